From an optimization exercise on the open Yosys and OpenROAD flow, aimed at small area, a short achievable clock period and few clock cycles per item; shortcuts taken in it are not production practice. RTL that was checked went through simulation tests only; none was proved equivalent to the original. The runs stand in the order in which they began. Some may have run side by side, so a run need not build on the results above it, and the first need not be the original design. Some runs may be left out. An edit can pass the tests and still lose a function that they never use. For runs 5, 12, 13, 18, 23, 24 and 26, only the layout was checked, not whether the RTL still works. Power figures rest on the tool's default switching activity, not on a simulated workload.

--- design.v ---
package fp32_pkg;
  localparam int EXP_W    = 8;
  localparam int MAN_W    = 23;
  localparam int SIG_W    = MAN_W + 1;
  localparam int PROD_W   = 2 * SIG_W;
  localparam int EXPS_W   = 10;
  localparam int EXP_BIAS = 127;
  localparam logic [31:0] QNAN = 32'h7FC0_0000;
  localparam int FLAG_W         = 3;
  localparam int FLAG_INVALID   = 2;
  localparam int FLAG_OVERFLOW  = 1;
  localparam int FLAG_UNDERFLOW = 0;
  typedef logic signed [EXPS_W-1:0] exps_t;
  localparam exps_t EXPS_ZERO = '0;
  localparam exps_t EXPS_ONE  = 10'sd1;
  localparam exps_t EXPS_BIAS = 10'sd127;
  localparam exps_t EXPS_MAX  = 10'sd255;
  typedef enum logic [1:0] {
    FP_NORM = 2'd0,
    FP_ZERO = 2'd1,
    FP_INF  = 2'd2,
    FP_NAN  = 2'd3
  } fp_class_t;
  typedef struct packed {
    logic              sign;
    exps_t             exp;
    logic [PROD_W-1:0] prod;
    fp_class_t         cls;
  } mul_s1_t;
  typedef struct packed {
    logic             sign;
    exps_t            exp;
    logic [SIG_W-1:0] sig;
    logic             guard;
    logic             round;
    logic             sticky;
    fp_class_t        cls;
  } mul_s2_t;
  function automatic fp_class_t classify(input logic [31:0] x);
    if (x[30:23] == '1) begin
      if (x[22:0] != '0) classify = fp32_pkg::FP_NAN;
      else               classify = fp32_pkg::FP_INF;
    end else if (x[30:23] == '0) begin
      classify = fp32_pkg::FP_ZERO;
    end else begin
      classify = fp32_pkg::FP_NORM;
    end
  endfunction
endpackage
module fp32_round_pack (
  input  logic                     sign,
  input  logic signed [fp32_pkg::EXPS_W-1:0] exp,
  input  logic [fp32_pkg::SIG_W-1:0]         sig,
  input  logic                     guard,
  input  logic                     round,
  input  logic                     sticky,
  output logic [31:0]              word,
  output logic                     overflow,
  output logic                     underflow
);
  logic                     round_up;
  logic [fp32_pkg::SIG_W:0]           sig_rnd;
  logic signed [fp32_pkg::EXPS_W-1:0] exp_rnd;
  logic [fp32_pkg::MAN_W-1:0]         man;
  always_comb begin
    round_up = guard & (round | sticky | sig[0]);
    sig_rnd  = {1'b0, sig} + {{fp32_pkg::SIG_W{1'b0}}, round_up};
    exp_rnd  = sig_rnd[fp32_pkg::SIG_W] ? (exp + fp32_pkg::EXPS_ONE) : exp;
    man      = sig_rnd[fp32_pkg::SIG_W] ? sig_rnd[fp32_pkg::MAN_W:1] : sig_rnd[fp32_pkg::MAN_W-1:0];
    overflow  = 1'b0;
    underflow = 1'b0;
    word      = {sign, exp_rnd[fp32_pkg::EXP_W-1:0], man};
    if (exp_rnd <= fp32_pkg::EXPS_ZERO) begin
      underflow = 1'b1;
      word      = {sign, {(fp32_pkg::EXP_W + fp32_pkg::MAN_W){1'b0}}};
    end else if (exp_rnd >= fp32_pkg::EXPS_MAX) begin
      overflow = 1'b1;
      word     = {sign, {fp32_pkg::EXP_W{1'b1}}, {fp32_pkg::MAN_W{1'b0}}};
    end
  end
endmodule
module fp32_mul_pipe #(
  parameter logic [31:0] QNAN = fp32_pkg::QNAN
) (
  input  logic        clk,
  input  logic        rst_n,
  input  logic        in_valid,
  output logic        in_ready,
  input  logic [31:0] A,
  input  logic [31:0] B,
  output logic        out_valid,
  input  logic        out_ready,
  output logic [31:0] result,
  output logic [2:0]  flags
);
  logic      adv;
  fp32_pkg::fp_class_t cls_a;
  fp32_pkg::fp_class_t cls_b;
  logic    s1_vld;
  logic    s2_vld;
  fp32_pkg::mul_s1_t s1;
  fp32_pkg::mul_s1_t s1_nxt;
  fp32_pkg::mul_s2_t s2;
  fp32_pkg::mul_s2_t s2_nxt;
  logic [31:0]       rp_word;
  logic              rp_overflow;
  logic              rp_underflow;
  logic [31:0]       res_nxt;
  logic [fp32_pkg::FLAG_W-1:0] flg_nxt;
  assign adv      = !out_valid || out_ready;
  assign in_ready = adv;
  always_comb begin
    cls_a  = fp32_pkg::classify(A);
    cls_b  = fp32_pkg::classify(B);
    s1_nxt = '0;
    s1_nxt.sign = A[31] ^ B[31];
    s1_nxt.exp  = fp32_pkg::exps_t'({2'b00, A[30:23]}) + fp32_pkg::exps_t'({2'b00, B[30:23]}) - fp32_pkg::EXPS_BIAS;
    s1_nxt.prod = {{fp32_pkg::SIG_W{1'b0}}, 1'b1, A[22:0]} * {{fp32_pkg::SIG_W{1'b0}}, 1'b1, B[22:0]};
    if (cls_a == fp32_pkg::FP_NAN || cls_b == fp32_pkg::FP_NAN ||
        (cls_a == fp32_pkg::FP_INF && cls_b == fp32_pkg::FP_ZERO) ||
        (cls_a == fp32_pkg::FP_ZERO && cls_b == fp32_pkg::FP_INF)) begin
      s1_nxt.cls = fp32_pkg::FP_NAN;
    end else if (cls_a == fp32_pkg::FP_INF || cls_b == fp32_pkg::FP_INF) begin
      s1_nxt.cls = fp32_pkg::FP_INF;
    end else if (cls_a == fp32_pkg::FP_ZERO || cls_b == fp32_pkg::FP_ZERO) begin
      s1_nxt.cls = fp32_pkg::FP_ZERO;
    end else begin
      s1_nxt.cls = fp32_pkg::FP_NORM;
    end
  end
  always_comb begin
    s2_nxt      = '0;
    s2_nxt.sign = s1.sign;
    s2_nxt.cls  = s1.cls;
    if (s1.prod[fp32_pkg::PROD_W-1]) begin
      s2_nxt.exp    = s1.exp + fp32_pkg::EXPS_ONE;
      s2_nxt.sig    = s1.prod[fp32_pkg::PROD_W-1 -: fp32_pkg::SIG_W];
      s2_nxt.guard  = s1.prod[fp32_pkg::PROD_W-fp32_pkg::SIG_W-1];
      s2_nxt.round  = s1.prod[fp32_pkg::PROD_W-fp32_pkg::SIG_W-2];
      s2_nxt.sticky = |s1.prod[fp32_pkg::PROD_W-fp32_pkg::SIG_W-3:0];
    end else begin
      s2_nxt.exp    = s1.exp;
      s2_nxt.sig    = s1.prod[fp32_pkg::PROD_W-2 -: fp32_pkg::SIG_W];
      s2_nxt.guard  = s1.prod[fp32_pkg::PROD_W-fp32_pkg::SIG_W-2];
      s2_nxt.round  = s1.prod[fp32_pkg::PROD_W-fp32_pkg::SIG_W-3];
      s2_nxt.sticky = |s1.prod[fp32_pkg::PROD_W-fp32_pkg::SIG_W-4:0];
    end
  end
  fp32_round_pack u_round_pack (
    .sign      (s2.sign),
    .exp       (s2.exp),
    .sig       (s2.sig),
    .guard     (s2.guard),
    .round     (s2.round),
    .sticky    (s2.sticky),
    .word      (rp_word),
    .overflow  (rp_overflow),
    .underflow (rp_underflow)
  );
  always_comb begin
    res_nxt = rp_word;
    flg_nxt = '0;
    unique case (s2.cls)
      fp32_pkg::FP_NAN: begin
        res_nxt                = QNAN;
        flg_nxt[fp32_pkg::FLAG_INVALID]  = 1'b1;
      end
      fp32_pkg::FP_INF: begin
        res_nxt = {s2.sign, {fp32_pkg::EXP_W{1'b1}}, {fp32_pkg::MAN_W{1'b0}}};
      end
      fp32_pkg::FP_ZERO: begin
        res_nxt = {s2.sign, {(fp32_pkg::EXP_W + fp32_pkg::MAN_W){1'b0}}};
      end
      default: begin
        flg_nxt[fp32_pkg::FLAG_OVERFLOW]  = rp_overflow;
        flg_nxt[fp32_pkg::FLAG_UNDERFLOW] = rp_underflow;
      end
    endcase
  end
  always_ff @(posedge clk or negedge rst_n) begin
    if (!rst_n) begin
      s1_vld    <= 1'b0;
      s2_vld    <= 1'b0;
      out_valid <= 1'b0;
      s1        <= '0;
      s2        <= '0;
      result    <= '0;
      flags     <= '0;
    end else if (adv) begin
      s1_vld    <= in_valid;
      s2_vld    <= s1_vld;
      out_valid <= s2_vld;
      s1        <= s1_nxt;
      s2        <= s2_nxt;
      if (s2_vld) begin
        result <= res_nxt;
        flags  <= flg_nxt;
      end
    end
  end
endmodule
--- run.sh ---
#!/bin/bash
# synth_recipe.tcl (not shown) runs the flow's synth.tcl, then flattens the netlist and writes it again
# the make line also repeats each setting of config.mk as NAME=value (left out here)
make -C /OpenROAD-flow-scripts/flow DESIGN_CONFIG=/design/flow/config.mk WORK_HOME=/design/flow/orfs CLKGATE_MAP_FILE= SYNTH_SCRIPT=/design/flow/synth_recipe.tcl finish
--- config.mk ---
export PLATFORM = sky130hd
export DESIGN_NAME = fp32_mul_pipe
export DESIGN_NICKNAME = fp32_mul_pipe
export VERILOG_FILES = /design/flow/design.v
export SDC_FILE = /design/flow/constraint.sdc
export NUM_CORES = 4
export LEC_CHECK = 0
export CAP_MARGIN = 20
export CORE_MARGIN = 2
export CORE_UTILIZATION = 40
export SLEW_MARGIN = 20
--- constraint.sdc ---
create_clock -name core_clock -period 8.0 [get_ports {clk}]
set_input_delay 1.6000 -clock core_clock [delete_from_list [all_inputs] [get_ports {clk}]]
set_output_delay 1.6000 -clock core_clock [all_outputs]
set_load 0.01 [all_outputs]
==> results.txt, run 1 <==
global-route wire length before repair 113 mm; Post-Syn Instances 2852; Setup Skew 0.0122 ns; Worst-Margin Slew 0.984 ns; worst reg2reg path depth 11; placed cells 3943; Initial DRC Count 1271; WL/cell 17.5 um; number of flops mapped to enable cells by yosys 0; GPL Wtd Cong 0.907; count of state elements after synthesis 139; CP arrival 8.08 ns; Max clock buf depth 2; vias 19.9k; outcome timing/DRC/antenna clean; Critical Path RT 8.30 ns; distinct cell type count after synthesis 69; most used cell, CP fa_1; vias in the first global route 21.3k; Initial Util about two fifths; Die Span X 257 um; ant diodes 0; Placed Area about 30000 sq um; Slew Limit Fails 0; Compound-Gate Fraction of Synth Area 7.68%; Final min period 7.78 ns; largest net degree at the start of global routing 111; fin util 49.3%; setup_tns 0 ns; hold wc startpoint s1[6]; I/O pins 105; Final Instance Area 31200 sq um; initial antenna violation count 1; sequential fraction of the synthesis area a little over an eighth; Fmax 0.128 GHz; Worst Setup End Kind register; Top delay family on crit path adder cells; DR vias/cell 4.98; multiplexer area fraction after synthesis roughly 1.1%; Slowest cell on crit path fa_1; total track usage about a fifth; Finish-stage setup viols 0; worst-skew pair later-pin latency 0.42 ns; Yosys top cell by area fa_1; Synth area leaders fa_1, dfrtp_1, ha_1, inv_1, and2_1; Area growth syn-to-layout 21.6%; Port Buf Inserts 104; CP Depth 26; layout cell share with drive strength beyond 1 between 10% and 20%; syn_area_per_cell between 9 and 10 sq um; Buf/Inv on CP 8; slowest stage delay, CP 0.56 ns; Final ANT Viol Nets 0; die area between 60000 and 70000 sq um; Congestion Overflow GR 0; die height 257 um; Netlist Area Pre-Place 25700 sq um; router iterations before antenna repair 5; Rows slightly above 90; DP Wirelength 59.6 mm; CP max FO 13; R2R Path Start s2[4]; Min-Delay Path Depth 2; HP Class reg2reg; Reg clk slew, reported paths around 0.06 ns; H-tree levels 4; Adder-Cell Fraction of Synth Area 47.0%; Setup CP Type in2reg; Rel. slew slack 34.4%; XOR/XNOR share of the synthesized area between 2 and 3%; clk sinks 139; Worst Setup SP B[14]; Synth top area share 37.7%; Simple-Gate Fraction of Synth Area 17.3%; YS warnings 2; ys flop type dfrtp_1; Async SR Flop Fraction 100%; crit share post-route 97.3%; Post-Layout Cell Count 4000; startpoint class of the critical path input port; final WL 69.9 mm; CTS Root Cell clkbuf_16; # nets final 3883; largest family of logic cells by synthesized area adder cells; Num CTS Buffers 17; Fin. Hold Viols 0; drt drc 0; Max-Cap Viols 0; CTS tree built; Core Footprint about 63000 sq um
## worst register-to-register path, stage by stage, from the launching register on
cell	delay, ns
dfrtp_1	0.38
and2_1	0.15
ha_1	0.31
nand4_4	0.21
nor2_4	0.19
nand3_1	0.55
nor4b_1	0.52
a21oi_1	0.14
o41ai_4	0.43
nor4_4	0.05
buf_4	0.23
a221o_1	0.32
## synth_stat cells (3+ instances only)
master and instances:
a211oi_1 7, a21o_1 41, a21oi_1 85, a221o_1 3, a221oi_1 3, a22o_1 7, a31oi_1 3, a32o_1 16
and2_1 267, and3_1 15, clkbuf_1 138, dfrtp_1 139, fa_1 483, ha_1 191, inv_1 563, mux2i_1 26
nand2_1 422, nand2b_1 7, nand3_1 24, nand3b_1 3, nand4_1 27, nor2_1 92, nor2b_1 3, nor3_1 8
nor4_1 18, o211ai_1 13, o21a_1 9, o21ai_0 87, o21ai_1 3, o21bai_1 6, o22a_1 3, o31ai_1 4
or3_1 4, xnor2_1 46, xor2_1 41
## layer usage
metal	GRT usage (%)	wire length, um	up-vias
li1	-	-	9282
met1	29.4	31600	10100
met2	35.7	33500	511
met3	3.10	3700	75
met4	4.43	1130	2
met5	0	13	-
## registers in the layout, summed over array words and instances, names as in the netlist
signal / cells
s1: 61
s2: 40
result: 32
flags: 3
out_valid: 1
s1_vld: 1
s2_vld: 1
## cell usage in the layout (no fill, tap or decap), drive strengths merged, types with 4 or more instances in the layout
master,synthesis,final
nand2,423,423
and3,15,15
buf,5,310
o21a,9,9
o21bai,6,6
xor2,41,41
clkdlybuf4s50,0,77
nor4,20,20
xnor2,46,46
o21ai,90,90
nor3,9,9
and2,267,267
and4,4,4
fa,483,483
clkbuf,138,23
o211ai,13,13
or3,4,4
a21o,41,41
clkinv,2,4
a22o,7,7
nand2b,7,7
nor2,93,93
a21oi,85,85
or2,4,4
ha,191,191
nand3,25,25
o31ai,4,4
inv,564,566
dlygate4sd2,0,7
a32o,16,16
dlymetal6s2s,0,18
dfrtp,139,139
mux2i,26,26
a211oi,7,7
nand4,28,28
## cells by family (layout without fill, tap and decap cells)
family | count (synthesis) | in the layout
buffers and inverters | 709 | 1011
DFF | 139 | 139
muxes | 28 | 28
xor gates and xnor gates | 87 | 87
adders and majority gates | 674 | 674
and+or+nand+nor | 908 | 908
AOI/OAI and AO/OA | 307 | 307
## worst paths after layout
kind                       slack (ns)    endpoint
hold / removal                   0.46       s1[6]
max in group asynchronous        5.43      s1[22]
hold reg to reg                  0.46       s1[6]
setup / recovery                 0.22      s1[42]
setup reg to reg                 4.42  result[22]
min in group asynchronous        1.15  result[21]
## through the flow
stage                     hold WS [ns]  worst slack (ns)
final                            0.463             0.218
after global routing             0.490           -0.0432
after CTS                        0.465          0.000933
after detailed placement         0.449            -0.875
after global placement           0.445            -0.741
after floorplan                  0.430             0.229
## timing repair
action                     4_1_cts  5_1_grt
hold endpoints to repair         0        0
setup buffers                    7       19
cloned                           0        1
setup endpoints to repair       16       17
hold buffers                     0        0
resized for setup               54      136
pin swaps                       21       74
## cell type report
class                   instances  area, sq um
clock buffers                  23          478
clock inverters                 9          111
fillers                      5983        32100
inverters                     566         2130
multi-input cells            2004        20000
flip-flops and latches        139         3480
well taps                     846         1060
repair buffers                413         3930
Testbench counts, summed over its fixed seeds: cycles 24,008, items 8,000.
Power of run 1 is not shown: default switching activity piles up to over one toggle a cycle in this logic, so the estimate is an artifact.
==> run 2: changes to the inputs <==
==> design.v (replaced) <==
package fp32_pkg;
  localparam logic [31:0] QNAN = 32'h7FC0_0000;
endpackage
module fp32_round_pack #(
  parameter int          K    = 21,
  parameter logic [31:0] QNAN = 32'h7FC0_0000
) (
  input  logic [47-K:0]     hia,
  input  logic [47-K:0]     hib,
  input  logic              cin,
  input  logic              tie0,
  input  logic              tie1,
  input  logic              sign,
  input  logic signed [9:0] exp,
  input  logic [1:0]        cls,     
  output logic [31:0]       result,
  output logic [2:0]        flags
);
  logic [47-K:0] y, z;
  logic          n;
  logic [22:0]   frac0, frac1, frac;
  logic signed [9:0] exp1;
  logic          uf0, uf1, of0, of1, uf, of;
  logic [7:0]    ebits;
  always_comb begin
    y = hia + hib + {{(47-K){1'b0}}, cin};
    z = hia + hib + {{(47-K){1'b0}}, cin} + ((48-K)'(1) << (22 - K));
    n = y[47-K];
    frac0 = y[45-K:23-K];
    frac0[0] = frac0[0] & ~tie0;
    frac1 = z[46-K:24-K];
    frac1[0] = frac1[0] & ~tie1;
    frac = n ? frac1 : frac0;
    exp1 = exp + 10'sd1;
    uf0  = (exp  <= 10'sd0);
    uf1  = (exp1 <= 10'sd0);
    of0  = (exp  >= 10'sd255);
    of1  = (exp1 >= 10'sd255);
    uf   = n ? uf1 : uf0;
    of   = n ? of1 : of0;
    ebits = n ? exp1[7:0] : exp[7:0];
    unique case (cls)
      2'd3: begin
        result = QNAN;
        flags  = 3'b100;
      end
      2'd2: begin
        result = {sign, 8'hFF, 23'h0};
        flags  = 3'b000;
      end
      2'd1: begin
        result = {sign, 31'h0};
        flags  = 3'b000;
      end
      default: begin
        if (uf) begin
          result = {sign, 31'h0};
          flags  = 3'b001;
        end else if (of) begin
          result = {sign, 8'hFF, 23'h0};
          flags  = 3'b010;
        end else begin
          result = {sign, ebits, frac};
          flags  = 3'b000;
        end
      end
    endcase
  end
endmodule
module fp32_mul_pipe #(
  parameter logic [31:0] QNAN = fp32_pkg::QNAN
) (
  input  logic        clk,
  input  logic        rst_n,
  input  logic        in_valid,
  output logic        in_ready,
  input  logic [31:0] A,
  input  logic [31:0] B,
  output logic        out_valid,
  input  logic        out_ready,
  output logic [31:0] result,
  output logic [2:0]  flags
);
  localparam int NR = 54;
  localparam int HW = 27;
  logic adv;
  logic [NR-1:0] rd, rq;
  logic [HW-1:0] hia, hib;
  logic ck;
  logic sign_d, sign_q, tie0_d, tie0_q, tie1_d, tie1_q, ck_q;
  logic [1:0] cls_d, cls_q;
  logic signed [9:0] exp_d, exp_q;
  logic bo0, bt0, bn0;
  logic pp0_0;
  logic pp0_1;
  logic pp0_2;
  logic pp0_3;
  logic pp0_4;
  logic pp0_5;
  logic pp0_6;
  logic pp0_7;
  logic pp0_8;
  logic pp0_9;
  logic pp0_10;
  logic pp0_11;
  logic pp0_12;
  logic pp0_13;
  logic pp0_14;
  logic pp0_15;
  logic pp0_16;
  logic pp0_17;
  logic pp0_18;
  logic pp0_19;
  logic pp0_20;
  logic pp0_21;
  logic pp0_22;
  logic pp0_23;
  logic pp0_24;
  logic ns0;
  logic bo1, bt1, bn1;
  logic pp1_0;
  logic pp1_1;
  logic pp1_2;
  logic pp1_3;
  logic pp1_4;
  logic pp1_5;
  logic pp1_6;
  logic pp1_7;
  logic pp1_8;
  logic pp1_9;
  logic pp1_10;
  logic pp1_11;
  logic pp1_12;
  logic pp1_13;
  logic pp1_14;
  logic pp1_15;
  logic pp1_16;
  logic pp1_17;
  logic pp1_18;
  logic pp1_19;
  logic pp1_20;
  logic pp1_21;
  logic pp1_22;
  logic pp1_23;
  logic pp1_24;
  logic ns1;
  logic bo2, bt2, bn2;
  logic pp2_0;
  logic pp2_1;
  logic pp2_2;
  logic pp2_3;
  logic pp2_4;
  logic pp2_5;
  logic pp2_6;
  logic pp2_7;
  logic pp2_8;
  logic pp2_9;
  logic pp2_10;
  logic pp2_11;
  logic pp2_12;
  logic pp2_13;
  logic pp2_14;
  logic pp2_15;
  logic pp2_16;
  logic pp2_17;
  logic pp2_18;
  logic pp2_19;
  logic pp2_20;
  logic pp2_21;
  logic pp2_22;
  logic pp2_23;
  logic pp2_24;
  logic ns2;
  logic bo3, bt3, bn3;
  logic pp3_0;
  logic pp3_1;
  logic pp3_2;
  logic pp3_3;
  logic pp3_4;
  logic pp3_5;
  logic pp3_6;
  logic pp3_7;
  logic pp3_8;
  logic pp3_9;
  logic pp3_10;
  logic pp3_11;
  logic pp3_12;
  logic pp3_13;
  logic pp3_14;
  logic pp3_15;
  logic pp3_16;
  logic pp3_17;
  logic pp3_18;
  logic pp3_19;
  logic pp3_20;
  logic pp3_21;
  logic pp3_22;
  logic pp3_23;
  logic pp3_24;
  logic ns3;
  logic bo4, bt4, bn4;
  logic pp4_0;
  logic pp4_1;
  logic pp4_2;
  logic pp4_3;
  logic pp4_4;
  logic pp4_5;
  logic pp4_6;
  logic pp4_7;
  logic pp4_8;
  logic pp4_9;
  logic pp4_10;
  logic pp4_11;
  logic pp4_12;
  logic pp4_13;
  logic pp4_14;
  logic pp4_15;
  logic pp4_16;
  logic pp4_17;
  logic pp4_18;
  logic pp4_19;
  logic pp4_20;
  logic pp4_21;
  logic pp4_22;
  logic pp4_23;
  logic pp4_24;
  logic ns4;
  logic bo5, bt5, bn5;
  logic pp5_0;
  logic pp5_1;
  logic pp5_2;
  logic pp5_3;
  logic pp5_4;
  logic pp5_5;
  logic pp5_6;
  logic pp5_7;
  logic pp5_8;
  logic pp5_9;
  logic pp5_10;
  logic pp5_11;
  logic pp5_12;
  logic pp5_13;
  logic pp5_14;
  logic pp5_15;
  logic pp5_16;
  logic pp5_17;
  logic pp5_18;
  logic pp5_19;
  logic pp5_20;
  logic pp5_21;
  logic pp5_22;
  logic pp5_23;
  logic pp5_24;
  logic ns5;
  logic bo6, bt6, bn6;
  logic pp6_0;
  logic pp6_1;
  logic pp6_2;
  logic pp6_3;
  logic pp6_4;
  logic pp6_5;
  logic pp6_6;
  logic pp6_7;
  logic pp6_8;
  logic pp6_9;
  logic pp6_10;
  logic pp6_11;
  logic pp6_12;
  logic pp6_13;
  logic pp6_14;
  logic pp6_15;
  logic pp6_16;
  logic pp6_17;
  logic pp6_18;
  logic pp6_19;
  logic pp6_20;
  logic pp6_21;
  logic pp6_22;
  logic pp6_23;
  logic pp6_24;
  logic ns6;
  logic bo7, bt7, bn7;
  logic pp7_0;
  logic pp7_1;
  logic pp7_2;
  logic pp7_3;
  logic pp7_4;
  logic pp7_5;
  logic pp7_6;
  logic pp7_7;
  logic pp7_8;
  logic pp7_9;
  logic pp7_10;
  logic pp7_11;
  logic pp7_12;
  logic pp7_13;
  logic pp7_14;
  logic pp7_15;
  logic pp7_16;
  logic pp7_17;
  logic pp7_18;
  logic pp7_19;
  logic pp7_20;
  logic pp7_21;
  logic pp7_22;
  logic pp7_23;
  logic pp7_24;
  logic ns7;
  logic bo8, bt8, bn8;
  logic pp8_0;
  logic pp8_1;
  logic pp8_2;
  logic pp8_3;
  logic pp8_4;
  logic pp8_5;
  logic pp8_6;
  logic pp8_7;
  logic pp8_8;
  logic pp8_9;
  logic pp8_10;
  logic pp8_11;
  logic pp8_12;
  logic pp8_13;
  logic pp8_14;
  logic pp8_15;
  logic pp8_16;
  logic pp8_17;
  logic pp8_18;
  logic pp8_19;
  logic pp8_20;
  logic pp8_21;
  logic pp8_22;
  logic pp8_23;
  logic pp8_24;
  logic ns8;
  logic bo9, bt9, bn9;
  logic pp9_0;
  logic pp9_1;
  logic pp9_2;
  logic pp9_3;
  logic pp9_4;
  logic pp9_5;
  logic pp9_6;
  logic pp9_7;
  logic pp9_8;
  logic pp9_9;
  logic pp9_10;
  logic pp9_11;
  logic pp9_12;
  logic pp9_13;
  logic pp9_14;
  logic pp9_15;
  logic pp9_16;
  logic pp9_17;
  logic pp9_18;
  logic pp9_19;
  logic pp9_20;
  logic pp9_21;
  logic pp9_22;
  logic pp9_23;
  logic pp9_24;
  logic ns9;
  logic bo10, bt10, bn10;
  logic pp10_0;
  logic pp10_1;
  logic pp10_2;
  logic pp10_3;
  logic pp10_4;
  logic pp10_5;
  logic pp10_6;
  logic pp10_7;
  logic pp10_8;
  logic pp10_9;
  logic pp10_10;
  logic pp10_11;
  logic pp10_12;
  logic pp10_13;
  logic pp10_14;
  logic pp10_15;
  logic pp10_16;
  logic pp10_17;
  logic pp10_18;
  logic pp10_19;
  logic pp10_20;
  logic pp10_21;
  logic pp10_22;
  logic pp10_23;
  logic pp10_24;
  logic ns10;
  logic bo11, bt11;
  logic pp11_0;
  logic pp11_1;
  logic pp11_2;
  logic pp11_3;
  logic pp11_4;
  logic pp11_5;
  logic pp11_6;
  logic pp11_7;
  logic pp11_8;
  logic pp11_9;
  logic pp11_10;
  logic pp11_11;
  logic pp11_12;
  logic pp11_13;
  logic pp11_14;
  logic pp11_15;
  logic pp11_16;
  logic pp11_17;
  logic pp11_18;
  logic pp11_19;
  logic pp11_20;
  logic pp11_21;
  logic pp11_22;
  logic pp11_23;
  logic pp11_24;
  logic ix0;
  logic ix1;
  logic hs0, hc0;
  logic hs1, hc1;
  logic fs2, fc2;
  logic hs3, hc3;
  logic fs4, fc4;
  logic hs5, hc5;
  logic fs6, fc6;
  logic fs7, fc7;
  logic hs8, hc8;
  logic fs9, fc9;
  logic fs10, fc10;
  logic hs11, hc11;
  logic fs12, fc12;
  logic fs13, fc13;
  logic fs14, fc14;
  logic fs15, fc15;
  logic fs16, fc16;
  logic fs17, fc17;
  logic hs18, hc18;
  logic fs19, fc19;
  logic fs20, fc20;
  logic fs21, fc21;
  logic fs22, fc22;
  logic fs23, fc23;
  logic fs24, fc24;
  logic fs25, fc25;
  logic fs26, fc26;
  logic fs27, fc27;
  logic fs28, fc28;
  logic fs29, fc29;
  logic fs30, fc30;
  logic fs31, fc31;
  logic fs32, fc32;
  logic fs33, fc33;
  logic fs34, fc34;
  logic fs35, fc35;
  logic fs36, fc36;
  logic fs37, fc37;
  logic hs38, hc38;
  logic fs39, fc39;
  logic fs40, fc40;
  logic fs41, fc41;
  logic fs42, fc42;
  logic fs43, fc43;
  logic hs44, hc44;
  logic fs45, fc45;
  logic fs46, fc46;
  logic fs47, fc47;
  logic hs48, hc48;
  logic fs49, fc49;
  logic hs50, hc50;
  logic hs51, hc51;
  logic hs52, hc52;
  logic fs53, fc53;
  logic hs54, hc54;
  logic fs55, fc55;
  logic hs56, hc56;
  logic fs57, fc57;
  logic fs58, fc58;
  logic hs59, hc59;
  logic fs60, fc60;
  logic fs61, fc61;
  logic hs62, hc62;
  logic fs63, fc63;
  logic fs64, fc64;
  logic fs65, fc65;
  logic fs66, fc66;
  logic fs67, fc67;
  logic fs68, fc68;
  logic fs69, fc69;
  logic fs70, fc70;
  logic fs71, fc71;
  logic fs72, fc72;
  logic fs73, fc73;
  logic fs74, fc74;
  logic fs75, fc75;
  logic fs76, fc76;
  logic fs77, fc77;
  logic fs78, fc78;
  logic fs79, fc79;
  logic fs80, fc80;
  logic fs81, fc81;
  logic fs82, fc82;
  logic fs83, fc83;
  logic fs84, fc84;
  logic fs85, fc85;
  logic fs86, fc86;
  logic fs87, fc87;
  logic fs88, fc88;
  logic fs89, fc89;
  logic fs90, fc90;
  logic fs91, fc91;
  logic fs92, fc92;
  logic fs93, fc93;
  logic fs94, fc94;
  logic fs95, fc95;
  logic fs96, fc96;
  logic fs97, fc97;
  logic fs98, fc98;
  logic fs99, fc99;
  logic fs100, fc100;
  logic fs101, fc101;
  logic fs102, fc102;
  logic fs103, fc103;
  logic fs104, fc104;
  logic fs105, fc105;
  logic fs106, fc106;
  logic fs107, fc107;
  logic fs108, fc108;
  logic fs109, fc109;
  logic fs110, fc110;
  logic fs111, fc111;
  logic fs112, fc112;
  logic fs113, fc113;
  logic fs114, fc114;
  logic fs115, fc115;
  logic fs116, fc116;
  logic fs117, fc117;
  logic fs118, fc118;
  logic fs119, fc119;
  logic fs120, fc120;
  logic fs121, fc121;
  logic fs122, fc122;
  logic fs123, fc123;
  logic fs124, fc124;
  logic hs125, hc125;
  logic fs126, fc126;
  logic fs127, fc127;
  logic fs128, fc128;
  logic hs129, hc129;
  logic fs130, fc130;
  logic hs131, hc131;
  logic hs132, hc132;
  logic hs133, hc133;
  logic fs134, fc134;
  logic hs135, hc135;
  logic fs136, fc136;
  logic hs137, hc137;
  logic fs138, fc138;
  logic fs139, fc139;
  logic fs140, fc140;
  logic fs141, fc141;
  logic fs142, fc142;
  logic fs143, fc143;
  logic fs144, fc144;
  logic fs145, fc145;
  logic fs146, fc146;
  logic fs147, fc147;
  logic fs148, fc148;
  logic fs149, fc149;
  logic fs150, fc150;
  logic fs151, fc151;
  logic fs152, fc152;
  logic fs153, fc153;
  logic fs154, fc154;
  logic fs155, fc155;
  logic fs156, fc156;
  logic fs157, fc157;
  logic fs158, fc158;
  logic fs159, fc159;
  logic fs160, fc160;
  logic fs161, fc161;
  logic fs162, fc162;
  logic fs163, fc163;
  logic fs164, fc164;
  logic fs165, fc165;
  logic fs166, fc166;
  logic fs167, fc167;
  logic fs168, fc168;
  logic fs169, fc169;
  logic fs170, fc170;
  logic fs171, fc171;
  logic fs172, fc172;
  logic fs173, fc173;
  logic fs174, fc174;
  logic fs175, fc175;
  logic fs176, fc176;
  logic fs177, fc177;
  logic fs178, fc178;
  logic fs179, fc179;
  logic fs180, fc180;
  logic fs181, fc181;
  logic fs182, fc182;
  logic fs183, fc183;
  logic fs184, fc184;
  logic fs185, fc185;
  logic fs186, fc186;
  logic fs187, fc187;
  logic fs188, fc188;
  logic fs189, fc189;
  logic fs190, fc190;
  logic fs191, fc191;
  logic fs192, fc192;
  logic fs193, fc193;
  logic fs194, fc194;
  logic fs195, fc195;
  logic fs196, fc196;
  logic fs197, fc197;
  logic fs198, fc198;
  logic fs199, fc199;
  logic fs200, fc200;
  logic fs201, fc201;
  logic fs202, fc202;
  logic hs203, hc203;
  logic fs204, fc204;
  logic hs205, hc205;
  logic hs206, hc206;
  logic hs207, hc207;
  logic fs208, fc208;
  logic fs209, fc209;
  logic fs210, fc210;
  logic fs211, fc211;
  logic fs212, fc212;
  logic fs213, fc213;
  logic fs214, fc214;
  logic fs215, fc215;
  logic fs216, fc216;
  logic fs217, fc217;
  logic fs218, fc218;
  logic fs219, fc219;
  logic fs220, fc220;
  logic fs221, fc221;
  logic fs222, fc222;
  logic fs223, fc223;
  logic fs224, fc224;
  logic fs225, fc225;
  logic fs226, fc226;
  logic fs227, fc227;
  logic fs228, fc228;
  logic fs229, fc229;
  logic fs230, fc230;
  logic fs231, fc231;
  logic fs232, fc232;
  logic fs233, fc233;
  logic fs234, fc234;
  logic fs235, fc235;
  logic fs236, fc236;
  logic fs237, fc237;
  logic fs238, fc238;
  logic fs239, fc239;
  logic fs240, fc240;
  logic fs241, fc241;
  logic fs242, fc242;
  logic fs243, fc243;
  logic fs244, fc244;
  logic fs245, fc245;
  logic fs246, fc246;
  logic fs247, fc247;
  logic hs248, hc248;
  logic hs249, hc249;
  logic hs250, hc250;
  logic fs251, fc251;
  logic fs252, fc252;
  logic fs253, fc253;
  logic fs254, fc254;
  logic fs255, fc255;
  logic fs256, fc256;
  logic fs257, fc257;
  logic fs258, fc258;
  logic fs259, fc259;
  logic fs260, fc260;
  logic fs261, fc261;
  logic fs262, fc262;
  logic fs263, fc263;
  logic fs264, fc264;
  logic fs265, fc265;
  logic fs266, fc266;
  logic fs267, fc267;
  logic fs268, fc268;
  logic fs269, fc269;
  logic fs270, fc270;
  logic fs271, fc271;
  logic fs272, fc272;
  logic fs273, fc273;
  logic fs274, fc274;
  logic fs275, fc275;
  logic fs276, fc276;
  logic fs277, fc277;
  logic fs278, fc278;
  logic fs279, fc279;
  logic fs280, fc280;
  logic fs281, fc281;
  logic fs282, fc282;
  logic fs283, fc283;
  logic fs284, fc284;
  logic fs285, fc285;
  logic fs286, fc286;
  logic fs287, fc287;
  logic fs288, fc288;
  logic fs289, fc289;
  logic fs290, fc290;
  logic fs291, fc291;
  logic fs292, fc292;
  logic fs293, fc293;
  logic hs294, hc294;
  assign adv      = !out_valid || out_ready;
  assign in_ready = adv;
  assign bo0 = B[0] ^ 0;
  assign bt0 = B[1] & ~B[0];
  assign bn0 = B[1];
  assign pp0_0 = ((bo0 & A[0]) ^ bn0);
  assign pp0_1 = (((bo0 & A[1]) | (bt0 & A[0])) ^ bn0);
  assign pp0_2 = (((bo0 & A[2]) | (bt0 & A[1])) ^ bn0);
  assign pp0_3 = (((bo0 & A[3]) | (bt0 & A[2])) ^ bn0);
  assign pp0_4 = (((bo0 & A[4]) | (bt0 & A[3])) ^ bn0);
  assign pp0_5 = (((bo0 & A[5]) | (bt0 & A[4])) ^ bn0);
  assign pp0_6 = (((bo0 & A[6]) | (bt0 & A[5])) ^ bn0);
  assign pp0_7 = (((bo0 & A[7]) | (bt0 & A[6])) ^ bn0);
  assign pp0_8 = (((bo0 & A[8]) | (bt0 & A[7])) ^ bn0);
  assign pp0_9 = (((bo0 & A[9]) | (bt0 & A[8])) ^ bn0);
  assign pp0_10 = (((bo0 & A[10]) | (bt0 & A[9])) ^ bn0);
  assign pp0_11 = (((bo0 & A[11]) | (bt0 & A[10])) ^ bn0);
  assign pp0_12 = (((bo0 & A[12]) | (bt0 & A[11])) ^ bn0);
  assign pp0_13 = (((bo0 & A[13]) | (bt0 & A[12])) ^ bn0);
  assign pp0_14 = (((bo0 & A[14]) | (bt0 & A[13])) ^ bn0);
  assign pp0_15 = (((bo0 & A[15]) | (bt0 & A[14])) ^ bn0);
  assign pp0_16 = (((bo0 & A[16]) | (bt0 & A[15])) ^ bn0);
  assign pp0_17 = (((bo0 & A[17]) | (bt0 & A[16])) ^ bn0);
  assign pp0_18 = (((bo0 & A[18]) | (bt0 & A[17])) ^ bn0);
  assign pp0_19 = (((bo0 & A[19]) | (bt0 & A[18])) ^ bn0);
  assign pp0_20 = (((bo0 & A[20]) | (bt0 & A[19])) ^ bn0);
  assign pp0_21 = (((bo0 & A[21]) | (bt0 & A[20])) ^ bn0);
  assign pp0_22 = (((bo0 & A[22]) | (bt0 & A[21])) ^ bn0);
  assign pp0_23 = ((bo0 | (bt0 & A[22])) ^ bn0);
  assign pp0_24 = (bt0 ^ bn0);
  assign ns0 = ~bn0;
  assign bo1 = B[2] ^ B[1];
  assign bt1 = (B[3] & ~B[2] & ~B[1]) | (~B[3] & B[2] & B[1]);
  assign bn1 = B[3];
  assign pp1_0 = ((bo1 & A[0]) ^ bn1);
  assign pp1_1 = (((bo1 & A[1]) | (bt1 & A[0])) ^ bn1);
  assign pp1_2 = (((bo1 & A[2]) | (bt1 & A[1])) ^ bn1);
  assign pp1_3 = (((bo1 & A[3]) | (bt1 & A[2])) ^ bn1);
  assign pp1_4 = (((bo1 & A[4]) | (bt1 & A[3])) ^ bn1);
  assign pp1_5 = (((bo1 & A[5]) | (bt1 & A[4])) ^ bn1);
  assign pp1_6 = (((bo1 & A[6]) | (bt1 & A[5])) ^ bn1);
  assign pp1_7 = (((bo1 & A[7]) | (bt1 & A[6])) ^ bn1);
  assign pp1_8 = (((bo1 & A[8]) | (bt1 & A[7])) ^ bn1);
  assign pp1_9 = (((bo1 & A[9]) | (bt1 & A[8])) ^ bn1);
  assign pp1_10 = (((bo1 & A[10]) | (bt1 & A[9])) ^ bn1);
  assign pp1_11 = (((bo1 & A[11]) | (bt1 & A[10])) ^ bn1);
  assign pp1_12 = (((bo1 & A[12]) | (bt1 & A[11])) ^ bn1);
  assign pp1_13 = (((bo1 & A[13]) | (bt1 & A[12])) ^ bn1);
  assign pp1_14 = (((bo1 & A[14]) | (bt1 & A[13])) ^ bn1);
  assign pp1_15 = (((bo1 & A[15]) | (bt1 & A[14])) ^ bn1);
  assign pp1_16 = (((bo1 & A[16]) | (bt1 & A[15])) ^ bn1);
  assign pp1_17 = (((bo1 & A[17]) | (bt1 & A[16])) ^ bn1);
  assign pp1_18 = (((bo1 & A[18]) | (bt1 & A[17])) ^ bn1);
  assign pp1_19 = (((bo1 & A[19]) | (bt1 & A[18])) ^ bn1);
  assign pp1_20 = (((bo1 & A[20]) | (bt1 & A[19])) ^ bn1);
  assign pp1_21 = (((bo1 & A[21]) | (bt1 & A[20])) ^ bn1);
  assign pp1_22 = (((bo1 & A[22]) | (bt1 & A[21])) ^ bn1);
  assign pp1_23 = ((bo1 | (bt1 & A[22])) ^ bn1);
  assign pp1_24 = (bt1 ^ bn1);
  assign ns1 = ~bn1;
  assign bo2 = B[4] ^ B[3];
  assign bt2 = (B[5] & ~B[4] & ~B[3]) | (~B[5] & B[4] & B[3]);
  assign bn2 = B[5];
  assign pp2_0 = ((bo2 & A[0]) ^ bn2);
  assign pp2_1 = (((bo2 & A[1]) | (bt2 & A[0])) ^ bn2);
  assign pp2_2 = (((bo2 & A[2]) | (bt2 & A[1])) ^ bn2);
  assign pp2_3 = (((bo2 & A[3]) | (bt2 & A[2])) ^ bn2);
  assign pp2_4 = (((bo2 & A[4]) | (bt2 & A[3])) ^ bn2);
  assign pp2_5 = (((bo2 & A[5]) | (bt2 & A[4])) ^ bn2);
  assign pp2_6 = (((bo2 & A[6]) | (bt2 & A[5])) ^ bn2);
  assign pp2_7 = (((bo2 & A[7]) | (bt2 & A[6])) ^ bn2);
  assign pp2_8 = (((bo2 & A[8]) | (bt2 & A[7])) ^ bn2);
  assign pp2_9 = (((bo2 & A[9]) | (bt2 & A[8])) ^ bn2);
  assign pp2_10 = (((bo2 & A[10]) | (bt2 & A[9])) ^ bn2);
  assign pp2_11 = (((bo2 & A[11]) | (bt2 & A[10])) ^ bn2);
  assign pp2_12 = (((bo2 & A[12]) | (bt2 & A[11])) ^ bn2);
  assign pp2_13 = (((bo2 & A[13]) | (bt2 & A[12])) ^ bn2);
  assign pp2_14 = (((bo2 & A[14]) | (bt2 & A[13])) ^ bn2);
  assign pp2_15 = (((bo2 & A[15]) | (bt2 & A[14])) ^ bn2);
  assign pp2_16 = (((bo2 & A[16]) | (bt2 & A[15])) ^ bn2);
  assign pp2_17 = (((bo2 & A[17]) | (bt2 & A[16])) ^ bn2);
  assign pp2_18 = (((bo2 & A[18]) | (bt2 & A[17])) ^ bn2);
  assign pp2_19 = (((bo2 & A[19]) | (bt2 & A[18])) ^ bn2);
  assign pp2_20 = (((bo2 & A[20]) | (bt2 & A[19])) ^ bn2);
  assign pp2_21 = (((bo2 & A[21]) | (bt2 & A[20])) ^ bn2);
  assign pp2_22 = (((bo2 & A[22]) | (bt2 & A[21])) ^ bn2);
  assign pp2_23 = ((bo2 | (bt2 & A[22])) ^ bn2);
  assign pp2_24 = (bt2 ^ bn2);
  assign ns2 = ~bn2;
  assign bo3 = B[6] ^ B[5];
  assign bt3 = (B[7] & ~B[6] & ~B[5]) | (~B[7] & B[6] & B[5]);
  assign bn3 = B[7];
  assign pp3_0 = ((bo3 & A[0]) ^ bn3);
  assign pp3_1 = (((bo3 & A[1]) | (bt3 & A[0])) ^ bn3);
  assign pp3_2 = (((bo3 & A[2]) | (bt3 & A[1])) ^ bn3);
  assign pp3_3 = (((bo3 & A[3]) | (bt3 & A[2])) ^ bn3);
  assign pp3_4 = (((bo3 & A[4]) | (bt3 & A[3])) ^ bn3);
  assign pp3_5 = (((bo3 & A[5]) | (bt3 & A[4])) ^ bn3);
  assign pp3_6 = (((bo3 & A[6]) | (bt3 & A[5])) ^ bn3);
  assign pp3_7 = (((bo3 & A[7]) | (bt3 & A[6])) ^ bn3);
  assign pp3_8 = (((bo3 & A[8]) | (bt3 & A[7])) ^ bn3);
  assign pp3_9 = (((bo3 & A[9]) | (bt3 & A[8])) ^ bn3);
  assign pp3_10 = (((bo3 & A[10]) | (bt3 & A[9])) ^ bn3);
  assign pp3_11 = (((bo3 & A[11]) | (bt3 & A[10])) ^ bn3);
  assign pp3_12 = (((bo3 & A[12]) | (bt3 & A[11])) ^ bn3);
  assign pp3_13 = (((bo3 & A[13]) | (bt3 & A[12])) ^ bn3);
  assign pp3_14 = (((bo3 & A[14]) | (bt3 & A[13])) ^ bn3);
  assign pp3_15 = (((bo3 & A[15]) | (bt3 & A[14])) ^ bn3);
  assign pp3_16 = (((bo3 & A[16]) | (bt3 & A[15])) ^ bn3);
  assign pp3_17 = (((bo3 & A[17]) | (bt3 & A[16])) ^ bn3);
  assign pp3_18 = (((bo3 & A[18]) | (bt3 & A[17])) ^ bn3);
  assign pp3_19 = (((bo3 & A[19]) | (bt3 & A[18])) ^ bn3);
  assign pp3_20 = (((bo3 & A[20]) | (bt3 & A[19])) ^ bn3);
  assign pp3_21 = (((bo3 & A[21]) | (bt3 & A[20])) ^ bn3);
  assign pp3_22 = (((bo3 & A[22]) | (bt3 & A[21])) ^ bn3);
  assign pp3_23 = ((bo3 | (bt3 & A[22])) ^ bn3);
  assign pp3_24 = (bt3 ^ bn3);
  assign ns3 = ~bn3;
  assign bo4 = B[8] ^ B[7];
  assign bt4 = (B[9] & ~B[8] & ~B[7]) | (~B[9] & B[8] & B[7]);
  assign bn4 = B[9];
  assign pp4_0 = ((bo4 & A[0]) ^ bn4);
  assign pp4_1 = (((bo4 & A[1]) | (bt4 & A[0])) ^ bn4);
  assign pp4_2 = (((bo4 & A[2]) | (bt4 & A[1])) ^ bn4);
  assign pp4_3 = (((bo4 & A[3]) | (bt4 & A[2])) ^ bn4);
  assign pp4_4 = (((bo4 & A[4]) | (bt4 & A[3])) ^ bn4);
  assign pp4_5 = (((bo4 & A[5]) | (bt4 & A[4])) ^ bn4);
  assign pp4_6 = (((bo4 & A[6]) | (bt4 & A[5])) ^ bn4);
  assign pp4_7 = (((bo4 & A[7]) | (bt4 & A[6])) ^ bn4);
  assign pp4_8 = (((bo4 & A[8]) | (bt4 & A[7])) ^ bn4);
  assign pp4_9 = (((bo4 & A[9]) | (bt4 & A[8])) ^ bn4);
  assign pp4_10 = (((bo4 & A[10]) | (bt4 & A[9])) ^ bn4);
  assign pp4_11 = (((bo4 & A[11]) | (bt4 & A[10])) ^ bn4);
  assign pp4_12 = (((bo4 & A[12]) | (bt4 & A[11])) ^ bn4);
  assign pp4_13 = (((bo4 & A[13]) | (bt4 & A[12])) ^ bn4);
  assign pp4_14 = (((bo4 & A[14]) | (bt4 & A[13])) ^ bn4);
  assign pp4_15 = (((bo4 & A[15]) | (bt4 & A[14])) ^ bn4);
  assign pp4_16 = (((bo4 & A[16]) | (bt4 & A[15])) ^ bn4);
  assign pp4_17 = (((bo4 & A[17]) | (bt4 & A[16])) ^ bn4);
  assign pp4_18 = (((bo4 & A[18]) | (bt4 & A[17])) ^ bn4);
  assign pp4_19 = (((bo4 & A[19]) | (bt4 & A[18])) ^ bn4);
  assign pp4_20 = (((bo4 & A[20]) | (bt4 & A[19])) ^ bn4);
  assign pp4_21 = (((bo4 & A[21]) | (bt4 & A[20])) ^ bn4);
  assign pp4_22 = (((bo4 & A[22]) | (bt4 & A[21])) ^ bn4);
  assign pp4_23 = ((bo4 | (bt4 & A[22])) ^ bn4);
  assign pp4_24 = (bt4 ^ bn4);
  assign ns4 = ~bn4;
  assign bo5 = B[10] ^ B[9];
  assign bt5 = (B[11] & ~B[10] & ~B[9]) | (~B[11] & B[10] & B[9]);
  assign bn5 = B[11];
  assign pp5_0 = ((bo5 & A[0]) ^ bn5);
  assign pp5_1 = (((bo5 & A[1]) | (bt5 & A[0])) ^ bn5);
  assign pp5_2 = (((bo5 & A[2]) | (bt5 & A[1])) ^ bn5);
  assign pp5_3 = (((bo5 & A[3]) | (bt5 & A[2])) ^ bn5);
  assign pp5_4 = (((bo5 & A[4]) | (bt5 & A[3])) ^ bn5);
  assign pp5_5 = (((bo5 & A[5]) | (bt5 & A[4])) ^ bn5);
  assign pp5_6 = (((bo5 & A[6]) | (bt5 & A[5])) ^ bn5);
  assign pp5_7 = (((bo5 & A[7]) | (bt5 & A[6])) ^ bn5);
  assign pp5_8 = (((bo5 & A[8]) | (bt5 & A[7])) ^ bn5);
  assign pp5_9 = (((bo5 & A[9]) | (bt5 & A[8])) ^ bn5);
  assign pp5_10 = (((bo5 & A[10]) | (bt5 & A[9])) ^ bn5);
  assign pp5_11 = (((bo5 & A[11]) | (bt5 & A[10])) ^ bn5);
  assign pp5_12 = (((bo5 & A[12]) | (bt5 & A[11])) ^ bn5);
  assign pp5_13 = (((bo5 & A[13]) | (bt5 & A[12])) ^ bn5);
  assign pp5_14 = (((bo5 & A[14]) | (bt5 & A[13])) ^ bn5);
  assign pp5_15 = (((bo5 & A[15]) | (bt5 & A[14])) ^ bn5);
  assign pp5_16 = (((bo5 & A[16]) | (bt5 & A[15])) ^ bn5);
  assign pp5_17 = (((bo5 & A[17]) | (bt5 & A[16])) ^ bn5);
  assign pp5_18 = (((bo5 & A[18]) | (bt5 & A[17])) ^ bn5);
  assign pp5_19 = (((bo5 & A[19]) | (bt5 & A[18])) ^ bn5);
  assign pp5_20 = (((bo5 & A[20]) | (bt5 & A[19])) ^ bn5);
  assign pp5_21 = (((bo5 & A[21]) | (bt5 & A[20])) ^ bn5);
  assign pp5_22 = (((bo5 & A[22]) | (bt5 & A[21])) ^ bn5);
  assign pp5_23 = ((bo5 | (bt5 & A[22])) ^ bn5);
  assign pp5_24 = (bt5 ^ bn5);
  assign ns5 = ~bn5;
  assign bo6 = B[12] ^ B[11];
  assign bt6 = (B[13] & ~B[12] & ~B[11]) | (~B[13] & B[12] & B[11]);
  assign bn6 = B[13];
  assign pp6_0 = ((bo6 & A[0]) ^ bn6);
  assign pp6_1 = (((bo6 & A[1]) | (bt6 & A[0])) ^ bn6);
  assign pp6_2 = (((bo6 & A[2]) | (bt6 & A[1])) ^ bn6);
  assign pp6_3 = (((bo6 & A[3]) | (bt6 & A[2])) ^ bn6);
  assign pp6_4 = (((bo6 & A[4]) | (bt6 & A[3])) ^ bn6);
  assign pp6_5 = (((bo6 & A[5]) | (bt6 & A[4])) ^ bn6);
  assign pp6_6 = (((bo6 & A[6]) | (bt6 & A[5])) ^ bn6);
  assign pp6_7 = (((bo6 & A[7]) | (bt6 & A[6])) ^ bn6);
  assign pp6_8 = (((bo6 & A[8]) | (bt6 & A[7])) ^ bn6);
  assign pp6_9 = (((bo6 & A[9]) | (bt6 & A[8])) ^ bn6);
  assign pp6_10 = (((bo6 & A[10]) | (bt6 & A[9])) ^ bn6);
  assign pp6_11 = (((bo6 & A[11]) | (bt6 & A[10])) ^ bn6);
  assign pp6_12 = (((bo6 & A[12]) | (bt6 & A[11])) ^ bn6);
  assign pp6_13 = (((bo6 & A[13]) | (bt6 & A[12])) ^ bn6);
  assign pp6_14 = (((bo6 & A[14]) | (bt6 & A[13])) ^ bn6);
  assign pp6_15 = (((bo6 & A[15]) | (bt6 & A[14])) ^ bn6);
  assign pp6_16 = (((bo6 & A[16]) | (bt6 & A[15])) ^ bn6);
  assign pp6_17 = (((bo6 & A[17]) | (bt6 & A[16])) ^ bn6);
  assign pp6_18 = (((bo6 & A[18]) | (bt6 & A[17])) ^ bn6);
  assign pp6_19 = (((bo6 & A[19]) | (bt6 & A[18])) ^ bn6);
  assign pp6_20 = (((bo6 & A[20]) | (bt6 & A[19])) ^ bn6);
  assign pp6_21 = (((bo6 & A[21]) | (bt6 & A[20])) ^ bn6);
  assign pp6_22 = (((bo6 & A[22]) | (bt6 & A[21])) ^ bn6);
  assign pp6_23 = ((bo6 | (bt6 & A[22])) ^ bn6);
  assign pp6_24 = (bt6 ^ bn6);
  assign ns6 = ~bn6;
  assign bo7 = B[14] ^ B[13];
  assign bt7 = (B[15] & ~B[14] & ~B[13]) | (~B[15] & B[14] & B[13]);
  assign bn7 = B[15];
  assign pp7_0 = ((bo7 & A[0]) ^ bn7);
  assign pp7_1 = (((bo7 & A[1]) | (bt7 & A[0])) ^ bn7);
  assign pp7_2 = (((bo7 & A[2]) | (bt7 & A[1])) ^ bn7);
  assign pp7_3 = (((bo7 & A[3]) | (bt7 & A[2])) ^ bn7);
  assign pp7_4 = (((bo7 & A[4]) | (bt7 & A[3])) ^ bn7);
  assign pp7_5 = (((bo7 & A[5]) | (bt7 & A[4])) ^ bn7);
  assign pp7_6 = (((bo7 & A[6]) | (bt7 & A[5])) ^ bn7);
  assign pp7_7 = (((bo7 & A[7]) | (bt7 & A[6])) ^ bn7);
  assign pp7_8 = (((bo7 & A[8]) | (bt7 & A[7])) ^ bn7);
  assign pp7_9 = (((bo7 & A[9]) | (bt7 & A[8])) ^ bn7);
  assign pp7_10 = (((bo7 & A[10]) | (bt7 & A[9])) ^ bn7);
  assign pp7_11 = (((bo7 & A[11]) | (bt7 & A[10])) ^ bn7);
  assign pp7_12 = (((bo7 & A[12]) | (bt7 & A[11])) ^ bn7);
  assign pp7_13 = (((bo7 & A[13]) | (bt7 & A[12])) ^ bn7);
  assign pp7_14 = (((bo7 & A[14]) | (bt7 & A[13])) ^ bn7);
  assign pp7_15 = (((bo7 & A[15]) | (bt7 & A[14])) ^ bn7);
  assign pp7_16 = (((bo7 & A[16]) | (bt7 & A[15])) ^ bn7);
  assign pp7_17 = (((bo7 & A[17]) | (bt7 & A[16])) ^ bn7);
  assign pp7_18 = (((bo7 & A[18]) | (bt7 & A[17])) ^ bn7);
  assign pp7_19 = (((bo7 & A[19]) | (bt7 & A[18])) ^ bn7);
  assign pp7_20 = (((bo7 & A[20]) | (bt7 & A[19])) ^ bn7);
  assign pp7_21 = (((bo7 & A[21]) | (bt7 & A[20])) ^ bn7);
  assign pp7_22 = (((bo7 & A[22]) | (bt7 & A[21])) ^ bn7);
  assign pp7_23 = ((bo7 | (bt7 & A[22])) ^ bn7);
  assign pp7_24 = (bt7 ^ bn7);
  assign ns7 = ~bn7;
  assign bo8 = B[16] ^ B[15];
  assign bt8 = (B[17] & ~B[16] & ~B[15]) | (~B[17] & B[16] & B[15]);
  assign bn8 = B[17];
  assign pp8_0 = ((bo8 & A[0]) ^ bn8);
  assign pp8_1 = (((bo8 & A[1]) | (bt8 & A[0])) ^ bn8);
  assign pp8_2 = (((bo8 & A[2]) | (bt8 & A[1])) ^ bn8);
  assign pp8_3 = (((bo8 & A[3]) | (bt8 & A[2])) ^ bn8);
  assign pp8_4 = (((bo8 & A[4]) | (bt8 & A[3])) ^ bn8);
  assign pp8_5 = (((bo8 & A[5]) | (bt8 & A[4])) ^ bn8);
  assign pp8_6 = (((bo8 & A[6]) | (bt8 & A[5])) ^ bn8);
  assign pp8_7 = (((bo8 & A[7]) | (bt8 & A[6])) ^ bn8);
  assign pp8_8 = (((bo8 & A[8]) | (bt8 & A[7])) ^ bn8);
  assign pp8_9 = (((bo8 & A[9]) | (bt8 & A[8])) ^ bn8);
  assign pp8_10 = (((bo8 & A[10]) | (bt8 & A[9])) ^ bn8);
  assign pp8_11 = (((bo8 & A[11]) | (bt8 & A[10])) ^ bn8);
  assign pp8_12 = (((bo8 & A[12]) | (bt8 & A[11])) ^ bn8);
  assign pp8_13 = (((bo8 & A[13]) | (bt8 & A[12])) ^ bn8);
  assign pp8_14 = (((bo8 & A[14]) | (bt8 & A[13])) ^ bn8);
  assign pp8_15 = (((bo8 & A[15]) | (bt8 & A[14])) ^ bn8);
  assign pp8_16 = (((bo8 & A[16]) | (bt8 & A[15])) ^ bn8);
  assign pp8_17 = (((bo8 & A[17]) | (bt8 & A[16])) ^ bn8);
  assign pp8_18 = (((bo8 & A[18]) | (bt8 & A[17])) ^ bn8);
  assign pp8_19 = (((bo8 & A[19]) | (bt8 & A[18])) ^ bn8);
  assign pp8_20 = (((bo8 & A[20]) | (bt8 & A[19])) ^ bn8);
  assign pp8_21 = (((bo8 & A[21]) | (bt8 & A[20])) ^ bn8);
  assign pp8_22 = (((bo8 & A[22]) | (bt8 & A[21])) ^ bn8);
  assign pp8_23 = ((bo8 | (bt8 & A[22])) ^ bn8);
  assign pp8_24 = (bt8 ^ bn8);
  assign ns8 = ~bn8;
  assign bo9 = B[18] ^ B[17];
  assign bt9 = (B[19] & ~B[18] & ~B[17]) | (~B[19] & B[18] & B[17]);
  assign bn9 = B[19];
  assign pp9_0 = ((bo9 & A[0]) ^ bn9);
  assign pp9_1 = (((bo9 & A[1]) | (bt9 & A[0])) ^ bn9);
  assign pp9_2 = (((bo9 & A[2]) | (bt9 & A[1])) ^ bn9);
  assign pp9_3 = (((bo9 & A[3]) | (bt9 & A[2])) ^ bn9);
  assign pp9_4 = (((bo9 & A[4]) | (bt9 & A[3])) ^ bn9);
  assign pp9_5 = (((bo9 & A[5]) | (bt9 & A[4])) ^ bn9);
  assign pp9_6 = (((bo9 & A[6]) | (bt9 & A[5])) ^ bn9);
  assign pp9_7 = (((bo9 & A[7]) | (bt9 & A[6])) ^ bn9);
  assign pp9_8 = (((bo9 & A[8]) | (bt9 & A[7])) ^ bn9);
  assign pp9_9 = (((bo9 & A[9]) | (bt9 & A[8])) ^ bn9);
  assign pp9_10 = (((bo9 & A[10]) | (bt9 & A[9])) ^ bn9);
  assign pp9_11 = (((bo9 & A[11]) | (bt9 & A[10])) ^ bn9);
  assign pp9_12 = (((bo9 & A[12]) | (bt9 & A[11])) ^ bn9);
  assign pp9_13 = (((bo9 & A[13]) | (bt9 & A[12])) ^ bn9);
  assign pp9_14 = (((bo9 & A[14]) | (bt9 & A[13])) ^ bn9);
  assign pp9_15 = (((bo9 & A[15]) | (bt9 & A[14])) ^ bn9);
  assign pp9_16 = (((bo9 & A[16]) | (bt9 & A[15])) ^ bn9);
  assign pp9_17 = (((bo9 & A[17]) | (bt9 & A[16])) ^ bn9);
  assign pp9_18 = (((bo9 & A[18]) | (bt9 & A[17])) ^ bn9);
  assign pp9_19 = (((bo9 & A[19]) | (bt9 & A[18])) ^ bn9);
  assign pp9_20 = (((bo9 & A[20]) | (bt9 & A[19])) ^ bn9);
  assign pp9_21 = (((bo9 & A[21]) | (bt9 & A[20])) ^ bn9);
  assign pp9_22 = (((bo9 & A[22]) | (bt9 & A[21])) ^ bn9);
  assign pp9_23 = ((bo9 | (bt9 & A[22])) ^ bn9);
  assign pp9_24 = (bt9 ^ bn9);
  assign ns9 = ~bn9;
  assign bo10 = B[20] ^ B[19];
  assign bt10 = (B[21] & ~B[20] & ~B[19]) | (~B[21] & B[20] & B[19]);
  assign bn10 = B[21];
  assign pp10_0 = ((bo10 & A[0]) ^ bn10);
  assign pp10_1 = (((bo10 & A[1]) | (bt10 & A[0])) ^ bn10);
  assign pp10_2 = (((bo10 & A[2]) | (bt10 & A[1])) ^ bn10);
  assign pp10_3 = (((bo10 & A[3]) | (bt10 & A[2])) ^ bn10);
  assign pp10_4 = (((bo10 & A[4]) | (bt10 & A[3])) ^ bn10);
  assign pp10_5 = (((bo10 & A[5]) | (bt10 & A[4])) ^ bn10);
  assign pp10_6 = (((bo10 & A[6]) | (bt10 & A[5])) ^ bn10);
  assign pp10_7 = (((bo10 & A[7]) | (bt10 & A[6])) ^ bn10);
  assign pp10_8 = (((bo10 & A[8]) | (bt10 & A[7])) ^ bn10);
  assign pp10_9 = (((bo10 & A[9]) | (bt10 & A[8])) ^ bn10);
  assign pp10_10 = (((bo10 & A[10]) | (bt10 & A[9])) ^ bn10);
  assign pp10_11 = (((bo10 & A[11]) | (bt10 & A[10])) ^ bn10);
  assign pp10_12 = (((bo10 & A[12]) | (bt10 & A[11])) ^ bn10);
  assign pp10_13 = (((bo10 & A[13]) | (bt10 & A[12])) ^ bn10);
  assign pp10_14 = (((bo10 & A[14]) | (bt10 & A[13])) ^ bn10);
  assign pp10_15 = (((bo10 & A[15]) | (bt10 & A[14])) ^ bn10);
  assign pp10_16 = (((bo10 & A[16]) | (bt10 & A[15])) ^ bn10);
  assign pp10_17 = (((bo10 & A[17]) | (bt10 & A[16])) ^ bn10);
  assign pp10_18 = (((bo10 & A[18]) | (bt10 & A[17])) ^ bn10);
  assign pp10_19 = (((bo10 & A[19]) | (bt10 & A[18])) ^ bn10);
  assign pp10_20 = (((bo10 & A[20]) | (bt10 & A[19])) ^ bn10);
  assign pp10_21 = (((bo10 & A[21]) | (bt10 & A[20])) ^ bn10);
  assign pp10_22 = (((bo10 & A[22]) | (bt10 & A[21])) ^ bn10);
  assign pp10_23 = ((bo10 | (bt10 & A[22])) ^ bn10);
  assign pp10_24 = (bt10 ^ bn10);
  assign ns10 = ~bn10;
  assign bo11 = B[22] ^ B[21];
  assign bt11 = ~B[22] & ~B[21];
  assign pp11_0 = ~(bo11 & A[0]);
  assign pp11_1 = ~((bo11 & A[1]) | (bt11 & A[0]));
  assign pp11_2 = ~((bo11 & A[2]) | (bt11 & A[1]));
  assign pp11_3 = ~((bo11 & A[3]) | (bt11 & A[2]));
  assign pp11_4 = ~((bo11 & A[4]) | (bt11 & A[3]));
  assign pp11_5 = ~((bo11 & A[5]) | (bt11 & A[4]));
  assign pp11_6 = ~((bo11 & A[6]) | (bt11 & A[5]));
  assign pp11_7 = ~((bo11 & A[7]) | (bt11 & A[6]));
  assign pp11_8 = ~((bo11 & A[8]) | (bt11 & A[7]));
  assign pp11_9 = ~((bo11 & A[9]) | (bt11 & A[8]));
  assign pp11_10 = ~((bo11 & A[10]) | (bt11 & A[9]));
  assign pp11_11 = ~((bo11 & A[11]) | (bt11 & A[10]));
  assign pp11_12 = ~((bo11 & A[12]) | (bt11 & A[11]));
  assign pp11_13 = ~((bo11 & A[13]) | (bt11 & A[12]));
  assign pp11_14 = ~((bo11 & A[14]) | (bt11 & A[13]));
  assign pp11_15 = ~((bo11 & A[15]) | (bt11 & A[14]));
  assign pp11_16 = ~((bo11 & A[16]) | (bt11 & A[15]));
  assign pp11_17 = ~((bo11 & A[17]) | (bt11 & A[16]));
  assign pp11_18 = ~((bo11 & A[18]) | (bt11 & A[17]));
  assign pp11_19 = ~((bo11 & A[19]) | (bt11 & A[18]));
  assign pp11_20 = ~((bo11 & A[20]) | (bt11 & A[19]));
  assign pp11_21 = ~((bo11 & A[21]) | (bt11 & A[20]));
  assign pp11_22 = ~((bo11 & A[22]) | (bt11 & A[21]));
  assign pp11_23 = ~(bo11 | (bt11 & A[22]));
  assign pp11_24 = ~bt11;
  assign ix0 = ~A[1];
  assign ix1 = ~A[1];
  assign hs0 = pp0_16 ^ pp1_14;
  assign hc0 = pp0_16 & pp1_14;
  assign hs1 = pp0_17 ^ pp1_15;
  assign hc1 = pp0_17 & pp1_15;
  assign fs2 = pp0_18 ^ pp1_16 ^ pp2_14;
  assign fc2 = (pp0_18 & pp1_16) | (pp0_18 & pp2_14) | (pp1_16 & pp2_14);
  assign hs3 = pp3_12 ^ pp4_10;
  assign hc3 = pp3_12 & pp4_10;
  assign fs4 = pp0_19 ^ pp1_17 ^ pp2_15;
  assign fc4 = (pp0_19 & pp1_17) | (pp0_19 & pp2_15) | (pp1_17 & pp2_15);
  assign hs5 = pp3_13 ^ pp4_11;
  assign hc5 = pp3_13 & pp4_11;
  assign fs6 = pp0_20 ^ pp1_18 ^ pp2_16;
  assign fc6 = (pp0_20 & pp1_18) | (pp0_20 & pp2_16) | (pp1_18 & pp2_16);
  assign fs7 = pp3_14 ^ pp4_12 ^ pp5_10;
  assign fc7 = (pp3_14 & pp4_12) | (pp3_14 & pp5_10) | (pp4_12 & pp5_10);
  assign hs8 = pp6_8 ^ pp7_6;
  assign hc8 = pp6_8 & pp7_6;
  assign fs9 = pp0_21 ^ pp1_19 ^ pp2_17;
  assign fc9 = (pp0_21 & pp1_19) | (pp0_21 & pp2_17) | (pp1_19 & pp2_17);
  assign fs10 = pp3_15 ^ pp4_13 ^ pp5_11;
  assign fc10 = (pp3_15 & pp4_13) | (pp3_15 & pp5_11) | (pp4_13 & pp5_11);
  assign hs11 = pp6_9 ^ pp7_7;
  assign hc11 = pp6_9 & pp7_7;
  assign fs12 = pp0_22 ^ pp1_20 ^ pp2_18;
  assign fc12 = (pp0_22 & pp1_20) | (pp0_22 & pp2_18) | (pp1_20 & pp2_18);
  assign fs13 = pp3_16 ^ pp4_14 ^ pp5_12;
  assign fc13 = (pp3_16 & pp4_14) | (pp3_16 & pp5_12) | (pp4_14 & pp5_12);
  assign fs14 = pp6_10 ^ pp7_8 ^ pp8_6;
  assign fc14 = (pp6_10 & pp7_8) | (pp6_10 & pp8_6) | (pp7_8 & pp8_6);
  assign fs15 = 1'b1 ^ pp0_23 ^ pp1_21;
  assign fc15 = (1'b1 & pp0_23) | (1'b1 & pp1_21) | (pp0_23 & pp1_21);
  assign fs16 = pp2_19 ^ pp3_17 ^ pp4_15;
  assign fc16 = (pp2_19 & pp3_17) | (pp2_19 & pp4_15) | (pp3_17 & pp4_15);
  assign fs17 = pp5_13 ^ pp6_11 ^ pp7_9;
  assign fc17 = (pp5_13 & pp6_11) | (pp5_13 & pp7_9) | (pp6_11 & pp7_9);
  assign hs18 = pp8_7 ^ pp9_5;
  assign hc18 = pp8_7 & pp9_5;
  assign fs19 = pp0_24 ^ pp1_22 ^ pp2_20;
  assign fc19 = (pp0_24 & pp1_22) | (pp0_24 & pp2_20) | (pp1_22 & pp2_20);
  assign fs20 = pp3_18 ^ pp4_16 ^ pp5_14;
  assign fc20 = (pp3_18 & pp4_16) | (pp3_18 & pp5_14) | (pp4_16 & pp5_14);
  assign fs21 = pp6_12 ^ pp7_10 ^ pp8_8;
  assign fc21 = (pp6_12 & pp7_10) | (pp6_12 & pp8_8) | (pp7_10 & pp8_8);
  assign fs22 = pp9_6 ^ pp10_4 ^ pp11_2;
  assign fc22 = (pp9_6 & pp10_4) | (pp9_6 & pp11_2) | (pp10_4 & pp11_2);
  assign fs23 = ns0 ^ pp1_23 ^ pp2_21;
  assign fc23 = (ns0 & pp1_23) | (ns0 & pp2_21) | (pp1_23 & pp2_21);
  assign fs24 = pp3_19 ^ pp4_17 ^ pp5_15;
  assign fc24 = (pp3_19 & pp4_17) | (pp3_19 & pp5_15) | (pp4_17 & pp5_15);
  assign fs25 = pp6_13 ^ pp7_11 ^ pp8_9;
  assign fc25 = (pp6_13 & pp7_11) | (pp6_13 & pp8_9) | (pp7_11 & pp8_9);
  assign fs26 = pp9_7 ^ pp10_5 ^ pp11_3;
  assign fc26 = (pp9_7 & pp10_5) | (pp9_7 & pp11_3) | (pp10_5 & pp11_3);
  assign fs27 = pp1_24 ^ pp2_22 ^ pp3_20;
  assign fc27 = (pp1_24 & pp2_22) | (pp1_24 & pp3_20) | (pp2_22 & pp3_20);
  assign fs28 = pp4_18 ^ pp5_16 ^ pp6_14;
  assign fc28 = (pp4_18 & pp5_16) | (pp4_18 & pp6_14) | (pp5_16 & pp6_14);
  assign fs29 = pp7_12 ^ pp8_10 ^ pp9_8;
  assign fc29 = (pp7_12 & pp8_10) | (pp7_12 & pp9_8) | (pp8_10 & pp9_8);
  assign fs30 = pp10_6 ^ pp11_4 ^ A[2];
  assign fc30 = (pp10_6 & pp11_4) | (pp10_6 & A[2]) | (pp11_4 & A[2]);
  assign fs31 = ns1 ^ pp2_23 ^ pp3_21;
  assign fc31 = (ns1 & pp2_23) | (ns1 & pp3_21) | (pp2_23 & pp3_21);
  assign fs32 = pp4_19 ^ pp5_17 ^ pp6_15;
  assign fc32 = (pp4_19 & pp5_17) | (pp4_19 & pp6_15) | (pp5_17 & pp6_15);
  assign fs33 = pp7_13 ^ pp8_11 ^ pp9_9;
  assign fc33 = (pp7_13 & pp8_11) | (pp7_13 & pp9_9) | (pp8_11 & pp9_9);
  assign fs34 = pp10_7 ^ pp11_5 ^ A[3];
  assign fc34 = (pp10_7 & pp11_5) | (pp10_7 & A[3]) | (pp11_5 & A[3]);
  assign fs35 = 1'b1 ^ pp2_24 ^ pp3_22;
  assign fc35 = (1'b1 & pp2_24) | (1'b1 & pp3_22) | (pp2_24 & pp3_22);
  assign fs36 = pp4_20 ^ pp5_18 ^ pp6_16;
  assign fc36 = (pp4_20 & pp5_18) | (pp4_20 & pp6_16) | (pp5_18 & pp6_16);
  assign fs37 = pp7_14 ^ pp8_12 ^ pp9_10;
  assign fc37 = (pp7_14 & pp8_12) | (pp7_14 & pp9_10) | (pp8_12 & pp9_10);
  assign hs38 = pp10_8 ^ pp11_6;
  assign hc38 = pp10_8 & pp11_6;
  assign fs39 = ns2 ^ pp3_23 ^ pp4_21;
  assign fc39 = (ns2 & pp3_23) | (ns2 & pp4_21) | (pp3_23 & pp4_21);
  assign fs40 = pp5_19 ^ pp6_17 ^ pp7_15;
  assign fc40 = (pp5_19 & pp6_17) | (pp5_19 & pp7_15) | (pp6_17 & pp7_15);
  assign fs41 = pp8_13 ^ pp9_11 ^ pp10_9;
  assign fc41 = (pp8_13 & pp9_11) | (pp8_13 & pp10_9) | (pp9_11 & pp10_9);
  assign fs42 = 1'b1 ^ pp3_24 ^ pp4_22;
  assign fc42 = (1'b1 & pp3_24) | (1'b1 & pp4_22) | (pp3_24 & pp4_22);
  assign fs43 = pp5_20 ^ pp6_18 ^ pp7_16;
  assign fc43 = (pp5_20 & pp6_18) | (pp5_20 & pp7_16) | (pp6_18 & pp7_16);
  assign hs44 = pp8_14 ^ pp9_12;
  assign hc44 = pp8_14 & pp9_12;
  assign fs45 = ns3 ^ pp4_23 ^ pp5_21;
  assign fc45 = (ns3 & pp4_23) | (ns3 & pp5_21) | (pp4_23 & pp5_21);
  assign fs46 = pp6_19 ^ pp7_17 ^ pp8_15;
  assign fc46 = (pp6_19 & pp7_17) | (pp6_19 & pp8_15) | (pp7_17 & pp8_15);
  assign fs47 = 1'b1 ^ pp4_24 ^ pp5_22;
  assign fc47 = (1'b1 & pp4_24) | (1'b1 & pp5_22) | (pp4_24 & pp5_22);
  assign hs48 = pp6_20 ^ pp7_18;
  assign hc48 = pp6_20 & pp7_18;
  assign fs49 = ns4 ^ pp5_23 ^ pp6_21;
  assign fc49 = (ns4 & pp5_23) | (ns4 & pp6_21) | (pp5_23 & pp6_21);
  assign hs50 = 1'b1 ^ pp5_24;
  assign hc50 = 1'b1 & pp5_24;
  assign hs51 = pp0_10 ^ pp1_8;
  assign hc51 = pp0_10 & pp1_8;
  assign hs52 = pp0_11 ^ pp1_9;
  assign hc52 = pp0_11 & pp1_9;
  assign fs53 = pp0_12 ^ pp1_10 ^ pp2_8;
  assign fc53 = (pp0_12 & pp1_10) | (pp0_12 & pp2_8) | (pp1_10 & pp2_8);
  assign hs54 = pp3_6 ^ pp4_4;
  assign hc54 = pp3_6 & pp4_4;
  assign fs55 = pp0_13 ^ pp1_11 ^ pp2_9;
  assign fc55 = (pp0_13 & pp1_11) | (pp0_13 & pp2_9) | (pp1_11 & pp2_9);
  assign hs56 = pp3_7 ^ pp4_5;
  assign hc56 = pp3_7 & pp4_5;
  assign fs57 = pp0_14 ^ pp1_12 ^ pp2_10;
  assign fc57 = (pp0_14 & pp1_12) | (pp0_14 & pp2_10) | (pp1_12 & pp2_10);
  assign fs58 = pp3_8 ^ pp4_6 ^ pp5_4;
  assign fc58 = (pp3_8 & pp4_6) | (pp3_8 & pp5_4) | (pp4_6 & pp5_4);
  assign hs59 = pp6_2 ^ pp7_0;
  assign hc59 = pp6_2 & pp7_0;
  assign fs60 = pp0_15 ^ pp1_13 ^ pp2_11;
  assign fc60 = (pp0_15 & pp1_13) | (pp0_15 & pp2_11) | (pp1_13 & pp2_11);
  assign fs61 = pp3_9 ^ pp4_7 ^ pp5_5;
  assign fc61 = (pp3_9 & pp4_7) | (pp3_9 & pp5_5) | (pp4_7 & pp5_5);
  assign hs62 = pp6_3 ^ pp7_1;
  assign hc62 = pp6_3 & pp7_1;
  assign fs63 = pp2_12 ^ pp3_10 ^ pp4_8;
  assign fc63 = (pp2_12 & pp3_10) | (pp2_12 & pp4_8) | (pp3_10 & pp4_8);
  assign fs64 = pp5_6 ^ pp6_4 ^ pp7_2;
  assign fc64 = (pp5_6 & pp6_4) | (pp5_6 & pp7_2) | (pp6_4 & pp7_2);
  assign fs65 = pp8_0 ^ bn8 ^ hs0;
  assign fc65 = (pp8_0 & bn8) | (pp8_0 & hs0) | (bn8 & hs0);
  assign fs66 = pp2_13 ^ pp3_11 ^ pp4_9;
  assign fc66 = (pp2_13 & pp3_11) | (pp2_13 & pp4_9) | (pp3_11 & pp4_9);
  assign fs67 = pp5_7 ^ pp6_5 ^ pp7_3;
  assign fc67 = (pp5_7 & pp6_5) | (pp5_7 & pp7_3) | (pp6_5 & pp7_3);
  assign fs68 = pp8_1 ^ hs1 ^ hc0;
  assign fc68 = (pp8_1 & hs1) | (pp8_1 & hc0) | (hs1 & hc0);
  assign fs69 = pp5_8 ^ pp6_6 ^ pp7_4;
  assign fc69 = (pp5_8 & pp6_6) | (pp5_8 & pp7_4) | (pp6_6 & pp7_4);
  assign fs70 = pp8_2 ^ pp9_0 ^ bn9;
  assign fc70 = (pp8_2 & pp9_0) | (pp8_2 & bn9) | (pp9_0 & bn9);
  assign fs71 = fs2 ^ hs3 ^ hc1;
  assign fc71 = (fs2 & hs3) | (fs2 & hc1) | (hs3 & hc1);
  assign fs72 = pp5_9 ^ pp6_7 ^ pp7_5;
  assign fc72 = (pp5_9 & pp6_7) | (pp5_9 & pp7_5) | (pp6_7 & pp7_5);
  assign fs73 = pp8_3 ^ pp9_1 ^ fs4;
  assign fc73 = (pp8_3 & pp9_1) | (pp8_3 & fs4) | (pp9_1 & fs4);
  assign fs74 = hs5 ^ fc2 ^ hc3;
  assign fc74 = (hs5 & fc2) | (hs5 & hc3) | (fc2 & hc3);
  assign fs75 = pp8_4 ^ pp9_2 ^ pp10_0;
  assign fc75 = (pp8_4 & pp9_2) | (pp8_4 & pp10_0) | (pp9_2 & pp10_0);
  assign fs76 = bn10 ^ fs6 ^ fs7;
  assign fc76 = (bn10 & fs6) | (bn10 & fs7) | (fs6 & fs7);
  assign fs77 = hs8 ^ fc4 ^ hc5;
  assign fc77 = (hs8 & fc4) | (hs8 & hc5) | (fc4 & hc5);
  assign fs78 = pp8_5 ^ pp9_3 ^ pp10_1;
  assign fc78 = (pp8_5 & pp9_3) | (pp8_5 & pp10_1) | (pp9_3 & pp10_1);
  assign fs79 = fs9 ^ fs10 ^ hs11;
  assign fc79 = (fs9 & fs10) | (fs9 & hs11) | (fs10 & hs11);
  assign fs80 = fc6 ^ fc7 ^ hc8;
  assign fc80 = (fc6 & fc7) | (fc6 & hc8) | (fc7 & hc8);
  assign fs81 = pp9_4 ^ pp10_2 ^ pp11_0;
  assign fc81 = (pp9_4 & pp10_2) | (pp9_4 & pp11_0) | (pp10_2 & pp11_0);
  assign fs82 = fs12 ^ fs13 ^ fs14;
  assign fc82 = (fs12 & fs13) | (fs12 & fs14) | (fs13 & fs14);
  assign fs83 = fc9 ^ fc10 ^ hc11;
  assign fc83 = (fc9 & fc10) | (fc9 & hc11) | (fc10 & hc11);
  assign fs84 = pp10_3 ^ pp11_1 ^ fs15;
  assign fc84 = (pp10_3 & pp11_1) | (pp10_3 & fs15) | (pp11_1 & fs15);
  assign fs85 = fs16 ^ fs17 ^ hs18;
  assign fc85 = (fs16 & fs17) | (fs16 & hs18) | (fs17 & hs18);
  assign fs86 = fc12 ^ fc13 ^ fc14;
  assign fc86 = (fc12 & fc13) | (fc12 & fc14) | (fc13 & fc14);
  assign fs87 = A[0] ^ fs19 ^ fs20;
  assign fc87 = (A[0] & fs19) | (A[0] & fs20) | (fs19 & fs20);
  assign fs88 = fs21 ^ fs22 ^ fc15;
  assign fc88 = (fs21 & fs22) | (fs21 & fc15) | (fs22 & fc15);
  assign fs89 = fc16 ^ fc17 ^ hc18;
  assign fc89 = (fc16 & fc17) | (fc16 & hc18) | (fc17 & hc18);
  assign fs90 = ix0 ^ fs23 ^ fs24;
  assign fc90 = (ix0 & fs23) | (ix0 & fs24) | (fs23 & fs24);
  assign fs91 = fs25 ^ fs26 ^ fc19;
  assign fc91 = (fs25 & fs26) | (fs25 & fc19) | (fs26 & fc19);
  assign fs92 = fc20 ^ fc21 ^ fc22;
  assign fc92 = (fc20 & fc21) | (fc20 & fc22) | (fc21 & fc22);
  assign fs93 = ix1 ^ fs27 ^ fs28;
  assign fc93 = (ix1 & fs27) | (ix1 & fs28) | (fs27 & fs28);
  assign fs94 = fs29 ^ fs30 ^ fc23;
  assign fc94 = (fs29 & fs30) | (fs29 & fc23) | (fs30 & fc23);
  assign fs95 = fc24 ^ fc25 ^ fc26;
  assign fc95 = (fc24 & fc25) | (fc24 & fc26) | (fc25 & fc26);
  assign fs96 = A[1] ^ fs31 ^ fs32;
  assign fc96 = (A[1] & fs31) | (A[1] & fs32) | (fs31 & fs32);
  assign fs97 = fs33 ^ fs34 ^ fc27;
  assign fc97 = (fs33 & fs34) | (fs33 & fc27) | (fs34 & fc27);
  assign fs98 = fc28 ^ fc29 ^ fc30;
  assign fc98 = (fc28 & fc29) | (fc28 & fc30) | (fc29 & fc30);
  assign fs99 = A[4] ^ fs35 ^ fs36;
  assign fc99 = (A[4] & fs35) | (A[4] & fs36) | (fs35 & fs36);
  assign fs100 = fs37 ^ hs38 ^ fc31;
  assign fc100 = (fs37 & hs38) | (fs37 & fc31) | (hs38 & fc31);
  assign fs101 = fc32 ^ fc33 ^ fc34;
  assign fc101 = (fc32 & fc33) | (fc32 & fc34) | (fc33 & fc34);
  assign fs102 = pp11_7 ^ A[5] ^ fs39;
  assign fc102 = (pp11_7 & A[5]) | (pp11_7 & fs39) | (A[5] & fs39);
  assign fs103 = fs40 ^ fs41 ^ fc35;
  assign fc103 = (fs40 & fs41) | (fs40 & fc35) | (fs41 & fc35);
  assign fs104 = fc36 ^ fc37 ^ hc38;
  assign fc104 = (fc36 & fc37) | (fc36 & hc38) | (fc37 & hc38);
  assign fs105 = pp10_10 ^ pp11_8 ^ A[6];
  assign fc105 = (pp10_10 & pp11_8) | (pp10_10 & A[6]) | (pp11_8 & A[6]);
  assign fs106 = fs42 ^ fs43 ^ hs44;
  assign fc106 = (fs42 & fs43) | (fs42 & hs44) | (fs43 & hs44);
  assign fs107 = fc39 ^ fc40 ^ fc41;
  assign fc107 = (fc39 & fc40) | (fc39 & fc41) | (fc40 & fc41);
  assign fs108 = pp9_13 ^ pp10_11 ^ pp11_9;
  assign fc108 = (pp9_13 & pp10_11) | (pp9_13 & pp11_9) | (pp10_11 & pp11_9);
  assign fs109 = A[7] ^ fs45 ^ fs46;
  assign fc109 = (A[7] & fs45) | (A[7] & fs46) | (fs45 & fs46);
  assign fs110 = fc42 ^ fc43 ^ hc44;
  assign fc110 = (fc42 & fc43) | (fc42 & hc44) | (fc43 & hc44);
  assign fs111 = pp8_16 ^ pp9_14 ^ pp10_12;
  assign fc111 = (pp8_16 & pp9_14) | (pp8_16 & pp10_12) | (pp9_14 & pp10_12);
  assign fs112 = pp11_10 ^ A[8] ^ fs47;
  assign fc112 = (pp11_10 & A[8]) | (pp11_10 & fs47) | (A[8] & fs47);
  assign fs113 = hs48 ^ fc45 ^ fc46;
  assign fc113 = (hs48 & fc45) | (hs48 & fc46) | (fc45 & fc46);
  assign fs114 = pp7_19 ^ pp8_17 ^ pp9_15;
  assign fc114 = (pp7_19 & pp8_17) | (pp7_19 & pp9_15) | (pp8_17 & pp9_15);
  assign fs115 = pp10_13 ^ pp11_11 ^ A[9];
  assign fc115 = (pp10_13 & pp11_11) | (pp10_13 & A[9]) | (pp11_11 & A[9]);
  assign fs116 = fs49 ^ fc47 ^ hc48;
  assign fc116 = (fs49 & fc47) | (fs49 & hc48) | (fc47 & hc48);
  assign fs117 = pp6_22 ^ pp7_20 ^ pp8_18;
  assign fc117 = (pp6_22 & pp7_20) | (pp6_22 & pp8_18) | (pp7_20 & pp8_18);
  assign fs118 = pp9_16 ^ pp10_14 ^ pp11_12;
  assign fc118 = (pp9_16 & pp10_14) | (pp9_16 & pp11_12) | (pp10_14 & pp11_12);
  assign fs119 = A[10] ^ hs50 ^ fc49;
  assign fc119 = (A[10] & hs50) | (A[10] & fc49) | (hs50 & fc49);
  assign fs120 = ns5 ^ pp6_23 ^ pp7_21;
  assign fc120 = (ns5 & pp6_23) | (ns5 & pp7_21) | (pp6_23 & pp7_21);
  assign fs121 = pp8_19 ^ pp9_17 ^ pp10_15;
  assign fc121 = (pp8_19 & pp9_17) | (pp8_19 & pp10_15) | (pp9_17 & pp10_15);
  assign fs122 = pp11_13 ^ A[11] ^ hc50;
  assign fc122 = (pp11_13 & A[11]) | (pp11_13 & hc50) | (A[11] & hc50);
  assign fs123 = 1'b1 ^ pp6_24 ^ pp7_22;
  assign fc123 = (1'b1 & pp6_24) | (1'b1 & pp7_22) | (pp6_24 & pp7_22);
  assign fs124 = pp8_20 ^ pp9_18 ^ pp10_16;
  assign fc124 = (pp8_20 & pp9_18) | (pp8_20 & pp10_16) | (pp9_18 & pp10_16);
  assign hs125 = pp11_14 ^ A[12];
  assign hc125 = pp11_14 & A[12];
  assign fs126 = ns6 ^ pp7_23 ^ pp8_21;
  assign fc126 = (ns6 & pp7_23) | (ns6 & pp8_21) | (pp7_23 & pp8_21);
  assign fs127 = pp9_19 ^ pp10_17 ^ pp11_15;
  assign fc127 = (pp9_19 & pp10_17) | (pp9_19 & pp11_15) | (pp10_17 & pp11_15);
  assign fs128 = 1'b1 ^ pp7_24 ^ pp8_22;
  assign fc128 = (1'b1 & pp7_24) | (1'b1 & pp8_22) | (pp7_24 & pp8_22);
  assign hs129 = pp9_20 ^ pp10_18;
  assign hc129 = pp9_20 & pp10_18;
  assign fs130 = ns7 ^ pp8_23 ^ pp9_21;
  assign fc130 = (ns7 & pp8_23) | (ns7 & pp9_21) | (pp8_23 & pp9_21);
  assign hs131 = 1'b1 ^ pp8_24;
  assign hc131 = 1'b1 & pp8_24;
  assign hs132 = pp0_6 ^ pp1_4;
  assign hc132 = pp0_6 & pp1_4;
  assign hs133 = pp0_7 ^ pp1_5;
  assign hc133 = pp0_7 & pp1_5;
  assign fs134 = pp0_8 ^ pp1_6 ^ pp2_4;
  assign fc134 = (pp0_8 & pp1_6) | (pp0_8 & pp2_4) | (pp1_6 & pp2_4);
  assign hs135 = pp3_2 ^ pp4_0;
  assign hc135 = pp3_2 & pp4_0;
  assign fs136 = pp0_9 ^ pp1_7 ^ pp2_5;
  assign fc136 = (pp0_9 & pp1_7) | (pp0_9 & pp2_5) | (pp1_7 & pp2_5);
  assign hs137 = pp3_3 ^ pp4_1;
  assign hc137 = pp3_3 & pp4_1;
  assign fs138 = pp2_6 ^ pp3_4 ^ pp4_2;
  assign fc138 = (pp2_6 & pp3_4) | (pp2_6 & pp4_2) | (pp3_4 & pp4_2);
  assign fs139 = pp5_0 ^ bn5 ^ hs51;
  assign fc139 = (pp5_0 & bn5) | (pp5_0 & hs51) | (bn5 & hs51);
  assign fs140 = pp2_7 ^ pp3_5 ^ pp4_3;
  assign fc140 = (pp2_7 & pp3_5) | (pp2_7 & pp4_3) | (pp3_5 & pp4_3);
  assign fs141 = pp5_1 ^ hs52 ^ hc51;
  assign fc141 = (pp5_1 & hs52) | (pp5_1 & hc51) | (hs52 & hc51);
  assign fs142 = pp5_2 ^ pp6_0 ^ bn6;
  assign fc142 = (pp5_2 & pp6_0) | (pp5_2 & bn6) | (pp6_0 & bn6);
  assign fs143 = fs53 ^ hs54 ^ hc52;
  assign fc143 = (fs53 & hs54) | (fs53 & hc52) | (hs54 & hc52);
  assign fs144 = pp5_3 ^ pp6_1 ^ fs55;
  assign fc144 = (pp5_3 & pp6_1) | (pp5_3 & fs55) | (pp6_1 & fs55);
  assign fs145 = hs56 ^ fc53 ^ hc54;
  assign fc145 = (hs56 & fc53) | (hs56 & hc54) | (fc53 & hc54);
  assign fs146 = bn7 ^ fs57 ^ fs58;
  assign fc146 = (bn7 & fs57) | (bn7 & fs58) | (fs57 & fs58);
  assign fs147 = hs59 ^ fc55 ^ hc56;
  assign fc147 = (hs59 & fc55) | (hs59 & hc56) | (fc55 & hc56);
  assign fs148 = fs60 ^ fs61 ^ hs62;
  assign fc148 = (fs60 & fs61) | (fs60 & hs62) | (fs61 & hs62);
  assign fs149 = fc57 ^ fc58 ^ hc59;
  assign fc149 = (fc57 & fc58) | (fc57 & hc59) | (fc58 & hc59);
  assign fs150 = fs63 ^ fs64 ^ fc60;
  assign fc150 = (fs63 & fs64) | (fs63 & fc60) | (fs64 & fc60);
  assign fs151 = fc61 ^ hc62 ^ fs65;
  assign fc151 = (fc61 & hc62) | (fc61 & fs65) | (hc62 & fs65);
  assign fs152 = fs66 ^ fs67 ^ fc63;
  assign fc152 = (fs66 & fs67) | (fs66 & fc63) | (fs67 & fc63);
  assign fs153 = fc64 ^ fs68 ^ fc65;
  assign fc153 = (fc64 & fs68) | (fc64 & fc65) | (fs68 & fc65);
  assign fs154 = fs69 ^ fs70 ^ fc66;
  assign fc154 = (fs69 & fs70) | (fs69 & fc66) | (fs70 & fc66);
  assign fs155 = fc67 ^ fs71 ^ fc68;
  assign fc155 = (fc67 & fs71) | (fc67 & fc68) | (fs71 & fc68);
  assign fs156 = fs72 ^ fc69 ^ fc70;
  assign fc156 = (fs72 & fc69) | (fs72 & fc70) | (fc69 & fc70);
  assign fs157 = fs73 ^ fs74 ^ fc71;
  assign fc157 = (fs73 & fs74) | (fs73 & fc71) | (fs74 & fc71);
  assign fs158 = fs75 ^ fc72 ^ fs76;
  assign fc158 = (fs75 & fc72) | (fs75 & fs76) | (fc72 & fs76);
  assign fs159 = fs77 ^ fc73 ^ fc74;
  assign fc159 = (fs77 & fc73) | (fs77 & fc74) | (fc73 & fc74);
  assign fs160 = fs78 ^ fc75 ^ fs79;
  assign fc160 = (fs78 & fc75) | (fs78 & fs79) | (fc75 & fs79);
  assign fs161 = fs80 ^ fc76 ^ fc77;
  assign fc161 = (fs80 & fc76) | (fs80 & fc77) | (fc76 & fc77);
  assign fs162 = fs81 ^ fc78 ^ fs82;
  assign fc162 = (fs81 & fc78) | (fs81 & fs82) | (fc78 & fs82);
  assign fs163 = fs83 ^ fc79 ^ fc80;
  assign fc163 = (fs83 & fc79) | (fs83 & fc80) | (fc79 & fc80);
  assign fs164 = fc81 ^ fs84 ^ fs85;
  assign fc164 = (fc81 & fs84) | (fc81 & fs85) | (fs84 & fs85);
  assign fs165 = fs86 ^ fc82 ^ fc83;
  assign fc165 = (fs86 & fc82) | (fs86 & fc83) | (fc82 & fc83);
  assign fs166 = fs87 ^ fs88 ^ fs89;
  assign fc166 = (fs87 & fs88) | (fs87 & fs89) | (fs88 & fs89);
  assign fs167 = fc84 ^ fc85 ^ fc86;
  assign fc167 = (fc84 & fc85) | (fc84 & fc86) | (fc85 & fc86);
  assign fs168 = fs90 ^ fs91 ^ fs92;
  assign fc168 = (fs90 & fs91) | (fs90 & fs92) | (fs91 & fs92);
  assign fs169 = fc87 ^ fc88 ^ fc89;
  assign fc169 = (fc87 & fc88) | (fc87 & fc89) | (fc88 & fc89);
  assign fs170 = fs93 ^ fs94 ^ fs95;
  assign fc170 = (fs93 & fs94) | (fs93 & fs95) | (fs94 & fs95);
  assign fs171 = fc90 ^ fc91 ^ fc92;
  assign fc171 = (fc90 & fc91) | (fc90 & fc92) | (fc91 & fc92);
  assign fs172 = fs96 ^ fs97 ^ fs98;
  assign fc172 = (fs96 & fs97) | (fs96 & fs98) | (fs97 & fs98);
  assign fs173 = fc93 ^ fc94 ^ fc95;
  assign fc173 = (fc93 & fc94) | (fc93 & fc95) | (fc94 & fc95);
  assign fs174 = fs99 ^ fs100 ^ fs101;
  assign fc174 = (fs99 & fs100) | (fs99 & fs101) | (fs100 & fs101);
  assign fs175 = fc96 ^ fc97 ^ fc98;
  assign fc175 = (fc96 & fc97) | (fc96 & fc98) | (fc97 & fc98);
  assign fs176 = fs102 ^ fs103 ^ fs104;
  assign fc176 = (fs102 & fs103) | (fs102 & fs104) | (fs103 & fs104);
  assign fs177 = fc99 ^ fc100 ^ fc101;
  assign fc177 = (fc99 & fc100) | (fc99 & fc101) | (fc100 & fc101);
  assign fs178 = fs105 ^ fs106 ^ fs107;
  assign fc178 = (fs105 & fs106) | (fs105 & fs107) | (fs106 & fs107);
  assign fs179 = fc102 ^ fc103 ^ fc104;
  assign fc179 = (fc102 & fc103) | (fc102 & fc104) | (fc103 & fc104);
  assign fs180 = fs108 ^ fc105 ^ fs109;
  assign fc180 = (fs108 & fc105) | (fs108 & fs109) | (fc105 & fs109);
  assign fs181 = fs110 ^ fc106 ^ fc107;
  assign fc181 = (fs110 & fc106) | (fs110 & fc107) | (fc106 & fc107);
  assign fs182 = fs111 ^ fc108 ^ fs112;
  assign fc182 = (fs111 & fc108) | (fs111 & fs112) | (fc108 & fs112);
  assign fs183 = fs113 ^ fc109 ^ fc110;
  assign fc183 = (fs113 & fc109) | (fs113 & fc110) | (fc109 & fc110);
  assign fs184 = fs114 ^ fs115 ^ fc111;
  assign fc184 = (fs114 & fs115) | (fs114 & fc111) | (fs115 & fc111);
  assign fs185 = fs116 ^ fc112 ^ fc113;
  assign fc185 = (fs116 & fc112) | (fs116 & fc113) | (fc112 & fc113);
  assign fs186 = fs117 ^ fs118 ^ fc114;
  assign fc186 = (fs117 & fs118) | (fs117 & fc114) | (fs118 & fc114);
  assign fs187 = fc115 ^ fs119 ^ fc116;
  assign fc187 = (fc115 & fs119) | (fc115 & fc116) | (fs119 & fc116);
  assign fs188 = fs120 ^ fs121 ^ fc117;
  assign fc188 = (fs120 & fs121) | (fs120 & fc117) | (fs121 & fc117);
  assign fs189 = fc118 ^ fs122 ^ fc119;
  assign fc189 = (fc118 & fs122) | (fc118 & fc119) | (fs122 & fc119);
  assign fs190 = fs123 ^ fs124 ^ hs125;
  assign fc190 = (fs123 & fs124) | (fs123 & hs125) | (fs124 & hs125);
  assign fs191 = fc120 ^ fc121 ^ fc122;
  assign fc191 = (fc120 & fc121) | (fc120 & fc122) | (fc121 & fc122);
  assign fs192 = A[13] ^ fs126 ^ fs127;
  assign fc192 = (A[13] & fs126) | (A[13] & fs127) | (fs126 & fs127);
  assign fs193 = fc123 ^ fc124 ^ hc125;
  assign fc193 = (fc123 & fc124) | (fc123 & hc125) | (fc124 & hc125);
  assign fs194 = pp11_16 ^ A[14] ^ fs128;
  assign fc194 = (pp11_16 & A[14]) | (pp11_16 & fs128) | (A[14] & fs128);
  assign fs195 = hs129 ^ fc126 ^ fc127;
  assign fc195 = (hs129 & fc126) | (hs129 & fc127) | (fc126 & fc127);
  assign fs196 = pp10_19 ^ pp11_17 ^ A[15];
  assign fc196 = (pp10_19 & pp11_17) | (pp10_19 & A[15]) | (pp11_17 & A[15]);
  assign fs197 = fs130 ^ fc128 ^ hc129;
  assign fc197 = (fs130 & fc128) | (fs130 & hc129) | (fc128 & hc129);
  assign fs198 = pp9_22 ^ pp10_20 ^ pp11_18;
  assign fc198 = (pp9_22 & pp10_20) | (pp9_22 & pp11_18) | (pp10_20 & pp11_18);
  assign fs199 = A[16] ^ hs131 ^ fc130;
  assign fc199 = (A[16] & hs131) | (A[16] & fc130) | (hs131 & fc130);
  assign fs200 = ns8 ^ pp9_23 ^ pp10_21;
  assign fc200 = (ns8 & pp9_23) | (ns8 & pp10_21) | (pp9_23 & pp10_21);
  assign fs201 = pp11_19 ^ A[17] ^ hc131;
  assign fc201 = (pp11_19 & A[17]) | (pp11_19 & hc131) | (A[17] & hc131);
  assign fs202 = 1'b1 ^ pp9_24 ^ pp10_22;
  assign fc202 = (1'b1 & pp9_24) | (1'b1 & pp10_22) | (pp9_24 & pp10_22);
  assign hs203 = pp11_20 ^ A[18];
  assign hc203 = pp11_20 & A[18];
  assign fs204 = ns9 ^ pp10_23 ^ pp11_21;
  assign fc204 = (ns9 & pp10_23) | (ns9 & pp11_21) | (pp10_23 & pp11_21);
  assign hs205 = 1'b1 ^ pp10_24;
  assign hc205 = 1'b1 & pp10_24;
  assign hs206 = pp0_4 ^ pp1_2;
  assign hc206 = pp0_4 & pp1_2;
  assign hs207 = pp0_5 ^ pp1_3;
  assign hc207 = pp0_5 & pp1_3;
  assign fs208 = pp2_2 ^ pp3_0 ^ bn3;
  assign fc208 = (pp2_2 & pp3_0) | (pp2_2 & bn3) | (pp3_0 & bn3);
  assign fs209 = pp2_3 ^ pp3_1 ^ hs133;
  assign fc209 = (pp2_3 & pp3_1) | (pp2_3 & hs133) | (pp3_1 & hs133);
  assign fs210 = bn4 ^ fs134 ^ hs135;
  assign fc210 = (bn4 & fs134) | (bn4 & hs135) | (fs134 & hs135);
  assign fs211 = fs136 ^ hs137 ^ fc134;
  assign fc211 = (fs136 & hs137) | (fs136 & fc134) | (hs137 & fc134);
  assign fs212 = fs138 ^ fc136 ^ hc137;
  assign fc212 = (fs138 & fc136) | (fs138 & hc137) | (fc136 & hc137);
  assign fs213 = fs140 ^ fc138 ^ fs141;
  assign fc213 = (fs140 & fc138) | (fs140 & fs141) | (fc138 & fs141);
  assign fs214 = fs142 ^ fc140 ^ fs143;
  assign fc214 = (fs142 & fc140) | (fs142 & fs143) | (fc140 & fs143);
  assign fs215 = fc142 ^ fs144 ^ fs145;
  assign fc215 = (fc142 & fs144) | (fc142 & fs145) | (fs144 & fs145);
  assign fs216 = fs146 ^ fs147 ^ fc144;
  assign fc216 = (fs146 & fs147) | (fs146 & fc144) | (fs147 & fc144);
  assign fs217 = fs148 ^ fs149 ^ fc146;
  assign fc217 = (fs148 & fs149) | (fs148 & fc146) | (fs149 & fc146);
  assign fs218 = fs150 ^ fc148 ^ fc149;
  assign fc218 = (fs150 & fc148) | (fs150 & fc149) | (fc148 & fc149);
  assign fs219 = fs152 ^ fc150 ^ fs153;
  assign fc219 = (fs152 & fc150) | (fs152 & fs153) | (fc150 & fs153);
  assign fs220 = fs154 ^ fc152 ^ fs155;
  assign fc220 = (fs154 & fc152) | (fs154 & fs155) | (fc152 & fs155);
  assign fs221 = fs156 ^ fc154 ^ fs157;
  assign fc221 = (fs156 & fc154) | (fs156 & fs157) | (fc154 & fs157);
  assign fs222 = fc156 ^ fs158 ^ fs159;
  assign fc222 = (fc156 & fs158) | (fc156 & fs159) | (fs158 & fs159);
  assign fs223 = fs160 ^ fs161 ^ fc158;
  assign fc223 = (fs160 & fs161) | (fs160 & fc158) | (fs161 & fc158);
  assign fs224 = fs162 ^ fs163 ^ fc160;
  assign fc224 = (fs162 & fs163) | (fs162 & fc160) | (fs163 & fc160);
  assign fs225 = fs164 ^ fs165 ^ fc162;
  assign fc225 = (fs164 & fs165) | (fs164 & fc162) | (fs165 & fc162);
  assign fs226 = fs166 ^ fs167 ^ fc164;
  assign fc226 = (fs166 & fs167) | (fs166 & fc164) | (fs167 & fc164);
  assign fs227 = fs168 ^ fs169 ^ fc166;
  assign fc227 = (fs168 & fs169) | (fs168 & fc166) | (fs169 & fc166);
  assign fs228 = fs170 ^ fs171 ^ fc168;
  assign fc228 = (fs170 & fs171) | (fs170 & fc168) | (fs171 & fc168);
  assign fs229 = fs172 ^ fs173 ^ fc170;
  assign fc229 = (fs172 & fs173) | (fs172 & fc170) | (fs173 & fc170);
  assign fs230 = fs174 ^ fs175 ^ fc172;
  assign fc230 = (fs174 & fs175) | (fs174 & fc172) | (fs175 & fc172);
  assign fs231 = fs176 ^ fs177 ^ fc174;
  assign fc231 = (fs176 & fs177) | (fs176 & fc174) | (fs177 & fc174);
  assign fs232 = fs178 ^ fs179 ^ fc176;
  assign fc232 = (fs178 & fs179) | (fs178 & fc176) | (fs179 & fc176);
  assign fs233 = fs180 ^ fs181 ^ fc178;
  assign fc233 = (fs180 & fs181) | (fs180 & fc178) | (fs181 & fc178);
  assign fs234 = fs182 ^ fs183 ^ fc180;
  assign fc234 = (fs182 & fs183) | (fs182 & fc180) | (fs183 & fc180);
  assign fs235 = fs184 ^ fs185 ^ fc182;
  assign fc235 = (fs184 & fs185) | (fs184 & fc182) | (fs185 & fc182);
  assign fs236 = fs186 ^ fc184 ^ fs187;
  assign fc236 = (fs186 & fc184) | (fs186 & fs187) | (fc184 & fs187);
  assign fs237 = fs188 ^ fc186 ^ fs189;
  assign fc237 = (fs188 & fc186) | (fs188 & fs189) | (fc186 & fs189);
  assign fs238 = fs190 ^ fc188 ^ fs191;
  assign fc238 = (fs190 & fc188) | (fs190 & fs191) | (fc188 & fs191);
  assign fs239 = fs192 ^ fs193 ^ fc190;
  assign fc239 = (fs192 & fs193) | (fs192 & fc190) | (fs193 & fc190);
  assign fs240 = fs194 ^ fs195 ^ fc192;
  assign fc240 = (fs194 & fs195) | (fs194 & fc192) | (fs195 & fc192);
  assign fs241 = fs196 ^ fs197 ^ fc194;
  assign fc241 = (fs196 & fs197) | (fs196 & fc194) | (fs197 & fc194);
  assign fs242 = fs198 ^ fc196 ^ fs199;
  assign fc242 = (fs198 & fc196) | (fs198 & fs199) | (fc196 & fs199);
  assign fs243 = fs200 ^ fc198 ^ fs201;
  assign fc243 = (fs200 & fc198) | (fs200 & fs201) | (fc198 & fs201);
  assign fs244 = fs202 ^ hs203 ^ fc200;
  assign fc244 = (fs202 & hs203) | (fs202 & fc200) | (hs203 & fc200);
  assign fs245 = A[19] ^ fs204 ^ fc202;
  assign fc245 = (A[19] & fs204) | (A[19] & fc202) | (fs204 & fc202);
  assign fs246 = pp11_22 ^ A[20] ^ hs205;
  assign fc246 = (pp11_22 & A[20]) | (pp11_22 & hs205) | (A[20] & hs205);
  assign fs247 = ns10 ^ pp11_23 ^ A[21];
  assign fc247 = (ns10 & pp11_23) | (ns10 & A[21]) | (pp11_23 & A[21]);
  assign hs248 = 1'b1 ^ pp11_24;
  assign hc248 = 1'b1 & pp11_24;
  assign hs249 = pp0_2 ^ pp1_0;
  assign hc249 = pp0_2 & pp1_0;
  assign hs250 = pp0_3 ^ pp1_1;
  assign hc250 = pp0_3 & pp1_1;
  assign fs251 = pp2_0 ^ bn2 ^ hs206;
  assign fc251 = (pp2_0 & bn2) | (pp2_0 & hs206) | (bn2 & hs206);
  assign fs252 = pp2_1 ^ hs207 ^ hc206;
  assign fc252 = (pp2_1 & hs207) | (pp2_1 & hc206) | (hs207 & hc206);
  assign fs253 = fs208 ^ hs132 ^ hc207;
  assign fc253 = (fs208 & hs132) | (fs208 & hc207) | (hs132 & hc207);
  assign fs254 = hc132 ^ fc208 ^ fs209;
  assign fc254 = (hc132 & fc208) | (hc132 & fs209) | (fc208 & fs209);
  assign fs255 = hc133 ^ fs210 ^ fc209;
  assign fc255 = (hc133 & fs210) | (hc133 & fc209) | (fs210 & fc209);
  assign fs256 = hc135 ^ fs211 ^ fc210;
  assign fc256 = (hc135 & fs211) | (hc135 & fc210) | (fs211 & fc210);
  assign fs257 = fs212 ^ fs139 ^ fc211;
  assign fc257 = (fs212 & fs139) | (fs212 & fc211) | (fs139 & fc211);
  assign fs258 = fc139 ^ fc212 ^ fs213;
  assign fc258 = (fc139 & fc212) | (fc139 & fs213) | (fc212 & fs213);
  assign fs259 = fc141 ^ fs214 ^ fc213;
  assign fc259 = (fc141 & fs214) | (fc141 & fc213) | (fs214 & fc213);
  assign fs260 = fc143 ^ fs215 ^ fc214;
  assign fc260 = (fc143 & fs215) | (fc143 & fc214) | (fs215 & fc214);
  assign fs261 = fc145 ^ fs216 ^ fc215;
  assign fc261 = (fc145 & fs216) | (fc145 & fc215) | (fs216 & fc215);
  assign fs262 = fc147 ^ fs217 ^ fc216;
  assign fc262 = (fc147 & fs217) | (fc147 & fc216) | (fs217 & fc216);
  assign fs263 = fs218 ^ fs151 ^ fc217;
  assign fc263 = (fs218 & fs151) | (fs218 & fc217) | (fs151 & fc217);
  assign fs264 = fc151 ^ fc218 ^ fs219;
  assign fc264 = (fc151 & fc218) | (fc151 & fs219) | (fc218 & fs219);
  assign fs265 = fc153 ^ fs220 ^ fc219;
  assign fc265 = (fc153 & fs220) | (fc153 & fc219) | (fs220 & fc219);
  assign fs266 = fc155 ^ fs221 ^ fc220;
  assign fc266 = (fc155 & fs221) | (fc155 & fc220) | (fs221 & fc220);
  assign fs267 = fc157 ^ fs222 ^ fc221;
  assign fc267 = (fc157 & fs222) | (fc157 & fc221) | (fs222 & fc221);
  assign fs268 = fc159 ^ fs223 ^ fc222;
  assign fc268 = (fc159 & fs223) | (fc159 & fc222) | (fs223 & fc222);
  assign fs269 = fc161 ^ fs224 ^ fc223;
  assign fc269 = (fc161 & fs224) | (fc161 & fc223) | (fs224 & fc223);
  assign fs270 = fc163 ^ fs225 ^ fc224;
  assign fc270 = (fc163 & fs225) | (fc163 & fc224) | (fs225 & fc224);
  assign fs271 = fc165 ^ fs226 ^ fc225;
  assign fc271 = (fc165 & fs226) | (fc165 & fc225) | (fs226 & fc225);
  assign fs272 = fc167 ^ fs227 ^ fc226;
  assign fc272 = (fc167 & fs227) | (fc167 & fc226) | (fs227 & fc226);
  assign fs273 = fc169 ^ fs228 ^ fc227;
  assign fc273 = (fc169 & fs228) | (fc169 & fc227) | (fs228 & fc227);
  assign fs274 = fc171 ^ fs229 ^ fc228;
  assign fc274 = (fc171 & fs229) | (fc171 & fc228) | (fs229 & fc228);
  assign fs275 = fc173 ^ fs230 ^ fc229;
  assign fc275 = (fc173 & fs230) | (fc173 & fc229) | (fs230 & fc229);
  assign fs276 = fc175 ^ fs231 ^ fc230;
  assign fc276 = (fc175 & fs231) | (fc175 & fc230) | (fs231 & fc230);
  assign fs277 = fc177 ^ fs232 ^ fc231;
  assign fc277 = (fc177 & fs232) | (fc177 & fc231) | (fs232 & fc231);
  assign fs278 = fc179 ^ fs233 ^ fc232;
  assign fc278 = (fc179 & fs233) | (fc179 & fc232) | (fs233 & fc232);
  assign fs279 = fc181 ^ fs234 ^ fc233;
  assign fc279 = (fc181 & fs234) | (fc181 & fc233) | (fs234 & fc233);
  assign fs280 = fc183 ^ fs235 ^ fc234;
  assign fc280 = (fc183 & fs235) | (fc183 & fc234) | (fs235 & fc234);
  assign fs281 = fc185 ^ fs236 ^ fc235;
  assign fc281 = (fc185 & fs236) | (fc185 & fc235) | (fs236 & fc235);
  assign fs282 = fc187 ^ fs237 ^ fc236;
  assign fc282 = (fc187 & fs237) | (fc187 & fc236) | (fs237 & fc236);
  assign fs283 = fc189 ^ fs238 ^ fc237;
  assign fc283 = (fc189 & fs238) | (fc189 & fc237) | (fs238 & fc237);
  assign fs284 = fs239 ^ fc191 ^ fc238;
  assign fc284 = (fs239 & fc191) | (fs239 & fc238) | (fc191 & fc238);
  assign fs285 = fc193 ^ fs240 ^ fc239;
  assign fc285 = (fc193 & fs240) | (fc193 & fc239) | (fs240 & fc239);
  assign fs286 = fc195 ^ fs241 ^ fc240;
  assign fc286 = (fc195 & fs241) | (fc195 & fc240) | (fs241 & fc240);
  assign fs287 = fc197 ^ fs242 ^ fc241;
  assign fc287 = (fc197 & fs242) | (fc197 & fc241) | (fs242 & fc241);
  assign fs288 = fc199 ^ fs243 ^ fc242;
  assign fc288 = (fc199 & fs243) | (fc199 & fc242) | (fs243 & fc242);
  assign fs289 = fs244 ^ fc201 ^ fc243;
  assign fc289 = (fs244 & fc201) | (fs244 & fc243) | (fc201 & fc243);
  assign fs290 = hc203 ^ fs245 ^ fc244;
  assign fc290 = (hc203 & fs245) | (hc203 & fc244) | (fs245 & fc244);
  assign fs291 = fc204 ^ fs246 ^ fc245;
  assign fc291 = (fc204 & fs246) | (fc204 & fc245) | (fs246 & fc245);
  assign fs292 = fs247 ^ hc205 ^ fc246;
  assign fc292 = (fs247 & hc205) | (fs247 & fc246) | (hc205 & fc246);
  assign fs293 = A[22] ^ hs248 ^ fc247;
  assign fc293 = (A[22] & hs248) | (A[22] & fc247) | (hs248 & fc247);
  assign hs294 = 1'b1 ^ hc248;
  assign hc294 = 1'b1 & hc248;
  logic [20:0] loa, lob;
  logic [21:0] lo_sum;
  assign loa = {fs267, fs266, fs265, fs264, fs263, fs262, fs261, fs260, fs259, fs258, fs257, fs256, fs255, fs254, fs253, fs252, fs251, hs250, hs249, pp0_1, pp0_0};
  assign lob = {fc266, fc265, fc264, fc263, fc262, fc261, fc260, fc259, fc258, fc257, fc256, fc255, fc254, fc253, fc252, fc251, hc250, hc249, bn1, 1'b0, bn0};
  assign lo_sum = {1'b0, loa} + {1'b0, lob};
  assign ck = lo_sum[21];
  assign rd[0] = fs268;
  assign rd[1] = fc267;
  assign rd[2] = fs269;
  assign rd[3] = fc268;
  assign rd[4] = fs270;
  assign rd[5] = fc269;
  assign rd[6] = fs271;
  assign rd[7] = fc270;
  assign rd[8] = fs272;
  assign rd[9] = fc271;
  assign rd[10] = fs273;
  assign rd[11] = fc272;
  assign rd[12] = fs274;
  assign rd[13] = fc273;
  assign rd[14] = fs275;
  assign rd[15] = fc274;
  assign rd[16] = fs276;
  assign rd[17] = fc275;
  assign rd[18] = fs277;
  assign rd[19] = fc276;
  assign rd[20] = fs278;
  assign rd[21] = fc277;
  assign rd[22] = fs279;
  assign rd[23] = fc278;
  assign rd[24] = fs280;
  assign rd[25] = fc279;
  assign rd[26] = fs281;
  assign rd[27] = fc280;
  assign rd[28] = fs282;
  assign rd[29] = fc281;
  assign rd[30] = fs283;
  assign rd[31] = fc282;
  assign rd[32] = fs284;
  assign rd[33] = fc283;
  assign rd[34] = fs285;
  assign rd[35] = fc284;
  assign rd[36] = fs286;
  assign rd[37] = fc285;
  assign rd[38] = fs287;
  assign rd[39] = fc286;
  assign rd[40] = fs288;
  assign rd[41] = fc287;
  assign rd[42] = fs289;
  assign rd[43] = fc288;
  assign rd[44] = fs290;
  assign rd[45] = fc289;
  assign rd[46] = fs291;
  assign rd[47] = fc290;
  assign rd[48] = fs292;
  assign rd[49] = fc291;
  assign rd[50] = fs293;
  assign rd[51] = fc292;
  assign rd[52] = hs294;
  assign rd[53] = fc293;
  logic a_zero, b_zero, a_inf, b_inf, a_nan, b_nan;
  logic [23:0] lza, lzb, oha, ohb;
  assign a_zero = (A[30:23] == 8'h00);
  assign b_zero = (B[30:23] == 8'h00);
  assign a_inf  = (A[30:23] == 8'hFF) && (A[22:0] == 23'h0);
  assign b_inf  = (B[30:23] == 8'hFF) && (B[22:0] == 23'h0);
  assign a_nan  = (A[30:23] == 8'hFF) && (A[22:0] != 23'h0);
  assign b_nan  = (B[30:23] == 8'hFF) && (B[22:0] != 23'h0);
  always_comb begin
    if (a_nan || b_nan || (a_inf && b_zero) || (a_zero && b_inf)) cls_d = 2'd3;
    else if (a_inf || b_inf)                                       cls_d = 2'd2;
    else if (a_zero || b_zero)                                     cls_d = 2'd1;
    else                                                           cls_d = 2'd0;
  end
  assign sign_d = A[31] ^ B[31];
  assign exp_d  = {2'b00, A[30:23]} + {2'b00, B[30:23]} - 10'd127;
  always_comb begin
    lza[0] = 1'b1;
    lzb[0] = 1'b1;
    for (int i = 1; i < 24; i++) begin
      lza[i] = lza[i-1] & ~A[i-1];
      lzb[i] = lzb[i-1] & ~B[i-1];
    end
    for (int i = 0; i < 23; i++) begin
      oha[i] = lza[i] & A[i];
      ohb[i] = lzb[i] & B[i];
    end
    oha[23] = lza[23];
    ohb[23] = lzb[23];
    tie0_d = 1'b0;
    tie1_d = 1'b0;
    for (int i = 0; i <= 22; i++) tie0_d = tie0_d | (oha[i] & ohb[22-i]);
    for (int i = 0; i <= 23; i++) tie1_d = tie1_d | (oha[i] & ohb[23-i]);
  end
  always_ff @(posedge clk or negedge rst_n) begin
    if (!rst_n) out_valid <= 1'b0;
    else if (adv) out_valid <= in_valid;
  end
  always_ff @(posedge clk) begin
    if (adv) begin
      rq     <= rd;
      ck_q   <= ck;
      sign_q <= sign_d;
      tie0_q <= tie0_d;
      tie1_q <= tie1_d;
      cls_q  <= cls_d;
      exp_q  <= exp_d;
    end
  end
  assign hia = {rq[52], rq[50], rq[48], rq[46], rq[44], rq[42], rq[40], rq[38], rq[36], rq[34], rq[32], rq[30], rq[28], rq[26], rq[24], rq[22], rq[20], rq[18], rq[16], rq[14], rq[12], rq[10], rq[8], rq[6], rq[4], rq[2], rq[0]};
  assign hib = {rq[53], rq[51], rq[49], rq[47], rq[45], rq[43], rq[41], rq[39], rq[37], rq[35], rq[33], rq[31], rq[29], rq[27], rq[25], rq[23], rq[21], rq[19], rq[17], rq[15], rq[13], rq[11], rq[9], rq[7], rq[5], rq[3], rq[1]};
  fp32_round_pack #(.K(21), .QNAN(QNAN)) u_round_pack (
    .hia    (hia),
    .hib    (hib),
    .cin    (ck_q),
    .tie0   (tie0_q),
    .tie1   (tie1_q),
    .sign   (sign_q),
    .exp    (exp_q),
    .cls    (cls_q),
    .result (result),
    .flags  (flags)
  );
endmodule
==> results.txt, run 2 <==
outcome timing/DRC/antenna clean; CP Depth 15 (-42%); HP Class reg2reg; die area 60300 sq um (-8.9%); Initial DRC Count 3222 (+150%); Final min period 6.82 ns (-0.965 ns); crit share post-route 85.2% (-12 points); distinct cell type count after synthesis 78 (+13%); switching power 4.08 mW; Critical path destination ck_q; worst-skew pair later-pin latency 0.38 ns (-0.04 ns); Sw Share 51.9%; setup_tns 0 ns (unchanged); CP Cell Sequence clkdlybuf4s50_1, buf_4, nand2_1, buf_4, a211oi_1, nor2_1, a221oi_1, fa_1, fa_1, fa_1, ha_1, o21ai_0, a21oi_1, o31ai_1, a31oi_1; Worst-Margin Slew 1.22 ns (+0.233 ns); Fmax 0.147 GHz (+14%); GPL Wtd Cong 0.994 (+9.6%); layout cell share with drive strength beyond 1 5.81% (-8.6 points); sequential fraction of the synthesis area 9.11% (-4.4 points); Flop pwr share 12.0%; commonest non-fill, non-tap cell in the layout a21oi_1; RSZ-0062 raised after global routing false; Rel. slew slack 18.9% (-16 points); Setup Skew 0.00830 ns (-0.00389 ns); Max-Cap Viols 0 (unchanged); Worst Setup End Kind register; Slew Limit Fails 0 (unchanged); die height 246 um (-4.5%); largest family of logic cells by synthesized area adder cells; Area growth syn-to-layout 6.25%; worst reg2reg path depth 2 (-9); number of fillers in the final layout 5831 (-2.5%); Final ANT Viol Nets 0 (unchanged); VDD IR max 0.293 mV; # nets final 3387 (-13%); ys flop type edfxtp_1; YS warnings 2 (unchanged); top cells by count, synth a21oi_1, clkbuf_1, nor2_1, fa_1, inv_1; CTS Hold Bufs 0 (unchanged); cell with the most instances after synthesis a21oi_1; number of flops mapped to enable cells by yosys 70 (+70); Post-Layout Cell Count 3696 (-7.6%); DR vias/cell 6.36 (+28%); Setup CP Type in2reg; Largest Register rq; Fin. Hold Viols 0 (unchanged); initial antenna violation count 4 (+3); Initial Util 40.5% (-0.061 points); Netlist Area Pre-Place 23400 sq um (-9.0%); Synth top area share 23.3% (-14 points); slowest stage delay, CP 0.67 ns (+0.11 ns); syn_area_per_cell 7.59 sq um (-16%); clk sinks 71 (-49%); CTS resizes 0 (-100%); Buf/Inv on CP 3 (-5); Top delay family on crit path adder cells; vias in the first global route 22.1k (+4.0%); Reg clk slew, reported paths 0.07 ns (about the same); top flop regs rq: 54 flops, exp_q: 10 flops, cls_q: 2 flops; R2R Path Start out_valid; most frequent cells in the layout a21oi_1, nor2_1, fa_1; count of state elements after synthesis 71 (-49%); placed cells 3677 (-6.7%); internal power 3.79 mW; multiplexer area fraction after synthesis 0.750% (-0.35 points); Finish-stage setup viols 0 (unchanged); overall power 7.87 mW; Worst Setup SP B[10]; Post CTS Setup Buffer Count 0 (-7); Congestion Overflow GR 0 (unchanged); Fin Hold WS 0.763 ns (+0.300 ns); H-tree levels 3 (-1); total track usage 30.3% (+9.0 points); Rows 88 (-4.3%); Yosys top cell by area fa_1; Critical Path RT 8.10 ns (-0.20 ns); Async SR Flop Fraction 1.41% (-99 points); startpoint class of the critical path input port; CTS Root Cell clkbuf_16; CP arrival 6.92 ns (-1.16 ns); Post-Syn Instances 3076 (+7.9%); Placed Area 24600 sq um (-17%); Pleak 9.68 nW; WL/cell 25.1 um (+43%); Adder-Cell Fraction of Synth Area 32.0% (-15 points); Synth area leaders fa_1, edfxtp_1, a21oi_1, ha_1, clkbuf_1; Power Dens Cells 317 nW/um^2; PnR worst setup slack 1.18 ns (+0.965 ns); largest net degree at the start of global routing 78 (-30%); Final Instance Area 24800 sq um (-21%); Num CTS Buffers 9 (-8); worst slack, placed 0.882 ns (+1.76 ns); drt drc 0 (unchanged); Max clock buf depth 2 (unchanged); global-route wire length before repair 139 mm (+23%); CP max FO 42 (+29); Compound-Gate Fraction of Synth Area 30.4% (+23 points); Port Buf Inserts 104 (unchanged); Simple-Gate Fraction of Synth Area 13.9% (-3.4 points); fin util 43.0% (-6.3 points); vias 23.5k (+18%); DP Wirelength 68.3 mm (+14%); Core Footprint 57700 sq um (-8.9%); Gate power share 83.3%; CTS tree built; I/O pins 105 (unchanged); clock share of power 4.7%; Die Span X 246 um (-4.5%); most used cell, CP fa_1; max reg flops 54 (-11%); XOR/XNOR share of the synthesized area 3.71% (+0.74 points); final WL 92.6 mm (+32%); FF-to-FF End rq[11]; reg2reg setup slack 6.24 ns (+1.82 ns); router iterations before antenna repair 7 (+2); Slowest cell on crit path clkdlybuf4s50_1
run 2: power by group through the flow:
stage               Combinational (mW)  Clock [mW]  Sequential [mW]
global route                      7.47       0.400            0.972
floorplan                         4.64           0            0.908
detailed placement                6.53           0            0.954
global placement                  6.39           0            0.950
finish                            6.56       0.371            0.946
CTS                               6.58       0.386            0.947
run 2: logic make-up after synthesis:
group	count (synthesis)
fa+ha+maj	443
mux	17
simple gates	720
xor+xnor	99
flops	71
compound gates	1103
buf+inv	623
run 2: final cells by class:
cell class	count	area [sq um]	area share, %
timing repair buffer	198	1590	6.41
tap	765	957	3.86
sequential	71	2130	8.57
antenna	5	12.5	0.0504
multi-input combinational	2382	18900	76.1
inverter	261	980	3.95
clock inverter	4	25.0	0.101
clock buffer	10	229	0.923
run 2: worst min path at each step:
stage | start | cells past startpoint | slack (ns) | to
6_report | out_valid | 2 | 0.76 | out_valid
5_1_grt | out_valid | 2 | 0.82 | out_valid
4_1_cts | out_valid | 2 | 0.78 | out_valid
3_5_place_dp | out_valid | 2 | 0.76 | out_valid
3_3_place_gp | out_valid | 2 | 0.74 | out_valid
2_1_floorplan | rst_n | 0 | 1.30 | out_valid
run 2: worst register-to-register path, cell delays in order, from the launching register on:
cell      delay [ns]
dfrtp_1         0.40
nand2b_4        0.27
buf_4           0.63
run 2: routing by layer:
| layer | up-vias | share of wire (%) | global-route usage (%) |
|---|---|---|---|
| li1 | 10600 | - | - |
| met1 | 11400 | 40 | 39.4 |
| met2 | 1251 | 45 | 48.1 |
| met3 | 250 | 8.6 | 4.27 |
| met4 | 2 | 6.4 | 17.9 |
| met5 | - | 0.014 | 0 |
Testbench counts for the RTL of run 2, summed over its fixed seeds: cycles 8,008, items 8,000.
==> run 3: changes to the inputs <==
--- a/config.mk
+++ b/config.mk
@@ -7,5 +7,6 @@
 export LEC_CHECK = 0
 export CAP_MARGIN = 20
 export CORE_MARGIN = 2
-export CORE_UTILIZATION = 40
+export CORE_UTILIZATION = 55
+export SETUP_SLACK_MARGIN = 2
 export SLEW_MARGIN = 20
==> results.txt, run 3 <==
ys flop type edfxtp_1; number of flops mapped to enable cells by yosys 70 (unchanged); Synth area leaders fa_1, edfxtp_1, a21oi_1, ha_1, clkbuf_1; CTS tree built; Num CTS Buffers 9 (unchanged); Netlist Area Pre-Place 23400 sq um (unchanged); layout cell share with drive strength beyond 1 7.96% (+2.2 points); outcome timing/DRC/antenna clean; total track usage 39.8% (+9.5 points); final WL 87.3 mm (-5.7%); PnR worst setup slack 1.84 ns (+0.658 ns); drt drc 0 (unchanged); RSZ-0062 raised after global routing true; startpoint class of the critical path input port; top cells by count, synth a21oi_1, clkbuf_1, nor2_1, fa_1, inv_1; count of state elements after synthesis 71 (unchanged); Finish-stage setup viols 0 (unchanged); number of fillers in the final layout 3906 (-33%); Fin Hold WS 0.768 ns (+0.00517 ns); area of the multi-input gates 19100 sq um (+1.1%); Fmax 0.162 GHz (+11%); crit share post-route 77.0% (-8.2 points); worst-skew pair later-pin latency 0.38 ns (about the same); Initial Util 55.7% (+15 points); syn_area_per_cell 7.59 sq um (unchanged); Area growth syn-to-layout 6.88%; router iterations before antenna repair 8 (+1); clk sinks 71 (unchanged); die area 44100 sq um (-27%); most used routing layer met2; max reg flops 54 (unchanged); Port Buf Inserts 104 (unchanged); Placed Area 24300 sq um (-0.98%); Worst Setup SP B[1]; Max clock buf depth 2 (unchanged); DR vias/cell 6.77 (+6.4%); Worst-Margin Slew 1.07 ns (-0.147 ns); met2 GRT Util 61.7% (+14 points); VDD IR max 0.798 mV (+170%); top flop regs rq: 54 flops, exp_q: 10 flops, cls_q: 2 flops; Final Instance Area 25000 sq um (+0.59%); global-route wire length before repair 134 mm (-3.2%); I/O pins 105 (unchanged); Core Footprint 41900 sq um (-27%); die height 210 um (-14%); distinct cell type count after synthesis 78 (unchanged); GPL Wtd Cong 0.981 (-1.3%); H-tree levels 3 (unchanged); CP arrival 6.27 ns (-0.65 ns); Async SR Flop Fraction 1.41% (unchanged); largest net degree at the start of global routing 81 (+3.8%); routing usage on met1 50.6% (+11 points); cell with the most instances after synthesis a21oi_1; Final min period 6.16 ns (-0.658 ns); worst slack, placed 0.774 ns (-0.108 ns); DP Wirelength 63.3 mm (-7.2%); met3 global-route usage 7.99% (+3.7 points); Largest Register rq; HP Class reg2reg; Final ANT Viol Nets 0 (unchanged); overall power 8.14 mW (+3.4%); Max-Cap Viols 0 (unchanged); Reg clk slew, reported paths 0.07 ns (about the same); hold wc startpoint out_valid; sequential fraction of the synthesis area 9.11% (unchanged); Rel. slew slack 28.7% (+9.9 points); CTS Root Cell clkbuf_16; Critical Path RT 8.11 ns (about the same); Initial DRC Count 3024 (-6.1%); Setup CP Type in2reg; ant diodes 0 (-5); Synth top area share 23.3% (unchanged); Post-Syn Instances 3076 (unchanged); R2R Path Start out_valid; Slew Limit Fails 0 (unchanged); setup_tns 0 ns (unchanged); # nets final 3398 (+0.32%); vias 23.5k (+0.12%); Rows 75 (-15%); Power Dens Cells 326 nW/um^2 (+2.8%); FF/Latch Area 2130 sq um (unchanged); initial antenna violation count 2 (-2); most frequent cells in the layout a21oi_1, nor2_1, fa_1; Setup Skew 0.0152 ns (+0.00689 ns); CP max FO 54 (+29%); Worst Setup End Kind register; YS warnings 2 (unchanged); commonest non-fill, non-tap cell in the layout a21oi_1; CTS Hold Bufs 0 (unchanged); Yosys top cell by area fa_1; Congestion Overflow GR 0 (unchanged); Die Span X 210 um (-14%); Fin. Hold Viols 0 (unchanged); Pleak 9.82 nW (+1.5%); vias in the first global route 22.3k (+0.60%); WL/cell 25.1 um (+0.18%)
run 3: cell families after synthesis:
logic type	count (synthesis)	synth area share, %
muxes	17	0.750
AOI/OAI and AO/OA	1103	30.4
adders and majority gates	443	32.0
and+or+nand+nor	720	13.9
xor gates and xnor gates	99	3.71
buffers and inverters	623	10.1
DFF	71	9.11
run 3: per-layer routing:
metal,part of all wire (%),up-vias,wire length [um]
met3,9.6,330,8390
met1,38,11200,33400
met5,0.014,-,12
met2,44,1411,38400
li1,-,10600,-
met4,8.2,2,7170
run 3: final timing paths:
check / to / slack [ns] / cells past startpoint
min in group asynchronous: out_valid / 1.38 / 1
hold reg to reg: out_valid / 0.77 / 2
setup reg to reg: rq[10] / 6.30 / 2
hold / removal: out_valid / 0.77 / 2
setup / recovery: ck_q / 1.84 / 14
max in group asynchronous: out_valid / 6.52 / 1
run 3: layout make-up:
cell class	instances	share of cell area, %
Tap cell	539	2.70
Multi-Input combinational cell	2382	76.5
Inverter	261	4.03
Clock inverter	5	0.100
Sequential cell	71	8.52
Timing Repair Buffer	209	7.19
Clock buffer	11	0.932
run 3: report_power, final:
part / switching [mW] / internal (mW)
logic: 3.81 / 3.02
registers: 0.146 / 0.807
clock network: 0.159 / 0.206
run 3: repair_timing:
action                     in CTS  in global routing
setup endpoints to repair      66                 50
cloned                          0                  1
gates resized for setup        55                 54
setup buffers                  10                  4
pin swaps                       3                  8
run 3: stage by stage:
step                      std cells  util, %
after global routing           3478     59.5
after detailed placement       3447     58.0
after global placement         3447     58.0
after floorplan                3076        -
after CTS                      3473     59.1
final                          3478     59.5
run 3: worst max-delay path, cell delays in order:
cell and delay [ns]:
clkbuf_8 0.25, buf_12 0.26, maj3_1 0.37, o22ai_2 0.20
fa_1 0.54, fa_2 0.66, fa_1 0.47, fa_1 0.55
inv_1 0.05, fa_1 0.51, ha_4 0.22, a2111oi_4 0.30
buf_4 0.16, a31oi_1 0.06
==> run 4: changes to the inputs <==
--- a/config.mk
+++ b/config.mk
@@ -8,5 +8,5 @@
 export CAP_MARGIN = 20
 export CORE_MARGIN = 2
 export CORE_UTILIZATION = 55
-export SETUP_SLACK_MARGIN = 2
+export SETUP_SLACK_MARGIN = 3
 export SLEW_MARGIN = 20
==> results.txt, run 4 <==
outcome timing/DRC/antenna clean; Post-Syn Instances 3076 (unchanged); syn_area_per_cell 7.59 sq um (unchanged); Initial DRC Count 3796 (+26%); Fin. Hold Viols 0 (unchanged); startpoint class of the critical path input port; GPL Wtd Cong 0.996 (+1.5%); final WL 107 mm (+22%); Fmax 0.177 GHz (+9.1%); Area growth syn-to-layout 29.6%; Flop pwr share 9.3% (-2.4 points); worst-skew pair later-pin latency 0.40 ns (+0.02 ns); Netlist Area Pre-Place 23400 sq um (unchanged); initial antenna violation count 0 (-2); WHS Endpoint out_valid; clock share of power 4.4% (about the same); top flop regs rq: 54 flops, exp_q: 10 flops, cls_q: 2 flops; Setup Skew 0.0231 ns (+0.00793 ns); vias 26.1k (+11%); distinct cell type count after synthesis 78 (unchanged); Final ANT Viol Nets 0 (unchanged); I/O pins 105 (unchanged); Synth area leaders fa_1, edfxtp_1, a21oi_1, ha_1, clkbuf_1; Yosys top cell by area fa_1; router iterations before antenna repair 7 (-1); Core Footprint 41900 sq um (unchanged); internal power 5.14 mW (+28%); metal2 WL 44.7 mm (+17%); count of state elements after synthesis 71 (unchanged); global-route wire length before repair 155 mm (+15%); setup_tns 0 ns (unchanged); Setup CP Type in2reg; Worst-Margin Slew 1.04 ns (-0.0317 ns); fin util 72.2% (+13 points); Initial Util 55.7% (unchanged); YS warnings 2 (unchanged); Worst Setup SP A[14]; top cells by count, synth a21oi_1, clkbuf_1, nor2_1, fa_1, inv_1; R2R Path Start out_valid; Congestion Overflow GR 0 (unchanged); commonest non-fill, non-tap cell in the layout a21oi_1; CTS Hold Bufs 0 (unchanged); Min-Delay Path Depth 2 (unchanged); Sw Share 49.5% (-0.99 points); Worst Setup End Kind register; # nets final 3610 (+6.2%); max reg flops 54 (unchanged); Gate power share 86.4% (+2.6 points); WL/cell 29.0 um (+15%); most frequent cells in the layout a21oi_1, nor2_1, inv_1; drt drc 0 (unchanged); Rel. slew slack 30.3% (+1.5 points); wire length on met1 36.7 mm (+10%); cell with the most instances after synthesis a21oi_1; CP max FO 32 (-41%); die height 210 um (unchanged); Num CTS Buffers 9 (unchanged); largest net degree at the start of global routing 68 (-16%); Max clock buf depth 2 (unchanged); hold wc startpoint out_valid; CP arrival 5.79 ns (-0.48 ns); sequential fraction of the synthesis area 9.11% (unchanged); DR vias/cell 7.07 (+4.5%); total track usage 47.1% (+7.2 points); worst reg2reg path depth 2 (unchanged); RSZ-0062 raised after global routing true; Post-Layout Cell Count 3691 (+6.1%); met3 wire len 13.7 mm (+63%); Critical Path RT 8.14 ns (+0.03 ns); Finish-stage setup viols 0 (unchanged); CTS Root Cell clkbuf_16; Pleak 12.1 nW (+24%); Synth top area share 23.3% (unchanged); crit share post-route 70.6% (-6.4 points); CTS tree built; Power Dens Cells 336 nW/um^2 (+3.1%); die area 44100 sq um (unchanged); vias in the first global route 24.4k (+9.3%); number of flops mapped to enable cells by yosys 70 (unchanged); Port Buf Inserts 104 (unchanged); HP Class reg2reg; switching power 5.05 mW (+23%); DP Wirelength 66.4 mm (+4.8%); layout cell share with drive strength beyond 1 25.2% (+17 points); Max-Cap Viols 0 (unchanged); reg2reg setup slack 6.26 ns (-0.04 ns); FF-to-FF End rq[8]; placed cells 3447 (unchanged); Async SR Flop Fraction 1.41% (unchanged); DR top layer met5; Fin Hold WS 0.690 ns (-0.0772 ns); Largest Register rq; Rows 75 (unchanged); Slew Limit Fails 0 (unchanged); Reg clk slew, reported paths 0.08 ns (about the same); VDD IR max 0.403 mV (-49%); H-tree levels 3 (unchanged); clk sinks 71 (unchanged); Final min period 5.65 ns (-0.513 ns); Die Span X 210 um (unchanged); ys flop type edfxtp_1
run 4: area by class of cell:
cell class	instances	area, sq um
Inverter	261	1090
Fill cell	3115	11700
Sequential cell	71	2130
Tap cell	539	674
Clock inverter	6	75.1
Timing Repair inverter	1	8.76
Timing Repair Buffer	414	5330
Antenna cell	1	2.50
Multi-Input combinational cell	2388	20700
Clock buffer	10	229
run 4: stage by stage:
step / worst slack (ns) / instance area (sq um) / total power, mW
4_1_cts: 2.34 / 28900 / 9.16
3_3_place_gp: 1.20 / 24600 / 7.57
3_5_place_dp: 1.16 / 24600 / 7.74
5_1_grt: 2.26 / 30300 / 11.0
2_1_floorplan: 2.13 / 24700 / 5.84
6_report: 2.35 / 30300 / 10.2
run 4: power by group through the flow:
stage	Sequential [mW]	Clock, mW	Combinational, mW
floorplan	0.907	0	4.93
global placement	0.947	0	6.62
detailed placement	0.951	0	6.78
CTS	0.936	0.451	7.77
global route	0.963	0.463	9.61
finish	0.945	0.444	8.80
run 4: what timing repair did:
item	in CTS	in global routing
setup buffers	134	46
pin swaps	119	105
gates cloned	39	8
gates resized for setup	671	222
setup endpoints to repair	78	68
run 4: cell families after synthesis:
| family | share of synthesized area (%) |
|---|---|
| xor gates and xnor gates | 3.71 |
| AOI/OAI and AO/OA | 30.4 |
| and+or+nand+nor | 13.9 |
| adders and majority gates | 32.0 |
| DFF | 9.11 |
| muxes | 0.750 |
| buffers and inverters | 10.1 |
run 4: routing by layer:
layer,GRT usage (%),vias to the layer above
li1,-,11100
met1,57.0,12300
met2,69.8,2060
met3,14.2,630
met4,37.6,2
met5,0,-
run 4: worst max-delay path by stage:
stage,end,slack [ns],cells after the start
CTS,ck_q,2.34,15
floorplan,ck_q,2.13,18
detailed placement,ck_q,1.16,18
finish,ck_q,2.35,18
global route,ck_q,2.26,20
global placement,ck_q,1.20,18
run 4: critical path: stages:
cell and delay (ns):
buf_8 0.16, buf_12 0.24, a21oi_1 0.10, a21oi_1 0.15, o22ai_2 0.11, fa_1 0.55, inv_1 0.07, fa_1 0.50
inv_1 0.05, fa_2 0.54, fa_1 0.41, inv_1 0.08, fa_1 0.42, ha_2 0.23, a2111oi_4 0.30, nand2b_1 0.10
o21ai_1 0.09, a31oi_1 0.05
==> run 5: changes to the inputs <==
--- a/design.v
+++ b/design.v
@@ -81,8 +81,8 @@
   output logic [31:0] result,
   output logic [2:0]  flags
 );
-  localparam int NR = 54;
-  localparam int HW = 27;
+  localparam int NR = 72;
+  localparam int HW = 36;
   logic adv;
   logic [NR-1:0] rd, rq;
   logic [HW-1:0] hia, hib;
@@ -1650,66 +1650,84 @@
   assign fc293 = (A[22] & hs248) | (A[22] & fc247) | (hs248 & fc247);
   assign hs294 = 1'b1 ^ hc248;
   assign hc294 = 1'b1 & hc248;
-  logic [20:0] loa, lob;
-  logic [21:0] lo_sum;
-  assign loa = {fs267, fs266, fs265, fs264, fs263, fs262, fs261, fs260, fs259, fs258, fs257, fs256, fs255, fs254, fs253, fs252, fs251, hs250, hs249, pp0_1, pp0_0};
-  assign lob = {fc266, fc265, fc264, fc263, fc262, fc261, fc260, fc259, fc258, fc257, fc256, fc255, fc254, fc253, fc252, fc251, hc250, hc249, bn1, 1'b0, bn0};
+  logic [11:0] loa, lob;
+  logic [12:0] lo_sum;
+  assign loa = {fs258, fs257, fs256, fs255, fs254, fs253, fs252, fs251, hs250, hs249, pp0_1, pp0_0};
+  assign lob = {fc257, fc256, fc255, fc254, fc253, fc252, fc251, hc250, hc249, bn1, 1'b0, bn0};
   assign lo_sum = {1'b0, loa} + {1'b0, lob};
-  assign ck = lo_sum[21];
-  assign rd[0] = fs268;
-  assign rd[1] = fc267;
-  assign rd[2] = fs269;
-  assign rd[3] = fc268;
-  assign rd[4] = fs270;
-  assign rd[5] = fc269;
-  assign rd[6] = fs271;
-  assign rd[7] = fc270;
-  assign rd[8] = fs272;
-  assign rd[9] = fc271;
-  assign rd[10] = fs273;
-  assign rd[11] = fc272;
-  assign rd[12] = fs274;
-  assign rd[13] = fc273;
-  assign rd[14] = fs275;
-  assign rd[15] = fc274;
-  assign rd[16] = fs276;
-  assign rd[17] = fc275;
-  assign rd[18] = fs277;
-  assign rd[19] = fc276;
-  assign rd[20] = fs278;
-  assign rd[21] = fc277;
-  assign rd[22] = fs279;
-  assign rd[23] = fc278;
-  assign rd[24] = fs280;
-  assign rd[25] = fc279;
-  assign rd[26] = fs281;
-  assign rd[27] = fc280;
-  assign rd[28] = fs282;
-  assign rd[29] = fc281;
-  assign rd[30] = fs283;
-  assign rd[31] = fc282;
-  assign rd[32] = fs284;
-  assign rd[33] = fc283;
-  assign rd[34] = fs285;
-  assign rd[35] = fc284;
-  assign rd[36] = fs286;
-  assign rd[37] = fc285;
-  assign rd[38] = fs287;
-  assign rd[39] = fc286;
-  assign rd[40] = fs288;
-  assign rd[41] = fc287;
-  assign rd[42] = fs289;
-  assign rd[43] = fc288;
-  assign rd[44] = fs290;
-  assign rd[45] = fc289;
-  assign rd[46] = fs291;
-  assign rd[47] = fc290;
-  assign rd[48] = fs292;
-  assign rd[49] = fc291;
-  assign rd[50] = fs293;
-  assign rd[51] = fc292;
-  assign rd[52] = hs294;
-  assign rd[53] = fc293;
+  assign ck = lo_sum[12];
+  assign rd[0] = fs259;
+  assign rd[1] = fc258;
+  assign rd[2] = fs260;
+  assign rd[3] = fc259;
+  assign rd[4] = fs261;
+  assign rd[5] = fc260;
+  assign rd[6] = fs262;
+  assign rd[7] = fc261;
+  assign rd[8] = fs263;
+  assign rd[9] = fc262;
+  assign rd[10] = fs264;
+  assign rd[11] = fc263;
+  assign rd[12] = fs265;
+  assign rd[13] = fc264;
+  assign rd[14] = fs266;
+  assign rd[15] = fc265;
+  assign rd[16] = fs267;
+  assign rd[17] = fc266;
+  assign rd[18] = fs268;
+  assign rd[19] = fc267;
+  assign rd[20] = fs269;
+  assign rd[21] = fc268;
+  assign rd[22] = fs270;
+  assign rd[23] = fc269;
+  assign rd[24] = fs271;
+  assign rd[25] = fc270;
+  assign rd[26] = fs272;
+  assign rd[27] = fc271;
+  assign rd[28] = fs273;
+  assign rd[29] = fc272;
+  assign rd[30] = fs274;
+  assign rd[31] = fc273;
+  assign rd[32] = fs275;
+  assign rd[33] = fc274;
+  assign rd[34] = fs276;
+  assign rd[35] = fc275;
+  assign rd[36] = fs277;
+  assign rd[37] = fc276;
+  assign rd[38] = fs278;
+  assign rd[39] = fc277;
+  assign rd[40] = fs279;
+  assign rd[41] = fc278;
+  assign rd[42] = fs280;
+  assign rd[43] = fc279;
+  assign rd[44] = fs281;
+  assign rd[45] = fc280;
+  assign rd[46] = fs282;
+  assign rd[47] = fc281;
+  assign rd[48] = fs283;
+  assign rd[49] = fc282;
+  assign rd[50] = fs284;
+  assign rd[51] = fc283;
+  assign rd[52] = fs285;
+  assign rd[53] = fc284;
+  assign rd[54] = fs286;
+  assign rd[55] = fc285;
+  assign rd[56] = fs287;
+  assign rd[57] = fc286;
+  assign rd[58] = fs288;
+  assign rd[59] = fc287;
+  assign rd[60] = fs289;
+  assign rd[61] = fc288;
+  assign rd[62] = fs290;
+  assign rd[63] = fc289;
+  assign rd[64] = fs291;
+  assign rd[65] = fc290;
+  assign rd[66] = fs292;
+  assign rd[67] = fc291;
+  assign rd[68] = fs293;
+  assign rd[69] = fc292;
+  assign rd[70] = hs294;
+  assign rd[71] = fc293;
   logic a_zero, b_zero, a_inf, b_inf, a_nan, b_nan;
   logic [23:0] lza, lzb, oha, ohb;
   assign a_zero = (A[30:23] == 8'h00);
@@ -1759,9 +1777,9 @@
       exp_q  <= exp_d;
     end
   end
-  assign hia = {rq[52], rq[50], rq[48], rq[46], rq[44], rq[42], rq[40], rq[38], rq[36], rq[34], rq[32], rq[30], rq[28], rq[26], rq[24], rq[22], rq[20], rq[18], rq[16], rq[14], rq[12], rq[10], rq[8], rq[6], rq[4], rq[2], rq[0]};
-  assign hib = {rq[53], rq[51], rq[49], rq[47], rq[45], rq[43], rq[41], rq[39], rq[37], rq[35], rq[33], rq[31], rq[29], rq[27], rq[25], rq[23], rq[21], rq[19], rq[17], rq[15], rq[13], rq[11], rq[9], rq[7], rq[5], rq[3], rq[1]};
-  fp32_round_pack #(.K(21), .QNAN(QNAN)) u_round_pack (
+  assign hia = {rq[70], rq[68], rq[66], rq[64], rq[62], rq[60], rq[58], rq[56], rq[54], rq[52], rq[50], rq[48], rq[46], rq[44], rq[42], rq[40], rq[38], rq[36], rq[34], rq[32], rq[30], rq[28], rq[26], rq[24], rq[22], rq[20], rq[18], rq[16], rq[14], rq[12], rq[10], rq[8], rq[6], rq[4], rq[2], rq[0]};
+  assign hib = {rq[71], rq[69], rq[67], rq[65], rq[63], rq[61], rq[59], rq[57], rq[55], rq[53], rq[51], rq[49], rq[47], rq[45], rq[43], rq[41], rq[39], rq[37], rq[35], rq[33], rq[31], rq[29], rq[27], rq[25], rq[23], rq[21], rq[19], rq[17], rq[15], rq[13], rq[11], rq[9], rq[7], rq[5], rq[3], rq[1]};
+  fp32_round_pack #(.K(12), .QNAN(QNAN)) u_round_pack (
     .hia    (hia),
     .hib    (hib),
     .cin    (ck_q),
--- a/config.mk
+++ b/config.mk
@@ -7,6 +7,6 @@
 export LEC_CHECK = 0
 export CAP_MARGIN = 20
 export CORE_MARGIN = 2
-export CORE_UTILIZATION = 55
-export SETUP_SLACK_MARGIN = 3
+export CORE_UTILIZATION = 45
+export SETUP_SLACK_MARGIN = 2
 export SLEW_MARGIN = 20
==> results.txt, run 5 <==
multiplexer area fraction after synthesis 0.827% (+0.077 points); max reg flops 72 (+33%); drt drc 0 (unchanged); Area growth syn-to-layout 11.1%; vias 21.6k (-17%); number of fillers in the final layout 4609 (+48%); Synth top area share 23.1% (-0.19 points); most frequent cells in the layout nor2_1, inv_1, fa_1; number of flops mapped to enable cells by yosys 88 (+26%); worst-skew pair later-pin latency 0.37 ns (-0.03 ns); Congestion Overflow GR 0 (unchanged); Max-Cap Viols 0 (unchanged); VDD IR max 0.179 mV (-56%); Initial DRC Count 2718 (-28%); CTS tree built; Rel. slew slack 25.2% (-5.1 points); Largest Register rq; DR vias/cell 6.49 (-8.3%); Netlist Area Pre-Place 21600 sq um (-7.3%); vias in the first global route 20.6k (-15%); Yosys top cell by area fa_1; worst slack, placed 1.06 ns (-0.102 ns); RSZ-0062 raised after global routing true; cell with the most instances after synthesis nor2_1; Setup CP Type reg2out; DP Wirelength 61.4 mm (-7.4%); largest family of logic cells by synthesized area compound AO/OA/AOI/OAI gates; Finish-stage setup viols 0 (unchanged); Rows 80 (+6.7%); count of state elements after synthesis 89 (+25%); final WL 83.8 mm (-22%); Reg clk slew, reported paths 0.07 ns (about the same); Core Footprint 47600 sq um (+14%); HP Class reg2reg; outcome timing/DRC/antenna clean; CP Cell Sequence ha_4, nand3_1, o22ai_4, o211ai_1, a21o_1, a211o_1, or4_4, nor4_4, buf_4, buf_4, buf_4, nand2_1, o21ai_1, a32oi_1, nor2_1, clkdlybuf4s50_1; setup_tns 0 ns (unchanged); CTS Root Cell clkbuf_16; most used cell, CP buf_4; sequential fraction of the synthesis area 12.3% (+3.2 points); CP arrival 4.35 ns (-1.44 ns); Buf/Inv on CP 4 (-1); layout cell share with drive strength beyond 1 11.1% (-14 points); Adder-Cell Fraction of Synth Area 28.9% (-3.1 points); Compound-Gate Fraction of Synth Area 29.5% (-0.95 points); YS warnings 2 (unchanged); total track usage 33.3% (-14 points); PnR worst setup slack 2.05 ns (-0.299 ns); Num CTS Buffers 9 (unchanged); Worst-Margin Slew 1.12 ns (+0.0834 ns); Post-Syn Instances 2771 (-9.9%); Final ANT Viol Nets 0 (unchanged); clk sinks 89 (+25%); Critical Path RT 6.40 ns (-1.74 ns); Worst Setup End Kind output pin; Max clock buf depth 2 (unchanged); Port Buf Inserts 104 (unchanged); H-tree levels 3 (unchanged); Final min period 5.95 ns (+0.299 ns); Fin. Hold Viols 0 (unchanged); Die Span X 223 um (+6.3%); area of the multi-input gates 17400 sq um (-16%); global-route wire length before repair 127 mm (-18%); startpoint class of the critical path register; # nets final 3123 (-13%); Slew Limit Fails 0 (unchanged); FF/Latch Area 2670 sq um (+25%); Slowest cell on crit path clkdlybuf4s50_1; top cells by count, synth nor2_1, clkbuf_1, inv_1, fa_1, o21ai_0; slowest stage delay, CP 0.54 ns (about the same); router iterations before antenna repair 7 (unchanged); Top delay family on crit path compound AO/OA/AOI/OAI gates; Pleak 9.67 nW (-20%); Setup Skew 0.00539 ns (-0.0177 ns); ys flop type edfxtp_1; die height 223 um (+6.3%); largest net degree at the start of global routing 63 (-7.4%); distinct cell type count after synthesis 97 (+24%); commonest non-fill, non-tap cell in the layout nor2_1; syn_area_per_cell 7.81 sq um (+2.9%); Synth area leaders fa_1, edfxtp_1, a211oi_1, a22oi_1, nor2_1; XOR/XNOR share of the synthesized area 3.28% (-0.43 points); I/O pins 105 (unchanged); die area 49900 sq um (+13%); Initial Util 45.4% (-10 points); initial antenna violation count 6 (+6); Post-Layout Cell Count 3327 (-9.9%); CP max FO 6 (-81%); crit share post-route 74.3% (+3.7 points); top flop regs rq: 72 flops, exp_q: 10 flops, cls_q: 2 flops; Simple-Gate Fraction of Synth Area 15.2% (+1.3 points); Power Dens Cells 349 nW/um^2 (+3.7%); Async SR Flop Fraction 1.12% (-0.28 points); GPL Wtd Cong 0.984 (-1.2%); placed cells 3286 (-4.7%); WL/cell 25.2 um (-13%); Fmax 0.168 GHz (-5.0%)
## run 5: cell count changes after synthesis, sizes merged, moves of 40 or more
cell,delta
a22oi,+53
o21ai,+54
nor2,+64
o311a,-52
a211oi,+83
a21oi,-176
o22ai,-103
nor2b,-43
nand2,-40
maj3,-47
## run 5: final cells by class
cell class	instances	share of cell area, %
clock inverter	6	0.187
tap	615	3.20
multi-input combinational	2128	72.4
antenna	3	0.0312
sequential	89	11.1
inverter	253	3.96
timing repair buffer	224	8.24
clock buffer	9	0.936
## run 5: final timing paths
kind	cells after the start	slack, ns	end	from
worst max-delay path	16	2.05	result[13]	rq[11]
worst min-delay path	2	0.82	out_valid	out_valid
worst max register to register	2	6.09	rq[56]	out_valid
worst min register to register	2	0.82	out_valid	out_valid
max in group asynchronous	1	6.53	out_valid	rst_n
min in group asynchronous	1	1.37	out_valid	rst_n
## run 5: cell families (layout without fill, tap and decap cells)
kind of cell | Yosys count | after routing
compound gates | 950 | 951
simple gates | 726 | 729
buf+inv | 558 | 492
fa+ha+maj | 350 | 350
flops | 89 | 89
xor+xnor | 81 | 81
mux | 17 | 17
other cells | 0 | 3
## run 5: through the flow
step	hold slack, ns	total power, mW	cell area (sq um)	utilization [%]
after floorplan	1.30	5.58	21600	-
after global placement	0.831	7.25	23000	48.3
after detailed placement	0.834	7.42	23000	48.3
after CTS	0.852	8.19	23800	49.9
after global routing	0.889	9.25	24000	50.5
final	0.824	8.39	24100	50.5
## run 5: per-layer routing
layer  part of all wire, %  vias to the layer above  GRT usage [%]
li1                      -                     9659              -
met2                    43                     1317           51.6
met1                    40                    10400           44.2
met3                    12                      236           8.48
met5                 0.032                        -              0
met4                   4.7                        4           14.0
## run 5: report_power, final
part	leakage, nW	internal (mW)	switching (mW)
logic	8.64	2.78	4.07
registers	0.900	1.01	0.130
clock network	0.124	0.210	0.194
## run 5: what timing repair did
item / 4_1_cts / 5_1_grt
endpoints found under the hold margin: 0 / 0
pin swaps: 21 / 14
setup buffers: 16 / 2
gates cloned: 3 / 2
setup endpoints to repair: 80 / 69
gates resized for setup: 117 / 92
hold buffers: 0 / 0
## run 5: worst min-delay path, stage by stage (launching register included)
cell      delay (ns)
dfrtp_1         0.39
nand2b_4        0.25
nand2b_1        0.15
==> run 6: changes to the inputs <==
--- a/design.v
+++ b/design.v
@@ -81,7 +81,7 @@
   output logic [31:0] result,
   output logic [2:0]  flags
 );
-  localparam int NR = 72;
+  localparam int NR = 93;
   localparam int HW = 36;
   logic adv;
   logic [NR-1:0] rd, rq;
@@ -1588,48 +1588,6 @@
   assign fc262 = (fc147 & fs217) | (fc147 & fc216) | (fs217 & fc216);
   assign fs263 = fs218 ^ fs151 ^ fc217;
   assign fc263 = (fs218 & fs151) | (fs218 & fc217) | (fs151 & fc217);
-  assign fs264 = fc151 ^ fc218 ^ fs219;
-  assign fc264 = (fc151 & fc218) | (fc151 & fs219) | (fc218 & fs219);
-  assign fs265 = fc153 ^ fs220 ^ fc219;
-  assign fc265 = (fc153 & fs220) | (fc153 & fc219) | (fs220 & fc219);
-  assign fs266 = fc155 ^ fs221 ^ fc220;
-  assign fc266 = (fc155 & fs221) | (fc155 & fc220) | (fs221 & fc220);
-  assign fs267 = fc157 ^ fs222 ^ fc221;
-  assign fc267 = (fc157 & fs222) | (fc157 & fc221) | (fs222 & fc221);
-  assign fs268 = fc159 ^ fs223 ^ fc222;
-  assign fc268 = (fc159 & fs223) | (fc159 & fc222) | (fs223 & fc222);
-  assign fs269 = fc161 ^ fs224 ^ fc223;
-  assign fc269 = (fc161 & fs224) | (fc161 & fc223) | (fs224 & fc223);
-  assign fs270 = fc163 ^ fs225 ^ fc224;
-  assign fc270 = (fc163 & fs225) | (fc163 & fc224) | (fs225 & fc224);
-  assign fs271 = fc165 ^ fs226 ^ fc225;
-  assign fc271 = (fc165 & fs226) | (fc165 & fc225) | (fs226 & fc225);
-  assign fs272 = fc167 ^ fs227 ^ fc226;
-  assign fc272 = (fc167 & fs227) | (fc167 & fc226) | (fs227 & fc226);
-  assign fs273 = fc169 ^ fs228 ^ fc227;
-  assign fc273 = (fc169 & fs228) | (fc169 & fc227) | (fs228 & fc227);
-  assign fs274 = fc171 ^ fs229 ^ fc228;
-  assign fc274 = (fc171 & fs229) | (fc171 & fc228) | (fs229 & fc228);
-  assign fs275 = fc173 ^ fs230 ^ fc229;
-  assign fc275 = (fc173 & fs230) | (fc173 & fc229) | (fs230 & fc229);
-  assign fs276 = fc175 ^ fs231 ^ fc230;
-  assign fc276 = (fc175 & fs231) | (fc175 & fc230) | (fs231 & fc230);
-  assign fs277 = fc177 ^ fs232 ^ fc231;
-  assign fc277 = (fc177 & fs232) | (fc177 & fc231) | (fs232 & fc231);
-  assign fs278 = fc179 ^ fs233 ^ fc232;
-  assign fc278 = (fc179 & fs233) | (fc179 & fc232) | (fs233 & fc232);
-  assign fs279 = fc181 ^ fs234 ^ fc233;
-  assign fc279 = (fc181 & fs234) | (fc181 & fc233) | (fs234 & fc233);
-  assign fs280 = fc183 ^ fs235 ^ fc234;
-  assign fc280 = (fc183 & fs235) | (fc183 & fc234) | (fs235 & fc234);
-  assign fs281 = fc185 ^ fs236 ^ fc235;
-  assign fc281 = (fc185 & fs236) | (fc185 & fc235) | (fs236 & fc235);
-  assign fs282 = fc187 ^ fs237 ^ fc236;
-  assign fc282 = (fc187 & fs237) | (fc187 & fc236) | (fs237 & fc236);
-  assign fs283 = fc189 ^ fs238 ^ fc237;
-  assign fc283 = (fc189 & fs238) | (fc189 & fc237) | (fs238 & fc237);
-  assign fs284 = fs239 ^ fc191 ^ fc238;
-  assign fc284 = (fs239 & fc191) | (fs239 & fc238) | (fc191 & fc238);
   assign fs285 = fc193 ^ fs240 ^ fc239;
   assign fc285 = (fc193 & fs240) | (fc193 & fc239) | (fs240 & fc239);
   assign fs286 = fc195 ^ fs241 ^ fc240;
@@ -1656,78 +1614,99 @@
   assign lob = {fc257, fc256, fc255, fc254, fc253, fc252, fc251, hc250, hc249, bn1, 1'b0, bn0};
   assign lo_sum = {1'b0, loa} + {1'b0, lob};
   assign ck = lo_sum[12];
-  assign rd[0] = fs259;
-  assign rd[1] = fc258;
-  assign rd[2] = fs260;
-  assign rd[3] = fc259;
-  assign rd[4] = fs261;
-  assign rd[5] = fc260;
-  assign rd[6] = fs262;
-  assign rd[7] = fc261;
-  assign rd[8] = fs263;
-  assign rd[9] = fc262;
-  assign rd[10] = fs264;
-  assign rd[11] = fc263;
-  assign rd[12] = fs265;
-  assign rd[13] = fc264;
-  assign rd[14] = fs266;
-  assign rd[15] = fc265;
-  assign rd[16] = fs267;
-  assign rd[17] = fc266;
-  assign rd[18] = fs268;
-  assign rd[19] = fc267;
-  assign rd[20] = fs269;
-  assign rd[21] = fc268;
-  assign rd[22] = fs270;
-  assign rd[23] = fc269;
-  assign rd[24] = fs271;
-  assign rd[25] = fc270;
-  assign rd[26] = fs272;
-  assign rd[27] = fc271;
-  assign rd[28] = fs273;
-  assign rd[29] = fc272;
-  assign rd[30] = fs274;
-  assign rd[31] = fc273;
-  assign rd[32] = fs275;
-  assign rd[33] = fc274;
-  assign rd[34] = fs276;
-  assign rd[35] = fc275;
-  assign rd[36] = fs277;
-  assign rd[37] = fc276;
-  assign rd[38] = fs278;
-  assign rd[39] = fc277;
-  assign rd[40] = fs279;
-  assign rd[41] = fc278;
-  assign rd[42] = fs280;
-  assign rd[43] = fc279;
-  assign rd[44] = fs281;
-  assign rd[45] = fc280;
-  assign rd[46] = fs282;
-  assign rd[47] = fc281;
-  assign rd[48] = fs283;
-  assign rd[49] = fc282;
-  assign rd[50] = fs284;
-  assign rd[51] = fc283;
-  assign rd[52] = fs285;
-  assign rd[53] = fc284;
-  assign rd[54] = fs286;
-  assign rd[55] = fc285;
-  assign rd[56] = fs287;
-  assign rd[57] = fc286;
-  assign rd[58] = fs288;
-  assign rd[59] = fc287;
-  assign rd[60] = fs289;
-  assign rd[61] = fc288;
-  assign rd[62] = fs290;
-  assign rd[63] = fc289;
-  assign rd[64] = fs291;
-  assign rd[65] = fc290;
-  assign rd[66] = fs292;
-  assign rd[67] = fc291;
-  assign rd[68] = fs293;
-  assign rd[69] = fc292;
-  assign rd[70] = hs294;
-  assign rd[71] = fc293;
+  assign rd[0] = fc151;
+  assign rd[1] = fc218;
+  assign rd[2] = fs219;
+  assign rd[3] = fc153;
+  assign rd[4] = fs220;
+  assign rd[5] = fc219;
+  assign rd[6] = fc155;
+  assign rd[7] = fs221;
+  assign rd[8] = fc220;
+  assign rd[9] = fc157;
+  assign rd[10] = fs222;
+  assign rd[11] = fc221;
+  assign rd[12] = fc159;
+  assign rd[13] = fs223;
+  assign rd[14] = fc222;
+  assign rd[15] = fc161;
+  assign rd[16] = fs224;
+  assign rd[17] = fc223;
+  assign rd[18] = fc163;
+  assign rd[19] = fs225;
+  assign rd[20] = fc224;
+  assign rd[21] = fc165;
+  assign rd[22] = fs226;
+  assign rd[23] = fc225;
+  assign rd[24] = fc167;
+  assign rd[25] = fs227;
+  assign rd[26] = fc226;
+  assign rd[27] = fc169;
+  assign rd[28] = fs228;
+  assign rd[29] = fc227;
+  assign rd[30] = fc171;
+  assign rd[31] = fs229;
+  assign rd[32] = fc228;
+  assign rd[33] = fc173;
+  assign rd[34] = fs230;
+  assign rd[35] = fc229;
+  assign rd[36] = fc175;
+  assign rd[37] = fs231;
+  assign rd[38] = fc230;
+  assign rd[39] = fc177;
+  assign rd[40] = fs232;
+  assign rd[41] = fc231;
+  assign rd[42] = fc179;
+  assign rd[43] = fs233;
+  assign rd[44] = fc232;
+  assign rd[45] = fc181;
+  assign rd[46] = fs234;
+  assign rd[47] = fc233;
+  assign rd[48] = fc183;
+  assign rd[49] = fs235;
+  assign rd[50] = fc234;
+  assign rd[51] = fc185;
+  assign rd[52] = fs236;
+  assign rd[53] = fc235;
+  assign rd[54] = fc187;
+  assign rd[55] = fs237;
+  assign rd[56] = fc236;
+  assign rd[57] = fc189;
+  assign rd[58] = fs238;
+  assign rd[59] = fc237;
+  assign rd[60] = fs239;
+  assign rd[61] = fc191;
+  assign rd[62] = fc238;
+  assign rd[63] = fs259;
+  assign rd[64] = fc258;
+  assign rd[65] = fs260;
+  assign rd[66] = fc259;
+  assign rd[67] = fs261;
+  assign rd[68] = fc260;
+  assign rd[69] = fs262;
+  assign rd[70] = fc261;
+  assign rd[71] = fs263;
+  assign rd[72] = fc262;
+  assign rd[73] = fc263;
+  assign rd[74] = fs285;
+  assign rd[75] = fs286;
+  assign rd[76] = fc285;
+  assign rd[77] = fs287;
+  assign rd[78] = fc286;
+  assign rd[79] = fs288;
+  assign rd[80] = fc287;
+  assign rd[81] = fs289;
+  assign rd[82] = fc288;
+  assign rd[83] = fs290;
+  assign rd[84] = fc289;
+  assign rd[85] = fs291;
+  assign rd[86] = fc290;
+  assign rd[87] = fs292;
+  assign rd[88] = fc291;
+  assign rd[89] = fs293;
+  assign rd[90] = fc292;
+  assign rd[91] = hs294;
+  assign rd[92] = fc293;
   logic a_zero, b_zero, a_inf, b_inf, a_nan, b_nan;
   logic [23:0] lza, lzb, oha, ohb;
   assign a_zero = (A[30:23] == 8'h00);
@@ -1777,8 +1756,50 @@
       exp_q  <= exp_d;
     end
   end
-  assign hia = {rq[70], rq[68], rq[66], rq[64], rq[62], rq[60], rq[58], rq[56], rq[54], rq[52], rq[50], rq[48], rq[46], rq[44], rq[42], rq[40], rq[38], rq[36], rq[34], rq[32], rq[30], rq[28], rq[26], rq[24], rq[22], rq[20], rq[18], rq[16], rq[14], rq[12], rq[10], rq[8], rq[6], rq[4], rq[2], rq[0]};
-  assign hib = {rq[71], rq[69], rq[67], rq[65], rq[63], rq[61], rq[59], rq[57], rq[55], rq[53], rq[51], rq[49], rq[47], rq[45], rq[43], rq[41], rq[39], rq[37], rq[35], rq[33], rq[31], rq[29], rq[27], rq[25], rq[23], rq[21], rq[19], rq[17], rq[15], rq[13], rq[11], rq[9], rq[7], rq[5], rq[3], rq[1]};
+  assign fs264 = rq[0] ^ rq[1] ^ rq[2];
+  assign fc264 = (rq[0] & rq[1]) | (rq[0] & rq[2]) | (rq[1] & rq[2]);
+  assign fs265 = rq[3] ^ rq[4] ^ rq[5];
+  assign fc265 = (rq[3] & rq[4]) | (rq[3] & rq[5]) | (rq[4] & rq[5]);
+  assign fs266 = rq[6] ^ rq[7] ^ rq[8];
+  assign fc266 = (rq[6] & rq[7]) | (rq[6] & rq[8]) | (rq[7] & rq[8]);
+  assign fs267 = rq[9] ^ rq[10] ^ rq[11];
+  assign fc267 = (rq[9] & rq[10]) | (rq[9] & rq[11]) | (rq[10] & rq[11]);
+  assign fs268 = rq[12] ^ rq[13] ^ rq[14];
+  assign fc268 = (rq[12] & rq[13]) | (rq[12] & rq[14]) | (rq[13] & rq[14]);
+  assign fs269 = rq[15] ^ rq[16] ^ rq[17];
+  assign fc269 = (rq[15] & rq[16]) | (rq[15] & rq[17]) | (rq[16] & rq[17]);
+  assign fs270 = rq[18] ^ rq[19] ^ rq[20];
+  assign fc270 = (rq[18] & rq[19]) | (rq[18] & rq[20]) | (rq[19] & rq[20]);
+  assign fs271 = rq[21] ^ rq[22] ^ rq[23];
+  assign fc271 = (rq[21] & rq[22]) | (rq[21] & rq[23]) | (rq[22] & rq[23]);
+  assign fs272 = rq[24] ^ rq[25] ^ rq[26];
+  assign fc272 = (rq[24] & rq[25]) | (rq[24] & rq[26]) | (rq[25] & rq[26]);
+  assign fs273 = rq[27] ^ rq[28] ^ rq[29];
+  assign fc273 = (rq[27] & rq[28]) | (rq[27] & rq[29]) | (rq[28] & rq[29]);
+  assign fs274 = rq[30] ^ rq[31] ^ rq[32];
+  assign fc274 = (rq[30] & rq[31]) | (rq[30] & rq[32]) | (rq[31] & rq[32]);
+  assign fs275 = rq[33] ^ rq[34] ^ rq[35];
+  assign fc275 = (rq[33] & rq[34]) | (rq[33] & rq[35]) | (rq[34] & rq[35]);
+  assign fs276 = rq[36] ^ rq[37] ^ rq[38];
+  assign fc276 = (rq[36] & rq[37]) | (rq[36] & rq[38]) | (rq[37] & rq[38]);
+  assign fs277 = rq[39] ^ rq[40] ^ rq[41];
+  assign fc277 = (rq[39] & rq[40]) | (rq[39] & rq[41]) | (rq[40] & rq[41]);
+  assign fs278 = rq[42] ^ rq[43] ^ rq[44];
+  assign fc278 = (rq[42] & rq[43]) | (rq[42] & rq[44]) | (rq[43] & rq[44]);
+  assign fs279 = rq[45] ^ rq[46] ^ rq[47];
+  assign fc279 = (rq[45] & rq[46]) | (rq[45] & rq[47]) | (rq[46] & rq[47]);
+  assign fs280 = rq[48] ^ rq[49] ^ rq[50];
+  assign fc280 = (rq[48] & rq[49]) | (rq[48] & rq[50]) | (rq[49] & rq[50]);
+  assign fs281 = rq[51] ^ rq[52] ^ rq[53];
+  assign fc281 = (rq[51] & rq[52]) | (rq[51] & rq[53]) | (rq[52] & rq[53]);
+  assign fs282 = rq[54] ^ rq[55] ^ rq[56];
+  assign fc282 = (rq[54] & rq[55]) | (rq[54] & rq[56]) | (rq[55] & rq[56]);
+  assign fs283 = rq[57] ^ rq[58] ^ rq[59];
+  assign fc283 = (rq[57] & rq[58]) | (rq[57] & rq[59]) | (rq[58] & rq[59]);
+  assign fs284 = rq[60] ^ rq[61] ^ rq[62];
+  assign fc284 = (rq[60] & rq[61]) | (rq[60] & rq[62]) | (rq[61] & rq[62]);
+  assign hia = {rq[91], rq[89], rq[87], rq[85], rq[83], rq[81], rq[79], rq[77], rq[75], rq[74], fs284, fs283, fs282, fs281, fs280, fs279, fs278, fs277, fs276, fs275, fs274, fs273, fs272, fs271, fs270, fs269, fs268, fs267, fs266, fs265, fs264, rq[71], rq[69], rq[67], rq[65], rq[63]};
+  assign hib = {rq[92], rq[90], rq[88], rq[86], rq[84], rq[82], rq[80], rq[78], rq[76], fc284, fc283, fc282, fc281, fc280, fc279, fc278, fc277, fc276, fc275, fc274, fc273, fc272, fc271, fc270, fc269, fc268, fc267, fc266, fc265, fc264, rq[73], rq[72], rq[70], rq[68], rq[66], rq[64]};
   fp32_round_pack #(.K(12), .QNAN(QNAN)) u_round_pack (
     .hia    (hia),
     .hib    (hib),
--- a/config.mk
+++ b/config.mk
@@ -5,8 +5,10 @@
 export SDC_FILE = /design/flow/constraint.sdc
 export NUM_CORES = 4
 export LEC_CHECK = 0
+export ABC_AREA = 1
 export CAP_MARGIN = 20
 export CORE_MARGIN = 2
 export CORE_UTILIZATION = 45
-export SETUP_SLACK_MARGIN = 2
+export SETUP_SLACK_MARGIN = 2.5
 export SLEW_MARGIN = 20
+export TNS_END_PERCENT = 5
==> results.txt, run 6 <==
Rows 78 (-2.5%); CTS tree built; RSZ-0062 raised after global routing true; Slowest cell on crit path fa_1; Largest Register rq; ys flop type edfxtp_1; Core Footprint 45200 sq um (-5.2%); Fmax 0.173 GHz (+2.8%); most used routing layer met2; drt drc 0 (unchanged); vias in the first global route 18.8k (-8.9%); I/O pins 105 (unchanged); die height 217 um (-2.7%); die area 47200 sq um (-5.3%); syn_area_per_cell 7.90 sq um (+1.1%); FF/Latch Area 3300 sq um (+24%); Worst-Margin Slew 1.06 ns (-0.0619 ns); Num CTS Buffers 9 (unchanged); most frequent cells in the layout inv_1, nand2_1, xor2_1; router iterations before antenna repair 5 (-2); count of state elements after synthesis 110 (+24%); CP arrival 5.90 ns (+1.55 ns); YS warnings 2 (unchanged); Worst Setup End Kind register; crit share post-route 72.3% (-2.0 points); Max-Cap Viols 0 (unchanged); Buf/Inv on CP 6 (+2); Final ANT Viol Nets 0 (unchanged); HP Class reg2reg; vias 18.7k (-13%); CP Cell Sequence clkdlybuf4s50_1, buf_6, nor2_1, inv_1, nand2_1, nand2_1, buf_4, o22ai_1, xor2_1, fa_1, inv_1, fa_1, inv_1, fa_1, fa_1; Post-Syn Instances 2594 (-6.4%); area of the multi-input gates 15500 sq um (-11%); Area growth syn-to-layout 14.8%; Synth top area share 24.4% (+1.3 points); Port Buf Inserts 104 (unchanged); most used cell, CP fa_1; setup_tns 0 ns (unchanged); total track usage 30.8% (-2.5 points); startpoint class of the critical path input port; Initial Util 45.3% (-0.091 points); cell with the most instances after synthesis inv_1; Critical Path RT 8.12 ns (+1.72 ns); DP Wirelength 54.2 mm (-12%); number of flops mapped to enable cells by yosys 109 (+24%); Async SR Flop Fraction 0.909% (-0.21 points); met3 global-route usage 4.44% (-4.0 points); CP max FO 20 (+14); top flop regs rq: 93 flops, exp_q: 10 flops, cls_q: 2 flops; distinct cell type count after synthesis 56 (-42%); Setup Skew 0.0101 ns (+0.00475 ns); Congestion Overflow GR 0 (unchanged); Max clock buf depth 2 (unchanged); worst-skew pair later-pin latency 0.38 ns (about the same); layout cell share with drive strength beyond 1 10.8% (-0.34 points); routing usage on met1 40.9% (-3.3 points); Finish-stage setup viols 0 (unchanged); Netlist Area Pre-Place 20500 sq um (-5.4%); GPL Wtd Cong 1.00 (+1.9%); outcome timing/DRC/antenna clean; Final min period 5.78 ns (-0.162 ns); H-tree levels 3 (unchanged); Fin Hold WS 0.877 ns (+0.0525 ns); WL/cell 22.2 um (-12%); Fin. Hold Viols 0 (unchanged); Slew Limit Fails 0 (unchanged); Top delay family on crit path adder cells; commonest non-fill, non-tap cell in the layout inv_1; ant diodes 0 (-3); top cells by count, synth inv_1, nand2_1, xor2_1, o22ai_1, fa_1; largest net degree at the start of global routing 46 (-27%); clk sinks 110 (+24%); Rel. slew slack 29.0% (+3.8 points); DR vias/cell 5.72 (-12%); Reg clk slew, reported paths 0.08 ns (about the same); Yosys top cell by area fa_1; Synth area leaders fa_1, edfxtp_1, xor2_1, inv_1, o22ai_1; Initial DRC Count 1876 (-31%); final WL 72.4 mm (-14%); initial antenna violation count 1 (-5); max reg flops 93 (+29%); Setup CP Type in2reg; number of fillers in the final layout 4343 (-5.8%); met2 GRT Util 49.5% (-2.1 points); CTS Root Cell clkbuf_16; Die Span X 217 um (-2.7%); global-route wire length before repair 110 mm (-13%); slowest stage delay, CP 0.54 ns (about the same); # nets final 3077 (-1.5%); sequential fraction of the synthesis area 16.1% (+3.8 points); CTS Hold Bufs 0 (unchanged)
==> run 6: cell count changes after synthesis, moves of 158 or more <==
cell / before / now
nor2_1: 340 / 161
clkbuf_1: 257 / 96
a22oi_1: 174 / 0
o22ai_1: 22 / 265
o21ai_0: 232 / 74
xor2_1: 35 / 278
nand2_1: 187 / 421
a211oi_1: 186 / 1
inv_1: 252 / 454
==> run 6: final cells by class <==
class	count	share of cell area (%)
Multi-Input combinational cell	1862	66.0
Timing Repair inverter	5	0.154
Clock inverter	7	0.436
Sequential cell	110	14.0
Tap cell	600	3.19
Clock buffer	9	0.957
Timing Repair Buffer	183	7.22
Inverter	488	8.01
==> run 6: final timing paths <==
path	from	end	slack (ns)	cells past startpoint
max	B[9]	rq[22]	2.22	15
min	out_valid	out_valid	0.88	2
max reg2reg	out_valid	exp_q[7]	5.63	3
min reg2reg	out_valid	out_valid	0.88	2
max in group asynchronous	rst_n	out_valid	6.54	1
min in group asynchronous	rst_n	out_valid	1.36	1
==> run 6: stage by stage <==
stage / setup WS, ns / std cells / util [%] / cell area, sq um
global route: 2.11 / 3264 / 52.1 / 23500
floorplan: 2.66 / 2594 / - / 20500
global placement: 1.49 / 3212 / 49.0 / 22100
CTS: 2.26 / 3253 / 51.0 / 23000
detailed placement: 1.36 / 3212 / 49.0 / 22100
finish: 2.22 / 3264 / 52.1 / 23500
==> run 6: kinds of logic (layout without fill, tap and decap cells) <==
family | after synthesis | count (layout) | synth area share [%]
mux | 3 | 3 | 0.147
flops | 110 | 110 | 16.1
fa+ha+maj | 350 | 350 | 30.5
simple gates | 792 | 796 | 16.9
xor+xnor | 285 | 285 | 12.2
compound gates | 428 | 428 | 12.5
buf+inv | 626 | 692 | 11.6
==> run 6: layer usage <==
layer / vias up / routed length (um) / share of wire [%]
li1: 8510 / - / -
met1: 8958 / 29100 / 40
met2: 985 / 32900 / 45
met3: 225 / 6330 / 8.7
met4: 0 / 4090 / 5.6
met5: - / 0 / 0
==> run 6: what timing repair did <==
| item | in CTS | in global routing |
|---|---|---|
| endpoints found under the setup margin | 96 | 84 |
| setup buffers | 18 | 9 |
| pin swaps | 8 | 11 |
| gates resized for setup | 104 | 97 |
| gates cloned | 7 | 2 |
==> run 6: worst min-delay path, stage by stage, from the launching register on <==
cell	delay (ns)
dfrtp_1	0.41
nand2_4	0.29
nand2_1	0.14
Testbench counts for the RTL of run 6, summed over its fixed seeds: cycles 8,008, items 8,000.
Power of run 6 is not shown: the default activity estimate is doubtful for this run.
==> run 7: changes to the inputs <==
--- a/config.mk
+++ b/config.mk
@@ -9,6 +9,6 @@
 export CAP_MARGIN = 20
 export CORE_MARGIN = 2
 export CORE_UTILIZATION = 45
-export SETUP_SLACK_MARGIN = 2.5
+export SETUP_SLACK_MARGIN = 3
 export SLEW_MARGIN = 20
 export TNS_END_PERCENT = 5
==> results.txt, run 7 <==
Initial Util 45.3% (unchanged); Area growth syn-to-layout 20.5%; most used cell, CP fa_1; Placed Area 22200 sq um (+0.19%); Core Footprint 45200 sq um (unchanged); Post-Syn Instances 2594 (unchanged); HP Class reg2reg; total track usage 31.6% (+0.74 points); most frequent cells in the layout inv_1, nand2_1, xor2_1; Yosys top cell by area fa_1; top flop regs rq: 93 flops, exp_q: 10 flops, cls_q: 2 flops; worst-skew pair later-pin latency 0.36 ns (-0.02 ns); RSZ-0062 raised after global routing true; Worst Setup SP A[12]; Worst-Margin Slew 0.999 ns (-0.0597 ns); YS warnings 2 (unchanged); Largest Register rq; Adder-Cell Fraction of Synth Area 30.5% (unchanged); H-tree levels 3 (unchanged); WL/cell 22.0 um (-0.78%); CP max FO 26 (+30%); Final Instance Area 24700 sq um (+5.0%); count of state elements after synthesis 110 (unchanged); Fin Hold WS 0.856 ns (-0.0209 ns); outcome timing/DRC/antenna clean; routing usage on met1 41.4% (+0.48 points); crit share post-route 67.0% (-5.3 points); Port Buf Inserts 104 (unchanged); Rows 78 (unchanged); Initial DRC Count 1788 (-4.7%); top cells by count, synth inv_1, nand2_1, xor2_1, o22ai_1, fa_1; I/O pins 105 (unchanged); final WL 73.6 mm (+1.7%); Reg clk slew, reported paths 0.08 ns (about the same); CTS Root Cell clkbuf_16; largest net degree at the start of global routing 81 (+76%); clk sinks 110 (unchanged); Netlist Area Pre-Place 20500 sq um (unchanged); largest family of logic cells by synthesized area adder cells; layout cell share with drive strength beyond 1 18.7% (+7.9 points); hold wc startpoint out_valid; die height 217 um (unchanged); ant diodes 0 (unchanged); sequential fraction of the synthesis area 16.1% (unchanged); Rel. slew slack 33.4% (+4.4 points); router iterations before antenna repair 9 (+4); Finish-stage setup viols 0 (unchanged); met2 GRT Util 50.4% (+0.88 points); Compound-Gate Fraction of Synth Area 12.5% (unchanged); Die Span X 217 um (unchanged); Final min period 5.36 ns (-0.427 ns); Slowest cell on crit path clkdlybuf4s50_1; CTS tree built; die area 47200 sq um (unchanged); GPL Wtd Cong 1.00 (-0.11%); Worst Setup End Kind register; Congestion Overflow GR 0 (unchanged); Async SR Flop Fraction 0.909% (unchanged); cell with the most instances after synthesis inv_1; most used routing layer met2; Synth top area share 24.4% (unchanged); global-route wire length before repair 114 mm (+3.0%); Slew Limit Fails 0 (unchanged); distinct cell type count after synthesis 56 (unchanged); Setup CP Type in2reg; Fin. Hold Viols 0 (unchanged); Num CTS Buffers 9 (unchanged); Simple-Gate Fraction of Synth Area 16.9% (unchanged); multiplexer area fraction after synthesis 0.147% (unchanged); # nets final 3158 (+2.6%); Synth area leaders fa_1, edfxtp_1, xor2_1, inv_1, o22ai_1; setup_tns 0 ns (unchanged); initial antenna violation count 1 (unchanged); drt drc 0 (unchanged); Setup Skew 0.00741 ns (-0.00273 ns); Fmax 0.187 GHz (+8.0%); DR vias/cell 5.73 (+0.20%); number of flops mapped to enable cells by yosys 109 (unchanged); R2R Path Start out_valid; startpoint class of the critical path input port; Final ANT Viol Nets 0 (unchanged); slowest stage delay, CP 0.64 ns (+0.10 ns); Max clock buf depth 2 (unchanged); commonest non-fill, non-tap cell in the layout inv_1; ys flop type edfxtp_1; met3 global-route usage 5.23% (+0.78 points); vias in the first global route 19.5k (+3.8%); vias 19.2k (+2.7%); DP Wirelength 54.2 mm (about the same); CP Cell Sequence clkdlybuf4s50_1, clkinv_2, o22ai_1, xor2_1, fa_1, inv_1, fa_1, inv_1, fa_1, inv_1, fa_1; Max-Cap Viols 0 (unchanged); fin util 54.6% (+2.6 points); Critical Path RT 8.12 ns (about the same); CP arrival 5.47 ns (-0.43 ns); syn_area_per_cell 7.90 sq um (unchanged); XOR/XNOR share of the synthesized area 12.2% (unchanged); max reg flops 93 (unchanged)
==> run 7: cell counts after synthesis <==
Identical to the previous run, type by type.
==> run 7: final cells by class <==
class / instances / area (sq um)
clock buffer: 9 / 225
clock inverter: 7 / 88.8
fill: 4215 / 20500
inverter: 488 / 1940
multi-input combinational: 1862 / 16000
sequential: 110 / 3300
tap: 600 / 751
timing repair buffer: 263 / 2320
timing repair inverter: 6 / 43.8
==> run 7: logic make-up after synthesis <==
logic type | after synthesis
buffers and inverters | 626
multiplexers | 3
AO/OA/AOI/OAI | 428
AND/OR/NAND/NOR | 792
XOR/XNOR | 285
flip-flops | 110
adder cells (fa/ha/maj) | 350
==> run 7: per-stage QoR <==
| stage | instances | setup slack, ns |
|---|---|---|
| global route | 3345 | 2.50 |
| floorplan | 2594 | 2.75 |
| finish | 3345 | 2.64 |
| global placement | 3212 | 1.62 |
| CTS | 3335 | 2.74 |
| detailed placement | 3212 | 1.58 |
==> run 7: repair_timing <==
action / in CTS / in global routing
gates cloned: 13 / 0
pin swaps: 75 / 46
setup buffers: 94 / 10
setup endpoints to repair: 121 / 95
hold endpoints to repair: 0 / 0
resized for setup: 419 / 64
hold buffers: 0 / 0
==> run 7: path summary, 6_finish.rpt <==
check | end | slack [ns] | depth (start not counted)
worst max-delay path | rq[69] | 2.64 | 11
worst min-delay path | out_valid | 0.86 | 2
worst max register to register | exp_q[4] | 5.95 | 2
worst min register to register | out_valid | 0.86 | 2
max in group asynchronous | out_valid | 6.52 | 1
min in group asynchronous | out_valid | 1.38 | 1
==> run 7: critical path: cells and delay by family <==
family          cells  cell delay [ns]
fa+ha+maj           4             2.01
buf+inv             5             1.29
xor+xnor            1             0.19
compound gates      1             0.34
==> run 7: metal layers <==
layer  part of all wire (%)  wire length (um)  vias to the layer above
li1                       -                 -                     8682
met5                      0                 0                        -
met1                     41             30300                     9239
met2                     45             33000                     1010
met4                    5.9              4320                        0
met3                    8.2              6000                      248
Power of run 7 is not shown: the default activity estimate is doubtful for this run.
==> run 8: changes to the inputs <==
==> flow/run.sh (new file) <==
#!/bin/bash
# The standard layout, with the port buffers that global placement inserts made plain
# buffers (sky130_fd_sc_hd__buf_2) instead of the delay cell that buffer_ports picks.
set -euo pipefail
export BUFFER_PORTS_ARGS="-buffer_cell sky130_fd_sc_hd__buf_2"
bash standard.sh finish > standard_flow.log 2>&1
==> standard.sh (new file) <==
#!/bin/bash
# synth_recipe.tcl (not shown) runs the flow's synth.tcl, then flattens the netlist and writes it again
# the make line also repeats each setting of config.mk as NAME=value (left out here)
make -C /OpenROAD-flow-scripts/flow DESIGN_CONFIG=/design/flow/config.mk WORK_HOME=/design/flow/orfs CLKGATE_MAP_FILE= SYNTH_SCRIPT=/design/flow/synth_recipe.tcl "${@:-finish}"
--- a/config.mk
+++ b/config.mk
@@ -9,6 +9,5 @@
 export CAP_MARGIN = 20
 export CORE_MARGIN = 2
 export CORE_UTILIZATION = 45
-export SETUP_SLACK_MARGIN = 3
+export SETUP_SLACK_MARGIN = 2
 export SLEW_MARGIN = 20
-export TNS_END_PERCENT = 5
removed: run.sh
==> results.txt, run 8 <==
outcome timing/DRC/antenna clean; most used routing layer met2; GPL Wtd Cong 0.940 (-6.2%); H-tree levels 3 (unchanged); cell with the most instances after synthesis inv_1; Rel. slew slack 17.9% (-15 points); CTS tree built; top cells by count, synth inv_1, nand2_1, xor2_1, o22ai_1, fa_1; largest net degree at the start of global routing 57 (-30%); Max-Cap Viols 0 (unchanged); Area growth syn-to-layout 6.78%; DR vias/cell 5.73 (about the same); syn_area_per_cell 7.90 sq um (unchanged); startpoint class of the critical path input port; met2 GRT Util 46.6% (-3.8 points); die height 217 um (unchanged); routing usage on met1 38.1% (-3.2 points); Port Buf Inserts 104 (unchanged); Rows 78 (unchanged); Num CTS Buffers 9 (unchanged); commonest non-fill, non-tap cell in the layout inv_1; HP Class reg2reg; ant diodes 0 (unchanged); Yosys top cell by area fa_1; vias 18.4k (-3.9%); Reg clk slew, reported paths 0.08 ns (about the same); Setup Skew 0.00944 ns (+0.00203 ns); YS warnings 2 (unchanged); most used cell, CP fa_1; Fmax 0.170 GHz (-9.2%); Final Instance Area 21900 sq um (-11%); vias in the first global route 18.5k (-5.5%); Synth area leaders fa_1, edfxtp_1, xor2_1, inv_1, o22ai_1; CP max FO 24 (-7.7%); CP arrival 6.00 ns (+0.53 ns); final WL 69.1 mm (-6.1%); DP Wirelength 52.5 mm (-3.1%); Placed Area 21500 sq um (-3.1%); # nets final 3029 (-4.1%); clk sinks 110 (unchanged); Die Span X 217 um (unchanged); die area 47200 sq um (unchanged); max reg flops 93 (unchanged); RSZ-0062 raised after global routing true; count of state elements after synthesis 110 (unchanged); Async SR Flop Fraction 0.909% (unchanged); router iterations before antenna repair 6 (-3); global-route wire length before repair 106 mm (-6.9%); Initial Util 45.3% (unchanged); Top delay family on crit path adder cells; fin util 48.4% (-6.2 points); drt drc 0 (unchanged); worst-skew pair later-pin latency 0.37 ns (about the same); Worst Setup End Kind register; Finish-stage setup viols 0 (unchanged); Buf/Inv on CP 4 (-1); Largest Register rq; total track usage 29.3% (-2.3 points); Congestion Overflow GR 0 (unchanged); Final min period 5.90 ns (+0.541 ns); Worst-Margin Slew 1.23 ns (+0.231 ns); slowest stage delay, CP 0.94 ns (+0.30 ns); met3 global-route usage 5.93% (+0.70 points); Netlist Area Pre-Place 20500 sq um (unchanged); number of flops mapped to enable cells by yosys 109 (unchanged); initial antenna violation count 0 (-1); Slowest cell on crit path inv_1; CTS Hold Bufs 0 (unchanged); Synth top area share 24.4% (unchanged); top flop regs rq: 93 flops, exp_q: 10 flops, cls_q: 2 flops; Setup CP Type in2reg; CP Cell Sequence buf_2, inv_1, nand2_1, o21ai_1, buf_4, o22ai_1, xor2_1, fa_1, fa_1, inv_1, fa_1, fa_1; CTS Root Cell clkbuf_16; sequential fraction of the synthesis area 16.1% (unchanged); crit share post-route 73.7% (+6.8 points); I/O pins 105 (unchanged); setup_tns 0 ns (unchanged); Slew Limit Fails 0 (unchanged); Post-Syn Instances 2594 (unchanged); Critical Path RT 8.10 ns (-0.02 ns); ys flop type edfxtp_1; layout cell share with drive strength beyond 1 8.64% (-10 points); Initial DRC Count 1743 (-2.5%); Core Footprint 45200 sq um (unchanged); Fin. Hold Viols 0 (unchanged); most frequent cells in the layout inv_1, nand2_1, xor2_1; WL/cell 21.5 um (-2.4%); distinct cell type count after synthesis 56 (unchanged); Max clock buf depth 2 (unchanged); Final ANT Viol Nets 0 (unchanged)
==> run 8: cell counts after synthesis <==
No cell type changed its count.
==> run 8: kinds of logic (layout without fill, tap and decap cells) <==
logic type,Yosys count,count (layout),synth area share [%]
adder cells (fa/ha/maj),350,350,30.5
flip-flops,110,110,16.1
AND/OR/NAND/NOR,792,792,16.9
multiplexers,3,3,0.147
AO/OA/AOI/OAI,428,428,12.5
buffers and inverters,626,648,11.6
XOR/XNOR,285,285,12.2
==> run 8: cell type report <==
| type | instances | area (sq um) |
|---|---|---|
| repair buffers | 144 | 828 |
| clock inverters | 7 | 103 |
| flip-flops and latches | 110 | 3300 |
| multi-input cells | 1858 | 14800 |
| fillers | 4473 | 23300 |
| well taps | 600 | 751 |
| clock buffers | 9 | 225 |
| inverters | 488 | 1850 |
==> run 8: timing repair <==
item / in CTS / in global routing
setup endpoints to repair: 16 / 55
gates resized for setup: 1 / 5
pin swaps: 0 / 1
setup buffers: 0 / 5
endpoints found under the hold margin: 0 / 0
==> run 8: through the flow <==
stage          worst slack (ns)  hold WS (ns)  std cells
3_3_place_gp               1.71         0.676       3194
3_5_place_dp               1.63         0.685       3195
4_1_cts                    2.02         0.693       3211
2_1_floorplan              2.39          1.30       2594
6_report                   2.10         0.674       3216
5_1_grt                    1.97         0.685       3216
==> run 8: per-layer routing <==
| metal | up-vias | share of wire [%] |
|---|---|---|
| met2 | 1006 | 45 |
| li1 | 8398 | - |
| met1 | 8804 | 41 |
| met4 | 0 | 5.2 |
| met5 | - | 0 |
| met3 | 226 | 9.2 |
==> run 8: final timing paths <==
kind                            from         to  slack (ns)  depth (start not counted)
max in group asynchronous      rst_n  out_valid        6.91                          1
min in group asynchronous      rst_n  out_valid        1.00                          1
hold reg to reg            out_valid     sign_q        0.67                          1
setup reg to reg           out_valid     rq[81]        5.78                          3
hold / removal             out_valid     sign_q        0.67                          1
setup / recovery               B[19]     rq[34]        2.10                         12
Power of run 8 is not shown: the default activity estimate is doubtful for this run.
==> run 9: changes to the inputs <==
==> run.sh (new file) <==
#!/bin/bash
# synth_recipe.tcl (not shown) runs the flow's synth.tcl, then flattens the netlist and writes it again
# the make line also repeats each setting of config.mk as NAME=value (left out here)
make -C /OpenROAD-flow-scripts/flow DESIGN_CONFIG=/design/flow/config.mk WORK_HOME=/design/flow/orfs CLKGATE_MAP_FILE= SYNTH_SCRIPT=/design/flow/synth_recipe.tcl finish
removed: flow/run.sh
removed: standard.sh
==> results.txt, run 9 <==
outcome timing/DRC/antenna clean; ys flop type edfxtp_1; count of state elements after synthesis 110 (unchanged); commonest non-fill, non-tap cell in the layout inv_1; WHS Endpoint out_valid; FF-to-FF End rq[9]; most used cell, CP nand3_1; Fin Hold WS 0.831 ns (+0.157 ns); # nets final 3068 (+1.3%); Area growth syn-to-layout 12.5%; top flop regs rq: 93 flops, exp_q: 10 flops, cls_q: 2 flops; Buf/Inv on CP 3 (-1); Rows 78 (unchanged); largest net degree at the start of global routing 48 (-16%); total track usage 29.9% (+0.64 points); Final min period 5.91 ns (+0.00926 ns); cell with the most instances after synthesis inv_1; number of flops mapped to enable cells by yosys 109 (unchanged); Core Footprint 45200 sq um (unchanged); CP Cell Sequence fa_1, ha_2, nand2_1, inv_1, nand3_1, nor2_1, nand3_1, nand4_1, nand2_1, inv_1, nand3_1, nor2_1, nand3_1, xor2_1, a21oi_1, clkdlybuf4s50_1; final WL 71.1 mm (+2.9%); Reg clk slew, reported paths 0.10 ns (+0.02 ns); Synth top area share 24.4% (unchanged); Setup Skew 0.0140 ns (+0.00452 ns); GPL Wtd Cong 1.01 (+7.5%); crit share post-route 73.8% (+0.12 points); CTS Root Cell clkbuf_16; sequential fraction of the synthesis area 16.1% (unchanged); worst-skew pair later-pin latency 0.38 ns (about the same); top cells by count, synth inv_1, nand2_1, xor2_1, o22ai_1, fa_1; Critical Path RT 6.40 ns (-1.70 ns); Finish-stage setup viols 0 (unchanged); setup_tns 0 ns (unchanged); worst reg2reg path depth 3 (unchanged); Port Buf Inserts 104 (unchanged); Initial Util 45.3% (unchanged); number of fillers in the final layout 4436 (-0.83%); Synth area leaders fa_1, edfxtp_1, xor2_1, inv_1, o22ai_1; most frequent cells in the layout inv_1, nand2_1, xor2_1; max reg flops 93 (unchanged); syn_area_per_cell 7.90 sq um (unchanged); CP arrival 4.31 ns (-1.69 ns); Largest Register rq; reg2reg setup slack 5.69 ns (-0.09 ns); clk sinks 110 (unchanged); ant diodes 0 (unchanged); vias in the first global route 18.8k (+1.9%); die height 217 um (unchanged); Die Span X 217 um (unchanged); Max clock buf depth 2 (unchanged); DP Wirelength 54.3 mm (+3.3%); vias 18.6k (+0.85%); CP max FO 7 (-71%); Post-Syn Instances 2594 (unchanged); Rel. slew slack 31.5% (+14 points); HP Class reg2reg; Worst Setup End Kind output pin; Setup CP Type reg2out; H-tree levels 3 (unchanged); router iterations before antenna repair 6 (unchanged); I/O pins 105 (unchanged); Fmax 0.169 GHz (-0.16%); YS warnings 2 (unchanged); DR vias/cell 5.71 (-0.36%); RSZ-0062 raised after global routing true; Worst-Margin Slew 1.03 ns (-0.203 ns); CTS tree built; Top delay family on crit path simple AND/OR/NAND/NOR gates; die area 47200 sq um (unchanged); Congestion Overflow GR 0 (unchanged); Max-Cap Viols 0 (unchanged); Final ANT Viol Nets 0 (unchanged); WL/cell 21.8 um (+1.6%); startpoint class of the critical path register; fin util 51.0% (+2.6 points); Slew Limit Fails 0 (unchanged); initial antenna violation count 1 (+1); Async SR Flop Fraction 0.909% (unchanged); Num CTS Buffers 9 (unchanged); Min-Delay Path Depth 2 (+1); Yosys top cell by area fa_1; layout cell share with drive strength beyond 1 8.96% (+0.33 points); R2R Path Start out_valid; hold wc startpoint out_valid; drt drc 0 (unchanged); distinct cell type count after synthesis 56 (unchanged); slowest stage delay, CP 0.58 ns (-0.36 ns); Fin. Hold Viols 0 (unchanged); Netlist Area Pre-Place 20500 sq um (unchanged); Slowest cell on crit path clkdlybuf4s50_1; global-route wire length before repair 108 mm (+2.3%); Initial DRC Count 1666 (-4.4%)
## run 9: cell counts after synthesis
Identical to the previous run, type by type.
## run 9: cells by family after synthesis
kind of cell | count (synthesis) | share of synthesized area [%]
XOR/XNOR | 285 | 12.2
adder cells (fa/ha/maj) | 350 | 30.5
AO/OA/AOI/OAI | 428 | 12.5
buffers and inverters | 626 | 11.6
multiplexers | 3 | 0.147
AND/OR/NAND/NOR | 792 | 16.9
flip-flops | 110 | 16.1
## run 9: worst max path at each step
stage	slack, ns	to	start	cells after the start
finish	2.09	result[15]	rq[37]	16
global route	1.92	result[30]	rq[60]	16
CTS	2.01	result[8]	rq[51]	15
detailed placement	1.49	rq[25]	B[11]	11
global placement	1.58	rq[25]	B[11]	11
floorplan	2.39	in_ready	out_ready	2
## run 9: tightest hold or removal path, stage by stage (launching register included)
cell     delay, ns
dfrtp_1       0.40
nand2_4       0.25
nand2_1       0.15
## run 9: stage by stage
| stage | setup slack (ns) | cells | area, sq um |
|---|---|---|---|
| floorplan | 2.39 | 2594 | 20500 |
| CTS | 2.01 | 3231 | 22500 |
| detailed placement | 1.49 | 3211 | 22100 |
| finish | 2.09 | 3255 | 23100 |
| global placement | 1.58 | 3211 | 22100 |
| global route | 1.92 | 3255 | 23100 |
## run 9: metal layers
| metal | up-vias | track usage [%] | wire, um |
|---|---|---|---|
| met5 | - | 0 | 57 |
| met4 | 2 | 13.9 | 3820 |
| met3 | 217 | 5.20 | 5890 |
| met2 | 937 | 48.1 | 32100 |
| met1 | 8957 | 39.3 | 29300 |
| li1 | 8477 | - | - |
## run 9: repair_timing
item,CTS,global route
endpoints found under the setup margin,51,63
setup buffers,3,19
hold buffers,0,0
pin swaps,3,8
gates cloned,1,5
gates resized for setup,11,99
## run 9: layout make-up
cell class	count	area [sq um]	area share, %
clock buffers	9	225	0.977
clock inverters	7	77.6	0.336
inverters	488	1870	8.11
multi-input cells	1862	15200	65.9
flip-flops and latches	110	3300	14.3
well taps	600	751	3.26
repair buffers	177	1640	7.09
repair inverters	2	10.0	0.0434
Power of run 9 is not shown: the default activity estimate is doubtful for this run.
==> run 10: changes to the inputs <==
--- a/config.mk
+++ b/config.mk
@@ -9,5 +9,6 @@
 export CAP_MARGIN = 20
 export CORE_MARGIN = 2
 export CORE_UTILIZATION = 45
-export SETUP_SLACK_MARGIN = 2
+export SETUP_SLACK_MARGIN = 3.5
 export SLEW_MARGIN = 20
+export TNS_END_PERCENT = 1
==> results.txt, run 10 <==
Worst Setup End Kind register; count of state elements after synthesis 110 (unchanged); drt drc 0 (unchanged); DR vias/cell 5.78 (+1.2%); outcome timing/DRC/antenna clean; Max-Cap Viols 0 (unchanged); RSZ-0062 raised after global routing true; number of flops mapped to enable cells by yosys 109 (unchanged); Min-Delay Path Depth 2 (unchanged); ys flop type edfxtp_1; number of fillers in the final layout 4081 (-8.0%); YS warnings 2 (unchanged); vias 19.4k (+4.4%); # nets final 3168 (+3.3%); Critical Path RT 8.10 ns (+1.70 ns); Setup Skew 0.0172 ns (+0.00326 ns); Post-Syn Instances 2594 (unchanged); Synth area leaders fa_1, edfxtp_1, xor2_1, inv_1, o22ai_1; most frequent cells in the layout inv_1, nand2_1, xor2_1; Setup CP Type in2reg; DP Wirelength 54.1 mm (-0.31%); initial antenna violation count 3 (+2); top flop regs rq: 93 flops, exp_q: 10 flops, cls_q: 2 flops; CTS tree built; H-tree levels 3 (unchanged); setup_tns 0 ns (unchanged); Synth top area share 24.4% (unchanged); Initial Util 45.3% (unchanged); Final min period 5.33 ns (-0.576 ns); total track usage 31.6% (+1.7 points); distinct cell type count after synthesis 56 (unchanged); Fmax 0.188 GHz (+11%); largest net degree at the start of global routing 82 (+71%); HP Class reg2reg; Num CTS Buffers 9 (unchanged); Slew Limit Fails 0 (unchanged); top cells by count, synth inv_1, nand2_1, xor2_1, o22ai_1, fa_1; global-route wire length before repair 114 mm (+5.2%); Async SR Flop Fraction 0.909% (unchanged); Die Span X 217 um (unchanged); Rows 78 (unchanged); Final ANT Viol Nets 0 (unchanged); GPL Wtd Cong 0.955 (-5.4%); Area growth syn-to-layout 23.9%; worst-skew pair later-pin latency 0.38 ns (about the same); cell with the most instances after synthesis inv_1; Yosys top cell by area fa_1; die area 47200 sq um (unchanged); crit share post-route 66.6% (-7.2 points); worst reg2reg path depth 2 (-1); Fin. Hold Viols 0 (unchanged); reg2reg setup slack 5.92 ns (+0.23 ns); Buf/Inv on CP 6 (+3); syn_area_per_cell 7.90 sq um (unchanged); layout cell share with drive strength beyond 1 21.4% (+12 points); max reg flops 93 (unchanged); Rel. slew slack 33.3% (+1.8 points); router iterations before antenna repair 6 (unchanged); CTS Root Cell clkbuf_16; CP Depth 13 (-3); Reg clk slew, reported paths 0.07 ns (-0.03 ns); Netlist Area Pre-Place 20500 sq um (unchanged); startpoint class of the critical path input port; Slowest cell on crit path fa_1; vias in the first global route 19.4k (+3.3%); CP Cell Sequence clkdlybuf4s50_1, buf_12, clkinvlp_4, buf_4, o21ai_4, buf_4, o22ai_1, xor2_1, fa_1, inv_1, fa_1, fa_1, fa_1; Initial DRC Count 2104 (+26%); Congestion Overflow GR 0 (unchanged); I/O pins 105 (unchanged); Top delay family on crit path adder cells; sequential fraction of the synthesis area 16.1% (unchanged); die height 217 um (unchanged); slowest stage delay, CP 0.60 ns (+0.02 ns); Worst-Margin Slew 1.00 ns (-0.0266 ns); commonest non-fill, non-tap cell in the layout inv_1; Max clock buf depth 2 (unchanged); CP arrival 5.43 ns (+1.12 ns); CP max FO 7 (unchanged); Finish-stage setup viols 0 (unchanged); most used cell, CP fa_1; clk sinks 110 (unchanged); Largest Register rq; final WL 75.2 mm (+5.7%); WL/cell 22.4 um (+2.6%); Port Buf Inserts 104 (unchanged); Core Footprint 45200 sq um (unchanged)
run 10: cell counts after synthesis:
No cell type changed its count.
run 10: final timing paths:
| path | from | end |
|---|---|---|
| setup / recovery | B[13] | rq[37] |
| hold / removal | out_valid | out_valid |
| setup reg to reg | out_valid | rq[75] |
| hold reg to reg | out_valid | out_valid |
| max in group asynchronous | rst_n | out_valid |
| min in group asynchronous | rst_n | out_valid |
run 10: layout make-up:
type / instances / area [sq um] / share of cell area [%]
Timing Repair Buffer: 268 / 2480 / 9.76
Clock inverter: 7 / 56.3 / 0.222
Tap cell: 600 / 751 / 2.96
Timing Repair inverter: 7 / 50.0 / 0.197
Inverter: 488 / 1970 / 7.75
Clock buffer: 9 / 225 / 0.888
Sequential cell: 110 / 3300 / 13.0
Multi-Input combinational cell: 1866 / 16500 / 65.2
Antenna cell: 1 / 2.50 / 0.00986
run 10: what timing repair did:
item,CTS,global route
hold buffers,0,0
hold endpoints to repair,0,0
setup buffers,84,27
gates cloned,17,2
resized for setup,436,164
pin swaps,95,109
setup endpoints to repair,126,124
run 10: stage by stage:
| step | area, sq um | util (%) | hold slack, ns | setup slack (ns) | cells |
|---|---|---|---|---|---|
| 2_1_floorplan | 20900 | - | 1.30 | 3.15 | 2594 |
| 3_3_place_gp | 22300 | 49.2 | 0.837 | 1.67 | 3209 |
| 3_5_place_dp | 22300 | 49.2 | 0.831 | 1.61 | 3209 |
| 4_1_cts | 24700 | 54.6 | 0.849 | 2.75 | 3326 |
| 5_1_grt | 25400 | 56.1 | 0.932 | 2.61 | 3355 |
| 6_report | 25400 | 56.2 | 0.845 | 2.67 | 3356 |
run 10: worst register-to-register path, cell delays in order (launching register included):
cell     delay, ns
dfrtp_1       0.42
nand2_4       0.36
buf_4         0.83
run 10: metal layers:
| layer | wire (um) | part of all wire, % | global-route usage [%] |
|---|---|---|---|
| met1 | 30400 | 40 | 41.6 |
| met2 | 33300 | 44 | 49.3 |
| met3 | 6500 | 8.6 | 5.32 |
| met4 | 4930 | 6.6 | 18.4 |
| met5 | 0 | 0 | 0 |
run 10: kinds of logic (layout without fill, tap and decap cells):
logic type	count (synthesis)	in the layout	share of synthesized area (%)
adder cells (fa/ha/maj)	350	350	30.5
XOR/XNOR	285	285	12.2
flip-flops	110	110	16.1
AO/OA/AOI/OAI	428	431	12.5
multiplexers	3	3	0.147
AND/OR/NAND/NOR	792	797	16.9
other	0	1	0
buffers and inverters	626	779	11.6
Power of run 10 is not shown: default switching activity piles up to over one toggle a cycle in this logic, so the estimate is an artifact.
==> run 11: changes to the inputs <==
==> flow/run.sh (new file) <==
#!/bin/bash
# The standard layout, with the port buffers that global placement inserts made plain
# buffers (sky130_fd_sc_hd__buf_2) instead of the delay cell that buffer_ports picks.
set -euo pipefail
export BUFFER_PORTS_ARGS="-buffer_cell sky130_fd_sc_hd__buf_2"
bash standard.sh finish > standard_flow.log 2>&1
==> standard.sh (new file) <==
#!/bin/bash
# synth_recipe.tcl (not shown) runs the flow's synth.tcl, then flattens the netlist and writes it again
# the make line also repeats each setting of config.mk as NAME=value (left out here)
make -C /OpenROAD-flow-scripts/flow DESIGN_CONFIG=/design/flow/config.mk WORK_HOME=/design/flow/orfs CLKGATE_MAP_FILE= SYNTH_SCRIPT=/design/flow/synth_recipe.tcl "${@:-finish}"
--- a/config.mk
+++ b/config.mk
@@ -9,6 +9,6 @@
 export CAP_MARGIN = 20
 export CORE_MARGIN = 2
 export CORE_UTILIZATION = 45
-export SETUP_SLACK_MARGIN = 3.5
+export SETUP_SLACK_MARGIN = 3
 export SLEW_MARGIN = 20
-export TNS_END_PERCENT = 1
+export TNS_END_PERCENT = 5
removed: run.sh
==> results.txt, run 11 <==
outcome timing/DRC/antenna clean; CP arrival 5.37 ns (-0.06 ns); Rows 78 (unchanged); Critical Path RT 8.09 ns (about the same); Largest Register rq; top flop regs rq: 93 flops, exp_q: 10 flops, cls_q: 2 flops; max reg flops 93 (unchanged); die height 217 um (unchanged); CTS Root Cell clkbuf_16; # nets final 3139 (-0.92%); number of fillers in the final layout 4183 (+2.5%); Worst Setup SP A[22]; Min-Delay Path Depth 2 (unchanged); Num CTS Buffers 9 (unchanged); Reg clk slew, reported paths 0.08 ns (about the same); GPL Wtd Cong 0.987 (+3.3%); Finish-stage setup viols 0 (unchanged); crit share post-route 65.9% (-0.74 points); Netlist Area Pre-Place 20500 sq um (unchanged); DR vias/cell 5.84 (+1.0%); HP Class reg2reg; layout cell share with drive strength beyond 1 22.8% (+1.4 points); Final ANT Viol Nets 0 (unchanged); worst-skew pair later-pin latency 0.36 ns (-0.02 ns); initial antenna violation count 0 (-3); most frequent cells in the layout inv_1, nand2_1, xor2_1; total track usage 31.5% (-0.10 points); H-tree levels 3 (unchanged); worst reg2reg path depth 2 (unchanged); vias 19.4k (+0.13%); Setup CP Type in2reg; CTS Hold Bufs 0 (unchanged); Setup Skew 0.00721 ns (-0.0100 ns); Post-Syn Instances 2594 (unchanged); startpoint class of the critical path input port; sequential fraction of the synthesis area 16.1% (unchanged); vias in the first global route 19.5k (+0.14%); setup_tns 0 ns (unchanged); Rel. slew slack 27.1% (-6.2 points); FF/Latch Area 3300 sq um (unchanged); top cells by count, synth inv_1, nand2_1, xor2_1, o22ai_1, fa_1; reg2reg setup slack 5.93 ns (about the same); YS warnings 2 (unchanged); Critical path destination rq[16]; Die Span X 217 um (unchanged); Worst Setup End Kind register; FF-to-FF End rq[81]; ys flop type edfxtp_1; Async SR Flop Fraction 0.909% (unchanged); count of state elements after synthesis 110 (unchanged); ant diodes 0 (-1); I/O pins 105 (unchanged); Initial DRC Count 2108 (+0.19%); CP max FO 24 (+17); Core Footprint 45200 sq um (unchanged); Worst-Margin Slew 1.09 ns (+0.0924 ns); die area 47200 sq um (unchanged); fin util 54.3% (-1.9 points); final WL 74.9 mm (-0.45%); Area growth syn-to-layout 19.7%; Slew Limit Fails 0 (unchanged); R2R Path Start out_valid; DP Wirelength 52.8 mm (-2.4%); router iterations before antenna repair 5 (-1); cell with the most instances after synthesis inv_1; Fin. Hold Viols 0 (unchanged); Yosys top cell by area fa_1; Port Buf Inserts 104 (unchanged); WL/cell 22.5 um (+0.45%); number of flops mapped to enable cells by yosys 109 (unchanged); Congestion Overflow GR 0 (unchanged); clk sinks 110 (unchanged); syn_area_per_cell 7.90 sq um (unchanged); commonest non-fill, non-tap cell in the layout inv_1; drt drc 0 (unchanged); Max clock buf depth 2 (unchanged); Fmax 0.190 GHz (+1.1%); Max-Cap Viols 0 (unchanged); CTS tree built; global-route wire length before repair 114 mm (about the same); area of the multi-input gates 16500 sq um (-0.28%); Synth top area share 24.4% (unchanged); Synth area leaders fa_1, edfxtp_1, xor2_1, inv_1, o22ai_1; largest net degree at the start of global routing 79 (-3.7%); RSZ-0062 raised after global routing true; Final min period 5.27 ns (-0.0590 ns); distinct cell type count after synthesis 56 (unchanged); Initial Util 45.3% (unchanged)
## run 11: cells by family (layout without fill, tap and decap cells)
| kind of cell | count (synthesis) | count (layout) | synth area share, % |
|---|---|---|---|
| simple gates | 792 | 797 | 16.9 |
| buf+inv | 626 | 751 | 11.6 |
| compound gates | 428 | 430 | 12.5 |
| fa+ha+maj | 350 | 350 | 30.5 |
| xor+xnor | 285 | 285 | 12.2 |
| flops | 110 | 110 | 16.1 |
| mux | 3 | 3 | 0.147 |
## run 11: stage by stage
stage               setup WS (ns)  hold slack [ns]  instances  instance area, sq um
floorplan                    2.75             1.30       2594                 20600
global placement             1.50            0.840       3189                 21500
detailed placement           1.48            0.855       3189                 21500
CTS                          2.83            0.873       3301                 23700
global route                 2.66            0.943       3326                 24500
finish                       2.73            0.847       3326                 24500
## run 11: worst max-delay path: stages
cell        delay (ns)
buf_2             0.25
clkinvlp_4        0.56
o21ai_0           0.55
xor2_1            0.26
fa_1              0.52
fa_1              0.58
inv_1             0.05
fa_1              0.47
fa_1              0.49
## run 11: layout make-up
class                      instances  area share [%]
inverter                         488            7.83
sequential                       110            13.4
clock buffer                       9           0.918
multi-input combinational       1865            67.3
timing repair inverter            10           0.281
clock inverter                     7           0.439
tap                              600            3.06
timing repair buffer             237            6.75
## run 11: worst min path at each step
stage / start / endpoint
after CTS: out_valid / out_valid
final: out_valid / out_valid
after floorplan: rst_n / out_valid
after global routing: out_valid / out_valid
after global placement: out_valid / out_valid
after detailed placement: out_valid / out_valid
## run 11: repair_timing
| item | CTS | global route |
|---|---|---|
| pin swaps | 92 | 105 |
| gates cloned | 16 | 1 |
| resized for setup | 276 | 171 |
| setup endpoints to repair | 112 | 82 |
| setup buffers | 80 | 24 |
## run 11: layer usage
metal | track usage, % | wire [um]
met5 | 0 | 0
met4 | 15.4 | 4310
met3 | 6.19 | 7070
met2 | 49.6 | 33200
met1 | 41.6 | 30300
Power of run 11 is left out for the same reason.
==> run 12: changes to the inputs <==
==> design.v: back to that of run 5 <==
==> results.txt, run 12 <==
Die Span X 214 um (-1.7%); final WL 72.7 mm (-2.9%); slowest stage delay, CP 0.56 ns (-0.02 ns); max reg flops 72 (-23%); Yosys top cell by area fa_1; die area 45700 sq um (-3.4%); DP Wirelength 50.9 mm (-3.5%); YS warnings 2 (unchanged); Top delay family on crit path adder cells; FF/Latch Area 2670 sq um (-19%); CP Cell Sequence buf_16, nand2_4, inv_4, nor2_4, clkinvlp_4, buf_6, buf_4, o22ai_1, xor2_1, fa_1, fa_2, fa_2, fa_2, inv_2, fa_2; CP max FO 5 (-79%); Max-Cap Viols 0 (unchanged); clk sinks 89 (-19%); Congestion Overflow GR 0 (unchanged); area of the multi-input gates 15800 sq um (-4.4%); Fmax 0.191 GHz (+0.66%); number of fillers in the final layout 3975 (-5.0%); most frequent cells in the layout inv_1, nand2_1, xor2_1; Netlist Area Pre-Place 19800 sq um (-3.4%); Buf/Inv on CP 6 (+3); syn_area_per_cell 7.77 sq um (-1.6%); CTS Root Cell clkbuf_16; Final min period 5.24 ns (-0.0343 ns); I/O pins 105 (unchanged); worst-skew pair later-pin latency 0.35 ns (about the same); Post-Syn Instances 2546 (-1.9%); router iterations before antenna repair 6 (+1); Fin Hold WS 0.945 ns (+0.0975 ns); Fin. Hold Viols 0 (unchanged); Max clock buf depth 2 (unchanged); DR vias/cell 5.81 (-0.47%); top cells by count, synth inv_1, nand2_1, xor2_1, o22ai_1, fa_1; Rows 76 (-2.6%); Critical Path RT 8.09 ns (about the same); Area growth syn-to-layout 19.7% (about the same); HP Class reg2reg; count of state elements after synthesis 89 (-19%); vias 19.1k (-1.9%); setup_tns 0 ns (unchanged); global-route wire length before repair 109 mm (-4.2%); Reg clk slew, reported paths 0.07 ns (about the same); Synth area leaders fa_1, edfxtp_1, xor2_1, o22ai_1, inv_1; Synth top area share 25.3% (+0.87 points); Final ANT Viol Nets 0 (unchanged); sequential fraction of the synthesis area 13.5% (-2.6 points); GPL Wtd Cong 0.984 (-0.32%); top flop regs rq: 72 flops, exp_q: 10 flops, cls_q: 2 flops; Finish-stage setup viols 0 (unchanged); drt drc 0 (unchanged); Slew Limit Fails 0 (unchanged); CP arrival 5.33 ns (-0.04 ns); Pleak 11.1 nW; outcome timing/DRC/antenna clean; Setup Skew 0.00832 ns (+0.00111 ns); Initial Util 45.7% (+0.39 points); Async SR Flop Fraction 1.12% (+0.21 points); H-tree levels 3 (unchanged); most used cell, CP fa_2; crit share post-route 65.5% (-0.43 points); WL/cell 22.2 um (-1.4%); die height 214 um (-1.7%); layout cell share with drive strength beyond 1 19.4% (-3.4 points); Rel. slew slack 33.4% (+6.3 points); ant diodes 0 (unchanged); commonest non-fill, non-tap cell in the layout inv_1; Power Dens Cells 383 nW/um^2; CTS tree built; Core Footprint 43300 sq um (-4.2%); Slowest cell on crit path fa_2; largest net degree at the start of global routing 47 (-41%); ys flop type edfxtp_1; cell with the most instances after synthesis inv_1; distinct cell type count after synthesis 56 (unchanged); Largest Register rq; startpoint class of the critical path input port; Worst Setup End Kind register; initial antenna violation count 0 (unchanged); total track usage 31.9% (+0.36 points); VDD IR max 0.186 mV; Num CTS Buffers 9 (unchanged); Worst-Margin Slew 0.989 ns (-0.103 ns); number of flops mapped to enable cells by yosys 88 (-19%); Port Buf Inserts 104 (unchanged); Setup CP Type in2reg; RSZ-0062 raised after global routing true; vias in the first global route 18.6k (-4.6%); Initial DRC Count 2313 (+9.7%); # nets final 3106 (-1.1%)
## run 12: worst register-to-register path: cells and delay by family (launching register included)
kind,cells,cell delay (ns)
AND/OR/NAND/NOR,1,0.12
flip-flops,1,0.41
buffers and inverters,2,1.05
## run 12: cell type report
class                   count  area share, %
flip-flops and latches     89           11.3
multi-input cells        1849           66.6
inverters                 479           8.26
well taps                 585           3.09
repair inverters            8          0.238
clock inverters             7          0.306
repair buffers            252           9.27
clock buffers               9          0.951
## run 12: path summary, 6_finish.rpt
kind	startpoint	end	slack (ns)	cells past startpoint
min reg2reg	out_valid	out_valid	0.94	3
max reg2reg	out_valid	rq[56]	6.04	3
min in group asynchronous	rst_n	out_valid	1.01	1
min	out_valid	out_valid	0.94	3
max in group asynchronous	rst_n	out_valid	6.91	1
max	B[15]	rq[34]	2.76	15
## run 12: cell families after synthesis
group | synth area share (%)
AND/OR/NAND/NOR | 17.9
buffers and inverters | 11.9
AO/OA/AOI/OAI | 12.5
adder cells (fa/ha/maj) | 31.6
XOR/XNOR | 12.4
multiplexers | 0.152
flip-flops | 13.5
## run 12: what timing repair did
item                                    in CTS  in global routing
gates resized for setup                    198                 95
hold buffers                                 0                  0
setup buffers                               82                 25
cloned                                      18                  3
endpoints found under the setup margin      95                 88
pin swaps                                   59                 61
hold endpoints to repair                     0                  0
## run 12: layer usage
| layer | GRT usage, % | share of wire, % | wire (um) | vias to the layer above |
|---|---|---|---|---|
| met2 | 49.5 | 43 | 31400 | 1219 |
| li1 | - | - | - | 8498 |
| met4 | 18.9 | 7.4 | 5350 | 0 |
| met5 | 0 | 0 | 0 | - |
| met1 | 41.4 | 39 | 28400 | 9033 |
| met3 | 6.22 | 10 | 7580 | 309 |
## run 12: power by group
| group | total, mW | switching [mW] | internal (mW) |
|---|---|---|---|
| clock network | 0.409 | 0.189 | 0.219 |
| logic | 7.47 | 4.66 | 2.82 |
| registers | 1.18 | 0.0838 | 1.09 |
| total | 9.06 | 4.93 | 4.13 |
## run 12: per-stage QoR
| step | power (mW) | area [sq um] | instances | util [%] | worst slack [ns] |
|---|---|---|---|---|---|
| 2_1_floorplan | 6.27 | 20400 | 2546 | - | 2.69 |
| 3_3_place_gp | 8.07 | 21000 | 3134 | 48.5 | 1.48 |
| 3_5_place_dp | 8.27 | 21000 | 3134 | 48.5 | 1.40 |
| 4_1_cts | 8.87 | 23000 | 3250 | 53.2 | 2.79 |
| 5_1_grt | 10.2 | 23700 | 3278 | 54.7 | 2.71 |
| 6_report | 9.06 | 23700 | 3278 | 54.7 | 2.76 |
==> run 13: too many edits to list; what changed since run 12 <==
design.v: 1794 -> 1539 lines; modules unchanged: 1
  fp32_fa: new, 10 lines
  fp32_ha: new, 9 lines
  fp32_mul_pipe: edited, 1725 -> 1451 lines, shown in part
==> module fp32_fa as of run 13 <==
module fp32_fa (
  input  logic a,
  input  logic b,
  input  logic c,
  output logic s,
  output logic co
);
  assign s  = a ^ b ^ c;
  assign co = (a & b) | (a & c) | (b & c);
endmodule
==> module fp32_ha as of run 13 <==
module fp32_ha (
  input  logic a,
  input  logic b,
  output logic s,
  output logic co
);
  assign s  = a ^ b;
  assign co = a & b;
endmodule
==> module fp32_mul_pipe as of run 13, first 97 of 1451 lines <==
module fp32_mul_pipe #(
  parameter logic [31:0] QNAN = fp32_pkg::QNAN
) (
  input  logic        clk,
  input  logic        rst_n,
  input  logic        in_valid,
  output logic        in_ready,
  input  logic [31:0] A,
  input  logic [31:0] B,
  output logic        out_valid,
  input  logic        out_ready,
  output logic [31:0] result,
  output logic [2:0]  flags
);
  localparam int NR = 93;
  localparam int HW = 36;
  logic adv;
  logic [NR-1:0] rd, rq;
  logic [HW-1:0] hia, hib;
  logic ck;
  logic sign_d, sign_q, tie0_d, tie0_q, tie1_d, tie1_q, ck_q;
  logic [1:0] cls_d, cls_q;
  logic signed [9:0] exp_d, exp_q;
  logic bo0, bt0, bn0;
  logic pp0_0;
  logic pp0_1;
  logic pp0_2;
  logic pp0_3;
  logic pp0_4;
  logic pp0_5;
  logic pp0_6;
  logic pp0_7;
  logic pp0_8;
  logic pp0_9;
  logic pp0_10;
  logic pp0_11;
  logic pp0_12;
  logic pp0_13;
  logic pp0_14;
  logic pp0_15;
  logic pp0_16;
  logic pp0_17;
  logic pp0_18;
  logic pp0_19;
  logic pp0_20;
  logic pp0_21;
  logic pp0_22;
  logic pp0_23;
  logic pp0_24;
  logic ns0;
  logic bo1, bt1, bn1;
  logic pp1_0;
  logic pp1_1;
  logic pp1_2;
  logic pp1_3;
  logic pp1_4;
  logic pp1_5;
  logic pp1_6;
  logic pp1_7;
  logic pp1_8;
  logic pp1_9;
  logic pp1_10;
  logic pp1_11;
  logic pp1_12;
  logic pp1_13;
  logic pp1_14;
  logic pp1_15;
  logic pp1_16;
  logic pp1_17;
  logic pp1_18;
  logic pp1_19;
  logic pp1_20;
  logic pp1_21;
  logic pp1_22;
  logic pp1_23;
  logic pp1_24;
  logic ns1;
  logic bo2, bt2, bn2;
  logic pp2_0;
  logic pp2_1;
  logic pp2_2;
  logic pp2_3;
  logic pp2_4;
  logic pp2_5;
  logic pp2_6;
  logic pp2_7;
  logic pp2_8;
  logic pp2_9;
  logic pp2_10;
  logic pp2_11;
  logic pp2_12;
  logic pp2_13;
  logic pp2_14;
  logic pp2_15;
  logic pp2_16;
  logic pp2_17;
  logic pp2_18;
--- a/config.mk
+++ b/config.mk
@@ -9,6 +9,8 @@
 export CAP_MARGIN = 20
 export CORE_MARGIN = 2
 export CORE_UTILIZATION = 45
-export SETUP_SLACK_MARGIN = 3
+export SETUP_SLACK_MARGIN = 2.5
 export SLEW_MARGIN = 20
+export SYNTH_HIERARCHICAL = 1
+export SYNTH_MINIMUM_KEEP_SIZE = 0
 export TNS_END_PERCENT = 5
==> results.txt, run 13 <==
outcome timing/DRC/antenna clean; Max-Cap Viols 0 (unchanged); Slew Limit Fails 0 (unchanged); Rel. slew slack 26.6% (-6.8 points); Netlist Area Pre-Place 20100 sq um (+1.5%); Async SR Flop Fraction 0.909% (-0.21 points); clk sinks 110 (+24%); die area 46300 sq um (+1.5%); CTS tree built; Worst Setup End Kind register; Die Span X 215 um (+0.76%); layout cell share with drive strength beyond 1 15.0% (-4.4 points); worst-skew pair later-pin latency 0.39 ns (+0.04 ns); Setup Skew 0.0172 ns (+0.00892 ns); number of fillers in the final layout 4327 (+8.9%); syn_area_per_cell 8.45 sq um (+8.8%); top flop regs rq: 93 flops, exp_q: 10 flops, cls_q: 2 flops; # nets final 2844 (-8.4%); Yosys top cell by area fa_1; Buf/Inv on CP 3 (-3); max reg flops 93 (+29%); Synth top area share 26.3% (+1.0 points); most used cell, CP fa_1; Congestion Overflow GR 0 (unchanged); number of flops mapped to enable cells by yosys 109 (+24%); metal2 WL 30.4 mm (-3.2%); wire length on met1 27.7 mm (-2.5%); H-tree levels 3 (unchanged); Top delay family on crit path adder cells; router iterations before antenna repair 8 (+2); CP max FO 21 (+16); crit share post-route 68.8% (+3.3 points); Synth area leaders fa_1, edfxtp_1, xor2_1, o22ai_1, nand2_1; CTS Root Cell clkbuf_16; die height 215 um (+0.76%); Port Buf Inserts 104 (unchanged); total track usage 28.7% (-3.1 points); Final min period 5.50 ns (+0.267 ns); Reg clk slew, reported paths 0.09 ns (+0.02 ns); Largest Register rq; Initial DRC Count 1707 (-26%); met3 wire len 6.39 mm (-16%); initial antenna violation count 1 (+1); ys flop type edfxtp_1; Final ANT Viol Nets 0 (unchanged); startpoint class of the critical path input port; Finish-stage setup viols 0 (unchanged); Fin. Hold Viols 0 (unchanged); Critical Path RT 8.14 ns (+0.05 ns); CTS Hold Bufs 0 (unchanged); area of the multi-input gates 15800 sq um (about the same); CP arrival 5.65 ns (+0.32 ns); most frequent cells in the layout nand2_1, xor2_1, fa_1; CP Cell Sequence buf_2, inv_1, nor2_1, inv_1, o22ai_1, xor2_1, ha_1, fa_1, fa_1, fa_1, ha_1, a21oi_1, o21ai_0, a21oi_1, o41ai_1; vias 17.7k (-7.4%); commonest non-fill, non-tap cell in the layout nand2_1; Rows 77 (+1.3%); top cells by count, synth nand2_1, xor2_1, fa_1, o22ai_1, inv_1; Max clock buf depth 2 (unchanged); Setup CP Type in2reg; Area growth syn-to-layout 9.04%; I/O pins 105 (unchanged); sequential fraction of the synthesis area 16.4% (+2.9 points); count of state elements after synthesis 110 (+24%); slowest stage delay, CP 0.67 ns (+0.11 ns); YS warnings 8 (+6); WL/cell 22.3 um (+0.49%); vias in the first global route 17.9k (-3.6%); FF/Latch Area 3300 sq um (+24%); DR vias/cell 5.86 (+0.79%); largest net degree at the start of global routing 78 (+66%); drt drc 0 (unchanged); Num CTS Buffers 9 (unchanged); GPL Wtd Cong 0.926 (-5.8%); Worst-Margin Slew 1.10 ns (+0.109 ns); DR top layer met5; Fmax 0.182 GHz (-4.9%); cell with the most instances after synthesis nand2_1; HP Class reg2reg; setup_tns 0 ns (unchanged); Core Footprint 44100 sq um (+2.0%); global-route wire length before repair 103 mm (-5.5%); ant diodes 0 (unchanged); final WL 67.1 mm (-7.7%); Post-Syn Instances 2376 (-6.7%); RSZ-0062 raised after global routing true; Initial Util 45.5% (-0.19 points); Slowest cell on crit path inv_1; DP Wirelength 50.0 mm (-1.8%); distinct cell type count after synthesis 53 (-5.4%)
run 13: cell types whose count changed in the layout (fill, tap and decap cells not counted), moves of 23 or more:
cell / delta
fa_1: +23
o22ai_1: +32
o22ai_2: -31
inv_1: -200
nor2_1: +27
nand2_2: +25
buf_4: -67
run 13: per-stage QoR:
| stage | utilization, % | instances | worst slack, ns | hold slack (ns) | cell area [sq um] |
|---|---|---|---|---|---|
| after floorplan | - | 2387 | 2.78 | 1.30 | 20100 |
| after global placement | 47.6 | 2976 | 1.74 | 0.883 | 21000 |
| after detailed placement | 47.6 | 2976 | 1.79 | 0.926 | 21000 |
| after CTS | 48.6 | 2999 | 2.48 | 0.941 | 21500 |
| after global routing | 49.6 | 3012 | 2.34 | 0.971 | 21900 |
| final | 49.6 | 3012 | 2.50 | 0.890 | 21900 |
run 13: layer usage:
layer / GRT usage [%] / vias up
met3: 6.07 / 161
met4: 11.5 / 2
met2: 45.7 / 967
met1: 38.4 / 8509
met5: 0 / -
li1: - / 8012
run 13: repair_timing:
action,CTS,global route
resized for setup,20,79
gates cloned,4,1
setup endpoints to repair,74,70
pin swaps,3,14
setup buffers,3,12
run 13: kinds of logic after synthesis:
| group | after synthesis | share of synthesized area (%) |
|---|---|---|
| simple gates | 844 | 19.5 |
| compound gates | 401 | 12.1 |
| buf+inv | 382 | 7.54 |
| fa+ha+maj | 361 | 32.4 |
| xor+xnor | 277 | 12.1 |
| flops | 110 | 16.4 |
| other cells | 1 | 0.0187 |
run 13: final cells by class:
| cell class | count | area share, % |
|---|---|---|
| multi-input cells | 1899 | 72.0 |
| flip-flops and latches | 110 | 15.1 |
| inverters | 246 | 4.25 |
| repair buffers | 148 | 3.91 |
| well taps | 592 | 3.38 |
| clock buffers | 10 | 1.05 |
| clock inverters | 6 | 0.286 |
| repair inverters | 1 | 0.0343 |
run 13: worst register-to-register path, delay by kind of cell (launching register included):
family | cells | cell delay (ns)
flip-flops | 1 | 0.41
AND/OR/NAND/NOR | 1 | 0.44
buffers and inverters | 1 | 0.86
run 13: path summary, 6_finish.rpt:
path	start	to	slack (ns)	depth (start not counted)
max	B[1]	ck_q	2.50	15
min	out_valid	out_valid	0.89	2
max reg2reg	out_valid	rq[29]	5.89	2
min reg2reg	out_valid	out_valid	0.89	2
max in group asynchronous	rst_n	out_valid	6.93	1
min in group asynchronous	rst_n	out_valid	0.99	1
run 13: modules after synthesis, one instance, submodules excluded, a selection:
module / flops+latches / times used / area (sq um)
fp32_ha: 0 / 32 / 12.5
fp32_mul_pipe: 110 / 1 / 10100
fp32_fa: 0 / 263 / 20.0
Power of run 13 is not shown: the default activity estimate is doubtful for this run.
==> run 14: changes to the inputs <==
--- a/design.v
+++ b/design.v
@@ -100,7 +100,7 @@
   output logic [31:0] result,
   output logic [2:0]  flags
 );
-  localparam int NR = 93;
+  localparam int NR = 72;
   localparam int HW = 36;
   logic adv;
   logic [NR-1:0] rd, rq;
@@ -1343,6 +1343,27 @@
   fp32_fa u_fa261 (.a(fc145), .b(fs216), .c(fc215), .s(fs261), .co(fc261));
   fp32_fa u_fa262 (.a(fc147), .b(fs217), .c(fc216), .s(fs262), .co(fc262));
   fp32_fa u_fa263 (.a(fs218), .b(fs151), .c(fc217), .s(fs263), .co(fc263));
+  fp32_fa u_fa264 (.a(fc151), .b(fc218), .c(fs219), .s(fs264), .co(fc264));
+  fp32_fa u_fa265 (.a(fc153), .b(fs220), .c(fc219), .s(fs265), .co(fc265));
+  fp32_fa u_fa266 (.a(fc155), .b(fs221), .c(fc220), .s(fs266), .co(fc266));
+  fp32_fa u_fa267 (.a(fc157), .b(fs222), .c(fc221), .s(fs267), .co(fc267));
+  fp32_fa u_fa268 (.a(fc159), .b(fs223), .c(fc222), .s(fs268), .co(fc268));
+  fp32_fa u_fa269 (.a(fc161), .b(fs224), .c(fc223), .s(fs269), .co(fc269));
+  fp32_fa u_fa270 (.a(fc163), .b(fs225), .c(fc224), .s(fs270), .co(fc270));
+  fp32_fa u_fa271 (.a(fc165), .b(fs226), .c(fc225), .s(fs271), .co(fc271));
+  fp32_fa u_fa272 (.a(fc167), .b(fs227), .c(fc226), .s(fs272), .co(fc272));
+  fp32_fa u_fa273 (.a(fc169), .b(fs228), .c(fc227), .s(fs273), .co(fc273));
+  fp32_fa u_fa274 (.a(fc171), .b(fs229), .c(fc228), .s(fs274), .co(fc274));
+  fp32_fa u_fa275 (.a(fc173), .b(fs230), .c(fc229), .s(fs275), .co(fc275));
+  fp32_fa u_fa276 (.a(fc175), .b(fs231), .c(fc230), .s(fs276), .co(fc276));
+  fp32_fa u_fa277 (.a(fc177), .b(fs232), .c(fc231), .s(fs277), .co(fc277));
+  fp32_fa u_fa278 (.a(fc179), .b(fs233), .c(fc232), .s(fs278), .co(fc278));
+  fp32_fa u_fa279 (.a(fc181), .b(fs234), .c(fc233), .s(fs279), .co(fc279));
+  fp32_fa u_fa280 (.a(fc183), .b(fs235), .c(fc234), .s(fs280), .co(fc280));
+  fp32_fa u_fa281 (.a(fc185), .b(fs236), .c(fc235), .s(fs281), .co(fc281));
+  fp32_fa u_fa282 (.a(fc187), .b(fs237), .c(fc236), .s(fs282), .co(fc282));
+  fp32_fa u_fa283 (.a(fc189), .b(fs238), .c(fc237), .s(fs283), .co(fc283));
+  fp32_fa u_fa284 (.a(fs239), .b(fc191), .c(fc238), .s(fs284), .co(fc284));
   fp32_fa u_fa285 (.a(fc193), .b(fs240), .c(fc239), .s(fs285), .co(fc285));
   fp32_fa u_fa286 (.a(fc195), .b(fs241), .c(fc240), .s(fs286), .co(fc286));
   fp32_fa u_fa287 (.a(fc197), .b(fs242), .c(fc241), .s(fs287), .co(fc287));
@@ -1359,99 +1380,78 @@
   assign lob = {fc257, fc256, fc255, fc254, fc253, fc252, fc251, hc250, hc249, bn1, 1'b0, bn0};
   assign lo_sum = {1'b0, loa} + {1'b0, lob};
   assign ck = lo_sum[12];
-  assign rd[0] = fc151;
-  assign rd[1] = fc218;
-  assign rd[2] = fs219;
-  assign rd[3] = fc153;
-  assign rd[4] = fs220;
-  assign rd[5] = fc219;
-  assign rd[6] = fc155;
-  assign rd[7] = fs221;
-  assign rd[8] = fc220;
-  assign rd[9] = fc157;
-  assign rd[10] = fs222;
-  assign rd[11] = fc221;
-  assign rd[12] = fc159;
-  assign rd[13] = fs223;
-  assign rd[14] = fc222;
-  assign rd[15] = fc161;
-  assign rd[16] = fs224;
-  assign rd[17] = fc223;
-  assign rd[18] = fc163;
-  assign rd[19] = fs225;
-  assign rd[20] = fc224;
-  assign rd[21] = fc165;
-  assign rd[22] = fs226;
-  assign rd[23] = fc225;
-  assign rd[24] = fc167;
-  assign rd[25] = fs227;
-  assign rd[26] = fc226;
-  assign rd[27] = fc169;
-  assign rd[28] = fs228;
-  assign rd[29] = fc227;
-  assign rd[30] = fc171;
-  assign rd[31] = fs229;
-  assign rd[32] = fc228;
-  assign rd[33] = fc173;
-  assign rd[34] = fs230;
-  assign rd[35] = fc229;
-  assign rd[36] = fc175;
-  assign rd[37] = fs231;
-  assign rd[38] = fc230;
-  assign rd[39] = fc177;
-  assign rd[40] = fs232;
-  assign rd[41] = fc231;
-  assign rd[42] = fc179;
-  assign rd[43] = fs233;
-  assign rd[44] = fc232;
-  assign rd[45] = fc181;
-  assign rd[46] = fs234;
-  assign rd[47] = fc233;
-  assign rd[48] = fc183;
-  assign rd[49] = fs235;
-  assign rd[50] = fc234;
-  assign rd[51] = fc185;
-  assign rd[52] = fs236;
-  assign rd[53] = fc235;
-  assign rd[54] = fc187;
-  assign rd[55] = fs237;
-  assign rd[56] = fc236;
-  assign rd[57] = fc189;
-  assign rd[58] = fs238;
-  assign rd[59] = fc237;
-  assign rd[60] = fs239;
-  assign rd[61] = fc191;
-  assign rd[62] = fc238;
-  assign rd[63] = fs259;
-  assign rd[64] = fc258;
-  assign rd[65] = fs260;
-  assign rd[66] = fc259;
-  assign rd[67] = fs261;
-  assign rd[68] = fc260;
-  assign rd[69] = fs262;
-  assign rd[70] = fc261;
-  assign rd[71] = fs263;
-  assign rd[72] = fc262;
-  assign rd[73] = fc263;
-  assign rd[74] = fs285;
-  assign rd[75] = fs286;
-  assign rd[76] = fc285;
-  assign rd[77] = fs287;
-  assign rd[78] = fc286;
-  assign rd[79] = fs288;
-  assign rd[80] = fc287;
-  assign rd[81] = fs289;
-  assign rd[82] = fc288;
-  assign rd[83] = fs290;
-  assign rd[84] = fc289;
-  assign rd[85] = fs291;
-  assign rd[86] = fc290;
-  assign rd[87] = fs292;
-  assign rd[88] = fc291;
-  assign rd[89] = fs293;
-  assign rd[90] = fc292;
-  assign rd[91] = hs294;
-  assign rd[92] = fc293;
+  assign rd[0] = fs259;
+  assign rd[1] = fc258;
+  assign rd[2] = fs260;
+  assign rd[3] = fc259;
+  assign rd[4] = fs261;
+  assign rd[5] = fc260;
+  assign rd[6] = fs262;
+  assign rd[7] = fc261;
+  assign rd[8] = fs263;
+  assign rd[9] = fc262;
+  assign rd[10] = fs264;
+  assign rd[11] = fc263;
+  assign rd[12] = fs265;
+  assign rd[13] = fc264;
+  assign rd[14] = fs266;
+  assign rd[15] = fc265;
+  assign rd[16] = fs267;
+  assign rd[17] = fc266;
+  assign rd[18] = fs268;
+  assign rd[19] = fc267;
+  assign rd[20] = fs269;
+  assign rd[21] = fc268;
+  assign rd[22] = fs270;
+  assign rd[23] = fc269;
+  assign rd[24] = fs271;
+  assign rd[25] = fc270;
+  assign rd[26] = fs272;
+  assign rd[27] = fc271;
+  assign rd[28] = fs273;
+  assign rd[29] = fc272;
+  assign rd[30] = fs274;
+  assign rd[31] = fc273;
+  assign rd[32] = fs275;
+  assign rd[33] = fc274;
+  assign rd[34] = fs276;
+  assign rd[35] = fc275;
+  assign rd[36] = fs277;
+  assign rd[37] = fc276;
+  assign rd[38] = fs278;
+  assign rd[39] = fc277;
+  assign rd[40] = fs279;
+  assign rd[41] = fc278;
+  assign rd[42] = fs280;
+  assign rd[43] = fc279;
+  assign rd[44] = fs281;
+  assign rd[45] = fc280;
+  assign rd[46] = fs282;
+  assign rd[47] = fc281;
+  assign rd[48] = fs283;
+  assign rd[49] = fc282;
+  assign rd[50] = fs284;
+  assign rd[51] = fc283;
+  assign rd[52] = fs285;
+  assign rd[53] = fc284;
+  assign rd[54] = fs286;
+  assign rd[55] = fc285;
+  assign rd[56] = fs287;
+  assign rd[57] = fc286;
+  assign rd[58] = fs288;
+  assign rd[59] = fc287;
+  assign rd[60] = fs289;
+  assign rd[61] = fc288;
+  assign rd[62] = fs290;
+  assign rd[63] = fc289;
+  assign rd[64] = fs291;
+  assign rd[65] = fc290;
+  assign rd[66] = fs292;
+  assign rd[67] = fc291;
+  assign rd[68] = fs293;
+  assign rd[69] = fc292;
+  assign rd[70] = hs294;
+  assign rd[71] = fc293;
   logic a_zero, b_zero, a_inf, b_inf, a_nan, b_nan;
   logic [23:0] lza, lzb, oha, ohb;
   assign a_zero = (A[30:23] == 8'h00);
@@ -1501,29 +1501,8 @@
       exp_q  <= exp_d;
     end
   end
-  fp32_fa u_fa264 (.a(rq[0]), .b(rq[1]), .c(rq[2]), .s(fs264), .co(fc264));
-  fp32_fa u_fa265 (.a(rq[3]), .b(rq[4]), .c(rq[5]), .s(fs265), .co(fc265));
-  fp32_fa u_fa266 (.a(rq[6]), .b(rq[7]), .c(rq[8]), .s(fs266), .co(fc266));
-  fp32_fa u_fa267 (.a(rq[9]), .b(rq[10]), .c(rq[11]), .s(fs267), .co(fc267));
-  fp32_fa u_fa268 (.a(rq[12]), .b(rq[13]), .c(rq[14]), .s(fs268), .co(fc268));
-  fp32_fa u_fa269 (.a(rq[15]), .b(rq[16]), .c(rq[17]), .s(fs269), .co(fc269));
-  fp32_fa u_fa270 (.a(rq[18]), .b(rq[19]), .c(rq[20]), .s(fs270), .co(fc270));
-  fp32_fa u_fa271 (.a(rq[21]), .b(rq[22]), .c(rq[23]), .s(fs271), .co(fc271));
-  fp32_fa u_fa272 (.a(rq[24]), .b(rq[25]), .c(rq[26]), .s(fs272), .co(fc272));
-  fp32_fa u_fa273 (.a(rq[27]), .b(rq[28]), .c(rq[29]), .s(fs273), .co(fc273));
-  fp32_fa u_fa274 (.a(rq[30]), .b(rq[31]), .c(rq[32]), .s(fs274), .co(fc274));
-  fp32_fa u_fa275 (.a(rq[33]), .b(rq[34]), .c(rq[35]), .s(fs275), .co(fc275));
-  fp32_fa u_fa276 (.a(rq[36]), .b(rq[37]), .c(rq[38]), .s(fs276), .co(fc276));
-  fp32_fa u_fa277 (.a(rq[39]), .b(rq[40]), .c(rq[41]), .s(fs277), .co(fc277));
-  fp32_fa u_fa278 (.a(rq[42]), .b(rq[43]), .c(rq[44]), .s(fs278), .co(fc278));
-  fp32_fa u_fa279 (.a(rq[45]), .b(rq[46]), .c(rq[47]), .s(fs279), .co(fc279));
-  fp32_fa u_fa280 (.a(rq[48]), .b(rq[49]), .c(rq[50]), .s(fs280), .co(fc280));
-  fp32_fa u_fa281 (.a(rq[51]), .b(rq[52]), .c(rq[53]), .s(fs281), .co(fc281));
-  fp32_fa u_fa282 (.a(rq[54]), .b(rq[55]), .c(rq[56]), .s(fs282), .co(fc282));
-  fp32_fa u_fa283 (.a(rq[57]), .b(rq[58]), .c(rq[59]), .s(fs283), .co(fc283));
-  fp32_fa u_fa284 (.a(rq[60]), .b(rq[61]), .c(rq[62]), .s(fs284), .co(fc284));
-  assign hia = {rq[91], rq[89], rq[87], rq[85], rq[83], rq[81], rq[79], rq[77], rq[75], rq[74], fs284, fs283, fs282, fs281, fs280, fs279, fs278, fs277, fs276, fs275, fs274, fs273, fs272, fs271, fs270, fs269, fs268, fs267, fs266, fs265, fs264, rq[71], rq[69], rq[67], rq[65], rq[63]};
-  assign hib = {rq[92], rq[90], rq[88], rq[86], rq[84], rq[82], rq[80], rq[78], rq[76], fc284, fc283, fc282, fc281, fc280, fc279, fc278, fc277, fc276, fc275, fc274, fc273, fc272, fc271, fc270, fc269, fc268, fc267, fc266, fc265, fc264, rq[73], rq[72], rq[70], rq[68], rq[66], rq[64]};
+  assign hia = {rq[70], rq[68], rq[66], rq[64], rq[62], rq[60], rq[58], rq[56], rq[54], rq[52], rq[50], rq[48], rq[46], rq[44], rq[42], rq[40], rq[38], rq[36], rq[34], rq[32], rq[30], rq[28], rq[26], rq[24], rq[22], rq[20], rq[18], rq[16], rq[14], rq[12], rq[10], rq[8], rq[6], rq[4], rq[2], rq[0]};
+  assign hib = {rq[71], rq[69], rq[67], rq[65], rq[63], rq[61], rq[59], rq[57], rq[55], rq[53], rq[51], rq[49], rq[47], rq[45], rq[43], rq[41], rq[39], rq[37], rq[35], rq[33], rq[31], rq[29], rq[27], rq[25], rq[23], rq[21], rq[19], rq[17], rq[15], rq[13], rq[11], rq[9], rq[7], rq[5], rq[3], rq[1]};
   fp32_round_pack #(.K(12), .QNAN(QNAN)) u_round_pack (
     .hia    (hia),
     .hib    (hib),
--- a/config.mk
+++ b/config.mk
@@ -9,7 +9,7 @@
 export CAP_MARGIN = 20
 export CORE_MARGIN = 2
 export CORE_UTILIZATION = 45
-export SETUP_SLACK_MARGIN = 2.5
+export SETUP_SLACK_MARGIN = 2
 export SLEW_MARGIN = 20
 export SYNTH_HIERARCHICAL = 1
 export SYNTH_MINIMUM_KEEP_SIZE = 0
==> results.txt, run 14 <==
number of fillers in the final layout 4209 (-2.7%); most frequent cells in the layout nand2_1, xor2_1, fa_1; Num CTS Buffers 9 (unchanged); drt drc 0 (unchanged); I/O pins 105 (unchanged); CP arrival 6.23 ns (+0.58 ns); router iterations before antenna repair 5 (-3); Pleak 9.18 nW; cell with the most instances after synthesis nand2_1; Post CTS Setup Buffer Count 0 (-3); number of flops mapped to enable cells by yosys 88 (-19%); Reg clk slew, reported paths 0.07 ns (-0.02 ns); Final min period 6.12 ns (+0.619 ns); Simple-Gate Fraction of Synth Area 20.2% (+0.63 points); Setup CP Type in2reg; initial antenna violation count 1 (unchanged); CTS tree built; Final ANT Viol Nets 0 (unchanged); GPL Wtd Cong 0.925 (about the same); Critical Path RT 8.11 ns (-0.03 ns); Die Span X 212 um (-1.6%); total track usage 28.2% (-0.54 points); outcome timing/DRC/antenna clean; crit share post-route 76.5% (+7.7 points); Synth area leaders fa_1, edfxtp_1, xor2_1, o22ai_1, nand2_1; Fin. Hold Viols 0 (unchanged); max reg flops 72 (-23%); Rows 76 (-1.3%); DP Wirelength 48.0 mm (-3.9%); XOR/XNOR share of the synthesized area 12.5% (+0.39 points); H-tree levels 3 (unchanged); Core Footprint 42900 sq um (-2.8%); Max-Cap Viols 0 (unchanged); Netlist Area Pre-Place 19500 sq um (-3.1%); ant diodes 0 (unchanged); clock share of power 5.1%; Adder-Cell Fraction of Synth Area 33.4% (+1.0 points); Largest Register rq; count of state elements after synthesis 89 (-19%); top cells by count, synth nand2_1, xor2_1, fa_1, o22ai_1, inv_1; ys flop type edfxtp_1; placed cells 2943 (-1.1%); Setup Skew 0.00853 ns (-0.00871 ns); Congestion Overflow GR 0 (unchanged); sequential fraction of the synthesis area 13.7% (-2.7 points); DR vias/cell 5.78 (-1.3%); Rel. slew slack 23.4% (-3.2 points); largest net degree at the start of global routing 48 (-38%); Port Buf Inserts 104 (unchanged); Flop pwr share 13.6%; startpoint class of the critical path input port; Max clock buf depth 2 (unchanged); Post-Layout Cell Count 2959 (-1.8%); top flop regs rq: 72 flops, exp_q: 10 flops, cls_q: 2 flops; CTS Hold Bufs 0 (unchanged); # nets final 2798 (-1.6%); vias 17.1k (-3.1%); Post-Syn Instances 2355 (-0.88%); switching power 4.66 mW; Worst Setup End Kind register; HP Class reg2reg; Initial Util 45.4% (-0.16 points); reg2reg setup slack 6.00 ns (+0.11 ns); setup_tns 0 ns (unchanged); worst slack, placed 1.34 ns (-0.447 ns); Area growth syn-to-layout 6.22%; Synth top area share 27.2% (+0.85 points); multiplexer area fraction after synthesis 0% (unchanged); YS warnings 8 (unchanged); Slew Limit Fails 0 (unchanged); worst-skew pair later-pin latency 0.37 ns (-0.02 ns); Compound-Gate Fraction of Synth Area 12.5% (+0.39 points); Finish-stage setup viols 0 (unchanged); CTS Root Cell clkbuf_16; distinct cell type count after synthesis 53 (unchanged); RSZ-0062 raised after global routing true; clk sinks 89 (-19%); Yosys top cell by area fa_1; layout cell share with drive strength beyond 1 11.4% (-3.5 points); CP max FO 23 (+9.5%); largest family of logic cells by synthesized area adder cells; die area 44900 sq um (-3.1%); Fmax 0.163 GHz (-10%); syn_area_per_cell 8.26 sq um (-2.3%); PnR worst setup slack 1.88 ns (-0.619 ns); internal power 4.05 mW; Initial DRC Count 1859 (+8.9%); VDD IR max 0.190 mV; die height 212 um (-1.6%); Async SR Flop Fraction 1.12% (+0.21 points); Power Dens Cells around 420 nW/um^2; overall power 8.71 mW; Sw Share a little over half; final WL 62.8 mm (-6.5%); WL/cell 21.2 um (-4.8%); Worst-Margin Slew 1.15 ns (+0.0478 ns); global-route wire length before repair 96.5 mm (-6.3%); vias in the first global route 16.9k (-5.6%); Gate power share 81.3%; commonest non-fill, non-tap cell in the layout nand2_1
-- run 14: modules after synthesis (local to each module, per instance), a selection --
module | flip-flops and latches | cells inside | area (sq um) | times used
fp32_fa | 0 | 1 | 20.0 | 263
fp32_mul_pipe | 89 | 1192 | 9440 | 1
fp32_ha | 0 | 1 | 12.5 | 32
-- run 14: final cells by class --
type	count	area, sq um	area share, %
Multi-Input combinational cell	1895	15300	74.2
Clock buffer	9	225	1.09
Sequential cell	89	2670	12.9
Tap cell	585	732	3.54
Clock inverter	7	82.6	0.400
Timing Repair Buffer	128	703	3.40
Inverter	246	923	4.47
-- run 14: timing repair --
action | CTS | global route
resized for setup | 2 | 3
gates cloned | 0 | 0
setup endpoints to repair | 16 | 28
-- run 14: power groups by stage --
| stage | combinational, mW | sequential, mW | clock, mW |
|---|---|---|---|
| 6_report | 7.08 | 1.19 | 0.441 |
| 5_1_grt | 8.09 | 1.21 | 0.468 |
| 4_1_cts | 7.08 | 1.19 | 0.452 |
| 3_5_place_dp | 7.07 | 1.20 | 0 |
| 3_3_place_gp | 6.88 | 1.20 | 0 |
| 2_1_floorplan | 5.21 | 1.16 | 0 |
-- run 14: cells by family after synthesis --
logic type,Yosys count
AOI/OAI and AO/OA,401
xor gates and xnor gates,277
adders and majority gates,361
buffers and inverters,382
DFF,89
other,1
and+or+nand+nor,844
-- run 14: path summary, 6_finish.rpt --
kind,to,cells past startpoint,startpoint
max reg2reg,exp_q[1],3,out_valid
max in group asynchronous,out_valid,1,rst_n
min reg2reg,out_valid,3,out_valid
max,rq[34],12,B[17]
min,out_valid,3,out_valid
min in group asynchronous,out_valid,1,rst_n
-- run 14: through the flow --
step / hold WS [ns] / area (sq um) / util, %
2_1_floorplan: 1.30 / 19500 / -
3_3_place_gp: 0.968 / 20300 / 47.4
3_5_place_dp: 0.986 / 20300 / 47.4
4_1_cts: 0.987 / 20700 / 48.2
5_1_grt: 0.991 / 20700 / 48.2
6_report: 0.952 / 20700 / 48.2
-- run 14: worst max-delay path, stage by stage --
cell,delay (ns)
buf_2,0.45
nor2_1,0.10
inv_1,0.20
nand2_1,0.10
nand2_1,0.79
o22ai_1,0.21
xor2_1,0.27
fa_1,0.47
fa_1,0.54
fa_1,0.45
fa_1,0.58
fa_1,0.43
-- run 14: per-layer routing --
layer  global-route usage, %  vias to the layer above  routed length (um)
met5                       0                        -                  13
met4                    9.40                        2                1910
met3                    5.50                      112                5730
met2                    44.9                      883               28600
met1                    38.5                     8258               26500
li1                        -                     7853                   -
Testbench counts for the RTL of run 14, summed over its fixed seeds: cycles 8,008, items 8,000.
==> run 15: changes to the inputs <==
--- a/config.mk
+++ b/config.mk
@@ -9,7 +9,7 @@
 export CAP_MARGIN = 20
 export CORE_MARGIN = 2
 export CORE_UTILIZATION = 45
-export SETUP_SLACK_MARGIN = 2
+export SETUP_SLACK_MARGIN = 3
 export SLEW_MARGIN = 20
 export SYNTH_HIERARCHICAL = 1
 export SYNTH_MINIMUM_KEEP_SIZE = 0
==> results.txt, run 15 <==
outcome timing/DRC/antenna clean; Initial Util 45.4% (unchanged); vias in the first global route 18.0k (+6.7%); WL/cell 23.6 um (+11%); Congestion Overflow GR 0 (unchanged); syn_area_per_cell 8.26 sq um (unchanged); Gate power share 82.4% (+1.1 points); Power Dens Cells 402 nW/um^2 (-4.7%); Post-Syn Instances 2355 (unchanged); distinct cell type count after synthesis 53 (unchanged); DP Wirelength 48.9 mm (+1.8%); clk sinks 89 (unchanged); Final min period 5.10 ns (-1.02 ns); H-tree levels 3 (unchanged); Worst Setup End Kind register; sequential fraction of the synthesis area 13.7% (unchanged); hold wc startpoint out_valid; Slew Limit Fails 0 (unchanged); commonest non-fill, non-tap cell in the layout nand2_1; Setup CP Type in2reg; Synth top area share 27.2% (unchanged); Netlist Area Pre-Place 19500 sq um (unchanged); Rows 76 (unchanged); met3 wire len 6.51 mm (+13%); I/O pins 105 (unchanged); Post-Layout Cell Count 3058 (+3.3%); R2R Path Start out_valid; switching power 5.01 mW (+7.5%); die area 44900 sq um (unchanged); Final ANT Viol Nets 0 (unchanged); router iterations before antenna repair 6 (+1); vias 18.4k (+7.8%); area of the multi-input gates 16600 sq um (+8.2%); setup_tns 0 ns (unchanged); internal power 4.32 mW (+6.9%); final WL 72.2 mm (+15%); cell with the most instances after synthesis nand2_1; Worst Setup SP B[1]; Initial DRC Count 2230 (+20%); largest net degree at the start of global routing 69 (+44%); Simple-Gate Fraction of Synth Area 20.2% (unchanged); Num CTS Buffers 9 (unchanged); CP arrival 5.21 ns (-1.02 ns); Rel. slew slack 42.7% (+19 points); FF/Latch Area 2670 sq um (unchanged); GPL Wtd Cong 0.915 (-1.1%); top flop regs rq: 72 flops, exp_q: 10 flops, cls_q: 2 flops; # nets final 2897 (+3.5%); CTS tree built; Worst-Margin Slew 0.860 ns (-0.286 ns); reg2reg setup slack 6.16 ns (+0.16 ns); global-route wire length before repair 107 mm (+11%); crit share post-route 63.8% (-13 points); clock share of power 4.7% (-0.4 points); number of flops mapped to enable cells by yosys 88 (unchanged); Adder-Cell Fraction of Synth Area 33.4% (unchanged); Port Buf Inserts 104 (unchanged); Die Span X 212 um (unchanged); DR vias/cell 6.03 (+4.3%); worst-skew pair later-pin latency 0.38 ns (about the same); CTS Root Cell clkbuf_16; Max clock buf depth 2 (unchanged); Pleak 10.0 nW (+9.3%); YS warnings 8 (unchanged); Async SR Flop Fraction 1.12% (unchanged); top cells by count, synth nand2_1, xor2_1, fa_1, o22ai_1, inv_1; fin util 54.2% (+6.0 points); initial antenna violation count 2 (+1); drt drc 0 (unchanged); Max-Cap Viols 0 (unchanged); XOR/XNOR share of the synthesized area 12.5% (unchanged); die height 212 um (unchanged); startpoint class of the critical path input port; most frequent cells in the layout nand2_1, xor2_1, fa_1; Core Footprint 42900 sq um (unchanged); PnR worst setup slack 2.90 ns (+1.02 ns); Largest Register rq; ant diodes 0 (unchanged); Compound-Gate Fraction of Synth Area 12.5% (unchanged); CP max FO 8 (-65%); layout cell share with drive strength beyond 1 22.1% (+11 points); number of fillers in the final layout 3975 (-5.6%); Yosys top cell by area fa_1; Fin. Hold Viols 0 (unchanged); RSZ-0062 raised after global routing true; multiplexer area fraction after synthesis 0% (unchanged); Reg clk slew, reported paths 0.07 ns (about the same); Critical Path RT 8.11 ns (about the same); HP Class reg2reg; total track usage 31.7% (+3.5 points); placed cells 2940 (-0.10%); DR top layer met4; worst slack, placed 1.45 ns (+0.109 ns); ys flop type edfxtp_1; Fmax 0.196 GHz (+20%); Area growth syn-to-layout 19.4%; wire length on met1 27.9 mm (+5.2%); largest family of logic cells by synthesized area adder cells; VDD IR max 0.250 mV (+31%); Fin Hold WS 0.752 ns (-0.200 ns); max reg flops 72 (unchanged); Finish-stage setup viols 0 (unchanged); Setup Skew 0.0139 ns (+0.00538 ns); Flop pwr share 12.9% (-0.7 points); count of state elements after synthesis 89 (unchanged); metal2 WL 32.9 mm (+15%); CTS Hold Bufs 0 (unchanged); Synth area leaders fa_1, edfxtp_1, xor2_1, o22ai_1, nand2_1; Sw Share 53.7% (+0.13 points)
## run 15: metrics by stage
step | area, sq um | total power [mW]
after global placement | 20400 | 8.09
after detailed placement | 20400 | 8.33
after global routing | 23200 | 10.4
final | 23200 | 9.33
after floorplan | 19700 | 6.37
after CTS | 22500 | 9.03
## run 15: cell families after synthesis
group | count (synthesis)
buffers and inverters | 382
and+or+nand+nor | 844
other | 1
xor gates and xnor gates | 277
DFF | 89
adders and majority gates | 361
AOI/OAI and AO/OA | 401
## run 15: power by group through the flow
| stage | logic, mW | registers (mW) | clock network (mW) |
|---|---|---|---|
| detailed placement | 7.13 | 1.19 | 0 |
| finish | 7.69 | 1.20 | 0.437 |
| CTS | 7.40 | 1.18 | 0.447 |
| global route | 8.73 | 1.22 | 0.463 |
| floorplan | 5.21 | 1.16 | 0 |
| global placement | 6.90 | 1.19 | 0 |
## run 15: layout make-up
type	count	area share, %
clock buffer	9	0.969
clock inverter	7	0.312
multi-input combinational	1907	71.4
inverter	246	4.50
timing repair inverter	9	0.258
sequential	89	11.5
timing repair buffer	206	7.93
tap	585	3.15
## run 15: path summary, 6_finish.rpt
check	end	depth (start not counted)
setup reg to reg	rq[53]	2
max in group asynchronous	out_valid	1
min in group asynchronous	out_valid	1
hold reg to reg	out_valid	2
setup / recovery	rq[14]	13
hold / removal	out_valid	2
## run 15: worst max-delay path: stages
cell        delay [ns]
buf_6             0.09
buf_12            0.12
clkinvlp_4        0.11
nor2_4            0.17
inv_4             0.06
buf_12            0.15
o22ai_2           0.11
xor2_1            0.27
fa_1              0.53
fa_1              0.53
fa_1              0.57
fa_1              0.43
fa_1              0.46
## run 15: layer usage
| metal | vias up | global-route usage (%) |
|---|---|---|
| met5 | - | 0 |
| met4 | 0 | 18.0 |
| met3 | 287 | 5.27 |
| met2 | 1142 | 50.5 |
| met1 | 8928 | 40.9 |
| li1 | 8082 | - |
## run 15: timing repair
| item | CTS | global route |
|---|---|---|
| pin swaps | 47 | 63 |
| gates cloned | 23 | 6 |
| setup buffers | 52 | 21 |
| endpoints found under the setup margin | 100 | 71 |
| resized for setup | 228 | 117 |
## run 15: Yosys stat by module, one instance, submodules excluded, excerpt
module / flip-flops and latches / area [sq um] / times used
fp32_fa: 0 / 20.0 / 263
fp32_ha: 0 / 12.5 / 32
fp32_mul_pipe: 89 / 9440 / 1
==> run 16: changes to the inputs <==
--- a/config.mk
+++ b/config.mk
@@ -8,8 +8,9 @@
 export ABC_AREA = 1
 export CAP_MARGIN = 20
 export CORE_MARGIN = 2
-export CORE_UTILIZATION = 45
-export SETUP_SLACK_MARGIN = 3
+export CORE_UTILIZATION = 65
+export PLACE_DENSITY = 0.75
+export SETUP_SLACK_MARGIN = 2.5
 export SLEW_MARGIN = 20
 export SYNTH_HIERARCHICAL = 1
 export SYNTH_MINIMUM_KEEP_SIZE = 0
==> results.txt, run 16 <==
outcome timing/DRC/antenna clean; max reg flops 72 (unchanged); HP Class reg2reg; R2R Path Start out_valid; RSZ-0062 raised after global routing true; number of fillers in the final layout 2480 (-38%); syn_area_per_cell 8.26 sq um (unchanged); Rows 63 (-17%); CP arrival 5.55 ns (+0.34 ns); distinct cell type count after synthesis 53 (unchanged); die area 31300 sq um (-30%); Area growth syn-to-layout 6.06%; Die Span X 177 um (-16%); Setup Skew 0.0140 ns (+0.0000816 ns); Critical Path RT 8.09 ns (-0.02 ns); YS warnings 8 (unchanged); Initial Util 65.8% (+20 points); drt drc 0 (unchanged); fin util 69.8% (+16 points); vias 17.8k (-3.4%); Port Buf Inserts 104 (unchanged); clk sinks 89 (unchanged); crit share post-route 68.2% (+4.4 points); initial antenna violation count 1 (-1); layout cell share with drive strength beyond 1 12.6% (-9.5 points); Fin Hold WS 0.746 ns (-0.00580 ns); Final ANT Viol Nets 0 (unchanged); Worst Setup SP B[9]; Slew Limit Fails 0 (unchanged); Fin. Hold Viols 0 (unchanged); CP max FO 30 (+22); most used cell, CP fa_1; Power Dens Cells 434 nW/um^2 (+8.2%); Core Footprint 29600 sq um (-31%); slowest stage delay, CP 0.63 ns (+0.06 ns); Final Instance Area 20600 sq um (-11%); startpoint class of the critical path input port; top cells by count, synth nand2_1, xor2_1, fa_1, o22ai_1, inv_1; worst-skew pair later-pin latency 0.36 ns (-0.02 ns); Synth area leaders fa_1, edfxtp_1, xor2_1, o22ai_1, nand2_1; Finish-stage setup viols 0 (unchanged); largest net degree at the start of global routing 72 (+4.3%); Slowest cell on crit path fa_1; CTS Root Cell clkbuf_16; I/O pins 105 (unchanged); final WL 61.3 mm (-15%); vias in the first global route 17.6k (-2.4%); Post-Syn Instances 2355 (unchanged); Reg clk slew, reported paths 0.07 ns (about the same); router iterations before antenna repair 7 (+1); Rel. slew slack 42.7% (+0.050 points); Yosys top cell by area fa_1; Worst Setup End Kind register; total track usage 39.5% (+7.8 points); Num CTS Buffers 9 (unchanged); area of the multi-input gates 15400 sq um (-6.9%); Max clock buf depth 2 (unchanged); Fmax 0.183 GHz (-6.5%); most frequent cells in the layout nand2_1, xor2_1, fa_1; Buf/Inv on CP 3 (-2); sequential fraction of the synthesis area 13.7% (unchanged); Worst-Margin Slew 0.859 ns (-0.000745 ns); ys flop type edfxtp_1; setup_tns 0 ns (unchanged); commonest non-fill, non-tap cell in the layout nand2_1; Final min period 5.45 ns (+0.352 ns); VDD IR max 0.233 mV (-6.9%); GPL Wtd Cong 0.969 (+5.9%); top flop regs rq: 72 flops, exp_q: 10 flops, cls_q: 2 flops; ant diodes 0 (unchanged); cell with the most instances after synthesis nand2_1; H-tree levels 3 (unchanged); Initial DRC Count 1952 (-12%); number of flops mapped to enable cells by yosys 88 (unchanged); global-route wire length before repair 94.7 mm (-11%); Largest Register rq; Top delay family on crit path adder cells; count of state elements after synthesis 89 (unchanged); Async SR Flop Fraction 1.12% (unchanged); DP Wirelength 46.5 mm (-5.0%); Congestion Overflow GR 0 (unchanged); Netlist Area Pre-Place 19500 sq um (unchanged); Max-Cap Viols 0 (unchanged); hold wc startpoint out_valid; CTS tree built; Pleak 9.22 nW (-8.0%); CP Cell Sequence buf_2, buf_12, nor2_2, inv_1, nand2_2, nand2_8, o21ai_0, xor2_1, fa_1, fa_1, fa_1, fa_1, fa_1; DR vias/cell 6.43 (+6.6%); Setup CP Type in2reg; Synth top area share 27.2% (unchanged); FF/Latch Area 2670 sq um (unchanged); die height 177 um (-16%); # nets final 2805 (-3.2%); WL/cell 22.1 um (-6.2%); Placed Area 20100 sq um (-1.5%)
-- run 16: cell counts after synthesis --
No cell type changed its count.
-- run 16: area by class of cell --
class                      count  area share [%]
tap                          390            2.36
sequential                    89            12.9
timing repair inverter         3          0.0970
multi-input combinational   1895            74.9
clock inverter                 6           0.327
inverter                     246            4.55
clock buffer                  10            1.11
timing repair buffer         132            3.75
-- run 16: stage by stage --
stage / power, mW / setup WS, ns / instances
final: 8.97 / 2.55 / 2771
after global routing: 9.93 / 2.46 / 2771
after CTS: 8.90 / 2.50 / 2766
after detailed placement: 8.42 / 1.39 / 2750
after global placement: 8.06 / 1.47 / 2750
after floorplan: 6.37 / 2.60 / 2366
-- run 16: timing repair --
item | CTS | global route
endpoints found under the hold margin | 0 | 0
resized for setup | 29 | 27
cloned | 0 | 3
endpoints found under the setup margin | 57 | 63
hold buffers | 0 | 0
setup buffers | 0 | 2
-- run 16: cells by family after synthesis --
family / Yosys count / share of synthesized area [%]
DFF: 89 / 13.7
AOI/OAI and AO/OA: 401 / 12.5
other: 1 / 0.0193
buffers and inverters: 382 / 7.79
adders and majority gates: 361 / 33.4
and+or+nand+nor: 844 / 20.2
xor gates and xnor gates: 277 / 12.5
-- run 16: worst register-to-register path, cell delays in order (launching register included) --
cell and delay (ns):
dfrtp_1 0.41, nand2_4 0.27, buf_4 0.72
-- run 16: routing by layer --
| metal | track usage [%] | share of wire [%] |
|---|---|---|
| met1 | 50.1 | 37 |
| met4 | 18.5 | 5.0 |
| met2 | 62.4 | 45 |
| met5 | 0 | 0.021 |
| met3 | 11.5 | 12 |
-- run 16: Yosys stat by module, one instance, submodules excluded, excerpt --
module / copies in the design / cell area [sq um]
fp32_fa: 263 / 20.0
fp32_ha: 32 / 12.5
fp32_mul_pipe: 1 / 9440
-- run 16: path summary, 6_finish.rpt --
kind | cells past startpoint | end | slack, ns
max in group asynchronous | 1 | out_valid | 6.92
min | 2 | out_valid | 0.75
min in group asynchronous | 1 | out_valid | 1.00
max | 13 | rq[42] | 2.55
max reg2reg | 2 | rq[65] | 6.15
min reg2reg | 2 | out_valid | 0.75
-- run 16: where the power goes --
part / total (mW) / internal (mW) / switching, mW
combinational: 7.36 / 2.78 / 4.57
sequential: 1.18 / 1.10 / 0.0792
clock: 0.432 / 0.244 / 0.188
total: 8.97 / 4.13 / 4.84
==> run 17: changes to the inputs <==
--- a/config.mk
+++ b/config.mk
@@ -8,8 +8,7 @@
 export ABC_AREA = 1
 export CAP_MARGIN = 20
 export CORE_MARGIN = 2
-export CORE_UTILIZATION = 65
-export PLACE_DENSITY = 0.75
+export CORE_UTILIZATION = 45
 export SETUP_SLACK_MARGIN = 2.5
 export SLEW_MARGIN = 20
 export SYNTH_HIERARCHICAL = 1
==> results.txt, run 17 <==
outcome timing/DRC/antenna clean; Simple-Gate Fraction of Synth Area 20.2% (unchanged); layout cell share with drive strength beyond 1 12.8% (+0.29 points); top cells by count, synth nand2_1, xor2_1, fa_1, o22ai_1, inv_1; Rows 76 (+21%); global-route wire length before repair 96.8 mm (+2.2%); startpoint class of the critical path input port; vias in the first global route 16.9k (-3.8%); internal power 4.07 mW (-1.5%); Synth area leaders fa_1, edfxtp_1, xor2_1, o22ai_1, nand2_1; Power Dens Cells 417 nW/um^2 (-4.1%); CTS tree built; most used cell, CP fa_1; Reg clk slew, reported paths 0.07 ns (about the same); switching power 4.68 mW (-3.3%); Slew Limit Fails 0 (unchanged); Compound-Gate Fraction of Synth Area 12.5% (unchanged); Async SR Flop Fraction 1.12% (unchanged); Largest Register rq; Core Footprint 42900 sq um (+45%); Initial DRC Count 1803 (-7.6%); DP Wirelength 48.0 mm (+3.4%); Max clock buf depth 2 (unchanged); VDD IR max 0.229 mV (-1.6%); Gate power share 81.4% (-0.6 points); Initial Util 45.4% (-20 points); vias 17.3k (-2.8%); sequential fraction of the synthesis area 13.7% (unchanged); Post-Syn Instances 2355 (unchanged); Rel. slew slack 47.3% (+4.6 points); largest family of logic cells by synthesized area adder cells; Final min period 5.42 ns (-0.0286 ns); crit share post-route 67.8% (-0.36 points); clock share of power 5.0% (+0.2 points); max reg flops 72 (unchanged); Critical Path RT 8.10 ns (about the same); Finish-stage setup viols 0 (unchanged); Max-Cap Viols 0 (unchanged); YS warnings 8 (unchanged); number of flops mapped to enable cells by yosys 88 (unchanged); CTS Root Cell clkbuf_16; Setup CP Type in2reg; worst-skew pair later-pin latency 0.37 ns (about the same); Worst-Margin Slew 0.786 ns (-0.0737 ns); distinct cell type count after synthesis 53 (unchanged); count of state elements after synthesis 89 (unchanged); FF-to-FF End exp_q[1]; die height 212 um (+20%); WL/cell 21.5 um (-2.9%); Setup Skew 0.0101 ns (-0.00388 ns); die area 44900 sq um (+43%); most frequent cells in the layout nand2_1, xor2_1, fa_1; cell with the most instances after synthesis nand2_1; overall power 8.74 mW (-2.5%); worst reg2reg path depth 3 (+1); final WL 63.8 mm (+4.0%); XOR/XNOR share of the synthesized area 12.5% (unchanged); top flop regs rq: 72 flops, exp_q: 10 flops, cls_q: 2 flops; setup_tns 0 ns (unchanged); # nets final 2806 (+0.036%); hold wc startpoint out_valid; slowest stage delay, CP 0.57 ns (-0.06 ns); I/O pins 105 (unchanged); PnR worst setup slack 2.58 ns (+0.0286 ns); Slowest cell on crit path fa_1; drt drc 0 (unchanged); syn_area_per_cell 8.26 sq um (unchanged); R2R Path Start out_valid; Synth top area share 27.2% (unchanged); HP Class reg2reg; Min-Delay Path Depth 3 (+1); total track usage 28.3% (-11 points); CTS Hold Bufs 0 (unchanged); Fmax 0.184 GHz (+0.53%); Area growth syn-to-layout 7.81%; Congestion Overflow GR 0 (unchanged); reg2reg setup slack 6.00 ns (-0.15 ns); Worst Setup End Kind register; commonest non-fill, non-tap cell in the layout nand2_1; CP max FO 28 (-6.7%); Pleak 9.23 nW (about the same); clk sinks 89 (unchanged); ant diodes 0 (unchanged); largest net degree at the start of global routing 48 (-33%); Sw Share 53.5% (-0.48 points); H-tree levels 3 (unchanged); Die Span X 212 um (+20%); RSZ-0062 raised after global routing true; Yosys top cell by area fa_1; DR vias/cell 5.84 (-9.2%); router iterations before antenna repair 5 (-2); multiplexer area fraction after synthesis 0% (unchanged); Flop pwr share 13.6% (+0.5 points); fin util 48.9% (-21 points); Final ANT Viol Nets 0 (unchanged); Port Buf Inserts 104 (unchanged); worst slack, placed 1.34 ns (-0.0557 ns); Num CTS Buffers 9 (unchanged); Fin. Hold Viols 0 (unchanged); WHS Endpoint out_valid; Fin Hold WS 0.952 ns (+0.206 ns); Adder-Cell Fraction of Synth Area 33.4% (unchanged); CP arrival 5.53 ns (-0.02 ns); CP Cell Sequence buf_2, buf_8, nand2_1, nand2_1, nand2_4, o22ai_1, xor2_1, fa_1, fa_1, fa_1, fa_1, fa_1; GPL Wtd Cong 0.925 (-4.5%); Netlist Area Pre-Place 19500 sq um (unchanged); ys flop type edfxtp_1; initial antenna violation count 1 (unchanged)
[run 17: critical path: cells and delay by family]
family	cells	cell delay, ns
xor gates and xnor gates	1	0.25
adders and majority gates	5	2.46
buffers and inverters	2	0.42
and+or+nand+nor	3	0.57
AOI/OAI and AO/OA	1	0.20
[run 17: how the worst max path moves through the flow]
| stage | endpoint | startpoint |
|---|---|---|
| finish | rq[26] | B[11] |
| global route | rq[24] | B[19] |
| CTS | ck_q | B[3] |
| detailed placement | rq[34] | B[19] |
| global placement | rq[28] | B[19] |
| floorplan | rq[34] | B[11] |
[run 17: per-module statistics from Yosys, one instance, submodules excluded, excerpt]
module	area (sq um)	copies in the design
fp32_mul_pipe	9440	1
fp32_fa	20.0	263
fp32_ha	12.5	32
[run 17: power by group through the flow]
stage / sequential, mW / clock, mW / combinational [mW]
3_3_place_gp: 1.20 / 0 / 6.88
4_1_cts: 1.19 / 0.452 / 7.09
3_5_place_dp: 1.20 / 0 / 7.07
5_1_grt: 1.21 / 0.467 / 8.13
6_report: 1.19 / 0.440 / 7.12
2_1_floorplan: 1.16 / 0 / 5.21
[run 17: routing by layer]
layer	GRT usage, %	up-vias	routed length [um]
met4	10.0	2	2170
met1	38.3	8436	26600
met3	5.92	129	5880
li1	-	7875	-
met5	0	-	13
met2	44.9	884	29100
[run 17: cells by family (layout without fill, tap and decap cells)]
logic type | after synthesis | count (layout)
xor+xnor | 277 | 277
compound gates | 401 | 401
flops | 89 | 89
buf+inv | 382 | 398
simple gates | 844 | 844
other cells | 1 | 12
fa+ha+maj | 361 | 361
[run 17: what timing repair did]
action / CTS / global route
endpoints found under the setup margin: 47 / 62
gates cloned: 0 / 5
gates resized for setup: 30 / 41
pin swaps: 0 / 1
setup buffers: 1 / 2
[run 17: metrics by stage]
| stage | area, sq um | instances |
|---|---|---|
| 2_1_floorplan | 19500 | 2366 |
| 3_3_place_gp | 20300 | 2943 |
| 3_5_place_dp | 20300 | 2943 |
| 4_1_cts | 20700 | 2960 |
| 5_1_grt | 21000 | 2967 |
| 6_report | 21000 | 2967 |
[run 17: cell type report]
cell class,count,area (sq um)
fillers,4173,21900
multi-input cells,1895,15500
flip-flops and latches,89,2670
inverters,246,952
repair buffers,132,820
well taps,585,732
clock buffers,9,225
clock inverters,7,82.6
repair inverters,4,22.5
==> run 18: changes to the inputs <==
--- a/design.v
+++ b/design.v
@@ -100,8 +100,8 @@
   output logic [31:0] result,
   output logic [2:0]  flags
 );
-  localparam int NR = 72;
-  localparam int HW = 36;
+  localparam int NR = 68;
+  localparam int HW = 34;
   logic adv;
   logic [NR-1:0] rd, rq;
   logic [HW-1:0] hia, hib;
@@ -1374,84 +1374,80 @@
   fp32_fa u_fa292 (.a(fs247), .b(hc205), .c(fc246), .s(fs292), .co(fc292));
   fp32_fa u_fa293 (.a(A[22]), .b(hs248), .c(fc247), .s(fs293), .co(fc293));
   fp32_ha u_ha294 (.a(1'b1), .b(hc248), .s(hs294), .co(hc294));
-  logic [11:0] loa, lob;
-  logic [12:0] lo_sum;
-  assign loa = {fs258, fs257, fs256, fs255, fs254, fs253, fs252, fs251, hs250, hs249, pp0_1, pp0_0};
-  assign lob = {fc257, fc256, fc255, fc254, fc253, fc252, fc251, hc250, hc249, bn1, 1'b0, bn0};
+  logic [13:0] loa, lob;
+  logic [14:0] lo_sum;
+  assign loa = {fs260, fs259, fs258, fs257, fs256, fs255, fs254, fs253, fs252, fs251, hs250, hs249, pp0_1, pp0_0};
+  assign lob = {fc259, fc258, fc257, fc256, fc255, fc254, fc253, fc252, fc251, hc250, hc249, bn1, 1'b0, bn0};
   assign lo_sum = {1'b0, loa} + {1'b0, lob};
-  assign ck = lo_sum[12];
-  assign rd[0] = fs259;
-  assign rd[1] = fc258;
-  assign rd[2] = fs260;
-  assign rd[3] = fc259;
-  assign rd[4] = fs261;
-  assign rd[5] = fc260;
-  assign rd[6] = fs262;
-  assign rd[7] = fc261;
-  assign rd[8] = fs263;
-  assign rd[9] = fc262;
-  assign rd[10] = fs264;
-  assign rd[11] = fc263;
-  assign rd[12] = fs265;
-  assign rd[13] = fc264;
-  assign rd[14] = fs266;
-  assign rd[15] = fc265;
-  assign rd[16] = fs267;
-  assign rd[17] = fc266;
-  assign rd[18] = fs268;
-  assign rd[19] = fc267;
-  assign rd[20] = fs269;
-  assign rd[21] = fc268;
-  assign rd[22] = fs270;
-  assign rd[23] = fc269;
-  assign rd[24] = fs271;
-  assign rd[25] = fc270;
-  assign rd[26] = fs272;
-  assign rd[27] = fc271;
-  assign rd[28] = fs273;
-  assign rd[29] = fc272;
-  assign rd[30] = fs274;
-  assign rd[31] = fc273;
-  assign rd[32] = fs275;
-  assign rd[33] = fc274;
-  assign rd[34] = fs276;
-  assign rd[35] = fc275;
-  assign rd[36] = fs277;
-  assign rd[37] = fc276;
-  assign rd[38] = fs278;
-  assign rd[39] = fc277;
-  assign rd[40] = fs279;
-  assign rd[41] = fc278;
-  assign rd[42] = fs280;
-  assign rd[43] = fc279;
-  assign rd[44] = fs281;
-  assign rd[45] = fc280;
-  assign rd[46] = fs282;
-  assign rd[47] = fc281;
-  assign rd[48] = fs283;
-  assign rd[49] = fc282;
-  assign rd[50] = fs284;
-  assign rd[51] = fc283;
-  assign rd[52] = fs285;
-  assign rd[53] = fc284;
-  assign rd[54] = fs286;
-  assign rd[55] = fc285;
-  assign rd[56] = fs287;
-  assign rd[57] = fc286;
-  assign rd[58] = fs288;
-  assign rd[59] = fc287;
-  assign rd[60] = fs289;
-  assign rd[61] = fc288;
-  assign rd[62] = fs290;
-  assign rd[63] = fc289;
-  assign rd[64] = fs291;
-  assign rd[65] = fc290;
-  assign rd[66] = fs292;
-  assign rd[67] = fc291;
-  assign rd[68] = fs293;
-  assign rd[69] = fc292;
-  assign rd[70] = hs294;
-  assign rd[71] = fc293;
+  assign ck = lo_sum[14];
+  assign rd[0] = fs261;
+  assign rd[1] = fc260;
+  assign rd[2] = fs262;
+  assign rd[3] = fc261;
+  assign rd[4] = fs263;
+  assign rd[5] = fc262;
+  assign rd[6] = fs264;
+  assign rd[7] = fc263;
+  assign rd[8] = fs265;
+  assign rd[9] = fc264;
+  assign rd[10] = fs266;
+  assign rd[11] = fc265;
+  assign rd[12] = fs267;
+  assign rd[13] = fc266;
+  assign rd[14] = fs268;
+  assign rd[15] = fc267;
+  assign rd[16] = fs269;
+  assign rd[17] = fc268;
+  assign rd[18] = fs270;
+  assign rd[19] = fc269;
+  assign rd[20] = fs271;
+  assign rd[21] = fc270;
+  assign rd[22] = fs272;
+  assign rd[23] = fc271;
+  assign rd[24] = fs273;
+  assign rd[25] = fc272;
+  assign rd[26] = fs274;
+  assign rd[27] = fc273;
+  assign rd[28] = fs275;
+  assign rd[29] = fc274;
+  assign rd[30] = fs276;
+  assign rd[31] = fc275;
+  assign rd[32] = fs277;
+  assign rd[33] = fc276;
+  assign rd[34] = fs278;
+  assign rd[35] = fc277;
+  assign rd[36] = fs279;
+  assign rd[37] = fc278;
+  assign rd[38] = fs280;
+  assign rd[39] = fc279;
+  assign rd[40] = fs281;
+  assign rd[41] = fc280;
+  assign rd[42] = fs282;
+  assign rd[43] = fc281;
+  assign rd[44] = fs283;
+  assign rd[45] = fc282;
+  assign rd[46] = fs284;
+  assign rd[47] = fc283;
+  assign rd[48] = fs285;
+  assign rd[49] = fc284;
+  assign rd[50] = fs286;
+  assign rd[51] = fc285;
+  assign rd[52] = fs287;
+  assign rd[53] = fc286;
+  assign rd[54] = fs288;
+  assign rd[55] = fc287;
+  assign rd[56] = fs289;
+  assign rd[57] = fc288;
+  assign rd[58] = fs290;
+  assign rd[59] = fc289;
+  assign rd[60] = fs291;
+  assign rd[61] = fc290;
+  assign rd[62] = fs292;
+  assign rd[63] = fc291;
+  assign rd[64] = fs293;
+  assign rd[65] = fc292;
+  assign rd[66] = hs294;
+  assign rd[67] = fc293;
   logic a_zero, b_zero, a_inf, b_inf, a_nan, b_nan;
   logic [23:0] lza, lzb, oha, ohb;
   assign a_zero = (A[30:23] == 8'h00);
@@ -1501,9 +1497,9 @@
       exp_q  <= exp_d;
     end
   end
-  assign hia = {rq[70], rq[68], rq[66], rq[64], rq[62], rq[60], rq[58], rq[56], rq[54], rq[52], rq[50], rq[48], rq[46], rq[44], rq[42], rq[40], rq[38], rq[36], rq[34], rq[32], rq[30], rq[28], rq[26], rq[24], rq[22], rq[20], rq[18], rq[16], rq[14], rq[12], rq[10], rq[8], rq[6], rq[4], rq[2], rq[0]};
-  assign hib = {rq[71], rq[69], rq[67], rq[65], rq[63], rq[61], rq[59], rq[57], rq[55], rq[53], rq[51], rq[49], rq[47], rq[45], rq[43], rq[41], rq[39], rq[37], rq[35], rq[33], rq[31], rq[29], rq[27], rq[25], rq[23], rq[21], rq[19], rq[17], rq[15], rq[13], rq[11], rq[9], rq[7], rq[5], rq[3], rq[1]};
-  fp32_round_pack #(.K(12), .QNAN(QNAN)) u_round_pack (
+  assign hia = {rq[66], rq[64], rq[62], rq[60], rq[58], rq[56], rq[54], rq[52], rq[50], rq[48], rq[46], rq[44], rq[42], rq[40], rq[38], rq[36], rq[34], rq[32], rq[30], rq[28], rq[26], rq[24], rq[22], rq[20], rq[18], rq[16], rq[14], rq[12], rq[10], rq[8], rq[6], rq[4], rq[2], rq[0]};
+  assign hib = {rq[67], rq[65], rq[63], rq[61], rq[59], rq[57], rq[55], rq[53], rq[51], rq[49], rq[47], rq[45], rq[43], rq[41], rq[39], rq[37], rq[35], rq[33], rq[31], rq[29], rq[27], rq[25], rq[23], rq[21], rq[19], rq[17], rq[15], rq[13], rq[11], rq[9], rq[7], rq[5], rq[3], rq[1]};
+  fp32_round_pack #(.K(14), .QNAN(QNAN)) u_round_pack (
     .hia    (hia),
     .hib    (hib),
     .cin    (ck_q),
==> results.txt, run 18 <==
total track usage 29.5% (+1.2 points); number of flops mapped to enable cells by yosys 84 (-4.5%); Fin. Hold Viols 0 (unchanged); WL/cell 22.1 um (+2.8%); Die Span X 211 um (-0.30%); count of state elements after synthesis 85 (-4.5%); die area 44600 sq um (-0.60%); R2R Path Start out_valid; Post-Layout Cell Count 3010 (+1.4%); WHS Endpoint out_valid; Worst Setup End Kind register; Final min period 5.47 ns (+0.0479 ns); Slowest cell on crit path fa_1; Synth top area share 27.3% (+0.17 points); Rel. slew slack 38.3% (-9.1 points); Async SR Flop Fraction 1.18% (+0.053 points); Critical Path RT 8.10 ns (about the same); Pleak 9.58 nW (+3.7%); Gate power share 82.1% (+0.7 points); layout cell share with drive strength beyond 1 12.2% (-0.66 points); reg2reg setup slack 6.25 ns (+0.25 ns); Flop pwr share 13.1% (-0.5 points); most frequent cells in the layout nand2_1, xor2_1, fa_1; Sw Share 54.2% (+0.68 points); commonest non-fill, non-tap cell in the layout nand2_1; Rows 75 (-1.3%); Area growth syn-to-layout 8.91%; YS warnings 8 (unchanged); drt drc 0 (unchanged); FF-to-FF End rq[63]; DR vias/cell 5.90 (+0.98%); CTS tree built; global-route wire length before repair 99.9 mm (+3.2%); most used cell, CP fa_1; VDD IR max 0.183 mV (-20%); Fmax 0.183 GHz (-0.87%); Synth area leaders fa_1, edfxtp_1, xor2_1, nand2_1, o22ai_1; Finish-stage setup viols 0 (unchanged); Worst-Margin Slew 0.926 ns (+0.140 ns); internal power 3.98 mW (-2.0%); clk sinks 85 (-4.5%); Post-Syn Instances 2415 (+2.5%); Setup CP Type in2reg; max reg flops 68 (-5.6%); clock share of power 4.9% (about the same); slowest stage delay, CP 0.58 ns (about the same); Fin Hold WS 0.629 ns (-0.322 ns); vias 17.8k (+2.4%); I/O pins 105 (unchanged); CTS Hold Bufs 0 (unchanged); crit share post-route 68.4% (+0.60 points); Max-Cap Viols 0 (unchanged); sequential fraction of the synthesis area 13.2% (-0.54 points); syn_area_per_cell 8.01 sq um (-3.1%); Core Footprint 42200 sq um (-1.5%); die height 211 um (-0.30%); top cells by count, synth nand2_1, xor2_1, fa_1, o22ai_1, inv_1; Yosys top cell by area fa_1; largest net degree at the start of global routing 75 (+56%); CP arrival 5.57 ns (+0.04 ns); Congestion Overflow GR 0 (unchanged); Setup Skew 0.00629 ns (-0.00383 ns); Min-Delay Path Depth 2 (-1); router iterations before antenna repair 7 (+2); switching power 4.71 mW (+0.70%); hold wc startpoint out_valid; Top delay family on crit path adder cells; outcome timing/DRC/antenna clean; number of fillers in the final layout 4128 (-1.1%); placed cells 2969 (+0.88%); Netlist Area Pre-Place 19300 sq um (-0.61%); Initial DRC Count 1904 (+5.6%); PnR worst setup slack 2.53 ns (-0.0479 ns); ys flop type edfxtp_1; Max clock buf depth 2 (unchanged); CP max FO 17 (-39%); cell with the most instances after synthesis nand2_1; top flop regs rq: 68 flops, exp_q: 10 flops, cls_q: 2 flops; startpoint class of the critical path input port; Final ANT Viol Nets 0 (unchanged); HP Class reg2reg; initial antenna violation count 1 (unchanged); setup_tns 0 ns (unchanged); worst-skew pair later-pin latency 0.36 ns (about the same); worst reg2reg path depth 2 (-1); GPL Wtd Cong 0.936 (+1.1%); Reg clk slew, reported paths 0.07 ns (about the same); vias in the first global route 17.2k (+1.4%); Buf/Inv on CP 2 (unchanged); Initial Util 45.8% (+0.43 points); # nets final 2894 (+3.1%); worst slack, placed 1.51 ns (+0.167 ns); Num CTS Buffers 9 (unchanged); CP Cell Sequence buf_2, nor2_1, inv_1, nand2_2, o22ai_1, xor2_1, fa_1, fa_1, fa_1, fa_1, fa_1; final WL 66.5 mm (+4.3%); DP Wirelength 50.2 mm (+4.4%); distinct cell type count after synthesis 48 (-9.4%); CTS Root Cell clkbuf_16; RSZ-0062 raised after global routing true; Slew Limit Fails 0 (unchanged); Largest Register rq; Power Dens Cells 413 nW/um^2 (-0.96%); Port Buf Inserts 104 (unchanged); H-tree levels 3 (unchanged)
-- run 18: cell count changes in the layout (fill, tap and decap cells not counted), moves of 6 or more --
| cell | change |
|---|---|
| nand3_1 | +30 |
| nand2_2 | -6 |
| xnor2_1 | +9 |
| clkinvlp_4 | +7 |
| nor2_1 | -12 |
| nor3_1 | +7 |
| a21oi_1 | -14 |
| xor2_1 | -8 |
| inv_1 | +44 |
| inv_2 | -10 |
| buf_4 | +25 |
| nand2_1 | +53 |
-- run 18: worst register-to-register path: stages, from the launching register on --
cell,delay (ns)
dfrtp_1,0.40
nand2_4,0.17
buf_4,0.71
-- run 18: per-module statistics from Yosys, one instance, submodules excluded, excerpt --
module         times used  cells
fp32_mul_pipe           1   1199
fp32_fa               263      1
fp32_ha                32      1
-- run 18: area by class of cell --
cell class	count	area [sq um]	share of cell area, %
Timing Repair Buffer	156	1010	4.80
Clock inverter	7	71.3	0.339
Inverter	285	1120	5.33
Sequential cell	85	2550	12.1
Multi-Input combinational cell	1922	15400	73.0
Clock buffer	9	225	1.07
Tap cell	539	674	3.20
Timing Repair inverter	6	37.5	0.178
Antenna cell	1	2.50	0.0119
-- run 18: worst max-delay path by stage --
stage / startpoint / to / cells past startpoint
6_report: B[17] / rq[20] / 11
5_1_grt: B[1] / ck_q / 14
4_1_cts: B[7] / rq[30] / 12
3_5_place_dp: B[5] / rq[26] / 12
3_3_place_gp: B[5] / rq[26] / 12
2_1_floorplan: B[21] / rq[24] / 12
-- run 18: metal layers --
metal / wire [um] / GRT usage [%]
met1: 27500 / 40.3
met2: 29600 / 46.0
met3: 6230 / 4.97
met4: 3170 / 13.1
met5: 0 / 0
-- run 18: per-stage QoR --
step | power (mW) | area, sq um | util (%)
floorplan | 6.31 | 19400 | -
global placement | 8.01 | 20300 | 48.1
detailed placement | 8.22 | 20300 | 48.1
CTS | 8.68 | 20800 | 49.2
global route | 9.75 | 21100 | 49.9
finish | 8.69 | 21100 | 49.9
-- run 18: power groups by stage --
stage | Combinational, mW | Clock, mW | Sequential (mW)
floorplan | 5.21 | 0 | 1.11
global placement | 6.86 | 0 | 1.15
detailed placement | 7.07 | 0 | 1.15
CTS | 7.11 | 0.436 | 1.14
global route | 8.14 | 0.452 | 1.15
finish | 7.13 | 0.423 | 1.14
-- run 18: repair_timing --
item	CTS	global route
endpoints found under the setup margin	51	71
endpoints found under the hold margin	0	0
cloned	1	6
setup buffers	5	11
resized for setup	35	36
pin swaps	0	1
-- run 18: cell families (layout without fill, tap and decap cells) --
logic type                 after synthesis  count (layout)  share of synthesized area (%)
other                                    1              13                         0.0194
DFF                                     85              85                           13.2
and+or+nand+nor                        896             896                           20.5
xor gates and xnor gates               278             278                           12.6
adders and majority gates              361             361                           33.6
buffers and inverters                  419             463                           8.33
AOI/OAI and AO/OA                      375             375                           11.7
==> run 19: changes to the inputs <==
==> design.v: back to that of run 14 <==
--- a/config.mk
+++ b/config.mk
@@ -8,8 +8,9 @@
 export ABC_AREA = 1
 export CAP_MARGIN = 20
 export CORE_MARGIN = 2
-export CORE_UTILIZATION = 45
-export SETUP_SLACK_MARGIN = 2.5
+export CORE_UTILIZATION = 55
+export PLACE_DENSITY = 0.7
+export SETUP_SLACK_MARGIN = 2.75
 export SLEW_MARGIN = 20
 export SYNTH_HIERARCHICAL = 1
 export SYNTH_MINIMUM_KEEP_SIZE = 0
==> results.txt, run 19 <==
outcome timing/DRC/antenna clean; GPL Wtd Cong 0.952 (+1.7%); number of flops mapped to enable cells by yosys 88 (+4.8%); Synth area leaders fa_1, edfxtp_1, xor2_1, o22ai_1, nand2_1; distinct cell type count after synthesis 53 (+10%); vias 18.1k (+1.8%); most frequent cells in the layout nand2_1, xor2_1, fa_1; clk sinks 89 (+4.7%); initial antenna violation count 1 (unchanged); H-tree levels 3 (unchanged); CP max FO 23 (+6); PnR worst setup slack 2.74 ns (+0.215 ns); Setup Skew 0.0127 ns (+0.00638 ns); reg2reg setup slack 6.12 ns (-0.13 ns); CTS Root Cell clkbuf_16; Setup CP Type in2reg; RSZ-0062 raised after global routing true; final WL 65.8 mm (-1.1%); # nets final 2849 (-1.6%); CP arrival 5.35 ns (-0.22 ns); cell with the most instances after synthesis nand2_1; R2R Path Start out_valid; syn_area_per_cell 8.26 sq um (+3.2%); ys flop type edfxtp_1; Slew Limit Fails 0 (unchanged); Slowest cell on crit path fa_1; Worst-Margin Slew 0.929 ns (+0.00286 ns); Synth top area share 27.2% (-0.17 points); CP Cell Sequence buf_4, nand2_2, nand2_1, nand2_8, o22ai_2, xor2_1, fa_1, fa_1, fa_1, fa_1, fa_1; DP Wirelength 46.4 mm (-7.6%); Post-Syn Instances 2355 (-2.5%); clock share of power 4.8% (about the same); hold wc startpoint out_valid; setup_tns 0 ns (unchanged); YS warnings 8 (unchanged); max reg flops 72 (+5.9%); FF-to-FF End rq[68]; drt drc 0 (unchanged); Power Dens Cells 408 nW/um^2 (-1.2%); worst reg2reg path depth 2 (unchanged); HP Class reg2reg; Worst Setup SP B[11]; slowest stage delay, CP 0.59 ns (about the same); global-route wire length before repair 99.1 mm (-0.72%); crit share post-route 65.7% (-2.7 points); Largest Register rq; top cells by count, synth nand2_1, xor2_1, fa_1, o22ai_1, inv_1; Worst Setup End Kind register; count of state elements after synthesis 89 (+4.7%); Sw Share 53.6% (-0.60 points); Async SR Flop Fraction 1.12% (-0.053 points); internal power 4.13 mW (+3.7%); Finish-stage setup viols 0 (unchanged); die height 192 um (-9.1%); layout cell share with drive strength beyond 1 16.9% (+4.7 points); Critical Path RT 8.09 ns (about the same); ant diodes 0 (-1); Port Buf Inserts 104 (unchanged); vias in the first global route 18.0k (+4.9%); die area 36900 sq um (-17%); worst slack, placed 1.38 ns (-0.125 ns); Flop pwr share 13.5% (+0.4 points); Initial DRC Count 2345 (+23%); Core Footprint 34700 sq um (-18%); Die Span X 192 um (-9.1%); CTS tree built; worst-skew pair later-pin latency 0.36 ns (about the same); DR vias/cell 6.27 (+6.4%); WL/cell 22.8 um (+3.3%); Critical path destination rq[24]; Congestion Overflow GR 0 (unchanged); Initial Util 56.1% (+10 points); total track usage 35.4% (+6.0 points); Area growth syn-to-layout 12.2%; Rel. slew slack 38.1% (-0.19 points); sequential fraction of the synthesis area 13.7% (+0.54 points); router iterations before antenna repair 8 (+1); I/O pins 105 (unchanged); VDD IR max 0.269 mV (+47%); Max-Cap Viols 0 (unchanged); Post-Layout Cell Count 2880 (-4.3%); most used cell, CP fa_1; startpoint class of the critical path input port; commonest non-fill, non-tap cell in the layout nand2_1; top flop regs rq: 72 flops, exp_q: 10 flops, cls_q: 2 flops; switching power 4.77 mW (+1.2%); Num CTS Buffers 9 (unchanged); Reg clk slew, reported paths 0.07 ns (about the same); Pleak 9.61 nW (+0.30%); placed cells 2814 (-5.2%); largest net degree at the start of global routing 70 (-6.7%); Final min period 5.26 ns (-0.215 ns); Netlist Area Pre-Place 19500 sq um (+0.61%); Final ANT Viol Nets 0 (unchanged); Fin. Hold Viols 0 (unchanged); Rows 68 (-9.3%); Max clock buf depth 2 (unchanged); Yosys top cell by area fa_1; Gate power share 81.6% (-0.5 points); Fmax 0.190 GHz (+4.1%)
run 19: cell count changes in the layout (fill, tap and decap cells not counted), moves of 11 or more:
cell     change
nand3_1     -30
nand2_1     -71
inv_1       -52
inv_2       +11
a21oi_1     +12
nand2_2     +16
o22ai_1     -22
o22ai_2     +21
run 19: area by class of cell:
| cell class | count | area (sq um) |
|---|---|---|
| Tap cell | 455 | 569 |
| Clock inverter | 7 | 72.6 |
| Inverter | 246 | 975 |
| Multi-Input combinational cell | 1900 | 15900 |
| Clock buffer | 9 | 225 |
| Sequential cell | 89 | 2670 |
| Fill cell | 3004 | 12900 |
| Timing Repair Buffer | 167 | 1350 |
| Timing Repair inverter | 7 | 42.5 |
run 19: cells by family after synthesis:
kind of cell / count (synthesis) / synth area share, %
flops: 89 / 13.7
other cells: 1 / 0.0193
compound gates: 401 / 12.5
simple gates: 844 / 20.2
xor+xnor: 277 / 12.5
buf+inv: 382 / 7.79
fa+ha+maj: 361 / 33.4
run 19: modules after synthesis, one instance, submodules excluded, excerpt:
module	flip-flops and latches	times used	cells inside	cell area [sq um]
fp32_fa	0	263	1	20.0
fp32_mul_pipe	89	1	1192	9440
fp32_ha	0	32	1	12.5
run 19: metrics by stage:
stage / util, % / total power [mW] / hold slack, ns / instance area, sq um
2_1_floorplan: - / 6.37 / 1.30 / 19500
3_3_place_gp: 58.2 / 7.95 / 0.709 / 20200
3_5_place_dp: 58.2 / 8.23 / 0.724 / 20200
4_1_cts: 60.8 / 8.73 / 0.741 / 21100
5_1_grt: 62.9 / 9.88 / 0.788 / 21800
6_report: 62.9 / 8.90 / 0.736 / 21800
run 19: worst min-delay path by stage:
stage | endpoint | slack, ns | cells after the start
2_1_floorplan | out_valid | 1.30 | 0
3_3_place_gp | out_valid | 0.71 | 2
3_5_place_dp | out_valid | 0.72 | 2
4_1_cts | out_valid | 0.74 | 2
5_1_grt | out_valid | 0.79 | 2
6_report | out_valid | 0.74 | 2
run 19: power by group through the flow:
| stage | sequential, mW | clock [mW] | combinational [mW] |
|---|---|---|---|
| 2_1_floorplan | 1.16 | 0 | 5.21 |
| 5_1_grt | 1.22 | 0.454 | 8.21 |
| 3_3_place_gp | 1.21 | 0 | 6.74 |
| 4_1_cts | 1.20 | 0.437 | 7.09 |
| 6_report | 1.20 | 0.430 | 7.27 |
| 3_5_place_dp | 1.21 | 0 | 7.02 |
run 19: timing repair:
item / CTS / global route
setup buffers: 12 / 21
cloned: 11 / 6
hold buffers: 0 / 0
hold endpoints to repair: 0 / 0
setup endpoints to repair: 92 / 72
pin swaps: 14 / 31
gates resized for setup: 95 / 97
run 19: critical path, delay by kind of cell:
kind                     cells  cell delay (ns)
AO/OA/AOI/OAI                1             0.16
XOR/XNOR                     1             0.24
adder cells (fa/ha/maj)      5             2.55
buffers and inverters        1             0.24
AND/OR/NAND/NOR              3             0.52
run 19: layer usage:
metal	vias up	routed length (um)	track usage [%]
li1	7977	-	-
met1	8562	25000	45.2
met2	1252	29200	56.1
met3	274	8010	9.14
met4	0	3560	17.4
met5	-	0	0
Testbench counts for the RTL of run 19, summed over its fixed seeds: cycles 8,008, items 8,000.
==> run 20: changes to the inputs <==
--- a/config.mk
+++ b/config.mk
@@ -9,8 +9,9 @@
 export CAP_MARGIN = 20
 export CORE_MARGIN = 2
 export CORE_UTILIZATION = 55
+export GPL_ROUTABILITY_DRIVEN = 0
 export PLACE_DENSITY = 0.7
-export SETUP_SLACK_MARGIN = 2.75
+export SETUP_SLACK_MARGIN = 2.5
 export SLEW_MARGIN = 20
 export SYNTH_HIERARCHICAL = 1
 export SYNTH_MINIMUM_KEEP_SIZE = 0
==> results.txt, run 20 <==
Largest Register rq; Async SR Flop Fraction 1.12% (unchanged); layout cell share with drive strength beyond 1 12.6% (-4.3 points); WL/cell 21.4 um (-6.1%); Worst-Margin Slew 0.940 ns (+0.0107 ns); Initial Util 56.1% (unchanged); CP max FO 12 (-48%); distinct cell type count after synthesis 53 (unchanged); overall power 8.76 mW (-1.6%); Reg clk slew, reported paths 0.07 ns (about the same); router iterations before antenna repair 7 (-1); Yosys top cell by area fa_1; Area growth syn-to-layout 6.82%; crit share post-route 69.7% (+4.0 points); worst reg2reg path depth 2 (unchanged); Post-Syn Instances 2355 (unchanged); Placed Area 20200 sq um (-0.15%); sequential fraction of the synthesis area 13.7% (unchanged); Critical path destination rq[22]; worst-skew pair later-pin latency 0.36 ns (about the same); ant diodes 0 (unchanged); largest net degree at the start of global routing 75 (+7.1%); Max clock buf depth 2 (unchanged); Congestion Overflow GR 0 (unchanged); placed cells 2811 (-0.11%); Post-Layout Cell Count 2834 (-1.6%); Fmax 0.179 GHz (-5.7%); # nets final 2803 (-1.6%); syn_area_per_cell 8.26 sq um (unchanged); number of fillers in the final layout 3117 (+3.8%); commonest non-fill, non-tap cell in the layout nand2_1; Initial DRC Count 1816 (-23%); setup_tns 0 ns (unchanged); FF/Latch Area 2670 sq um (unchanged); HP Class reg2reg; count of state elements after synthesis 89 (unchanged); CP arrival 5.67 ns (+0.32 ns); H-tree levels 3 (unchanged); Fin Hold WS 0.688 ns (-0.0476 ns); vias 17.6k (-2.5%); Final min period 5.58 ns (+0.320 ns); final WL 60.8 mm (-7.6%); Synth top area share 27.2% (unchanged); VDD IR max 0.298 mV (+11%); drt drc 0 (unchanged); Core Footprint 34700 sq um (unchanged); die area 36900 sq um (unchanged); max reg flops 72 (unchanged); number of flops mapped to enable cells by yosys 88 (unchanged); cell with the most instances after synthesis nand2_1; Rel. slew slack 37.4% (-0.71 points); DR vias/cell 6.21 (-0.93%); outcome timing/DRC/antenna clean; Num CTS Buffers 9 (unchanged); DP Wirelength 45.6 mm (-1.6%); reg2reg setup slack 6.16 ns (+0.04 ns); fin util 59.9% (-3.0 points); RSZ-0062 raised after global routing true; top cells by count, synth nand2_1, xor2_1, fa_1, o22ai_1, inv_1; clk sinks 89 (unchanged); R2R Path Start out_valid; Worst Setup End Kind register; Synth area leaders fa_1, edfxtp_1, xor2_1, o22ai_1, nand2_1; Worst Setup SP A[16]; Final Instance Area 20800 sq um (-4.8%); startpoint class of the critical path input port; Max-Cap Viols 0 (unchanged); Final ANT Viol Nets 0 (unchanged); Die Span X 192 um (unchanged); I/O pins 105 (unchanged); Finish-stage setup viols 0 (unchanged); top flop regs rq: 72 flops, exp_q: 10 flops, cls_q: 2 flops; Setup CP Type in2reg; total track usage 33.5% (-1.9 points); Rows 68 (unchanged); most frequent cells in the layout nand2_1, xor2_1, fa_1; Pleak 9.23 nW (-3.9%); Netlist Area Pre-Place 19500 sq um (unchanged); Power Dens Cells 421 nW/um^2 (+3.3%); CTS Root Cell clkbuf_16; Setup Skew 0.0107 ns (-0.00201 ns); FF-to-FF End exp_q[2]; die height 192 um (unchanged); YS warnings 8 (unchanged); Port Buf Inserts 104 (unchanged); global-route wire length before repair 95.0 mm (-4.2%); ys flop type edfxtp_1; CTS tree built; worst slack, placed 1.31 ns (-0.0662 ns); area of the multi-input gates 15500 sq um (-2.7%); Fin. Hold Viols 0 (unchanged); vias in the first global route 17.7k (-1.5%); CTS Hold Bufs 0 (unchanged); PnR worst setup slack 2.42 ns (-0.320 ns); initial antenna violation count 1 (unchanged); Critical Path RT 8.09 ns (about the same); Slew Limit Fails 0 (unchanged)
[run 20: cell counts after synthesis]
No cell type changed its count.
[run 20: logic make-up (layout without fill, tap and decap cells)]
family                     after synthesis  count (layout)  share of synthesized area, %
AOI/OAI and AO/OA                      401             401                          12.5
xor gates and xnor gates               277             277                          12.5
adders and majority gates              361             361                          33.4
buffers and inverters                  382             395                          7.79
DFF                                     89              89                          13.7
other                                    1              12                        0.0193
and+or+nand+nor                        844             844                          20.2
[run 20: power by group]
group,total [mW],leakage (nW),switching [mW],internal [mW]
logic,7.13,8.19,4.40,2.74
registers,1.20,0.902,0.0974,1.10
clock network,0.426,0.140,0.205,0.220
total,8.76,9.23,4.70,4.06
[run 20: final cells by class]
class	count	area share, %
Multi-Input combinational cell	1895	74.6
Sequential cell	89	12.8
Timing Repair inverter	3	0.0843
Inverter	246	4.53
Timing Repair Buffer	130	3.77
Clock inverter	7	0.355
Tap cell	455	2.74
Clock buffer	9	1.08
[run 20: critical path, stage by stage]
cell and delay (ns):
buf_2 0.33, clkinvlp_2 0.70, o22ai_1 0.35, xor2_1 0.22
fa_1 0.47, fa_1 0.56, fa_1 0.44, fa_1 0.57
fa_1 0.41
[run 20: worst min path at each step]
stage	start	to	cells after the start
after floorplan	rst_n	out_valid	0
after global placement	out_valid	out_valid	2
after detailed placement	out_valid	out_valid	2
after CTS	out_valid	out_valid	2
after global routing	out_valid	out_valid	2
final	out_valid	out_valid	2
[run 20: per-module statistics from Yosys, one instance, submodules excluded, excerpt]
module	times used	flip-flops and latches	area, sq um
fp32_mul_pipe	1	89	9440
fp32_fa	263	0	20.0
fp32_ha	32	0	12.5
[run 20: what timing repair did]
item / in CTS / in global routing
resized for setup: 35 / 35
endpoints found under the setup margin: 43 / 65
pin swaps: 1 / 1
setup buffers: 3 / 1
cloned: 2 / 1
[run 20: per-layer routing]
metal | vias up | global-route usage [%] | wire length [um]
met2 | 1079 | 52.9 | 27200
li1 | 7864 | - | -
met3 | 214 | 8.37 | 6750
met5 | - | 0 | 0
met1 | 8454 | 43.9 | 24200
met4 | 0 | 14.6 | 2620
==> run 21: changes to the inputs <==
--- a/config.mk
+++ b/config.mk
@@ -8,9 +8,8 @@
 export ABC_AREA = 1
 export CAP_MARGIN = 20
 export CORE_MARGIN = 2
-export CORE_UTILIZATION = 55
-export GPL_ROUTABILITY_DRIVEN = 0
-export PLACE_DENSITY = 0.7
+export CORE_UTILIZATION = 45
+export CTS_BUF_LIST = sky130_fd_sc_hd__clkbuf_4 sky130_fd_sc_hd__clkbuf_8
 export SETUP_SLACK_MARGIN = 2.5
 export SLEW_MARGIN = 20
 export SYNTH_HIERARCHICAL = 1
==> results.txt, run 21 <==
largest net degree at the start of global routing 48 (-36%); Slowest cell on crit path fa_1; number of fillers in the final layout 4207 (+35%); HP Class in2async; Critical Path RT 8.14 ns (+0.05 ns); placed cells 2943 (+4.7%); Final min period 5.51 ns (-0.0718 ns); Max-Cap Viols 0 (unchanged); FF-to-FF End rq[54]; router iterations before antenna repair 6 (-1); reg2reg setup slack 6.00 ns (-0.16 ns); RSZ-0062 raised after global routing true; distinct cell type count after synthesis 53 (unchanged); layout cell share with drive strength beyond 1 12.2% (-0.32 points); Yosys top cell by area fa_1; worst-skew pair later-pin latency 0.40 ns (+0.04 ns); Fin. Hold Viols 0 (unchanged); Num CTS Buffers 9 (unchanged); WL/cell 21.3 um (-0.64%); Worst-Margin Slew 1.05 ns (+0.109 ns); Buf/Inv on CP 2 (unchanged); ys flop type edfxtp_1; area of the multi-input gates 15400 sq um (-0.56%); Congestion Overflow GR 0 (unchanged); Die Span X 212 um (+10%); CP max FO 23 (+11); CP arrival 5.65 ns (-0.02 ns); Async SR Flop Fraction 1.12% (unchanged); Reg clk slew, reported paths 0.09 ns (+0.02 ns); vias in the first global route 16.9k (-4.5%); die height 212 um (+10%); drt drc 0 (unchanged); Post-Layout Cell Count 2961 (+4.5%); Area growth syn-to-layout 6.43%; H-tree levels 3 (unchanged); GPL Wtd Cong 0.925; Critical path destination rq[32]; final WL 63.1 mm (+3.8%); CTS Root Cell clkbuf_8; most used cell, CP fa_1; DP Wirelength 48.0 mm (+5.3%); Netlist Area Pre-Place 19500 sq um (unchanged); met2 GRT Util 44.9% (-7.9 points); worst reg2reg path depth 3 (+1); max reg flops 72 (unchanged); FF/Latch Area 2670 sq um (unchanged); Port Buf Inserts 104 (unchanged); clk sinks 89 (unchanged); Synth area leaders fa_1, edfxtp_1, xor2_1, o22ai_1, nand2_1; Synth top area share 27.2% (unchanged); VDD IR max 0.178 mV (-40%); sequential fraction of the synthesis area 13.7% (unchanged); global-route wire length before repair 96.9 mm (+1.9%); I/O pins 105 (unchanged); slowest stage delay, CP 0.58 ns (-0.12 ns); DR vias/cell 5.79 (-6.8%); ant diodes 0 (unchanged); most frequent cells in the layout nand2_1, xor2_1, fa_1; CTS tree built; routing usage on met1 38.3% (-5.6 points); outcome timing/DRC/antenna clean; fin util 48.3% (-12 points); top flop regs rq: 72 flops, exp_q: 10 flops, cls_q: 2 flops; vias 17.2k (-2.6%); Setup Skew 0.0139 ns (+0.00322 ns); Finish-stage setup viols 0 (unchanged); Pleak 9.17 nW (-0.65%); initial antenna violation count 1 (unchanged); Final ANT Viol Nets 0 (unchanged); # nets final 2800 (-0.11%); YS warnings 8 (unchanged); Top delay family on crit path adder cells; Worst Setup SP B[17]; Core Footprint 42900 sq um (+24%); Fmax 0.182 GHz (+1.3%); Max clock buf depth 2 (unchanged); Rows 76 (+12%); die area 44900 sq um (+22%); met3 global-route usage 5.87% (-2.5 points); commonest non-fill, non-tap cell in the layout nand2_1; crit share post-route 68.8% (-0.90 points); Initial Util 45.4% (-11 points); Setup CP Type in2reg; startpoint class of the critical path input port; number of flops mapped to enable cells by yosys 88 (unchanged); Initial DRC Count 1709 (-5.9%); Worst Setup End Kind register; Power Dens Cells 415 nW/um^2 (-1.4%); Rel. slew slack 30.0% (-7.3 points); CP Cell Sequence buf_4, inv_1, nand2_1, nand2_2, o22ai_1, xor2_1, fa_1, fa_1, fa_1, fa_1, fa_1; setup_tns 0 ns (unchanged); R2R Path Start out_valid; cell with the most instances after synthesis nand2_1; total track usage 28.3% (-5.2 points); syn_area_per_cell 8.26 sq um (unchanged); Largest Register rq; most used routing layer met2; Post-Syn Instances 2355 (unchanged); Slew Limit Fails 0 (unchanged); top cells by count, synth nand2_1, xor2_1, fa_1, o22ai_1, inv_1; count of state elements after synthesis 89 (unchanged); CP Depth 11 (+2)
## run 21: cell counts after synthesis
Identical to the previous run, type by type.
## run 21: modules after synthesis, one instance, submodules excluded, a selection
module / area [sq um] / cells / times used / flip-flops and latches
fp32_fa: 20.0 / 1 / 263 / 0
fp32_mul_pipe: 9440 / 1192 / 1 / 89
fp32_ha: 12.5 / 1 / 32 / 0
## run 21: layer usage
| layer | part of all wire (%) | up-vias |
|---|---|---|
| met5 | 0.021 | - |
| met4 | 3.4 | 2 |
| met3 | 9.5 | 131 |
| met2 | 45 | 859 |
| met1 | 42 | 8313 |
| li1 | - | 7850 |
## run 21: cells by family (layout without fill, tap and decap cells)
logic type      count (synthesis)  after routing  share of synthesized area (%)
simple gates                  844            844                           20.2
compound gates                401            401                           12.5
buf+inv                       382            392                           7.79
fa+ha+maj                     361            361                           33.4
xor+xnor                      277            277                           12.5
flops                          89             89                           13.7
other cells                     1             12                         0.0193
## run 21: what timing repair did
action	4_1_cts	5_1_grt
gates cloned	0	1
setup endpoints to repair	45	62
setup buffers	1	0
gates resized for setup	27	18
hold buffers	0	0
## run 21: cell type report
cell class / instances / share of cell area [%]
clock buffer: 9 / 0.598
clock inverter: 7 / 0.399
inverter: 246 / 4.49
multi-input combinational: 1895 / 74.5
sequential: 89 / 12.9
tap: 585 / 3.53
timing repair buffer: 129 / 3.61
timing repair inverter: 1 / 0.0242
## run 21: how the worst min path moves through the flow
stage,from,to,slack [ns]
floorplan,rst_n,out_valid,1.30
global placement,out_valid,out_valid,0.97
detailed placement,out_valid,out_valid,0.99
CTS,rst_n,out_valid,0.94
global route,rst_n,out_valid,0.94
finish,rst_n,out_valid,0.96
## run 21: power breakdown
group | switching (mW) | total (mW) | leakage [nW] | internal (mW)
Combinational | 4.38 | 7.09 | 8.17 | 2.70
Sequential | 0.0880 | 1.19 | 0.902 | 1.10
Clock | 0.178 | 0.328 | 0.104 | 0.150
Total | 4.65 | 8.60 | 9.17 | 3.95
## run 21: stage by stage
step	hold WS, ns	cell area (sq um)	power, mW	setup WS (ns)
finish	0.959	20700	8.60	2.49
global route	0.936	20700	9.68	2.41
CTS	0.936	20600	8.62	2.50
detailed placement	0.986	20300	8.27	1.34
global placement	0.968	20300	8.08	1.41
floorplan	1.30	19500	6.37	2.60
==> run 22: changes to the inputs <==
--- a/config.mk
+++ b/config.mk
@@ -6,12 +6,11 @@
 export NUM_CORES = 4
 export LEC_CHECK = 0
 export ABC_AREA = 1
-export CAP_MARGIN = 20
+export CAP_MARGIN = 5
 export CORE_MARGIN = 2
 export CORE_UTILIZATION = 45
-export CTS_BUF_LIST = sky130_fd_sc_hd__clkbuf_4 sky130_fd_sc_hd__clkbuf_8
 export SETUP_SLACK_MARGIN = 2.5
-export SLEW_MARGIN = 20
+export SLEW_MARGIN = 5
 export SYNTH_HIERARCHICAL = 1
 export SYNTH_MINIMUM_KEEP_SIZE = 0
 export TNS_END_PERCENT = 5
==> results.txt, run 22 <==
drt drc 0 (unchanged); Placed Area 20300 sq um (unchanged); Initial DRC Count 1803 (+5.5%); worst reg2reg path depth 3 (unchanged); clock share of power 5.0% (+1.2 points); Post-Syn Instances 2355 (unchanged); setup_tns 0 ns (unchanged); H-tree levels 3 (unchanged); RSZ-0062 raised after global routing true; Worst Setup End Kind register; Final ANT Viol Nets 0 (unchanged); internal power 4.07 mW (+2.9%); number of fillers in the final layout 4173 (-0.81%); Core Footprint 42900 sq um (unchanged); Critical Path RT 8.10 ns (-0.04 ns); Worst Setup SP B[11]; Max-Cap Viols 0 (unchanged); sequential fraction of the synthesis area 13.7% (unchanged); WL/cell 21.5 um (+0.90%); vias 17.3k (+1.0%); DR vias/cell 5.84 (+0.79%); Setup Skew 0.0101 ns (-0.00377 ns); FF-to-FF End exp_q[1]; Rows 76 (unchanged); Area growth syn-to-layout 7.81%; layout cell share with drive strength beyond 1 12.8% (+0.60 points); Largest Register rq; worst slack, placed 1.34 ns (unchanged); total track usage 28.3% (about the same); Worst-Margin Slew 0.786 ns (-0.263 ns); Fin. Hold Viols 0 (unchanged); largest net degree at the start of global routing 48 (unchanged); Initial Util 45.4% (unchanged); number of flops mapped to enable cells by yosys 88 (unchanged); startpoint class of the critical path input port; worst-skew pair later-pin latency 0.37 ns (-0.03 ns); Synth top area share 27.2% (unchanged); GPL Wtd Cong 0.925 (unchanged); CP arrival 5.53 ns (-0.12 ns); commonest non-fill, non-tap cell in the layout nand2_1; ant diodes 0 (unchanged); final WL 63.8 mm (+1.1%); outcome timing/DRC/antenna clean; top flop regs rq: 72 flops, exp_q: 10 flops, cls_q: 2 flops; Async SR Flop Fraction 1.12% (unchanged); Post-Layout Cell Count 2967 (+0.20%); Setup CP Type in2reg; Power Dens Cells 417 nW/um^2 (+0.36%); Final min period 5.42 ns (-0.0812 ns); max reg flops 72 (unchanged); CTS Root Cell clkbuf_16; I/O pins 105 (unchanged); Congestion Overflow GR 0 (unchanged); Fin Hold WS 0.952 ns (-0.00698 ns); Final Instance Area 21000 sq um (+1.3%); # nets final 2806 (+0.21%); PnR worst setup slack 2.58 ns (+0.0812 ns); distinct cell type count after synthesis 53 (unchanged); Slew Limit Fails 0 (unchanged); DP Wirelength 48.0 mm (unchanged); Reg clk slew, reported paths 0.07 ns (-0.02 ns); Fmax 0.184 GHz (+1.5%); Gate power share 81.4% (-1.0 points); crit share post-route 67.8% (-1.0 points); YS warnings 8 (unchanged); CP max FO 28 (+22%); placed cells 2943 (unchanged); switching power 4.68 mW (+0.63%); Port Buf Inserts 104 (unchanged); top cells by count, synth nand2_1, xor2_1, fa_1, o22ai_1, inv_1; Max clock buf depth 2 (unchanged); most frequent cells in the layout nand2_1, xor2_1, fa_1; Critical path destination rq[26]; die area 44900 sq um (unchanged); Num CTS Buffers 9 (unchanged); global-route wire length before repair 96.8 mm (about the same); ys flop type edfxtp_1; Yosys top cell by area fa_1; overall power 8.74 mW (+1.7%); Sw Share 53.5% (-0.54 points); R2R Path Start out_valid; Synth area leaders fa_1, edfxtp_1, xor2_1, o22ai_1, nand2_1; CTS tree built; Rel. slew slack 47.3% (+17 points); Die Span X 212 um (unchanged); Finish-stage setup viols 0 (unchanged); count of state elements after synthesis 89 (unchanged); initial antenna violation count 1 (unchanged); Flop pwr share 13.6% (-0.2 points); HP Class reg2reg; VDD IR max 0.229 mV (+28%); reg2reg setup slack 6.00 ns (about the same); router iterations before antenna repair 5 (-1); cell with the most instances after synthesis nand2_1; Netlist Area Pre-Place 19500 sq um (unchanged); fin util 48.9% (+0.62 points); clk sinks 89 (unchanged); vias in the first global route 16.9k (+0.0059%); Pleak 9.23 nW (+0.66%); die height 212 um (unchanged); syn_area_per_cell 8.26 sq um (unchanged)
run 22: changes by cell type in the layout (fill, tap and decap cells not counted), sizes merged:
cell / previous run / this run
buf: 129 / 130
clkbuf: 9 / 11
clkinvlp: 3 / 12
inv: 242 / 236
run 22: how the worst min path moves through the flow:
stage                    from         to  slack (ns)  cells past startpoint
detailed placement  out_valid  out_valid        0.99                      3
CTS                     rst_n  out_valid        0.99                      1
global placement    out_valid  out_valid        0.97                      3
floorplan               rst_n  out_valid        1.30                      0
global route            rst_n  out_valid        0.99                      1
finish              out_valid  out_valid        0.95                      3
run 22: worst max-delay path, stage by stage:
cell	delay [ns]
buf_2	0.13
buf_8	0.29
nand2_1	0.22
nand2_1	0.16
nand2_4	0.19
o22ai_1	0.20
xor2_1	0.25
fa_1	0.46
fa_1	0.57
fa_1	0.45
fa_1	0.57
fa_1	0.41
run 22: power groups by stage:
stage	registers, mW	clock network, mW	logic [mW]
2_1_floorplan	1.16	0	5.21
3_3_place_gp	1.20	0	6.88
3_5_place_dp	1.20	0	7.07
4_1_cts	1.19	0.452	7.09
5_1_grt	1.21	0.467	8.13
6_report	1.19	0.440	7.12
run 22: logic make-up after synthesis:
family / count (synthesis) / synth area share [%]
AOI/OAI and AO/OA: 401 / 12.5
and+or+nand+nor: 844 / 20.2
xor gates and xnor gates: 277 / 12.5
DFF: 89 / 13.7
adders and majority gates: 361 / 33.4
buffers and inverters: 382 / 7.79
other: 1 / 0.0193
run 22: layer usage:
metal / routed length [um] / vias to the layer above / GRT usage [%]
met5: 13 / - / 0
li1: - / 7875 / -
met1: 26600 / 8436 / 38.3
met3: 5880 / 129 / 5.92
met2: 29100 / 884 / 44.9
met4: 2170 / 2 / 10.0
run 22: Yosys stat by module (local to each module, per instance), excerpt:
| module | flops+latches | area, sq um | cells inside |
|---|---|---|---|
| fp32_fa | 0 | 20.0 | 1 |
| fp32_mul_pipe | 89 | 9440 | 1192 |
| fp32_ha | 0 | 12.5 | 1 |
run 22: final cells by class:
cell class	instances	area (sq um)	area share, %
multi-input cells	1895	15500	73.8
clock buffers	9	225	1.07
inverters	246	952	4.54
repair inverters	4	22.5	0.107
repair buffers	132	820	3.91
clock inverters	7	82.6	0.394
well taps	585	732	3.49
flip-flops and latches	89	2670	12.7
run 22: repair_timing:
| item | CTS | global route |
|---|---|---|
| gates cloned | 0 | 5 |
| hold buffers | 0 | 0 |
| setup buffers | 1 | 2 |
| setup endpoints to repair | 47 | 62 |
| resized for setup | 30 | 41 |
| pin swaps | 0 | 1 |
==> run 23: changes to the inputs <==
--- a/design.v
+++ b/design.v
@@ -37,10 +37,23 @@
 );
   logic [47-K:0] y, z;
   logic          n;
-  logic [22:0]   frac0, frac1, frac;
+  logic [22:0]   frac0, frac1;
+  logic [34:0]   res0, res1;
   logic signed [9:0] exp1;
-  logic          uf0, uf1, of0, of1, uf, of;
-  logic [7:0]    ebits;
+  logic          uf0, uf1, of0, of1;
+  function automatic logic [34:0] pack(input logic s, input logic [1:0] c, input logic u,
+                                       input logic o, input logic [7:0] e, input logic [22:0] f);
+    unique case (c)
+      2'd3:    pack = {3'b100, QNAN};
+      2'd2:    pack = {3'b000, s, 8'hFF, 23'h0};
+      2'd1:    pack = {3'b000, s, 31'h0};
+      default: begin
+        if (u)      pack = {3'b001, s, 31'h0};
+        else if (o) pack = {3'b010, s, 8'hFF, 23'h0};
+        else        pack = {3'b000, s, e, f};
+      end
+    endcase
+  endfunction
   always_comb begin
     y = hia + hib + {{(47-K){1'b0}}, cin};
     z = hia + hib + {{(47-K){1'b0}}, cin} + ((48-K)'(1) << (22 - K));
@@ -49,41 +62,14 @@
     frac0[0] = frac0[0] & ~tie0;
     frac1 = z[46-K:24-K];
     frac1[0] = frac1[0] & ~tie1;
-    frac = n ? frac1 : frac0;
     exp1 = exp + 10'sd1;
     uf0  = (exp  <= 10'sd0);
     uf1  = (exp1 <= 10'sd0);
     of0  = (exp  >= 10'sd255);
     of1  = (exp1 >= 10'sd255);
-    uf   = n ? uf1 : uf0;
-    of   = n ? of1 : of0;
-    ebits = n ? exp1[7:0] : exp[7:0];
-    unique case (cls)
-      2'd3: begin
-        result = QNAN;
-        flags  = 3'b100;
-      end
-      2'd2: begin
-        result = {sign, 8'hFF, 23'h0};
-        flags  = 3'b000;
-      end
-      2'd1: begin
-        result = {sign, 31'h0};
-        flags  = 3'b000;
-      end
-      default: begin
-        if (uf) begin
-          result = {sign, 31'h0};
-          flags  = 3'b001;
-        end else if (of) begin
-          result = {sign, 8'hFF, 23'h0};
-          flags  = 3'b010;
-        end else begin
-          result = {sign, ebits, frac};
-          flags  = 3'b000;
-        end
-      end
-    endcase
+    res0 = pack(sign, cls, uf0, of0, exp[7:0], frac0);
+    res1 = pack(sign, cls, uf1, of1, exp1[7:0], frac1);
+    {flags, result} = n ? res1 : res0;
   end
 endmodule
 module fp32_mul_pipe #(
@@ -100,7 +86,7 @@
   output logic [31:0] result,
   output logic [2:0]  flags
 );
-  localparam int NR = 72;
+  localparam int NR = 93;
   localparam int HW = 36;
   logic adv;
   logic [NR-1:0] rd, rq;
@@ -1343,27 +1329,6 @@
   fp32_fa u_fa261 (.a(fc145), .b(fs216), .c(fc215), .s(fs261), .co(fc261));
   fp32_fa u_fa262 (.a(fc147), .b(fs217), .c(fc216), .s(fs262), .co(fc262));
   fp32_fa u_fa263 (.a(fs218), .b(fs151), .c(fc217), .s(fs263), .co(fc263));
-  fp32_fa u_fa264 (.a(fc151), .b(fc218), .c(fs219), .s(fs264), .co(fc264));
-  fp32_fa u_fa265 (.a(fc153), .b(fs220), .c(fc219), .s(fs265), .co(fc265));
-  fp32_fa u_fa266 (.a(fc155), .b(fs221), .c(fc220), .s(fs266), .co(fc266));
-  fp32_fa u_fa267 (.a(fc157), .b(fs222), .c(fc221), .s(fs267), .co(fc267));
-  fp32_fa u_fa268 (.a(fc159), .b(fs223), .c(fc222), .s(fs268), .co(fc268));
-  fp32_fa u_fa269 (.a(fc161), .b(fs224), .c(fc223), .s(fs269), .co(fc269));
-  fp32_fa u_fa270 (.a(fc163), .b(fs225), .c(fc224), .s(fs270), .co(fc270));
-  fp32_fa u_fa271 (.a(fc165), .b(fs226), .c(fc225), .s(fs271), .co(fc271));
-  fp32_fa u_fa272 (.a(fc167), .b(fs227), .c(fc226), .s(fs272), .co(fc272));
-  fp32_fa u_fa273 (.a(fc169), .b(fs228), .c(fc227), .s(fs273), .co(fc273));
-  fp32_fa u_fa274 (.a(fc171), .b(fs229), .c(fc228), .s(fs274), .co(fc274));
-  fp32_fa u_fa275 (.a(fc173), .b(fs230), .c(fc229), .s(fs275), .co(fc275));
-  fp32_fa u_fa276 (.a(fc175), .b(fs231), .c(fc230), .s(fs276), .co(fc276));
-  fp32_fa u_fa277 (.a(fc177), .b(fs232), .c(fc231), .s(fs277), .co(fc277));
-  fp32_fa u_fa278 (.a(fc179), .b(fs233), .c(fc232), .s(fs278), .co(fc278));
-  fp32_fa u_fa279 (.a(fc181), .b(fs234), .c(fc233), .s(fs279), .co(fc279));
-  fp32_fa u_fa280 (.a(fc183), .b(fs235), .c(fc234), .s(fs280), .co(fc280));
-  fp32_fa u_fa281 (.a(fc185), .b(fs236), .c(fc235), .s(fs281), .co(fc281));
-  fp32_fa u_fa282 (.a(fc187), .b(fs237), .c(fc236), .s(fs282), .co(fc282));
-  fp32_fa u_fa283 (.a(fc189), .b(fs238), .c(fc237), .s(fs283), .co(fc283));
-  fp32_fa u_fa284 (.a(fs239), .b(fc191), .c(fc238), .s(fs284), .co(fc284));
   fp32_fa u_fa285 (.a(fc193), .b(fs240), .c(fc239), .s(fs285), .co(fc285));
   fp32_fa u_fa286 (.a(fc195), .b(fs241), .c(fc240), .s(fs286), .co(fc286));
   fp32_fa u_fa287 (.a(fc197), .b(fs242), .c(fc241), .s(fs287), .co(fc287));
@@ -1380,78 +1345,99 @@
   assign lob = {fc257, fc256, fc255, fc254, fc253, fc252, fc251, hc250, hc249, bn1, 1'b0, bn0};
   assign lo_sum = {1'b0, loa} + {1'b0, lob};
   assign ck = lo_sum[12];
-  assign rd[0] = fs259;
-  assign rd[1] = fc258;
-  assign rd[2] = fs260;
-  assign rd[3] = fc259;
-  assign rd[4] = fs261;
-  assign rd[5] = fc260;
-  assign rd[6] = fs262;
-  assign rd[7] = fc261;
-  assign rd[8] = fs263;
-  assign rd[9] = fc262;
-  assign rd[10] = fs264;
-  assign rd[11] = fc263;
-  assign rd[12] = fs265;
-  assign rd[13] = fc264;
-  assign rd[14] = fs266;
-  assign rd[15] = fc265;
-  assign rd[16] = fs267;
-  assign rd[17] = fc266;
-  assign rd[18] = fs268;
-  assign rd[19] = fc267;
-  assign rd[20] = fs269;
-  assign rd[21] = fc268;
-  assign rd[22] = fs270;
-  assign rd[23] = fc269;
-  assign rd[24] = fs271;
-  assign rd[25] = fc270;
-  assign rd[26] = fs272;
-  assign rd[27] = fc271;
-  assign rd[28] = fs273;
-  assign rd[29] = fc272;
-  assign rd[30] = fs274;
-  assign rd[31] = fc273;
-  assign rd[32] = fs275;
-  assign rd[33] = fc274;
-  assign rd[34] = fs276;
-  assign rd[35] = fc275;
-  assign rd[36] = fs277;
-  assign rd[37] = fc276;
-  assign rd[38] = fs278;
-  assign rd[39] = fc277;
-  assign rd[40] = fs279;
-  assign rd[41] = fc278;
-  assign rd[42] = fs280;
-  assign rd[43] = fc279;
-  assign rd[44] = fs281;
-  assign rd[45] = fc280;
-  assign rd[46] = fs282;
-  assign rd[47] = fc281;
-  assign rd[48] = fs283;
-  assign rd[49] = fc282;
-  assign rd[50] = fs284;
-  assign rd[51] = fc283;
-  assign rd[52] = fs285;
-  assign rd[53] = fc284;
-  assign rd[54] = fs286;
-  assign rd[55] = fc285;
-  assign rd[56] = fs287;
-  assign rd[57] = fc286;
-  assign rd[58] = fs288;
-  assign rd[59] = fc287;
-  assign rd[60] = fs289;
-  assign rd[61] = fc288;
-  assign rd[62] = fs290;
-  assign rd[63] = fc289;
-  assign rd[64] = fs291;
-  assign rd[65] = fc290;
-  assign rd[66] = fs292;
-  assign rd[67] = fc291;
-  assign rd[68] = fs293;
-  assign rd[69] = fc292;
-  assign rd[70] = hs294;
-  assign rd[71] = fc293;
+  assign rd[0] = fc151;
+  assign rd[1] = fc218;
+  assign rd[2] = fs219;
+  assign rd[3] = fc153;
+  assign rd[4] = fs220;
+  assign rd[5] = fc219;
+  assign rd[6] = fc155;
+  assign rd[7] = fs221;
+  assign rd[8] = fc220;
+  assign rd[9] = fc157;
+  assign rd[10] = fs222;
+  assign rd[11] = fc221;
+  assign rd[12] = fc159;
+  assign rd[13] = fs223;
+  assign rd[14] = fc222;
+  assign rd[15] = fc161;
+  assign rd[16] = fs224;
+  assign rd[17] = fc223;
+  assign rd[18] = fc163;
+  assign rd[19] = fs225;
+  assign rd[20] = fc224;
+  assign rd[21] = fc165;
+  assign rd[22] = fs226;
+  assign rd[23] = fc225;
+  assign rd[24] = fc167;
+  assign rd[25] = fs227;
+  assign rd[26] = fc226;
+  assign rd[27] = fc169;
+  assign rd[28] = fs228;
+  assign rd[29] = fc227;
+  assign rd[30] = fc171;
+  assign rd[31] = fs229;
+  assign rd[32] = fc228;
+  assign rd[33] = fc173;
+  assign rd[34] = fs230;
+  assign rd[35] = fc229;
+  assign rd[36] = fc175;
+  assign rd[37] = fs231;
+  assign rd[38] = fc230;
+  assign rd[39] = fc177;
+  assign rd[40] = fs232;
+  assign rd[41] = fc231;
+  assign rd[42] = fc179;
+  assign rd[43] = fs233;
+  assign rd[44] = fc232;
+  assign rd[45] = fc181;
+  assign rd[46] = fs234;
+  assign rd[47] = fc233;
+  assign rd[48] = fc183;
+  assign rd[49] = fs235;
+  assign rd[50] = fc234;
+  assign rd[51] = fc185;
+  assign rd[52] = fs236;
+  assign rd[53] = fc235;
+  assign rd[54] = fc187;
+  assign rd[55] = fs237;
+  assign rd[56] = fc236;
+  assign rd[57] = fc189;
+  assign rd[58] = fs238;
+  assign rd[59] = fc237;
+  assign rd[60] = fs239;
+  assign rd[61] = fc191;
+  assign rd[62] = fc238;
+  assign rd[63] = fs259;
+  assign rd[64] = fc258;
+  assign rd[65] = fs260;
+  assign rd[66] = fc259;
+  assign rd[67] = fs261;
+  assign rd[68] = fc260;
+  assign rd[69] = fs262;
+  assign rd[70] = fc261;
+  assign rd[71] = fs263;
+  assign rd[72] = fc262;
+  assign rd[73] = fc263;
+  assign rd[74] = fs285;
+  assign rd[75] = fs286;
+  assign rd[76] = fc285;
+  assign rd[77] = fs287;
+  assign rd[78] = fc286;
+  assign rd[79] = fs288;
+  assign rd[80] = fc287;
+  assign rd[81] = fs289;
+  assign rd[82] = fc288;
+  assign rd[83] = fs290;
+  assign rd[84] = fc289;
+  assign rd[85] = fs291;
+  assign rd[86] = fc290;
+  assign rd[87] = fs292;
+  assign rd[88] = fc291;
+  assign rd[89] = fs293;
+  assign rd[90] = fc292;
+  assign rd[91] = hs294;
+  assign rd[92] = fc293;
   logic a_zero, b_zero, a_inf, b_inf, a_nan, b_nan;
   logic [23:0] lza, lzb, oha, ohb;
   assign a_zero = (A[30:23] == 8'h00);
@@ -1501,8 +1487,29 @@
       exp_q  <= exp_d;
     end
   end
-  assign hia = {rq[70], rq[68], rq[66], rq[64], rq[62], rq[60], rq[58], rq[56], rq[54], rq[52], rq[50], rq[48], rq[46], rq[44], rq[42], rq[40], rq[38], rq[36], rq[34], rq[32], rq[30], rq[28], rq[26], rq[24], rq[22], rq[20], rq[18], rq[16], rq[14], rq[12], rq[10], rq[8], rq[6], rq[4], rq[2], rq[0]};
-  assign hib = {rq[71], rq[69], rq[67], rq[65], rq[63], rq[61], rq[59], rq[57], rq[55], rq[53], rq[51], rq[49], rq[47], rq[45], rq[43], rq[41], rq[39], rq[37], rq[35], rq[33], rq[31], rq[29], rq[27], rq[25], rq[23], rq[21], rq[19], rq[17], rq[15], rq[13], rq[11], rq[9], rq[7], rq[5], rq[3], rq[1]};
+  fp32_fa u_fa264 (.a(rq[0]), .b(rq[1]), .c(rq[2]), .s(fs264), .co(fc264));
+  fp32_fa u_fa265 (.a(rq[3]), .b(rq[4]), .c(rq[5]), .s(fs265), .co(fc265));
+  fp32_fa u_fa266 (.a(rq[6]), .b(rq[7]), .c(rq[8]), .s(fs266), .co(fc266));
+  fp32_fa u_fa267 (.a(rq[9]), .b(rq[10]), .c(rq[11]), .s(fs267), .co(fc267));
+  fp32_fa u_fa268 (.a(rq[12]), .b(rq[13]), .c(rq[14]), .s(fs268), .co(fc268));
+  fp32_fa u_fa269 (.a(rq[15]), .b(rq[16]), .c(rq[17]), .s(fs269), .co(fc269));
+  fp32_fa u_fa270 (.a(rq[18]), .b(rq[19]), .c(rq[20]), .s(fs270), .co(fc270));
+  fp32_fa u_fa271 (.a(rq[21]), .b(rq[22]), .c(rq[23]), .s(fs271), .co(fc271));
+  fp32_fa u_fa272 (.a(rq[24]), .b(rq[25]), .c(rq[26]), .s(fs272), .co(fc272));
+  fp32_fa u_fa273 (.a(rq[27]), .b(rq[28]), .c(rq[29]), .s(fs273), .co(fc273));
+  fp32_fa u_fa274 (.a(rq[30]), .b(rq[31]), .c(rq[32]), .s(fs274), .co(fc274));
+  fp32_fa u_fa275 (.a(rq[33]), .b(rq[34]), .c(rq[35]), .s(fs275), .co(fc275));
+  fp32_fa u_fa276 (.a(rq[36]), .b(rq[37]), .c(rq[38]), .s(fs276), .co(fc276));
+  fp32_fa u_fa277 (.a(rq[39]), .b(rq[40]), .c(rq[41]), .s(fs277), .co(fc277));
+  fp32_fa u_fa278 (.a(rq[42]), .b(rq[43]), .c(rq[44]), .s(fs278), .co(fc278));
+  fp32_fa u_fa279 (.a(rq[45]), .b(rq[46]), .c(rq[47]), .s(fs279), .co(fc279));
+  fp32_fa u_fa280 (.a(rq[48]), .b(rq[49]), .c(rq[50]), .s(fs280), .co(fc280));
+  fp32_fa u_fa281 (.a(rq[51]), .b(rq[52]), .c(rq[53]), .s(fs281), .co(fc281));
+  fp32_fa u_fa282 (.a(rq[54]), .b(rq[55]), .c(rq[56]), .s(fs282), .co(fc282));
+  fp32_fa u_fa283 (.a(rq[57]), .b(rq[58]), .c(rq[59]), .s(fs283), .co(fc283));
+  fp32_fa u_fa284 (.a(rq[60]), .b(rq[61]), .c(rq[62]), .s(fs284), .co(fc284));
+  assign hia = {rq[91], rq[89], rq[87], rq[85], rq[83], rq[81], rq[79], rq[77], rq[75], rq[74], fs284, fs283, fs282, fs281, fs280, fs279, fs278, fs277, fs276, fs275, fs274, fs273, fs272, fs271, fs270, fs269, fs268, fs267, fs266, fs265, fs264, rq[71], rq[69], rq[67], rq[65], rq[63]};
+  assign hib = {rq[92], rq[90], rq[88], rq[86], rq[84], rq[82], rq[80], rq[78], rq[76], fc284, fc283, fc282, fc281, fc280, fc279, fc278, fc277, fc276, fc275, fc274, fc273, fc272, fc271, fc270, fc269, fc268, fc267, fc266, fc265, fc264, rq[73], rq[72], rq[70], rq[68], rq[66], rq[64]};
   fp32_round_pack #(.K(12), .QNAN(QNAN)) u_round_pack (
     .hia    (hia),
     .hib    (hib),
--- a/config.mk
+++ b/config.mk
@@ -6,11 +6,11 @@
 export NUM_CORES = 4
 export LEC_CHECK = 0
 export ABC_AREA = 1
-export CAP_MARGIN = 5
+export CAP_MARGIN = 20
 export CORE_MARGIN = 2
 export CORE_UTILIZATION = 45
 export SETUP_SLACK_MARGIN = 2.5
-export SLEW_MARGIN = 5
+export SLEW_MARGIN = 20
 export SYNTH_HIERARCHICAL = 1
 export SYNTH_MINIMUM_KEEP_SIZE = 0
 export TNS_END_PERCENT = 5
==> results.txt, run 23 <==
RSZ-0062 raised after global routing true; Die Span X 216 um (+1.7%); Reg clk slew, reported paths 0.08 ns (about the same); Worst Setup End Kind register; Initial DRC Count 1828 (+1.4%); Initial Util 45.6% (+0.20 points); layout cell share with drive strength beyond 1 15.5% (+2.6 points); Max clock buf depth 2 (unchanged); router iterations before antenna repair 6 (+1); Final min period 5.44 ns (+0.0158 ns); GPL Wtd Cong 0.997 (+7.7%); HP Class reg2reg; drt drc 0 (unchanged); Netlist Area Pre-Place 20200 sq um (+3.6%); CTS tree built; Worst-Margin Slew 1.29 ns (+0.508 ns); I/O pins 105 (unchanged); Post-Syn Instances 2373 (+0.76%); DP Wirelength 50.3 mm (+4.6%); Synth area leaders fa_1, edfxtp_1, xor2_1, o22ai_1, nand2_1; Final Instance Area 22000 sq um (+5.0%); DR vias/cell 5.87 (+0.46%); worst-skew pair later-pin latency 0.40 ns (+0.03 ns); Placed Area 21100 sq um (+3.6%); Fmax 0.184 GHz (-0.29%); max reg flops 93 (+29%); Fin. Hold Viols 0 (unchanged); cell with the most instances after synthesis nand2_1; syn_area_per_cell 8.49 sq um (+2.8%); startpoint class of the critical path input port; Yosys top cell by area fa_1; WL/cell 22.5 um (+4.5%); placed cells 2970 (+0.92%); Slew Limit Fails 0 (unchanged); Setup CP Type in2reg; commonest non-fill, non-tap cell in the layout nand2_1; crit share post-route 68.0% (+0.20 points); ant diodes 0 (unchanged); # nets final 2838 (+1.1%); Final ANT Viol Nets 0 (unchanged); Core Footprint 44200 sq um (+3.1%); Post-Layout Cell Count 3006 (+1.3%); Rel. slew slack 13.2% (-34 points); Synth top area share 26.2% (-0.94 points); Congestion Overflow GR 0 (unchanged); top flop regs rq: 93 flops, exp_q: 10 flops, cls_q: 2 flops; largest net degree at the start of global routing 78 (+63%); Max-Cap Viols 0 (unchanged); total track usage 28.7% (+0.39 points); YS warnings 8 (unchanged); clk sinks 110 (+24%); Num CTS Buffers 9 (unchanged); Rows 77 (+1.3%); final WL 67.5 mm (+5.9%); global-route wire length before repair 102 mm (+5.7%); setup_tns 0 ns (unchanged); Finish-stage setup viols 0 (unchanged); vias in the first global route 17.5k (+3.1%); Port Buf Inserts 104 (unchanged); most frequent cells in the layout nand2_1, xor2_1, fa_1; H-tree levels 3 (unchanged); CP max FO 23 (-18%); Critical Path RT 8.14 ns (+0.04 ns); CTS Hold Bufs 0 (unchanged); CTS Root Cell clkbuf_16; Async SR Flop Fraction 0.909% (-0.21 points); Largest Register rq; CP arrival 5.58 ns (+0.05 ns); die height 216 um (+1.7%); top cells by count, synth nand2_1, xor2_1, fa_1, o22ai_1, inv_1; initial antenna violation count 2 (+1); ys flop type edfxtp_1; vias 17.6k (+1.8%); outcome timing/DRC/antenna clean; count of state elements after synthesis 110 (+24%); Area growth syn-to-layout 9.26%; die area 46500 sq um (+3.5%); number of flops mapped to enable cells by yosys 109 (+24%); Setup Skew 0.0211 ns (+0.0110 ns); distinct cell type count after synthesis 55 (+3.8%); sequential fraction of the synthesis area 16.4% (+2.7 points)
## run 23: changes by cell type in the layout (fill, tap and decap cells not counted), sizes merged, moves of 15 or more
| cell | before | now |
|---|---|---|
| nand3 | 104 | 142 |
| nor2 | 213 | 183 |
| nand2 | 447 | 419 |
| edfxtp | 88 | 109 |
| inv | 236 | 255 |
| buf | 130 | 145 |
## run 23: final cells by class
cell class / instances / area, sq um
Timing Repair Buffer: 146 / 871
Tap cell: 592 / 741
Clock inverter: 7 / 96.3
Multi-Input combinational cell: 1880 / 15800
Clock buffer: 9 / 225
Sequential cell: 110 / 3300
Timing Repair inverter: 2 / 12.5
Inverter: 260 / 986
Fill cell: 4273 / 22200
## run 23: logic make-up (layout without fill, tap and decap cells)
logic type	count (synthesis)	after routing	synth area share, %
flip-flops	110	110	16.4
adder cells (fa/ha/maj)	361	361	32.2
AND/OR/NAND/NOR	835	835	19.6
other	1	12	0.0186
buffers and inverters	395	424	7.71
XOR/XNOR	275	276	12.0
AO/OA/AOI/OAI	396	396	12.1
## run 23: layer usage
layer,vias to the layer above,track usage [%],share of wire (%)
li1,8010,-,-
met1,8543,38.8,42
met2,875,44.9,45
met3,202,5.51,8.7
met4,4,12.4,4.8
met5,-,0,0.039
## run 23: final timing paths
check | from | to | slack (ns) | depth (start not counted)
max | B[17] | rq[28] | 2.56 | 10
min | out_valid | out_valid | 0.87 | 2
max reg2reg | out_valid | exp_q[0] | 5.94 | 2
min reg2reg | out_valid | out_valid | 0.87 | 2
max in group asynchronous | rst_n | out_valid | 6.94 | 1
min in group asynchronous | rst_n | out_valid | 0.98 | 1
## run 23: repair_timing
action,in CTS,in global routing
pin swaps,3,26
gates resized for setup,17,100
setup buffers,4,13
endpoints found under the setup margin,77,49
gates cloned,1,2
## run 23: per-module statistics from Yosys (local to each module, per instance), a selection
| module | flip-flops and latches | area (sq um) | cells |
|---|---|---|---|
| fp32_mul_pipe | 110 | 10100 | 1213 |
| fp32_fa | 0 | 20.0 | 1 |
| fp32_ha | 0 | 12.5 | 1 |
## run 23: critical path, stage by stage
cell,delay [ns]
buf_2,0.31
inv_1,0.23
nand2_1,0.11
nand2_1,0.62
o22ai_1,0.40
xor2_1,0.26
fa_1,0.49
fa_1,0.58
fa_1,0.47
fa_1,0.48
## run 23: through the flow
stage	setup slack (ns)	hold slack [ns]	util [%]
final	2.56	0.871	49.8
after global routing	2.44	0.962	49.8
after CTS	2.48	0.886	48.6
after detailed placement	1.70	0.869	47.7
after global placement	1.82	0.837	47.7
after floorplan	2.78	1.30	-
Power of run 23 is not shown: the default activity estimate is doubtful for this run.
==> run 24: changes to the inputs <==
--- a/design.v
+++ b/design.v
@@ -86,7 +86,7 @@
   output logic [31:0] result,
   output logic [2:0]  flags
 );
-  localparam int NR = 93;
+  localparam int NR = 72;
   localparam int HW = 36;
   logic adv;
   logic [NR-1:0] rd, rq;
@@ -1329,6 +1329,27 @@
   fp32_fa u_fa261 (.a(fc145), .b(fs216), .c(fc215), .s(fs261), .co(fc261));
   fp32_fa u_fa262 (.a(fc147), .b(fs217), .c(fc216), .s(fs262), .co(fc262));
   fp32_fa u_fa263 (.a(fs218), .b(fs151), .c(fc217), .s(fs263), .co(fc263));
+  fp32_fa u_fa264 (.a(fc151), .b(fc218), .c(fs219), .s(fs264), .co(fc264));
+  fp32_fa u_fa265 (.a(fc153), .b(fs220), .c(fc219), .s(fs265), .co(fc265));
+  fp32_fa u_fa266 (.a(fc155), .b(fs221), .c(fc220), .s(fs266), .co(fc266));
+  fp32_fa u_fa267 (.a(fc157), .b(fs222), .c(fc221), .s(fs267), .co(fc267));
+  fp32_fa u_fa268 (.a(fc159), .b(fs223), .c(fc222), .s(fs268), .co(fc268));
+  fp32_fa u_fa269 (.a(fc161), .b(fs224), .c(fc223), .s(fs269), .co(fc269));
+  fp32_fa u_fa270 (.a(fc163), .b(fs225), .c(fc224), .s(fs270), .co(fc270));
+  fp32_fa u_fa271 (.a(fc165), .b(fs226), .c(fc225), .s(fs271), .co(fc271));
+  fp32_fa u_fa272 (.a(fc167), .b(fs227), .c(fc226), .s(fs272), .co(fc272));
+  fp32_fa u_fa273 (.a(fc169), .b(fs228), .c(fc227), .s(fs273), .co(fc273));
+  fp32_fa u_fa274 (.a(fc171), .b(fs229), .c(fc228), .s(fs274), .co(fc274));
+  fp32_fa u_fa275 (.a(fc173), .b(fs230), .c(fc229), .s(fs275), .co(fc275));
+  fp32_fa u_fa276 (.a(fc175), .b(fs231), .c(fc230), .s(fs276), .co(fc276));
+  fp32_fa u_fa277 (.a(fc177), .b(fs232), .c(fc231), .s(fs277), .co(fc277));
+  fp32_fa u_fa278 (.a(fc179), .b(fs233), .c(fc232), .s(fs278), .co(fc278));
+  fp32_fa u_fa279 (.a(fc181), .b(fs234), .c(fc233), .s(fs279), .co(fc279));
+  fp32_fa u_fa280 (.a(fc183), .b(fs235), .c(fc234), .s(fs280), .co(fc280));
+  fp32_fa u_fa281 (.a(fc185), .b(fs236), .c(fc235), .s(fs281), .co(fc281));
+  fp32_fa u_fa282 (.a(fc187), .b(fs237), .c(fc236), .s(fs282), .co(fc282));
+  fp32_fa u_fa283 (.a(fc189), .b(fs238), .c(fc237), .s(fs283), .co(fc283));
+  fp32_fa u_fa284 (.a(fs239), .b(fc191), .c(fc238), .s(fs284), .co(fc284));
   fp32_fa u_fa285 (.a(fc193), .b(fs240), .c(fc239), .s(fs285), .co(fc285));
   fp32_fa u_fa286 (.a(fc195), .b(fs241), .c(fc240), .s(fs286), .co(fc286));
   fp32_fa u_fa287 (.a(fc197), .b(fs242), .c(fc241), .s(fs287), .co(fc287));
@@ -1345,99 +1366,78 @@
   assign lob = {fc257, fc256, fc255, fc254, fc253, fc252, fc251, hc250, hc249, bn1, 1'b0, bn0};
   assign lo_sum = {1'b0, loa} + {1'b0, lob};
   assign ck = lo_sum[12];
-  assign rd[0] = fc151;
-  assign rd[1] = fc218;
-  assign rd[2] = fs219;
-  assign rd[3] = fc153;
-  assign rd[4] = fs220;
-  assign rd[5] = fc219;
-  assign rd[6] = fc155;
-  assign rd[7] = fs221;
-  assign rd[8] = fc220;
-  assign rd[9] = fc157;
-  assign rd[10] = fs222;
-  assign rd[11] = fc221;
-  assign rd[12] = fc159;
-  assign rd[13] = fs223;
-  assign rd[14] = fc222;
-  assign rd[15] = fc161;
-  assign rd[16] = fs224;
-  assign rd[17] = fc223;
-  assign rd[18] = fc163;
-  assign rd[19] = fs225;
-  assign rd[20] = fc224;
-  assign rd[21] = fc165;
-  assign rd[22] = fs226;
-  assign rd[23] = fc225;
-  assign rd[24] = fc167;
-  assign rd[25] = fs227;
-  assign rd[26] = fc226;
-  assign rd[27] = fc169;
-  assign rd[28] = fs228;
-  assign rd[29] = fc227;
-  assign rd[30] = fc171;
-  assign rd[31] = fs229;
-  assign rd[32] = fc228;
-  assign rd[33] = fc173;
-  assign rd[34] = fs230;
-  assign rd[35] = fc229;
-  assign rd[36] = fc175;
-  assign rd[37] = fs231;
-  assign rd[38] = fc230;
-  assign rd[39] = fc177;
-  assign rd[40] = fs232;
-  assign rd[41] = fc231;
-  assign rd[42] = fc179;
-  assign rd[43] = fs233;
-  assign rd[44] = fc232;
-  assign rd[45] = fc181;
-  assign rd[46] = fs234;
-  assign rd[47] = fc233;
-  assign rd[48] = fc183;
-  assign rd[49] = fs235;
-  assign rd[50] = fc234;
-  assign rd[51] = fc185;
-  assign rd[52] = fs236;
-  assign rd[53] = fc235;
-  assign rd[54] = fc187;
-  assign rd[55] = fs237;
-  assign rd[56] = fc236;
-  assign rd[57] = fc189;
-  assign rd[58] = fs238;
-  assign rd[59] = fc237;
-  assign rd[60] = fs239;
-  assign rd[61] = fc191;
-  assign rd[62] = fc238;
-  assign rd[63] = fs259;
-  assign rd[64] = fc258;
-  assign rd[65] = fs260;
-  assign rd[66] = fc259;
-  assign rd[67] = fs261;
-  assign rd[68] = fc260;
-  assign rd[69] = fs262;
-  assign rd[70] = fc261;
-  assign rd[71] = fs263;
-  assign rd[72] = fc262;
-  assign rd[73] = fc263;
-  assign rd[74] = fs285;
-  assign rd[75] = fs286;
-  assign rd[76] = fc285;
-  assign rd[77] = fs287;
-  assign rd[78] = fc286;
-  assign rd[79] = fs288;
-  assign rd[80] = fc287;
-  assign rd[81] = fs289;
-  assign rd[82] = fc288;
-  assign rd[83] = fs290;
-  assign rd[84] = fc289;
-  assign rd[85] = fs291;
-  assign rd[86] = fc290;
-  assign rd[87] = fs292;
-  assign rd[88] = fc291;
-  assign rd[89] = fs293;
-  assign rd[90] = fc292;
-  assign rd[91] = hs294;
-  assign rd[92] = fc293;
+  assign rd[0] = fs259;
+  assign rd[1] = fc258;
+  assign rd[2] = fs260;
+  assign rd[3] = fc259;
+  assign rd[4] = fs261;
+  assign rd[5] = fc260;
+  assign rd[6] = fs262;
+  assign rd[7] = fc261;
+  assign rd[8] = fs263;
+  assign rd[9] = fc262;
+  assign rd[10] = fs264;
+  assign rd[11] = fc263;
+  assign rd[12] = fs265;
+  assign rd[13] = fc264;
+  assign rd[14] = fs266;
+  assign rd[15] = fc265;
+  assign rd[16] = fs267;
+  assign rd[17] = fc266;
+  assign rd[18] = fs268;
+  assign rd[19] = fc267;
+  assign rd[20] = fs269;
+  assign rd[21] = fc268;
+  assign rd[22] = fs270;
+  assign rd[23] = fc269;
+  assign rd[24] = fs271;
+  assign rd[25] = fc270;
+  assign rd[26] = fs272;
+  assign rd[27] = fc271;
+  assign rd[28] = fs273;
+  assign rd[29] = fc272;
+  assign rd[30] = fs274;
+  assign rd[31] = fc273;
+  assign rd[32] = fs275;
+  assign rd[33] = fc274;
+  assign rd[34] = fs276;
+  assign rd[35] = fc275;
+  assign rd[36] = fs277;
+  assign rd[37] = fc276;
+  assign rd[38] = fs278;
+  assign rd[39] = fc277;
+  assign rd[40] = fs279;
+  assign rd[41] = fc278;
+  assign rd[42] = fs280;
+  assign rd[43] = fc279;
+  assign rd[44] = fs281;
+  assign rd[45] = fc280;
+  assign rd[46] = fs282;
+  assign rd[47] = fc281;
+  assign rd[48] = fs283;
+  assign rd[49] = fc282;
+  assign rd[50] = fs284;
+  assign rd[51] = fc283;
+  assign rd[52] = fs285;
+  assign rd[53] = fc284;
+  assign rd[54] = fs286;
+  assign rd[55] = fc285;
+  assign rd[56] = fs287;
+  assign rd[57] = fc286;
+  assign rd[58] = fs288;
+  assign rd[59] = fc287;
+  assign rd[60] = fs289;
+  assign rd[61] = fc288;
+  assign rd[62] = fs290;
+  assign rd[63] = fc289;
+  assign rd[64] = fs291;
+  assign rd[65] = fc290;
+  assign rd[66] = fs292;
+  assign rd[67] = fc291;
+  assign rd[68] = fs293;
+  assign rd[69] = fc292;
+  assign rd[70] = hs294;
+  assign rd[71] = fc293;
   logic a_zero, b_zero, a_inf, b_inf, a_nan, b_nan;
   logic [23:0] lza, lzb, oha, ohb;
   assign a_zero = (A[30:23] == 8'h00);
@@ -1487,29 +1487,8 @@
       exp_q  <= exp_d;
     end
   end
-  fp32_fa u_fa264 (.a(rq[0]), .b(rq[1]), .c(rq[2]), .s(fs264), .co(fc264));
-  fp32_fa u_fa265 (.a(rq[3]), .b(rq[4]), .c(rq[5]), .s(fs265), .co(fc265));
-  fp32_fa u_fa266 (.a(rq[6]), .b(rq[7]), .c(rq[8]), .s(fs266), .co(fc266));
-  fp32_fa u_fa267 (.a(rq[9]), .b(rq[10]), .c(rq[11]), .s(fs267), .co(fc267));
-  fp32_fa u_fa268 (.a(rq[12]), .b(rq[13]), .c(rq[14]), .s(fs268), .co(fc268));
-  fp32_fa u_fa269 (.a(rq[15]), .b(rq[16]), .c(rq[17]), .s(fs269), .co(fc269));
-  fp32_fa u_fa270 (.a(rq[18]), .b(rq[19]), .c(rq[20]), .s(fs270), .co(fc270));
-  fp32_fa u_fa271 (.a(rq[21]), .b(rq[22]), .c(rq[23]), .s(fs271), .co(fc271));
-  fp32_fa u_fa272 (.a(rq[24]), .b(rq[25]), .c(rq[26]), .s(fs272), .co(fc272));
-  fp32_fa u_fa273 (.a(rq[27]), .b(rq[28]), .c(rq[29]), .s(fs273), .co(fc273));
-  fp32_fa u_fa274 (.a(rq[30]), .b(rq[31]), .c(rq[32]), .s(fs274), .co(fc274));
-  fp32_fa u_fa275 (.a(rq[33]), .b(rq[34]), .c(rq[35]), .s(fs275), .co(fc275));
-  fp32_fa u_fa276 (.a(rq[36]), .b(rq[37]), .c(rq[38]), .s(fs276), .co(fc276));
-  fp32_fa u_fa277 (.a(rq[39]), .b(rq[40]), .c(rq[41]), .s(fs277), .co(fc277));
-  fp32_fa u_fa278 (.a(rq[42]), .b(rq[43]), .c(rq[44]), .s(fs278), .co(fc278));
-  fp32_fa u_fa279 (.a(rq[45]), .b(rq[46]), .c(rq[47]), .s(fs279), .co(fc279));
-  fp32_fa u_fa280 (.a(rq[48]), .b(rq[49]), .c(rq[50]), .s(fs280), .co(fc280));
-  fp32_fa u_fa281 (.a(rq[51]), .b(rq[52]), .c(rq[53]), .s(fs281), .co(fc281));
-  fp32_fa u_fa282 (.a(rq[54]), .b(rq[55]), .c(rq[56]), .s(fs282), .co(fc282));
-  fp32_fa u_fa283 (.a(rq[57]), .b(rq[58]), .c(rq[59]), .s(fs283), .co(fc283));
-  fp32_fa u_fa284 (.a(rq[60]), .b(rq[61]), .c(rq[62]), .s(fs284), .co(fc284));
-  assign hia = {rq[91], rq[89], rq[87], rq[85], rq[83], rq[81], rq[79], rq[77], rq[75], rq[74], fs284, fs283, fs282, fs281, fs280, fs279, fs278, fs277, fs276, fs275, fs274, fs273, fs272, fs271, fs270, fs269, fs268, fs267, fs266, fs265, fs264, rq[71], rq[69], rq[67], rq[65], rq[63]};
-  assign hib = {rq[92], rq[90], rq[88], rq[86], rq[84], rq[82], rq[80], rq[78], rq[76], fc284, fc283, fc282, fc281, fc280, fc279, fc278, fc277, fc276, fc275, fc274, fc273, fc272, fc271, fc270, fc269, fc268, fc267, fc266, fc265, fc264, rq[73], rq[72], rq[70], rq[68], rq[66], rq[64]};
+  assign hia = {rq[70], rq[68], rq[66], rq[64], rq[62], rq[60], rq[58], rq[56], rq[54], rq[52], rq[50], rq[48], rq[46], rq[44], rq[42], rq[40], rq[38], rq[36], rq[34], rq[32], rq[30], rq[28], rq[26], rq[24], rq[22], rq[20], rq[18], rq[16], rq[14], rq[12], rq[10], rq[8], rq[6], rq[4], rq[2], rq[0]};
+  assign hib = {rq[71], rq[69], rq[67], rq[65], rq[63], rq[61], rq[59], rq[57], rq[55], rq[53], rq[51], rq[49], rq[47], rq[45], rq[43], rq[41], rq[39], rq[37], rq[35], rq[33], rq[31], rq[29], rq[27], rq[25], rq[23], rq[21], rq[19], rq[17], rq[15], rq[13], rq[11], rq[9], rq[7], rq[5], rq[3], rq[1]};
   fp32_round_pack #(.K(12), .QNAN(QNAN)) u_round_pack (
     .hia    (hia),
     .hib    (hib),
==> results.txt, run 24 <==
Fin Hold WS 0.741 ns (-0.131 ns); drt drc 0 (unchanged); GPL Wtd Cong 0.984 (-1.3%); outcome timing/DRC/antenna clean; Setup CP Type in2reg; Yosys top cell by area fa_1; distinct cell type count after synthesis 55 (unchanged); Min-Delay Path Depth 2 (unchanged); Rows 76 (-1.3%); DR vias/cell 5.83 (-0.63%); Congestion Overflow GR 0 (unchanged); worst slack, placed 1.33 ns (-0.365 ns); count of state elements after synthesis 89 (-19%); vias 17.3k (-2.0%); largest net degree at the start of global routing 70 (-10%); Final Instance Area 21000 sq um (-4.7%); WL/cell 21.8 um (-2.9%); Async SR Flop Fraction 1.12% (+0.21 points); ys flop type edfxtp_1; commonest non-fill, non-tap cell in the layout nand2_1; Die Span X 212 um (-1.5%); CP Cell Sequence buf_2, clkinvlp_2, o22ai_1, xor2_1, fa_1, fa_1, fa_1, fa_1, fa_1; Fmax 0.178 GHz (-3.1%); Synth area leaders fa_1, edfxtp_1, xor2_1, o22ai_1, nand2_1; die height 212 um (-1.5%); ant diodes 0 (unchanged); Post-Layout Cell Count 2966 (-1.3%); clk sinks 89 (-19%); global-route wire length before repair 99.5 mm (-2.7%); Num CTS Buffers 9 (unchanged); I/O pins 105 (unchanged); Max-Cap Viols 0 (unchanged); CP max FO 12 (-48%); Worst Setup End Kind register; top flop regs rq: 72 flops, exp_q: 10 flops, cls_q: 2 flops; crit share post-route 70.2% (+2.2 points); number of flops mapped to enable cells by yosys 88 (-19%); Rel. slew slack 32.8% (+20 points); Slowest cell on crit path clkinvlp_2; Worst-Margin Slew 1.01 ns (-0.287 ns); setup_tns 0 ns (unchanged); RSZ-0062 raised after global routing true; final WL 64.7 mm (-4.2%); most used cell, CP fa_1; worst reg2reg path depth 2 (unchanged); DP Wirelength 48.5 mm (-3.4%); Largest Register rq; Post-Syn Instances 2352 (-0.88%); Power Dens Cells 414 nW/um^2; max reg flops 72 (-23%); top cells by count, synth nand2_1, xor2_1, fa_1, o22ai_1, inv_1; router iterations before antenna repair 5 (-1); vias in the first global route 17.4k (-0.49%); fin util 48.8% (-0.98 points); Port Buf Inserts 104 (unchanged); Initial DRC Count 1683 (-7.9%); CTS Hold Bufs 0 (unchanged); PnR worst setup slack 2.39 ns (-0.174 ns); HP Class reg2reg; area of the multi-input gates 15500 sq um (-2.1%); CTS tree built; Slew Limit Fails 0 (unchanged); Max clock buf depth 2 (unchanged); most frequent cells in the layout nand2_1, xor2_1, fa_1; Critical Path RT 8.10 ns (-0.04 ns); H-tree levels 3 (unchanged); Setup Skew 0.0124 ns (-0.00864 ns); placed cells 2942 (-0.94%); total track usage 28.9% (+0.26 points); Final ANT Viol Nets 0 (unchanged); syn_area_per_cell 8.30 sq um (-2.3%); Final min period 5.61 ns (+0.174 ns); CTS Root Cell clkbuf_16; Netlist Area Pre-Place 19500 sq um (-3.1%); layout cell share with drive strength beyond 1 12.6% (-2.8 points); startpoint class of the critical path input port; die area 45100 sq um (-3.1%); Pleak 9.31 nW; cell with the most instances after synthesis nand2_1; overall power 8.68 mW; Placed Area 20400 sq um (-3.0%); Fin. Hold Viols 0 (unchanged); sequential fraction of the synthesis area 13.7% (-2.7 points); CP arrival 5.72 ns (+0.14 ns); Area growth syn-to-layout 7.46%; # nets final 2805 (-1.2%); Core Footprint 43000 sq um (-2.8%); worst-skew pair later-pin latency 0.37 ns (-0.03 ns); Synth top area share 27.1% (+0.85 points); number of fillers in the final layout 4265 (-0.19%); slowest stage delay, CP 0.72 ns (+0.10 ns); YS warnings 8 (unchanged); FF/Latch Area 2670 sq um (-19%); VDD IR max 0.214 mV; Reg clk slew, reported paths 0.08 ns (about the same); initial antenna violation count 2 (unchanged); Initial Util 45.4% (-0.15 points); Finish-stage setup viols 0 (unchanged)
[run 24: cell count changes in the layout (fill, tap and decap cells not counted), moves of 13 or more]
cell,previous run,this run
nand2_2,53,29
edfxtp_1,109,88
nor2_1,141,154
ha_1,80,97
nand2_1,357,375
buf_4,44,23
[run 24: cell families (layout without fill, tap and decap cells)]
| logic type | count (synthesis) | count (layout) | share of synthesized area, % |
|---|---|---|---|
| AO/OA/AOI/OAI | 396 | 396 | 12.4 |
| XOR/XNOR | 275 | 275 | 12.4 |
| adder cells (fa/ha/maj) | 361 | 361 | 33.3 |
| buffers and inverters | 395 | 412 | 7.96 |
| flip-flops | 89 | 89 | 13.7 |
| other | 1 | 12 | 0.0192 |
| AND/OR/NAND/NOR | 835 | 836 | 20.2 |
[run 24: final timing paths]
path	startpoint	slack, ns	end
setup / recovery	A[16]	2.39	rq[16]
hold / removal	out_valid	0.74	out_valid
setup reg to reg	out_valid	6.13	rq[68]
hold reg to reg	out_valid	0.74	out_valid
max in group asynchronous	rst_n	6.93	out_valid
min in group asynchronous	rst_n	0.99	out_valid
[run 24: per-module statistics from Yosys (local to each module, per instance), excerpt]
module | cells inside | area, sq um | copies in the design
fp32_fa | 1 | 20.0 | 263
fp32_ha | 1 | 12.5 | 32
fp32_mul_pipe | 1192 | 9440 | 1
[run 24: final cells by class]
type | instances | area share (%)
inverter | 260 | 4.74
timing repair buffer | 134 | 3.89
sequential | 89 | 12.7
tap | 585 | 3.49
clock inverter | 7 | 0.352
multi-input combinational | 1880 | 73.7
clock buffer | 9 | 1.07
timing repair inverter | 2 | 0.0477
[run 24: timing repair]
item                                   CTS  global route
setup buffers                            0             5
pin swaps                                0             2
gates resized for setup                 28            25
cloned                                   0             3
setup endpoints to repair               47            48
endpoints found under the hold margin    0             0
[run 24: metal layers]
| metal | track usage, % | share of wire [%] | wire, um |
|---|---|---|---|
| met1 | 39.3 | 42 | 27200 |
| met2 | 45.5 | 45 | 29100 |
| met3 | 6.00 | 9.6 | 6200 |
| met4 | 10.9 | 3.3 | 2150 |
| met5 | 0 | 0.043 | 28 |
[run 24: power breakdown]
part / internal (mW) / switching, mW / total (mW)
sequential: 1.10 / 0.0853 / 1.18
clock: 0.220 / 0.206 / 0.426
combinational: 2.70 / 4.37 / 7.07
total: 4.02 / 4.66 / 8.68
[run 24: critical path, delay by kind of cell]
kind | cells | cell delay (ns)
adders and majority gates | 5 | 2.46
buffers and inverters | 2 | 1.01
AOI/OAI and AO/OA | 1 | 0.42
xor gates and xnor gates | 1 | 0.21
==> run 25: changes to the inputs <==
--- a/design.v
+++ b/design.v
@@ -37,23 +37,10 @@
 );
   logic [47-K:0] y, z;
   logic          n;
-  logic [22:0]   frac0, frac1;
-  logic [34:0]   res0, res1;
+  logic [22:0]   frac0, frac1, frac;
   logic signed [9:0] exp1;
-  logic          uf0, uf1, of0, of1;
-  function automatic logic [34:0] pack(input logic s, input logic [1:0] c, input logic u,
-                                       input logic o, input logic [7:0] e, input logic [22:0] f);
-    unique case (c)
-      2'd3:    pack = {3'b100, QNAN};
-      2'd2:    pack = {3'b000, s, 8'hFF, 23'h0};
-      2'd1:    pack = {3'b000, s, 31'h0};
-      default: begin
-        if (u)      pack = {3'b001, s, 31'h0};
-        else if (o) pack = {3'b010, s, 8'hFF, 23'h0};
-        else        pack = {3'b000, s, e, f};
-      end
-    endcase
-  endfunction
+  logic          uf0, uf1, of0, of1, uf, of;
+  logic [7:0]    ebits;
   always_comb begin
     y = hia + hib + {{(47-K){1'b0}}, cin};
     z = hia + hib + {{(47-K){1'b0}}, cin} + ((48-K)'(1) << (22 - K));
@@ -62,14 +49,41 @@
     frac0[0] = frac0[0] & ~tie0;
     frac1 = z[46-K:24-K];
     frac1[0] = frac1[0] & ~tie1;
+    frac = n ? frac1 : frac0;
     exp1 = exp + 10'sd1;
     uf0  = (exp  <= 10'sd0);
     uf1  = (exp1 <= 10'sd0);
     of0  = (exp  >= 10'sd255);
     of1  = (exp1 >= 10'sd255);
-    res0 = pack(sign, cls, uf0, of0, exp[7:0], frac0);
-    res1 = pack(sign, cls, uf1, of1, exp1[7:0], frac1);
-    {flags, result} = n ? res1 : res0;
+    uf   = n ? uf1 : uf0;
+    of   = n ? of1 : of0;
+    ebits = n ? exp1[7:0] : exp[7:0];
+    unique case (cls)
+      2'd3: begin
+        result = QNAN;
+        flags  = 3'b100;
+      end
+      2'd2: begin
+        result = {sign, 8'hFF, 23'h0};
+        flags  = 3'b000;
+      end
+      2'd1: begin
+        result = {sign, 31'h0};
+        flags  = 3'b000;
+      end
+      default: begin
+        if (uf) begin
+          result = {sign, 31'h0};
+          flags  = 3'b001;
+        end else if (of) begin
+          result = {sign, 8'hFF, 23'h0};
+          flags  = 3'b010;
+        end else begin
+          result = {sign, ebits, frac};
+          flags  = 3'b000;
+        end
+      end
+    endcase
   end
 endmodule
 module fp32_mul_pipe #(
--- a/config.mk
+++ b/config.mk
@@ -9,6 +9,7 @@
 export CAP_MARGIN = 20
 export CORE_MARGIN = 2
 export CORE_UTILIZATION = 45
+export GPL_TIMING_DRIVEN = 0
 export SETUP_SLACK_MARGIN = 2.5
 export SLEW_MARGIN = 20
 export SYNTH_HIERARCHICAL = 1
==> results.txt, run 25 <==
Netlist Area Pre-Place 19500 sq um (-0.33%); placed cells 3054 (+3.8%); switching power 5.09 mW (+9.2%); final WL 74.8 mm (+16%); CTS Hold Bufs 0 (unchanged); Sw Share 54.6% (+0.94 points); VDD IR max 0.311 mV (+45%); Max clock buf depth 2 (unchanged); vias 17.8k (+3.0%); drt drc 0 (unchanged); Initial Util 45.4% (-0.051 points); Worst-Margin Slew 0.891 ns (-0.115 ns); Post-Syn Instances 2355 (+0.13%); fin util 50.3% (+1.4 points); Reg clk slew, reported paths 0.06 ns (-0.02 ns); die area 44900 sq um (-0.32%); Synth top area share 27.2% (+0.091 points); top flop regs rq: 72 flops, exp_q: 10 flops, cls_q: 2 flops; ant diodes 0 (unchanged); setup_tns 0 ns (unchanged); Congestion Overflow GR 0 (unchanged); Post-Layout Cell Count 3071 (+3.5%); die height 212 um (-0.16%); H-tree levels 3 (unchanged); Max-Cap Viols 0 (unchanged); Rel. slew slack 40.6% (+7.8 points); Finish-stage setup viols 0 (unchanged); crit share post-route 68.7% (-1.5 points); Setup CP Type in2reg; Yosys top cell by area fa_1; outcome timing/DRC/antenna clean; router iterations before antenna repair 5 (unchanged); Num CTS Buffers 9 (unchanged); Final min period 5.49 ns (-0.122 ns); Fin. Hold Viols 0 (unchanged); Worst Setup End Kind register; syn_area_per_cell 8.26 sq um (-0.46%); Fin Hold WS 0.800 ns (+0.0596 ns); count of state elements after synthesis 89 (unchanged); # nets final 2910 (+3.7%); Placed Area 20800 sq um (+1.7%); RSZ-0062 raised after global routing true; max reg flops 72 (unchanged); Critical Path RT 8.08 ns (-0.02 ns); CTS tree built; DP Wirelength 62.3 mm (+28%); HP Class reg2reg; layout cell share with drive strength beyond 1 15.8% (+3.2 points); Final ANT Viol Nets 0 (unchanged); Flop pwr share 12.7% (-0.9 points); clock share of power 4.2% (-0.7 points); Setup Skew 0.00821 ns (-0.00423 ns); CP arrival 5.58 ns (-0.14 ns); Port Buf Inserts 102 (-1.9%); CTS Root Cell clkbuf_16; Die Span X 212 um (-0.16%); Slew Limit Fails 0 (unchanged); sequential fraction of the synthesis area 13.7% (+0.046 points); most frequent cells in the layout nand2_1, xor2_1, fa_1; global-route wire length before repair 111 mm (+12%); CP max FO 10 (-2); clk sinks 89 (unchanged); Async SR Flop Fraction 1.12% (unchanged); Pleak 9.63 nW (+3.5%); largest net degree at the start of global routing 61 (-13%); Power Dens Cells 432 nW/um^2 (+4.5%); worst-skew pair later-pin latency 0.35 ns (-0.02 ns); GPL Wtd Cong 1.04 (+6.1%); Initial DRC Count 1783 (+5.9%); commonest non-fill, non-tap cell in the layout nand2_1; top cells by count, synth nand2_1, xor2_1, fa_1, o22ai_1, inv_1; ys flop type edfxtp_1; startpoint class of the critical path input port; Core Footprint 42900 sq um (-0.22%); Final Instance Area 21600 sq um (+2.7%); cell with the most instances after synthesis nand2_1; DR vias/cell 5.80 (-0.50%); initial antenna violation count 1 (-1); Rows 76 (unchanged); YS warnings 8 (unchanged); vias in the first global route 18.0k (+3.5%); number of flops mapped to enable cells by yosys 88 (unchanged); Fmax 0.182 GHz (+2.2%); internal power 4.23 mW (+5.2%); Gate power share 83.1% (+1.7 points); WL/cell 24.3 um (+12%); distinct cell type count after synthesis 53 (-3.6%); Synth area leaders fa_1, edfxtp_1, xor2_1, o22ai_1, nand2_1; Area growth syn-to-layout 10.8%; I/O pins 105 (unchanged); total track usage 33.8% (+4.9 points); Largest Register rq
run 25: cell type report:
type / instances / area (sq um)
fill: 4252 / 21300
sequential: 89 / 2670
timing repair buffer: 104 / 563
buffer: 136 / 871
clock inverter: 6 / 42.5
clock buffer: 10 / 229
multi-input combinational: 1895 / 15500
inverter: 246 / 938
tap: 585 / 732
run 25: power by group through the flow:
stage	Clock, mW	Sequential, mW	Combinational, mW
after floorplan	0	1.16	5.21
after global placement	0	1.19	7.43
after detailed placement	0	1.19	7.60
after CTS	0.401	1.19	7.69
after global routing	0.416	1.20	8.71
final	0.388	1.18	7.74
run 25: what timing repair did:
action | 4_1_cts | 5_1_grt
setup buffers | 1 | 0
resized for setup | 92 | 131
pin swaps | 6 | 13
endpoints found under the setup margin | 34 | 34
run 25: layer usage:
layer / GRT usage [%] / vias to the layer above / wire (um)
met2: 54.4 / 825 / 34100
met4: 14.8 / 0 / 3400
met5: 0 / - / 0
li1: - / 8081 / -
met3: 4.08 / 153 / 5230
met1: 46.0 / 8753 / 32000
run 25: cell families (layout without fill, tap and decap cells):
kind of cell    Yosys count  in the layout  synth area share, %
simple gates            844            844                 20.2
other cells               1             12               0.0193
flops                    89             89                 13.7
xor+xnor                277            277                 12.5
fa+ha+maj               361            361                 33.4
buf+inv                 382            502                 7.79
compound gates          401            401                 12.5
run 25: Yosys stat by module, one instance, submodules excluded, a selection:
module	cells	area (sq um)	copies in the design	flip-flops and latches
fp32_fa	1	20.0	263	0
fp32_ha	1	12.5	32	0
fp32_mul_pipe	1192	9440	1	89
run 25: final timing paths:
check	from	to	slack, ns	cells past startpoint
worst max register to register	out_valid	sign_q	6.54	2
worst min register to register	out_valid	out_valid	0.80	2
max in group asynchronous	rst_n	out_valid	6.91	1
worst min-delay path	out_valid	out_valid	0.80	2
worst max-delay path	A[17]	rq[32]	2.51	10
min in group asynchronous	rst_n	out_valid	1.00	1
run 25: through the flow:
step                worst slack (ns)  power (mW)
finish                          2.51        9.31
global route                    2.47        10.3
CTS                             2.48        9.27
detailed placement              1.53        8.79
global placement                1.21        8.62
floorplan                       2.60        6.37
run 25: worst max-delay path, cell delays in order:
cell and delay (ns):
buf_2 0.19, clkinvlp_4 0.30, clkbuf_2 0.34, o22ai_1 0.23, xor2_1 0.33, fa_1 0.52, fa_1 0.50, fa_1 0.52
fa_2 0.60, fa_1 0.45
Testbench counts for the RTL of run 25, summed over its fixed seeds: cycles 8,008, items 8,000.
==> run 26: changes to the inputs <==
--- a/design.v
+++ b/design.v
@@ -100,8 +100,8 @@
   output logic [31:0] result,
   output logic [2:0]  flags
 );
-  localparam int NR = 72;
-  localparam int HW = 36;
+  localparam int NR = 76;
+  localparam int HW = 38;
   logic adv;
   logic [NR-1:0] rd, rq;
   logic [HW-1:0] hia, hib;
@@ -1374,84 +1374,88 @@
   fp32_fa u_fa292 (.a(fs247), .b(hc205), .c(fc246), .s(fs292), .co(fc292));
   fp32_fa u_fa293 (.a(A[22]), .b(hs248), .c(fc247), .s(fs293), .co(fc293));
   fp32_ha u_ha294 (.a(1'b1), .b(hc248), .s(hs294), .co(hc294));
-  logic [11:0] loa, lob;
-  logic [12:0] lo_sum;
-  assign loa = {fs258, fs257, fs256, fs255, fs254, fs253, fs252, fs251, hs250, hs249, pp0_1, pp0_0};
-  assign lob = {fc257, fc256, fc255, fc254, fc253, fc252, fc251, hc250, hc249, bn1, 1'b0, bn0};
+  logic [9:0] loa, lob;
+  logic [10:0] lo_sum;
+  assign loa = {fs256, fs255, fs254, fs253, fs252, fs251, hs250, hs249, pp0_1, pp0_0};
+  assign lob = {fc255, fc254, fc253, fc252, fc251, hc250, hc249, bn1, 1'b0, bn0};
   assign lo_sum = {1'b0, loa} + {1'b0, lob};
-  assign ck = lo_sum[12];
-  assign rd[0] = fs259;
-  assign rd[1] = fc258;
-  assign rd[2] = fs260;
-  assign rd[3] = fc259;
-  assign rd[4] = fs261;
-  assign rd[5] = fc260;
-  assign rd[6] = fs262;
-  assign rd[7] = fc261;
-  assign rd[8] = fs263;
-  assign rd[9] = fc262;
-  assign rd[10] = fs264;
-  assign rd[11] = fc263;
-  assign rd[12] = fs265;
-  assign rd[13] = fc264;
-  assign rd[14] = fs266;
-  assign rd[15] = fc265;
-  assign rd[16] = fs267;
-  assign rd[17] = fc266;
-  assign rd[18] = fs268;
-  assign rd[19] = fc267;
-  assign rd[20] = fs269;
-  assign rd[21] = fc268;
-  assign rd[22] = fs270;
-  assign rd[23] = fc269;
-  assign rd[24] = fs271;
-  assign rd[25] = fc270;
-  assign rd[26] = fs272;
-  assign rd[27] = fc271;
-  assign rd[28] = fs273;
-  assign rd[29] = fc272;
-  assign rd[30] = fs274;
-  assign rd[31] = fc273;
-  assign rd[32] = fs275;
-  assign rd[33] = fc274;
-  assign rd[34] = fs276;
-  assign rd[35] = fc275;
-  assign rd[36] = fs277;
-  assign rd[37] = fc276;
-  assign rd[38] = fs278;
-  assign rd[39] = fc277;
-  assign rd[40] = fs279;
-  assign rd[41] = fc278;
-  assign rd[42] = fs280;
-  assign rd[43] = fc279;
-  assign rd[44] = fs281;
-  assign rd[45] = fc280;
-  assign rd[46] = fs282;
-  assign rd[47] = fc281;
-  assign rd[48] = fs283;
-  assign rd[49] = fc282;
-  assign rd[50] = fs284;
-  assign rd[51] = fc283;
-  assign rd[52] = fs285;
-  assign rd[53] = fc284;
-  assign rd[54] = fs286;
-  assign rd[55] = fc285;
-  assign rd[56] = fs287;
-  assign rd[57] = fc286;
-  assign rd[58] = fs288;
-  assign rd[59] = fc287;
-  assign rd[60] = fs289;
-  assign rd[61] = fc288;
-  assign rd[62] = fs290;
-  assign rd[63] = fc289;
-  assign rd[64] = fs291;
-  assign rd[65] = fc290;
-  assign rd[66] = fs292;
-  assign rd[67] = fc291;
-  assign rd[68] = fs293;
-  assign rd[69] = fc292;
-  assign rd[70] = hs294;
-  assign rd[71] = fc293;
+  assign ck = lo_sum[10];
+  assign rd[0] = fs257;
+  assign rd[1] = fc256;
+  assign rd[2] = fs258;
+  assign rd[3] = fc257;
+  assign rd[4] = fs259;
+  assign rd[5] = fc258;
+  assign rd[6] = fs260;
+  assign rd[7] = fc259;
+  assign rd[8] = fs261;
+  assign rd[9] = fc260;
+  assign rd[10] = fs262;
+  assign rd[11] = fc261;
+  assign rd[12] = fs263;
+  assign rd[13] = fc262;
+  assign rd[14] = fs264;
+  assign rd[15] = fc263;
+  assign rd[16] = fs265;
+  assign rd[17] = fc264;
+  assign rd[18] = fs266;
+  assign rd[19] = fc265;
+  assign rd[20] = fs267;
+  assign rd[21] = fc266;
+  assign rd[22] = fs268;
+  assign rd[23] = fc267;
+  assign rd[24] = fs269;
+  assign rd[25] = fc268;
+  assign rd[26] = fs270;
+  assign rd[27] = fc269;
+  assign rd[28] = fs271;
+  assign rd[29] = fc270;
+  assign rd[30] = fs272;
+  assign rd[31] = fc271;
+  assign rd[32] = fs273;
+  assign rd[33] = fc272;
+  assign rd[34] = fs274;
+  assign rd[35] = fc273;
+  assign rd[36] = fs275;
+  assign rd[37] = fc274;
+  assign rd[38] = fs276;
+  assign rd[39] = fc275;
+  assign rd[40] = fs277;
+  assign rd[41] = fc276;
+  assign rd[42] = fs278;
+  assign rd[43] = fc277;
+  assign rd[44] = fs279;
+  assign rd[45] = fc278;
+  assign rd[46] = fs280;
+  assign rd[47] = fc279;
+  assign rd[48] = fs281;
+  assign rd[49] = fc280;
+  assign rd[50] = fs282;
+  assign rd[51] = fc281;
+  assign rd[52] = fs283;
+  assign rd[53] = fc282;
+  assign rd[54] = fs284;
+  assign rd[55] = fc283;
+  assign rd[56] = fs285;
+  assign rd[57] = fc284;
+  assign rd[58] = fs286;
+  assign rd[59] = fc285;
+  assign rd[60] = fs287;
+  assign rd[61] = fc286;
+  assign rd[62] = fs288;
+  assign rd[63] = fc287;
+  assign rd[64] = fs289;
+  assign rd[65] = fc288;
+  assign rd[66] = fs290;
+  assign rd[67] = fc289;
+  assign rd[68] = fs291;
+  assign rd[69] = fc290;
+  assign rd[70] = fs292;
+  assign rd[71] = fc291;
+  assign rd[72] = fs293;
+  assign rd[73] = fc292;
+  assign rd[74] = hs294;
+  assign rd[75] = fc293;
   logic a_zero, b_zero, a_inf, b_inf, a_nan, b_nan;
   logic [23:0] lza, lzb, oha, ohb;
   assign a_zero = (A[30:23] == 8'h00);
@@ -1501,9 +1505,9 @@
       exp_q  <= exp_d;
     end
   end
-  assign hia = {rq[70], rq[68], rq[66], rq[64], rq[62], rq[60], rq[58], rq[56], rq[54], rq[52], rq[50], rq[48], rq[46], rq[44], rq[42], rq[40], rq[38], rq[36], rq[34], rq[32], rq[30], rq[28], rq[26], rq[24], rq[22], rq[20], rq[18], rq[16], rq[14], rq[12], rq[10], rq[8], rq[6], rq[4], rq[2], rq[0]};
-  assign hib = {rq[71], rq[69], rq[67], rq[65], rq[63], rq[61], rq[59], rq[57], rq[55], rq[53], rq[51], rq[49], rq[47], rq[45], rq[43], rq[41], rq[39], rq[37], rq[35], rq[33], rq[31], rq[29], rq[27], rq[25], rq[23], rq[21], rq[19], rq[17], rq[15], rq[13], rq[11], rq[9], rq[7], rq[5], rq[3], rq[1]};
-  fp32_round_pack #(.K(12), .QNAN(QNAN)) u_round_pack (
+  assign hia = {rq[74], rq[72], rq[70], rq[68], rq[66], rq[64], rq[62], rq[60], rq[58], rq[56], rq[54], rq[52], rq[50], rq[48], rq[46], rq[44], rq[42], rq[40], rq[38], rq[36], rq[34], rq[32], rq[30], rq[28], rq[26], rq[24], rq[22], rq[20], rq[18], rq[16], rq[14], rq[12], rq[10], rq[8], rq[6], rq[4], rq[2], rq[0]};
+  assign hib = {rq[75], rq[73], rq[71], rq[69], rq[67], rq[65], rq[63], rq[61], rq[59], rq[57], rq[55], rq[53], rq[51], rq[49], rq[47], rq[45], rq[43], rq[41], rq[39], rq[37], rq[35], rq[33], rq[31], rq[29], rq[27], rq[25], rq[23], rq[21], rq[19], rq[17], rq[15], rq[13], rq[11], rq[9], rq[7], rq[5], rq[3], rq[1]};
+  fp32_round_pack #(.K(10), .QNAN(QNAN)) u_round_pack (
     .hia    (hia),
     .hib    (hib),
     .cin    (ck_q),
--- a/config.mk
+++ b/config.mk
@@ -9,7 +9,6 @@
 export CAP_MARGIN = 20
 export CORE_MARGIN = 2
 export CORE_UTILIZATION = 45
-export GPL_TIMING_DRIVEN = 0
 export SETUP_SLACK_MARGIN = 2.5
 export SLEW_MARGIN = 20
 export SYNTH_HIERARCHICAL = 1
==> results.txt, run 26 <==
outcome timing/DRC/antenna clean; Rel. slew slack 38.1% (-2.5 points); Fin Hold WS 0.747 ns (-0.0530 ns); Die Span X 213 um (+0.38%); Async SR Flop Fraction 1.08% (-0.048 points); Final ANT Viol Nets 0 (unchanged); Worst-Margin Slew 0.928 ns (+0.0368 ns); initial antenna violation count 1 (unchanged); worst-skew pair later-pin latency 0.36 ns (about the same); Slew Limit Fails 0 (unchanged); fin util 49.3% (-0.91 points); Pleak 9.45 nW (-1.9%); router iterations before antenna repair 7 (+2); vias 17.7k (-0.58%); Area growth syn-to-layout 8.40%; Finish-stage setup viols 0 (unchanged); CP arrival 5.62 ns (+0.04 ns); switching power 4.75 mW (-6.5%); Power Dens Cells 416 nW/um^2 (-3.7%); Netlist Area Pre-Place 19600 sq um (+0.77%); Initial Util 45.5% (+0.15 points); GPL Wtd Cong 0.949 (-9.0%); # nets final 2860 (-1.7%); vias in the first global route 17.6k (-2.0%); largest net degree at the start of global routing 48 (-21%); Gate power share 81.1% (-2.0 points); I/O pins 105 (unchanged); Initial DRC Count 1816 (+1.9%); ys flop type edfxtp_1; most frequent cells in the layout nand2_1, xor2_1, fa_1; commonest non-fill, non-tap cell in the layout nand2_1; Flop pwr share 14.0% (+1.3 points); Reg clk slew, reported paths 0.07 ns (about the same); layout cell share with drive strength beyond 1 12.4% (-3.5 points); DP Wirelength 50.2 mm (-19%); setup_tns 0 ns (unchanged); CP max FO 9 (-1); Critical Path RT 8.10 ns (+0.02 ns); VDD IR max 0.180 mV (-42%); final WL 66.6 mm (-11%); distinct cell type count after synthesis 49 (-7.5%); reg2reg setup slack 5.82 ns (-0.72 ns); internal power 4.09 mW (-3.2%); H-tree levels 3 (unchanged); sequential fraction of the synthesis area 14.2% (+0.51 points); Rows 76 (unchanged); count of state elements after synthesis 93 (+4.5%); drt drc 0 (unchanged); Largest Register rq; startpoint class of the critical path input port; Fmax 0.181 GHz (-0.52%); CP Cell Sequence buf_2, inv_1, ha_1, clkinvlp_4, o22ai_1, inv_1, fa_1, fa_1, fa_1, fa_1, fa_1; Max clock buf depth 2 (unchanged); Setup CP Type in2reg; number of flops mapped to enable cells by yosys 92 (+4.5%); top flop regs rq: 76 flops, exp_q: 10 flops, cls_q: 2 flops; most used cell, CP fa_1; Num CTS Buffers 9 (unchanged); max reg flops 76 (+5.6%); YS warnings 8 (unchanged); WL/cell 22.0 um (-9.5%); cell with the most instances after synthesis nand2_1; Post-Syn Instances 2394 (+1.7%); CTS Root Cell clkbuf_16; Worst Setup End Kind register; Synth area leaders fa_1, edfxtp_1, xor2_1, o22ai_1, nand2_1; top cells by count, synth nand2_1, xor2_1, fa_1, o22ai_1, inv_1; syn_area_per_cell 8.19 sq um (-0.88%); Post-Layout Cell Count 3021 (-1.6%); die area 45300 sq um (+0.75%); Final min period 5.52 ns (+0.0288 ns); clk sinks 93 (+4.5%); clock share of power 4.9% (+0.7 points); Port Buf Inserts 104 (+2.0%); die height 213 um (+0.38%); slowest stage delay, CP 0.59 ns (about the same); Max-Cap Viols 0 (unchanged); HP Class reg2reg; ant diodes 0 (unchanged); Setup Skew 0.00986 ns (+0.00165 ns); global-route wire length before repair 102 mm (-8.9%); Synth top area share 27.0% (-0.21 points); Fin. Hold Viols 0 (unchanged); RSZ-0062 raised after global routing true; Core Footprint 43100 sq um (+0.44%); Slowest cell on crit path fa_1; CTS tree built; placed cells 2991 (-2.1%); total track usage 29.7% (-4.1 points); Yosys top cell by area fa_1; crit share post-route 69.0% (+0.36 points); DR vias/cell 5.86 (+1.1%); Congestion Overflow GR 0 (unchanged); Sw Share 53.7% (-0.87 points)
## run 26: cell types whose count changed in the layout (fill, tap and decap cells not counted), sizes merged, moves of 6 or more
cell | before | now
a21o | 1 | 8
buf | 180 | 146
clkbuf | 68 | 12
clkinvlp | 5 | 16
inv | 239 | 247
nand2 | 447 | 460
nand3 | 104 | 118
nand4 | 41 | 27
nor2 | 213 | 202
nor3 | 20 | 26
o21ai | 58 | 64
## run 26: per-stage QoR
step / power, mW / cell area [sq um] / worst slack (ns)
floorplan: 6.31 / 19700 / 2.49
global placement: 8.06 / 20600 / 1.70
detailed placement: 8.32 / 20600 / 1.66
CTS: 8.79 / 21000 / 2.39
global route: 9.90 / 21300 / 2.42
finish: 8.85 / 21300 / 2.48
## run 26: routing by layer
layer | up-vias | GRT usage, % | wire length [um]
met2 | 957 | 45.6 | 29300
met4 | 0 | 14.6 | 3200
met3 | 154 | 7.22 | 6660
met1 | 8581 | 39.4 | 27400
li1 | 8016 | - | -
met5 | - | 0 | 0
## run 26: worst max-delay path, delay by kind of cell
kind	cells	cell delay, ns
buf+inv	4	0.79
fa+ha+maj	6	3.00
compound gates	1	0.24
## run 26: layout make-up
type,count,area (sq um)
Clock buffer,9,225
Clock inverter,7,70.1
Fill cell,4222,21800
Inverter,263,1030
Multi-Input combinational cell,1912,15500
Sequential cell,93,2790
Tap cell,585,732
Timing Repair Buffer,149,938
Timing Repair inverter,3,15.0
## run 26: kinds of logic after synthesis
group,after synthesis,share of synthesized area (%)
adder cells (fa/ha/maj),361,33.1
flip-flops,93,14.2
AO/OA/AOI/OAI,410,12.5
AND/OR/NAND/NOR,854,19.9
other,1,0.0191
XOR/XNOR,274,12.2
buffers and inverters,401,7.94
## run 26: timing repair
item / in CTS / in global routing
hold buffers: 0 / 0
setup endpoints to repair: 50 / 63
gates resized for setup: 25 / 37
pin swaps: 0 / 3
setup buffers: 2 / 7
cloned: 1 / 4
## run 26: worst paths after layout
| check | start | endpoint | cells after the start |
|---|---|---|---|
| max | B[21] | rq[34] | 11 |
| min | out_valid | out_valid | 2 |
| max reg2reg | out_valid | rq[23] | 3 |
| min reg2reg | out_valid | out_valid | 2 |
| max in group asynchronous | rst_n | out_valid | 1 |
| min in group asynchronous | rst_n | out_valid | 1 |
## run 26: power groups by stage
stage	clock, mW	combinational [mW]	sequential (mW)
5_1_grt	0.460	8.18	1.26
6_report	0.431	7.18	1.24
3_5_place_dp	0	7.07	1.25
2_1_floorplan	0	5.11	1.20
3_3_place_gp	0	6.81	1.25
4_1_cts	0.442	7.11	1.24
## run 26: modules after synthesis, one instance, submodules excluded, excerpt
module,copies in the design,cells
fp32_fa,263,1
fp32_ha,32,1
fp32_mul_pipe,1,1191
==> run 27: changes to the inputs <==
==> design.v: back to that of run 14 <==
--- a/config.mk
+++ b/config.mk
@@ -5,7 +5,7 @@
 export SDC_FILE = /design/flow/constraint.sdc
 export NUM_CORES = 4
 export LEC_CHECK = 0
-export ABC_AREA = 1
+export ABC_AREA = 0
 export CAP_MARGIN = 20
 export CORE_MARGIN = 2
 export CORE_UTILIZATION = 45
==> results.txt, run 27 <==
ys flop type edfxtp_1; RSZ-0062 raised after global routing true; Netlist Area Pre-Place 24800 sq um (+26%); I/O pins 105 (unchanged); PnR worst setup slack 2.48 ns (+0.00540 ns); Yosys top cell by area fa_1; vias in the first global route 23.6k (+34%); Pleak 9.47 nW (+0.20%); vias 26.0k (+47%); layout cell share with drive strength beyond 1 12.6% (+0.21 points); final WL 98.4 mm (+48%); distinct cell type count after synthesis 99 (+100%); count of state elements after synthesis 89 (-4.3%); startpoint class of the critical path register; GPL Wtd Cong 0.964 (+1.5%); Worst Setup End Kind output pin; top flop regs rq: 72 flops, exp_q: 10 flops, cls_q: 2 flops; VDD IR max 0.263 mV (+46%); Async SR Flop Fraction 1.12% (+0.048 points); CTS Hold Bufs 0 (unchanged); Initial DRC Count 2996 (+65%); WL/cell 25.3 um (+15%); number of fillers in the final layout 5267 (+25%); Finish-stage setup viols 0 (unchanged); Final min period 5.52 ns (-0.00540 ns); DR vias/cell 6.69 (+14%); Worst Setup SP rq[42]; global-route wire length before repair 147 mm (+45%); setup_tns 0 ns (unchanged); CTS Root Cell clkbuf_16; outcome timing/DRC/antenna clean; die height 239 um (+12%); Power Dens Cells 355 nW/um^2 (-15%); Max-Cap Viols 0 (unchanged); router iterations before antenna repair 8 (+1); Setup Skew 0.0192 ns (+0.00934 ns); HP Class in2async; drt drc 0 (unchanged); DP Wirelength 70.5 mm (+40%); worst-skew pair later-pin latency 0.38 ns (+0.02 ns); H-tree levels 3 (unchanged); Core Footprint 54100 sq um (+26%); Rows 85 (+12%); cell with the most instances after synthesis a21oi_1; CP arrival 3.92 ns (-1.70 ns); total track usage 33.9% (+4.2 points); syn_area_per_cell 7.46 sq um (-8.9%); Final ANT Viol Nets 0 (unchanged); Reg clk slew, reported paths 0.09 ns (+0.02 ns); YS warnings 8 (unchanged); Fin. Hold Viols 0 (unchanged); Num CTS Buffers 9 (unchanged); worst slack, placed 1.55 ns (-0.113 ns); R2R Path Start out_valid; Largest Register rq; Congestion Overflow GR 0 (unchanged); largest net degree at the start of global routing 120 (+150%); max reg flops 72 (-5.3%); Worst-Margin Slew 1.07 ns (+0.147 ns); Initial Util 45.7% (+0.22 points); Setup CP Type reg2out; Max clock buf depth 2 (unchanged); CP max FO 6 (-3); Rel. slew slack 28.1% (-10 points); Post-Syn Instances 3317 (+39%); Die Span X 239 um (+12%); CTS tree built; commonest non-fill, non-tap cell in the layout a21oi_1; # nets final 3616 (+26%); crit share post-route 68.9% (about the same); Critical Path RT 6.40 ns (-1.70 ns); initial antenna violation count 10 (+9); Area growth syn-to-layout 8.80%; Slew Limit Fails 0 (unchanged); clk sinks 89 (-4.3%); Fmax 0.181 GHz (about the same); most frequent cells in the layout a21oi_1, nand2_1, nor2_1; Synth top area share 21.3% (-5.6 points); top cells by count, synth a21oi_1, nand2_1, nor2_1, fa_1, clkbuf_1; Synth area leaders fa_1, edfxtp_1, a21oi_1, maj3_1, nand2_1; die area 56900 sq um (+26%); overall power 9.57 mW (+8.2%); sequential fraction of the synthesis area 10.8% (-3.4 points); number of flops mapped to enable cells by yosys 88 (-4.3%); Port Buf Inserts 104 (unchanged)
## run 27: path summary, 6_finish.rpt
check                              to  slack, ns  cells past startpoint
setup / recovery           result[21]       2.48                     12
hold / removal              out_valid       0.97                      1
setup reg to reg               rq[30]       5.81                      3
hold reg to reg             out_valid       1.06                      3
max in group asynchronous   out_valid       6.94                      1
min in group core_clock     out_valid       1.06                      3
## run 27: logic make-up after synthesis
group,count (synthesis),share of synthesized area [%]
AOI/OAI and AO/OA,1188,28.2
other,1,0.0151
adders and majority gates,526,32.9
DFF,89,10.8
xor gates and xnor gates,85,3.07
muxes,8,0.334
and+or+nand+nor,984,17.7
buffers and inverters,436,6.94
## run 27: timing repair
item / in CTS / in global routing
cloned: 2 / 4
pin swaps: 18 / 22
setup endpoints to repair: 84 / 68
setup buffers: 18 / 22
gates resized for setup: 107 / 89
hold endpoints to repair: 0 / 0
## run 27: per-module statistics from Yosys, one instance, submodules excluded, a selection
module,copies in the design,cell area (sq um),flip-flops and latches
fp32_fa,263,20.0,0
fp32_ha,32,12.5,0
fp32_mul_pipe,1,15500,89
## run 27: cell type report
| class | instances | area, sq um | share of cell area, % |
|---|---|---|---|
| diodes | 3 | 7.51 | 0.0279 |
| clock buffers | 9 | 225 | 0.836 |
| clock inverters | 7 | 78.8 | 0.293 |
| inverters | 51 | 236 | 0.878 |
| multi-input cells | 2806 | 21100 | 78.4 |
| flip-flops and latches | 89 | 2670 | 9.90 |
| well taps | 696 | 871 | 3.23 |
| repair buffers | 229 | 1720 | 6.39 |
| repair inverters | 1 | 7.51 | 0.0279 |
## run 27: report_power, final
group | internal (mW) | switching, mW | total (mW)
logic | 3.33 | 4.56 | 7.89
clock network | 0.223 | 0.234 | 0.456
registers | 1.02 | 0.202 | 1.23
## run 27: metal layers
| metal | part of all wire [%] | global-route usage (%) | routed length, um |
|---|---|---|---|
| met1 | 41 | 47.1 | 40200 |
| met2 | 42 | 50.6 | 41600 |
| met3 | 12 | 8.75 | 12200 |
| met4 | 4.4 | 12.9 | 4300 |
| met5 | 0.061 | 0 | 60 |
## run 27: per-stage QoR
step / area [sq um] / std cells / hold slack [ns] / util, %
6_report: 26900 / 3891 / 0.973 / 49.8
5_1_grt: 26900 / 3889 / 0.978 / 49.7
4_1_cts: 26200 / 3862 / 0.973 / 48.5
3_5_place_dp: 25400 / 3826 / 1.07 / 46.9
2_1_floorplan: 24800 / 3328 / 1.30 / -
3_3_place_gp: 25400 / 3826 / 1.02 / 46.9
## run 27: worst max-delay path, stage by stage, from the launching register on
cell	delay, ns
edfxtp_1	0.52
ha_2	0.40
a21oi_1	0.30
o21bai_1	0.21
a22oi_1	0.28
a21oi_1	0.12
o21bai_1	0.18
xnor2_1	0.23
nor4_2	0.35
nand2_1	0.10
or4b_1	0.52
a31oi_1	0.14
buf_2	0.17
Testbench counts for the RTL of run 27, summed over its fixed seeds: cycles 8,008, items 8,000.
==> run 28: changes to the inputs <==
--- a/config.mk
+++ b/config.mk
@@ -5,11 +5,12 @@
 export SDC_FILE = /design/flow/constraint.sdc
 export NUM_CORES = 4
 export LEC_CHECK = 0
-export ABC_AREA = 0
+export ABC_AREA = 1
 export CAP_MARGIN = 20
 export CORE_MARGIN = 2
 export CORE_UTILIZATION = 45
-export SETUP_SLACK_MARGIN = 2.5
+export CTS_BUF_LIST = sky130_fd_sc_hd__clkbuf_4 sky130_fd_sc_hd__clkbuf_8
+export SETUP_SLACK_MARGIN = 2.4
 export SLEW_MARGIN = 20
 export SYNTH_HIERARCHICAL = 1
 export SYNTH_MINIMUM_KEEP_SIZE = 0
==> results.txt, run 28 <==
sequential fraction of the synthesis area 13.7% (+2.9 points); Netlist Area Pre-Place 19500 sq um (-21%); Async SR Flop Fraction 1.12% (unchanged); R2R Path Start out_valid; Setup Skew 0.0142 ns (-0.00500 ns); Sw Share 54.1% (+1.9 points); Rel. slew slack 30.3% (+2.2 points); Adder-Cell Fraction of Synth Area 33.4% (+0.48 points); worst reg2reg path depth 3 (unchanged); Rows 76 (-11%); CTS tree built; Area growth syn-to-layout 6.06%; FF/Latch Area 2670 sq um (unchanged); Die Span X 212 um (-11%); die height 212 um (-11%); Post-Syn Instances 2355 (-29%); Setup CP Type in2reg; reg2reg setup slack 6.00 ns (+0.19 ns); Gate power share 82.4% (about the same); CTS Root Cell clkbuf_8; met2 GRT Util 44.9% (-5.6 points); slowest stage delay, CP 0.58 ns (+0.06 ns); CP Cell Sequence buf_2, clkbuf_8, nand2_1, inv_1, nor2_1, inv_2, buf_4, o22ai_1, xor2_1, fa_1, fa_1, fa_1, fa_1, fa_1; multiplexer area fraction after synthesis 0% (-0.33 points); Final ANT Viol Nets 0 (unchanged); vias 17.1k (-34%); placed cells 2943 (-23%); Largest Register rq; largest family of logic cells by synthesized area adder cells; Compound-Gate Fraction of Synth Area 12.5% (-16 points); Final min period 5.61 ns (+0.0892 ns); met3 global-route usage 6.02% (-2.7 points); Max-Cap Viols 0 (unchanged); largest net degree at the start of global routing 48 (-60%); Finish-stage setup viols 0 (unchanged); # nets final 2798 (-23%); CP max FO 30 (+24); startpoint class of the critical path input port; ant diodes 0 (-3); HP Class in2async; most frequent cells in the layout nand2_1, xor2_1, fa_1; global-route wire length before repair 96.6 mm (-34%); outcome timing/DRC/antenna clean; count of state elements after synthesis 89 (unchanged); worst-skew pair later-pin latency 0.40 ns (+0.02 ns); worst slack, placed 1.34 ns (-0.211 ns); setup_tns 0 ns (unchanged); drt drc 0 (unchanged); cell with the most instances after synthesis nand2_1; commonest non-fill, non-tap cell in the layout nand2_1; H-tree levels 3 (unchanged); clk sinks 89 (unchanged); Port Buf Inserts 104 (unchanged); top flop regs rq: 72 flops, exp_q: 10 flops, cls_q: 2 flops; PnR worst setup slack 2.39 ns (-0.0892 ns); area of the multi-input gates 15400 sq um (-27%); Initial DRC Count 1689 (-44%); vias in the first global route 16.9k (-28%); Flop pwr share 13.8% (+1.0 points); max reg flops 72 (unchanged); RSZ-0062 raised after global routing true; Congestion Overflow GR 0 (unchanged); FF-to-FF End rq[71]; most used cell, CP fa_1; CTS Hold Bufs 0 (unchanged); Simple-Gate Fraction of Synth Area 20.2% (+2.5 points); routing usage on met1 38.3% (-8.8 points); Num CTS Buffers 9 (unchanged); Max clock buf depth 2 (unchanged); switching power 4.66 mW (-6.7%); Worst Setup End Kind register; number of flops mapped to enable cells by yosys 88 (unchanged); XOR/XNOR share of the synthesized area 12.5% (+9.4 points); Reg clk slew, reported paths 0.09 ns (about the same); DR vias/cell 5.77 (-14%); crit share post-route 70.1% (+1.1 points); Synth area leaders fa_1, edfxtp_1, xor2_1, o22ai_1, nand2_1; Critical Path RT 8.13 ns (+1.73 ns); Slew Limit Fails 0 (unchanged); Buf/Inv on CP 5 (+4); I/O pins 105 (unchanged); clock share of power 3.8% (-1.0 points); Synth top area share 27.2% (+5.8 points); GPL Wtd Cong 0.925 (-4.0%); Placed Area 20300 sq um (-20%); syn_area_per_cell 8.26 sq um (+11%); Pleak 9.15 nW (-3.3%); Final Instance Area 20600 sq um (-23%); Top delay family on crit path adder cells; overall power 8.61 mW (-10%); Initial Util 45.4% (-0.36 points); layout cell share with drive strength beyond 1 12.1% (-0.47 points); CP arrival 5.74 ns (+1.82 ns); Post-Layout Cell Count 2959 (-24%); VDD IR max 0.179 mV (-32%); WL/cell 21.2 um (-16%); internal power 3.95 mW (-14%); Worst-Margin Slew 1.04 ns (-0.0300 ns); CTS resizes 20 (-81%); Yosys top cell by area fa_1; distinct cell type count after synthesis 53 (-46%); final WL 62.8 mm (-36%); Post CTS Setup Buffer Count 0 (-18); die area 44900 sq um (-21%); router iterations before antenna repair 5 (-3); Fin. Hold Viols 0 (unchanged); DP Wirelength 48.0 mm (-32%); most used routing layer met2; ys flop type edfxtp_1; Core Footprint 42900 sq um (-21%); total track usage 28.2% (-5.7 points); Power Dens Cells 417 nW/um^2 (+17%); top cells by count, synth nand2_1, xor2_1, fa_1, o22ai_1, inv_1; initial antenna violation count 1 (-9); Slowest cell on crit path fa_1; Fmax 0.178 GHz (-1.6%); YS warnings 8 (unchanged); number of fillers in the final layout 4216 (-20%)
## run 28: logic make-up after synthesis
logic type,count (synthesis)
simple gates,844
buf+inv,382
compound gates,401
fa+ha+maj,361
other cells,1
flops,89
xor+xnor,277
## run 28: worst max path at each step
stage | slack, ns | cells after the start | from | end
finish | 2.39 | 14 | B[5] | rq[24]
global route | 2.28 | 12 | B[7] | rq[24]
floorplan | 2.60 | 12 | B[11] | rq[34]
CTS | 2.38 | 14 | B[3] | ck_q
global placement | 1.41 | 11 | B[19] | rq[28]
detailed placement | 1.34 | 11 | B[19] | rq[34]
## run 28: per-layer routing
layer	share of wire [%]	wire length, um	vias up
met3	8.9	5570	111
met2	46	28600	807
li1	-	-	7846
met1	43	26700	8320
met5	0.021	13	-
met4	3.0	1910	2
## run 28: layout make-up
cell class	count	share of cell area, %
Inverter	246	4.49
Clock buffer	9	0.600
Clock inverter	7	0.400
Timing Repair Buffer	128	3.49
Sequential cell	89	12.9
Tap cell	585	3.55
Multi-Input combinational cell	1895	74.6
## run 28: modules after synthesis, one instance, submodules excluded, excerpt
module | cells inside | copies in the design | cell area [sq um]
fp32_mul_pipe | 1192 | 1 | 9440
fp32_fa | 1 | 263 | 20.0
fp32_ha | 1 | 32 | 12.5
## run 28: power by group through the flow
| stage | Clock [mW] | Combinational (mW) | Sequential, mW |
|---|---|---|---|
| after global routing | 0.357 | 8.10 | 1.21 |
| after CTS | 0.342 | 7.08 | 1.19 |
| after detailed placement | 0 | 7.07 | 1.20 |
| after global placement | 0 | 6.88 | 1.20 |
| after floorplan | 0 | 5.21 | 1.16 |
| final | 0.329 | 7.09 | 1.19 |
## run 28: per-stage QoR
stage | util, % | hold slack [ns]
after floorplan | - | 1.30
after global placement | 47.4 | 0.968
after detailed placement | 47.4 | 0.986
after CTS | 48.0 | 0.936
after global routing | 48.1 | 0.936
final | 48.1 | 0.960
==> run 29: changes to the inputs <==
==> flow/run.sh (replaced) <==
#!/bin/bash
# The standard layout, with two changes: the port buffers that global placement inserts
# are plain buffers (sky130_fd_sc_hd__buf_2) instead of the delay cell buffer_ports picks,
# and after global routing the resizer downsizes gates off the critical paths
# (ORFS's RECOVER_POWER step).
set -euo pipefail
export BUFFER_PORTS_ARGS="-buffer_cell sky130_fd_sc_hd__buf_2"
export RECOVER_POWER=100
bash standard.sh finish > standard_flow.log 2>&1
--- a/config.mk
+++ b/config.mk
@@ -9,8 +9,7 @@
 export CAP_MARGIN = 20
 export CORE_MARGIN = 2
 export CORE_UTILIZATION = 45
-export CTS_BUF_LIST = sky130_fd_sc_hd__clkbuf_4 sky130_fd_sc_hd__clkbuf_8
-export SETUP_SLACK_MARGIN = 2.4
+export SETUP_SLACK_MARGIN = 2.5
 export SLEW_MARGIN = 20
 export SYNTH_HIERARCHICAL = 1
 export SYNTH_MINIMUM_KEEP_SIZE = 0
==> results.txt, run 29 <==
Pleak 9.10 nW (-0.57%); Largest Register rq; Fin Hold WS 1.00 ns (+0.0424 ns); vias 17.2k (+0.87%); worst slack, placed 1.34 ns (unchanged); die height 212 um (unchanged); Final ANT Viol Nets 0 (unchanged); Fmax 0.158 GHz (-12%); sequential fraction of the synthesis area 13.7% (unchanged); ant diodes 0 (unchanged); R2R Path Start out_valid; final WL 63.8 mm (+1.6%); max reg flops 72 (unchanged); GPL Wtd Cong 0.925 (unchanged); CP max FO 24 (-20%); Power Dens Cells 418 nW/um^2 (+0.20%); Synth top area share 27.2% (unchanged); Initial DRC Count 1791 (+6.0%); ys flop type edfxtp_1; CTS tree built; Final min period 6.33 ns (+0.729 ns); Rows 76 (unchanged); reg2reg setup slack 3.42 ns (-2.58 ns); Rel. slew slack -70.2% (-100 points); # nets final 2806 (+0.29%); CTS Hold Bufs 0 (unchanged); Setup CP Type in2reg; Core Footprint 42900 sq um (unchanged); initial antenna violation count 1 (unchanged); syn_area_per_cell 8.26 sq um (unchanged); Critical Path RT 8.10 ns (-0.03 ns); DP Wirelength 48.0 mm (unchanged); clk sinks 89 (unchanged); cell with the most instances after synthesis nand2_1; Max clock buf depth 2 (unchanged); Yosys top cell by area fa_1; placed cells 2943 (unchanged); FF-to-FF End exp_q[1]; XOR/XNOR share of the synthesized area 12.5% (unchanged); number of flops mapped to enable cells by yosys 88 (unchanged); crit share post-route 79.2% (+9.1 points); Die Span X 212 um (unchanged); Port Buf Inserts 104 (unchanged); WL/cell 21.5 um (+1.4%); Simple-Gate Fraction of Synth Area 20.2% (unchanged); most frequent cells in the layout nand2_1, xor2_1, fa_1; Netlist Area Pre-Place 19500 sq um (unchanged); Area growth syn-to-layout 7.23%; vias in the first global route 16.9k (+0.19%); violated checks max-capacitance violations, max-slew violations; Congestion Overflow GR 0 (unchanged); Setup Skew 0.0104 ns (-0.00380 ns); VDD IR max 0.231 mV (+29%); top flop regs rq: 72 flops, exp_q: 10 flops, cls_q: 2 flops; setup_tns 0 ns (unchanged); CTS Root Cell clkbuf_16; drt drc 0 (unchanged); global-route wire length before repair 96.8 mm (+0.16%); multiplexer area fraction after synthesis 0% (unchanged); Worst Setup End Kind register; Placed Area 20300 sq um (unchanged); Max-Cap Viols 3 (+3); worst-skew pair later-pin latency 0.37 ns (-0.03 ns); Post-Syn Instances 2355 (unchanged); number of fillers in the final layout 4198 (-0.43%); Fin. Hold Viols 0 (unchanged); Initial Util 45.4% (unchanged); H-tree levels 3 (unchanged); Synth area leaders fa_1, edfxtp_1, xor2_1, o22ai_1, nand2_1; outcome finished with violations; RSZ-0062 raised after global routing true; Adder-Cell Fraction of Synth Area 33.4% (unchanged); layout cell share with drive strength beyond 1 10.8% (-1.3 points); HP Class in2async; Post-Layout Cell Count 2967 (+0.27%); CP arrival 6.43 ns (+0.69 ns); largest net degree at the start of global routing 48 (unchanged); total track usage 28.3% (+0.045 points); Slew Limit Fails 117 (+117); Reg clk slew, reported paths 0.07 ns (-0.02 ns); Final Instance Area 20900 sq um (+1.1%); top cells by count, synth nand2_1, xor2_1, fa_1, o22ai_1, inv_1; commonest non-fill, non-tap cell in the layout nand2_1; Worst-Margin Slew 2.55 ns (+1.51 ns); worst reg2reg path depth 3 (unchanged); die area 44900 sq um (unchanged); Async SR Flop Fraction 1.12% (unchanged); DR vias/cell 5.81 (+0.60%); YS warnings 8 (unchanged); Num CTS Buffers 9 (unchanged); I/O pins 105 (unchanged); startpoint class of the critical path input port; Finish-stage setup viols 0 (unchanged); PnR worst setup slack 1.67 ns (-0.729 ns); largest family of logic cells by synthesized area adder cells; distinct cell type count after synthesis 53 (unchanged); count of state elements after synthesis 89 (unchanged); Compound-Gate Fraction of Synth Area 12.5% (unchanged); router iterations before antenna repair 5 (unchanged)
==> run 29: cell count changes in the layout (fill, tap and decap cells not counted), sizes merged <==
cell,previous run,this run
clkbuf,11,49
inv,243,236
buf,126,92
clkinvlp,1,12
==> run 29: cell type report <==
class                      count  area [sq um]  area share, %
multi-input combinational   1895         15400           73.9
sequential                    89          2670           12.8
inverter                     246           950           4.55
timing repair buffer         132           757           3.63
tap                          585           732           3.51
clock buffer                   9           225           1.08
clock inverter                 7          82.6          0.396
timing repair inverter         4          22.5          0.108
==> run 29: power breakdown <==
part / internal (mW) / total (mW) / switching, mW
sequential: 1.10 / 1.19 / 0.0878
combinational: 2.69 / 7.09 / 4.40
clock: 0.248 / 0.440 / 0.192
==> run 29: per-layer routing <==
| layer | up-vias | part of all wire, % | global-route usage [%] |
|---|---|---|---|
| met1 | 8400 | 42 | 38.3 |
| met2 | 847 | 46 | 44.9 |
| met4 | 2 | 3.5 | 10.0 |
| met3 | 127 | 9.2 | 5.92 |
| met5 | - | 0.020 | 0 |
| li1 | 7859 | - | - |
==> run 29: logic make-up (layout without fill, tap and decap cells) <==
kind of cell / after synthesis / count (layout)
adder cells (fa/ha/maj): 361 / 361
AO/OA/AOI/OAI: 401 / 401
AND/OR/NAND/NOR: 844 / 844
flip-flops: 89 / 89
XOR/XNOR: 277 / 277
buffers and inverters: 382 / 398
other: 1 / 12
==> run 29: worst max-delay path: stages <==
cell and delay [ns]:
clkbuf_1 0.62, clkbuf_1 1.33, xor2_1 0.27, fa_1 0.58, fa_1 0.57, fa_1 0.45
fa_1 0.57, fa_1 0.41
==> run 29: stage by stage <==
step	utilization (%)	power, mW
after floorplan	-	6.37
after global placement	47.4	8.08
after detailed placement	47.4	8.27
after CTS	48.4	8.73
after global routing	48.6	9.77
final	48.6	8.72
==> run 29: worst max-delay path by stage <==
stage               startpoint    endpoint  slack [ns]  cells after the start
finish                   B[13]      rq[26]        1.67                      8
global route            rq[36]  result[17]        1.27                     18
CTS                       B[3]        ck_q        2.45                     14
detailed placement       B[19]      rq[34]        1.34                     11
global placement         B[19]      rq[28]        1.41                     11
floorplan                B[11]      rq[34]        2.60                     12
==> run 29: timing repair <==
item,CTS,global route
gates resized for setup,30,41
endpoints found under the setup margin,47,62
gates cloned,0,5
pin swaps,0,1
hold endpoints to repair,0,0
setup buffers,1,2
==> run 29: Yosys stat by module (local to each module, per instance), a selection <==
module / times used / cells / cell area, sq um
fp32_fa: 263 / 1 / 20.0
fp32_ha: 32 / 1 / 12.5
fp32_mul_pipe: 1 / 1192 / 9440
==> run 30: changes to the inputs <==
==> flow/run.sh (replaced) <==
#!/bin/bash
# The standard layout, with the port buffers that global placement inserts made plain
# buffers (sky130_fd_sc_hd__buf_2) instead of the delay cell that buffer_ports picks.
set -euo pipefail
export BUFFER_PORTS_ARGS="-buffer_cell sky130_fd_sc_hd__buf_2"
bash standard.sh finish > standard_flow.log 2>&1
--- a/config.mk
+++ b/config.mk
@@ -9,7 +9,8 @@
 export CAP_MARGIN = 20
 export CORE_MARGIN = 2
 export CORE_UTILIZATION = 45
-export SETUP_SLACK_MARGIN = 2.5
+export CTS_BUF_LIST = sky130_fd_sc_hd__clkbuf_4 sky130_fd_sc_hd__clkbuf_8
+export SETUP_SLACK_MARGIN = 2.6
 export SLEW_MARGIN = 20
 export SYNTH_HIERARCHICAL = 1
 export SYNTH_MINIMUM_KEEP_SIZE = 0
==> results.txt, run 30 <==
largest net degree at the start of global routing 48 (unchanged); crit share post-route 67.6% (-12 points); HP Class in2async; Rows 76 (unchanged); top flop regs rq: 72 flops, exp_q: 10 flops, cls_q: 2 flops; Worst-Margin Slew 0.710 ns (-1.84 ns); max reg flops 72 (unchanged); CTS Root Cell clkbuf_8; Initial DRC Count 1617 (-9.7%); CP arrival 5.53 ns (-0.90 ns); vias in the first global route 17.6k (+3.7%); Yosys top cell by area fa_1; DP Wirelength 48.2 mm (+0.26%); outcome timing/DRC/antenna clean; Sw Share 54.5% (+0.90 points); Fmax 0.185 GHz (+17%); WL/cell 21.4 um (-0.40%); Rel. slew slack 52.6% (+120 points); Worst Setup End Kind register; Critical Path RT 8.12 ns (+0.02 ns); Power Dens Cells 416 nW/um^2 (-0.53%); DR vias/cell 5.86 (+0.95%); Max-Cap Viols 0 (-3); Die Span X 212 um (unchanged); Setup Skew 0.0110 ns (+0.000589 ns); Synth top area share 27.2% (unchanged); Setup CP Type in2reg; top cells by count, synth nand2_1, xor2_1, fa_1, o22ai_1, inv_1; Final ANT Viol Nets 0 (unchanged); # nets final 2803 (-0.11%); cell with the most instances after synthesis nand2_1; die height 212 um (unchanged); Slew Limit Fails 0 (-100%); Netlist Area Pre-Place 19500 sq um (unchanged); vias 17.4k (+0.85%); most used routing layer met2; Port Buf Inserts 104 (unchanged); Fin. Hold Viols 0 (unchanged); most frequent cells in the layout nand2_1, xor2_1, fa_1; Largest Register rq; Reg clk slew, reported paths 0.09 ns (+0.02 ns); internal power 3.93 mW (-2.7%); RSZ-0062 raised after global routing true; VDD IR max 0.190 mV (-18%); YS warnings 8 (unchanged); Top delay family on crit path adder cells; Congestion Overflow GR 0 (unchanged); Async SR Flop Fraction 1.12% (unchanged); CTS tree built; Initial Util 45.4% (unchanged); ant diodes 0 (unchanged); slowest stage delay, CP 0.58 ns (-0.75 ns); number of fillers in the final layout 4222 (+0.57%); Pleak 9.16 nW (+0.65%); met2 GRT Util 45.6% (+0.69 points); clk sinks 89 (unchanged); Post CTS Setup Buffer Count 0 (-1); met3 global-route usage 4.85% (-1.1 points); sequential fraction of the synthesis area 13.7% (unchanged); Max clock buf depth 2 (unchanged); Core Footprint 42900 sq um (unchanged); final WL 63.5 mm (-0.50%); Flop pwr share 13.7% (about the same); Final min period 5.41 ns (-0.928 ns); I/O pins 105 (unchanged); CP Cell Sequence buf_2, clkbuf_8, nand2_1, nand2_2, buf_4, o22ai_1, xor2_1, fa_1, fa_1, fa_1, fa_1, fa_1; startpoint class of the critical path input port; initial antenna violation count 1 (unchanged); ys flop type edfxtp_1; GPL Wtd Cong 0.957 (+3.4%); worst-skew pair later-pin latency 0.39 ns (+0.02 ns); Slowest cell on crit path fa_1; number of flops mapped to enable cells by yosys 88 (unchanged); most used cell, CP fa_1; layout cell share with drive strength beyond 1 12.7% (+1.9 points); drt drc 0 (unchanged); setup_tns 0 ns (unchanged); Worst Setup SP B[21]; overall power 8.65 mW (-0.77%); global-route wire length before repair 97.7 mm (+0.93%); Finish-stage setup viols 0 (unchanged); Num CTS Buffers 9 (unchanged); switching power 4.72 mW (+0.89%); worst slack, placed 1.38 ns (+0.0407 ns); CP max FO 30 (+25%); CTS Hold Bufs 0 (unchanged); R2R Path Start out_valid; Gate power share 82.9% (+1.6 points); PnR worst setup slack 2.59 ns (+0.928 ns); router iterations before antenna repair 8 (+3); Synth area leaders fa_1, edfxtp_1, xor2_1, o22ai_1, nand2_1; clock share of power 3.3% (-1.7 points); Area growth syn-to-layout 6.96%; total track usage 28.4% (+0.17 points); count of state elements after synthesis 89 (unchanged); Post-Syn Instances 2355 (unchanged); routing usage on met1 37.9% (-0.36 points); commonest non-fill, non-tap cell in the layout nand2_1; H-tree levels 3 (unchanged); fin util 48.5% (-0.12 points); syn_area_per_cell 8.26 sq um (unchanged); Buf/Inv on CP 3 (+1); distinct cell type count after synthesis 53 (unchanged); die area 44900 sq um (unchanged)
==> run 30: final cells by class <==
class | instances | area (sq um) | area share [%]
flip-flops and latches | 89 | 2670 | 12.8
well taps | 585 | 732 | 3.52
clock inverters | 7 | 52.6 | 0.252
multi-input cells | 1896 | 15500 | 74.5
repair inverters | 4 | 22.5 | 0.108
clock buffers | 9 | 124 | 0.595
repair buffers | 128 | 767 | 3.69
inverters | 246 | 948 | 4.56
==> run 30: worst reg2reg max path, stage by stage (launching register included) <==
cell and delay [ns]:
dfrtp_1 0.41, nand2_4 0.13, buf_4 0.51, buf_4 0.60
==> run 30: through the flow <==
stage / hold slack, ns / instance area (sq um) / std cells
floorplan: 1.30 / 19500 / 2366
global placement: 0.967 / 20300 / 2943
detailed placement: 0.999 / 20300 / 2943
CTS: 0.935 / 20600 / 2960
global route: 0.932 / 20800 / 2964
finish: 0.965 / 20800 / 2964
==> run 30: power groups by stage <==
stage / sequential (mW) / clock, mW / combinational [mW]
floorplan: 1.16 / 0 / 5.21
global placement: 1.20 / 0 / 6.88
detailed placement: 1.20 / 0 / 7.11
CTS: 1.19 / 0.298 / 7.13
global route: 1.21 / 0.315 / 8.21
finish: 1.19 / 0.287 / 7.17
==> run 30: routing by layer <==
layer | up-vias | routed length, um
met2 | 800 | 28900
met4 | 0 | 2520
met3 | 155 | 5160
met5 | - | 0
li1 | 7875 | -
met1 | 8551 | 26900
==> run 30: Yosys stat by module (local to each module, per instance), a selection <==
module | times used | cells inside
fp32_ha | 32 | 1
fp32_mul_pipe | 1 | 1192
fp32_fa | 263 | 1
==> run 30: final timing paths <==
kind                       slack [ns]         to  cells past startpoint
setup / recovery                 2.59     rq[24]                     12
hold / removal                   0.96  out_valid                      1
setup reg to reg                 5.95     rq[66]                      3
hold reg to reg                  0.99  out_valid                      3
max in group asynchronous        6.95  out_valid                      1
min in group core_clock          0.99  out_valid                      3
==> run 30: cells by family (layout without fill, tap and decap cells) <==
kind of cell	count (synthesis)	after routing	share of synthesized area [%]
adder cells (fa/ha/maj)	361	361	33.4
AO/OA/AOI/OAI	401	401	12.5
flip-flops	89	89	13.7
XOR/XNOR	277	277	12.5
buffers and inverters	382	394	7.79
other	1	12	0.0193
AND/OR/NAND/NOR	844	845	20.2
==> run 30: repair_timing <==
item                       4_1_cts  5_1_grt
cloned                           1        4
resized for setup               36       36
pin swaps                        0        1
setup endpoints to repair       79       62
==> run 31: changes to the inputs <==
--- a/config.mk
+++ b/config.mk
@@ -10,7 +10,7 @@
 export CORE_MARGIN = 2
 export CORE_UTILIZATION = 45
 export CTS_BUF_LIST = sky130_fd_sc_hd__clkbuf_4 sky130_fd_sc_hd__clkbuf_8
-export SETUP_SLACK_MARGIN = 2.6
+export SETUP_SLACK_MARGIN = 2.7
 export SLEW_MARGIN = 20
 export SYNTH_HIERARCHICAL = 1
 export SYNTH_MINIMUM_KEEP_SIZE = 0
==> results.txt, run 31 <==
Yosys top cell by area fa_1; # nets final 2847 (+1.6%); startpoint class of the critical path input port; most frequent cells in the layout nand2_1, xor2_1, fa_1; Buf/Inv on CP 4 (+1); Initial Util 45.4% (unchanged); CTS tree built; outcome timing/DRC/antenna clean; Initial DRC Count 1860 (+15%); sequential fraction of the synthesis area 13.7% (unchanged); Slew Limit Fails 0 (unchanged); wire length on met1 27.2 mm (+1.2%); number of flops mapped to enable cells by yosys 88 (unchanged); max reg flops 72 (unchanged); Final Instance Area 21500 sq um (+3.3%); fin util 50.1% (+1.6 points); GPL Wtd Cong 0.953 (-0.42%); Final ANT Viol Nets 0 (unchanged); Core Footprint 42900 sq um (unchanged); global-route wire length before repair 100 mm (+2.8%); CP max FO 15 (-50%); Slowest cell on crit path fa_1; HP Class in2async; total track usage 29.5% (+1.0 points); Async SR Flop Fraction 1.12% (unchanged); final WL 67.6 mm (+6.5%); Post-Layout Cell Count 3008 (+1.5%); Placed Area 20400 sq um (about the same); crit share post-route 66.1% (-1.5 points); Synth area leaders fa_1, edfxtp_1, xor2_1, o22ai_1, nand2_1; Power Dens Cells 409 nW/um^2 (-1.6%); ys flop type edfxtp_1; top flop regs rq: 72 flops, exp_q: 10 flops, cls_q: 2 flops; met3 wire len 6.35 mm (+23%); Area growth syn-to-layout 10.5%; Largest Register rq; most used cell, CP fa_1; Worst Setup End Kind register; cell with the most instances after synthesis nand2_1; H-tree levels 3 (unchanged); Finish-stage setup viols 0 (unchanged); RSZ-0062 raised after global routing true; Top delay family on crit path adder cells; router iterations before antenna repair 8 (unchanged); DP Wirelength 48.9 mm (+1.5%); die height 212 um (unchanged); Fin. Hold Viols 0 (unchanged); largest net degree at the start of global routing 48 (unchanged); commonest non-fill, non-tap cell in the layout nand2_1; Rel. slew slack 52.3% (-0.27 points); Congestion Overflow GR 0 (unchanged); internal power 4.01 mW (+1.9%); worst-skew pair later-pin latency 0.41 ns (+0.02 ns); Critical Path RT 8.14 ns (+0.02 ns); CP Cell Sequence buf_2, buf_12, nor2_4, nor2_2, inv_2, buf_4, o22ai_1, xor2_1, fa_1, fa_1, fa_1, fa_1, fa_1; initial antenna violation count 1 (unchanged); CTS Root Cell clkbuf_8; metal2 WL 30.9 mm (+6.7%); overall power 8.79 mW (+1.7%); Fmax 0.189 GHz (+2.2%); switching power 4.79 mW (+1.5%); clock share of power 3.6% (+0.3 points); Flop pwr share 13.6% (about the same); Setup Skew 0.0216 ns (+0.0106 ns); slowest stage delay, CP 0.59 ns (about the same); vias in the first global route 17.3k (-1.2%); syn_area_per_cell 8.26 sq um (unchanged); Gate power share 82.8% (about the same); Final min period 5.29 ns (-0.119 ns); setup_tns 0 ns (unchanged); Rows 76 (unchanged); Port Buf Inserts 104 (unchanged); Max clock buf depth 2 (unchanged); YS warnings 8 (unchanged); CTS Hold Bufs 0 (unchanged); count of state elements after synthesis 89 (unchanged); R2R Path Start out_valid; placed cells 2944 (+0.034%); I/O pins 105 (unchanged); Num CTS Buffers 9 (unchanged); WL/cell 22.5 um (+4.9%); DR vias/cell 5.87 (about the same); Worst-Margin Slew 0.714 ns (+0.00411 ns); CP arrival 5.43 ns (-0.10 ns); Netlist Area Pre-Place 19500 sq um (unchanged); drt drc 0 (unchanged); Setup CP Type in2reg; reg2reg setup slack 5.96 ns (about the same); Reg clk slew, reported paths 0.09 ns (about the same); top cells by count, synth nand2_1, xor2_1, fa_1, o22ai_1, inv_1; layout cell share with drive strength beyond 1 15.9% (+3.2 points); FF-to-FF End rq[62]; Synth top area share 27.2% (unchanged); Die Span X 212 um (unchanged); VDD IR max 0.203 mV (+7.0%); Sw Share 54.4% (-0.087 points); worst reg2reg path depth 3 (unchanged); vias 17.6k (+1.5%); Post-Syn Instances 2355 (unchanged); DR top layer met4; Max-Cap Viols 0 (unchanged); ant diodes 0 (unchanged); clk sinks 89 (unchanged); Pleak 9.40 nW (+2.6%); die area 44900 sq um (unchanged); distinct cell type count after synthesis 53 (unchanged)
-- run 31: cell types whose count changed in the layout (fill, tap and decap cells not counted), sizes merged, moves of 2 or more --
cell      change
buf          +35
clkinv        -2
clkinvlp      +9
inv           -5
nand2         +5
-- run 31: worst reg2reg max path: stages, from the launching register on --
cell	delay, ns
dfrtp_1	0.41
nand2_4	0.13
buf_4	0.54
buf_4	0.60
-- run 31: cell type report --
cell class	count	area [sq um]
Timing Repair inverter	6	37.5
Sequential cell	89	2670
Fill cell	4169	21400
Inverter	246	971
Clock inverter	7	73.8
Multi-Input combinational cell	1902	15800
Timing Repair Buffer	164	1090
Tap cell	585	732
Clock buffer	9	124
-- run 31: per-layer routing --
layer	global-route usage [%]	vias up
li1	-	7979
met2	46.7	978
met5	0	-
met1	39.1	8496
met3	5.64	193
met4	13.5	0
-- run 31: cell families after synthesis --
logic type / after synthesis / synth area share [%]
and+or+nand+nor: 844 / 20.2
AOI/OAI and AO/OA: 401 / 12.5
buffers and inverters: 382 / 7.79
adders and majority gates: 361 / 33.4
xor gates and xnor gates: 277 / 12.5
DFF: 89 / 13.7
other: 1 / 0.0193
-- run 31: through the flow --
step	worst slack, ns	hold WS, ns
floorplan	2.67	1.30
detailed placement	1.43	1.00
CTS	2.60	0.933
finish	2.71	0.963
global route	2.62	0.939
global placement	1.48	0.986
-- run 31: power by group through the flow --
| stage | Combinational, mW | Sequential (mW) | Clock [mW] |
|---|---|---|---|
| after floorplan | 5.21 | 1.16 | 0 |
| after global placement | 6.85 | 1.20 | 0 |
| after detailed placement | 7.10 | 1.20 | 0 |
| after CTS | 7.15 | 1.19 | 0.327 |
| after global routing | 8.28 | 1.21 | 0.342 |
| final | 7.28 | 1.19 | 0.319 |
-- run 31: worst max-delay path by stage --
stage,start,end,slack [ns],cells past startpoint
finish,B[5],rq[32],2.71,13
global route,B[5],rq[18],2.62,13
CTS,A[22],rq[42],2.60,9
detailed placement,B[7],rq[38],1.43,11
global placement,B[7],rq[38],1.48,11
floorplan,B[11],rq[24],2.67,13
-- run 31: what timing repair did --
action                     in CTS  in global routing
resized for setup              58                 78
pin swaps                       1                 12
cloned                          3                 12
setup endpoints to repair      87                 77
setup buffers                   3                 30
-- run 31: Yosys stat by module, one instance, submodules excluded, excerpt --
module	area [sq um]	flops+latches	copies in the design	cells
fp32_fa	20.0	0	263	1
fp32_ha	12.5	0	32	1
fp32_mul_pipe	9440	89	1	1192
==> run 32: changes to the inputs <==
--- a/config.mk
+++ b/config.mk
@@ -8,9 +8,9 @@
 export ABC_AREA = 1
 export CAP_MARGIN = 20
 export CORE_MARGIN = 2
-export CORE_UTILIZATION = 45
+export CORE_UTILIZATION = 55
 export CTS_BUF_LIST = sky130_fd_sc_hd__clkbuf_4 sky130_fd_sc_hd__clkbuf_8
-export SETUP_SLACK_MARGIN = 2.7
+export SETUP_SLACK_MARGIN = 2.6
 export SLEW_MARGIN = 20
 export SYNTH_HIERARCHICAL = 1
 export SYNTH_MINIMUM_KEEP_SIZE = 0
==> results.txt, run 32 <==
HP Class in2async; max reg flops 72 (unchanged); Synth top area share 27.2% (unchanged); cell with the most instances after synthesis nand2_1; H-tree levels 3 (unchanged); top flop regs rq: 72 flops, exp_q: 10 flops, cls_q: 2 flops; Final Instance Area 20800 sq um (-3.1%); VDD IR max 0.320 mV (+57%); distinct cell type count after synthesis 53 (unchanged); Area growth syn-to-layout 7.10%; PnR worst setup slack 2.62 ns (-0.0972 ns); startpoint class of the critical path input port; reg2reg setup slack 5.86 ns (-0.10 ns); total track usage 35.9% (+6.5 points); vias in the first global route 17.6k (+1.5%); Fin. Hold Viols 0 (unchanged); fin util 60.0% (+9.9 points); Die Span X 192 um (-9.4%); Slew Limit Fails 0 (unchanged); CP max FO 28 (+13); commonest non-fill, non-tap cell in the layout nand2_1; Rows 68 (-11%); drt drc 0 (unchanged); Congestion Overflow GR 0 (unchanged); worst-skew pair later-pin latency 0.42 ns (about the same); Pleak 9.25 nW (-1.6%); final WL 65.4 mm (-3.2%); die area 36900 sq um (-18%); Largest Register rq; CTS Root Cell clkbuf_8; Netlist Area Pre-Place 19500 sq um (unchanged); Async SR Flop Fraction 1.12% (unchanged); Rel. slew slack 51.2% (-1.1 points); CP arrival 5.55 ns (+0.12 ns); CTS Hold Bufs 0 (unchanged); YS warnings 8 (unchanged); die height 192 um (-9.4%); Yosys top cell by area fa_1; WL/cell 23.0 um (+2.3%); Port Buf Inserts 104 (unchanged); clk sinks 89 (unchanged); Setup Skew 0.0260 ns (+0.00440 ns); ant diodes 0 (unchanged); initial antenna violation count 2 (+1); Initial Util 56.1% (+11 points); Max-Cap Viols 0 (unchanged); router iterations before antenna repair 5 (-3); Core Footprint 34700 sq um (-19%); Placed Area 20200 sq um (-0.65%); Setup CP Type in2reg; most frequent cells in the layout nand2_1, xor2_1, fa_1; RSZ-0062 raised after global routing true; Fin Hold WS 0.957 ns (-0.00627 ns); sequential fraction of the synthesis area 13.7% (unchanged); number of flops mapped to enable cells by yosys 88 (unchanged); Num CTS Buffers 9 (unchanged); ys flop type edfxtp_1; DR vias/cell 6.16 (+5.0%); largest net degree at the start of global routing 50 (+4.2%); vias 17.5k (-0.56%); Power Dens Cells 423 nW/um^2 (+3.4%); Post-Syn Instances 2355 (unchanged); Finish-stage setup viols 0 (unchanged); outcome timing/DRC/antenna clean; # nets final 2817 (-1.1%); Initial DRC Count 1729 (-7.0%); worst slack, placed 1.35 ns (-0.0871 ns); top cells by count, synth nand2_1, xor2_1, fa_1, o22ai_1, inv_1; Synth area leaders fa_1, edfxtp_1, xor2_1, o22ai_1, nand2_1; DP Wirelength 49.0 mm (+0.32%); CTS tree built; Reg clk slew, reported paths 0.11 ns (+0.02 ns); Worst Setup End Kind register; Worst-Margin Slew 0.730 ns (+0.0162 ns); setup_tns 0 ns (unchanged); I/O pins 105 (unchanged); global-route wire length before repair 98.8 mm (-1.6%); layout cell share with drive strength beyond 1 13.5% (-2.5 points); GPL Wtd Cong 0.934 (-2.0%); crit share post-route 67.3% (+1.2 points); Final min period 5.38 ns (+0.0972 ns); Final ANT Viol Nets 0 (unchanged); count of state elements after synthesis 89 (unchanged); Critical Path RT 8.16 ns (+0.02 ns); syn_area_per_cell 8.26 sq um (unchanged); Max clock buf depth 2 (unchanged); Fmax 0.186 GHz (-1.8%)
[run 32: cell counts after synthesis]
No cell type changed its count.
[run 32: critical path, stage by stage]
cell	delay (ns)
buf_2	0.11
clkbuf_8	0.32
nor2_1	0.11
a21oi_1	0.20
buf_6	0.28
o22ai_1	0.12
xor2_1	0.19
fa_1	0.57
fa_1	0.51
fa_1	0.54
fa_1	0.57
fa_1	0.41
[run 32: logic make-up after synthesis]
family	Yosys count	synth area share, %
adder cells (fa/ha/maj)	361	33.4
XOR/XNOR	277	12.5
AND/OR/NAND/NOR	844	20.2
AO/OA/AOI/OAI	401	12.5
flip-flops	89	13.7
buffers and inverters	382	7.79
other	1	0.0193
[run 32: through the flow]
| stage | total power, mW | std cells |
|---|---|---|
| CTS | 8.76 | 2838 |
| global placement | 8.16 | 2819 |
| finish | 8.82 | 2848 |
| floorplan | 6.37 | 2366 |
| detailed placement | 8.38 | 2819 |
| global route | 9.85 | 2848 |
[run 32: cell type report]
class / instances / area, sq um
Sequential cell: 89 / 2670
Fill cell: 3248 / 13900
Clock inverter: 7 / 71.3
Clock buffer: 9 / 124
Inverter: 246 / 942
Multi-Input combinational cell: 1896 / 15500
Timing Repair inverter: 3 / 20.0
Timing Repair Buffer: 143 / 896
Tap cell: 455 / 569
[run 32: what timing repair did]
item	4_1_cts	5_1_grt
pin swaps	4	3
endpoints found under the setup margin	79	66
gates resized for setup	41	42
gates cloned	1	3
endpoints found under the hold margin	0	0
setup buffers	2	7
[run 32: metal layers]
metal | track usage [%] | vias to the layer above | part of all wire (%)
met3 | 9.15 | 213 | 10
li1 | - | 7902 | -
met4 | 16.5 | 2 | 4.9
met5 | 0 | - | 0.017
met2 | 58.2 | 921 | 46
met1 | 45.3 | 8510 | 39
[run 32: path summary, 6_finish.rpt]
| kind | from | end | cells past startpoint |
|---|---|---|---|
| setup / recovery | B[7] | rq[24] | 12 |
| max in group asynchronous | rst_n | out_valid | 1 |
| setup reg to reg | out_valid | rq[43] | 3 |
| min in group core_clock | out_valid | out_valid | 3 |
| hold / removal | rst_n | out_valid | 1 |
| hold reg to reg | out_valid | out_valid | 3 |
[run 32: where the power goes]
group | total (mW) | switching [mW] | internal [mW]
Clock | 0.332 | 0.210 | 0.122
Sequential | 1.19 | 0.0889 | 1.10
Combinational | 7.30 | 4.54 | 2.76
Total | 8.82 | 4.84 | 3.98
[run 32: Yosys stat by module (local to each module, per instance), a selection]
module | flops+latches | cells | copies in the design
fp32_fa | 0 | 1 | 263
fp32_ha | 0 | 1 | 32
fp32_mul_pipe | 89 | 1192 | 1
==> run 33: changes to the inputs <==
--- a/config.mk
+++ b/config.mk
@@ -8,10 +8,11 @@
 export ABC_AREA = 1
 export CAP_MARGIN = 20
 export CORE_MARGIN = 2
-export CORE_UTILIZATION = 55
+export CORE_UTILIZATION = 45
 export CTS_BUF_LIST = sky130_fd_sc_hd__clkbuf_4 sky130_fd_sc_hd__clkbuf_8
+export PLACE_DENSITY = 0.6
 export SETUP_SLACK_MARGIN = 2.6
 export SLEW_MARGIN = 20
 export SYNTH_HIERARCHICAL = 1
 export SYNTH_MINIMUM_KEEP_SIZE = 0
-export TNS_END_PERCENT = 5
+export TNS_END_PERCENT = 0
==> results.txt, run 33 <==
Power Dens Cells 416 nW/um^2 (-1.6%); Initial Util 45.4% (-11 points); Rows 76 (+12%); ant diodes 0 (unchanged); Netlist Area Pre-Place 19500 sq um (unchanged); CP max FO 28 (unchanged); CTS tree built; cell with the most instances after synthesis nand2_1; initial antenna violation count 1 (-1); startpoint class of the critical path input port; vias in the first global route 17.5k (-0.41%); WL/cell 21.5 um (-6.6%); Reg clk slew, reported paths 0.10 ns (about the same); syn_area_per_cell 8.26 sq um (unchanged); Post-Syn Instances 2355 (unchanged); outcome timing/DRC/antenna clean; distinct cell type count after synthesis 53 (unchanged); Num CTS Buffers 9 (unchanged); RSZ-0062 raised after global routing true; Slowest cell on crit path fa_1; die area 44900 sq um (+22%); Max clock buf depth 2 (unchanged); GPL Wtd Cong 0.957 (+2.5%); layout cell share with drive strength beyond 1 12.7% (-0.72 points); Rel. slew slack 53.2% (+1.9 points); largest net degree at the start of global routing 48 (-4.0%); final WL 63.6 mm (-2.8%); DR vias/cell 5.85 (-5.0%); Critical Path RT 8.15 ns (about the same); worst-skew pair later-pin latency 0.39 ns (-0.03 ns); Congestion Overflow GR 0 (unchanged); HP Class in2async; total track usage 28.4% (-7.6 points); Setup Skew 0.00928 ns (-0.0167 ns); I/O pins 105 (unchanged); Final min period 5.42 ns (+0.0347 ns); Finish-stage setup viols 0 (unchanged); Core Footprint 42900 sq um (+24%); setup_tns 0 ns (unchanged); most used cell, CP fa_1; CP Cell Sequence buf_2, buf_12, nand2_1, nand2_1, nand2_4, o22ai_1, xor2_1, fa_1, fa_1, fa_1, fa_1, fa_1; Die Span X 212 um (+10%); Fmax 0.185 GHz (-0.64%); Max-Cap Viols 0 (unchanged); Largest Register rq; Synth area leaders fa_1, edfxtp_1, xor2_1, o22ai_1, nand2_1; Slew Limit Fails 0 (unchanged); Worst-Margin Slew 0.701 ns (-0.0289 ns); number of flops mapped to enable cells by yosys 88 (unchanged); count of state elements after synthesis 89 (unchanged); most frequent cells in the layout nand2_1, xor2_1, fa_1; Initial DRC Count 1668 (-3.5%); top flop regs rq: 72 flops, exp_q: 10 flops, cls_q: 2 flops; Final ANT Viol Nets 0 (unchanged); Port Buf Inserts 104 (unchanged); number of fillers in the final layout 4220 (+30%); # nets final 2803 (-0.50%); global-route wire length before repair 97.5 mm (-1.3%); router iterations before antenna repair 6 (+1); ys flop type edfxtp_1; Pleak 9.15 nW (-1.1%); slowest stage delay, CP 0.58 ns (about the same); clk sinks 89 (unchanged); CTS Root Cell clkbuf_8; Worst Setup End Kind register; VDD IR max 0.182 mV (-43%); YS warnings 8 (unchanged); Yosys top cell by area fa_1; Post CTS Setup Buffer Count 0 (-2); Fin. Hold Viols 0 (unchanged); crit share post-route 67.7% (+0.43 points); sequential fraction of the synthesis area 13.7% (unchanged); Setup CP Type in2reg; commonest non-fill, non-tap cell in the layout nand2_1; top cells by count, synth nand2_1, xor2_1, fa_1, o22ai_1, inv_1; vias 17.3k (-1.2%); max reg flops 72 (unchanged); overall power 8.65 mW (-1.8%); CP arrival 5.57 ns (+0.02 ns); Async SR Flop Fraction 1.12% (unchanged); Synth top area share 27.2% (unchanged); drt drc 0 (unchanged); Area growth syn-to-layout 6.90%; die height 212 um (+10%); H-tree levels 3 (unchanged); DP Wirelength 48.2 mm (-1.8%); CTS Hold Bufs 0 (unchanged)
[run 33: final cells by class]
type / instances / area [sq um] / share of cell area, %
clock buffer: 9 / 124 / 0.596
sequential: 89 / 2670 / 12.8
clock inverter: 7 / 52.6 / 0.253
tap: 585 / 732 / 3.52
multi-input combinational: 1896 / 15500 / 74.5
timing repair inverter: 4 / 22.5 / 0.108
inverter: 246 / 948 / 4.56
timing repair buffer: 128 / 761 / 3.66
[run 33: through the flow]
step                setup WS (ns)  cell area, sq um  hold slack [ns]  util [%]  cells
floorplan                    2.63             19500             1.30         -   2366
global placement             1.48             20300            0.967      47.4   2943
detailed placement           1.38             20300            0.999      47.4   2943
CTS                          2.48             20600            0.935      48.0   2959
global route                 2.50             20800            0.932      48.5   2964
finish                       2.58             20800            0.967      48.5   2964
[run 33: layer usage]
metal	GRT usage (%)	up-vias	part of all wire [%]	wire length, um
li1	-	7870	-	-
met5	0	-	0	0
met3	4.54	170	8.2	5250
met4	12.6	0	4.2	2650
met2	45.4	847	46	29000
met1	38.0	8457	42	26700
[run 33: worst paths after layout]
kind	startpoint	end	slack (ns)	cells past startpoint
setup / recovery	B[11]	rq[34]	2.58	12
hold / removal	rst_n	out_valid	0.97	1
setup reg to reg	out_valid	rq[66]	5.95	3
hold reg to reg	out_valid	out_valid	0.99	3
max in group asynchronous	rst_n	out_valid	6.95	1
min in group core_clock	out_valid	out_valid	0.99	3
[run 33: report_power, final]
| part | switching [mW] | total (mW) | internal, mW |
|---|---|---|---|
| combinational | 4.46 | 7.18 | 2.72 |
| sequential | 0.0910 | 1.19 | 1.10 |
| clock | 0.173 | 0.288 | 0.115 |
[run 33: cell families after synthesis]
logic type                 Yosys count  share of synthesized area (%)
and+or+nand+nor                    844                           20.2
AOI/OAI and AO/OA                  401                           12.5
buffers and inverters              382                           7.79
adders and majority gates          361                           33.4
xor gates and xnor gates           277                           12.5
DFF                                 89                           13.7
other                                1                         0.0193
[run 33: what timing repair did]
item | in CTS | in global routing
pin swaps | 0 | 1
cloned | 0 | 5
resized for setup | 24 | 45
setup endpoints to repair | 79 | 66
[run 33: Yosys stat by module (local to each module, per instance), excerpt]
module         cells  flops+latches
fp32_ha            1              0
fp32_fa            1              0
fp32_mul_pipe   1192             89
[run 33: worst max-delay path, delay by kind of cell]
| kind | cells | cell delay [ns] |
|---|---|---|
| xor gates and xnor gates | 1 | 0.30 |
| AOI/OAI and AO/OA | 1 | 0.23 |
| adders and majority gates | 5 | 2.53 |
| and+or+nand+nor | 3 | 0.54 |
| buffers and inverters | 2 | 0.36 |
==> run 34: changes to the inputs <==
--- a/config.mk
+++ b/config.mk
@@ -10,9 +10,9 @@
 export CORE_MARGIN = 2
 export CORE_UTILIZATION = 45
 export CTS_BUF_LIST = sky130_fd_sc_hd__clkbuf_4 sky130_fd_sc_hd__clkbuf_8
-export PLACE_DENSITY = 0.6
+export PLACE_DENSITY = 0.7
 export SETUP_SLACK_MARGIN = 2.6
 export SLEW_MARGIN = 20
 export SYNTH_HIERARCHICAL = 1
 export SYNTH_MINIMUM_KEEP_SIZE = 0
-export TNS_END_PERCENT = 0
+export TNS_END_PERCENT = 5
==> results.txt, run 34 <==
total track usage 28.7% (+0.32 points); Area growth syn-to-layout 7.56%; CTS Hold Bufs 0 (unchanged); Setup CP Type in2reg; Final ANT Viol Nets 0 (unchanged); clk sinks 89 (unchanged); CP arrival 5.49 ns (-0.08 ns); setup_tns 0 ns (unchanged); Finish-stage setup viols 0 (unchanged); R2R Path Start out_valid; Max clock buf depth 2 (unchanged); Synth area leaders fa_1, edfxtp_1, xor2_1, o22ai_1, nand2_1; Simple-Gate Fraction of Synth Area 20.2% (unchanged); Async SR Flop Fraction 1.12% (unchanged); HP Class in2async; VDD IR max 0.249 mV (+37%); syn_area_per_cell 8.26 sq um (unchanged); number of fillers in the final layout 4130 (-2.1%); crit share post-route 66.9% (-0.84 points); Congestion Overflow GR 0 (unchanged); router iterations before antenna repair 5 (-1); H-tree levels 3 (unchanged); initial antenna violation count 0 (-1); CP max FO 23 (-18%); WL/cell 21.7 um (+1.2%); DP Wirelength 47.9 mm (-0.48%); RSZ-0062 raised after global routing true; multiplexer area fraction after synthesis 0% (unchanged); outcome timing/DRC/antenna clean; distinct cell type count after synthesis 53 (unchanged); Core Footprint 42900 sq um (unchanged); startpoint class of the critical path input port; FF-to-FF End rq[64]; Compound-Gate Fraction of Synth Area 12.5% (unchanged); Initial Util 45.4% (unchanged); Max-Cap Viols 0 (unchanged); vias 17.6k (+1.6%); vias in the first global route 17.6k (+0.18%); top flop regs rq: 72 flops, exp_q: 10 flops, cls_q: 2 flops; Worst-Margin Slew 0.709 ns (+0.00740 ns); Synth top area share 27.2% (unchanged); cell with the most instances after synthesis nand2_1; ys flop type edfxtp_1; max reg flops 72 (unchanged); CTS tree built; number of flops mapped to enable cells by yosys 88 (unchanged); final WL 64.7 mm (+1.7%); Largest Register rq; XOR/XNOR share of the synthesized area 12.5% (unchanged); most frequent cells in the layout nand2_1, xor2_1, fa_1; Setup Skew 0.0238 ns (+0.0145 ns); I/O pins 105 (unchanged); global-route wire length before repair 98.9 mm (+1.5%); Final min period 5.35 ns (-0.0672 ns); Yosys top cell by area fa_1; reg2reg setup slack 5.92 ns (-0.03 ns); Port Buf Inserts 104 (unchanged); worst reg2reg path depth 3 (unchanged); drt drc 0 (unchanged); Fmax 0.187 GHz (+1.3%); die height 212 um (unchanged); Slew Limit Fails 0 (unchanged); Fin. Hold Viols 0 (unchanged); Post-Syn Instances 2355 (unchanged); # nets final 2816 (+0.46%); largest family of logic cells by synthesized area adder cells; Power Dens Cells 419 nW/um^2 (+0.61%); GPL Wtd Cong 0.965 (+0.86%); top cells by count, synth nand2_1, xor2_1, fa_1, o22ai_1, inv_1; Pleak 9.21 nW (+0.60%); Rel. slew slack 52.7% (-0.49 points); Num CTS Buffers 9 (unchanged); sequential fraction of the synthesis area 13.7% (unchanged); die area 44900 sq um (unchanged); Reg clk slew, reported paths 0.12 ns (+0.02 ns); Critical Path RT 8.14 ns (about the same); Die Span X 212 um (unchanged); layout cell share with drive strength beyond 1 13.3% (+0.52 points); YS warnings 8 (unchanged); worst-skew pair later-pin latency 0.41 ns (+0.02 ns); count of state elements after synthesis 89 (unchanged); Initial DRC Count 1942 (+16%); largest net degree at the start of global routing 48 (unchanged); CTS Root Cell clkbuf_8; DR vias/cell 5.92 (+1.1%); Worst Setup End Kind register; Netlist Area Pre-Place 19500 sq um (unchanged); overall power 8.76 mW (+1.2%); Rows 76 (unchanged); commonest non-fill, non-tap cell in the layout nand2_1; Adder-Cell Fraction of Synth Area 33.4% (unchanged)
run 34: cell counts after synthesis:
Identical to the previous run, type by type.
run 34: per-module statistics from Yosys (local to each module, per instance), a selection:
| module | flip-flops and latches | cells | copies in the design | area (sq um) |
|---|---|---|---|---|
| fp32_fa | 0 | 1 | 263 | 20.0 |
| fp32_mul_pipe | 89 | 1192 | 1 | 9440 |
| fp32_ha | 0 | 1 | 32 | 12.5 |
run 34: final cells by class:
class | count | area [sq um] | share of cell area [%]
Tap cell | 585 | 732 | 3.50
Timing Repair Buffer | 139 | 841 | 4.02
Multi-Input combinational cell | 1897 | 15500 | 74.1
Sequential cell | 89 | 2670 | 12.7
Clock inverter | 7 | 73.8 | 0.353
Antenna cell | 1 | 2.50 | 0.0120
Timing Repair inverter | 5 | 27.5 | 0.132
Inverter | 246 | 957 | 4.57
Clock buffer | 9 | 124 | 0.592
run 34: worst max-delay path by stage:
stage                     cells after the start  startpoint   endpoint
after floorplan                              11        B[5]     rq[24]
after global placement                       11       B[11]     rq[42]
after detailed placement                     12        B[3]     rq[26]
after CTS                                    16      rq[51]  result[4]
after global routing                         12       B[19]     rq[30]
final                                        12        B[7]     rq[26]
run 34: repair_timing:
action                                  in CTS  in global routing
gates cloned                                 0                  7
resized for setup                           32                 38
endpoints found under the setup margin      49                 63
pin swaps                                    0                  3
setup buffers                                0                  9
run 34: cells by family (layout without fill, tap and decap cells):
group | count (synthesis) | count (layout)
xor gates and xnor gates | 277 | 277
buffers and inverters | 382 | 406
other | 1 | 13
AOI/OAI and AO/OA | 401 | 401
and+or+nand+nor | 844 | 846
adders and majority gates | 361 | 361
DFF | 89 | 89
run 34: critical path, cell delays in order:
cell     delay, ns
buf_6         0.20
buf_8         0.25
nor2_1        0.07
a21oi_1       0.15
buf_6         0.26
o22ai_1       0.11
xor2_1        0.19
fa_1          0.60
fa_1          0.47
fa_1          0.53
fa_1          0.61
fa_1          0.42
run 34: routing by layer:
metal / track usage (%) / routed length, um / share of wire (%)
met5: 0 / 0 / 0
met4: 13.1 / 3210 / 5.0
met3: 5.77 / 6500 / 10
met2: 45.9 / 29000 / 45
met1: 37.5 / 25900 / 40
run 34: stage by stage:
| stage | util (%) | cells | setup slack (ns) | area (sq um) | hold WS, ns |
|---|---|---|---|---|---|
| after floorplan | - | 2366 | 2.63 | 19500 | 1.30 |
| after global placement | 47.5 | 2945 | 1.71 | 20400 | 0.984 |
| after detailed placement | 47.5 | 2945 | 1.64 | 20400 | 0.992 |
| after CTS | 48.2 | 2961 | 2.58 | 20700 | 0.908 |
| after global routing | 48.8 | 2977 | 2.57 | 20900 | 0.920 |
| final | 48.8 | 2978 | 2.65 | 20900 | 0.937 |
run 34: power by group:
part | switching, mW | leakage (nW) | internal (mW)
combinational | 4.49 | 8.21 | 2.78
clock | 0.194 | 0.0942 | 0.122
sequential | 0.0840 | 0.902 | 1.10
total | 4.77 | 9.21 | 4.00

## static timing again, ports no longer ideal
The flow's constraints put no driver on any port. The routed layouts listed below were extracted and timed again, unchanged, in two steps. Step 1 assumes that a clkbuf_16 drives the clock port and a buf_2 every other input. Step 2 adds t to the input delays and takes it off the output delays; t is the mean of the earliest and latest rising clock arrival at the registers after step 1. Input paths then give back, and output paths get back, about the clock's delay inside the block. Slacks: ideal ports / drivers / drivers and shift; pairs: ideal ports / drivers.
run	shift t [ns]	slack for setup (ns)	hold slack, ns	latest minus earliest clock arrival (ns)	worst slew at a driven data input, ns
run 1	0.461	0.218 / 0.235 / -0.226	0.463 / 0.463 / 0.463	0.013 / 0.012	0.04
run 2	0.432	1.183 / 1.194 / 0.762	0.763 / 0.763 / 0.763	0.016 / 0.015	0.13
run 3	0.428	1.841 / 1.845 / 1.417	0.768 / 0.768 / 0.768	0.020 / 0.020	0.12
run 4	0.450	2.354 / 2.151 / 1.702	0.690 / 0.690 / 0.690	0.027 / 0.027	0.32
run 5	0.418	2.055 / 1.999 / 1.678	0.824 / 0.824 / 0.824	0.010 / 0.011	0.08
run 6	0.426	2.217 / 2.244 / 1.819	0.877 / 0.877 / 0.877	0.014 / 0.015	0.05
run 7	0.413	2.644 / 2.598 / 2.258	0.856 / 0.856 / 0.856	0.013 / 0.014	0.05
run 8	0.416	2.102 / 2.136 / 1.719	0.674 / 0.674 / 0.674	0.011 / 0.011	0.05
run 9	0.419	2.093 / 2.045 / 1.764	0.831 / 0.831 / 0.831	0.022 / 0.022	0.05
run 10	0.418	2.669 / 2.695 / 2.277	0.845 / 0.845 / 0.845	0.024 / 0.024	0.05
run 11	0.405	2.728 / 2.749 / 2.346	0.847 / 0.847 / 0.847	0.014 / 0.014	0.05
run 12	0.395	2.762 / 2.750 / 2.356	0.945 / 0.945 / 0.945	0.013 / 0.013	0.09
run 13	0.431	2.495 / 2.488 / 2.098	0.890 / 0.890 / 0.890	0.019 / 0.019	0.04
run 14	0.410	1.876 / 1.906 / 1.496	0.952 / 0.952 / 0.952	0.013 / 0.013	0.05
run 15	0.417	2.899 / 2.875 / 2.457	0.752 / 0.752 / 0.752	0.018 / 0.017	0.21
run 16	0.402	2.547 / 2.578 / 2.176	0.746 / 0.746 / 0.746	0.016 / 0.016	0.05
run 17	0.409	2.575 / 2.603 / 2.194	0.952 / 0.952 / 0.952	0.015 / 0.016	0.06
run 18	0.404	2.528 / 2.550 / 2.146	0.629 / 0.629 / 0.629	0.011 / 0.011	0.04
run 19	0.404	2.742 / 2.654 / 2.250	0.736 / 0.736 / 0.736	0.019 / 0.019	0.19
run 20	0.405	2.422 / 2.451 / 2.045	0.688 / 0.688 / 0.688	0.016 / 0.015	0.05
run 21	0.435	2.494 / 2.516 / 2.081	0.959 / 0.938 / 0.959	0.021 / 0.021	0.06
run 22	0.409	2.575 / 2.603 / 2.194	0.952 / 0.952 / 0.952	0.015 / 0.016	0.06
run 23	0.440	2.560 / 2.594 / 2.155	0.871 / 0.871 / 0.871	0.022 / 0.021	0.04
run 24	0.415	2.385 / 2.415 / 2.000	0.741 / 0.741 / 0.741	0.014 / 0.013	0.06
run 25	0.393	2.508 / 2.524 / 2.132	0.800 / 0.800 / 0.800	0.011 / 0.011	0.04
run 26	0.413	2.479 / 2.510 / 2.097	0.747 / 0.747 / 0.747	0.018 / 0.018	0.05
run 27	0.433	2.484 / 2.423 / 1.990	0.973 / 0.938 / 1.065	0.022 / 0.022	0.17
run 28	0.438	2.395 / 2.420 / 1.982	0.960 / 0.937 / 0.960	0.020 / 0.020	0.05
run 29	0.408	1.666 / 1.691 / 1.283	1.002 / 0.971 / 1.380	0.016 / 0.015	0.06
run 30	0.428	2.594 / 2.592 / 2.164	0.965 / 0.943 / 0.990	0.017 / 0.017	0.06
run 31	0.447	2.713 / 2.744 / 2.297	0.963 / 0.934 / 0.982	0.024 / 0.024	0.05
run 32	0.460	2.616 / 2.647 / 2.188	0.957 / 0.925 / 1.016	0.028 / 0.029	0.07
run 33	0.435	2.581 / 2.595 / 2.160	0.967 / 0.940 / 0.987	0.018 / 0.018	0.06
run 34	0.442	2.648 / 2.656 / 2.214	0.937 / 0.912 / 0.997	0.025 / 0.025	0.05
With both steps, setup timing fails in run 1, where it was met with ideal ports. For run 4, which loses most, drivers alone change the setup slack by -0.203 ns; drivers and shift together by -0.652 ns.
